From an optimization exercise on the open Yosys and OpenROAD flow, aimed at small area and few clock cycles; shortcuts taken in it are not production practice. At most, simulation tests tie the RTL to the original design; equivalence was not proved. Runs are listed by start time; runs that overlapped did not see each other's results, and the first one shown may already differ from the original design. Not every run is shown, and edits may drop behaviour that the tests do not exercise. No functional check of the RTL was part of runs 2 to 7, 10 to 12, 15, 16, 25, 26, 32 and 36. Power figures rest on the tool's default switching activity, not on a simulated workload.

`design/flow/design.v`:
```
`default_nettype none
package usb_tx_pkg;
  typedef logic [7:0] host_byte_t;
  typedef struct packed {
    logic [3:0] check;
    logic [3:0] pid_type;
  } pid_fields_t;
  typedef union packed {
    logic [7:0]  raw;
    pid_fields_t f;
  } pid_t;
  typedef struct packed {
    logic [7:0] data;
    logic       last;   
    logic       pid;    
  } buf_entry_t;
  typedef struct packed {
    logic drive;   
    logic dp;
    logic dm;
  } line_t;
endpackage
`default_nettype wire
`timescale 1ns/1ps
`default_nettype none
module host_write_port (
  input  logic                   clock,
  input  logic                   reset,
  input  logic                   req,
  input  usb_tx_pkg::host_byte_t wdata,
  output logic                   ack,
  output logic                   pid_error,
  output logic                   wr_en,
  input  logic                   wr_slot,
  input  logic                   full,
  output logic                   hdr_v,      
  output logic                   hdr_done,   
  output logic [3:0]             hdr_type,
  output logic [5:0]             hdr_len,    
  input  logic                   hdr_take
);
  typedef enum logic [1:0] {PH_LEN, PH_PID, PH_DATA} phase_t;
  phase_t     phase;
  logic [5:0] rem;      
  logic       pid_ok;
  logic       pid_good;
  logic       last_in;
  logic       can;
  logic       accept;
  assign pid_good = (wdata[7:4] == ~wdata[3:0]);
  assign last_in  = (rem == 6'd1);
  assign hdr_done = !(phase == PH_DATA && pid_ok);
  always_comb begin
    case (phase)
      PH_LEN:  can = 1'b1;
      PH_PID:  can = !pid_good || !hdr_v || hdr_take;
      default: can = !pid_ok || (wr_slot && !full);
    endcase
  end
  assign accept = req && !ack && can;
  assign wr_en  = accept && phase == PH_DATA && pid_ok;
  always_ff @(posedge clock) begin
    if (reset) begin
      ack       <= 1'b0;
      pid_error <= 1'b0;
      phase     <= PH_LEN;
      rem       <= '0;
      pid_ok    <= 1'b0;
      hdr_v     <= 1'b0;
    end else begin
      pid_error <= 1'b0;
      if (hdr_take) hdr_v <= 1'b0;
      if (accept) begin
        ack <= 1'b1;
        rem <= rem - 6'd1;
        case (phase)
          PH_LEN: begin
            rem <= wdata[5:0];
            if (wdata[5:0] != '0) phase <= PH_PID;
          end
          PH_PID: begin
            pid_ok <= pid_good;
            if (pid_good) begin
              hdr_v    <= 1'b1;
              hdr_type <= wdata[3:0];
              hdr_len  <= rem - 6'd1;
            end
            if (last_in) begin
              phase     <= PH_LEN;
              pid_error <= !pid_good;
            end else begin
              phase <= PH_DATA;
            end
          end
          default: begin
            if (last_in) begin
              phase     <= PH_LEN;
              pid_error <= !pid_ok;
            end
          end
        endcase
      end else if (ack && !req) begin
        ack <= 1'b0;
      end
    end
  end
endmodule
`default_nettype wire
`timescale 1ns/1ps
`default_nettype none
module packet_buffer #(
  parameter int K = 31
) (
  input  logic       clock,
  input  logic       reset,
  input  logic       wr_en,
  input  logic [7:0] wdata,
  output logic       wr_slot,    
  input  logic       rd_en,
  output logic       rd_slot,    
  output logic [7:0] tap,
  output logic       full,
  output logic       empty
);
  logic [K*8-1:0] ring;
  logic [4:0]     ph;    
  logic [4:0]     wa;
  logic [4:0]     ra;
  logic           fl;
  logic [4:0]     wa_n;
  logic [4:0]     ra_n;
  assign wa_n = (wa >= 5'(K - 4)) ? wa - 5'(K - 4) : wa + 5'd4;
  assign ra_n = (ra >= 5'(K - 4)) ? ra - 5'(K - 4) : ra + 5'd4;
  assign tap     = ring[K*8-1 -: 8];
  assign wr_slot = (wa == ph);
  assign rd_slot = (ra == ph);
  assign empty   = (wa == ra) && !fl;
  assign full    = fl;
  always_ff @(posedge clock) begin
    ring <= {ring[K*8-9:0], wr_en ? wdata : tap};
  end
  always_ff @(posedge clock) begin
    if (reset) begin
      ph <= '0;
      wa <= '0;
      ra <= '0;
      fl <= 1'b0;
    end else begin
      ph <= (ph == 5'(K - 1)) ? '0 : ph + 5'd1;
      if (wr_en) wa <= wa_n;
      if (rd_en) ra <= ra_n;
      if (rd_en) fl <= 1'b0;
      else if (wr_en && wa_n == ra) fl <= 1'b1;
    end
  end
endmodule
`default_nettype wire
`timescale 1ns/1ps
`default_nettype none
module line_serializer (
  input  logic              clock,
  input  logic              reset,
  input  logic              hdr_v,
  input  logic              hdr_done,
  input  logic [3:0]        hdr_type,
  input  logic [5:0]        hdr_len,
  output logic              hdr_take,
  input  logic              rd_slot,
  input  logic              empty,
  input  logic [7:0]        tap,
  output logic              rd_en,
  output usb_tx_pkg::line_t line,
  output logic              busy
);
  typedef enum logic [3:0] {
    S_IDLE, S_SYNC, S_PID, S_DATA, S_CRCL, S_CRCH, S_EOP, S_SE0, S_JT, S_REL
  } state_t;
  state_t      state;
  logic [1:0]  cyc;
  logic        tick;
  logic [2:0]  ones;
  logic        stuff;
  logic [2:0]  bit_idx;
  logic [7:0]  sh;
  logic [7:0]  nx;
  logic        nxv;
  logic        lvl;
  logic        is_data;
  logic [5:0]  rem;
  logic [15:0] crc;
  logic        in_crc;
  logic        cur;
  logic        din;
  logic        se0;
  assign tick     = (cyc == 2'd3);
  assign stuff    = (ones == 3'd6);
  assign in_crc   = (state == S_CRCL) || (state == S_CRCH);
  assign cur      = (state == S_SYNC) ? (bit_idx == 3'd7) : in_crc ? ~crc[0] : sh[0];
  assign din      = in_crc ? crc[0] : sh[0];
  assign hdr_take = (state == S_IDLE) && hdr_v && hdr_done;
  assign rd_en    = !nxv && rd_slot && !empty;
  assign se0  = (state == S_SE0) || (state == S_JT);
  assign busy = (state != S_IDLE);
  assign line = {busy, busy && !se0 && lvl, busy && !se0 && !lvl};
  always_ff @(posedge clock) begin
    if (rd_en) nx <= tap;
  end
  always_ff @(posedge clock) begin
    if (reset) begin
      state <= S_IDLE;
      nxv   <= 1'b0;
    end else begin
      if (rd_en) nxv <= 1'b1;
      cyc <= cyc + 2'd1;
      if (state == S_IDLE) begin
        if (hdr_take) begin
          state   <= S_SYNC;
          cyc     <= '0;
          ones    <= '0;
          bit_idx <= '0;
          sh      <= {~hdr_type, hdr_type};
          is_data <= (hdr_type[1:0] == 2'b11);
          rem     <= hdr_len;
          crc     <= 16'hFFFF;
          lvl     <= 1'b1;
        end
      end else if (tick) begin
        case (state)
          S_SE0: state <= S_JT;
          S_JT: begin
            lvl   <= 1'b1;
            state <= S_REL;
          end
          S_REL: state <= S_IDLE;
          default: begin
            if (stuff) begin
              lvl  <= ~lvl;
              ones <= '0;
            end else if (state == S_EOP) begin
              state <= S_SE0;
            end else begin
              if (!cur) lvl <= ~lvl;
              ones <= cur ? ones + 3'd1 : '0;
              if (state == S_DATA || in_crc)
                crc <= {1'b0, crc[15:1]} ^ ((crc[0] ^ din) ? 16'hA001 : 16'h0000);
              if (state != S_SYNC) sh <= sh >> 1;
              bit_idx <= bit_idx + 3'd1;
              if (bit_idx == 3'd7) begin
                case (state)
                  S_SYNC: state <= S_PID;
                  S_PID, S_DATA: begin
                    if (rem != '0) begin
                      sh    <= nx;
                      nxv   <= 1'b0;
                      rem   <= rem - 6'd1;
                      state <= S_DATA;
                    end else if (is_data) begin
                      state <= S_CRCL;
                    end else begin
                      state <= S_EOP;
                    end
                  end
                  S_CRCL:  state <= S_CRCH;
                  default: state <= S_EOP;
                endcase
              end
            end
          end
        endcase
      end
    end
  end
endmodule
`default_nettype wire
`timescale 1ns/1ps
`default_nettype none
module usb_tx_top (
  input  logic                   clock,
  input  logic                   reset,
  input  logic                   req,
  input  usb_tx_pkg::host_byte_t wdata,
  output logic                   ack,
  output logic                   pid_error,
  output usb_tx_pkg::line_t      line,
  output logic                   busy
);
  logic       wr_en;
  logic       full;
  logic       empty;
  logic       wr_slot;
  logic       rd_slot;
  logic       rd_en;
  logic [7:0] tap;
  logic       hdr_v;
  logic       hdr_done;
  logic [3:0] hdr_type;
  logic [5:0] hdr_len;
  logic       hdr_take;
  host_write_port u_host_write_port (
    .clock     (clock),
    .reset     (reset),
    .req       (req),
    .wdata     (wdata),
    .ack       (ack),
    .pid_error (pid_error),
    .wr_en     (wr_en),
    .wr_slot   (wr_slot),
    .full      (full),
    .hdr_v     (hdr_v),
    .hdr_done  (hdr_done),
    .hdr_type  (hdr_type),
    .hdr_len   (hdr_len),
    .hdr_take  (hdr_take)
  );
  packet_buffer u_packet_buffer (
    .clock   (clock),
    .reset   (reset),
    .wr_en   (wr_en),
    .wdata   (wdata),
    .wr_slot (wr_slot),
    .rd_en   (rd_en),
    .rd_slot (rd_slot),
    .tap     (tap),
    .full    (full),
    .empty   (empty)
  );
  line_serializer u_line_serializer (
    .clock    (clock),
    .reset    (reset),
    .hdr_v    (hdr_v),
    .hdr_done (hdr_done),
    .hdr_type (hdr_type),
    .hdr_len  (hdr_len),
    .hdr_take (hdr_take),
    .rd_slot  (rd_slot),
    .empty    (empty),
    .tap      (tap),
    .rd_en    (rd_en),
    .line     (line),
    .busy     (busy)
  );
endmodule
`default_nettype wire
```
`design/flow/run.sh`:
```
#!/bin/bash
# synth_recipe.tcl (not shown) runs the flow's synth.tcl, then flattens the netlist and writes it again
# the make line also repeats each setting of config.mk as NAME=value (left out here)
make -C /OpenROAD-flow-scripts/flow DESIGN_CONFIG=/design/flow/config.mk WORK_HOME=/design/flow/orfs CLKGATE_MAP_FILE= SYNTH_SCRIPT=/design/flow/synth_recipe.tcl finish
```
`design/flow/config.mk`:
```
export PLATFORM = sky130hd
export DESIGN_NAME = usb_tx_top
export DESIGN_NICKNAME = usb_tx_top
export VERILOG_FILES = /design/flow/design.v
export SDC_FILE = /design/flow/constraint.sdc
export NUM_CORES = 4
export LEC_CHECK = 0
export CAP_MARGIN = 20
export CORE_MARGIN = 2
export CORE_UTILIZATION = 40
export SLEW_MARGIN = 20
```
`design/flow/constraint.sdc`:
```
create_clock -name core_clock -period 10.0 [get_ports {clock}]
set_input_delay 2.0000 -clock core_clock [delete_from_list [all_inputs] [get_ports {clock}]]
set_output_delay 2.0000 -clock core_clock [all_outputs]
set_load 0.01 [all_outputs]
```
==> flow_summary.json, run 1 <==
{
  "status": "timing/DRC/antenna clean",
  "syn-mean-instance-area_um2": 13.5,
  "async_reset_ff_share_pct": 0,
  "period_share_pct": 45.9,
  "synth_seq_cells": 339,
  "seq_area_frac_synth_pct": 73.9,
  "post_dp_cell_area_mm2": 0.0104,
  "multi_input_area_mm2": 0.00239,
  "drt_wl_total_mm": 15.0,
  "clk_latency_ns": 0.52,
  "critPathCaptureType": "primary output",
  "cts.sinks": 339,
  "path_cells": "nor4_4, buf_4, inv_2, clkdlybuf4s50_1",
  "setup-violations-final": 0,
  "power_density_mw_per_mm2": 235,
  "critical_path.top_delay_family": "buffers and inverters",
  "core_mm2": 0.0244,
  "gp_congestion": 0.798,
  "finalNonFillerCells": 1111,
  "synth_top_flop_cell": "dfxtp_1",
  "fp.dieArea_mm2": 0.0262,
  "initialDrtViolationCount": 310,
  "report.power.total_w": 0.00270,
  "synth.distinct_cells": 61,
  "cts_root_buf": "clkbuf_16",
  "die_w_um": 162,
  "grt_pass1_vias": 4874,
  "period_minus_slack_ns": 4.59,
  "wl_per_cell_um": 13.5,
  "synth_edf_count": 58,
  "synth_top_cell_by_area": "dfxtp_1",
  "drt.antenna.violating_nets": 0,
  "final_util_pct": 47.1,
  "critPathBufInv": 3,
  "synth_top_area_share_pct": 56.4,
  "finalHoldViolations": 0,
  "synthCells": 737,
  "max-slew-margin-rel_pct": 29.5,
  "fmaxAchievable_mhz": 218,
  "dpl.cell_count": 1052,
  "hpwlAfterDp_mm": 9.02,
  "holdBufCountCts": 0,
  "ir_drop_mv": 0.190,
  "maxCapViolations": 0,
  "grt_pass1_wl_mm": 25.1,
  "p_leak_nw": 4.31,
  "cts_tree": "done",
  "vias": 5052,
  "htreeDepth": 2,
  "antenna_found_initial": 0,
  "cts-buffers-inserted": 34,
  "grt_use_total_pct": 11.9,
  "drc": 0,
  "rows": 57,
  "postSynthNetCount": 765,
  "crit_type": "register to primary output",
  "nFillCells": 2150,
  "max-clock-path-buffers": 3,
  "finClkSkew_ns": 0.0178,
  "cts.clk_slew.worst_paths_ns": 0.06,
  "n_antenna_cell": 0,
  "seqCellArea_mm2": 0.00737,
  "synthTopCellsByArea": "dfxtp_1, edfxtp_1, ha_1, xnor2_1, xor2_1",
  "critPathSlowestCell": "dfxtp_1",
  "pin_count": 17,
  "firstDrtPassIters": 4,
  "rsz0062_at_grt": "false",
  "worstHoldPathType": "register to register",
  "die_y_um": 162,
  "worstPathRequired_ns": 8.00,
  "tightest_slew_ns": 1.05,
  "critical_path_arrival_ns": 2.59,
  "syn_to_final_growth_pct": 15.3,
  "yosysWarnings": 3,
  "final_area_mm2": 0.0115,
  "cts_resized": 0,
  "layout-drive-gt1-share_pct": 10.2,
  "finalSetupTns_ns": 0,
  "routed_via_density": 4.55,
  "layout.nets": 792,
  "slew_viol_final": 0,
  "worstPathMaxFanout": 35,
  "post_cts_buffers": 0,
  "worst_setup_path_start_kind": "register",
  "grt_max_degree": 36,
  "io_buffer_count": 16,
  "overflow": 0,
  "mappedNetlistArea_mm2": 0.00997,
  "slowest_delay_ns": 0.69,
  "start_util_pct": 40.9
}
-- state kept, by name, summed over array words and instances (netlist names), 4 cells and up --
signal	count
u_line_serializer.state	4
u_packet_buffer.ph	5
u_line_serializer.nx	8
u_host_write_port.rem	6
u_host_write_port.hdr_len	6
u_packet_buffer.wa	5
u_line_serializer.rem	6
u_host_write_port.hdr_type	4
u_line_serializer.sh	8
u_packet_buffer.ra	5
u_line_serializer.crc	16
u_packet_buffer.ring	248
-- cell usage in the layout, fill, tap and decap left out, types with 5 or more instances in the layout --
cell type | synthesis | routed
o21ai_0 | 26 | 26
edfxtp_1 | 58 | 58
mux2i_1 | 8 | 8
o31ai_1 | 6 | 6
nand3_1 | 13 | 13
nand4_1 | 5 | 5
nor2b_1 | 6 | 6
nand2_1 | 37 | 37
a211oi_1 | 5 | 5
o211ai_1 | 6 | 6
xor2_1 | 16 | 16
clkinv_2 | 0 | 7
or4_1 | 5 | 5
nor3_1 | 14 | 14
nor2_1 | 30 | 30
clkbuf_16 | 0 | 34
mux2_2 | 8 | 8
xnor2_1 | 22 | 22
clkdlybuf4s50_1 | 0 | 16
dfxtp_1 | 281 | 281
and2_1 | 8 | 8
inv_1 | 21 | 21
nor3b_1 | 7 | 7
nand2b_1 | 15 | 15
clkbuf_1 | 17 | 6
a21oi_1 | 26 | 26
or3_1 | 9 | 9
ha_1 | 17 | 17
-- final timing paths --
path	startpoint	endpoint	slack, ns	cells after the start
worst max-delay path	u_line_serializer.state[2]	busy	5.41	4
worst min-delay path	u_packet_buffer.ring[226]	u_packet_buffer.ring[234]	0.32	0
worst max register to register	u_line_serializer.state[2]	u_line_serializer.rem[0]	6.91	6
worst min register to register	u_packet_buffer.ring[226]	u_packet_buffer.ring[234]	0.32	0
-- metrics by stage --
| stage | hold WS [ns] | setup slack [ns] |
|---|---|---|
| floorplan | 0.310 | 5.94 |
| global placement | 0.310 | 5.46 |
| detailed placement | 0.312 | 5.39 |
| CTS | 0.318 | 5.35 |
| global route | 0.325 | 5.19 |
| finish | 0.316 | 5.41 |
-- metal layers --
| metal | global-route usage, % | vias up | share of wire [%] |
|---|---|---|---|
| met5 | 0 | - | 0 |
| met4 | 5.11 | 0 | 2.8 |
| met3 | 2.91 | 42 | 4.7 |
| met2 | 16.8 | 78 | 41 |
| met1 | 17.3 | 2316 | 51 |
| li1 | - | 2616 | - |
-- cells in the mapped netlist (3+ instances only) --
| cell type | number |
|---|---|
| o211ai_1 | 6 |
| mux2_2 | 8 |
| and2_1 | 8 |
| xnor2_1 | 22 |
| a211oi_1 | 5 |
| nor3_1 | 14 |
| buf_6 | 5 |
| and3b_1 | 4 |
| nand4_1 | 5 |
| a221oi_1 | 4 |
| nand2_1 | 37 |
| nor2b_1 | 6 |
| a21oi_1 | 26 |
| nor3b_1 | 7 |
| o31ai_1 | 6 |
| clkbuf_1 | 17 |
| ha_1 | 17 |
| nand3_1 | 13 |
| xor2_1 | 16 |
| o2111ai_1 | 4 |
| buf_2 | 6 |
| mux2i_1 | 8 |
| or3_1 | 9 |
| or4_1 | 5 |
| nand2b_1 | 15 |
| dfxtp_1 | 281 |
| inv_1 | 21 |
| nor4_1 | 4 |
| edfxtp_1 | 58 |
| o211a_1 | 3 |
| o21ai_0 | 26 |
| and3_1 | 3 |
| nor2_1 | 30 |
| a21o_1 | 3 |
-- area by class of cell --
| type | count | area share (%) |
|---|---|---|
| clock buffer | 42 | 7.83 |
| inverter | 22 | 0.718 |
| sequential | 339 | 64.1 |
| timing repair buffer | 20 | 1.65 |
| multi-input combinational | 347 | 20.8 |
| tap | 324 | 3.53 |
| clock inverter | 17 | 1.45 |
-- power by group --
part           internal (W)  switching [W]
logic             0.0000397      0.0000593
clock network      0.000676       0.000507
registers           0.00140      0.0000162
-- worst register-to-register path: stages (launching register included) --
cell      delay (ns)
dfxtp_1         0.69
nor4_4          0.05
buf_4           0.22
inv_2           0.47
nand3_1         0.24
a211oi_1        0.29
nor3b_1         0.77
-- cells by family after synthesis --
family | synth area share [%]
AO/OA/AOI/OAI | 6.98
XOR/XNOR | 3.66
adder cells (fa/ha/maj) | 2.13
buffers and inverters | 2.41
flip-flops | 73.9
multiplexers | 1.71
AND/OR/NAND/NOR | 9.25
Testbench counts, summed over its fixed seeds: cycles 130,410.
==> run 2, diff against run 1 <==
--- a/design/flow/design.v
+++ b/design/flow/design.v
@@ -36,7 +36,6 @@
   output logic                   hdr_v,      
   output logic                   hdr_done,   
   output logic [3:0]             hdr_type,
-  output logic [5:0]             hdr_len,    
   input  logic                   hdr_take
 );
   typedef enum logic [1:0] {PH_LEN, PH_PID, PH_DATA} phase_t;
@@ -83,7 +82,6 @@
             if (pid_good) begin
               hdr_v    <= 1'b1;
               hdr_type <= wdata[3:0];
-              hdr_len  <= rem - 6'd1;
             end
             if (last_in) begin
               phase     <= PH_LEN;
@@ -108,29 +106,28 @@
 `default_nettype wire
 `timescale 1ns/1ps
 `default_nettype none
-module packet_buffer #(
-  parameter int K = 31
-) (
+module packet_buffer (
   input  logic       clock,
   input  logic       reset,
   input  logic       wr_en,
   input  logic [7:0] wdata,
   output logic       wr_slot,    
+  output logic [4:0] wa,
   input  logic       rd_en,
   output logic       rd_slot,    
+  output logic [4:0] ra,
   output logic [7:0] tap,
   output logic       full,
   output logic       empty
 );
+  localparam int K = 31;
   logic [K*8-1:0] ring;
   logic [4:0]     ph;    
-  logic [4:0]     wa;
-  logic [4:0]     ra;
-  logic           fl;
   logic [4:0]     wa_n;
   logic [4:0]     ra_n;
-  assign wa_n = (wa >= 5'(K - 4)) ? wa - 5'(K - 4) : wa + 5'd4;
-  assign ra_n = (ra >= 5'(K - 4)) ? ra - 5'(K - 4) : ra + 5'd4;
+  logic           fl;
+  assign wa_n = {wa[0], wa[4] ^ wa[2], wa[3] ^ wa[1], wa[2] ^ wa[0], wa[1] ^ wa[4] ^ wa[2]};
+  assign ra_n = {ra[0], ra[4] ^ ra[2], ra[3] ^ ra[1], ra[2] ^ ra[0], ra[1] ^ ra[4] ^ ra[2]};
   assign tap     = ring[K*8-1 -: 8];
   assign wr_slot = (wa == ph);
   assign rd_slot = (ra == ph);
@@ -141,12 +138,12 @@
   end
   always_ff @(posedge clock) begin
     if (reset) begin
-      ph <= '0;
-      wa <= '0;
-      ra <= '0;
+      ph <= 5'd1;
+      wa <= 5'd1;
+      ra <= 5'd1;
       fl <= 1'b0;
     end else begin
-      ph <= (ph == 5'(K - 1)) ? '0 : ph + 5'd1;
+      ph <= {ph[3:0], ph[4] ^ ph[2]};
       if (wr_en) wa <= wa_n;
       if (rd_en) ra <= ra_n;
       if (rd_en) fl <= 1'b0;
@@ -163,10 +160,12 @@
   input  logic              hdr_v,
   input  logic              hdr_done,
   input  logic [3:0]        hdr_type,
-  input  logic [5:0]        hdr_len,
+  input  logic [4:0]        wa,
+  input  logic [4:0]        ra,
   output logic              hdr_take,
   input  logic              rd_slot,
   input  logic              empty,
+  input  logic              full,
   input  logic [7:0]        tap,
   output logic              rd_en,
   output usb_tx_pkg::line_t line,
@@ -186,7 +185,8 @@
   logic        nxv;
   logic        lvl;
   logic        is_data;
-  logic [5:0]  rem;
+  logic [4:0]  fin;       
+  logic        fin_full;  
   logic [15:0] crc;
   logic        in_crc;
   logic        cur;
@@ -198,12 +198,13 @@
   assign cur      = (state == S_SYNC) ? (bit_idx == 3'd7) : in_crc ? ~crc[0] : sh[0];
   assign din      = in_crc ? crc[0] : sh[0];
   assign hdr_take = (state == S_IDLE) && hdr_v && hdr_done;
-  assign rd_en    = !nxv && rd_slot && !empty;
+  assign rd_en    = !nxv && rd_slot && ((state == S_IDLE) ? !empty : (ra != fin || fin_full));
   assign se0  = (state == S_SE0) || (state == S_JT);
   assign busy = (state != S_IDLE);
   assign line = {busy, busy && !se0 && lvl, busy && !se0 && !lvl};
   always_ff @(posedge clock) begin
     if (rd_en) nx <= tap;
+    if (rd_en) fin_full <= 1'b0;
   end
   always_ff @(posedge clock) begin
     if (reset) begin
@@ -220,7 +221,8 @@
           bit_idx <= '0;
           sh      <= {~hdr_type, hdr_type};
           is_data <= (hdr_type[1:0] == 2'b11);
-          rem     <= hdr_len;
+          fin     <= wa;
+          fin_full <= full;
           crc     <= 16'hFFFF;
           lvl     <= 1'b1;
         end
@@ -249,10 +251,9 @@
                 case (state)
                   S_SYNC: state <= S_PID;
                   S_PID, S_DATA: begin
-                    if (rem != '0) begin
+                    if (nxv) begin
                       sh    <= nx;
                       nxv   <= 1'b0;
-                      rem   <= rem - 6'd1;
                       state <= S_DATA;
                     end else if (is_data) begin
                       state <= S_CRCL;
@@ -294,7 +295,8 @@
   logic       hdr_v;
   logic       hdr_done;
   logic [3:0] hdr_type;
-  logic [5:0] hdr_len;
+  logic [4:0] wa;
+  logic [4:0] ra;
   logic       hdr_take;
   host_write_port u_host_write_port (
     .clock     (clock),
@@ -309,7 +311,6 @@
     .hdr_v     (hdr_v),
     .hdr_done  (hdr_done),
     .hdr_type  (hdr_type),
-    .hdr_len   (hdr_len),
     .hdr_take  (hdr_take)
   );
   packet_buffer u_packet_buffer (
@@ -318,8 +319,10 @@
     .wr_en   (wr_en),
     .wdata   (wdata),
     .wr_slot (wr_slot),
+    .wa      (wa),
     .rd_en   (rd_en),
     .rd_slot (rd_slot),
+    .ra      (ra),
     .tap     (tap),
     .full    (full),
     .empty   (empty)
@@ -330,10 +333,12 @@
     .hdr_v    (hdr_v),
     .hdr_done (hdr_done),
     .hdr_type (hdr_type),
-    .hdr_len  (hdr_len),
+    .wa       (wa),
+    .ra       (ra),
     .hdr_take (hdr_take),
     .rd_slot  (rd_slot),
     .empty    (empty),
+    .full     (full),
     .tap      (tap),
     .rd_en    (rd_en),
     .line     (line),
--- a/design/flow/config.mk
+++ b/design/flow/config.mk
@@ -5,6 +5,7 @@
 export SDC_FILE = /design/flow/constraint.sdc
 export NUM_CORES = 4
 export LEC_CHECK = 0
+export ABC_AREA = 1
 export CAP_MARGIN = 20
 export CORE_MARGIN = 2
 export CORE_UTILIZATION = 40
==> run 2 against run 1 <==
Count of clock-buffer cells in the layout shrank 4. Via count grew 1.7%. Wire length shrank 3.6%. Final area shrank 3.7%. Clock power is essentially flat. Worst setup slack gained 0.43 ns. Cell count grew 7.1%. Sequential power is essentially flat. First-iteration DRC count shrank 10%. Worst hold slack gained 0.0068 ns. Total power grew 5.8%. Register-to-register slack gained 0.39 ns. Critical path type unchanged.
==> flow_summary.json, run 2 <==
{
  "status": "timing/DRC/antenna clean",
  "holdBufCountCts": 0,
  "initialDrtViolationCount": 279,
  "dpl.cell_count": 1132,
  "critical_path_arrival_ns": 2.16,
  "ir_drop_mv": 0.161,
  "routed_via_density": 4.32,
  "setup_ws_ns": 5.84,
  "worst_setup_path_start_kind": "register",
  "post_cts_buffers": 0,
  "finClkSkew_ns": 0.00935,
  "critPathSlowestCell": "clkdlybuf4s50_1",
  "overflow": 0,
  "syn_to_final_growth_pct": 16.6,
  "cts.sinks": 332,
  "top_usage_layer": "met2",
  "cts_tree": "done",
  "grt_pass1_wl_mm": 24.4,
  "power_density_mw_per_mm2": 258,
  "min_from": "u_packet_buffer.ring[81]",
  "grt_pass1_vias": 4995,
  "synth.most_common_cell": "dfxtp_1",
  "worstPathMaxFanout": 5,
  "fmaxAchievable_mhz": 240,
  "mappedNetlistArea_mm2": 0.00949,
  "rows": 56,
  "layout-drive-gt1-share_pct": 11.6,
  "rsz0062_at_grt": "false",
  "vias": 5136,
  "r2r_start": "u_line_serializer.state[1]",
  "firstDrtPassIters": 4,
  "synth_top_cell_by_area": "dfxtp_1",
  "largestRegisters": "u_packet_buffer.ring (248), u_line_serializer.crc (16)",
  "cp-startpoint": "u_line_serializer.state[1]",
  "finalNonFillerCells": 1190,
  "io_buffer_count": 16,
  "layout_common_cells": "dfxtp_1, nand2_1, nor2_1",
  "worstHoldPathType": "register to register",
  "largest_reg_flops": 248,
  "clk_latency_ns": 0.56,
  "gp_congestion": 0.806,
  "critical_path.top_delay_family": "buffers and inverters",
  "seqCellArea_mm2": 0.00716,
  "synth_edf_count": 51,
  "antenna_found_initial": 2,
  "pin_count": 17,
  "top_register": "u_packet_buffer.ring",
  "period_share_pct": 41.6,
  "grt_max_degree": 38,
  "critPathCaptureType": "primary output",
  "start_util_pct": 40.6,
  "max-slew-margin-rel_pct": 39.1,
  "finalSetupTns_ns": 0,
  "pre_cts_ws_ns": 5.71,
  "seq_area_frac_synth_pct": 75.4,
  "grt.met1_usage_pct": 16.6,
  "htreeDepth": 1,
  "nFillCells": 2157,
  "post_dp_cell_area_mm2": 0.00999,
  "critPathMostFrequentCell": "nand2_1",
  "die_w_um": 158,
  "layout.nets": 863,
  "final_common_cell": "dfxtp_1",
  "final_area_mm2": 0.0111,
  "drt_wl_total_mm": 14.4,
  "synthTopCellsByCount": "dfxtp_1, nand2_1, nor2_1",
  "period_minus_slack_ns": 4.16,
  "die_y_um": 158,
  "synth_top_flop_cell": "dfxtp_1",
  "core_mm2": 0.0234,
  "hpwlAfterDp_mm": 9.00,
  "grt_use_total_pct": 12.1,
  "yosysWarnings": 5,
  "path_cells": "inv_2, nand2_2, nor2_1, nand2_1, nand2_1, nor3_1, clkdlybuf4s50_1",
  "multi_input_area_mm2": 0.00200,
  "setup-violations-final": 0,
  "grt_use_met3_pct": 2.90,
  "drc": 0,
  "cts.clk_slew.worst_paths_ns": 0.06,
  "maxCapViolations": 0,
  "cts-buffers-inserted": 30,
  "p_leak_nw": 4.43,
  "max-clock-path-buffers": 3,
  "report.power.total_w": 0.00286,
  "fp.dieArea_mm2": 0.0250,
  "synthTopCellsByArea": "dfxtp_1, edfxtp_1, nand2_1, nor2_1, inv_1",
  "critPathBufInv": 2,
  "synthCells": 810,
  "async_reset_ff_share_pct": 0,
  "worstPathRequired_ns": 8.00,
  "slowest_delay_ns": 0.56,
  "finalHoldViolations": 0,
  "postSynthNetCount": 828,
  "cts_resized": 0,
  "crit_type": "register to primary output",
  "met2_usage_pct": 19.0,
  "drt.antenna.violating_nets": 0,
  "cts_root_buf": "clkbuf_16",
  "slew_viol_final": 0,
  "synth.distinct_cells": 40,
  "synth_top_area_share_pct": 59.3,
  "synth_seq_cells": 332,
  "syn-mean-instance-area_um2": 11.7,
  "wl_per_cell_um": 12.1,
  "tightest_slew_ns": 0.911
}
run 2: cell types whose count changed after synthesis, moves of 9 or more:
cell	change
xor2_1	-10
xnor2_1	-12
clkbuf_1	-10
or2_2	+11
or3_1	-9
nand2_1	+107
ha_1	-10
nor2_1	+45
o21ai_0	+11
nand2b_1	-15
inv_1	+35
nor3_1	-9
run 2: per-stage QoR:
| stage | hold WS, ns | util (%) |
|---|---|---|
| after floorplan | 0.310 | - |
| after detailed placement | 0.312 | 42.7 |
| after CTS | 0.324 | 47.3 |
| final | 0.323 | 47.3 |
| after global routing | 0.326 | 47.3 |
| after global placement | 0.310 | 42.7 |
run 2: kinds of logic after synthesis:
| group | after synthesis | synth area share [%] |
|---|---|---|
| xor gates and xnor gates | 16 | 1.48 |
| AOI/OAI and AO/OA | 87 | 5.22 |
| adders and majority gates | 7 | 0.922 |
| buffers and inverters | 81 | 3.57 |
| and+or+nand+nor | 287 | 13.4 |
| DFF | 332 | 75.4 |
run 2: worst reg2reg max path, stage by stage (launching register included):
cell,delay [ns]
dfxtp_1,0.36
inv_2,0.11
nand2_2,0.10
nor2_2,0.13
buf_4,0.34
nand3_4,0.17
o21ai_2,0.11
nand2_1,0.12
nor2_1,0.11
o21ai_1,0.09
nor2_1,0.71
run 2: layout make-up:
type,instances,area share [%]
clock inverters,18,2.25
diodes,2,0.0452
inverters,64,2.19
clock buffers,38,7.50
multi-input cells,397,18.0
well taps,319,3.60
repair buffers,20,1.72
flip-flops and latches,332,64.6
run 2: worst paths after layout:
| check | end | slack, ns | depth (start not counted) |
|---|---|---|---|
| hold / removal | u_packet_buffer.ring[89] | 0.32 | 0 |
| hold reg to reg | u_packet_buffer.ring[89] | 0.32 | 0 |
| setup / recovery | line[0] | 5.84 | 7 |
| setup reg to reg | u_line_serializer.sh[4] | 7.30 | 10 |
run 2: report_power, final:
| part | internal (W) | switching, W | leakage [nW] |
|---|---|---|---|
| clock network | 0.000703 | 0.000490 | 0.532 |
| logic | 0.0000882 | 0.000156 | 1.20 |
| registers | 0.00140 | 0.0000234 | 2.70 |
| total | 0.00219 | 0.000669 | 4.43 |
run 2: metal layers:
metal / vias to the layer above / part of all wire, %
li1: 2686 / -
met1: 2348 / 50
met2: 76 / 43
met3: 26 / 4.0
met4: 0 / 2.9
met5: - / 0
==> run 3, diff against run 2 <==
--- a/design/flow/config.mk
+++ b/design/flow/config.mk
@@ -8,5 +8,6 @@
 export ABC_AREA = 1
 export CAP_MARGIN = 20
 export CORE_MARGIN = 2
-export CORE_UTILIZATION = 40
+export CORE_UTILIZATION = 60
+export CTS_BUF_LIST = sky130_fd_sc_hd__clkbuf_4 sky130_fd_sc_hd__clkbuf_8
 export SLEW_MARGIN = 20
==> run 3 against run 2 <==
Flip-flop and latch count did not move. Worst setup slack got worse by 0.029 ns. Critical path depth stayed put. Still clean on timing, DRC and antenna. Count of clock-buffer cells in the layout up 34. Largest power group unchanged. Total power rose by 2.5%.
==> flow_summary.json, run 3 <==
{
  "maxCapViolations": 0,
  "dpl.cell_count": 1023,
  "drt.antenna.violating_nets": 0,
  "finalNonFillerCells": 1109,
  "wl_per_cell_um": 13.8,
  "syn_to_final_growth_pct": 16.2,
  "cts.clk_slew.worst_paths_ns": 0.07,
  "synthCells": 810,
  "p_leak_nw": 4.52,
  "max-slew-margin-rel_pct": 38.6,
  "cts_resized": 0,
  "power_density_mw_per_mm2": 266,
  "start_util_pct": 62.0,
  "drc": 0,
  "io_buffer_count": 16,
  "period_minus_slack_ns": 4.19,
  "gp_congestion": 0.878,
  "layout.nets": 879,
  "synth_top_cell_by_area": "dfxtp_1",
  "n_antenna_cell": 0,
  "rsz0062_at_grt": "false",
  "grt_use_total_pct": 19.1,
  "grt_max_degree": 38,
  "largestRegisters": "u_packet_buffer.ring (248), u_line_serializer.crc (16)",
  "initialDrtViolationCount": 355,
  "cts_tree": "done",
  "crit_type": "register to primary output",
  "status": "timing/DRC/antenna clean",
  "drt_wl_total_mm": 15.4,
  "die_w_um": 130,
  "antenna_found_initial": 0,
  "cts-buffers-inserted": 47,
  "async_reset_ff_share_pct": 0,
  "slew_viol_final": 0,
  "yosysWarnings": 5,
  "vias": 5414,
  "finalHoldViolations": 0,
  "synthTopCellsByArea": "dfxtp_1, edfxtp_1, nand2_1, nor2_1, inv_1",
  "die_y_um": 130,
  "worstPathRequired_ns": 8.00,
  "critical_path_arrival_ns": 2.19,
  "max-clock-path-buffers": 3,
  "layout-drive-gt1-share_pct": 14.9,
  "worstPathMaxFanout": 5,
  "core_mm2": 0.0153,
  "pin_count": 17,
  "nFillCells": 1050,
  "setup-violations-final": 0,
  "hpwlAfterDp_mm": 9.92,
  "holdBufCountCts": 0,
  "grt_pass1_wl_mm": 25.5,
  "firstDrtPassIters": 4,
  "critPathCaptureType": "primary output",
  "r2r_slack_ns": 7.26,
  "fp.dieArea_mm2": 0.0168,
  "layout_common_cells": "dfxtp_1, nand2_1, nor2_1",
  "synth.distinct_cells": 40,
  "synthTopCellsByCount": "dfxtp_1, nand2_1, nor2_1",
  "post_cts_buffers": 0,
  "grt_pass1_vias": 5372,
  "final_common_cell": "dfxtp_1",
  "ir_drop_mv": 0.192,
  "period_share_pct": 41.9,
  "cts.sinks": 332,
  "top_register": "u_packet_buffer.ring",
  "postSynthNetCount": 828,
  "worstHoldPathType": "register to register",
  "synth_top_area_share_pct": 59.3,
  "clk_latency_ns": 0.54,
  "setup_ws_ns": 5.81,
  "synth.most_common_cell": "dfxtp_1",
  "cts_root_buf": "clkbuf_8",
  "syn-mean-instance-area_um2": 11.7,
  "routed_via_density": 4.88,
  "post_dp_cell_area_mm2": 0.00984,
  "synth_edf_count": 51,
  "finClkSkew_ns": 0.0117,
  "worst_setup_path_start_kind": "register",
  "htreeDepth": 2,
  "final_area_mm2": 0.0110,
  "overflow": 0,
  "mappedNetlistArea_mm2": 0.00949,
  "fmaxAchievable_mhz": 239,
  "finalSetupTns_ns": 0,
  "seq_area_frac_synth_pct": 75.4,
  "rows": 45,
  "synth_top_flop_cell": "dfxtp_1",
  "synth_seq_cells": 332,
  "pre_cts_ws_ns": 5.71,
  "largest_reg_flops": 248,
  "tightest_slew_ns": 0.918
}
[run 3: cell count changes in the layout (fill, tap and decap cells not counted), sizes merged]
cell and change:
clkbuf +34, buf -1, inv -2, bufinv +3, diode -2, clkinv -5
[run 3: through the flow]
stage	hold slack (ns)	util [%]	total power (W)
floorplan	0.310	-	0.00163
global placement	0.311	64.3	0.00169
detailed placement	0.312	64.3	0.00170
CTS	0.319	72.0	0.00296
global route	0.322	72.0	0.00305
finish	0.313	72.0	0.00293
[run 3: cell type report]
| type | instances | area [um^2] | area share, % |
|---|---|---|---|
| sequential | 332 | 7160 | 64.9 |
| multi-input combinational | 397 | 2000 | 18.1 |
| clock buffer | 72 | 928 | 8.41 |
| tap | 211 | 264 | 2.39 |
| clock inverter | 14 | 260 | 2.36 |
| inverter | 64 | 243 | 2.20 |
| timing repair buffer | 19 | 183 | 1.66 |
[run 3: path summary, 6_finish.rpt]
path	to	startpoint	depth (start not counted)
max	line[0]	u_line_serializer.state[1]	7
min	u_packet_buffer.ring[72]	u_packet_buffer.ring[64]	0
max reg2reg	u_line_serializer.sh[4]	u_line_serializer.state[1]	10
min reg2reg	u_packet_buffer.ring[72]	u_packet_buffer.ring[64]	0
[run 3: kinds of logic after synthesis]
logic type      synth area share, %
flops                          75.4
simple gates                   13.4
compound gates                 5.22
buf+inv                        3.57
xor+xnor                       1.48
fa+ha+maj                     0.922
[run 3: where the power goes]
part           internal, W  switching [W]
clock network     0.000779       0.000480
registers          0.00140      0.0000245
logic            0.0000875       0.000160
total              0.00226       0.000665
[run 3: critical path, cell delays in order, from the launching register on]
cell and delay, ns:
dfxtp_1 0.42, inv_2 0.09, nand2_2 0.13, nor2_1 0.07
nand2_1 0.11, nand2_1 0.09, nor3_1 0.17, clkdlybuf4s50_1 0.57
[run 3: per-layer routing]
layer,routed length (um),vias up,track usage (%)
met3,727,35,4.43
met1,7440,2534,26.7
met4,371,0,7.59
met5,0,-,0
li1,-,2711,-
met2,6820,134,29.2
==> run 4, diff against run 3 <==
--- a/design/flow/design.v
+++ b/design/flow/design.v
@@ -125,14 +125,14 @@
   logic [4:0]     ph;    
   logic [4:0]     wa_n;
   logic [4:0]     ra_n;
-  logic           fl;
+  logic           lw;    
   assign wa_n = {wa[0], wa[4] ^ wa[2], wa[3] ^ wa[1], wa[2] ^ wa[0], wa[1] ^ wa[4] ^ wa[2]};
   assign ra_n = {ra[0], ra[4] ^ ra[2], ra[3] ^ ra[1], ra[2] ^ ra[0], ra[1] ^ ra[4] ^ ra[2]};
   assign tap     = ring[K*8-1 -: 8];
   assign wr_slot = (wa == ph);
   assign rd_slot = (ra == ph);
-  assign empty   = (wa == ra) && !fl;
-  assign full    = fl;
+  assign empty   = (wa == ra) && !lw;
+  assign full    = (wa == ra) && lw;
   always_ff @(posedge clock) begin
     ring <= {ring[K*8-9:0], wr_en ? wdata : tap};
   end
@@ -141,13 +141,12 @@
       ph <= 5'd1;
       wa <= 5'd1;
       ra <= 5'd1;
-      fl <= 1'b0;
+      lw <= 1'b0;
     end else begin
       ph <= {ph[3:0], ph[4] ^ ph[2]};
       if (wr_en) wa <= wa_n;
       if (rd_en) ra <= ra_n;
-      if (rd_en) fl <= 1'b0;
-      else if (wr_en && wa_n == ra) fl <= 1'b1;
+      if (wr_en != rd_en) lw <= wr_en;
     end
   end
 endmodule
--- a/design/flow/config.mk
+++ b/design/flow/config.mk
@@ -8,6 +8,7 @@
 export ABC_AREA = 1
 export CAP_MARGIN = 20
 export CORE_MARGIN = 2
-export CORE_UTILIZATION = 60
-export CTS_BUF_LIST = sky130_fd_sc_hd__clkbuf_4 sky130_fd_sc_hd__clkbuf_8
+export CORE_UTILIZATION = 40
+export CTS_CLUSTER_DIAMETER = 80
+export CTS_CLUSTER_SIZE = 24
 export SLEW_MARGIN = 20
==> run 4 against run 3 <==
Largest power group unchanged. Maximum frequency decreased by 6.6%. Core utilization down 27 points. Critical endpoint is now u_line_serializer.bit_idx[0]. Non-clock buffer count decreased by 2.
==> flow_summary.json, run 4 <==
{
  "setup_ws_ns": 5.51,
  "grt_use_total_pct": 11.2,
  "ir_drop_mv": 0.156,
  "hold_end": "u_packet_buffer.ring[186]",
  "overflow": 0,
  "postSynthNetCount": 783,
  "largestRegisters": "u_packet_buffer.ring (248), u_line_serializer.crc (16)",
  "pre_cts_ws_ns": 4.92,
  "grt_pass1_vias": 4472,
  "r2r_end": "u_line_serializer.bit_idx[0]",
  "largest_reg_flops": 248,
  "worstHoldPathType": "register to register",
  "synth.most_common_cell": "dfxtp_1",
  "path_cells": "clkdlybuf4s50_1, inv_1, nand2_1, nor2_1, o21ai_0, nor2_1",
  "layout.nets": 805,
  "min_from": "u_packet_buffer.ring[178]",
  "synthCells": 765,
  "synth.distinct_cells": 33,
  "cts-buffers-inserted": 18,
  "gp_congestion": 0.859,
  "finClkSkew_ns": 0.0199,
  "cts.clk_slew.worst_paths_ns": 0.09,
  "critPathSlowestCell": "clkdlybuf4s50_1",
  "p_switching_w": 0.000565,
  "cts_resized": 0,
  "dpl.cell_count": 1052,
  "nFillCells": 2060,
  "period_minus_slack_ns": 4.49,
  "status": "timing/DRC/antenna clean",
  "clk_latency_ns": 0.50,
  "rows": 55,
  "tightest_slew_ns": 0.909,
  "p_int_w": 0.00182,
  "comb_power_share_pct": 8.7,
  "worstPathMaxFanout": 25,
  "htreeDepth": 1,
  "critPathMostFrequentCell": "nor2_1",
  "antenna_found_initial": 0,
  "holdBufCountCts": 0,
  "drt.antenna.violating_nets": 0,
  "critPathCaptureType": "register",
  "vias": 4678,
  "power_density_mw_per_mm2": 232,
  "die_y_um": 156,
  "seqCellArea_mm2": 0.00716,
  "rsz0062_at_grt": "false",
  "pin_count": 17,
  "hpwlAfterDp_mm": 8.29,
  "async_reset_ff_share_pct": 0,
  "final_area_mm2": 0.0103,
  "finalNonFillerCells": 1079,
  "r2r_start": "u_line_serializer.state[3]",
  "core_mm2": 0.0227,
  "setup-violations-final": 0,
  "seqPwrFrac_pct": 60.0,
  "multi_input_area_mm2": 0.00182,
  "drc": 0,
  "p_sw_share_pct": 23.7,
  "cts_root_buf": "clkbuf_16",
  "top_register": "u_packet_buffer.ring",
  "initialDrtViolationCount": 272,
  "yosysWarnings": 5,
  "synth_top_cell_by_area": "dfxtp_1",
  "report.power.total_w": 0.00238,
  "synthTopCellsByArea": "dfxtp_1, edfxtp_1, nand2_1, nor2_1, inv_1",
  "grt_max_degree": 36,
  "crit_type": "primary input to register",
  "whs_path_depth": 0,
  "synth_edf_count": 51,
  "r2r_slack_ns": 7.39,
  "fmaxAchievable_mhz": 223,
  "routed_via_density": 4.34,
  "final_common_cell": "dfxtp_1",
  "worstPathRequired_ns": 10.13,
  "n_antenna_cell": 0,
  "syn-mean-instance-area_um2": 12.2,
  "max-clock-path-buffers": 3,
  "post_cts_buffers": 0,
  "period_share_pct": 44.9,
  "io_buffer_count": 16,
  "firstDrtPassIters": 4,
  "cts.sinks": 332,
  "cts_tree": "done",
  "grt_pass1_wl_mm": 22.2,
  "start_util_pct": 40.9,
  "drt_wl_total_mm": 13.1,
  "slew_viol_final": 0,
  "max-slew-margin-rel_pct": 39.2,
  "slowest_delay_ns": 0.73,
  "synth_seq_cells": 332,
  "worst_setup_path_start_kind": "primary input",
  "maxCapViolations": 0,
  "post_dp_cell_area_mm2": 0.00975,
  "p_leak_nw": 4.03,
  "finalHoldViolations": 0,
  "synth_top_flop_cell": "dfxtp_1",
  "fp.dieArea_mm2": 0.0245,
  "wl_per_cell_um": 12.1,
  "layout-drive-gt1-share_pct": 6.42,
  "layout_common_cells": "dfxtp_1, nand2_1, nor2_1",
  "die_w_um": 156,
  "reg2regPathDepth": 9,
  "seq_area_frac_synth_pct": 77.0,
  "critical_path_arrival_ns": 4.62,
  "mappedNetlistArea_mm2": 0.00930,
  "synthTopCellsByCount": "dfxtp_1, nand2_1, nor2_1",
  "clockPowerShare_pct": 31.3,
  "synth_top_area_share_pct": 60.5,
  "syn_to_final_growth_pct": 10.5,
  "finalSetupTns_ns": 0
}
run 4: cell types whose count changed after synthesis, moves of 4 or more:
cell,previous run,this run
inv_1,56,61
inv_2,6,2
nand2_1,144,121
nand2_2,7,2
nand3_1,18,10
nor2_1,75,68
o21ai_0,37,31
o21ai_1,4,9
o21ai_2,5,0
xnor2_1,10,16
run 4: routing by layer:
layer,track usage [%],wire length [um],up-vias
met3,2.52,542,23
met5,0,0,-
met4,3.28,311,0
li1,-,-,2466
met2,17.1,5430,67
met1,16.0,6790,2122
run 4: how the worst max path moves through the flow:
stage	slack [ns]	to	cells after the start	from
finish	5.51	u_line_serializer.bit_idx[0]	6	reset
global route	5.28	u_line_serializer.bit_idx[1]	6	reset
CTS	5.48	u_line_serializer.bit_idx[0]	6	reset
detailed placement	4.92	u_line_serializer.sh[3]	6	reset
global placement	5.02	u_line_serializer.sh[3]	6	reset
floorplan	6.39	u_line_serializer.crc[0]	5	reset
run 4: power groups by stage:
stage	clock network, W	registers, W	logic (W)
3_3_place_gp	0	0.00146	0.000208
2_1_floorplan	0	0.00144	0.000178
5_1_grt	0.000817	0.00144	0.000241
4_1_cts	0.000770	0.00143	0.000209
6_report	0.000745	0.00143	0.000207
3_5_place_dp	0	0.00146	0.000209
run 4: stage by stage:
stage / utilization, % / hold slack, ns
2_1_floorplan: - / 0.310
5_1_grt: 45.2 / 0.330
3_5_place_dp: 42.9 / 0.312
3_3_place_gp: 42.9 / 0.310
4_1_cts: 45.2 / 0.322
6_report: 45.2 / 0.324
run 4: layout make-up:
class                           instances  share of cell area, %
Sequential cell                       332                   69.7
Multi-Input combinational cell        354                   17.7
Clock buffer                           24                   4.60
Tap cell                              285                   3.47
Inverter                               64                   2.39
Timing Repair Buffer                   17                   1.63
Clock inverter                          3                  0.536
run 4: kinds of logic after synthesis:
logic type / share of synthesized area, %
DFF: 77.0
buffers and inverters: 3.46
and+or+nand+nor: 11.8
AOI/OAI and AO/OA: 4.59
xor gates and xnor gates: 2.26
adders and majority gates: 0.942
run 4: worst max-delay path: cells and delay by family:
family,cells,cell delay [ns]
AND/OR/NAND/NOR,3,1.04
buffers and inverters,2,1.45
AO/OA/AOI/OAI,1,0.11
==> run 5, diff against run 4 <==
--- a/design/flow/config.mk
+++ b/design/flow/config.mk
@@ -10,5 +10,5 @@
 export CORE_MARGIN = 2
 export CORE_UTILIZATION = 40
 export CTS_CLUSTER_DIAMETER = 80
-export CTS_CLUSTER_SIZE = 24
+export CTS_CLUSTER_SIZE = 30
 export SLEW_MARGIN = 20
==> run 5 against run 4 <==
Still clean on timing, DRC and antenna. Flip-flop and latch count is the same. Core utilization fell by 0.41 points. Die area did not move. Wire length shrank 0.37%. Worst setup slack got worse by 0.022 ns. Sequential power about the same. Maximum frequency fell by 0.50%. Worst hold slack improved by 0.0058 ns. Area after synthesis unchanged. Register-to-register slack barely moved. Critical endpoint is now u_line_serializer.bit_idx[2]. Largest power group unchanged. Highest routed layer unchanged.
==> flow_summary.json, run 5 <==
{
  "drc": 0,
  "crit_type": "primary input to register",
  "largest_reg_flops": 248,
  "async_reset_ff_share_pct": 0,
  "syn-mean-instance-area_um2": 12.2,
  "worst_setup_path_start_kind": "primary input",
  "critical_path_arrival_ns": 4.61,
  "synth.distinct_cells": 33,
  "max-clock-path-buffers": 3,
  "post_cts_buffers": 0,
  "mappedNetlistArea_mm2": 0.00930,
  "reg2regPathDepth": 9,
  "status": "timing/DRC/antenna clean",
  "holdBufCountCts": 0,
  "ir_drop_mv": 0.168,
  "cts-buffers-inserted": 15,
  "period_share_pct": 45.1,
  "drt-met1-wl_mm": 6.76,
  "critPathBufInv": 2,
  "firstDrtPassIters": 4,
  "fmaxAchievable_mhz": 222,
  "clk_latency_ns": 0.49,
  "finClkSkew_ns": 0.0219,
  "r2r_start": "u_line_serializer.state[3]",
  "worstHoldPathType": "register to register",
  "die_y_um": 156,
  "slowest_delay_ns": 0.73,
  "layout-drive-gt1-share_pct": 6.21,
  "whs_path_depth": 0,
  "critPathCaptureType": "register",
  "cts_resized": 0,
  "rsz0062_at_grt": "false",
  "wl_per_cell_um": 12.1,
  "synthTopCellsByCount": "dfxtp_1, nand2_1, nor2_1",
  "dpl.cell_count": 1052,
  "setup-violations-final": 0,
  "cts.sinks": 332,
  "synth_top_area_share_pct": 60.5,
  "yosysWarnings": 5,
  "dr_wl_met3_um": 617,
  "initialDrtViolationCount": 299,
  "top_register": "u_packet_buffer.ring",
  "layout_common_cells": "dfxtp_1, nand2_1, nor2_1",
  "fp.dieArea_mm2": 0.0245,
  "rows": 55,
  "r2r_end": "u_line_serializer.bit_idx[2]",
  "max-slew-margin-rel_pct": 40.5,
  "highest_layer": "met4",
  "antenna_found_initial": 0,
  "grt_pass1_wl_mm": 22.1,
  "min_from": "u_packet_buffer.ring[1]",
  "synth_seq_cells": 332,
  "r2r_slack_ns": 7.39,
  "hold_end": "u_packet_buffer.ring[9]",
  "maxCapViolations": 0,
  "finalSetupTns_ns": 0,
  "critPathSlowestCell": "clkdlybuf4s50_1",
  "path_cells": "clkdlybuf4s50_1, inv_1, nand2_1, nor2_1, o21ai_0, nor2_1",
  "grt_use_total_pct": 11.1,
  "cts_tree": "done",
  "slew_viol_final": 0,
  "cts.clk_slew.worst_paths_ns": 0.10,
  "critical_path.top_delay_family": "buffers and inverters",
  "layout.nets": 802,
  "final_common_cell": "dfxtp_1",
  "io_buffer_count": 16,
  "p_leak_nw": 3.99,
  "seq_area_frac_synth_pct": 77.0,
  "drt_wl_total_mm": 13.0,
  "synth.most_common_cell": "dfxtp_1",
  "synth_top_flop_cell": "dfxtp_1",
  "final_area_mm2": 0.0102,
  "htreeDepth": 1,
  "post_dp_cell_area_mm2": 0.00975,
  "start_util_pct": 40.9,
  "synthTopCellsByArea": "dfxtp_1, edfxtp_1, nand2_1, nor2_1, inv_1",
  "postSynthNetCount": 783,
  "synthCells": 765,
  "finalNonFillerCells": 1074,
  "drt.antenna.violating_nets": 0,
  "overflow": 0,
  "grt_max_degree": 36,
  "final_util_pct": 44.8,
  "power_density_mw_per_mm2": 226,
  "grt_pass1_vias": 4460,
  "routed_via_density": 4.34,
  "hpwlAfterDp_mm": 8.29,
  "gp_congestion": 0.859,
  "worstPathMaxFanout": 25,
  "synth_edf_count": 51,
  "period_minus_slack_ns": 4.51,
  "core_mm2": 0.0227,
  "largestRegisters": "u_packet_buffer.ring (248), u_line_serializer.crc (16)",
  "die_w_um": 156,
  "n_antenna_cell": 0,
  "vias": 4663,
  "finalHoldViolations": 0,
  "critPathMostFrequentCell": "nor2_1",
  "tightest_slew_ns": 0.889,
  "pin_count": 17,
  "wl_met2_mm": 5.48,
  "cts_root_buf": "clkbuf_16",
  "synth_top_cell_by_area": "dfxtp_1",
  "worstPathRequired_ns": 10.10,
  "syn_to_final_growth_pct": 9.50
}
## run 5: metrics by stage
step           hold slack (ns)  setup WS, ns  total power, W
2_1_floorplan            0.310          6.39         0.00162
3_3_place_gp             0.310          5.02         0.00167
3_5_place_dp             0.312          4.92         0.00167
4_1_cts                  0.332          5.45         0.00234
5_1_grt                  0.337          5.25         0.00242
6_report                 0.330          5.49         0.00230
## run 5: power breakdown
| group | internal, W | switching [W] | total (W) |
|---|---|---|---|
| combinational | 0.0000797 | 0.000127 | 0.000207 |
| sequential | 0.00139 | 0.0000367 | 0.00143 |
| clock | 0.000286 | 0.000381 | 0.000667 |
## run 5: area by class of cell
class	instances	area [um^2]
Fill cell	2061	12500
Sequential cell	332	7160
Multi-Input combinational cell	354	1820
Clock buffer	18	387
Tap cell	285	357
Inverter	64	245
Timing Repair Buffer	17	168
Clock inverter	4	48.8
## run 5: logic make-up (layout without fill, tap and decap cells)
logic type | count (synthesis) | in the layout | share of synthesized area [%]
flip-flops | 332 | 332 | 77.0
AO/OA/AOI/OAI | 79 | 79 | 4.59
AND/OR/NAND/NOR | 244 | 244 | 11.8
buffers and inverters | 79 | 103 | 3.46
XOR/XNOR | 24 | 24 | 2.26
adder cells (fa/ha/maj) | 7 | 7 | 0.942
## run 5: routing by layer
layer	vias up	track usage [%]
li1	2464	-
met1	2115	16.1
met2	70	17.0
met3	14	2.69
met4	0	2.53
met5	-	0
## run 5: how the worst max path moves through the flow
stage	cells after the start	start	slack (ns)	end
final	6	reset	5.49	u_line_serializer.bit_idx[2]
after global routing	6	reset	5.25	u_line_serializer.bit_idx[2]
after CTS	6	reset	5.45	u_line_serializer.sh[1]
after detailed placement	6	reset	4.92	u_line_serializer.sh[3]
after global placement	6	reset	5.02	u_line_serializer.sh[3]
after floorplan	5	reset	6.39	u_line_serializer.crc[0]
==> run 6, diff against run 5 <==
--- a/design/flow/design.v
+++ b/design/flow/design.v
@@ -35,7 +35,6 @@
   input  logic                   full,
   output logic                   hdr_v,      
   output logic                   hdr_done,   
-  output logic [3:0]             hdr_type,
   input  logic                   hdr_take
 );
   typedef enum logic [1:0] {PH_LEN, PH_PID, PH_DATA} phase_t;
@@ -52,12 +51,12 @@
   always_comb begin
     case (phase)
       PH_LEN:  can = 1'b1;
-      PH_PID:  can = !pid_good || !hdr_v || hdr_take;
+      PH_PID:  can = !pid_good || ((!hdr_v || hdr_take) && wr_slot && !full);
       default: can = !pid_ok || (wr_slot && !full);
     endcase
   end
   assign accept = req && !ack && can;
-  assign wr_en  = accept && phase == PH_DATA && pid_ok;
+  assign wr_en  = accept && ((phase == PH_DATA && pid_ok) || (phase == PH_PID && pid_good));
   always_ff @(posedge clock) begin
     if (reset) begin
       ack       <= 1'b0;
@@ -79,10 +78,7 @@
           end
           PH_PID: begin
             pid_ok <= pid_good;
-            if (pid_good) begin
-              hdr_v    <= 1'b1;
-              hdr_type <= wdata[3:0];
-            end
+            if (pid_good) hdr_v <= 1'b1;
             if (last_in) begin
               phase     <= PH_LEN;
               pid_error <= !pid_good;
@@ -158,7 +154,6 @@
   input  logic              reset,
   input  logic              hdr_v,
   input  logic              hdr_done,
-  input  logic [3:0]        hdr_type,
   input  logic [4:0]        wa,
   input  logic [4:0]        ra,
   output logic              hdr_take,
@@ -182,6 +177,7 @@
   logic [7:0]  sh;
   logic [7:0]  nx;
   logic        nxv;
+  logic        shv;       
   logic        lvl;
   logic        is_data;
   logic [4:0]  fin;       
@@ -209,8 +205,14 @@
     if (reset) begin
       state <= S_IDLE;
       nxv   <= 1'b0;
+      shv   <= 1'b0;
     end else begin
       if (rd_en) nxv <= 1'b1;
+      if ((state == S_IDLE || state == S_SYNC) && !shv && nxv) begin
+        sh  <= nx;
+        shv <= 1'b1;
+        nxv <= 1'b0;
+      end
       cyc <= cyc + 2'd1;
       if (state == S_IDLE) begin
         if (hdr_take) begin
@@ -218,8 +220,6 @@
           cyc     <= '0;
           ones    <= '0;
           bit_idx <= '0;
-          sh      <= {~hdr_type, hdr_type};
-          is_data <= (hdr_type[1:0] == 2'b11);
           fin     <= wa;
           fin_full <= full;
           crc     <= 16'hFFFF;
@@ -248,7 +248,11 @@
               bit_idx <= bit_idx + 3'd1;
               if (bit_idx == 3'd7) begin
                 case (state)
-                  S_SYNC: state <= S_PID;
+                  S_SYNC: begin
+                    shv     <= 1'b0;
+                    is_data <= (sh[1:0] == 2'b11);
+                    state   <= S_PID;
+                  end
                   S_PID, S_DATA: begin
                     if (nxv) begin
                       sh    <= nx;
@@ -293,7 +297,6 @@
   logic [7:0] tap;
   logic       hdr_v;
   logic       hdr_done;
-  logic [3:0] hdr_type;
   logic [4:0] wa;
   logic [4:0] ra;
   logic       hdr_take;
@@ -309,7 +312,6 @@
     .full      (full),
     .hdr_v     (hdr_v),
     .hdr_done  (hdr_done),
-    .hdr_type  (hdr_type),
     .hdr_take  (hdr_take)
   );
   packet_buffer u_packet_buffer (
@@ -331,7 +333,6 @@
     .reset    (reset),
     .hdr_v    (hdr_v),
     .hdr_done (hdr_done),
-    .hdr_type (hdr_type),
     .wa       (wa),
     .ra       (ra),
     .hdr_take (hdr_take),
--- a/design/flow/config.mk
+++ b/design/flow/config.mk
@@ -8,7 +8,7 @@
 export ABC_AREA = 1
 export CAP_MARGIN = 20
 export CORE_MARGIN = 2
-export CORE_UTILIZATION = 40
+export CORE_UTILIZATION = 65
 export CTS_CLUSTER_DIAMETER = 80
-export CTS_CLUSTER_SIZE = 30
+export CTS_CLUSTER_SIZE = 36
 export SLEW_MARGIN = 20
==> run 6 against run 5 <==
Core utilization rose by 26 points. Still clean on timing, DRC and antenna. Total power fell by 0.20%. Sequential power barely moved. Count of clock-buffer cells in the layout rose by 1. Non-clock buffer count fell by 1. Die area fell by 37%. Sequential share of layout area fell by 0.67 points.
==> flow_summary.json, run 6 <==
{
  "syn_to_final_growth_pct": 7.55,
  "synth_top_area_share_pct": 59.9,
  "synth.distinct_cells": 42,
  "grt_max_degree": 38,
  "worst_setup_path_start_kind": "primary input",
  "fmaxAchievable_mhz": 215,
  "post_cts_buffers": 0,
  "tightest_slew_ns": 1.03,
  "worstHoldPathType": "register to register",
  "seqPwrFrac_pct": 61.9,
  "cts.clk_slew.worst_paths_ns": 0.12,
  "slew_viol_final": 0,
  "status": "timing/DRC/antenna clean",
  "grt_pass1_vias": 4859,
  "cts_root_buf": "clkbuf_16",
  "grt_use_total_pct": 18.8,
  "power_density_mw_per_mm2": 227,
  "clk_latency_ns": 0.50,
  "io_buffer_count": 16,
  "worstPathRequired_ns": 10.14,
  "routed_via_density": 5.05,
  "layout-drive-gt1-share_pct": 7.77,
  "firstDrtPassIters": 5,
  "yosysWarnings": 5,
  "critical_path.top_delay_family": "buffers and inverters",
  "critPathBufInv": 2,
  "synth_seq_cells": 329,
  "critPathSlowestCell": "inv_1",
  "highest_layer": "met4",
  "die_y_um": 124,
  "p_leak_nw": 3.96,
  "top_register": "u_packet_buffer.ring",
  "synthTopCellsByCount": "dfxtp_1, nand2_1, nor2_1",
  "cts-buffers-inserted": 14,
  "antenna_found_initial": 0,
  "p_switching_w": 0.000545,
  "crit_type": "primary input to register",
  "synth_edf_count": 47,
  "gp_congestion": 0.862,
  "holdBufCountCts": 0,
  "mappedNetlistArea_mm2": 0.00942,
  "dr_wl_met3_um": 488,
  "async_reset_ff_share_pct": 0,
  "drt-met1-wl_mm": 6.81,
  "seqCellArea_mm2": 0.00706,
  "finClkSkew_ns": 0.0378,
  "synth_top_flop_cell": "dfxtp_1",
  "finalSetupTns_ns": 0,
  "report.power.total_w": 0.00230,
  "syn-mean-instance-area_um2": 12.1,
  "comb_power_share_pct": 7.9,
  "drt_wl_total_mm": 14.2,
  "maxCapViolations": 0,
  "r2r_slack_ns": 7.34,
  "n_antenna_cell": 0,
  "start_util_pct": 65.6,
  "wl_met2_mm": 6.55,
  "core_mm2": 0.0144,
  "synth.most_common_cell": "dfxtp_1",
  "period_share_pct": 46.5,
  "wl_per_cell_um": 14.4,
  "cts_tree": "done",
  "layout.nets": 810,
  "hpwlAfterDp_mm": 9.26,
  "largest_reg_flops": 248,
  "initialDrtViolationCount": 347,
  "synthCells": 779,
  "rsz0062_at_grt": "false",
  "path_cells": "clkdlybuf4s50_1, inv_1, nand3_1, a21oi_1, o21a_1",
  "pre_cts_ws_ns": 4.81,
  "synth_top_cell_by_area": "dfxtp_1",
  "cts_resized": 0,
  "rows": 44,
  "setup_ws_ns": 5.35,
  "pin_count": 17,
  "largestRegisters": "u_packet_buffer.ring (248), u_line_serializer.crc (16)",
  "drc": 0,
  "overflow": 0,
  "setup-violations-final": 0,
  "p_sw_share_pct": 23.7,
  "grt_pass1_wl_mm": 23.8,
  "max-clock-path-buffers": 3,
  "holdWs_ns": 0.334,
  "critPathCaptureType": "register",
  "cts.sinks": 329,
  "fp.dieArea_mm2": 0.0155,
  "seq_area_frac_synth_pct": 74.9,
  "final_common_cell": "dfxtp_1",
  "period_minus_slack_ns": 4.65,
  "max-slew-margin-rel_pct": 31.0,
  "vias": 4956,
  "slowest_delay_ns": 0.92,
  "ir_drop_mv": 0.188,
  "synthTopCellsByArea": "dfxtp_1, edfxtp_1, nand2_1, nor2_1, inv_1",
  "multi_input_area_mm2": 0.00196,
  "worstPathMaxFanout": 32,
  "critical_path_arrival_ns": 4.79,
  "postSynthNetCount": 797,
  "drt.antenna.violating_nets": 0,
  "nFillCells": 1007,
  "post_dp_cell_area_mm2": 0.00968,
  "htreeDepth": 1,
  "finalHoldViolations": 0,
  "p_int_w": 0.00176,
  "clockPowerShare_pct": 30.3,
  "final_area_mm2": 0.0101,
  "die_w_um": 124,
  "layout_common_cells": "dfxtp_1, nand2_1, nor2_1"
}
-- run 6: path summary, 6_finish.rpt --
kind                              start                   endpoint  cells after the start
min reg2reg   u_packet_buffer.ring[206]  u_packet_buffer.ring[214]                      0
min           u_packet_buffer.ring[206]  u_packet_buffer.ring[214]                      0
max reg2reg  u_line_serializer.state[3]   u_line_serializer.crc[5]                      7
max                               reset   u_line_serializer.crc[5]                      5
-- run 6: power groups by stage --
| stage | Sequential, W | Clock (W) | Combinational (W) |
|---|---|---|---|
| 2_1_floorplan | 0.00144 | 0 | 0.000151 |
| 3_3_place_gp | 0.00145 | 0 | 0.000174 |
| 3_5_place_dp | 0.00145 | 0 | 0.000181 |
| 4_1_cts | 0.00142 | 0.000706 | 0.000182 |
| 5_1_grt | 0.00143 | 0.000755 | 0.000208 |
| 6_report | 0.00142 | 0.000696 | 0.000181 |
-- run 6: final cells by class --
cell class                      instances  share of cell area (%)
Sequential cell                       329                    69.6
Multi-Input combinational cell        362                    19.4
Clock buffer                           19                    3.85
Inverter                               69                    2.60
Tap cell                              184                    2.27
Timing Repair Buffer                   16                    1.58
Clock inverter                          3                   0.691
-- run 6: per-stage QoR --
stage / instances / util (%)
floorplan: 779 / -
finish: 982 / 70.5
global placement: 960 / 67.3
CTS: 982 / 70.5
global route: 982 / 70.5
detailed placement: 960 / 67.3
-- run 6: kinds of logic after synthesis --
| kind of cell | after synthesis | synth area share (%) |
|---|---|---|
| AO/OA/AOI/OAI | 92 | 5.80 |
| XOR/XNOR | 26 | 2.42 |
| adder cells (fa/ha/maj) | 7 | 0.929 |
| buffers and inverters | 88 | 4.28 |
| flip-flops | 329 | 74.9 |
| AND/OR/NAND/NOR | 237 | 11.7 |
-- run 6: layer usage --
metal | up-vias | track usage [%]
li1 | 2522 | -
met1 | 2336 | 26.6
met2 | 76 | 30.5
met3 | 22 | 2.79
met4 | 0 | 5.75
met5 | - | 0
==> run 7, diff against run 6 <==
--- a/design/flow/config.mk
+++ b/design/flow/config.mk
@@ -8,7 +8,7 @@
 export ABC_AREA = 1
 export CAP_MARGIN = 20
 export CORE_MARGIN = 2
-export CORE_UTILIZATION = 65
+export CORE_UTILIZATION = 40
 export CTS_CLUSTER_DIAMETER = 80
-export CTS_CLUSTER_SIZE = 36
+export CTS_CLUSTER_SIZE = 30
 export SLEW_MARGIN = 20
==> run 7 against run 6 <==
Still clean. Die area increased by 60%. Combinational power about the same. Sequential share of layout area down 1.5 points. Worst setup slack got worse by 0.12 ns. Worst hold slack worse by 0.026 ns. Largest cell class unchanged.
==> flow_summary.json, run 7 <==
{
  "p_leak_nw": 3.98,
  "path_cells": "clkdlybuf4s50_1, clkinv_1, nand3_1, a21oi_1, o21a_1",
  "critPathBufInv": 2,
  "synth_seq_cells": 329,
  "nFillCells": 2161,
  "slew_viol_final": 0,
  "antenna_found_initial": 0,
  "period_share_pct": 47.7,
  "post_cts_buffers": 0,
  "worst_setup_path_start_kind": "primary input",
  "critPathSlowestCell": "clkinv_1",
  "clk_latency_ns": 0.49,
  "drc": 0,
  "grt_use_total_pct": 11.7,
  "tightest_slew_ns": 1.04,
  "grt_max_degree": 33,
  "multi_input_area_mm2": 0.00196,
  "cts.clk_slew.worst_paths_ns": 0.10,
  "cts.sinks": 329,
  "synth.distinct_cells": 42,
  "routed_via_density": 4.42,
  "synth_top_area_share_pct": 59.9,
  "firstDrtPassIters": 4,
  "die_w_um": 157,
  "max-clock-path-buffers": 3,
  "fp.dieArea_mm2": 0.0248,
  "synthTopCellsByArea": "dfxtp_1, edfxtp_1, nand2_1, nor2_1, inv_1",
  "largestRegisters": "u_packet_buffer.ring (248), u_line_serializer.crc (16)",
  "gp_congestion": 0.884,
  "mappedNetlistArea_mm2": 0.00942,
  "worstHoldPathType": "register to register",
  "seqCellArea_mm2": 0.00706,
  "top_register": "u_packet_buffer.ring",
  "synthCells": 779,
  "slowest_delay_ns": 1.07,
  "start_util_pct": 40.4,
  "seq_area_frac_synth_pct": 74.9,
  "r2r_start": "u_line_serializer.state[3]",
  "wl_per_cell_um": 12.2,
  "fmaxAchievable_mhz": 209,
  "rsz0062_at_grt": "false",
  "maxCapViolations": 0,
  "cts_resized": 0,
  "final_area_mm2": 0.0104,
  "n_antenna_cell": 0,
  "setup-violations-final": 0,
  "post_dp_cell_area_mm2": 0.00984,
  "yosysWarnings": 5,
  "drt_wl_total_mm": 13.6,
  "grt_pass1_wl_mm": 23.5,
  "cts-buffers-inserted": 16,
  "max-slew-margin-rel_pct": 30.4,
  "critical_path_arrival_ns": 4.93,
  "critical_path.top_delay_family": "buffers and inverters",
  "p_switching_w": 0.000545,
  "cp-startpoint": "reset",
  "clockPowerShare_pct": 31.3,
  "layout.nets": 812,
  "hpwlAfterDp_mm": 8.84,
  "finClkSkew_ns": 0.0235,
  "async_reset_ff_share_pct": 0,
  "vias": 4947,
  "overflow": 0,
  "io_buffer_count": 16,
  "finalHoldViolations": 0,
  "layout-drive-gt1-share_pct": 8.13,
  "critPathCaptureType": "register",
  "postSynthNetCount": 797,
  "p_sw_share_pct": 23.4,
  "cts_root_buf": "clkbuf_16",
  "synthTopCellsByCount": "dfxtp_1, nand2_1, nor2_1",
  "core_mm2": 0.0233,
  "initialDrtViolationCount": 288,
  "finalSetupTns_ns": 0,
  "holdBufCountCts": 0,
  "crit_type": "primary input to register",
  "largest_reg_flops": 248,
  "grt_pass1_vias": 4756,
  "rows": 56,
  "syn_to_final_growth_pct": 9.85,
  "worstPathMaxFanout": 32,
  "period_minus_slack_ns": 4.77,
  "die_y_um": 157,
  "status": "timing/DRC/antenna clean",
  "cts_tree": "done",
  "worstPathRequired_ns": 10.16,
  "synth_top_flop_cell": "dfxtp_1",
  "power_density_mw_per_mm2": 225,
  "synth_top_cell_by_area": "dfxtp_1",
  "comb_power_share_pct": 7.7,
  "layout_common_cells": "dfxtp_1, nand2_1, nor2_1",
  "synth.most_common_cell": "dfxtp_1",
  "min_from": "u_packet_buffer.ring[76]",
  "synth_edf_count": 47,
  "seqPwrFrac_pct": 60.9,
  "final_common_cell": "dfxtp_1",
  "syn-mean-instance-area_um2": 12.1,
  "htreeDepth": 1,
  "ir_drop_mv": 0.159,
  "drt.antenna.violating_nets": 0,
  "p_int_w": 0.00179,
  "pin_count": 17
}
## run 7: cell counts after synthesis
No cell type changed its count.
## run 7: cell type report
class,count,area share [%]
timing repair buffer,16,1.55
clock buffer,20,4.22
inverter,69,2.55
multi-input combinational,362,19.0
clock inverter,4,0.689
tap,319,3.86
sequential,329,68.2
## run 7: cell families (layout without fill, tap and decap cells)
group	Yosys count	count (layout)	share of synthesized area (%)
flops	329	329	74.9
simple gates	237	237	11.7
compound gates	92	92	5.80
buf+inv	88	109	4.28
xor+xnor	26	26	2.42
fa+ha+maj	7	7	0.929
## run 7: worst paths after layout
path	to	slack, ns	cells after the start
max	u_line_serializer.crc[1]	5.23	5
min	u_packet_buffer.ring[84]	0.31	0
max reg2reg	u_line_serializer.crc[1]	7.40	7
min reg2reg	u_packet_buffer.ring[84]	0.31	0
## run 7: metrics by stage
| step | setup slack, ns | cells | util (%) | total power (W) | hold slack, ns |
|---|---|---|---|---|---|
| floorplan | 6.54 | 779 | - | 0.00159 | 0.310 |
| global route | 4.94 | 1119 | 44.4 | 0.00244 | 0.303 |
| CTS | 5.15 | 1119 | 44.4 | 0.00236 | 0.308 |
| detailed placement | 4.61 | 1095 | 42.2 | 0.00163 | 0.312 |
| finish | 5.23 | 1119 | 44.4 | 0.00233 | 0.308 |
| global placement | 4.67 | 1095 | 42.2 | 0.00163 | 0.310 |
## run 7: power by group through the flow
stage	combinational [W]	sequential, W	clock, W
2_1_floorplan	0.000151	0.00144	0
3_3_place_gp	0.000177	0.00145	0
3_5_place_dp	0.000180	0.00145	0
4_1_cts	0.000181	0.00142	0.000759
5_1_grt	0.000210	0.00143	0.000805
6_report	0.000180	0.00142	0.000730
## run 7: metal layers
metal | GRT usage, % | share of wire [%] | vias up
met5 | 0 | 0 | -
met4 | 3.64 | 2.3 | 0
met3 | 1.98 | 5.0 | 25
met2 | 17.1 | 41 | 84
met1 | 17.6 | 52 | 2307
li1 | - | - | 2531
## run 7: worst reg2reg max path, delay by kind of cell (launching register included)
family / cells / cell delay (ns)
AO/OA/AOI/OAI: 2 / 0.93
AND/OR/NAND/NOR: 4 / 0.55
flip-flops: 1 / 0.45
buffers and inverters: 1 / 0.31
==> run 8, diff against run 7 <==
--- a/design/flow/design.v
+++ b/design/flow/design.v
@@ -166,13 +166,20 @@
   output logic              busy
 );
   typedef enum logic [3:0] {
-    S_IDLE, S_SYNC, S_PID, S_DATA, S_CRCL, S_CRCH, S_EOP, S_SE0, S_JT, S_REL
+    S_IDLE = 4'd0,
+    S_SYNC = 4'd1,
+    S_PID  = 4'd2,
+    S_DATA = 4'd3,
+    S_CRCL = 4'd4,
+    S_CRCH = 4'd5,
+    S_EOP  = 4'd8,
+    S_SE0  = 4'd9,
+    S_JT   = 4'd10,
+    S_REL  = 4'd11
   } state_t;
   state_t      state;
   logic [1:0]  cyc;
-  logic        tick;
   logic [2:0]  ones;
-  logic        stuff;
   logic [2:0]  bit_idx;
   logic [7:0]  sh;
   logic [7:0]  nx;
@@ -180,96 +187,72 @@
   logic        shv;       
   logic        lvl;
   logic        is_data;
+  logic [15:0] crc;
   logic [4:0]  fin;       
   logic        fin_full;  
-  logic [15:0] crc;
-  logic        in_crc;
-  logic        cur;
-  logic        din;
-  logic        se0;
+  logic tick, stuff, stream, in_crc, in_byte, cur, din;
+  logic bitstep, bytedone, start, preload, sh_load;
   assign tick     = (cyc == 2'd3);
   assign stuff    = (ones == 3'd6);
-  assign in_crc   = (state == S_CRCL) || (state == S_CRCH);
+  assign stream   = (state != S_IDLE) && !state[3];      
+  assign in_crc   = state[2];
+  assign in_byte  = (state == S_PID) || (state == S_DATA);
   assign cur      = (state == S_SYNC) ? (bit_idx == 3'd7) : in_crc ? ~crc[0] : sh[0];
   assign din      = in_crc ? crc[0] : sh[0];
-  assign hdr_take = (state == S_IDLE) && hdr_v && hdr_done;
+  assign bitstep  = tick && stream && !stuff;
+  assign bytedone = bitstep && (bit_idx == 3'd7);
+  assign start    = (state == S_IDLE) && hdr_v && hdr_done;
+  assign hdr_take = start;
+  assign preload  = ((state == S_IDLE) || (state == S_SYNC)) && !shv && nxv;
+  assign sh_load  = preload || (bytedone && in_byte && nxv);
   assign rd_en    = !nxv && rd_slot && ((state == S_IDLE) ? !empty : (ra != fin || fin_full));
-  assign se0  = (state == S_SE0) || (state == S_JT);
   assign busy = (state != S_IDLE);
-  assign line = {busy, busy && !se0 && lvl, busy && !se0 && !lvl};
+  assign line = {busy, busy && !(state == S_SE0 || state == S_JT) && lvl,
+                 busy && !(state == S_SE0 || state == S_JT) && !lvl};
   always_ff @(posedge clock) begin
     if (rd_en) nx <= tap;
-    if (rd_en) fin_full <= 1'b0;
+    if (sh_load) sh <= nx;
+    else if (bitstep && in_byte) sh <= sh >> 1;
+    if (start) crc <= 16'hFFFF;
+    else if (bitstep && (state == S_DATA || in_crc))
+      crc <= {1'b0, crc[15:1]} ^ ((crc[0] ^ din) ? 16'hA001 : 16'h0000);
+    if (start) fin <= wa;
+    if (start) fin_full <= full;
+    else if (rd_en) fin_full <= 1'b0;
+    if (start) ones <= '0;
+    else if (tick && (state == S_EOP || stream)) ones <= (stuff || !cur) ? 3'd0 : ones + 3'd1;
+    if (start) lvl <= 1'b1;
+    else if (tick && (state == S_EOP || stream) && (stuff || (!cur && state != S_EOP))) lvl <= ~lvl;
+    else if (tick && state == S_JT) lvl <= 1'b1;
+    if (bytedone && state == S_SYNC) is_data <= (sh[1:0] == 2'b11);
   end
   always_ff @(posedge clock) begin
     if (reset) begin
-      state <= S_IDLE;
-      nxv   <= 1'b0;
-      shv   <= 1'b0;
+      state   <= S_IDLE;
+      nxv     <= 1'b0;
+      shv     <= 1'b0;
+      cyc     <= '0;
+      bit_idx <= '0;
     end else begin
+      cyc <= busy ? cyc + 2'd1 : 2'd0;
       if (rd_en) nxv <= 1'b1;
-      if ((state == S_IDLE || state == S_SYNC) && !shv && nxv) begin
-        sh  <= nx;
-        shv <= 1'b1;
-        nxv <= 1'b0;
-      end
-      cyc <= cyc + 2'd1;
-      if (state == S_IDLE) begin
-        if (hdr_take) begin
-          state   <= S_SYNC;
-          cyc     <= '0;
-          ones    <= '0;
-          bit_idx <= '0;
-          fin     <= wa;
-          fin_full <= full;
-          crc     <= 16'hFFFF;
-          lvl     <= 1'b1;
-        end
-      end else if (tick) begin
+      else if (sh_load) nxv <= 1'b0;
+      if (preload) shv <= 1'b1;
+      else if (bytedone && state == S_SYNC) shv <= 1'b0;
+      if (bitstep) bit_idx <= bit_idx + 3'd1;
+      if (start) state <= S_SYNC;
+      else if (tick) begin
         case (state)
-          S_SE0: state <= S_JT;
-          S_JT: begin
-            lvl   <= 1'b1;
-            state <= S_REL;
-          end
-          S_REL: state <= S_IDLE;
-          default: begin
-            if (stuff) begin
-              lvl  <= ~lvl;
-              ones <= '0;
-            end else if (state == S_EOP) begin
-              state <= S_SE0;
-            end else begin
-              if (!cur) lvl <= ~lvl;
-              ones <= cur ? ones + 3'd1 : '0;
-              if (state == S_DATA || in_crc)
-                crc <= {1'b0, crc[15:1]} ^ ((crc[0] ^ din) ? 16'hA001 : 16'h0000);
-              if (state != S_SYNC) sh <= sh >> 1;
-              bit_idx <= bit_idx + 3'd1;
-              if (bit_idx == 3'd7) begin
-                case (state)
-                  S_SYNC: begin
-                    shv     <= 1'b0;
-                    is_data <= (sh[1:0] == 2'b11);
-                    state   <= S_PID;
-                  end
-                  S_PID, S_DATA: begin
-                    if (nxv) begin
-                      sh    <= nx;
-                      nxv   <= 1'b0;
-                      state <= S_DATA;
-                    end else if (is_data) begin
-                      state <= S_CRCL;
-                    end else begin
-                      state <= S_EOP;
-                    end
-                  end
-                  S_CRCL:  state <= S_CRCH;
-                  default: state <= S_EOP;
-                endcase
-              end
-            end
-          end
+          S_SYNC:  if (bytedone) state <= S_PID;
+          S_PID, S_DATA:
+            if (bytedone) state <= nxv ? S_DATA : is_data ? S_CRCL : S_EOP;
+          S_CRCL:  if (bytedone) state <= S_CRCH;
+          S_CRCH:  if (bytedone) state <= S_EOP;
+          S_EOP:   if (!stuff) state <= S_SE0;
+          S_SE0:   state <= S_JT;
+          S_JT:    state <= S_REL;
+          S_REL:   state <= S_IDLE;
+          default: state <= S_IDLE;
         endcase
       end
     end
==> run 8 against run 7 <==
Combinational power down 22%. Largest power group unchanged. Still clean on timing, DRC and antenna. Sequential share of layout area down 0.47 points. Worst hold slack better by 0.013 ns. First-iteration DRC count up 11%. Sequential power about the same. Highest routed layer unchanged. Area after synthesis down 3.5%. Synthesized cell count down 1.2%. Via count down 1.6%. Largest cell class unchanged.
==> flow_summary.json, run 8 <==
{
  "synth_top_flop_cell": "dfxtp_1",
  "fmaxAchievable_mhz": 231,
  "power_density_mw_per_mm2": 232,
  "cts-buffers-inserted": 17,
  "seq_area_frac_synth_pct": 75.2,
  "finalNonFillerCells": 1083,
  "holdBufCountCts": 0,
  "grt_max_degree": 32,
  "nFillCells": 2013,
  "critical_path_arrival_ns": 2.33,
  "initialDrtViolationCount": 319,
  "fp.dieArea_mm2": 0.0240,
  "critPathSlowestCell": "clkdlybuf4s50_1",
  "finalHoldViolations": 0,
  "n_antenna_cell": 0,
  "grt_pass1_wl_mm": 22.2,
  "worstPathRequired_ns": 8.00,
  "antenna_found_initial": 0,
  "crit_type": "register to primary output",
  "multi_input_area_mm2": 0.00192,
  "worst_setup_path_start_kind": "register",
  "synthTopCellsByCount": "dfxtp_1, nand2_1, nor2_1",
  "seqCellArea_mm2": 0.00684,
  "tightest_slew_ns": 0.747,
  "cts.clk_slew.worst_paths_ns": 0.10,
  "setup-violations-final": 0,
  "htreeDepth": 1,
  "yosysWarnings": 3,
  "period_minus_slack_ns": 4.33,
  "layout_common_cells": "dfxtp_1, nand2_1, nor2_1",
  "cts_resized": 0,
  "pin_count": 17,
  "final_common_cell": "dfxtp_1",
  "synth_top_area_share_pct": 67.6,
  "slew_viol_final": 0,
  "post_cts_buffers": 0,
  "synthSimpleGateAreaFrac_pct": 12.4,
  "mappedNetlistArea_mm2": 0.00909,
  "die_y_um": 155,
  "synth-compound-area-share_pct": 5.48,
  "largest_reg_flops": 248,
  "syn-mean-instance-area_um2": 11.8,
  "drt.antenna.violating_nets": 0,
  "io_buffer_count": 16,
  "synthXorXnorAreaFrac_pct": 2.31,
  "layout-drive-gt1-share_pct": 7.89,
  "critPathCaptureType": "primary output",
  "routed_via_density": 4.50,
  "start_util_pct": 40.4,
  "worstHoldPathType": "register to register",
  "period_share_pct": 43.3,
  "max-slew-margin-rel_pct": 50.1,
  "wl_per_cell_um": 12.3,
  "synth_top_cell_by_area": "dfxtp_1",
  "drt_wl_total_mm": 13.3,
  "grt_pass1_vias": 4509,
  "largestRegisters": "u_packet_buffer.ring (248), u_line_serializer.crc (16)",
  "synthTopCellsByArea": "dfxtp_1, edfxtp_1, nand2_1, nor2_1, inv_1",
  "cts.sinks": 330,
  "finalSetupTns_ns": 0,
  "muxShareOfSynthArea_pct": 0,
  "synth_fa_ha_area_share_pct": 0.963,
  "core_mm2": 0.0225,
  "drc": 0,
  "rsz0062_at_grt": "false",
  "cts_root_buf": "clkbuf_16",
  "postSynthNetCount": 788,
  "gp_congestion": 0.842,
  "cts_tree": "done",
  "synth_edf_count": 23,
  "top_register": "u_packet_buffer.ring",
  "die_w_um": 155,
  "clk_latency_ns": 0.51,
  "ir_drop_mv": 0.149,
  "dpl.cell_count": 1057,
  "synth_comb_area_leader": "simple AND/OR/NAND/NOR gates",
  "slowest_delay_ns": 0.54,
  "syn_to_final_growth_pct": 11.1,
  "path_cells": "inv_1, nand2_1, inv_1, o21ai_0, nand2_1, nor2_1, clkdlybuf4s50_1",
  "grt_use_total_pct": 11.4,
  "async_reset_ff_share_pct": 0,
  "synth.distinct_cells": 42,
  "hpwlAfterDp_mm": 8.70,
  "finClkSkew_ns": 0.0355,
  "synthCells": 770,
  "firstDrtPassIters": 4,
  "vias": 4869,
  "max-clock-path-buffers": 3,
  "synth_seq_cells": 330,
  "synth.most_common_cell": "dfxtp_1",
  "overflow": 0,
  "layout.nets": 809,
  "status": "timing/DRC/antenna clean",
  "p_leak_nw": 4.15,
  "worstPathMaxFanout": 5,
  "rows": 55,
  "maxCapViolations": 0
}
run 8: critical path: cells and delay by family, from the launching register on:
| family | cells | cell delay (ns) |
|---|---|---|
| buf+inv | 3 | 0.73 |
| flops | 1 | 0.44 |
| simple gates | 3 | 0.35 |
| compound gates | 1 | 0.32 |
run 8: power by group:
| group | switching [W] | internal (W) |
|---|---|---|
| combinational | 0.0000883 | 0.0000524 |
| sequential | 0.0000306 | 0.00138 |
| clock | 0.000424 | 0.000362 |
| total | 0.000543 | 0.00180 |
run 8: layout make-up:
type / instances / share of cell area, %
flip-flops and latches: 330 / 67.7
clock buffers: 19 / 4.29
repair buffers: 17 / 1.66
inverters: 63 / 2.38
well taps: 285 / 3.53
multi-input cells: 362 / 19.0
clock inverters: 7 / 1.42
run 8: routing by layer:
metal  vias up  track usage, %  share of wire [%]
li1       2495               -                  -
met5         -               0                  0
met3        24            2.02                4.4
met1      2250            17.0                 52
met4         0            3.53                2.0
met2       100            16.9                 42
run 8: worst paths after layout:
path | start | to | slack (ns) | cells past startpoint
worst min-delay path | u_packet_buffer.ring[20] | u_packet_buffer.ring[28] | 0.32 | 0
worst max-delay path | u_line_serializer.state[1] | line[0] | 5.67 | 7
worst max register to register | u_line_serializer.state[0] | u_line_serializer.sh[7] | 7.53 | 8
worst min register to register | u_packet_buffer.ring[20] | u_packet_buffer.ring[28] | 0.32 | 0
run 8: per-stage QoR:
stage               util, %  worst slack (ns)  cell area, um^2  power, W  hold WS [ns]
floorplan                 -              6.85             9090   0.00155         0.310
finish                 44.9              5.67            10100   0.00234         0.321
CTS                    44.9              5.68            10100   0.00237         0.315
global placement       42.3              6.07             9520   0.00158         0.311
global route           44.9              5.49            10100   0.00245         0.318
detailed placement     42.3              6.01             9520   0.00159         0.312
run 8: kinds of logic (layout without fill, tap and decap cells):
group / Yosys count / in the layout
flops: 330 / 330
simple gates: 248 / 248
compound gates: 83 / 83
buf+inv: 78 / 106
xor+xnor: 24 / 24
fa+ha+maj: 7 / 7
Testbench counts for the RTL of run 8, summed over its fixed seeds: cycles 130,680.
==> run 9, diff against run 8 <==
--- a/design/flow/config.mk
+++ b/design/flow/config.mk
@@ -5,7 +5,6 @@
 export SDC_FILE = /design/flow/constraint.sdc
 export NUM_CORES = 4
 export LEC_CHECK = 0
-export ABC_AREA = 1
 export CAP_MARGIN = 20
 export CORE_MARGIN = 2
 export CORE_UTILIZATION = 40
==> run 9 against run 8 <==
First-iteration DRC count is 34% lower. Cell count down 9.0%. Worst setup slack worse by 0.10 ns. Total power down 1.7%. Combinational power grew 34%. Critical path depth decreased by 1. Critical path type unchanged. Critical endpoint is now line[1].
==> flow_summary.json, run 9 <==
{
  "clk_latency_ns": 0.50,
  "post_cts_buffers": 0,
  "setup-violations-final": 0,
  "pre_cts_ws_ns": 5.31,
  "final_common_cell": "dfxtp_1",
  "seq_area_frac_synth_pct": 75.4,
  "holdWs_ns": 0.319,
  "cts_root_buf": "clkbuf_16",
  "tightest_slew_ns": 0.939,
  "cts-buffers-inserted": 15,
  "rows": 55,
  "synth_top_cell_by_area": "dfxtp_1",
  "crit_type": "register to primary output",
  "overflow": 0,
  "fp.dieArea_mm2": 0.0239,
  "rsz0062_at_grt": "false",
  "firstDrtPassIters": 4,
  "maxCapViolations": 0,
  "drt.antenna.violating_nets": 0,
  "worstHoldPathType": "register to register",
  "ir_drop_mv": 0.144,
  "io_buffer_count": 16,
  "finalSetupTns_ns": 0,
  "wl_per_cell_um": 13.6,
  "synthTopCellsByCount": "dfxtp_1, nand2_1, nor2_1",
  "die_w_um": 155,
  "synth_top_area_share_pct": 67.8,
  "vias": 4670,
  "synthTopCellsByArea": "dfxtp_1, edfxtp_1, nand2_1, xnor2_1, nand3_1",
  "critPathBufInv": 1,
  "max-clock-path-buffers": 3,
  "routed_via_density": 4.74,
  "min_from": "u_packet_buffer.ring[23]",
  "cts.clk_slew.worst_paths_ns": 0.11,
  "pin_count": 17,
  "setup_ws_ns": 5.56,
  "layout.nets": 714,
  "slowest_delay_ns": 0.65,
  "mappedNetlistArea_mm2": 0.00906,
  "die_y_um": 155,
  "max-slew-margin-rel_pct": 37.2,
  "layout-drive-gt1-share_pct": 5.14,
  "report.power.total_w": 0.00230,
  "power_density_mw_per_mm2": 232,
  "critPathMostFrequentCell": "nor2b_1",
  "synth_edf_count": 23,
  "hpwlAfterDp_mm": 8.34,
  "slew_viol_final": 0,
  "largestRegisters": "u_packet_buffer.ring (248), u_line_serializer.crc (16)",
  "drc": 0,
  "synth.most_common_cell": "dfxtp_1",
  "async_reset_ff_share_pct": 0,
  "start_util_pct": 40.4,
  "syn_to_final_growth_pct": 9.29,
  "holdBufCountCts": 0,
  "nFillCells": 2024,
  "critPathSlowestCell": "dfxtp_1",
  "largest_reg_flops": 248,
  "top_register": "u_packet_buffer.ring",
  "drt_wl_total_mm": 13.4,
  "cts.sinks": 330,
  "cts_resized": 0,
  "n_antenna_cell": 0,
  "cp-startpoint": "u_line_serializer.state[3]",
  "worstPathRequired_ns": 8.00,
  "finClkSkew_ns": 0.0138,
  "syn-mean-instance-area_um2": 13.1,
  "gp_congestion": 0.823,
  "postSynthNetCount": 712,
  "layout_common_cells": "dfxtp_1, nand2_1, nor2_1",
  "synth.distinct_cells": 54,
  "worst_setup_path_start_kind": "register",
  "synth_seq_cells": 330,
  "period_share_pct": 44.4,
  "cts_tree": "done",
  "grt_max_degree": 36,
  "core_mm2": 0.0224,
  "grt_use_total_pct": 11.6,
  "yosysWarnings": 3,
  "worstPathMaxFanout": 17,
  "synthCells": 694,
  "finalHoldViolations": 0,
  "p_leak_nw": 3.82,
  "initialDrtViolationCount": 210,
  "fmaxAchievable_mhz": 225,
  "critical_path_arrival_ns": 2.44,
  "antenna_found_initial": 0,
  "synth_top_flop_cell": "dfxtp_1",
  "path_cells": "nor2b_1, nor3_1, a21oi_1, nor2_1, nor2b_1, clkdlybuf4s50_1",
  "grt_pass1_vias": 4635,
  "critPathCaptureType": "primary output",
  "r2r_start": "u_line_serializer.state[1]",
  "critical_path.top_delay_family": "flip-flops",
  "period_minus_slack_ns": 4.44,
  "htreeDepth": 1,
  "grt_pass1_wl_mm": 22.9,
  "status": "timing/DRC/antenna clean"
}
[run 9: kinds of logic after synthesis]
| logic type | Yosys count | synth area share, % |
|---|---|---|
| AO/OA/AOI/OAI | 78 | 5.77 |
| XOR/XNOR | 36 | 3.48 |
| adder cells (fa/ha/maj) | 7 | 0.966 |
| buffers and inverters | 42 | 2.04 |
| flip-flops | 330 | 75.4 |
| multiplexers | 21 | 2.54 |
| AND/OR/NAND/NOR | 180 | 9.77 |
[run 9: report_power, final]
part | total, W | internal (W) | switching, W | leakage, nW
logic | 0.000189 | 0.0000802 | 0.000109 | 0.905
clock network | 0.000698 | 0.000312 | 0.000387 | 0.222
registers | 0.00142 | 0.00138 | 0.0000381 | 2.70
total | 0.00230 | 0.00177 | 0.000534 | 3.82
[run 9: path summary, 6_finish.rpt]
check	depth (start not counted)	slack, ns	to
worst min register to register	0	0.32	u_packet_buffer.ring[31]
worst max-delay path	6	5.56	line[1]
worst max register to register	5	7.12	u_packet_buffer.ring[7]
worst min-delay path	0	0.32	u_packet_buffer.ring[31]
[run 9: layer usage]
metal  wire length (um)  part of all wire (%)  track usage [%]
met1               6560                    49             16.1
met2               5940                    44             18.2
met3                499                   3.7             2.24
met4                403                   3.0             4.14
met5                  0                     0                0
[run 9: cell type report]
type	count	area, um^2	area share (%)
inverters	10	37.5	0.379
clock buffers	17	383	3.87
multi-input cells	322	2050	20.7
flip-flops and latches	330	6840	69.0
repair buffers	17	168	1.69
clock inverters	5	70.1	0.707
well taps	285	357	3.60
[run 9: per-stage QoR]
step	area [um^2]	instances	utilization [%]
floorplan	9060	694	-
global placement	9440	964	42.1
detailed placement	9440	964	42.1
CTS	9890	986	44.1
global route	9910	986	44.2
finish	9910	986	44.2
==> run 10, diff against run 9 <==
--- a/design/flow/design.v
+++ b/design/flow/design.v
@@ -37,67 +37,42 @@
   output logic                   hdr_done,   
   input  logic                   hdr_take
 );
-  typedef enum logic [1:0] {PH_LEN, PH_PID, PH_DATA} phase_t;
+  typedef enum logic [1:0] {PH_LEN = 2'd0, PH_PID = 2'd1, PH_DATA = 2'd2} phase_t;
   phase_t     phase;
   logic [5:0] rem;      
   logic       pid_ok;
-  logic       pid_good;
+  logic       good;
   logic       last_in;
   logic       can;
   logic       accept;
-  assign pid_good = (wdata[7:4] == ~wdata[3:0]);
+  assign good     = (phase == PH_PID) ? (wdata[7:4] == ~wdata[3:0]) : pid_ok;
   assign last_in  = (rem == 6'd1);
   assign hdr_done = !(phase == PH_DATA && pid_ok);
-  always_comb begin
-    case (phase)
-      PH_LEN:  can = 1'b1;
-      PH_PID:  can = !pid_good || ((!hdr_v || hdr_take) && wr_slot && !full);
-      default: can = !pid_ok || (wr_slot && !full);
-    endcase
-  end
+  assign can    = (phase == PH_LEN) || !good ||
+                  (wr_slot && !full && (phase == PH_DATA || !hdr_v || hdr_take));
   assign accept = req && !ack && can;
-  assign wr_en  = accept && ((phase == PH_DATA && pid_ok) || (phase == PH_PID && pid_good));
+  assign wr_en  = accept && phase != PH_LEN && good;
   always_ff @(posedge clock) begin
     if (reset) begin
       ack       <= 1'b0;
       pid_error <= 1'b0;
       phase     <= PH_LEN;
-      rem       <= '0;
-      pid_ok    <= 1'b0;
       hdr_v     <= 1'b0;
     end else begin
-      pid_error <= 1'b0;
-      if (hdr_take) hdr_v <= 1'b0;
+      ack       <= accept || (ack && req);
+      pid_error <= accept && phase != PH_LEN && last_in && !good;
       if (accept) begin
-        ack <= 1'b1;
-        rem <= rem - 6'd1;
-        case (phase)
-          PH_LEN: begin
-            rem <= wdata[5:0];
-            if (wdata[5:0] != '0) phase <= PH_PID;
-          end
-          PH_PID: begin
-            pid_ok <= pid_good;
-            if (pid_good) hdr_v <= 1'b1;
-            if (last_in) begin
-              phase     <= PH_LEN;
-              pid_error <= !pid_good;
-            end else begin
-              phase <= PH_DATA;
-            end
-          end
-          default: begin
-            if (last_in) begin
-              phase     <= PH_LEN;
-              pid_error <= !pid_ok;
-            end
-          end
-        endcase
-      end else if (ack && !req) begin
-        ack <= 1'b0;
+        if (phase == PH_LEN) phase <= (wdata[5:0] != '0) ? PH_PID : PH_LEN;
+        else                 phase <= last_in ? PH_LEN : PH_DATA;
       end
+      if (wr_en && phase == PH_PID) hdr_v <= 1'b1;
+      else if (hdr_take) hdr_v <= 1'b0;
     end
   end
+  always_ff @(posedge clock) begin
+    if (accept) rem <= (phase == PH_LEN) ? wdata[5:0] : rem - 6'd1;
+    if (accept && phase == PH_PID) pid_ok <= good;
+  end
 endmodule
 `default_nettype wire
 `timescale 1ns/1ps
@@ -119,16 +94,12 @@
   localparam int K = 31;
   logic [K*8-1:0] ring;
   logic [4:0]     ph;    
-  logic [4:0]     wa_n;
-  logic [4:0]     ra_n;
   logic           lw;    
-  assign wa_n = {wa[0], wa[4] ^ wa[2], wa[3] ^ wa[1], wa[2] ^ wa[0], wa[1] ^ wa[4] ^ wa[2]};
-  assign ra_n = {ra[0], ra[4] ^ ra[2], ra[3] ^ ra[1], ra[2] ^ ra[0], ra[1] ^ ra[4] ^ ra[2]};
   assign tap     = ring[K*8-1 -: 8];
   assign wr_slot = (wa == ph);
   assign rd_slot = (ra == ph);
-  assign empty   = (wa == ra) && !lw;
   assign full    = (wa == ra) && lw;
+  assign empty   = (wa == ra) && !lw;
   always_ff @(posedge clock) begin
     ring <= {ring[K*8-9:0], wr_en ? wdata : tap};
   end
@@ -140,9 +111,9 @@
       lw <= 1'b0;
     end else begin
       ph <= {ph[3:0], ph[4] ^ ph[2]};
-      if (wr_en) wa <= wa_n;
-      if (rd_en) ra <= ra_n;
-      if (wr_en != rd_en) lw <= wr_en;
+      if (wr_en) wa <= {wa[0], wa[4] ^ wa[2], wa[3] ^ wa[1], wa[2] ^ wa[0], wa[1] ^ wa[4] ^ wa[2]};
+      if (rd_en) ra <= {ra[0], ra[4] ^ ra[2], ra[3] ^ ra[1], ra[2] ^ ra[0], ra[1] ^ ra[4] ^ ra[2]};
+      if (wr_en || rd_en) lw <= wr_en;
     end
   end
 endmodule
==> run 10 against run 9 <==
Sequential power barely moved. Synthesized cell count fell by 4.5%. Core utilization is 0.90 points higher. Worst setup slack worse by 0.014 ns. First-iteration DRC count down 8.6%. Clock skew is 0.0066 ns higher. Still clean. Largest cell class unchanged. Combinational power is 31% lower. Count of clock-buffer cells in the layout increased by 4. Highest routed layer unchanged. Die area shrank 1.1%. Sequential share of layout area is 1.0 points higher.
==> flow_summary.json, run 10 <==
{
  "status": "timing/DRC/antenna clean",
  "mappedNetlistArea_mm2": 0.00896,
  "crit_type": "register to primary output",
  "finalHoldViolations": 0,
  "p_sw_share_pct": 22.5,
  "layout-drive-gt1-share_pct": 6.48,
  "layout_common_cells": "dfxtp_1, nor2_1, nand2_1",
  "dpl.cell_count": 933,
  "vias": 4401,
  "synth_top_area_share_pct": 67.0,
  "fp.dieArea_mm2": 0.0236,
  "layout.nets": 689,
  "maxCapViolations": 0,
  "io_buffer_count": 16,
  "holdBufCountCts": 0,
  "rsz0062_at_grt": "false",
  "synthTopCellsByCount": "dfxtp_1, nor2_1, nand2_1",
  "setup-violations-final": 0,
  "cts.sinks": 330,
  "antenna_found_initial": 0,
  "comb_power_share_pct": 5.7,
  "synth_top_flop_cell": "dfxtp_1",
  "worstHoldPathType": "register to register",
  "clockPowerShare_pct": 31.9,
  "yosysWarnings": 3,
  "syn-mean-instance-area_um2": 13.5,
  "max-clock-path-buffers": 3,
  "largest_reg_flops": 248,
  "max-slew-margin-rel_pct": 37.9,
  "wl_met2_mm": 5.48,
  "worstPathRequired_ns": 8.00,
  "synthCells": 663,
  "critPathCaptureType": "primary output",
  "synth_top_cell_by_area": "dfxtp_1",
  "highest_layer": "met4",
  "grt_pass1_wl_mm": 21.0,
  "cts_root_buf": "clkbuf_16",
  "final_common_cell": "dfxtp_1",
  "n_antenna_cell": 0,
  "grt_pass1_vias": 4228,
  "synth.most_common_cell": "dfxtp_1",
  "synth_edf_count": 30,
  "r2r_slack_ns": 7.45,
  "syn_to_final_growth_pct": 10.1,
  "firstDrtPassIters": 4,
  "overflow": 0,
  "p_int_w": 0.00177,
  "r2r_end": "u_host_write_port.rem[1]",
  "dr_wl_met3_um": 532,
  "seq_area_frac_synth_pct": 77.1,
  "hold_end": "u_packet_buffer.ring[145]",
  "reg2regPathDepth": 6,
  "clk_latency_ns": 0.50,
  "worstPathMaxFanout": 13,
  "largestRegisters": "u_packet_buffer.ring (248), u_line_serializer.crc (16)",
  "fmaxAchievable_mhz": 225,
  "cts.clk_slew.worst_paths_ns": 0.10,
  "htreeDepth": 1,
  "die_y_um": 154,
  "period_minus_slack_ns": 4.45,
  "power_density_mw_per_mm2": 231,
  "core_mm2": 0.0219,
  "cts-buffers-inserted": 16,
  "top_register": "u_packet_buffer.ring",
  "post_dp_cell_area_mm2": 0.00936,
  "slew_viol_final": 0,
  "start_util_pct": 40.9,
  "finClkSkew_ns": 0.0204,
  "grt_use_total_pct": 10.7,
  "r2r_start": "u_line_serializer.state[1]",
  "p_switching_w": 0.000513,
  "drt-met1-wl_mm": 6.33,
  "min_from": "u_packet_buffer.ring[137]",
  "final_area_mm2": 0.00986,
  "routed_via_density": 4.59,
  "critical_path_arrival_ns": 2.45,
  "grt_max_degree": 32,
  "period_share_pct": 44.5,
  "drc": 0,
  "pin_count": 17,
  "synth.distinct_cells": 51,
  "gp_congestion": 0.764,
  "whs_path_depth": 0,
  "finalNonFillerCells": 959,
  "finalSetupTns_ns": 0,
  "worst_setup_path_start_kind": "register",
  "hpwlAfterDp_mm": 8.07,
  "synthTopCellsByArea": "dfxtp_1, edfxtp_1, xor2_1, nor2_1, xnor2_1",
  "rows": 54,
  "initialDrtViolationCount": 192,
  "seqPwrFrac_pct": 62.4,
  "p_leak_nw": 3.93,
  "wl_per_cell_um": 13.1,
  "async_reset_ff_share_pct": 0,
  "synth_seq_cells": 330,
  "drt.antenna.violating_nets": 0,
  "die_w_um": 154,
  "cts_tree": "done",
  "cts_resized": 0,
  "postSynthNetCount": 681,
  "drt_wl_total_mm": 12.6,
  "ir_drop_mv": 0.178,
  "tightest_slew_ns": 0.929,
  "post_cts_buffers": 0
}
## run 10: worst max path at each step
| stage | from | end | slack (ns) |
|---|---|---|---|
| 2_1_floorplan | wdata[6] | u_packet_buffer.ring[4] | 6.69 |
| 3_3_place_gp | wdata[6] | u_packet_buffer.ring[5] | 5.86 |
| 3_5_place_dp | wdata[2] | u_packet_buffer.ring[1] | 5.76 |
| 4_1_cts | u_line_serializer.state[3] | line[1] | 5.55 |
| 5_1_grt | u_line_serializer.state[3] | line[1] | 5.32 |
| 6_report | u_line_serializer.state[3] | line[1] | 5.55 |
## run 10: cell families (layout without fill, tap and decap cells)
kind of cell	after synthesis	in the layout	synth area share, %
AOI/OAI and AO/OA	51	51	3.77
xor gates and xnor gates	41	41	4.01
adders and majority gates	7	7	0.977
buffers and inverters	42	58	2.00
DFF	330	330	77.1
muxes	29	29	3.57
and+or+nand+nor	163	163	8.60
## run 10: worst max-delay path, stage by stage (launching register included)
cell             delay (ns)
dfxtp_1                0.60
inv_1                  0.22
nor2_1                 0.19
nor3_1                 0.07
a21oi_1                0.13
nor2_1                 0.07
nor2b_1                0.14
clkdlybuf4s50_1        0.54
## run 10: per-stage QoR
step / utilization [%] / worst slack, ns / power (W) / hold slack, ns
2_1_floorplan: - / 6.69 / 0.00155 / 0.310
3_3_place_gp: 42.7 / 5.86 / 0.00157 / 0.311
3_5_place_dp: 42.7 / 5.76 / 0.00158 / 0.312
4_1_cts: 45.1 / 5.55 / 0.00231 / 0.317
5_1_grt: 45.1 / 5.32 / 0.00238 / 0.314
6_report: 45.1 / 5.55 / 0.00228 / 0.309
## run 10: layout make-up
cell class	count	area, um^2
clock buffers	21	419
repair buffers	17	168
inverters	15	56.3
flip-flops and latches	330	6910
well taps	280	350
multi-input cells	291	1880
clock inverters	5	87.6
fillers	1964	12000
## run 10: per-layer routing
layer  GRT usage [%]  up-vias
li1                -     2198
met5               0        -
met2            16.5       78
met4            2.84        0
met3            1.92       22
met1            15.5     2103
## run 10: power groups by stage
| stage | logic (W) | registers (W) | clock network, W |
|---|---|---|---|
| 6_report | 0.000130 | 0.00142 | 0.000727 |
| 5_1_grt | 0.000148 | 0.00143 | 0.000801 |
| 4_1_cts | 0.000131 | 0.00142 | 0.000755 |
| 3_5_place_dp | 0.000130 | 0.00145 | 0 |
| 3_3_place_gp | 0.000124 | 0.00145 | 0 |
| 2_1_floorplan | 0.000116 | 0.00143 | 0 |
==> run 11, diff against run 10 <==
==> design/flow/flow/run.sh (new file) <==
#!/bin/bash
# The standard layout, with the port buffers made of the smallest buffer cell.
set -euo pipefail
export BUFFER_PORTS_ARGS="-buffer_cell sky130_fd_sc_hd__buf_1"
bash standard.sh > standard_flow.log 2>&1
==> design/flow/standard.sh (new file) <==
#!/bin/bash
# synth_recipe.tcl (not shown) runs the flow's synth.tcl, then flattens the netlist and writes it again
# the make line also repeats each setting of config.mk as NAME=value (left out here)
make -C /OpenROAD-flow-scripts/flow DESIGN_CONFIG=/design/flow/config.mk WORK_HOME=/design/flow/orfs CLKGATE_MAP_FILE= SYNTH_SCRIPT=/design/flow/synth_recipe.tcl "${@:-finish}"
removed: design/flow/run.sh
==> run 11 against run 10 <==
Worst setup slack better by 0.32 ns. Combinational power barely moved. Worst hold slack improved by 0.013 ns. Synthesized cell count did not move. Total power up 0.50%. Critical path depth unchanged. Register-to-register slack about the same. Non-clock buffer count is the same. Clock skew shrank 0.0063 ns. Critical endpoint unchanged. Largest cell class unchanged.
==> flow_summary.json, run 11 <==
{
  "period_share_pct": 41.3,
  "whs_path_depth": 0,
  "synth.most_common_cell": "dfxtp_1",
  "top_register": "u_packet_buffer.ring",
  "finalSetupTns_ns": 0,
  "cts_tree": "done",
  "wl_per_cell_um": 13.4,
  "layout_common_cells": "dfxtp_1, nor2_1, nand2_1",
  "ir_drop_mv": 0.199,
  "gp_congestion": 0.757,
  "cts.sinks": 330,
  "power_density_mw_per_mm2": 234,
  "post_cts_buffers": 0,
  "maxCapViolations": 0,
  "path_cells": "inv_1, nor2_1, nor3_1, a21oi_1, nor2_1, nor2b_1, buf_1",
  "die_w_um": 154,
  "core_mm2": 0.0219,
  "crit_type": "register to primary output",
  "layout-drive-gt1-share_pct": 6.77,
  "cts_root_buf": "clkbuf_16",
  "slew_viol_final": 0,
  "synth_edf_count": 30,
  "grt_max_degree": 32,
  "cts-buffers-inserted": 16,
  "initialDrtViolationCount": 148,
  "critPathCaptureType": "primary output",
  "drt_wl_total_mm": 12.8,
  "layout.nets": 689,
  "syn-mean-instance-area_um2": 13.5,
  "drc": 0,
  "synth_seq_cells": 330,
  "synth_top_flop_cell": "dfxtp_1",
  "finalHoldViolations": 0,
  "antenna_found_initial": 0,
  "die_y_um": 154,
  "grt_pass1_vias": 4377,
  "reg2regPathDepth": 6,
  "critPathSlowestCell": "dfxtp_1",
  "worstPathRequired_ns": 8.00,
  "mappedNetlistArea_mm2": 0.00896,
  "tightest_slew_ns": 0.909,
  "htreeDepth": 1,
  "worstHoldPathType": "register to register",
  "largest_reg_flops": 248,
  "final_util_pct": 44.7,
  "syn_to_final_growth_pct": 9.15,
  "synthCells": 663,
  "grt_use_total_pct": 10.9,
  "synthTopCellsByCount": "dfxtp_1, nor2_1, nand2_1",
  "finClkSkew_ns": 0.0141,
  "yosysWarnings": 3,
  "async_reset_ff_share_pct": 0,
  "synth_top_area_share_pct": 67.0,
  "overflow": 0,
  "pre_cts_ws_ns": 6.17,
  "cts_resized": 0,
  "hpwlAfterDp_mm": 8.22,
  "setup-violations-final": 0,
  "seq_area_frac_synth_pct": 77.1,
  "rsz0062_at_grt": "false",
  "critical_path_arrival_ns": 2.13,
  "synth.distinct_cells": 51,
  "slowest_delay_ns": 0.61,
  "start_util_pct": 40.9,
  "n_antenna_cell": 0,
  "routed_via_density": 4.58,
  "clk_latency_ns": 0.50,
  "synth_top_cell_by_area": "dfxtp_1",
  "worst_setup_path_start_kind": "register",
  "vias": 4394,
  "setup_ws_ns": 5.87,
  "cts.clk_slew.worst_paths_ns": 0.10,
  "postSynthNetCount": 681,
  "nFillCells": 2003,
  "final_common_cell": "dfxtp_1",
  "io_buffer_count": 16,
  "drt.antenna.violating_nets": 0,
  "period_minus_slack_ns": 4.13,
  "grt_pass1_wl_mm": 21.4,
  "p_leak_nw": 3.90,
  "largestRegisters": "u_packet_buffer.ring (248), u_line_serializer.crc (16)",
  "holdBufCountCts": 0,
  "status": "timing/DRC/antenna clean",
  "synthTopCellsByArea": "dfxtp_1, edfxtp_1, xor2_1, nor2_1, xnor2_1",
  "worstPathMaxFanout": 13,
  "pin_count": 17,
  "max-slew-margin-rel_pct": 39.2,
  "firstDrtPassIters": 4,
  "fmaxAchievable_mhz": 242,
  "fp.dieArea_mm2": 0.0236,
  "critPathMostFrequentCell": "nor2_1",
  "max-clock-path-buffers": 3,
  "rows": 54,
  "report.power.total_w": 0.00229
}
==> run 11: cell counts after synthesis <==
Identical to the previous run, type by type.
==> run 11: final cells by class <==
type,count,area (um^2),area share (%)
Sequential cell,330,6910,70.6
Multi-Input combinational cell,291,1880,19.2
Clock buffer,21,439,4.49
Tap cell,280,350,3.58
Clock inverter,5,85.1,0.870
Timing Repair Buffer,17,67.6,0.691
Inverter,15,56.3,0.576
==> run 11: logic make-up (layout without fill, tap and decap cells) <==
family	Yosys count	after routing	share of synthesized area (%)
flops	330	330	77.1
simple gates	163	163	8.60
compound gates	51	51	3.77
buf+inv	42	58	2.00
xor+xnor	41	41	4.01
mux	29	29	3.57
fa+ha+maj	7	7	0.977
==> run 11: critical path, delay by kind of cell, from the launching register on <==
family,cells,cell delay (ns)
compound gates,1,0.16
simple gates,4,0.47
flops,1,0.61
buf+inv,2,0.38
==> run 11: metal layers <==
metal	vias to the layer above	track usage [%]	wire length (um)
li1	2198	-	-
met1	2108	15.1	6370
met2	67	17.6	5740
met3	21	1.89	513
met4	0	3.01	200
met5	-	0	0
==> run 11: final timing paths <==
path / to / slack, ns / start
setup / recovery: line[1] / 5.87 / u_line_serializer.state[3]
hold / removal: u_packet_buffer.ring[130] / 0.32 / u_packet_buffer.ring[122]
setup reg to reg: u_host_write_port.rem[3] / 7.45 / u_line_serializer.state[0]
hold reg to reg: u_packet_buffer.ring[130] / 0.32 / u_packet_buffer.ring[122]
==> run 11: through the flow <==
step | hold slack, ns | cell area [um^2] | std cells
6_report | 0.322 | 9780 | 959
2_1_floorplan | 0.310 | 8960 | 663
5_1_grt | 0.323 | 9780 | 959
3_5_place_dp | 0.312 | 9260 | 933
3_3_place_gp | 0.310 | 9260 | 933
4_1_cts | 0.325 | 9780 | 959
==> run 11: power breakdown <==
part	switching, W	leakage, nW	internal, W	total, W
clock	0.000411	0.253	0.000330	0.000742
sequential	0.0000339	2.69	0.00139	0.00142
combinational	0.0000683	0.954	0.0000586	0.000127
==> run 12, diff against run 11 <==
==> design/flow/run.sh (new file) <==
#!/bin/bash
# synth_recipe.tcl (not shown) runs the flow's synth.tcl, then flattens the netlist and writes it again
# the make line also repeats each setting of config.mk as NAME=value (left out here)
make -C /OpenROAD-flow-scripts/flow DESIGN_CONFIG=/design/flow/config.mk WORK_HOME=/design/flow/orfs CLKGATE_MAP_FILE= SYNTH_SCRIPT=/design/flow/synth_recipe.tcl finish
--- a/design/flow/config.mk
+++ b/design/flow/config.mk
@@ -8,6 +8,7 @@
 export CAP_MARGIN = 20
 export CORE_MARGIN = 2
 export CORE_UTILIZATION = 40
-export CTS_CLUSTER_DIAMETER = 80
-export CTS_CLUSTER_SIZE = 30
+export CTS_BUF_LIST = sky130_fd_sc_hd__clkbuf_8
+export CTS_CLUSTER_DIAMETER = 60
+export CTS_CLUSTER_SIZE = 20
 export SLEW_MARGIN = 20
removed: design/flow/flow/run.sh
removed: design/flow/standard.sh
==> run 12 against run 11 <==
Count of clock-buffer cells in the layout up 3. Critical path depth unchanged. Wire length down 1.6%. Clock power down 16%. Worst setup slack worse by 0.37 ns. Combinational power about the same. Flip-flop and latch count unchanged. Highest routed layer unchanged. Synthesized cell count unchanged. Largest power group unchanged. Global-route usage down 0.11 points. Final area down 0.15%. Sequential power about the same.
==> flow_summary.json, run 12 <==
{
  "status": "timing/DRC/antenna clean",
  "gp_congestion": 0.764,
  "rsz0062_at_grt": "false",
  "max-clock-path-buffers": 3,
  "grt_use_total_pct": 10.8,
  "mappedNetlistArea_mm2": 0.00896,
  "fmaxAchievable_mhz": 222,
  "cts.sinks": 330,
  "vias": 4413,
  "critPathCaptureType": "primary output",
  "reg2regPathDepth": 6,
  "grt_pass1_vias": 4294,
  "n_antenna_cell": 0,
  "p_switching_w": 0.000496,
  "async_reset_ff_share_pct": 0,
  "nFillCells": 1977,
  "synth_top_flop_cell": "dfxtp_1",
  "clk_latency_ns": 0.55,
  "routed_via_density": 4.57,
  "cts_resized": 0,
  "holdWs_ns": 0.320,
  "final_util_pct": 44.6,
  "hpwlAfterDp_mm": 8.07,
  "final_common_cell": "dfxtp_1",
  "critical_path_arrival_ns": 2.50,
  "drc": 0,
  "synthCells": 663,
  "syn-mean-instance-area_um2": 13.5,
  "synth_fa_ha_area_share_pct": 0.977,
  "p_int_w": 0.00168,
  "seqPwrFrac_pct": 65.3,
  "postSynthNetCount": 681,
  "crit_path_end": "line[1]",
  "largestRegisters": "u_packet_buffer.ring (248), u_line_serializer.crc (16)",
  "crit_type": "register to primary output",
  "setup-violations-final": 0,
  "synth_seq_cells": 330,
  "finClkSkew_ns": 0.0186,
  "layout.nets": 695,
  "p_sw_share_pct": 22.8,
  "die_w_um": 154,
  "synth.distinct_cells": 51,
  "layout_common_cells": "dfxtp_1, nor2_1, nand2_1",
  "grt_pass1_wl_mm": 21.1,
  "synthXorXnorAreaFrac_pct": 4.01,
  "synthTopCellsByCount": "dfxtp_1, nor2_1, nand2_1",
  "finalHoldViolations": 0,
  "period_share_pct": 45.0,
  "cts-buffers-inserted": 22,
  "grt_max_degree": 29,
  "htreeDepth": 1,
  "synthTopCellsByArea": "dfxtp_1, edfxtp_1, xor2_1, nor2_1, xnor2_1",
  "synth-compound-area-share_pct": 3.77,
  "cts_tree": "done",
  "synth_comb_area_leader": "simple AND/OR/NAND/NOR gates",
  "initialDrtViolationCount": 158,
  "antenna_found_initial": 0,
  "die_y_um": 154,
  "cts_root_buf": "clkbuf_8",
  "post_cts_buffers": 0,
  "worst_setup_path_start_kind": "register",
  "worstPathMaxFanout": 13,
  "seq_area_frac_synth_pct": 77.1,
  "r2r_end": "u_host_write_port.rem[4]",
  "synth_top_area_share_pct": 67.0,
  "drt.antenna.violating_nets": 0,
  "top_register": "u_packet_buffer.ring",
  "synth_top_cell_by_area": "dfxtp_1",
  "rows": 54,
  "max-slew-margin-rel_pct": 37.8,
  "wl_per_cell_um": 13.1,
  "holdBufCountCts": 0,
  "syn_to_final_growth_pct": 8.98,
  "overflow": 0,
  "ir_drop_mv": 0.164,
  "maxCapViolations": 0,
  "comb_power_share_pct": 6.0,
  "fp.dieArea_mm2": 0.0236,
  "worstPathRequired_ns": 8.00,
  "largest_reg_flops": 248,
  "slew_viol_final": 0,
  "power_density_mw_per_mm2": 223,
  "io_buffer_count": 16,
  "synthSimpleGateAreaFrac_pct": 8.60,
  "cp-startpoint": "u_line_serializer.state[3]",
  "drt_wl_total_mm": 12.6,
  "start_util_pct": 40.9,
  "synth.most_common_cell": "dfxtp_1",
  "clockPowerShare_pct": 28.7,
  "core_mm2": 0.0219,
  "layout-drive-gt1-share_pct": 7.87,
  "period_minus_slack_ns": 4.50,
  "r2r_start": "u_line_serializer.state[0]",
  "yosysWarnings": 3,
  "cts.clk_slew.worst_paths_ns": 0.11,
  "firstDrtPassIters": 4,
  "synth_edf_count": 30,
  "tightest_slew_ns": 0.930,
  "worstHoldPathType": "register to register",
  "finalSetupTns_ns": 0,
  "muxShareOfSynthArea_pct": 3.57,
  "r2r_slack_ns": 7.42,
  "p_leak_nw": 3.90,
  "pin_count": 17
}
run 12: worst min-delay path by stage:
stage,slack (ns),cells past startpoint,end,start
CTS,0.32,0,u_packet_buffer.ring[230],u_packet_buffer.ring[222]
global placement,0.31,0,u_packet_buffer.ring[136],u_packet_buffer.ring[128]
global route,0.32,0,u_packet_buffer.ring[127],u_packet_buffer.ring[119]
floorplan,0.31,0,u_packet_buffer.ring[100],u_packet_buffer.ring[92]
finish,0.32,0,u_packet_buffer.ring[230],u_packet_buffer.ring[222]
detailed placement,0.31,0,u_packet_buffer.ring[118],u_packet_buffer.ring[110]
run 12: stage by stage:
| stage | instance area [um^2] | std cells | setup slack [ns] | total power (W) |
|---|---|---|---|---|
| after floorplan | 8960 | 663 | 6.69 | 0.00155 |
| after detailed placement | 9360 | 933 | 5.76 | 0.00158 |
| after global placement | 9360 | 933 | 5.86 | 0.00157 |
| after global routing | 9770 | 966 | 5.25 | 0.00228 |
| after CTS | 9770 | 966 | 5.47 | 0.00221 |
| final | 9770 | 966 | 5.50 | 0.00218 |
run 12: worst max-delay path: stages, from the launching register on:
cell and delay, ns:
dfxtp_1 0.60, inv_1 0.21, nor2_1 0.19, nor3_1 0.07, a21oi_1 0.13, nor2_1 0.07, nor2b_1 0.14, clkdlybuf4s50_1 0.54
run 12: cell type report:
type / count / area, um^2 / area share (%)
Inverter: 15 / 56.3 / 0.577
Tap cell: 280 / 350 / 3.59
Timing Repair Buffer: 17 / 168 / 1.72
Clock inverter: 9 / 78.8 / 0.807
Sequential cell: 330 / 6910 / 70.7
Multi-Input combinational cell: 291 / 1880 / 19.2
Clock buffer: 24 / 330 / 3.38
run 12: per-layer routing:
layer  up-vias  part of all wire, %  global-route usage (%)
li1       2211                    -                       -
met1      2105                   49                    15.3
met2        69                   43                    16.7
met3        28                  5.0                    2.28
met4         0                  2.3                    3.28
met5         -                    0                       0
run 12: logic make-up after synthesis:
family	after synthesis
flops	330
simple gates	163
compound gates	51
buf+inv	42
xor+xnor	41
mux	29
fa+ha+maj	7
run 12: power groups by stage:
| stage | sequential (W) | clock, W | combinational, W |
|---|---|---|---|
| 2_1_floorplan | 0.00143 | 0 | 0.000116 |
| 3_3_place_gp | 0.00145 | 0 | 0.000124 |
| 4_1_cts | 0.00142 | 0.000654 | 0.000131 |
| 3_5_place_dp | 0.00145 | 0 | 0.000130 |
| 5_1_grt | 0.00143 | 0.000706 | 0.000148 |
| 6_report | 0.00142 | 0.000625 | 0.000130 |
==> run 13, diff against run 12 <==
--- a/design/flow/design.v
+++ b/design/flow/design.v
@@ -35,7 +35,8 @@
   input  logic                   full,
   output logic                   hdr_v,      
   output logic                   hdr_done,   
-  input  logic                   hdr_take
+  input  logic                   hdr_take,
+  input  logic                   draining
 );
   typedef enum logic [1:0] {PH_LEN = 2'd0, PH_PID = 2'd1, PH_DATA = 2'd2} phase_t;
   phase_t     phase;
@@ -49,7 +50,7 @@
   assign last_in  = (rem == 6'd1);
   assign hdr_done = !(phase == PH_DATA && pid_ok);
   assign can    = (phase == PH_LEN) || !good ||
-                  (wr_slot && !full && (phase == PH_DATA || !hdr_v || hdr_take));
+                  (wr_slot && !full && (phase == PH_DATA || !(hdr_v || draining)));
   assign accept = req && !ack && can;
   assign wr_en  = accept && phase != PH_LEN && good;
   always_ff @(posedge clock) begin
@@ -125,12 +126,10 @@
   input  logic              reset,
   input  logic              hdr_v,
   input  logic              hdr_done,
-  input  logic [4:0]        wa,
-  input  logic [4:0]        ra,
   output logic              hdr_take,
+  output logic              draining,  
   input  logic              rd_slot,
   input  logic              empty,
-  input  logic              full,
   input  logic [7:0]        tap,
   output logic              rd_en,
   output usb_tx_pkg::line_t line,
@@ -159,8 +158,7 @@
   logic        lvl;
   logic        is_data;
   logic [15:0] crc;
-  logic [4:0]  fin;       
-  logic        fin_full;  
+  logic        drained;   
   logic tick, stuff, stream, in_crc, in_byte, cur, din;
   logic bitstep, bytedone, start, preload, sh_load;
   assign tick     = (cyc == 2'd3);
@@ -176,7 +174,8 @@
   assign hdr_take = start;
   assign preload  = ((state == S_IDLE) || (state == S_SYNC)) && !shv && nxv;
   assign sh_load  = preload || (bytedone && in_byte && nxv);
-  assign rd_en    = !nxv && rd_slot && ((state == S_IDLE) ? !empty : (ra != fin || fin_full));
+  assign rd_en    = !nxv && rd_slot && !empty && !(busy && drained);
+  assign draining = busy && !drained;
   assign busy = (state != S_IDLE);
   assign line = {busy, busy && !(state == S_SE0 || state == S_JT) && lvl,
                  busy && !(state == S_SE0 || state == S_JT) && !lvl};
@@ -187,9 +186,6 @@
     if (start) crc <= 16'hFFFF;
     else if (bitstep && (state == S_DATA || in_crc))
       crc <= {1'b0, crc[15:1]} ^ ((crc[0] ^ din) ? 16'hA001 : 16'h0000);
-    if (start) fin <= wa;
-    if (start) fin_full <= full;
-    else if (rd_en) fin_full <= 1'b0;
     if (start) ones <= '0;
     else if (tick && (state == S_EOP || stream)) ones <= (stuff || !cur) ? 3'd0 : ones + 3'd1;
     if (start) lvl <= 1'b1;
@@ -204,12 +200,14 @@
       shv     <= 1'b0;
       cyc     <= '0;
       bit_idx <= '0;
+      drained <= 1'b0;
     end else begin
       cyc <= busy ? cyc + 2'd1 : 2'd0;
+      drained <= busy && (drained || empty);
       if (rd_en) nxv <= 1'b1;
       else if (sh_load) nxv <= 1'b0;
-      if (preload) shv <= 1'b1;
-      else if (bytedone && state == S_SYNC) shv <= 1'b0;
+      if (bytedone && state == S_SYNC) shv <= 1'b0;
+      else if (preload) shv <= 1'b1;
       if (bitstep) bit_idx <= bit_idx + 3'd1;
       if (start) state <= S_SYNC;
       else if (tick) begin
@@ -254,6 +252,7 @@
   logic [4:0] wa;
   logic [4:0] ra;
   logic       hdr_take;
+  logic       draining;
   host_write_port u_host_write_port (
     .clock     (clock),
     .reset     (reset),
@@ -266,7 +265,8 @@
     .full      (full),
     .hdr_v     (hdr_v),
     .hdr_done  (hdr_done),
-    .hdr_take  (hdr_take)
+    .hdr_take  (hdr_take),
+    .draining  (draining)
   );
   packet_buffer u_packet_buffer (
     .clock   (clock),
@@ -287,12 +287,10 @@
     .reset    (reset),
     .hdr_v    (hdr_v),
     .hdr_done (hdr_done),
-    .wa       (wa),
-    .ra       (ra),
     .hdr_take (hdr_take),
+    .draining (draining),
     .rd_slot  (rd_slot),
     .empty    (empty),
-    .full     (full),
     .tap      (tap),
     .rd_en    (rd_en),
     .line     (line),
==> design/flow/flow/run.sh (new file) <==
#!/bin/bash
# The standard layout, with the port buffers made of the smallest buffer cell.
set -euo pipefail
export BUFFER_PORTS_ARGS="-buffer_cell sky130_fd_sc_hd__buf_1"
bash standard.sh > standard_flow.log 2>&1
==> design/flow/standard.sh (new file) <==
#!/bin/bash
# synth_recipe.tcl (not shown) runs the flow's synth.tcl, then flattens the netlist and writes it again
# the make line also repeats each setting of config.mk as NAME=value (left out here)
make -C /OpenROAD-flow-scripts/flow DESIGN_CONFIG=/design/flow/config.mk WORK_HOME=/design/flow/orfs CLKGATE_MAP_FILE= SYNTH_SCRIPT=/design/flow/synth_recipe.tcl "${@:-finish}"
--- a/design/flow/config.mk
+++ b/design/flow/config.mk
@@ -8,7 +8,7 @@
 export CAP_MARGIN = 20
 export CORE_MARGIN = 2
 export CORE_UTILIZATION = 40
-export CTS_BUF_LIST = sky130_fd_sc_hd__clkbuf_8
-export CTS_CLUSTER_DIAMETER = 60
-export CTS_CLUSTER_SIZE = 20
+export CTS_BUF_LIST = sky130_fd_sc_hd__clkbuf_4
+export CTS_CLUSTER_DIAMETER = 50
+export CTS_CLUSTER_SIZE = 12
 export SLEW_MARGIN = 20
removed: design/flow/run.sh
==> run 13 against run 12 <==
Still clean. Combinational power shrank 6%. Count of clock-buffer cells in the layout grew 16. Global-route usage grew 0.57 points. Core utilization shrank 0.69 points. Via count shrank 1.0%. Synthesized cell count shrank 3.8%. Clock power is essentially flat. Non-clock buffer count grew 2. Wire length shrank 0.18%. Sequential power is essentially flat. Critical endpoint unchanged. Largest cell class unchanged. Highest routed layer unchanged.
==> flow_summary.json, run 13 <==
{
  "cts.sinks": 325,
  "syn_to_final_growth_pct": 8.34,
  "nFillCells": 1923,
  "largest_reg_flops": 248,
  "routed_via_density": 4.54,
  "cts-buffers-inserted": 34,
  "post_cts_buffers": 0,
  "synth_edf_count": 24,
  "die_w_um": 152,
  "synth_comb_area_leader": "simple AND/OR/NAND/NOR gates",
  "worstHoldPathType": "register to register",
  "period_share_pct": 41.9,
  "synthSimpleGateAreaFrac_pct": 8.28,
  "layout_common_cells": "dfxtp_1, nor2_1, nand2_1",
  "clk_latency_ns": 0.63,
  "cts.clk_slew.worst_paths_ns": 0.12,
  "drc": 0,
  "muxShareOfSynthArea_pct": 4.68,
  "maxCapViolations": 0,
  "setup-violations-final": 0,
  "critical_path_arrival_ns": 2.19,
  "htreeDepth": 2,
  "largestRegisters": "u_packet_buffer.ring (248), u_line_serializer.crc (16)",
  "initialDrtViolationCount": 158,
  "drt.antenna.violating_nets": 0,
  "r2r_start": "u_line_serializer.state[2]",
  "synth.distinct_cells": 59,
  "seq_area_frac_synth_pct": 76.7,
  "async_reset_ff_share_pct": 0,
  "drt_wl_total_mm": 12.6,
  "synthTopCellsByArea": "dfxtp_1, edfxtp_1, mux2i_1, xor2_1, mux2_2",
  "finalSetupTns_ns": 0,
  "synth_fa_ha_area_share_pct": 0.996,
  "synth-compound-area-share_pct": 4.18,
  "tightest_slew_ns": 0.847,
  "cts_root_buf": "clkbuf_4",
  "period_minus_slack_ns": 4.19,
  "p_leak_nw": 3.93,
  "ir_drop_mv": 0.118,
  "die_y_um": 152,
  "antenna_found_initial": 0,
  "fp.dieArea_mm2": 0.0232,
  "wl_per_cell_um": 13.1,
  "grt_max_degree": 34,
  "start_util_pct": 40.5,
  "slew_viol_final": 0,
  "cts_tree": "done",
  "layout-drive-gt1-share_pct": 11.7,
  "firstDrtPassIters": 4,
  "synth.most_common_cell": "dfxtp_1",
  "core_mm2": 0.0217,
  "cts_resized": 0,
  "final_common_cell": "dfxtp_1",
  "max-slew-margin-rel_pct": 43.4,
  "holdBufCountCts": 0,
  "synthXorXnorAreaFrac_pct": 3.59,
  "yosysWarnings": 3,
  "gp_congestion": 0.810,
  "pin_count": 17,
  "n_antenna_cell": 0,
  "finClkSkew_ns": 0.0381,
  "crit_type": "register to primary output",
  "status": "timing/DRC/antenna clean",
  "synthCells": 638,
  "synth_top_flop_cell": "dfxtp_1",
  "vias": 4368,
  "grt_pass1_vias": 4428,
  "cp-startpoint": "u_line_serializer.state[3]",
  "critPathCaptureType": "primary output",
  "max-clock-path-buffers": 3,
  "rows": 54,
  "power_density_mw_per_mm2": 224,
  "min_from": "u_packet_buffer.ring[138]",
  "synth_top_cell_by_area": "dfxtp_1",
  "grt_use_total_pct": 11.3,
  "postSynthNetCount": 656,
  "worstPathMaxFanout": 18,
  "final_util_pct": 43.9,
  "worst_setup_path_start_kind": "register",
  "synth_top_area_share_pct": 68.5,
  "grt_pass1_wl_mm": 21.6,
  "hpwlAfterDp_mm": 7.98,
  "mappedNetlistArea_mm2": 0.00879,
  "top_register": "u_packet_buffer.ring",
  "layout.nets": 689,
  "fmaxAchievable_mhz": 239,
  "synth_seq_cells": 325,
  "io_buffer_count": 16,
  "worstPathRequired_ns": 8.00,
  "overflow": 0,
  "rsz0062_at_grt": "false",
  "syn-mean-instance-area_um2": 13.8,
  "finalHoldViolations": 0,
  "synthTopCellsByCount": "dfxtp_1, nand2_1, nor2_1"
}
==> run 13: cell families (layout without fill, tap and decap cells) <==
family                     Yosys count  in the layout
xor gates and xnor gates            36             36
muxes                               39             39
adders and majority gates            7              7
and+or+nand+nor                    149            149
DFF                                325            325
buffers and inverters               32             77
AOI/OAI and AO/OA                   50             50
==> run 13: per-stage QoR <==
| stage | worst slack (ns) | total power, W | instances | cell area, um^2 | hold WS [ns] |
|---|---|---|---|---|---|
| after floorplan | 6.08 | 0.00151 | 638 | 8790 | 0.310 |
| after global placement | 5.45 | 0.00153 | 914 | 9120 | 0.310 |
| after detailed placement | 5.35 | 0.00154 | 914 | 9120 | 0.312 |
| after CTS | 5.75 | 0.00217 | 962 | 9520 | 0.315 |
| after global routing | 5.57 | 0.00224 | 963 | 9530 | 0.320 |
| final | 5.81 | 0.00213 | 963 | 9530 | 0.316 |
==> run 13: layout make-up <==
cell class | count | area [um^2] | share of cell area [%]
inverters | 10 | 37.5 | 0.394
multi-input cells | 281 | 1910 | 20.1
flip-flops and latches | 325 | 6750 | 70.8
repair buffers | 19 | 82.6 | 0.867
clock inverters | 8 | 98.8 | 1.04
clock buffers | 40 | 300 | 3.15
well taps | 280 | 350 | 3.68
==> run 13: layer usage <==
layer / GRT usage, % / vias up / wire length (um)
li1: - / 2184 / -
met1: 15.5 / 2067 / 6230
met2: 17.3 / 88 / 5510
met3: 3.10 / 29 / 575
met4: 4.36 / 0 / 274
met5: 0 / - / 0
==> run 13: path summary, 6_finish.rpt <==
| check | slack, ns | end | cells after the start |
|---|---|---|---|
| setup / recovery | 5.81 | line[1] | 6 |
| hold / removal | 0.32 | u_packet_buffer.ring[146] | 0 |
| setup reg to reg | 6.89 | u_host_write_port.pid_ok | 8 |
| hold reg to reg | 0.32 | u_packet_buffer.ring[146] | 0 |
==> run 13: worst max-delay path, stage by stage, from the launching register on <==
cell     delay [ns]
dfxtp_1        0.76
nor2b_1        0.25
nor3_1         0.07
a21oi_1        0.13
nor2_1         0.08
nor2b_1        0.14
buf_1          0.16
==> run 13: report_power, final <==
| part | switching, W | internal (W) |
|---|---|---|
| logic | 0.0000678 | 0.0000544 |
| registers | 0.0000283 | 0.00136 |
| clock network | 0.000378 | 0.000244 |
| total | 0.000474 | 0.00166 |
Testbench counts for the RTL of run 13, summed over its fixed seeds: cycles 131,526.
==> run 14, diff against run 13 <==
--- a/design/flow/config.mk
+++ b/design/flow/config.mk
@@ -8,7 +8,7 @@
 export CAP_MARGIN = 20
 export CORE_MARGIN = 2
 export CORE_UTILIZATION = 40
-export CTS_BUF_LIST = sky130_fd_sc_hd__clkbuf_4
-export CTS_CLUSTER_DIAMETER = 50
-export CTS_CLUSTER_SIZE = 12
+export CTS_BUF_LIST = sky130_fd_sc_hd__clkbuf_8
+export CTS_CLUSTER_DIAMETER = 60
+export CTS_CLUSTER_SIZE = 20
 export SLEW_MARGIN = 20
==> run 14 against run 13 <==
Wire length is 2.1% lower. First-iteration DRC count is 1.3% higher. Worst hold slack worse by 0.0027 ns. Global-route usage is 0.43 points lower. Total power is 0.64% higher. Sequential power hardly changed. Highest routed layer unchanged.
==> flow_summary.json, run 14 <==
{
  "postSynthNetCount": 656,
  "critPathSlowestCell": "dfxtp_1",
  "synthTopCellsByArea": "dfxtp_1, edfxtp_1, mux2i_1, xor2_1, mux2_2",
  "routed_via_density": 4.55,
  "synth.distinct_cells": 59,
  "io_buffer_count": 16,
  "finClkSkew_ns": 0.0325,
  "worst_setup_path_start_kind": "register",
  "finalNonFillerCells": 948,
  "overflow": 0,
  "status": "timing/DRC/antenna clean",
  "multi_input_area_mm2": 0.00191,
  "setup-violations-final": 0,
  "nFillCells": 1911,
  "max-slew-margin-rel_pct": 43.8,
  "critical_path_arrival_ns": 2.11,
  "period_minus_slack_ns": 4.11,
  "r2r_start": "u_line_serializer.state[2]",
  "slowest_delay_ns": 0.76,
  "firstDrtPassIters": 4,
  "largestRegisters": "u_packet_buffer.ring (248), u_line_serializer.crc (16)",
  "worstHoldPathType": "register to register",
  "post_cts_buffers": 0,
  "seqCellArea_mm2": 0.00675,
  "gp_congestion": 0.810,
  "slew_viol_final": 0,
  "wl_per_cell_um": 13.0,
  "fp.dieArea_mm2": 0.0232,
  "layout-drive-gt1-share_pct": 8.98,
  "tightest_slew_ns": 0.841,
  "drc": 0,
  "n_antenna_cell": 0,
  "core_mm2": 0.0217,
  "drt.antenna.violating_nets": 0,
  "synthTopCellsByCount": "dfxtp_1, nand2_1, nor2_1",
  "cts.clk_slew.worst_paths_ns": 0.11,
  "r2r_end": "u_host_write_port.pid_ok",
  "async_reset_ff_share_pct": 0,
  "htreeDepth": 1,
  "grt_use_total_pct": 10.9,
  "synthCells": 638,
  "grt_pass1_vias": 4346,
  "critPathCaptureType": "primary output",
  "syn-mean-instance-area_um2": 13.8,
  "maxCapViolations": 0,
  "die_y_um": 152,
  "cts_root_buf": "clkbuf_8",
  "power_density_mw_per_mm2": 225,
  "synth_top_cell_by_area": "dfxtp_1",
  "yosysWarnings": 3,
  "initialDrtViolationCount": 160,
  "rsz0062_at_grt": "false",
  "largest_reg_flops": 248,
  "cts_resized": 0,
  "clk_latency_ns": 0.55,
  "period_share_pct": 41.1,
  "finalHoldViolations": 0,
  "crit_type": "register to primary output",
  "path_cells": "nor2b_1, nor3_1, a21oi_1, nor2_1, nor2b_1, buf_1",
  "mappedNetlistArea_mm2": 0.00879,
  "grt_pass1_wl_mm": 21.1,
  "cp-startpoint": "u_line_serializer.state[3]",
  "pin_count": 17,
  "final_common_cell": "dfxtp_1",
  "seq_area_frac_synth_pct": 76.7,
  "p_leak_nw": 3.93,
  "cts-buffers-inserted": 22,
  "synth.most_common_cell": "dfxtp_1",
  "worstPathMaxFanout": 18,
  "crit_path_end": "line[1]",
  "layout_common_cells": "dfxtp_1, nor2_1, nand2_1",
  "layout.nets": 677,
  "worstPathRequired_ns": 8.00,
  "dpl.cell_count": 914,
  "synth_seq_cells": 325,
  "cts.sinks": 325,
  "r2r_slack_ns": 6.94,
  "grt_max_degree": 34,
  "rows": 54,
  "holdBufCountCts": 0,
  "synth_top_area_share_pct": 68.5,
  "top_register": "u_packet_buffer.ring",
  "max-clock-path-buffers": 3,
  "ir_drop_mv": 0.137,
  "antenna_found_initial": 0,
  "synth_top_flop_cell": "dfxtp_1",
  "synth_edf_count": 24,
  "finalSetupTns_ns": 0,
  "vias": 4311,
  "start_util_pct": 40.5,
  "drt_wl_total_mm": 12.3,
  "reg2regPathDepth": 8,
  "die_w_um": 152,
  "fmaxAchievable_mhz": 243,
  "syn_to_final_growth_pct": 8.58,
  "cts_tree": "done",
  "critPathMostFrequentCell": "nor2b_1",
  "hpwlAfterDp_mm": 7.98
}
[run 14: layer usage]
layer  GRT usage [%]  up-vias  routed length [um]  part of all wire (%)
met3            2.08       27                 487                   4.0
met5               0        -                   0                     0
met2            17.1       77                5350                    43
met1            15.3     2059                6210                    50
li1                -     2148                   -                     -
met4            3.83        0                 271                   2.2
[run 14: area by class of cell]
class	instances	share of cell area, %
clock buffer	22	3.17
clock inverter	11	1.23
inverter	10	0.393
multi-input combinational	281	20.0
sequential	325	70.7
tap	280	3.67
timing repair buffer	19	0.865
[run 14: cells by family (layout without fill, tap and decap cells)]
| logic type | count (synthesis) | in the layout | synth area share, % |
|---|---|---|---|
| and+or+nand+nor | 149 | 149 | 8.28 |
| buffers and inverters | 32 | 62 | 1.55 |
| DFF | 325 | 325 | 76.7 |
| muxes | 39 | 39 | 4.68 |
| xor gates and xnor gates | 36 | 36 | 3.59 |
| adders and majority gates | 7 | 7 | 0.996 |
| AOI/OAI and AO/OA | 50 | 50 | 4.18 |
[run 14: report_power, final]
part           leakage [nW]  internal [W]  switching (W)
clock                 0.231      0.000246       0.000391
combinational          1.05     0.0000544      0.0000675
sequential             2.65       0.00136      0.0000281
total                  3.93       0.00166       0.000487
[run 14: worst max-delay path, delay by kind of cell (launching register included)]
family / cells / cell delay [ns]
AOI/OAI and AO/OA: 1 / 0.13
buffers and inverters: 1 / 0.16
DFF: 1 / 0.76
and+or+nand+nor: 4 / 0.54
[run 14: per-stage QoR]
step / hold slack, ns / total power (W) / worst slack [ns] / utilization, % / area [um^2]
after global placement: 0.310 / 0.00153 / 5.45 / 42.1 / 9120
final: 0.313 / 0.00215 / 5.89 / 44.0 / 9550
after global routing: 0.308 / 0.00225 / 5.68 / 44.0 / 9550
after detailed placement: 0.312 / 0.00154 / 5.35 / 42.1 / 9120
after floorplan: 0.310 / 0.00151 / 6.08 / - / 8790
after CTS: 0.311 / 0.00218 / 5.84 / 44.0 / 9540
[run 14: worst min-delay path by stage]
stage                               from                   endpoint  cells after the start
3_3_place_gp   u_packet_buffer.ring[152]  u_packet_buffer.ring[160]                      0
3_5_place_dp    u_packet_buffer.ring[93]  u_packet_buffer.ring[101]                      0
4_1_cts        u_packet_buffer.ring[106]  u_packet_buffer.ring[114]                      0
6_report       u_packet_buffer.ring[106]  u_packet_buffer.ring[114]                      0
5_1_grt        u_packet_buffer.ring[106]  u_packet_buffer.ring[114]                      0
2_1_floorplan   u_packet_buffer.ring[92]  u_packet_buffer.ring[100]                      0
==> run 15, diff against run 14 <==
--- a/design/flow/design.v
+++ b/design/flow/design.v
@@ -135,17 +135,13 @@
   output usb_tx_pkg::line_t line,
   output logic              busy
 );
-  typedef enum logic [3:0] {
-    S_IDLE = 4'd0,
-    S_SYNC = 4'd1,
-    S_PID  = 4'd2,
-    S_DATA = 4'd3,
-    S_CRCL = 4'd4,
-    S_CRCH = 4'd5,
-    S_EOP  = 4'd8,
-    S_SE0  = 4'd9,
-    S_JT   = 4'd10,
-    S_REL  = 4'd11
+  typedef enum logic [2:0] {
+    S_IDLE = 3'b000,
+    S_SYNC = 3'b001,
+    S_PID  = 3'b010,
+    S_DATA = 3'b011,
+    S_CRC  = 3'b100,
+    S_TAIL = 3'b110    
   } state_t;
   state_t      state;
   logic [1:0]  cyc;
@@ -156,42 +152,37 @@
   logic        nxv;
   logic        shv;       
   logic        lvl;
-  logic        is_data;
+  logic        crc_lo;    
   logic [15:0] crc;
   logic        drained;   
-  logic tick, stuff, stream, in_crc, in_byte, cur, din;
-  logic bitstep, bytedone, start, preload, sh_load;
+  logic tick, stuff, tail, stream, in_byte, in_crc, cur, din;
+  logic bitstep, bytedone, start, preload, sh_load, se0;
   assign tick     = (cyc == 2'd3);
   assign stuff    = (ones == 3'd6);
-  assign stream   = (state != S_IDLE) && !state[3];      
-  assign in_crc   = state[2];
+  assign busy     = (state != S_IDLE);
+  assign tail     = (state == S_TAIL);
+  assign stream   = busy && !tail;
   assign in_byte  = (state == S_PID) || (state == S_DATA);
+  assign in_crc   = (state == S_CRC);
   assign cur      = (state == S_SYNC) ? (bit_idx == 3'd7) : in_crc ? ~crc[0] : sh[0];
   assign din      = in_crc ? crc[0] : sh[0];
   assign bitstep  = tick && stream && !stuff;
   assign bytedone = bitstep && (bit_idx == 3'd7);
-  assign start    = (state == S_IDLE) && hdr_v && hdr_done;
+  assign start    = !busy && hdr_v && hdr_done;
   assign hdr_take = start;
-  assign preload  = ((state == S_IDLE) || (state == S_SYNC)) && !shv && nxv;
+  assign preload  = (!busy || state == S_SYNC) && !shv && nxv;
   assign sh_load  = preload || (bytedone && in_byte && nxv);
   assign rd_en    = !nxv && rd_slot && !empty && !(busy && drained);
   assign draining = busy && !drained;
-  assign busy = (state != S_IDLE);
-  assign line = {busy, busy && !(state == S_SE0 || state == S_JT) && lvl,
-                 busy && !(state == S_SE0 || state == S_JT) && !lvl};
+  assign se0  = tail && (bit_idx[0] ^ bit_idx[1]);
+  assign line = {busy, busy && !se0 && lvl, busy && !se0 && !lvl};
   always_ff @(posedge clock) begin
     if (rd_en) nx <= tap;
     if (sh_load) sh <= nx;
     else if (bitstep && in_byte) sh <= sh >> 1;
-    if (start) crc <= 16'hFFFF;
+    if (state == S_SYNC) crc <= 16'hFFFF;
     else if (bitstep && (state == S_DATA || in_crc))
       crc <= {1'b0, crc[15:1]} ^ ((crc[0] ^ din) ? 16'hA001 : 16'h0000);
-    if (start) ones <= '0;
-    else if (tick && (state == S_EOP || stream)) ones <= (stuff || !cur) ? 3'd0 : ones + 3'd1;
-    if (start) lvl <= 1'b1;
-    else if (tick && (state == S_EOP || stream) && (stuff || (!cur && state != S_EOP))) lvl <= ~lvl;
-    else if (tick && state == S_JT) lvl <= 1'b1;
-    if (bytedone && state == S_SYNC) is_data <= (sh[1:0] == 2'b11);
   end
   always_ff @(posedge clock) begin
     if (reset) begin
@@ -201,26 +192,30 @@
       cyc     <= '0;
       bit_idx <= '0;
       drained <= 1'b0;
+      ones    <= '0;
+      lvl     <= 1'b1;
     end else begin
-      cyc <= busy ? cyc + 2'd1 : 2'd0;
+      if (tick) ones <= (stuff || !cur || tail) ? 3'd0 : ones + 3'd1;
+      if (tick && (stuff || (!cur && stream))) lvl <= !lvl;
+      else if (tick && tail && bit_idx == 3'd2) lvl <= 1'b1;
+      cyc     <= busy ? cyc + 2'd1 : 2'd0;
       drained <= busy && (drained || empty);
       if (rd_en) nxv <= 1'b1;
       else if (sh_load) nxv <= 1'b0;
       if (bytedone && state == S_SYNC) shv <= 1'b0;
       else if (preload) shv <= 1'b1;
-      if (bitstep) bit_idx <= bit_idx + 3'd1;
+      if (start) bit_idx <= '0;
+      else if (tick && !stuff) bit_idx <= bit_idx + 3'd1;
+      if (bytedone && state == S_SYNC) crc_lo <= (sh[1:0] == 2'b11);
+      else if (bytedone && in_crc) crc_lo <= 1'b0;
       if (start) state <= S_SYNC;
       else if (tick) begin
         case (state)
           S_SYNC:  if (bytedone) state <= S_PID;
           S_PID, S_DATA:
-            if (bytedone) state <= nxv ? S_DATA : is_data ? S_CRCL : S_EOP;
-          S_CRCL:  if (bytedone) state <= S_CRCH;
-          S_CRCH:  if (bytedone) state <= S_EOP;
-          S_EOP:   if (!stuff) state <= S_SE0;
-          S_SE0:   state <= S_JT;
-          S_JT:    state <= S_REL;
-          S_REL:   state <= S_IDLE;
+            if (bytedone) state <= nxv ? S_DATA : crc_lo ? S_CRC : S_TAIL;
+          S_CRC:   if (bytedone && !crc_lo) state <= S_TAIL;
+          S_TAIL:  if (!stuff && bit_idx == 3'd3) state <= S_IDLE;
           default: state <= S_IDLE;
         endcase
       end
==> run 15 against run 14 <==
Die area is 0.74% higher. Count of clock-buffer cells in the layout is 1 higher. Sequential power hardly changed. Clock power is 2% higher. Combinational power is 11% higher. Sequential share of layout area is 0.56 points lower. Worst setup slack better by 0.031 ns. Largest cell class unchanged.
==> flow_summary.json, run 15 <==
{
  "worstHoldPathType": "register to register",
  "synth.distinct_cells": 68,
  "worstPathMaxFanout": 18,
  "grt_pass1_vias": 4225,
  "maxCapViolations": 0,
  "final_area_mm2": 0.00960,
  "die_y_um": 153,
  "seqCellArea_mm2": 0.00673,
  "tightest_slew_ns": 0.767,
  "htreeDepth": 1,
  "p_switching_w": 0.000518,
  "finalHoldViolations": 0,
  "grt_use_total_pct": 11.0,
  "clk_latency_ns": 0.57,
  "p_int_w": 0.00164,
  "cts_resized": 0,
  "finalSetupTns_ns": 0,
  "crit_type": "register to primary output",
  "layout_common_cells": "dfxtp_1, nand2_1, nor2_1",
  "largest_reg_flops": 248,
  "overflow": 0,
  "drt.antenna.violating_nets": 0,
  "cts-buffers-inserted": 23,
  "slew_viol_final": 0,
  "pin_count": 17,
  "setup-violations-final": 0,
  "max-clock-path-buffers": 3,
  "async_reset_ff_share_pct": 0,
  "wl_per_cell_um": 13.3,
  "clockPowerShare_pct": 30.0,
  "ir_drop_mv": 0.132,
  "firstDrtPassIters": 4,
  "critPathMostFrequentCell": "nor2_1",
  "io_buffer_count": 16,
  "layout-drive-gt1-share_pct": 8.64,
  "critPathSlowestCell": "dfxtp_1",
  "post_dp_cell_area_mm2": 0.00916,
  "top_register": "u_packet_buffer.ring",
  "seqPwrFrac_pct": 63.7,
  "hpwlAfterDp_mm": 8.25,
  "synth_edf_count": 24,
  "status": "timing/DRC/antenna clean",
  "final_common_cell": "dfxtp_1",
  "layout.nets": 693,
  "report.power.total_w": 0.00215,
  "start_util_pct": 40.7,
  "gp_congestion": 0.786,
  "worst_setup_path_start_kind": "register",
  "seq_area_frac_synth_pct": 75.9,
  "synth_top_cell_by_area": "dfxtp_1",
  "core_mm2": 0.0218,
  "slowest_delay_ns": 0.79,
  "finClkSkew_ns": 0.0210,
  "yosysWarnings": 3,
  "synth_top_flop_cell": "dfxtp_1",
  "holdBufCountCts": 0,
  "routed_via_density": 4.57,
  "largestRegisters": "u_packet_buffer.ring (248), u_line_serializer.crc (16)",
  "rows": 54,
  "synth_top_area_share_pct": 67.8,
  "max-slew-margin-rel_pct": 48.8,
  "comb_power_share_pct": 6.3,
  "synth_seq_cells": 324,
  "path_cells": "nand2_1, nor2_1, nor2_1, nor2_1, nor2_1, buf_1",
  "holdWs_ns": 0.328,
  "worstPathRequired_ns": 8.00,
  "critical_path.top_delay_family": "flip-flops",
  "fmaxAchievable_mhz": 245,
  "r2r_slack_ns": 7.36,
  "fp.dieArea_mm2": 0.0234,
  "mappedNetlistArea_mm2": 0.00886,
  "initialDrtViolationCount": 186,
  "syn-mean-instance-area_um2": 13.6,
  "antenna_found_initial": 0,
  "nFillCells": 2003,
  "die_w_um": 153,
  "p_sw_share_pct": 24.0,
  "period_minus_slack_ns": 4.08,
  "syn_to_final_growth_pct": 8.29,
  "synth.most_common_cell": "dfxtp_1",
  "post_cts_buffers": 0,
  "rsz0062_at_grt": "false",
  "power_density_mw_per_mm2": 225,
  "critPathBufInv": 1,
  "multi_input_area_mm2": 0.00197,
  "period_share_pct": 40.8,
  "grt_pass1_wl_mm": 21.2,
  "synthTopCellsByCount": "dfxtp_1, nand2_1, nor2_1",
  "synthTopCellsByArea": "dfxtp_1, edfxtp_1, nand2_1, xnor2_1, xor2_1",
  "vias": 4397,
  "cts_root_buf": "clkbuf_8",
  "cts.sinks": 324,
  "drc": 0,
  "n_antenna_cell": 0,
  "critPathCaptureType": "primary output",
  "cts_tree": "done",
  "grt_max_degree": 27,
  "postSynthNetCount": 673,
  "cts.clk_slew.worst_paths_ns": 0.11,
  "p_leak_nw": 3.70,
  "drt_wl_total_mm": 12.8,
  "synthCells": 653,
  "critical_path_arrival_ns": 2.08
}
## run 15: cell types whose count changed in the layout (fill, tap and decap cells not counted), moves of 5 or more
cell / previous run / this run
xnor2_1: 15 / 20
nand3_1: 6 / 19
o21ai_0: 7 / 13
nor2_1: 43 / 29
nand2_1: 43 / 61
mux2i_1: 22 / 5
xor2_1: 21 / 16
mux2_2: 16 / 8
mux2_4: 0 / 6
## run 15: cell families after synthesis
| group | share of synthesized area [%] |
|---|---|
| buffers and inverters | 1.88 |
| xor gates and xnor gates | 3.56 |
| DFF | 75.9 |
| adders and majority gates | 1.27 |
| AOI/OAI and AO/OA | 5.11 |
| muxes | 2.98 |
| and+or+nand+nor | 9.29 |
## run 15: worst paths after layout
kind	start	endpoint	depth (start not counted)
setup / recovery	u_line_serializer.state[2]	line[1]	6
hold / removal	u_packet_buffer.ring[162]	u_packet_buffer.ring[170]	0
setup reg to reg	u_line_serializer.state[2]	u_packet_buffer.ring[0]	5
hold reg to reg	u_packet_buffer.ring[162]	u_packet_buffer.ring[170]	0
## run 15: power by group through the flow
stage | logic (W) | registers [W] | clock network (W)
5_1_grt | 0.000151 | 0.00138 | 0.000732
3_5_place_dp | 0.000136 | 0.00140 | 0
6_report | 0.000136 | 0.00137 | 0.000647
4_1_cts | 0.000136 | 0.00137 | 0.000678
2_1_floorplan | 0.000113 | 0.00139 | 0
3_3_place_gp | 0.000131 | 0.00140 | 0
## run 15: through the flow
stage,worst slack [ns],util [%],std cells
2_1_floorplan,6.64,-,653
3_3_place_gp,6.01,42.1,928
3_5_place_dp,5.90,42.1,928
4_1_cts,5.91,44.1,963
5_1_grt,5.74,44.1,963
6_report,5.92,44.1,963
## run 15: per-layer routing
metal | vias to the layer above | GRT usage [%] | wire length [um]
li1 | 2206 | - | -
met1 | 2105 | 16.0 | 6490
met2 | 64 | 16.4 | 5490
met3 | 22 | 2.32 | 563
met4 | 0 | 3.62 | 242
met5 | - | 0 | 0
## run 15: cell type report
class / instances / area share, %
sequential: 324 / 70.1
multi-input combinational: 294 / 20.5
tap: 280 / 3.65
clock buffer: 23 / 3.30
clock inverter: 12 / 1.23
timing repair buffer: 17 / 0.704
inverter: 13 / 0.509
## run 15: worst register-to-register path: cells and delay by family (launching register included)
family             cells  cell delay (ns)
muxes                  1             0.39
and+or+nand+nor        3             1.42
AOI/OAI and AO/OA      1             0.19
DFF                    1             0.54
==> run 16, diff against run 15 <==
--- a/design/flow/config.mk
+++ b/design/flow/config.mk
@@ -8,7 +8,7 @@
 export CAP_MARGIN = 20
 export CORE_MARGIN = 2
 export CORE_UTILIZATION = 40
-export CTS_BUF_LIST = sky130_fd_sc_hd__clkbuf_8
-export CTS_CLUSTER_DIAMETER = 60
-export CTS_CLUSTER_SIZE = 20
+export CTS_BUF_LIST = sky130_fd_sc_hd__clkbuf_4
+export CTS_CLUSTER_DIAMETER = 40
+export CTS_CLUSTER_SIZE = 10
 export SLEW_MARGIN = 20
==> run 16 against run 15 <==
Area after synthesis is the same. Die area is the same. Total power grew 2.4%. Sequential share of layout area shrank 0.50 points. Cell count grew 3.0%. Non-clock buffer count is the same. Via count grew 3.0%. Count of clock-buffer cells in the layout grew 23.
==> flow_summary.json, run 16 <==
{
  "status": "timing/DRC/antenna clean",
  "critPathSlowestCell": "dfxtp_1",
  "post_dp_cell_area_mm2": 0.00916,
  "clk_latency_ns": 0.67,
  "cts.clk_slew.worst_paths_ns": 0.10,
  "core_mm2": 0.0218,
  "cts.sinks": 324,
  "drc": 0,
  "tightest_slew_ns": 0.787,
  "post_cts_buffers": 0,
  "cts_root_buf": "clkbuf_4",
  "seqCellArea_mm2": 0.00673,
  "synthTopCellsByArea": "dfxtp_1, edfxtp_1, nand2_1, xnor2_1, xor2_1",
  "cts_tree": "done",
  "max-slew-margin-rel_pct": 47.5,
  "drt_wl_total_mm": 13.0,
  "layout_common_cells": "dfxtp_1, nand2_1, clkbuf_4",
  "vias": 4530,
  "pin_count": 17,
  "wl_per_cell_um": 13.1,
  "seq_area_frac_synth_pct": 75.9,
  "grt_pass1_vias": 4410,
  "hpwlAfterDp_mm": 8.25,
  "ir_drop_mv": 0.129,
  "period_share_pct": 41.5,
  "grt_use_total_pct": 11.5,
  "report.power.total_w": 0.00221,
  "slew_viol_final": 0,
  "async_reset_ff_share_pct": 0,
  "synth.most_common_cell": "dfxtp_1",
  "cts_resized": 0,
  "setup_ws_ns": 5.85,
  "start_util_pct": 40.7,
  "critPathCaptureType": "primary output",
  "top_usage_layer": "met2",
  "io_buffer_count": 16,
  "largestRegisters": "u_packet_buffer.ring (248), u_line_serializer.crc (16)",
  "htreeDepth": 2,
  "firstDrtPassIters": 5,
  "critical_path_arrival_ns": 2.15,
  "setup-violations-final": 0,
  "holdBufCountCts": 0,
  "grt_use_met3_pct": 2.95,
  "finalSetupTns_ns": 0,
  "pre_cts_ws_ns": 5.90,
  "rows": 54,
  "power_density_mw_per_mm2": 228,
  "finClkSkew_ns": 0.0571,
  "drt.antenna.violating_nets": 0,
  "maxCapViolations": 0,
  "postSynthNetCount": 673,
  "synthCells": 653,
  "rsz0062_at_grt": "false",
  "synth_edf_count": 24,
  "p_leak_nw": 3.74,
  "multi_input_area_mm2": 0.00197,
  "initialDrtViolationCount": 175,
  "period_minus_slack_ns": 4.15,
  "mappedNetlistArea_mm2": 0.00886,
  "worstPathRequired_ns": 8.00,
  "final_area_mm2": 0.00966,
  "met2_usage_pct": 16.6,
  "die_y_um": 153,
  "final_common_cell": "dfxtp_1",
  "cts-buffers-inserted": 43,
  "routed_via_density": 4.57,
  "synthTopCellsByCount": "dfxtp_1, nand2_1, nor2_1",
  "grt_pass1_wl_mm": 21.9,
  "critPathMostFrequentCell": "nor2_1",
  "grt_max_degree": 27,
  "die_w_um": 153,
  "antenna_found_initial": 1,
  "synth_top_cell_by_area": "dfxtp_1",
  "slowest_delay_ns": 0.77,
  "synth_top_area_share_pct": 67.8,
  "yosysWarnings": 3,
  "synth.distinct_cells": 68,
  "syn_to_final_growth_pct": 9.07,
  "synth_seq_cells": 324,
  "gp_congestion": 0.786,
  "overflow": 0,
  "worst_setup_path_start_kind": "register",
  "worstPathMaxFanout": 18,
  "nFillCells": 2010,
  "layout.nets": 713,
  "worstHoldPathType": "register to register",
  "synth_top_flop_cell": "dfxtp_1",
  "fmaxAchievable_mhz": 241,
  "max-clock-path-buffers": 3,
  "finalHoldViolations": 0,
  "layout-drive-gt1-share_pct": 12.1,
  "fp.dieArea_mm2": 0.0234,
  "largest_reg_flops": 248,
  "path_cells": "nand2_1, nor2_1, nor2_1, nor2_1, nor2_1, buf_1",
  "final_util_pct": 44.4,
  "top_register": "u_packet_buffer.ring",
  "syn-mean-instance-area_um2": 13.6,
  "grt.met1_usage_pct": 16.0,
  "crit_type": "register to primary output"
}
[run 16: cell count changes in the layout (fill, tap and decap cells not counted), moves of 3 or more]
cell,delta
clkinvlp_4,+3
clkbuf_4,+46
inv_8,-5
clkinv_1,+3
clkbuf_8,-23
inv_6,+4
inv_1,-3
clkinv_2,+3
[run 16: final timing paths]
kind                                            startpoint                   endpoint  slack (ns)  depth (start not counted)
worst max-delay path            u_line_serializer.state[2]                    line[1]        5.85                          6
worst min-delay path             u_packet_buffer.ring[224]  u_packet_buffer.ring[232]        0.32                          0
worst max register to register    u_line_serializer.cyc[0]    u_line_serializer.sh[0]        7.37                          6
worst min register to register   u_packet_buffer.ring[224]  u_packet_buffer.ring[232]        0.32                          0
[run 16: final cells by class]
class                   instances  area share, %
flip-flops and latches        324           69.6
clock inverters                16           1.58
inverters                      13          0.505
diodes                          2         0.0518
well taps                     280           3.63
clock buffers                  46           3.57
multi-input cells             294           20.4
repair buffers                 17          0.699
[run 16: cells by family (layout without fill, tap and decap cells)]
logic type	count (synthesis)	after routing	synth area share (%)
flops	324	324	75.9
simple gates	166	166	9.29
compound gates	61	61	5.11
xor+xnor	36	36	3.56
buf+inv	35	92	1.88
mux	22	22	2.98
fa+ha+maj	9	9	1.27
other cells	0	2	0
[run 16: per-layer routing]
metal  vias up  part of all wire [%]
met4         0                   2.8
li1       2275                     -
met2        85                    43
met5         -                     0
met3        33                   4.3
met1      2137                    50
[run 16: power breakdown]
group | internal [W] | switching (W)
clock | 0.000282 | 0.000417
sequential | 0.00135 | 0.0000262
combinational | 0.0000555 | 0.0000800
[run 16: per-stage QoR]
stage	hold slack, ns	instances
floorplan	0.310	653
global placement	0.310	928
detailed placement	0.312	928
CTS	0.316	990
global route	0.326	992
finish	0.317	992
[run 16: worst max-delay path, delay by kind of cell (launching register included)]
| kind | cells | cell delay, ns |
|---|---|---|
| buffers and inverters | 1 | 0.13 |
| flip-flops | 1 | 0.77 |
| AND/OR/NAND/NOR | 5 | 0.60 |
==> run 17, diff against run 16 <==
--- a/design/flow/design.v
+++ b/design/flow/design.v
@@ -183,6 +183,11 @@
     if (state == S_SYNC) crc <= 16'hFFFF;
     else if (bitstep && (state == S_DATA || in_crc))
       crc <= {1'b0, crc[15:1]} ^ ((crc[0] ^ din) ? 16'hA001 : 16'h0000);
+    if (start) ones <= '0;
+    else if (tick) ones <= (stuff || !cur || tail) ? 3'd0 : ones + 3'd1;
+    if (start) lvl <= 1'b1;
+    else if (tick && (stuff || (!cur && stream))) lvl <= !lvl;
+    else if (tick && tail && bit_idx == 3'd2) lvl <= 1'b1;
   end
   always_ff @(posedge clock) begin
     if (reset) begin
@@ -192,12 +197,7 @@
       cyc     <= '0;
       bit_idx <= '0;
       drained <= 1'b0;
-      ones    <= '0;
-      lvl     <= 1'b1;
     end else begin
-      if (tick) ones <= (stuff || !cur || tail) ? 3'd0 : ones + 3'd1;
-      if (tick && (stuff || (!cur && stream))) lvl <= !lvl;
-      else if (tick && tail && bit_idx == 3'd2) lvl <= 1'b1;
       cyc     <= busy ? cyc + 2'd1 : 2'd0;
       drained <= busy && (drained || empty);
       if (rd_en) nxv <= 1'b1;
--- a/design/flow/config.mk
+++ b/design/flow/config.mk
@@ -8,7 +8,7 @@
 export CAP_MARGIN = 20
 export CORE_MARGIN = 2
 export CORE_UTILIZATION = 40
-export CTS_BUF_LIST = sky130_fd_sc_hd__clkbuf_4
-export CTS_CLUSTER_DIAMETER = 40
-export CTS_CLUSTER_SIZE = 10
+export CTS_BUF_LIST = sky130_fd_sc_hd__clkbuf_8
+export CTS_CLUSTER_DIAMETER = 60
+export CTS_CLUSTER_SIZE = 20
 export SLEW_MARGIN = 20
==> run 17 against run 16 <==
Still clean. Count of clock-buffer cells in the layout decreased by 24. Clock power shrank 16%. Wire length fell by 4.4%. Synthesized cell count down 0.77%. Worst hold slack gained 0.0068 ns. Final area is 2.3% lower. Global-route usage shrank 0.16 points. Worst setup slack improved by 0.050 ns. Sequential share of layout area grew 1.6 points. Register-to-register slack worse by 0.05 ns. Cell count is 3.2% lower. Critical path type unchanged. Largest cell class unchanged. Highest routed layer unchanged.
==> flow_summary.json, run 17 <==
{
  "worstPathMaxFanout": 22,
  "maxCapViolations": 0,
  "holdBufCountCts": 0,
  "rows": 54,
  "synth_edf_count": 24,
  "vias": 4332,
  "finalSetupTns_ns": 0,
  "finClkSkew_ns": 0.0241,
  "clk_latency_ns": 0.55,
  "path_cells": "nand2_1, nor2_1, nor2_1, nor2_1, nor2b_1, buf_1",
  "layout.nets": 689,
  "pin_count": 17,
  "synth_top_area_share_pct": 68.8,
  "synth.distinct_cells": 56,
  "slowest_delay_ns": 0.85,
  "drt.antenna.violating_nets": 0,
  "synth_top_flop_cell": "dfxtp_1",
  "slew_viol_final": 0,
  "setup-violations-final": 0,
  "grt_max_degree": 26,
  "synthTopCellsByCount": "dfxtp_1, nand2_1, nor2_1",
  "hpwlAfterDp_mm": 7.81,
  "critPathSlowestCell": "dfxtp_1",
  "top_register": "u_packet_buffer.ring",
  "layout_common_cells": "dfxtp_1, nand2_1, nor2_1",
  "drt_wl_total_mm": 12.5,
  "routed_via_density": 4.51,
  "worst_setup_path_start_kind": "register",
  "crit_type": "register to primary output",
  "postSynthNetCount": 668,
  "holdWs_ns": 0.324,
  "synth.most_common_cell": "dfxtp_1",
  "cts_resized": 0,
  "report.power.total_w": 0.00208,
  "overflow": 0,
  "largestRegisters": "u_packet_buffer.ring (248), u_line_serializer.crc (16)",
  "drc": 0,
  "fmaxAchievable_mhz": 244,
  "fp.dieArea_mm2": 0.0230,
  "cts_tree": "done",
  "ir_drop_mv": 0.143,
  "seq_area_frac_synth_pct": 77.0,
  "syn_to_final_growth_pct": 8.12,
  "rsz0062_at_grt": "false",
  "cts.clk_slew.worst_paths_ns": 0.11,
  "critical_path_arrival_ns": 2.10,
  "synthCells": 648,
  "grt_pass1_wl_mm": 21.0,
  "synth_seq_cells": 324,
  "post_dp_cell_area_mm2": 0.00905,
  "p_leak_nw": 3.77,
  "final_common_cell": "dfxtp_1",
  "die_y_um": 152,
  "cts-buffers-inserted": 21,
  "grt_use_total_pct": 11.3,
  "grt_pass1_vias": 4276,
  "wl_per_cell_um": 13.0,
  "die_w_um": 152,
  "htreeDepth": 1,
  "initialDrtViolationCount": 228,
  "async_reset_ff_share_pct": 0,
  "worstPathRequired_ns": 8.00,
  "syn-mean-instance-area_um2": 13.5,
  "synthTopCellsByArea": "dfxtp_1, edfxtp_1, nand2_1, xor2_1, mux2_2",
  "max-clock-path-buffers": 3,
  "cts_root_buf": "clkbuf_8",
  "nFillCells": 2013,
  "final_area_mm2": 0.00944,
  "critPathMostFrequentCell": "nor2_1",
  "largest_reg_flops": 248,
  "layout-drive-gt1-share_pct": 8.39,
  "status": "timing/DRC/antenna clean",
  "worstHoldPathType": "register to register",
  "io_buffer_count": 16,
  "tightest_slew_ns": 1.03,
  "start_util_pct": 40.4,
  "synth_top_cell_by_area": "dfxtp_1",
  "finalHoldViolations": 0,
  "gp_congestion": 0.753,
  "mappedNetlistArea_mm2": 0.00873,
  "cts.sinks": 324,
  "period_minus_slack_ns": 4.10,
  "max-slew-margin-rel_pct": 31.0,
  "power_density_mw_per_mm2": 221,
  "firstDrtPassIters": 4,
  "period_share_pct": 41.0,
  "core_mm2": 0.0216,
  "yosysWarnings": 3,
  "antenna_found_initial": 1,
  "critPathCaptureType": "primary output",
  "post_cts_buffers": 0
}
[run 17: changes by cell type after synthesis, moves of 3 or more]
cell / previous run / this run
nor3_1: 15 / 11
mux2_1: 3 / 0
mux2_4: 6 / 0
a211oi_1: 5 / 2
xnor2_1: 20 / 16
o21ai_0: 13 / 16
mux2_2: 8 / 15
nor2_1: 29 / 34
nor2b_1: 11 / 7
mux2i_1: 5 / 8
xor2_1: 16 / 20
a31oi_1: 1 / 4
[run 17: area by class of cell]
class	instances	area, um^2	area share [%]
flip-flops and latches	324	6730	71.2
multi-input cells	288	1850	19.6
well taps	280	350	3.71
clock buffers	22	303	3.21
repair buffers	19	86.3	0.914
clock inverters	11	71.3	0.755
inverters	15	56.3	0.596
diodes	1	2.50	0.0265
[run 17: kinds of logic after synthesis]
kind of cell             after synthesis  share of synthesized area, %
AO/OA/AOI/OAI                         56                          4.44
XOR/XNOR                              36                          3.61
adder cells (fa/ha/maj)                9                          1.29
buffers and inverters                 36                          1.83
flip-flops                           324                          77.0
multiplexers                          23                          2.85
AND/OR/NAND/NOR                      164                          8.95
[run 17: report_power, final]
| part | switching (W) | internal (W) | total [W] |
|---|---|---|---|
| Clock | 0.000376 | 0.000212 | 0.000587 |
| Combinational | 0.0000635 | 0.0000522 | 0.000116 |
| Sequential | 0.0000276 | 0.00135 | 0.00138 |
[run 17: per-stage QoR]
step	setup slack, ns	instances	utilization [%]
global placement	5.97	925	41.9
global route	5.69	960	43.7
CTS	5.89	958	43.6
floorplan	6.52	648	-
detailed placement	5.82	925	41.9
finish	5.90	960	43.7
[run 17: path summary, 6_finish.rpt]
| kind | start | end | slack (ns) | cells past startpoint |
|---|---|---|---|---|
| worst min-delay path | u_packet_buffer.ring[68] | u_packet_buffer.ring[76] | 0.32 | 0 |
| worst max-delay path | u_line_serializer.state[2] | line[1] | 5.90 | 6 |
| worst max register to register | u_line_serializer.cyc[0] | u_line_serializer.sh[0] | 7.32 | 7 |
| worst min register to register | u_packet_buffer.ring[68] | u_packet_buffer.ring[76] | 0.32 | 0 |
[run 17: critical path: cells and delay by family, from the launching register on]
family | cells | cell delay, ns
and+or+nand+nor | 5 | 0.60
DFF | 1 | 0.85
buffers and inverters | 1 | 0.12
[run 17: routing by layer]
metal	share of wire [%]	wire length (um)	vias to the layer above	track usage [%]
met5	0	0	-	0
met2	44	5440	70	17.4
li1	-	-	2170	-
met1	49	6090	2066	15.5
met3	4.3	540	26	2.87
met4	3.0	376	0	4.03
Testbench counts for the RTL of run 17, summed over its fixed seeds: cycles 131,526.
==> run 18, diff against run 17 <==
--- a/design/flow/design.v
+++ b/design/flow/design.v
@@ -84,36 +84,35 @@
   input  logic       wr_en,
   input  logic [7:0] wdata,
   output logic       wr_slot,    
-  output logic [4:0] wa,
   input  logic       rd_en,
   output logic       rd_slot,    
-  output logic [4:0] ra,
   output logic [7:0] tap,
   output logic       full,
   output logic       empty
 );
   localparam int K = 31;
+  localparam logic [4:0] Z     = 5'b11111;
+  localparam logic [4:0] Z_M3  = 5'b10011;   
   logic [K*8-1:0] ring;
-  logic [4:0]     ph;    
+  logic [4:0]     wt;
+  logic [4:0]     rt;
   logic           lw;    
   assign tap     = ring[K*8-1 -: 8];
-  assign wr_slot = (wa == ph);
-  assign rd_slot = (ra == ph);
-  assign full    = (wa == ra) && lw;
-  assign empty   = (wa == ra) && !lw;
+  assign wr_slot = (wt == Z);
+  assign rd_slot = (rt == Z);
+  assign full    = (wt == rt) && lw;
+  assign empty   = (wt == rt) && !lw;
   always_ff @(posedge clock) begin
     ring <= {ring[K*8-9:0], wr_en ? wdata : tap};
   end
   always_ff @(posedge clock) begin
     if (reset) begin
-      ph <= 5'd1;
-      wa <= 5'd1;
-      ra <= 5'd1;
+      wt <= Z;
+      rt <= Z;
       lw <= 1'b0;
     end else begin
-      ph <= {ph[3:0], ph[4] ^ ph[2]};
-      if (wr_en) wa <= {wa[0], wa[4] ^ wa[2], wa[3] ^ wa[1], wa[2] ^ wa[0], wa[1] ^ wa[4] ^ wa[2]};
-      if (rd_en) ra <= {ra[0], ra[4] ^ ra[2], ra[3] ^ ra[1], ra[2] ^ ra[0], ra[1] ^ ra[4] ^ ra[2]};
+      wt <= wr_en ? Z_M3 : {wt[3:0], wt[4] ^ wt[2]};
+      rt <= rd_en ? Z_M3 : {rt[3:0], rt[4] ^ rt[2]};
       if (wr_en || rd_en) lw <= wr_en;
     end
   end
@@ -147,7 +146,7 @@
   logic [1:0]  cyc;
   logic [2:0]  ones;
   logic [2:0]  bit_idx;
-  logic [7:0]  sh;
+  logic [7:0]  sh;        
   logic [7:0]  nx;
   logic        nxv;
   logic        shv;       
@@ -155,6 +154,7 @@
   logic        crc_lo;    
   logic [15:0] crc;
   logic        drained;   
+  logic bit_sh;
   logic tick, stuff, tail, stream, in_byte, in_crc, cur, din;
   logic bitstep, bytedone, start, preload, sh_load, se0;
   assign tick     = (cyc == 2'd3);
@@ -164,8 +164,9 @@
   assign stream   = busy && !tail;
   assign in_byte  = (state == S_PID) || (state == S_DATA);
   assign in_crc   = (state == S_CRC);
-  assign cur      = (state == S_SYNC) ? (bit_idx == 3'd7) : in_crc ? ~crc[0] : sh[0];
-  assign din      = in_crc ? crc[0] : sh[0];
+  assign bit_sh   = sh[bit_idx];
+  assign cur      = (state == S_SYNC) ? (bit_idx == 3'd7) : in_crc ? ~crc[0] : bit_sh;
+  assign din      = in_crc ? crc[0] : bit_sh;
   assign bitstep  = tick && stream && !stuff;
   assign bytedone = bitstep && (bit_idx == 3'd7);
   assign start    = !busy && hdr_v && hdr_done;
@@ -179,7 +180,6 @@
   always_ff @(posedge clock) begin
     if (rd_en) nx <= tap;
     if (sh_load) sh <= nx;
-    else if (bitstep && in_byte) sh <= sh >> 1;
     if (state == S_SYNC) crc <= 16'hFFFF;
     else if (bitstep && (state == S_DATA || in_crc))
       crc <= {1'b0, crc[15:1]} ^ ((crc[0] ^ din) ? 16'hA001 : 16'h0000);
@@ -244,8 +244,6 @@
   logic [7:0] tap;
   logic       hdr_v;
   logic       hdr_done;
-  logic [4:0] wa;
-  logic [4:0] ra;
   logic       hdr_take;
   logic       draining;
   host_write_port u_host_write_port (
@@ -269,10 +267,8 @@
     .wr_en   (wr_en),
     .wdata   (wdata),
     .wr_slot (wr_slot),
-    .wa      (wa),
     .rd_en   (rd_en),
     .rd_slot (rd_slot),
-    .ra      (ra),
     .tap     (tap),
     .full    (full),
     .empty   (empty)
==> run 18 against run 17 <==
Global-route usage decreased by 0.52 points. Clock skew shrank 0.0045 ns. Register-to-register slack got worse by 0.17 ns. Combinational power about the same. Count of clock-buffer cells in the layout unchanged.
==> flow_summary.json, run 18 <==
{
  "start_util_pct": 40.9,
  "path_cells": "inv_1, ha_1, nand2b_1, a21oi_1, nor2b_1, buf_1",
  "p_leak_nw": 3.52,
  "holdBufCountCts": 0,
  "drc": 0,
  "p_sw_share_pct": 22.4,
  "ir_drop_mv": 0.137,
  "max-clock-path-buffers": 3,
  "synth_seq_cells": 319,
  "synth_top_flop_cell": "dfxtp_1",
  "path_depth": 6,
  "grt_pass1_vias": 3922,
  "die_w_um": 148,
  "comb_power_share_pct": 5.6,
  "antenna_found_initial": 1,
  "status": "timing/DRC/antenna clean",
  "finClkSkew_ns": 0.0196,
  "finalNonFillerCells": 889,
  "setup-violations-final": 0,
  "final_util_pct": 44.5,
  "final_common_cell": "dfxtp_1",
  "grt_pass1_wl_mm": 19.2,
  "synth_top_cell_by_area": "dfxtp_1",
  "async_reset_ff_share_pct": 0,
  "routed_via_density": 4.46,
  "pre_cts_ws_ns": 5.66,
  "cts.sinks": 319,
  "critPathBufInv": 2,
  "top_register": "u_packet_buffer.ring",
  "synthTopCellsByArea": "dfxtp_1, edfxtp_1, nand2_1, xnor2_1, ha_1",
  "synth_edf_count": 24,
  "io_buffer_count": 16,
  "wl_per_cell_um": 12.9,
  "finalHoldViolations": 0,
  "synthTopCellsByCount": "dfxtp_1, nand2_1, edfxtp_1",
  "crit_type": "register to primary output",
  "rows": 52,
  "fmaxAchievable_mhz": 250,
  "layout.nets": 630,
  "tightest_slew_ns": 0.618,
  "rsz0062_at_grt": "false",
  "largestRegisters": "u_packet_buffer.ring (248), u_line_serializer.crc (16)",
  "p_switching_w": 0.000478,
  "whs_path_depth": 0,
  "fp.dieArea_mm2": 0.0219,
  "power_density_mw_per_mm2": 235,
  "pin_count": 17,
  "syn-mean-instance-area_um2": 14.1,
  "cts_tree": "done",
  "critical_path.top_delay_family": "flip-flops",
  "reg2regPathDepth": 8,
  "firstDrtPassIters": 5,
  "seqPwrFrac_pct": 65.7,
  "max-slew-margin-rel_pct": 58.7,
  "hpwlAfterDp_mm": 7.50,
  "postSynthNetCount": 608,
  "vias": 3967,
  "yosysWarnings": 3,
  "post_cts_buffers": 0,
  "layout-drive-gt1-share_pct": 7.27,
  "period_minus_slack_ns": 4.00,
  "overflow": 0,
  "synth.distinct_cells": 53,
  "cts.clk_slew.worst_paths_ns": 0.12,
  "synth_top_area_share_pct": 71.1,
  "dpl.cell_count": 857,
  "layout_common_cells": "dfxtp_1, nand2_1, edfxtp_1",
  "initialDrtViolationCount": 239,
  "slowest_delay_ns": 0.48,
  "cts_resized": 0,
  "cts-buffers-inserted": 21,
  "setup_ws_ns": 6.00,
  "n_antenna_cell": 0,
  "critical_path_arrival_ns": 2.00,
  "gp_congestion": 0.732,
  "clockPowerShare_pct": 28.7,
  "grt_max_degree": 30,
  "htreeDepth": 1,
  "mappedNetlistArea_mm2": 0.00831,
  "clk_latency_ns": 0.54,
  "critPathCaptureType": "primary output",
  "critPathSlowestCell": "dfxtp_1",
  "drt_wl_total_mm": 11.5,
  "worstHoldPathType": "register to register",
  "p_int_w": 0.00165,
  "finalSetupTns_ns": 0,
  "nFillCells": 1845,
  "seq_area_frac_synth_pct": 79.8,
  "grt_use_total_pct": 10.8,
  "syn_to_final_growth_pct": 8.84,
  "die_y_um": 148,
  "synthCells": 588,
  "cts_root_buf": "clkbuf_8",
  "drt.antenna.violating_nets": 0,
  "slew_viol_final": 0,
  "worstPathRequired_ns": 8.00,
  "synth.most_common_cell": "dfxtp_1",
  "worstPathMaxFanout": 5,
  "period_share_pct": 40.0,
  "core_mm2": 0.0203,
  "worst_setup_path_start_kind": "register",
  "largest_reg_flops": 248,
  "maxCapViolations": 0
}
run 18: cell count changes in the layout (fill, tap and decap cells not counted), moves of 6 or more:
cell | previous run | this run
mux2_1 | 0 | 6
mux2_2 | 15 | 3
xor2_1 | 20 | 4
a21oi_1 | 13 | 20
nor2_1 | 34 | 22
o21ai_0 | 16 | 10
mux2i_1 | 8 | 2
nand2_1 | 62 | 38
run 18: per-stage QoR:
stage          power (W)  instance area, um^2  hold WS [ns]
2_1_floorplan    0.00151                 8310         0.310
3_3_place_gp     0.00154                 8630         0.310
3_5_place_dp     0.00155                 8630         0.312
4_1_cts          0.00216                 9040         0.330
5_1_grt          0.00223                 9040         0.333
6_report         0.00213                 9040         0.325
run 18: layout make-up:
class,instances,area (um^2),area share [%]
repair buffers,18,75.1,0.830
clock buffers,22,303,3.35
inverters,11,41.3,0.457
well taps,270,338,3.74
multi-input cells,239,1560,17.2
clock inverters,10,101,1.12
flip-flops and latches,319,6630,73.3
run 18: final timing paths:
path | slack [ns] | to | start
hold reg to reg | 0.33 | u_packet_buffer.ring[53] | u_packet_buffer.ring[45]
setup reg to reg | 7.15 | u_host_write_port.hdr_v | u_line_serializer.state[2]
setup / recovery | 6.00 | line[1] | u_line_serializer.bit_idx[0]
hold / removal | 0.33 | u_packet_buffer.ring[53] | u_packet_buffer.ring[45]
run 18: power groups by stage:
stage | registers, W | logic (W) | clock network (W)
final | 0.00140 | 0.000119 | 0.000611
after CTS | 0.00140 | 0.000121 | 0.000638
after detailed placement | 0.00143 | 0.000121 | 0
after global placement | 0.00142 | 0.000115 | 0
after floorplan | 0.00141 | 0.0000980 | 0
after global routing | 0.00141 | 0.000136 | 0.000687
run 18: metal layers:
metal | up-vias | track usage (%) | part of all wire [%]
li1 | 1998 | - | -
met1 | 1888 | 14.9 | 49
met3 | 21 | 2.15 | 3.8
met4 | 0 | 3.71 | 2.0
met2 | 60 | 17.1 | 45
met5 | - | 0 | 0
run 18: cells by family (layout without fill, tap and decap cells):
logic type / count (synthesis) / in the layout / share of synthesized area, %
and+or+nand+nor: 142 / 142 / 9.08
xor gates and xnor gates: 18 / 18 / 1.90
adders and majority gates: 9 / 9 / 1.36
DFF: 319 / 319 / 79.8
muxes: 13 / 13 / 2.00
AOI/OAI and AO/OA: 57 / 57 / 4.34
buffers and inverters: 30 / 61 / 1.55
Testbench counts for the RTL of run 18, summed over its fixed seeds: cycles 131,526.
==> run 19, diff against run 18 <==
--- a/design/flow/design.v
+++ b/design/flow/design.v
@@ -33,10 +33,8 @@
   output logic                   wr_en,
   input  logic                   wr_slot,
   input  logic                   full,
-  output logic                   hdr_v,      
   output logic                   hdr_done,   
-  input  logic                   hdr_take,
-  input  logic                   draining
+  input  logic                   pending
 );
   typedef enum logic [1:0] {PH_LEN = 2'd0, PH_PID = 2'd1, PH_DATA = 2'd2} phase_t;
   phase_t     phase;
@@ -50,7 +48,7 @@
   assign last_in  = (rem == 6'd1);
   assign hdr_done = !(phase == PH_DATA && pid_ok);
   assign can    = (phase == PH_LEN) || !good ||
-                  (wr_slot && !full && (phase == PH_DATA || !(hdr_v || draining)));
+                  (wr_slot && !full && (phase == PH_DATA || !pending));
   assign accept = req && !ack && can;
   assign wr_en  = accept && phase != PH_LEN && good;
   always_ff @(posedge clock) begin
@@ -58,7 +56,6 @@
       ack       <= 1'b0;
       pid_error <= 1'b0;
       phase     <= PH_LEN;
-      hdr_v     <= 1'b0;
     end else begin
       ack       <= accept || (ack && req);
       pid_error <= accept && phase != PH_LEN && last_in && !good;
@@ -66,8 +63,6 @@
         if (phase == PH_LEN) phase <= (wdata[5:0] != '0) ? PH_PID : PH_LEN;
         else                 phase <= last_in ? PH_LEN : PH_DATA;
       end
-      if (wr_en && phase == PH_PID) hdr_v <= 1'b1;
-      else if (hdr_take) hdr_v <= 1'b0;
     end
   end
   always_ff @(posedge clock) begin
@@ -123,10 +118,8 @@
 module line_serializer (
   input  logic              clock,
   input  logic              reset,
-  input  logic              hdr_v,
-  input  logic              hdr_done,
-  output logic              hdr_take,
-  output logic              draining,  
+  input  logic              hdr_done,  
+  output logic              pending,   
   input  logic              rd_slot,
   input  logic              empty,
   input  logic [7:0]        tap,
@@ -169,12 +162,11 @@
   assign din      = in_crc ? crc[0] : bit_sh;
   assign bitstep  = tick && stream && !stuff;
   assign bytedone = bitstep && (bit_idx == 3'd7);
-  assign start    = !busy && hdr_v && hdr_done;
-  assign hdr_take = start;
+  assign start    = !busy && hdr_done && (!empty || nxv || shv);
   assign preload  = (!busy || state == S_SYNC) && !shv && nxv;
   assign sh_load  = preload || (bytedone && in_byte && nxv);
   assign rd_en    = !nxv && rd_slot && !empty && !(busy && drained);
-  assign draining = busy && !drained;
+  assign pending  = !empty || (busy ? !drained : (nxv || shv));
   assign se0  = tail && (bit_idx[0] ^ bit_idx[1]);
   assign line = {busy, busy && !se0 && lvl, busy && !se0 && !lvl};
   always_ff @(posedge clock) begin
@@ -242,10 +234,8 @@
   logic       rd_slot;
   logic       rd_en;
   logic [7:0] tap;
-  logic       hdr_v;
   logic       hdr_done;
-  logic       hdr_take;
-  logic       draining;
+  logic       pending;
   host_write_port u_host_write_port (
     .clock     (clock),
     .reset     (reset),
@@ -256,10 +246,8 @@
     .wr_en     (wr_en),
     .wr_slot   (wr_slot),
     .full      (full),
-    .hdr_v     (hdr_v),
     .hdr_done  (hdr_done),
-    .hdr_take  (hdr_take),
-    .draining  (draining)
+    .pending   (pending)
   );
   packet_buffer u_packet_buffer (
     .clock   (clock),
@@ -276,10 +264,8 @@
   line_serializer u_line_serializer (
     .clock    (clock),
     .reset    (reset),
-    .hdr_v    (hdr_v),
     .hdr_done (hdr_done),
-    .hdr_take (hdr_take),
-    .draining (draining),
+    .pending  (pending),
     .rd_slot  (rd_slot),
     .empty    (empty),
     .tap      (tap),
==> run 19 against run 18 <==
Still clean on timing, DRC and antenna. Combinational power is 21% higher. Clock power up 2%. Die area shrank 0.26%. Critical path type unchanged. Largest power group unchanged.
==> flow_summary.json, run 19 <==
{
  "vias": 3992,
  "overflow": 0,
  "finalSetupTns_ns": 0,
  "synth_top_flop_cell": "dfxtp_1",
  "cts_tree": "done",
  "yosysWarnings": 3,
  "synth_top_cell_by_area": "dfxtp_1",
  "largest_reg_flops": 248,
  "seqCellArea_mm2": 0.00661,
  "report.power.total_w": 0.00214,
  "post_dp_cell_area_mm2": 0.00861,
  "p_sw_share_pct": 22.4,
  "worstPathMaxFanout": 16,
  "die_w_um": 148,
  "final_area_mm2": 0.00901,
  "syn-mean-instance-area_um2": 14.0,
  "cts.sinks": 318,
  "dpl.cell_count": 864,
  "finClkSkew_ns": 0.0238,
  "postSynthNetCount": 613,
  "seqPwrFrac_pct": 64.0,
  "comb_power_share_pct": 6.7,
  "r2r_start": "u_line_serializer.cyc[0]",
  "post_cts_buffers": 0,
  "p_switching_w": 0.000480,
  "grt_max_degree": 23,
  "finalNonFillerCells": 894,
  "power_density_mw_per_mm2": 237,
  "cts-buffers-inserted": 20,
  "synth.most_common_cell": "dfxtp_1",
  "initialDrtViolationCount": 196,
  "synth_top_area_share_pct": 71.0,
  "layout.nets": 636,
  "ir_drop_mv": 0.137,
  "largestRegisters": "u_packet_buffer.ring (248), u_line_serializer.crc (16)",
  "drt_wl_total_mm": 11.1,
  "n_antenna_cell": 0,
  "core_mm2": 0.0203,
  "cts_root_buf": "clkbuf_8",
  "cp-startpoint": "u_line_serializer.state[2]",
  "final_util_pct": 44.4,
  "pin_count": 17,
  "nFillCells": 1859,
  "worst_setup_path_start_kind": "register",
  "setup-violations-final": 0,
  "mappedNetlistArea_mm2": 0.00828,
  "fmaxAchievable_mhz": 249,
  "period_share_pct": 40.2,
  "worstHoldPathType": "register to register",
  "drc": 0,
  "synth.distinct_cells": 56,
  "maxCapViolations": 0,
  "synthTopCellsByCount": "dfxtp_1, nand2_1, nor2_1",
  "grt_pass1_vias": 3982,
  "routed_via_density": 4.47,
  "worstPathRequired_ns": 8.00,
  "finalHoldViolations": 0,
  "die_y_um": 148,
  "synthTopCellsByArea": "dfxtp_1, edfxtp_1, nand2_1, ha_1, nor2_1",
  "hpwlAfterDp_mm": 7.24,
  "critPathCaptureType": "primary output",
  "synthCells": 593,
  "max-slew-margin-rel_pct": 30.8,
  "firstDrtPassIters": 4,
  "fp.dieArea_mm2": 0.0219,
  "htreeDepth": 1,
  "start_util_pct": 40.8,
  "rsz0062_at_grt": "false",
  "syn_to_final_growth_pct": 8.81,
  "seq_area_frac_synth_pct": 79.7,
  "slew_viol_final": 0,
  "layout-drive-gt1-share_pct": 6.25,
  "cts_resized": 0,
  "grt_pass1_wl_mm": 19.0,
  "clk_latency_ns": 0.55,
  "synth_edf_count": 24,
  "crit_type": "register to primary output",
  "p_leak_nw": 3.54,
  "wl_per_cell_um": 12.5,
  "top_register": "u_packet_buffer.ring",
  "synth_seq_cells": 318,
  "min_from": "u_packet_buffer.ring[57]",
  "rows": 52,
  "critical_path_arrival_ns": 2.02,
  "io_buffer_count": 16,
  "final_common_cell": "dfxtp_1",
  "period_minus_slack_ns": 4.02,
  "gp_congestion": 0.810,
  "cts.clk_slew.worst_paths_ns": 0.11,
  "max-clock-path-buffers": 3,
  "status": "timing/DRC/antenna clean",
  "holdBufCountCts": 0,
  "antenna_found_initial": 0,
  "async_reset_ff_share_pct": 0,
  "clockPowerShare_pct": 29.2,
  "p_int_w": 0.00166,
  "tightest_slew_ns": 1.03,
  "layout_common_cells": "dfxtp_1, nand2_1, nor2_1",
  "multi_input_area_mm2": 0.00155,
  "drt.antenna.violating_nets": 0,
  "grt_use_total_pct": 10.7
}
==> run 19: cell count changes in the layout (fill, tap and decap cells not counted), sizes merged, moves of 3 or more <==
cell / change
nand2: +7
nor2: +7
inv: +6
xnor2: -6
xor2: +6
nor2b: -5
nand3: +4
a21o: -3
nand2b: -3
nor3b: -3
==> run 19: cell families after synthesis <==
kind of cell	after synthesis	synth area share [%]
flops	318	79.7
xor+xnor	18	1.90
compound gates	62	5.06
mux	13	2.01
fa+ha+maj	9	1.36
simple gates	143	8.40
buf+inv	30	1.53
==> run 19: critical path, stage by stage, from the launching register on <==
cell	delay, ns
dfxtp_1	0.73
and2_1	0.23
nand2b_1	0.06
a21oi_1	0.26
nor2_1	0.07
buf_1	0.14
==> run 19: layer usage <==
layer	GRT usage, %	routed length (um)	part of all wire [%]	vias to the layer above
met5	0	0	0	-
met4	4.71	332	3.0	0
met3	2.16	477	4.3	25
met2	15.8	4690	42	81
met1	15.2	5630	51	1880
li1	-	-	-	2006
==> run 19: power groups by stage <==
stage,sequential [W],combinational [W],clock [W]
after global routing,0.00138,0.000165,0.000698
after global placement,0.00140,0.000140,0
after floorplan,0.00139,0.000115,0
after CTS,0.00137,0.000146,0.000657
final,0.00137,0.000144,0.000625
after detailed placement,0.00140,0.000145,0
==> run 19: path summary, 6_finish.rpt <==
path         depth (start not counted)                  endpoint  slack, ns
max                                  5                   line[1]       5.98
min                                  0  u_packet_buffer.ring[65]       0.33
max reg2reg                          5   u_line_serializer.sh[5]       6.96
min reg2reg                          0  u_packet_buffer.ring[65]       0.33
==> run 19: layout make-up <==
type / count / share of cell area, %
inverters: 15 / 0.625
clock buffers: 20 / 3.05
multi-input cells: 245 / 17.2
repair buffers: 16 / 0.666
flip-flops and latches: 318 / 73.3
well taps: 270 / 3.75
clock inverters: 10 / 1.40
==> run 19: per-stage QoR <==
stage	hold WS, ns	setup slack [ns]
after detailed placement	0.312	5.85
after global placement	0.310	5.96
after global routing	0.332	5.83
after floorplan	0.310	6.48
after CTS	0.329	5.95
final	0.326	5.98
Testbench counts for the RTL of run 19, summed over its fixed seeds: cycles 131,526.
==> run 20, diff against run 19 <==
==> design/flow/flow/run.sh (replaced) <==
#!/bin/bash
# The standard layout with two changes: synthesis maps the logic with an
# area-oriented ABC script (flow/synth.tcl, flow/area.abc), and the port
# buffers are the smallest buffer cell. Each step's output goes to its own log.
set -euo pipefail
here=$(pwd)
export BUFFER_PORTS_ARGS="-buffer_cell sky130_fd_sc_hd__buf_1"
export AREA_ABC_SCRIPT=$here/flow/area.abc
export FLOW_SYNTH_TCL=$here/synth_recipe.tcl
sed -E "s#SYNTH_SCRIPT=('[^']*'|[^ ]*)#SYNTH_SCRIPT=$here/flow/synth.tcl#" standard.sh > area_synth.sh
grep -q "SYNTH_SCRIPT=$here/flow/synth.tcl" area_synth.sh
bash area_synth.sh synth > synth_step.log 2>&1
bash standard.sh > layout_steps.log 2>&1
==> design/flow/flow/area.abc (new file) <==
&get -n
&st
&dch -f
&nf -R 1000
&put
topo
dnsize -c
==> design/flow/flow/synth.tcl (new file) <==
# The standard flow's synthesis script, with ABC's logic mapping done by the area-oriented
# script flow/area.abc instead of ORFS's speed script. Registers are untouched.
proc abc {args} {
  set new {}
  set skip 0
  foreach a $args {
    if {$skip} { set skip 0; continue }
    if {$a eq "-script"} { set skip 1; lappend new -script $::env(AREA_ABC_SCRIPT); continue }
    lappend new $a
  }
  yosys abc {*}$new
}
source $::env(FLOW_SYNTH_TCL)
==> run 20 against run 19 <==
Core utilization increased by 0.78 points. Clock power decreased by 1%. Global-route usage down 0.42 points. Clock skew decreased by 0.0090 ns. Count of clock-buffer cells in the layout is 3 higher. Worst hold slack improved by 0.0018 ns. Final area shrank 1.8%. Worst setup slack worse by 0.26 ns. Still clean on timing, DRC and antenna. Area after synthesis is 2.9% lower. Largest power group unchanged.
==> flow_summary.json, run 20 <==
{
  "firstDrtPassIters": 5,
  "finalSetupTns_ns": 0,
  "routed_via_density": 4.41,
  "htreeDepth": 1,
  "cts-buffers-inserted": 21,
  "wl_per_cell_um": 12.3,
  "clockPowerShare_pct": 28.0,
  "slew_viol_final": 0,
  "critPathSlowestCell": "nor3_1",
  "status": "timing/DRC/antenna clean",
  "ir_drop_mv": 0.149,
  "power_density_mw_per_mm2": 249,
  "slowest_delay_ns": 0.46,
  "antenna_found_initial": 0,
  "r2r_end": "u_packet_buffer.wt[3]",
  "largestRegisters": "u_packet_buffer.ring (248), u_line_serializer.crc (16)",
  "n_antenna_cell": 0,
  "synth.distinct_cells": 36,
  "r2r_start": "u_line_serializer.state[0]",
  "gp_congestion": 0.846,
  "worstHoldPathType": "register to register",
  "largest_reg_flops": 248,
  "setup-violations-final": 0,
  "initialDrtViolationCount": 166,
  "cts_resized": 0,
  "p_sw_share_pct": 23.2,
  "critPathBufInv": 2,
  "async_reset_ff_share_pct": 0,
  "seqPwrFrac_pct": 64.8,
  "maxCapViolations": 0,
  "rows": 51,
  "worst_setup_path_start_kind": "register",
  "nFillCells": 1781,
  "synth_top_cell_by_area": "dfxtp_1",
  "drt_wl_total_mm": 10.6,
  "mappedNetlistArea_mm2": 0.00804,
  "cp-startpoint": "u_line_serializer.state[0]",
  "grt_use_total_pct": 10.2,
  "synth_top_area_share_pct": 73.2,
  "dpl.cell_count": 831,
  "synth.most_common_cell": "dfxtp_1",
  "syn_to_final_growth_pct": 10.0,
  "crit_path_end": "line[1]",
  "synthTopCellsByArea": "dfxtp_1, edfxtp_1, nand2_1, mux2i_1, ha_1",
  "synth_seq_cells": 318,
  "hpwlAfterDp_mm": 6.88,
  "critical_path.top_delay_family": "buffers and inverters",
  "period_minus_slack_ns": 4.28,
  "syn-mean-instance-area_um2": 14.6,
  "clk_latency_ns": 0.54,
  "cts.sinks": 318,
  "yosysWarnings": 3,
  "synth_top_flop_cell": "dfxtp_1",
  "holdWs_ns": 0.328,
  "reg2regPathDepth": 11,
  "r2r_slack_ns": 6.33,
  "final_area_mm2": 0.00885,
  "die_y_um": 146,
  "p_int_w": 0.00170,
  "worstPathRequired_ns": 8.00,
  "synth_edf_count": 24,
  "start_util_pct": 41.1,
  "rsz0062_at_grt": "false",
  "holdBufCountCts": 0,
  "io_buffer_count": 16,
  "fmaxAchievable_mhz": 234,
  "path_cells": "nor3_1, clkinv_1, o21ai_0, nor2_1, buf_1",
  "max-clock-path-buffers": 3,
  "critPathCaptureType": "primary output",
  "top_register": "u_packet_buffer.ring",
  "post_dp_cell_area_mm2": 0.00844,
  "drc": 0,
  "grt_pass1_vias": 3737,
  "critical_path_arrival_ns": 2.28,
  "core_mm2": 0.0196,
  "tightest_slew_ns": 1.07,
  "post_cts_buffers": 0,
  "grt_max_degree": 24,
  "final_common_cell": "dfxtp_1",
  "vias": 3812,
  "layout.nets": 609,
  "cts_root_buf": "clkbuf_8",
  "postSynthNetCount": 570,
  "p_leak_nw": 3.33,
  "synthTopCellsByCount": "dfxtp_1, nand2_1, nor2_1",
  "layout_common_cells": "dfxtp_1, nand2_1, nor2_1",
  "report.power.total_w": 0.00221,
  "crit_type": "register to primary output",
  "overflow": 0,
  "drt.antenna.violating_nets": 0,
  "cts_tree": "done",
  "layout-drive-gt1-share_pct": 5.34,
  "finClkSkew_ns": 0.0148,
  "comb_power_share_pct": 7.2,
  "fp.dieArea_mm2": 0.0213,
  "max-slew-margin-rel_pct": 28.9,
  "period_share_pct": 42.8,
  "seq_area_frac_synth_pct": 82.1,
  "cts.clk_slew.worst_paths_ns": 0.11,
  "synthCells": 550,
  "finalHoldViolations": 0,
  "grt_pass1_wl_mm": 18.1,
  "worstPathMaxFanout": 8,
  "pin_count": 17,
  "p_switching_w": 0.000513,
  "die_w_um": 146,
  "path_depth": 5,
  "finalNonFillerCells": 864
}
run 20: cell types whose count changed after synthesis, sizes merged, moves of 6 or more:
| cell | before | now |
|---|---|---|
| clkbuf | 10 | 0 |
| clkinv | 0 | 14 |
| inv | 15 | 0 |
| mux2i | 2 | 15 |
| nand3 | 19 | 6 |
| o21ai | 12 | 18 |
run 20: layout make-up:
type / instances / area [um^2] / area share, %
Clock buffer: 23 / 317 / 3.58
Clock inverter: 10 / 96.3 / 1.09
Inverter: 14 / 52.6 / 0.594
Multi-Input combinational cell: 217 / 1380 / 15.6
Sequential cell: 318 / 6610 / 74.6
Tap cell: 265 / 332 / 3.75
Timing Repair Buffer: 17 / 67.6 / 0.763
run 20: per-stage QoR:
| stage | util, % | setup slack [ns] |
|---|---|---|
| floorplan | - | 5.42 |
| global placement | 43.1 | 5.33 |
| detailed placement | 43.1 | 5.22 |
| CTS | 45.2 | 5.68 |
| global route | 45.2 | 5.42 |
| finish | 45.2 | 5.72 |
run 20: worst register-to-register path, cell delays in order, from the launching register on:
cell and delay [ns]:
dfxtp_1 0.38, nor3_1 0.46, clkinv_1 0.42, o31a_1 0.35, o22ai_1 0.11, a31oi_1 0.11
nor3b_1 0.19, buf_4 0.22, nor2b_1 0.23, and2_0 0.67, clkinv_1 0.22, a21o_1 0.22
run 20: cells by family after synthesis:
family	synth area share [%]
AO/OA/AOI/OAI	4.22
AND/OR/NAND/NOR	6.33
XOR/XNOR	1.63
adder cells (fa/ha/maj)	1.40
buffers and inverters	0.747
multiplexers	3.55
flip-flops	82.1
run 20: how the worst min path moves through the flow:
stage                               from                   endpoint  slack (ns)  cells past startpoint
6_report       u_packet_buffer.ring[186]  u_packet_buffer.ring[194]        0.33                      0
5_1_grt        u_packet_buffer.ring[237]  u_packet_buffer.ring[245]        0.33                      0
4_1_cts        u_packet_buffer.ring[186]  u_packet_buffer.ring[194]        0.33                      0
3_5_place_dp   u_packet_buffer.ring[149]  u_packet_buffer.ring[157]        0.31                      0
3_3_place_gp    u_packet_buffer.ring[25]   u_packet_buffer.ring[33]        0.31                      0
2_1_floorplan   u_packet_buffer.ring[92]  u_packet_buffer.ring[100]        0.31                      0
run 20: power by group through the flow:
stage,Sequential (W),Clock (W),Combinational [W]
2_1_floorplan,0.00145,0,0.000122
3_3_place_gp,0.00146,0,0.000157
3_5_place_dp,0.00146,0,0.000163
4_1_cts,0.00143,0.000644,0.000163
5_1_grt,0.00144,0.000699,0.000184
6_report,0.00143,0.000617,0.000160
run 20: per-layer routing:
| metal | GRT usage, % | vias to the layer above | share of wire [%] |
|---|---|---|---|
| met5 | 0 | - | 0 |
| li1 | - | 1907 | - |
| met3 | 2.45 | 26 | 4.5 |
| met2 | 15.8 | 64 | 43 |
| met1 | 14.3 | 1815 | 51 |
| met4 | 3.28 | 0 | 2.2 |
==> run 21, diff against run 20 <==
==> design/flow/flow/area.abc (replaced) <==
&get -n
&st
&dch -f
&nf -R 1000
&put
strash
&get -n
&st
&dch -f
&nf -R 1000
&put
topo
dnsize -c
==> run 21 against run 20 <==
Still clean on timing, DRC and antenna. Die area shrank 0.25%. Via count grew 0.16%. Core utilization shrank 0.43 points. Wire length grew 2.3%. Global-route usage grew 0.13 points. Critical path type unchanged.
==> flow_summary.json, run 21 <==
{
  "gp_congestion": 0.807,
  "max-clock-path-buffers": 3,
  "drc": 0,
  "overflow": 0,
  "p_int_w": 0.00164,
  "clockPowerShare_pct": 26.1,
  "slowest_delay_ns": 0.77,
  "p_switching_w": 0.000485,
  "layout.nets": 617,
  "finalSetupTns_ns": 0,
  "io_buffer_count": 16,
  "max-slew-margin-rel_pct": 30.7,
  "grt.met1_usage_pct": 14.7,
  "layout-drive-gt1-share_pct": 4.79,
  "critical_path_arrival_ns": 2.44,
  "cts_root_buf": "clkbuf_8",
  "period_share_pct": 44.4,
  "drt_wl_total_mm": 10.9,
  "cts.clk_slew.worst_paths_ns": 0.12,
  "min_from": "u_packet_buffer.ring[216]",
  "p_sw_share_pct": 22.8,
  "nFillCells": 1814,
  "seq_area_frac_synth_pct": 82.3,
  "synth.distinct_cells": 41,
  "final_common_cell": "dfxtp_1",
  "top_register": "u_packet_buffer.ring",
  "comb_power_share_pct": 6.8,
  "post_cts_buffers": 0,
  "grt_use_total_pct": 10.4,
  "grt_max_degree": 24,
  "routed_via_density": 4.38,
  "holdBufCountCts": 0,
  "layout_common_cells": "dfxtp_1, nor2_1, nand2_1",
  "whs_path_depth": 0,
  "synthCells": 558,
  "initialDrtViolationCount": 178,
  "maxCapViolations": 0,
  "syn_to_final_growth_pct": 9.26,
  "die_y_um": 146,
  "final_util_pct": 44.8,
  "hpwlAfterDp_mm": 7.03,
  "vias": 3818,
  "reg2regPathDepth": 10,
  "r2r_start": "u_line_serializer.state[0]",
  "worstHoldPathType": "register to register",
  "power_density_mw_per_mm2": 243,
  "yosysWarnings": 3,
  "report.power.total_w": 0.00213,
  "status": "timing/DRC/antenna clean",
  "seqPwrFrac_pct": 67.1,
  "fp.dieArea_mm2": 0.0212,
  "syn-mean-instance-area_um2": 14.4,
  "critPathSlowestCell": "nor3_1",
  "cts_tree": "done",
  "ir_drop_mv": 0.139,
  "synth_top_flop_cell": "dfxtp_1",
  "setup-violations-final": 0,
  "worstPathMaxFanout": 7,
  "hold_end": "u_packet_buffer.ring[224]",
  "cts.sinks": 318,
  "r2r_end": "u_packet_buffer.ring[1]",
  "synthTopCellsByArea": "dfxtp_1, edfxtp_1, nor2_1, a21oi_1, ha_1",
  "slew_viol_final": 0,
  "core_mm2": 0.0196,
  "p_leak_nw": 3.34,
  "critPathBufInv": 2,
  "cts_resized": 0,
  "synth_top_cell_by_area": "dfxtp_1",
  "die_w_um": 146,
  "synth_seq_cells": 318,
  "synth_edf_count": 24,
  "pin_count": 17,
  "fmaxAchievable_mhz": 225,
  "async_reset_ff_share_pct": 0,
  "path_depth": 3,
  "critical_path.top_delay_family": "simple AND/OR/NAND/NOR gates",
  "worstPathRequired_ns": 8.00,
  "finClkSkew_ns": 0.0191,
  "grt_pass1_wl_mm": 18.2,
  "finalHoldViolations": 0,
  "synth_top_area_share_pct": 73.4,
  "synthTopCellsByCount": "dfxtp_1, nor2_1, nand2_1",
  "antenna_found_initial": 0,
  "firstDrtPassIters": 5,
  "wl_per_cell_um": 12.5,
  "critPathCaptureType": "primary output",
  "largestRegisters": "u_packet_buffer.ring (248), u_line_serializer.crc (16)",
  "mappedNetlistArea_mm2": 0.00802,
  "htreeDepth": 1,
  "tightest_slew_ns": 1.04,
  "largest_reg_flops": 248,
  "start_util_pct": 41.0,
  "postSynthNetCount": 578,
  "met2_usage_pct": 15.8,
  "path_cells": "nor3_1, clkinv_1, buf_1",
  "top_usage_layer": "met2",
  "r2r_slack_ns": 6.33,
  "cts-buffers-inserted": 20,
  "period_minus_slack_ns": 4.44,
  "rows": 51,
  "clk_latency_ns": 0.53,
  "worst_setup_path_start_kind": "register",
  "synth.most_common_cell": "dfxtp_1",
  "grt_pass1_vias": 3802,
  "rsz0062_at_grt": "false",
  "drt.antenna.violating_nets": 0,
  "crit_type": "register to primary output",
  "grt_use_met3_pct": 2.29
}
## run 21: cell types whose count changed in the layout (fill, tap and decap cells not counted), sizes merged, moves of 3 or more
| cell | delta |
|---|---|
| mux2i | -13 |
| nand2 | -20 |
| a211oi | -3 |
| or2 | +4 |
| or3 | -5 |
| o211ai | +3 |
| o21ai | +3 |
| nor2 | +25 |
| a21oi | +7 |
| nand3 | +3 |
## run 21: cell families (layout without fill, tap and decap cells)
| logic type | after synthesis | count (layout) | synth area share, % |
|---|---|---|---|
| AO/OA/AOI/OAI | 69 | 69 | 5.05 |
| XOR/XNOR | 15 | 15 | 1.64 |
| adder cells (fa/ha/maj) | 9 | 9 | 1.40 |
| buffers and inverters | 15 | 62 | 0.749 |
| flip-flops | 318 | 318 | 82.3 |
| multiplexers | 12 | 12 | 1.93 |
| other | 0 | 1 | 0 |
| AND/OR/NAND/NOR | 120 | 120 | 6.89 |
## run 21: how the worst max path moves through the flow
stage	slack, ns	to	start
2_1_floorplan	5.65	u_packet_buffer.ring[0]	wdata[1]
6_report	5.56	busy	u_line_serializer.state[0]
3_5_place_dp	5.68	u_packet_buffer.ring[5]	wdata[1]
5_1_grt	5.37	line[2]	u_line_serializer.state[0]
3_3_place_gp	5.89	u_packet_buffer.ring[1]	wdata[0]
4_1_cts	5.56	line[2]	u_line_serializer.state[0]
## run 21: per-stage QoR
| stage | instances | setup WS (ns) | instance area [um^2] | hold slack, ns |
|---|---|---|---|---|
| floorplan | 558 | 5.65 | 8020 | 0.310 |
| global placement | 839 | 5.89 | 8420 | 0.310 |
| detailed placement | 839 | 5.68 | 8420 | 0.312 |
| CTS | 869 | 5.56 | 8760 | 0.326 |
| global route | 870 | 5.37 | 8760 | 0.335 |
| finish | 871 | 5.56 | 8770 | 0.329 |
## run 21: worst reg2reg max path, cell delays in order, from the launching register on
cell and delay (ns):
dfxtp_1 0.39, nor3_1 0.77, clkinv_1 0.51, nor3_1 0.25, a21oi_1 0.08, o22ai_1 0.11
nand3_1 0.09, a311oi_1 0.38, and2_0 0.23, nand2_1 0.31, mux2_1 0.42
## run 21: area by class of cell
type | instances | area (um^2) | share of cell area, %
Sequential cell | 318 | 6610 | 75.4
Clock buffer | 21 | 289 | 3.30
Tap cell | 265 | 332 | 3.78
Inverter | 14 | 52.6 | 0.599
Multi-Input combinational cell | 225 | 1360 | 15.5
Clock inverter | 9 | 55.1 | 0.628
Timing Repair Buffer | 18 | 72.6 | 0.828
Antenna cell | 1 | 2.50 | 0.0285
## run 21: power groups by stage
stage               combinational [W]  sequential [W]  clock [W]
global placement             0.000139         0.00145          0
global route                 0.000164         0.00144   0.000632
finish                       0.000145         0.00143   0.000555
detailed placement           0.000143         0.00146          0
CTS                          0.000144         0.00143   0.000584
floorplan                    0.000109         0.00144          0
## run 21: metal layers
metal / up-vias / part of all wire (%)
met1: 1803 / 50
met5: - / 0
met3: 21 / 4.7
met2: 64 / 43
li1: 1930 / -
met4: 0 / 2.0
==> run 22, diff against run 21 <==
--- a/design/flow/config.mk
+++ b/design/flow/config.mk
@@ -7,7 +7,7 @@
 export LEC_CHECK = 0
 export CAP_MARGIN = 20
 export CORE_MARGIN = 2
-export CORE_UTILIZATION = 40
+export CORE_UTILIZATION = 70
 export CTS_BUF_LIST = sky130_fd_sc_hd__clkbuf_8
 export CTS_CLUSTER_DIAMETER = 60
 export CTS_CLUSTER_SIZE = 20
==> run 22 against run 21 <==
Still clean on timing, DRC and antenna. Maximum frequency is 4.3% higher. Synthesized cell count stayed put. Core utilization is 31 points higher. Die area is 42% lower. Worst setup slack better by 0.18 ns. Register-to-register slack better by 0.19 ns. Critical path type unchanged.
==> flow_summary.json, run 22 <==
{
  "status": "timing/DRC/antenna clean",
  "start_util_pct": 70.9,
  "holdWs_ns": 0.323,
  "drt_wl_total_mm": 10.7,
  "routed_via_density": 5.13,
  "dpl.cell_count": 717,
  "critPathCaptureType": "primary output",
  "cts.sinks": 318,
  "post_cts_buffers": 0,
  "postSynthNetCount": 578,
  "synth_top_area_share_pct": 73.4,
  "p_int_w": 0.00162,
  "synthCells": 558,
  "finalHoldViolations": 0,
  "final_common_cell": "dfxtp_1",
  "htreeDepth": 1,
  "critical_path.top_delay_family": "simple AND/OR/NAND/NOR gates",
  "final_util_pct": 75.6,
  "syn-mean-instance-area_um2": 14.4,
  "holdBufCountCts": 0,
  "core_mm2": 0.0113,
  "layout.nets": 615,
  "ir_drop_mv": 0.183,
  "top_usage_layer": "met2",
  "grt_use_met3_pct": 3.55,
  "synthTopCellsByArea": "dfxtp_1, edfxtp_1, nor2_1, a21oi_1, ha_1",
  "nFillCells": 725,
  "final_area_mm2": 0.00856,
  "grt.met1_usage_pct": 26.3,
  "p_switching_w": 0.000469,
  "clockPowerShare_pct": 24.7,
  "synth_top_cell_by_area": "dfxtp_1",
  "synth_seq_cells": 318,
  "synthTopCellsByCount": "dfxtp_1, nor2_1, nand2_1",
  "cts-buffers-inserted": 19,
  "fmaxAchievable_mhz": 235,
  "grt_max_degree": 24,
  "synth_top_flop_cell": "dfxtp_1",
  "cts.clk_slew.worst_paths_ns": 0.11,
  "n_antenna_cell": 0,
  "worstPathMaxFanout": 7,
  "critical_path_arrival_ns": 2.26,
  "clk_latency_ns": 0.53,
  "vias": 3813,
  "synth_edf_count": 24,
  "die_w_um": 111,
  "layout_common_cells": "dfxtp_1, nor2_1, nand2_1",
  "worstHoldPathType": "register to register",
  "post_dp_cell_area_mm2": 0.00826,
  "syn_to_final_growth_pct": 6.66,
  "max-slew-margin-rel_pct": 37.1,
  "comb_power_share_pct": 6.9,
  "synth.distinct_cells": 41,
  "maxCapViolations": 0,
  "pin_count": 17,
  "power_density_mw_per_mm2": 244,
  "path_cells": "nor3_1, clkinv_1, buf_1",
  "met2_usage_pct": 28.1,
  "die_y_um": 111,
  "period_minus_slack_ns": 4.26,
  "gp_congestion": 0.804,
  "synth.most_common_cell": "dfxtp_1",
  "layout-drive-gt1-share_pct": 4.00,
  "period_share_pct": 42.6,
  "seqPwrFrac_pct": 68.4,
  "largest_reg_flops": 248,
  "grt_pass1_vias": 3704,
  "top_register": "u_packet_buffer.ring",
  "cts_tree": "done",
  "rsz0062_at_grt": "false",
  "crit_type": "register to primary output",
  "grt_pass1_wl_mm": 17.9,
  "wl_per_cell_um": 14.5,
  "tightest_slew_ns": 0.944,
  "critPathSlowestCell": "nor3_1",
  "drt.antenna.violating_nets": 0,
  "p_sw_share_pct": 22.5,
  "cp-startpoint": "u_line_serializer.state[0]",
  "cts_resized": 0,
  "critPathBufInv": 2,
  "setup-violations-final": 0,
  "mappedNetlistArea_mm2": 0.00802,
  "r2r_start": "u_line_serializer.state[0]",
  "overflow": 0,
  "worstPathRequired_ns": 8.00,
  "finClkSkew_ns": 0.0243,
  "min_from": "u_packet_buffer.ring[101]",
  "io_buffer_count": 16,
  "initialDrtViolationCount": 302,
  "slew_viol_final": 0,
  "antenna_found_initial": 0,
  "p_leak_nw": 3.31,
  "grt_use_total_pct": 18.1,
  "worst_setup_path_start_kind": "register",
  "rows": 39,
  "finalSetupTns_ns": 0,
  "seq_area_frac_synth_pct": 82.3,
  "fp.dieArea_mm2": 0.0123,
  "largestRegisters": "u_packet_buffer.ring (248), u_line_serializer.crc (16)",
  "finalNonFillerCells": 743,
  "yosysWarnings": 3,
  "slowest_delay_ns": 0.67,
  "hpwlAfterDp_mm": 7.01,
  "firstDrtPassIters": 4,
  "cts_root_buf": "clkbuf_8",
  "async_reset_ff_share_pct": 0,
  "drc": 0,
  "max-clock-path-buffers": 3
}
run 22: cell counts after synthesis:
Identical to the previous run, type by type.
run 22: worst paths after layout:
path | endpoint | slack [ns] | cells after the start
hold reg to reg | u_packet_buffer.ring[109] | 0.32 | 0
setup / recovery | line[2] | 5.74 | 3
setup reg to reg | u_packet_buffer.ring[6] | 6.52 | 10
hold / removal | u_packet_buffer.ring[109] | 0.32 | 0
run 22: cells by family after synthesis:
logic type | synth area share [%]
AOI/OAI and AO/OA | 5.05
xor gates and xnor gates | 1.64
adders and majority gates | 1.40
buffers and inverters | 0.749
DFF | 82.3
muxes | 1.93
and+or+nand+nor | 6.89
run 22: power groups by stage:
stage	Clock [W]	Combinational (W)	Sequential, W
after CTS	0.000532	0.000144	0.00143
after global placement	0	0.000138	0.00145
after global routing	0.000575	0.000162	0.00144
after detailed placement	0	0.000143	0.00146
after floorplan	0	0.000109	0.00144
final	0.000515	0.000144	0.00143
run 22: stage by stage:
step / total power [W] / worst slack [ns]
6_report: 0.00209 / 5.74
4_1_cts: 0.00210 / 5.71
3_5_place_dp: 0.00160 / 5.63
2_1_floorplan: 0.00155 / 5.65
5_1_grt: 0.00218 / 5.55
3_3_place_gp: 0.00159 / 5.82
run 22: layer usage:
layer  part of all wire, %  routed length, um
met4                   2.6                275
met2                    44               4720
met3                   4.1                440
met5                     0                  0
met1                    49               5310
run 22: cell type report:
cell class | instances | area [um^2] | area share [%]
multi-input combinational | 225 | 1360 | 15.9
tap | 143 | 179 | 2.09
clock buffer | 19 | 262 | 3.06
sequential | 318 | 6610 | 77.2
clock inverter | 7 | 30.0 | 0.351
timing repair buffer | 17 | 67.6 | 0.789
inverter | 14 | 52.6 | 0.614
==> run 23, diff against run 22 <==
==> design/flow/config.mk (replaced) <==
export PLATFORM = sky130hd
export DESIGN_NAME = usb_tx_top
export DESIGN_NICKNAME = usb_tx_top
export VERILOG_FILES = /design/flow/design.v
export SDC_FILE = /design/flow/constraint.sdc
export NUM_CORES = 4
export LEC_CHECK = 0
export CAP_MARGIN = 20
export CORE_MARGIN = 2
export CORE_UTILIZATION = 40
export CTS_BUF_LIST = sky130_fd_sc_hd__clkbuf_4
export CTS_CLUSTER_DIAMETER = 40
export CTS_CLUSTER_SIZE = 12
export SLEW_MARGIN = 20
==> run 23 against run 22 <==
Clock power grew 23%. Highest routed layer unchanged. Combinational power hardly changed. First-iteration DRC count shrank 25%. Wire length grew 3.1%.
==> flow_summary.json, run 23 <==
{
  "critical_path_arrival_ns": 2.54,
  "pre_cts_ws_ns": 5.68,
  "cp-startpoint": "u_line_serializer.state[0]",
  "min_from": "u_packet_buffer.ring[57]",
  "synth_top_cell_by_area": "dfxtp_1",
  "postSynthNetCount": 578,
  "drt_wl_total_mm": 11.1,
  "period_minus_slack_ns": 4.54,
  "slowest_delay_ns": 0.79,
  "critPathBufInv": 2,
  "grt_pass1_wl_mm": 18.6,
  "start_util_pct": 41.0,
  "final_common_cell": "dfxtp_1",
  "crit_type": "register to primary output",
  "rows": 51,
  "gp_congestion": 0.807,
  "layout.nets": 633,
  "hpwlAfterDp_mm": 7.03,
  "worstHoldPathType": "register to register",
  "fmaxAchievable_mhz": 220,
  "worst_setup_path_start_kind": "register",
  "synthCells": 558,
  "setup_ws_ns": 5.46,
  "yosysWarnings": 3,
  "worstPathRequired_ns": 8.00,
  "io_buffer_count": 16,
  "synth.distinct_cells": 41,
  "cts.clk_slew.worst_paths_ns": 0.11,
  "cts_root_buf": "clkbuf_4",
  "max-clock-path-buffers": 3,
  "slew_viol_final": 0,
  "period_share_pct": 45.4,
  "routed_via_density": 4.37,
  "async_reset_ff_share_pct": 0,
  "rsz0062_at_grt": "false",
  "critPathSlowestCell": "nor3_1",
  "die_w_um": 146,
  "grt_pass1_vias": 3942,
  "max-slew-margin-rel_pct": 29.7,
  "drt.antenna.violating_nets": 0,
  "syn-mean-instance-area_um2": 14.4,
  "synth_seq_cells": 318,
  "path_cells": "nor3_1, clkinv_1, buf_1",
  "worstPathMaxFanout": 7,
  "seqPwrFrac_pct": 64.7,
  "synth_edf_count": 24,
  "finalSetupTns_ns": 0,
  "finalHoldViolations": 0,
  "die_y_um": 146,
  "post_cts_buffers": 0,
  "setup-violations-final": 0,
  "layout-drive-gt1-share_pct": 8.60,
  "maxCapViolations": 0,
  "cts_tree": "done",
  "ir_drop_mv": 0.148,
  "p_sw_share_pct": 23.2,
  "finClkSkew_ns": 0.0289,
  "r2r_start": "u_line_serializer.state[0]",
  "overflow": 0,
  "p_switching_w": 0.000513,
  "wl_per_cell_um": 12.4,
  "antenna_found_initial": 0,
  "p_int_w": 0.00169,
  "clockPowerShare_pct": 28.7,
  "firstDrtPassIters": 6,
  "seq_area_frac_synth_pct": 82.3,
  "htreeDepth": 2,
  "grt_max_degree": 24,
  "synthTopCellsByArea": "dfxtp_1, edfxtp_1, nor2_1, a21oi_1, ha_1",
  "critical_path.top_delay_family": "simple AND/OR/NAND/NOR gates",
  "core_mm2": 0.0196,
  "syn_to_final_growth_pct": 10.4,
  "cts_resized": 0,
  "p_leak_nw": 3.39,
  "power_density_mw_per_mm2": 249,
  "synth.most_common_cell": "dfxtp_1",
  "synth_top_flop_cell": "dfxtp_1",
  "largestRegisters": "u_packet_buffer.ring (248), u_line_serializer.crc (16)",
  "vias": 3906,
  "drc": 0,
  "grt_use_total_pct": 10.7,
  "largest_reg_flops": 248,
  "pin_count": 17,
  "critPathCaptureType": "primary output",
  "comb_power_share_pct": 6.6,
  "top_register": "u_packet_buffer.ring",
  "initialDrtViolationCount": 228,
  "clk_latency_ns": 0.61,
  "holdBufCountCts": 0,
  "status": "timing/DRC/antenna clean",
  "synthTopCellsByCount": "dfxtp_1, nor2_1, nand2_1",
  "synth_top_area_share_pct": 73.4,
  "fp.dieArea_mm2": 0.0212,
  "cts-buffers-inserted": 36,
  "tightest_slew_ns": 1.05,
  "mappedNetlistArea_mm2": 0.00802,
  "cts.sinks": 318,
  "layout_common_cells": "dfxtp_1, nor2_1, clkbuf_4"
}
==> run 23: cell counts after synthesis <==
Identical to the previous run, type by type.
==> run 23: final timing paths <==
check | end | slack [ns] | cells after the start
worst max register to register | u_packet_buffer.ring[5] | 6.30 | 10
worst max-delay path | busy | 5.46 | 3
worst min register to register | u_packet_buffer.ring[65] | 0.32 | 0
worst min-delay path | u_packet_buffer.ring[65] | 0.32 | 0
==> run 23: layout make-up <==
| cell class | instances | area [um^2] |
|---|---|---|
| Tap cell | 265 | 332 |
| Multi-Input combinational cell | 225 | 1360 |
| Clock inverter | 13 | 133 |
| Clock buffer | 40 | 300 |
| Fill cell | 1807 | 10700 |
| Antenna cell | 1 | 2.50 |
| Timing Repair Buffer | 18 | 72.6 |
| Sequential cell | 318 | 6610 |
| Inverter | 14 | 52.6 |
==> run 23: per-layer routing <==
metal	track usage, %	up-vias	share of wire, %
met5	0	-	0
met4	4.22	0	2.1
met3	3.45	22	4.2
met2	15.9	60	43
met1	14.6	1840	50
li1	-	1984	-
==> run 23: logic make-up after synthesis <==
family                   Yosys count  share of synthesized area, %
buffers and inverters             15                         0.749
AO/OA/AOI/OAI                     69                          5.05
XOR/XNOR                          15                          1.64
AND/OR/NAND/NOR                  120                          6.89
flip-flops                       318                          82.3
adder cells (fa/ha/maj)            9                          1.40
multiplexers                      12                          1.93
==> run 23: metrics by stage <==
step	cells	utilization (%)	area (um^2)	total power, W	hold WS [ns]
2_1_floorplan	558	-	8020	0.00155	0.310
5_1_grt	893	45.2	8850	0.00232	0.326
4_1_cts	892	45.2	8850	0.00224	0.324
6_report	894	45.2	8860	0.00221	0.325
3_5_place_dp	839	43.0	8420	0.00160	0.312
3_3_place_gp	839	43.0	8420	0.00159	0.310
==> run 23: power by group through the flow <==
stage	Clock, W	Combinational, W	Sequential (W)
after CTS	0.000664	0.000144	0.00143
after floorplan	0	0.000109	0.00144
after global routing	0.000716	0.000164	0.00144
after global placement	0	0.000139	0.00145
final	0.000633	0.000145	0.00143
after detailed placement	0	0.000143	0.00146
==> run 24, diff against run 23 <==
--- a/design/flow/config.mk
+++ b/design/flow/config.mk
@@ -7,7 +7,7 @@
 export LEC_CHECK = 0
 export CAP_MARGIN = 20
 export CORE_MARGIN = 2
-export CORE_UTILIZATION = 40
+export CORE_UTILIZATION = 70
 export CTS_BUF_LIST = sky130_fd_sc_hd__clkbuf_4
 export CTS_CLUSTER_DIAMETER = 40
 export CTS_CLUSTER_SIZE = 12
==> run 24 against run 23 <==
Die area is 42% lower. Sequential share of layout area is 2.4 points higher. Wire length is 1.8% lower. Clock power is 18% lower. Still clean on timing, DRC and antenna. Combinational power hardly changed. Worst hold slack worse by 0.0060 ns. Flip-flop and latch count stayed put. Area after synthesis stayed put. Sequential power hardly changed.
==> flow_summary.json, run 24 <==
{
  "async_reset_ff_share_pct": 0,
  "grt_max_degree": 24,
  "drt.antenna.violating_nets": 0,
  "tightest_slew_ns": 0.918,
  "finalHoldViolations": 0,
  "power_density_mw_per_mm2": 244,
  "routed_via_density": 5.13,
  "synth_top_flop_cell": "dfxtp_1",
  "period_minus_slack_ns": 4.37,
  "ir_drop_mv": 0.191,
  "cts_root_buf": "clkbuf_4",
  "pin_count": 17,
  "setup-violations-final": 0,
  "met2_usage_pct": 28.6,
  "die_y_um": 111,
  "critPathCaptureType": "primary output",
  "overflow": 0,
  "io_buffer_count": 16,
  "grt_pass1_wl_mm": 18.2,
  "cts_resized": 0,
  "largestRegisters": "u_packet_buffer.ring (248), u_line_serializer.crc (16)",
  "postSynthNetCount": 578,
  "top_usage_layer": "met2",
  "status": "timing/DRC/antenna clean",
  "p_int_w": 0.00162,
  "synth_edf_count": 24,
  "holdBufCountCts": 0,
  "crit_type": "register to primary output",
  "grt_pass1_vias": 3826,
  "post_cts_buffers": 0,
  "worst_setup_path_start_kind": "register",
  "grt_use_total_pct": 18.4,
  "fp.dieArea_mm2": 0.0123,
  "initialDrtViolationCount": 304,
  "clk_latency_ns": 0.65,
  "dpl.cell_count": 717,
  "synth_seq_cells": 318,
  "synth_top_area_share_pct": 73.4,
  "seq_area_frac_synth_pct": 82.3,
  "final_common_cell": "dfxtp_1",
  "synth.most_common_cell": "dfxtp_1",
  "worstPathRequired_ns": 8.00,
  "cts.sinks": 318,
  "syn_to_final_growth_pct": 6.88,
  "finClkSkew_ns": 0.0305,
  "drt_wl_total_mm": 10.9,
  "gp_congestion": 0.804,
  "layout_common_cells": "dfxtp_1, nor2_1, clkbuf_4",
  "synthTopCellsByCount": "dfxtp_1, nor2_1, nand2_1",
  "firstDrtPassIters": 5,
  "yosysWarnings": 3,
  "p_switching_w": 0.000480,
  "p_leak_nw": 3.33,
  "layout.nets": 627,
  "antenna_found_initial": 1,
  "comb_power_share_pct": 6.9,
  "synthTopCellsByArea": "dfxtp_1, edfxtp_1, nor2_1, a21oi_1, ha_1",
  "worstHoldPathType": "register to register",
  "fmaxAchievable_mhz": 229,
  "top_register": "u_packet_buffer.ring",
  "cts-buffers-inserted": 31,
  "rsz0062_at_grt": "false",
  "period_share_pct": 43.7,
  "htreeDepth": 1,
  "maxCapViolations": 0,
  "core_mm2": 0.0113,
  "slew_viol_final": 0,
  "synth_top_cell_by_area": "dfxtp_1",
  "vias": 3900,
  "cts_tree": "done",
  "synthCells": 558,
  "clockPowerShare_pct": 24.9,
  "p_sw_share_pct": 22.9,
  "layout-drive-gt1-share_pct": 7.31,
  "grt.met1_usage_pct": 25.9,
  "pre_cts_ws_ns": 5.63,
  "critical_path_arrival_ns": 2.37,
  "finalNonFillerCells": 760,
  "largest_reg_flops": 248,
  "max-slew-margin-rel_pct": 38.8,
  "cts.clk_slew.worst_paths_ns": 0.12,
  "wl_per_cell_um": 14.3,
  "start_util_pct": 70.9,
  "syn-mean-instance-area_um2": 14.4,
  "rows": 39,
  "worstPathMaxFanout": 8,
  "die_w_um": 111,
  "setup_ws_ns": 5.63,
  "synth.distinct_cells": 41,
  "finalSetupTns_ns": 0,
  "seqPwrFrac_pct": 68.2,
  "hpwlAfterDp_mm": 7.01,
  "max-clock-path-buffers": 3,
  "mappedNetlistArea_mm2": 0.00802,
  "drc": 0,
  "grt_use_met3_pct": 3.88
}
==> run 24: cell counts after synthesis <==
No cell type changed its count.
==> run 24: worst paths after layout <==
kind,startpoint,endpoint,slack (ns),cells after the start
worst max register to register,u_line_serializer.state[2],u_packet_buffer.ring[4],6.54,10
worst min-delay path,u_packet_buffer.ring[131],u_packet_buffer.ring[139],0.32,0
worst min register to register,u_packet_buffer.ring[131],u_packet_buffer.ring[139],0.32,0
worst max-delay path,u_line_serializer.state[2],busy,5.63,3
==> run 24: cell type report <==
cell class	instances	area [um^2]
antenna	1	2.50
multi-input combinational	225	1360
fill	742	2750
timing repair buffer	17	67.6
clock inverter	5	28.8
tap	143	179
sequential	318	6610
clock buffer	37	278
inverter	14	52.6
==> run 24: cell families (layout without fill, tap and decap cells) <==
group	after synthesis	count (layout)	share of synthesized area, %
adders and majority gates	9	9	1.40
muxes	12	12	1.93
other	0	1	0
xor gates and xnor gates	15	15	1.64
AOI/OAI and AO/OA	69	69	5.05
DFF	318	318	82.3
and+or+nand+nor	120	120	6.89
buffers and inverters	15	73	0.749
==> run 24: worst max-delay path, stage by stage, from the launching register on <==
cell      delay, ns
dfxtp_1        0.39
nor3_1         0.66
clkinv_1       0.45
buf_1          0.22
==> run 24: power groups by stage <==
stage	clock network, W	logic [W]	registers [W]
floorplan	0	0.000109	0.00144
global placement	0	0.000138	0.00145
detailed placement	0	0.000143	0.00146
CTS	0.000544	0.000144	0.00143
global route	0.000590	0.000162	0.00144
finish	0.000522	0.000145	0.00143
==> run 24: routing by layer <==
layer  routed length, um  part of all wire (%)
met4                 292                   2.7
met2                4740                    44
met1                5320                    49
met5                   0                     0
met3                 532                   4.9
==> run 24: stage by stage <==
stage	util [%]	hold slack [ns]	total power (W)	area, um^2
after floorplan	-	0.310	0.00155	8020
after global placement	73.0	0.310	0.00159	8260
after detailed placement	73.0	0.312	0.00160	8260
after CTS	75.7	0.329	0.00212	8570
after global routing	75.8	0.328	0.00219	8580
final	75.8	0.319	0.00210	8580
==> run 25, diff against run 24 <==
--- a/design/flow/design.v
+++ b/design/flow/design.v
@@ -147,7 +147,7 @@
   logic        crc_lo;    
   logic [15:0] crc;
   logic        drained;   
-  logic bit_sh;
+  logic bit_sh, fb, hdr;
   logic tick, stuff, tail, stream, in_byte, in_crc, cur, din;
   logic bitstep, bytedone, start, preload, sh_load, se0;
   assign tick     = (cyc == 2'd3);
@@ -160,6 +160,8 @@
   assign bit_sh   = sh[bit_idx];
   assign cur      = (state == S_SYNC) ? (bit_idx == 3'd7) : in_crc ? ~crc[0] : bit_sh;
   assign din      = in_crc ? crc[0] : bit_sh;
+  assign fb       = crc[0] ^ din;
+  assign hdr      = (state == S_SYNC) || (state == S_PID);
   assign bitstep  = tick && stream && !stuff;
   assign bytedone = bitstep && (bit_idx == 3'd7);
   assign start    = !busy && hdr_done && (!empty || nxv || shv);
@@ -172,14 +174,8 @@
   always_ff @(posedge clock) begin
     if (rd_en) nx <= tap;
     if (sh_load) sh <= nx;
-    if (state == S_SYNC) crc <= 16'hFFFF;
-    else if (bitstep && (state == S_DATA || in_crc))
-      crc <= {1'b0, crc[15:1]} ^ ((crc[0] ^ din) ? 16'hA001 : 16'h0000);
-    if (start) ones <= '0;
-    else if (tick) ones <= (stuff || !cur || tail) ? 3'd0 : ones + 3'd1;
-    if (start) lvl <= 1'b1;
-    else if (tick && (stuff || (!cur && stream))) lvl <= !lvl;
-    else if (tick && tail && bit_idx == 3'd2) lvl <= 1'b1;
+    if (bitstep)
+      crc <= {hdr || fb, crc[15], crc[14] ^ (fb && !hdr), crc[13:2], crc[1] ^ (fb && !hdr)};
   end
   always_ff @(posedge clock) begin
     if (reset) begin
@@ -187,16 +183,20 @@
       nxv     <= 1'b0;
       shv     <= 1'b0;
       cyc     <= '0;
-      bit_idx <= '0;
       drained <= 1'b0;
+      ones    <= '0;
+      lvl     <= 1'b1;
     end else begin
+      if (tick) ones <= (stuff || !cur || tail) ? 3'd0 : ones + 3'd1;
+      if (tick && (stuff || (!cur && stream))) lvl <= !lvl;
+      else if (tick && tail && bit_idx == 3'd2) lvl <= 1'b1;
       cyc     <= busy ? cyc + 2'd1 : 2'd0;
       drained <= busy && (drained || empty);
       if (rd_en) nxv <= 1'b1;
       else if (sh_load) nxv <= 1'b0;
       if (bytedone && state == S_SYNC) shv <= 1'b0;
       else if (preload) shv <= 1'b1;
-      if (start) bit_idx <= '0;
+      if (!busy) bit_idx <= '0;
       else if (tick && !stuff) bit_idx <= bit_idx + 3'd1;
       if (bytedone && state == S_SYNC) crc_lo <= (sh[1:0] == 2'b11);
       else if (bytedone && in_crc) crc_lo <= 1'b0;
--- a/design/flow/config.mk
+++ b/design/flow/config.mk
@@ -8,7 +8,7 @@
 export CAP_MARGIN = 20
 export CORE_MARGIN = 2
 export CORE_UTILIZATION = 70
-export CTS_BUF_LIST = sky130_fd_sc_hd__clkbuf_4
-export CTS_CLUSTER_DIAMETER = 40
-export CTS_CLUSTER_SIZE = 12
+export CTS_BUF_LIST = sky130_fd_sc_hd__clkbuf_8
+export CTS_CLUSTER_DIAMETER = 60
+export CTS_CLUSTER_SIZE = 20
 export SLEW_MARGIN = 20
==> run 25 against run 24 <==
Still clean on timing, DRC and antenna. Combinational power rose by 9%. Sequential share of layout area rose by 2.6 points. Sequential power barely moved. Maximum frequency rose by 14%. Final area fell by 0.50%. Synthesized cell count fell by 8.2%. Count of clock-buffer cells in the layout fell by 17. Largest power group unchanged.
==> flow_summary.json, run 25 <==
{
  "synth_top_area_share_pct": 69.0,
  "worstHoldPathType": "register to register",
  "worstPathRequired_ns": 10.42,
  "syn-mean-instance-area_um2": 15.6,
  "finalHoldViolations": 0,
  "synthCells": 512,
  "post_cts_buffers": 0,
  "pin_count": 17,
  "layout_common_cells": "dfxtp_1, edfxtp_1, nand2_1",
  "hpwlAfterDp_mm": 6.64,
  "final_common_cell": "dfxtp_1",
  "slew_viol_final": 0,
  "start_util_pct": 72.6,
  "wl_per_cell_um": 15.6,
  "muxShareOfSynthArea_pct": 1.94,
  "syn_to_final_growth_pct": 6.96,
  "fmaxAchievable_mhz": 262,
  "die_y_um": 111,
  "postSynthNetCount": 532,
  "max-clock-path-buffers": 3,
  "path_cells": "buf_1, o22ai_1, a221oi_1, nand3_1, o21ai_0, a31oi_1, and3_1, nand2_1, mux2_1",
  "status": "timing/DRC/antenna clean",
  "power_density_mw_per_mm2": 250,
  "ir_drop_mv": 0.215,
  "max-slew-margin-rel_pct": 31.6,
  "cts_root_buf": "clkbuf_8",
  "slowest_delay_ns": 0.37,
  "grt_use_total_pct": 18.5,
  "core_mm2": 0.0110,
  "clk_latency_ns": 0.52,
  "period_minus_slack_ns": 3.82,
  "critPathSlowestCell": "mux2_1",
  "async_reset_ff_share_pct": 0,
  "synth_top_flop_cell": "dfxtp_1",
  "critical_path_arrival_ns": 4.24,
  "synthXorXnorAreaFrac_pct": 1.76,
  "holdBufCountCts": 0,
  "synthSimpleGateAreaFrac_pct": 5.96,
  "n_antenna_cell": 0,
  "rows": 38,
  "htreeDepth": 1,
  "period_share_pct": 38.2,
  "top_register": "u_packet_buffer.ring",
  "fp.dieArea_mm2": 0.0123,
  "firstDrtPassIters": 4,
  "synthTopCellsByArea": "dfxtp_1, edfxtp_1, nand2_1, ha_1, nor2_1",
  "tightest_slew_ns": 1.03,
  "largestRegisters": "u_packet_buffer.ring (248), u_line_serializer.crc (16)",
  "dpl.cell_count": 669,
  "synthTopCellsByCount": "dfxtp_1, edfxtp_1, nand2_1",
  "drt_wl_total_mm": 10.9,
  "worst_setup_path_start_kind": "primary input",
  "setup-violations-final": 0,
  "vias": 3568,
  "p_leak_nw": 3.30,
  "gp_congestion": 0.842,
  "finalSetupTns_ns": 0,
  "synth_seq_cells": 318,
  "synth_top_cell_by_area": "dfxtp_1",
  "cts.sinks": 318,
  "worstPathMaxFanout": 12,
  "layout.nets": 570,
  "drc": 0,
  "yosysWarnings": 3,
  "finalNonFillerCells": 698,
  "seq_area_frac_synth_pct": 85.2,
  "synth_comb_area_leader": "simple AND/OR/NAND/NOR gates",
  "overflow": 0,
  "grt_pass1_vias": 3682,
  "synth.most_common_cell": "dfxtp_1",
  "cts.clk_slew.worst_paths_ns": 0.11,
  "layout-drive-gt1-share_pct": 4.48,
  "initialDrtViolationCount": 259,
  "synth_edf_count": 43,
  "synth-compound-area-share_pct": 3.12,
  "antenna_found_initial": 0,
  "synth_fa_ha_area_share_pct": 1.41,
  "routed_via_density": 5.11,
  "die_w_um": 111,
  "cts_resized": 0,
  "drt.antenna.violating_nets": 0,
  "synth.distinct_cells": 35,
  "critPathCaptureType": "register",
  "grt_pass1_wl_mm": 18.3,
  "maxCapViolations": 0,
  "io_buffer_count": 16,
  "rsz0062_at_grt": "false",
  "largest_reg_flops": 248,
  "cts-buffers-inserted": 19,
  "mappedNetlistArea_mm2": 0.00798,
  "crit_type": "primary input to register",
  "grt_max_degree": 23,
  "cts_tree": "done",
  "finClkSkew_ns": 0.0217
}
## run 25: critical path, delay by kind of cell
kind,cells,cell delay [ns]
and+or+nand+nor,3,0.73
AOI/OAI and AO/OA,4,0.91
buffers and inverters,1,0.22
muxes,1,0.37
## run 25: logic make-up after synthesis
group	count (synthesis)
multiplexers	12
adder cells (fa/ha/maj)	9
XOR/XNOR	16
flip-flops	318
AO/OA/AOI/OAI	42
AND/OR/NAND/NOR	103
buffers and inverters	12
## run 25: metrics by stage
step	worst slack [ns]	util, %	hold WS [ns]	total power [W]	area (um^2)
final	6.18	77.7	0.322	0.00213	8530
after global routing	6.00	77.7	0.334	0.00223	8530
after CTS	6.13	77.7	0.325	0.00215	8530
after detailed placement	5.73	74.8	0.312	0.00163	8220
after global placement	5.84	74.8	0.313	0.00162	8220
after floorplan	6.27	-	0.310	0.00158	7980
## run 25: power breakdown
group          internal [W]  total (W)  switching [W]  leakage [nW]
Sequential          0.00140    0.00145      0.0000430          2.63
Combinational     0.0000613   0.000158      0.0000966         0.486
Clock              0.000186   0.000531       0.000345         0.187
Total               0.00165    0.00213       0.000484          3.30
## run 25: area by class of cell
type	count	area, um^2
fillers	635	2450
clock buffers	20	275
clock inverters	9	37.5
flip-flops and latches	318	6800
multi-input cells	182	1130
inverters	11	41.3
well taps	140	175
repair buffers	18	75.1
## run 25: path summary, 6_finish.rpt
path                              from                         to  slack (ns)  depth (start not counted)
min          u_packet_buffer.ring[235]  u_packet_buffer.ring[243]        0.32                          0
min reg2reg  u_packet_buffer.ring[235]  u_packet_buffer.ring[243]        0.32                          0
max reg2reg      u_packet_buffer.rt[2]    u_packet_buffer.ring[2]        7.03                         10
max                           wdata[2]    u_packet_buffer.ring[2]        6.18                          9
## run 25: routing by layer
metal	GRT usage, %	wire length (um)	vias to the layer above	part of all wire, %
met4	6.00	246	0	2.3
met1	26.3	5120	1690	47
li1	-	-	1776	-
met2	29.7	5030	79	46
met5	0	0	-	0
met3	2.79	465	23	4.3
==> run 26, diff against run 25 <==
--- a/design/flow/config.mk
+++ b/design/flow/config.mk
@@ -7,7 +7,7 @@
 export LEC_CHECK = 0
 export CAP_MARGIN = 20
 export CORE_MARGIN = 2
-export CORE_UTILIZATION = 70
+export CORE_UTILIZATION = 40
 export CTS_BUF_LIST = sky130_fd_sc_hd__clkbuf_8
 export CTS_CLUSTER_DIAMETER = 60
 export CTS_CLUSTER_SIZE = 20
==> run 26 against run 25 <==
Still clean on timing, DRC and antenna. Total power rose by 2.0%. Register-to-register slack improved by 0.09 ns. Sequential power barely moved. Final area rose by 2.6%. Combinational power fell by 3%. Maximum frequency barely moved. Clock skew rose by 0.0098 ns. Cell count rose by 18%. Via count barely moved. Count of clock-buffer cells in the layout rose by 1. Critical path depth fell by 4. Critical path type is now register to primary output.
==> flow_summary.json, run 26 <==
{
  "layout-drive-gt1-share_pct": 5.17,
  "layout_common_cells": "dfxtp_1, edfxtp_1, nand2_1",
  "cts.sinks": 318,
  "critical_path_arrival_ns": 1.82,
  "worstPathRequired_ns": 8.00,
  "synth_top_cell_by_area": "dfxtp_1",
  "postSynthNetCount": 532,
  "status": "timing/DRC/antenna clean",
  "period_share_pct": 38.2,
  "min_from": "u_packet_buffer.ring[216]",
  "cp-startpoint": "u_line_serializer.bit_idx[0]",
  "power_density_mw_per_mm2": 249,
  "synthTopCellsByCount": "dfxtp_1, edfxtp_1, nand2_1",
  "pin_count": 17,
  "fmaxAchievable_mhz": 262,
  "io_buffer_count": 16,
  "synth.most_common_cell": "dfxtp_1",
  "syn-mean-instance-area_um2": 15.6,
  "worst_setup_path_start_kind": "register",
  "htreeDepth": 1,
  "worstHoldPathType": "register to register",
  "synth_comb_area_leader": "simple AND/OR/NAND/NOR gates",
  "synth_edf_count": 43,
  "setup_ws_ns": 6.18,
  "drt_wl_total_mm": 10.2,
  "cts-buffers-inserted": 20,
  "cts_tree": "done",
  "synthCells": 512,
  "die_y_um": 145,
  "rows": 51,
  "async_reset_ff_share_pct": 0,
  "top_register": "u_packet_buffer.ring",
  "max-slew-margin-rel_pct": 29.5,
  "layout.nets": 571,
  "synthXorXnorAreaFrac_pct": 1.76,
  "synth_seq_cells": 318,
  "firstDrtPassIters": 4,
  "holdBufCountCts": 0,
  "core_mm2": 0.0195,
  "largest_reg_flops": 248,
  "finClkSkew_ns": 0.0315,
  "pre_cts_ws_ns": 5.69,
  "largestRegisters": "u_packet_buffer.ring (248), u_line_serializer.crc (16)",
  "clk_latency_ns": 0.53,
  "synth-compound-area-share_pct": 3.12,
  "critPathCaptureType": "primary output",
  "gp_congestion": 0.800,
  "nFillCells": 1769,
  "fp.dieArea_mm2": 0.0211,
  "synth_top_flop_cell": "dfxtp_1",
  "antenna_found_initial": 0,
  "cts_root_buf": "clkbuf_8",
  "r2r_start": "u_packet_buffer.rt[2]",
  "finalSetupTns_ns": 0,
  "hpwlAfterDp_mm": 6.40,
  "rsz0062_at_grt": "false",
  "synth_fa_ha_area_share_pct": 1.41,
  "ir_drop_mv": 0.130,
  "wl_per_cell_um": 12.4,
  "grt_max_degree": 23,
  "tightest_slew_ns": 1.06,
  "grt_pass1_vias": 3608,
  "vias": 3569,
  "grt_use_total_pct": 10.0,
  "cts.clk_slew.worst_paths_ns": 0.11,
  "overflow": 0,
  "mappedNetlistArea_mm2": 0.00798,
  "synthTopCellsByArea": "dfxtp_1, edfxtp_1, nand2_1, ha_1, nor2_1",
  "n_antenna_cell": 0,
  "cts_resized": 0,
  "finalHoldViolations": 0,
  "synth.distinct_cells": 35,
  "die_w_um": 145,
  "synth_top_area_share_pct": 69.0,
  "yosysWarnings": 3,
  "worstPathMaxFanout": 5,
  "period_minus_slack_ns": 3.82,
  "routed_via_density": 4.32,
  "p_leak_nw": 3.33,
  "max-clock-path-buffers": 3,
  "crit_type": "register to primary output",
  "final_common_cell": "dfxtp_1",
  "seq_area_frac_synth_pct": 85.2,
  "grt_pass1_wl_mm": 17.8,
  "start_util_pct": 40.9,
  "post_cts_buffers": 0,
  "drc": 0,
  "slew_viol_final": 0,
  "synthSimpleGateAreaFrac_pct": 5.96,
  "drt.antenna.violating_nets": 0,
  "syn_to_final_growth_pct": 9.69,
  "muxShareOfSynthArea_pct": 1.94,
  "maxCapViolations": 0,
  "initialDrtViolationCount": 165,
  "setup-violations-final": 0
}
## run 26: final cells by class
class | instances | area [um^2] | area share [%]
inverters | 11 | 41.3 | 0.472
repair buffers | 18 | 75.1 | 0.858
well taps | 265 | 332 | 3.79
clock buffers | 21 | 289 | 3.30
multi-input cells | 182 | 1130 | 12.9
flip-flops and latches | 318 | 6800 | 77.7
clock inverters | 11 | 85.1 | 0.972
## run 26: final timing paths
path,endpoint,slack (ns),cells after the start
max,line[1],6.18,5
min,u_packet_buffer.ring[224],0.32,0
max reg2reg,u_packet_buffer.ring[7],7.12,10
min reg2reg,u_packet_buffer.ring[224],0.32,0
## run 26: where the power goes
part	internal (W)	leakage [nW]	switching (W)
registers	0.00140	2.63	0.0000414
logic	0.0000610	0.486	0.0000923
clock network	0.000226	0.217	0.000353
## run 26: cell families after synthesis
kind of cell	after synthesis
xor gates and xnor gates	16
muxes	12
AOI/OAI and AO/OA	42
DFF	318
and+or+nand+nor	103
buffers and inverters	12
adders and majority gates	9
## run 26: layer usage
| metal | GRT usage [%] | routed length [um] |
|---|---|---|
| met1 | 14.4 | 5220 |
| met2 | 14.8 | 4300 |
| met3 | 2.55 | 384 |
| met4 | 3.38 | 307 |
| met5 | 0 | 0 |
## run 26: stage by stage
step,utilization (%),instances,power (W),hold slack [ns],cell area [um^2]
after CTS,44.8,826,0.00221,0.312,8750
after global routing,44.8,826,0.00229,0.328,8750
after floorplan,-,512,0.00158,0.310,7980
after global placement,42.9,794,0.00162,0.312,8380
final,44.8,826,0.00218,0.323,8750
after detailed placement,42.9,794,0.00163,0.312,8380
## run 26: worst max-delay path, stage by stage, from the launching register on
cell and delay, ns:
edfxtp_1 0.50, clkinv_1 0.11, ha_1 0.30, nor2_1 0.06
nor3b_1 0.18, buf_1 0.17
==> run 27, diff against run 26 <==
--- a/design/flow/design.v
+++ b/design/flow/design.v
@@ -36,38 +36,37 @@
   output logic                   hdr_done,   
   input  logic                   pending
 );
-  typedef enum logic [1:0] {PH_LEN = 2'd0, PH_PID = 2'd1, PH_DATA = 2'd2} phase_t;
-  phase_t     phase;
-  logic [5:0] rem;      
+  logic [5:0] rem;        
+  logic       pid_next;   
   logic       pid_ok;
+  logic       len_in;
+  logic       pid_in;
   logic       good;
   logic       last_in;
   logic       can;
   logic       accept;
-  assign good     = (phase == PH_PID) ? (wdata[7:4] == ~wdata[3:0]) : pid_ok;
+  assign len_in   = (rem == '0);
+  assign pid_in   = !len_in && pid_next;
+  assign good     = pid_in ? (wdata[7:4] == ~wdata[3:0]) : pid_ok;
   assign last_in  = (rem == 6'd1);
-  assign hdr_done = !(phase == PH_DATA && pid_ok);
-  assign can    = (phase == PH_LEN) || !good ||
-                  (wr_slot && !full && (phase == PH_DATA || !pending));
+  assign hdr_done = len_in || pid_in || !pid_ok;
+  assign can    = len_in || !good || (wr_slot && !full && !(pid_in && pending));
   assign accept = req && !ack && can;
-  assign wr_en  = accept && phase != PH_LEN && good;
+  assign wr_en  = accept && !len_in && good;
   always_ff @(posedge clock) begin
     if (reset) begin
       ack       <= 1'b0;
       pid_error <= 1'b0;
-      phase     <= PH_LEN;
+      rem       <= '0;
     end else begin
       ack       <= accept || (ack && req);
-      pid_error <= accept && phase != PH_LEN && last_in && !good;
-      if (accept) begin
-        if (phase == PH_LEN) phase <= (wdata[5:0] != '0) ? PH_PID : PH_LEN;
-        else                 phase <= last_in ? PH_LEN : PH_DATA;
-      end
+      pid_error <= accept && last_in && !good;
+      if (accept) rem <= len_in ? wdata[5:0] : rem - 6'd1;
     end
   end
   always_ff @(posedge clock) begin
-    if (accept) rem <= (phase == PH_LEN) ? wdata[5:0] : rem - 6'd1;
-    if (accept && phase == PH_PID) pid_ok <= good;
+    if (accept) pid_next <= len_in;
+    if (accept && pid_in) pid_ok <= good;
   end
 endmodule
 `default_nettype wire
--- a/design/flow/config.mk
+++ b/design/flow/config.mk
@@ -7,7 +7,7 @@
 export LEC_CHECK = 0
 export CAP_MARGIN = 20
 export CORE_MARGIN = 2
-export CORE_UTILIZATION = 40
+export CORE_UTILIZATION = 70
 export CTS_BUF_LIST = sky130_fd_sc_hd__clkbuf_8
 export CTS_CLUSTER_DIAMETER = 60
 export CTS_CLUSTER_SIZE = 20
==> run 27 against run 26 <==
Via count is 1.5% lower. Maximum frequency shrank 6.6%. Core utilization increased by 33 points. Combinational power grew 130%. Final area is 2.8% lower. Cell count fell by 16%. Worst setup slack got worse by 0.27 ns. Sequential power rose by about 30%.
==> flow_summary.json, run 27 <==
{
  "finClkSkew_ns": 0.0362,
  "drt.antenna.violating_nets": 0,
  "cts.clk_slew.worst_paths_ns": 0.12,
  "synth_top_flop_cell": "dfxtp_1",
  "post_dp_cell_area_mm2": 0.00821,
  "antenna_found_initial": 0,
  "worstPathRequired_ns": 8.00,
  "final_common_cell": "dfxtp_1",
  "die_w_um": 111,
  "post_cts_buffers": 0,
  "cts_root_buf": "clkbuf_8",
  "synth.distinct_cells": 36,
  "worstHoldPathType": "register to register",
  "cts-buffers-inserted": 19,
  "postSynthNetCount": 528,
  "synth_edf_count": 38,
  "mappedNetlistArea_mm2": 0.00796,
  "initialDrtViolationCount": 182,
  "drt_wl_total_mm": 10.4,
  "synthTopCellsByCount": "dfxtp_1, edfxtp_1, nor2_1",
  "layout_common_cells": "dfxtp_1, edfxtp_1, nor2_1",
  "clk_latency_ns": 0.54,
  "yosysWarnings": 3,
  "critical_path.top_delay_family": "buffers and inverters",
  "layout.nets": 568,
  "power_density_mw_per_mm2": 323,
  "grt_use_total_pct": 17.6,
  "critPathCaptureType": "primary output",
  "status": "timing/DRC/antenna clean",
  "finalHoldViolations": 0,
  "fp.dieArea_mm2": 0.0122,
  "syn-mean-instance-area_um2": 15.7,
  "routed_via_density": 5.07,
  "seq_area_frac_synth_pct": 84.5,
  "setup_ws_ns": 5.91,
  "nFillCells": 642,
  "async_reset_ff_share_pct": 0,
  "largest_reg_flops": 248,
  "gp_congestion": 0.852,
  "synth_top_cell_by_area": "dfxtp_1",
  "synthTopCellsByArea": "dfxtp_1, edfxtp_1, ha_1, nor2_1, mux2_1",
  "n_antenna_cell": 0,
  "vias": 3516,
  "p_leak_nw": 3.30,
  "critical_path_arrival_ns": 2.09,
  "top_register": "u_packet_buffer.ring",
  "pre_cts_ws_ns": 5.39,
  "period_share_pct": 40.9,
  "slew_viol_final": 0,
  "maxCapViolations": 0,
  "core_mm2": 0.0110,
  "setup-violations-final": 0,
  "grt_pass1_vias": 3489,
  "synth.most_common_cell": "dfxtp_1",
  "layout-drive-gt1-share_pct": 4.87,
  "die_y_um": 111,
  "grt_max_degree": 33,
  "cts_resized": 0,
  "htreeDepth": 1,
  "final_area_mm2": 0.00851,
  "fmaxAchievable_mhz": 244,
  "rows": 38,
  "holdBufCountCts": 0,
  "critPathSlowestCell": "nor3_1",
  "critPathBufInv": 3,
  "firstDrtPassIters": 4,
  "path_cells": "nor3_1, clkbuf_2, clkinv_1, buf_1",
  "cts_tree": "done",
  "crit_type": "register to primary output",
  "grt_pass1_wl_mm": 17.3,
  "period_minus_slack_ns": 4.09,
  "pin_count": 17,
  "drc": 0,
  "hpwlAfterDp_mm": 6.47,
  "tightest_slew_ns": 1.05,
  "synth_seq_cells": 317,
  "worst_setup_path_start_kind": "register",
  "ir_drop_mv": 0.216,
  "finalSetupTns_ns": 0,
  "io_buffer_count": 16,
  "overflow": 0,
  "rsz0062_at_grt": "false",
  "syn_to_final_growth_pct": 6.93,
  "worstPathMaxFanout": 7,
  "synthCells": 508,
  "largestRegisters": "u_packet_buffer.ring (248), u_line_serializer.crc (16)",
  "synth_top_area_share_pct": 70.2,
  "slowest_delay_ns": 0.48,
  "cts.sinks": 317,
  "max-clock-path-buffers": 3,
  "max-slew-margin-rel_pct": 30.1,
  "wl_per_cell_um": 14.9,
  "start_util_pct": 72.5
}
[run 27: report_power, final]
group / total (W) / leakage, nW / switching [W] / internal [W]
combinational: 0.000358 / 0.496 / 0.000212 / 0.000146
sequential: 0.00187 / 2.63 / 0.000147 / 0.00173
clock: 0.000519 / 0.173 / 0.000341 / 0.000178
total: 0.00275 / 3.30 / 0.000700 / 0.00205
[run 27: cell families after synthesis]
kind of cell | count (synthesis) | share of synthesized area, %
AND/OR/NAND/NOR | 90 | 5.50
adder cells (fa/ha/maj) | 9 | 1.42
flip-flops | 317 | 84.5
XOR/XNOR | 18 | 1.98
buffers and inverters | 14 | 0.708
AO/OA/AOI/OAI | 47 | 3.77
multiplexers | 13 | 2.09
[run 27: worst reg2reg max path, delay by kind of cell, from the launching register on]
family,cells,cell delay (ns)
AND/OR/NAND/NOR,3,1.53
buffers and inverters,4,0.99
AO/OA/AOI/OAI,4,0.84
flip-flops,1,0.38
[run 27: path summary, 6_finish.rpt]
path	cells past startpoint	start	endpoint	slack [ns]
worst max-delay path	4	u_line_serializer.state[1]	line[2]	5.91
worst min-delay path	0	u_packet_buffer.ring[43]	u_packet_buffer.ring[51]	0.32
worst max register to register	11	u_line_serializer.state[1]	u_packet_buffer.wt[3]	6.19
worst min register to register	0	u_packet_buffer.ring[43]	u_packet_buffer.ring[51]	0.32
[run 27: metal layers]
metal	up-vias	global-route usage [%]	wire [um]
li1	1772	-	-
met1	1656	25.7	5080
met2	65	27.0	4660
met3	23	2.80	319
met4	0	6.75	293
met5	-	0	0
[run 27: metrics by stage]
| step | cells | power (W) | hold slack, ns | utilization (%) |
|---|---|---|---|---|
| 2_1_floorplan | 508 | 0.00212 | 0.310 | - |
| 3_3_place_gp | 666 | 0.00223 | 0.310 | 74.7 |
| 3_5_place_dp | 666 | 0.00225 | 0.312 | 74.7 |
| 4_1_cts | 693 | 0.00277 | 0.324 | 77.4 |
| 5_1_grt | 694 | 0.00290 | 0.323 | 77.5 |
| 6_report | 694 | 0.00275 | 0.319 | 77.5 |
[run 27: cell type report]
cell class | instances | area [um^2] | area share (%)
clock buffers | 19 | 262 | 3.07
well taps | 140 | 175 | 2.06
repair buffers | 20 | 87.6 | 1.03
flip-flops and latches | 317 | 6730 | 79.0
multi-input cells | 177 | 1170 | 13.8
inverters | 13 | 48.8 | 0.573
clock inverters | 8 | 35.0 | 0.412
Testbench counts for the RTL of run 27, summed over its fixed seeds: cycles 131,526.
==> run 28, diff against run 27 <==
--- a/design/flow/config.mk
+++ b/design/flow/config.mk
@@ -7,7 +7,7 @@
 export LEC_CHECK = 0
 export CAP_MARGIN = 20
 export CORE_MARGIN = 2
-export CORE_UTILIZATION = 70
+export CORE_UTILIZATION = 80
 export CTS_BUF_LIST = sky130_fd_sc_hd__clkbuf_8
 export CTS_CLUSTER_DIAMETER = 60
 export CTS_CLUSTER_SIZE = 20
==> run 28 against run 27 <==
Still clean. Core utilization increased by 10 points. Final area hardly changed. Clock skew shrank 0.00098 ns. First-iteration DRC count increased by 42%. Count of clock-buffer cells in the layout did not move. Combinational power up 11%. Sequential power rose by 2%. Non-clock buffer count stayed put. Critical path depth is 7 higher. Wire length rose by 28%. Critical endpoint is now u_packet_buffer.wt[3]. Highest routed layer unchanged.
==> flow_summary.json, run 28 <==
{
  "critPathCaptureType": "register",
  "cts_resized": 0,
  "status": "timing/DRC/antenna clean",
  "synth_edf_count": 38,
  "final_util_pct": 87.5,
  "max-clock-path-buffers": 3,
  "pin_count": 17,
  "firstDrtPassIters": 5,
  "critPathMostFrequentCell": "a31oi_1",
  "overflow": 0,
  "synth.most_common_cell": "dfxtp_1",
  "slowest_delay_ns": 0.58,
  "synthCells": 508,
  "die_w_um": 104,
  "worstHoldPathType": "register to register",
  "gp_congestion": 0.804,
  "clk_latency_ns": 0.53,
  "post_cts_buffers": 0,
  "critPathSlowestCell": "nor2b_2",
  "seqPwrFrac_pct": 67.4,
  "worstPathMaxFanout": 16,
  "synth_top_flop_cell": "dfxtp_1",
  "rows": 36,
  "synth.distinct_cells": 36,
  "p_int_w": 0.00206,
  "grt_use_total_pct": 25.9,
  "largestRegisters": "u_packet_buffer.ring (248), u_line_serializer.crc (16)",
  "initialDrtViolationCount": 259,
  "htreeDepth": 1,
  "postSynthNetCount": 528,
  "seqCellArea_mm2": 0.00673,
  "drt.antenna.violating_nets": 0,
  "mappedNetlistArea_mm2": 0.00796,
  "finalHoldViolations": 0,
  "yosysWarnings": 3,
  "cts_root_buf": "clkbuf_8",
  "syn-mean-instance-area_um2": 15.7,
  "slew_viol_final": 0,
  "routed_via_density": 5.55,
  "die_y_um": 104,
  "path_cells": "buf_1, xor2_1, nand4_1, a31oi_1, nand2_1, a31oi_1, nor3b_1, buf_4, nor2b_2, clkinv_1, a21o_1",
  "finalSetupTns_ns": 0,
  "antenna_found_initial": 0,
  "synthTopCellsByCount": "dfxtp_1, edfxtp_1, nor2_1",
  "worstPathRequired_ns": 10.43,
  "holdBufCountCts": 0,
  "cts_tree": "done",
  "worst_setup_path_start_kind": "primary input",
  "layout_common_cells": "dfxtp_1, edfxtp_1, nor2_1",
  "setup-violations-final": 0,
  "period_minus_slack_ns": 3.94,
  "clockPowerShare_pct": 18.5,
  "p_sw_share_pct": 27.3,
  "cts.clk_slew.worst_paths_ns": 0.11,
  "fp.dieArea_mm2": 0.0108,
  "layout.nets": 568,
  "finalNonFillerCells": 689,
  "seq_area_frac_synth_pct": 84.5,
  "async_reset_ff_share_pct": 0,
  "multi_input_area_mm2": 0.00118,
  "power_density_mw_per_mm2": 332,
  "wl_per_cell_um": 19.3,
  "layout-drive-gt1-share_pct": 5.04,
  "largest_reg_flops": 248,
  "tightest_slew_ns": 0.752,
  "synth_top_cell_by_area": "dfxtp_1",
  "drt_wl_total_mm": 13.3,
  "hpwlAfterDp_mm": 8.73,
  "cts-buffers-inserted": 19,
  "r2r_slack_ns": 6.62,
  "period_share_pct": 39.4,
  "start_util_pct": 81.8,
  "rsz0062_at_grt": "false",
  "vias": 3821,
  "maxCapViolations": 0,
  "nFillCells": 398,
  "comb_power_share_pct": 14.1,
  "drc": 0,
  "dpl.cell_count": 660,
  "finClkSkew_ns": 0.0352,
  "synthTopCellsByArea": "dfxtp_1, edfxtp_1, ha_1, nor2_1, mux2_1",
  "max-slew-margin-rel_pct": 49.5,
  "p_switching_w": 0.000771,
  "synth_seq_cells": 317,
  "synth_top_area_share_pct": 70.2,
  "crit_type": "primary input to register",
  "ir_drop_mv": 0.264,
  "grt_pass1_wl_mm": 21.1,
  "grt_max_degree": 33,
  "cts.sinks": 317,
  "io_buffer_count": 16,
  "n_antenna_cell": 0,
  "top_register": "u_packet_buffer.ring",
  "grt_pass1_vias": 3987,
  "core_mm2": 0.00973,
  "syn_to_final_growth_pct": 6.98,
  "p_leak_nw": 3.31,
  "final_common_cell": "dfxtp_1",
  "fmaxAchievable_mhz": 254,
  "critical_path_arrival_ns": 4.37
}
[run 28: power groups by stage]
| stage | clock network (W) | logic, W | registers [W] |
|---|---|---|---|
| after floorplan | 0 | 0.000278 | 0.00184 |
| after global placement | 0 | 0.000337 | 0.00189 |
| after detailed placement | 0 | 0.000380 | 0.00193 |
| after CTS | 0.000533 | 0.000390 | 0.00191 |
| after global routing | 0.000575 | 0.000434 | 0.00194 |
| final | 0.000524 | 0.000398 | 0.00191 |
[run 28: final timing paths]
| check | end | cells after the start | startpoint |
|---|---|---|---|
| max reg2reg | u_packet_buffer.wt[3] | 11 | u_line_serializer.state[1] |
| min reg2reg | u_packet_buffer.ring[43] | 0 | u_packet_buffer.ring[35] |
| max | u_packet_buffer.wt[3] | 11 | wdata[5] |
| min | u_packet_buffer.ring[43] | 0 | u_packet_buffer.ring[35] |
[run 28: metrics by stage]
stage	hold slack, ns	total power [W]	worst slack, ns	cell area (um^2)
floorplan	0.310	0.00212	5.42	7960
global placement	0.311	0.00223	5.64	8210
detailed placement	0.312	0.00231	5.33	8210
CTS	0.322	0.00283	5.79	8510
global route	0.312	0.00295	5.90	8510
finish	0.314	0.00283	6.06	8510
[run 28: cell type report]
class                           instances  share of cell area, %
Inverter                               13                  0.573
Timing Repair Buffer                   20                   1.06
Multi-Input combinational cell        177                   13.8
Tap cell                              133                   1.95
Clock inverter                         10                  0.500
Clock buffer                           19                   3.07
Sequential cell                       317                   79.0
[run 28: kinds of logic (layout without fill, tap and decap cells)]
group | count (synthesis) | count (layout) | synth area share (%)
and+or+nand+nor | 90 | 90 | 5.50
buffers and inverters | 14 | 62 | 0.708
xor gates and xnor gates | 18 | 18 | 1.98
adders and majority gates | 9 | 9 | 1.42
AOI/OAI and AO/OA | 47 | 47 | 3.77
DFF | 317 | 317 | 84.5
muxes | 13 | 13 | 2.09
[run 28: per-layer routing]
layer  routed length [um]  vias to the layer above  GRT usage (%)
met5                    0                        -              0
met4                  500                        0           11.2
met3                  733                       42           4.34
met2                 6780                      156           45.2
met1                 5280                     1847           32.2
li1                     -                     1776              -
[run 28: critical path: cells and delay by family]
kind	cells	cell delay, ns
buffers and inverters	3	0.58
XOR/XNOR	1	0.17
AO/OA/AOI/OAI	3	0.48
AND/OR/NAND/NOR	4	1.12
==> run 29, diff against run 28 <==
--- a/design/flow/design.v
+++ b/design/flow/design.v
@@ -136,7 +136,7 @@
   } state_t;
   state_t      state;
   logic [1:0]  cyc;
-  logic [2:0]  ones;
+  logic [2:0]  ones;      
   logic [2:0]  bit_idx;
   logic [7:0]  sh;        
   logic [7:0]  nx;
@@ -150,7 +150,7 @@
   logic tick, stuff, tail, stream, in_byte, in_crc, cur, din;
   logic bitstep, bytedone, start, preload, sh_load, se0;
   assign tick     = (cyc == 2'd3);
-  assign stuff    = (ones == 3'd6);
+  assign stuff    = (ones == 3'b100);    
   assign busy     = (state != S_IDLE);
   assign tail     = (state == S_TAIL);
   assign stream   = busy && !tail;
@@ -183,10 +183,10 @@
       shv     <= 1'b0;
       cyc     <= '0;
       drained <= 1'b0;
-      ones    <= '0;
+      ones    <= 3'b001;
       lvl     <= 1'b1;
     end else begin
-      if (tick) ones <= (stuff || !cur || tail) ? 3'd0 : ones + 3'd1;
+      if (tick) ones <= (stuff || !cur || tail) ? 3'b001 : {ones[1:0], ones[2] ^ ones[1]};
       if (tick && (stuff || (!cur && stream))) lvl <= !lvl;
       else if (tick && tail && bit_idx == 3'd2) lvl <= 1'b1;
       cyc     <= busy ? cyc + 2'd1 : 2'd0;
--- a/design/flow/config.mk
+++ b/design/flow/config.mk
@@ -9,6 +9,6 @@
 export CORE_MARGIN = 2
 export CORE_UTILIZATION = 80
 export CTS_BUF_LIST = sky130_fd_sc_hd__clkbuf_8
-export CTS_CLUSTER_DIAMETER = 60
-export CTS_CLUSTER_SIZE = 20
+export CTS_CLUSTER_DIAMETER = 50
+export CTS_CLUSTER_SIZE = 16
 export SLEW_MARGIN = 20
==> run 29 against run 28 <==
Area after synthesis is 0.41% lower. Wire length increased by 13%. Flip-flop and latch count is the same. Largest cell class unchanged.
==> flow_summary.json, run 29 <==
{
  "rsz0062_at_grt": "false",
  "grt_use_total_pct": 29.2,
  "cp-startpoint": "wdata[1]",
  "core_mm2": 0.00968,
  "mappedNetlistArea_mm2": 0.00793,
  "synthCells": 508,
  "status": "timing/DRC/antenna clean",
  "pin_count": 17,
  "worstHoldPathType": "register to register",
  "max-clock-path-buffers": 3,
  "clk_latency_ns": 0.52,
  "critical_path_arrival_ns": 4.63,
  "layout-drive-gt1-share_pct": 5.56,
  "synthTopCellsByCount": "dfxtp_1, edfxtp_1, nor2_1",
  "cts_resized": 0,
  "crit_type": "primary input to register",
  "layout_common_cells": "dfxtp_1, edfxtp_1, nor2_1",
  "worstPathRequired_ns": 10.40,
  "drc": 0,
  "layout.nets": 570,
  "syn-mean-instance-area_um2": 15.6,
  "reg2regPathDepth": 13,
  "grt_pass1_vias": 4219,
  "final_common_cell": "dfxtp_1",
  "cts.clk_slew.worst_paths_ns": 0.10,
  "maxCapViolations": 0,
  "crit_path_end": "u_packet_buffer.wt[3]",
  "ir_drop_mv": 0.238,
  "r2r_start": "u_host_write_port.rem[0]",
  "synth_edf_count": 38,
  "finalSetupTns_ns": 0,
  "largest_reg_flops": 248,
  "worst_setup_path_start_kind": "primary input",
  "synth_top_area_share_pct": 70.5,
  "n_antenna_cell": 0,
  "gp_congestion": 0.837,
  "vias": 4002,
  "cts_root_buf": "clkbuf_8",
  "worstPathMaxFanout": 16,
  "cts_tree": "done",
  "finClkSkew_ns": 0.0225,
  "routed_via_density": 5.79,
  "p_leak_nw": 3.29,
  "htreeDepth": 1,
  "largestRegisters": "u_packet_buffer.ring (248), u_line_serializer.crc (16)",
  "postSynthNetCount": 526,
  "async_reset_ff_share_pct": 0,
  "cts-buffers-inserted": 23,
  "grt_pass1_wl_mm": 23.8,
  "drt.antenna.violating_nets": 0,
  "die_y_um": 104,
  "r2r_slack_ns": 6.13,
  "wl_per_cell_um": 21.8,
  "nFillCells": 339,
  "power_density_mw_per_mm2": 309,
  "overflow": 0,
  "cts.sinks": 317,
  "period_minus_slack_ns": 4.23,
  "grt_max_degree": 33,
  "synth_top_cell_by_area": "dfxtp_1",
  "setup-violations-final": 0,
  "top_register": "u_packet_buffer.ring",
  "synth_seq_cells": 317,
  "synth_top_flop_cell": "dfxtp_1",
  "max-slew-margin-rel_pct": 46.7,
  "io_buffer_count": 16,
  "fmaxAchievable_mhz": 237,
  "antenna_found_initial": 0,
  "synth.most_common_cell": "dfxtp_1",
  "hpwlAfterDp_mm": 8.77,
  "firstDrtPassIters": 5,
  "seq_area_frac_synth_pct": 84.9,
  "initialDrtViolationCount": 475,
  "r2r_end": "u_packet_buffer.wt[3]",
  "holdBufCountCts": 0,
  "rows": 36,
  "start_util_pct": 81.8,
  "drt_wl_total_mm": 15.0,
  "syn_to_final_growth_pct": 7.56,
  "fp.dieArea_mm2": 0.0107,
  "post_cts_buffers": 0,
  "critPathCaptureType": "register",
  "yosysWarnings": 3,
  "synth.distinct_cells": 34,
  "tightest_slew_ns": 0.794,
  "slew_viol_final": 0,
  "report.power.total_w": 0.00263,
  "synthTopCellsByArea": "dfxtp_1, edfxtp_1, a21oi_1, nor2_1, mux2_1",
  "die_w_um": 104,
  "period_share_pct": 42.3,
  "finalHoldViolations": 0
}
## run 29: layer usage
layer  up-vias  GRT usage [%]  share of wire, %
met3        73           4.66               7.2
met1      1913           37.2                38
met2       242           50.5                50
met4         0           12.1               4.8
met5         -              0                 0
li1       1774              -                 -
## run 29: cell families after synthesis
group / share of synthesized area [%]
mux: 1.83
flops: 84.9
xor+xnor: 1.88
fa+ha+maj: 1.11
compound gates: 3.92
buf+inv: 0.711
simple gates: 5.68
## run 29: area by class of cell
| class | count | area [um^2] | share of cell area, % |
|---|---|---|---|
| flip-flops and latches | 317 | 6730 | 78.9 |
| multi-input cells | 177 | 1140 | 13.4 |
| clock buffers | 23 | 317 | 3.71 |
| well taps | 133 | 166 | 1.95 |
| repair buffers | 20 | 90.1 | 1.06 |
| inverters | 13 | 48.8 | 0.572 |
| clock inverters | 8 | 31.3 | 0.367 |
## run 29: worst min path at each step
stage / startpoint / depth (start not counted) / endpoint / slack, ns
finish: u_packet_buffer.ring[39] / 0 / u_packet_buffer.ring[47] / 0.32
global placement: u_packet_buffer.ring[233] / 0 / u_packet_buffer.ring[241] / 0.31
detailed placement: u_packet_buffer.ring[50] / 0 / u_packet_buffer.ring[58] / 0.31
CTS: u_packet_buffer.ring[232] / 0 / u_packet_buffer.ring[240] / 0.32
floorplan: u_packet_buffer.ring[92] / 0 / u_packet_buffer.ring[100] / 0.31
global route: u_packet_buffer.ring[98] / 0 / u_packet_buffer.ring[106] / 0.33
## run 29: where the power goes
part	leakage, nW	total, W	switching, W	internal [W]
registers	2.63	0.00170	0.000127	0.00157
logic	0.457	0.000355	0.000236	0.000119
clock network	0.207	0.000573	0.000361	0.000212
## run 29: critical path, stage by stage
cell and delay, ns:
buf_1 0.13, xor2_1 0.21, nand4_1 0.12, o21ai_0 0.18, nand2_1 0.19, a31oi_1 0.10, nor3b_1 0.27, buf_4 0.27
nor2b_2 0.66, clkinv_1 0.25, a21o_1 0.24
## run 29: per-stage QoR
| step | hold WS [ns] | setup WS (ns) | cell area (um^2) | utilization (%) | std cells |
|---|---|---|---|---|---|
| 6_report | 0.324 | 5.77 | 8520 | 88.0 | 691 |
| 5_1_grt | 0.326 | 5.70 | 8520 | 88.0 | 691 |
| 4_1_cts | 0.323 | 5.49 | 8520 | 88.0 | 691 |
| 3_5_place_dp | 0.312 | 5.04 | 8170 | 84.4 | 660 |
| 3_3_place_gp | 0.311 | 5.58 | 8170 | 84.4 | 660 |
| 2_1_floorplan | 0.310 | 5.42 | 7930 | - | 508 |
Testbench counts for the RTL of run 29, summed over its fixed seeds: cycles 131,526.
==> run 30, diff against run 29 <==
--- a/design/flow/config.mk
+++ b/design/flow/config.mk
@@ -10,5 +10,5 @@
 export CORE_UTILIZATION = 80
 export CTS_BUF_LIST = sky130_fd_sc_hd__clkbuf_8
 export CTS_CLUSTER_DIAMETER = 50
-export CTS_CLUSTER_SIZE = 16
+export CTS_CLUSTER_SIZE = 18
 export SLEW_MARGIN = 20
==> run 30 against run 29 <==
Combinational power rose by 3%. Register-to-register slack lost 0.08 ns. Total power rose by 1.1%. Still clean on timing, DRC and antenna. Global-route usage up 1.3 points. Flip-flop and latch count is the same. Wire length up 4.9%. Worst setup slack worse by 0.11 ns. Maximum frequency shrank 2.4%.
==> flow_summary.json, run 30 <==
{
  "whs_path_depth": 0,
  "io_buffer_count": 16,
  "dpl.cell_count": 660,
  "final_common_cell": "dfxtp_1",
  "firstDrtPassIters": 5,
  "nFillCells": 332,
  "n_antenna_cell": 0,
  "setup-violations-final": 0,
  "synthTopCellsByArea": "dfxtp_1, edfxtp_1, a21oi_1, nor2_1, mux2_1",
  "critical_path_arrival_ns": 4.75,
  "htreeDepth": 1,
  "holdBufCountCts": 0,
  "synthTopCellsByCount": "dfxtp_1, edfxtp_1, nor2_1",
  "synth_seq_cells": 317,
  "start_util_pct": 81.8,
  "rows": 36,
  "power_density_mw_per_mm2": 312,
  "layout.nets": 568,
  "worstHoldPathType": "register to register",
  "final_util_pct": 88.1,
  "async_reset_ff_share_pct": 0,
  "layout-drive-gt1-share_pct": 5.38,
  "synth_top_cell_by_area": "dfxtp_1",
  "p_leak_nw": 3.29,
  "initialDrtViolationCount": 376,
  "wl_per_cell_um": 22.8,
  "cts.clk_slew.worst_paths_ns": 0.11,
  "synth.distinct_cells": 34,
  "synth.most_common_cell": "dfxtp_1",
  "synth_top_flop_cell": "dfxtp_1",
  "worstPathMaxFanout": 16,
  "drc": 0,
  "die_w_um": 104,
  "grt_use_total_pct": 30.5,
  "drt_wl_total_mm": 15.8,
  "clk_latency_ns": 0.52,
  "period_share_pct": 43.3,
  "ir_drop_mv": 0.229,
  "antenna_found_initial": 2,
  "hpwlAfterDp_mm": 8.77,
  "cts_root_buf": "clkbuf_8",
  "max-clock-path-buffers": 3,
  "largest_reg_flops": 248,
  "core_mm2": 0.00968,
  "mappedNetlistArea_mm2": 0.00793,
  "status": "timing/DRC/antenna clean",
  "maxCapViolations": 0,
  "final_area_mm2": 0.00853,
  "finalHoldViolations": 0,
  "postSynthNetCount": 526,
  "critPathCaptureType": "register",
  "die_y_um": 104,
  "syn-mean-instance-area_um2": 15.6,
  "rsz0062_at_grt": "false",
  "grt_pass1_wl_mm": 24.6,
  "finClkSkew_ns": 0.0202,
  "synth_edf_count": 38,
  "post_dp_cell_area_mm2": 0.00817,
  "reg2regPathDepth": 13,
  "cts.sinks": 317,
  "layout_common_cells": "dfxtp_1, edfxtp_1, nor2_1",
  "worstPathRequired_ns": 10.42,
  "post_cts_buffers": 0,
  "crit_type": "primary input to register",
  "worst_setup_path_start_kind": "primary input",
  "gp_congestion": 0.837,
  "period_minus_slack_ns": 4.33,
  "report.power.total_w": 0.00266,
  "max-slew-margin-rel_pct": 48.5,
  "synthCells": 508,
  "top_register": "u_packet_buffer.ring",
  "seq_area_frac_synth_pct": 84.9,
  "vias": 4060,
  "largestRegisters": "u_packet_buffer.ring (248), u_line_serializer.crc (16)",
  "overflow": 0,
  "cts_resized": 0,
  "grt_max_degree": 33,
  "finalSetupTns_ns": 0,
  "tightest_slew_ns": 0.768,
  "synth_top_area_share_pct": 70.5,
  "slew_viol_final": 0,
  "yosysWarnings": 3,
  "fp.dieArea_mm2": 0.0107,
  "cts_tree": "done",
  "routed_via_density": 5.88,
  "grt_pass1_vias": 4305,
  "finalNonFillerCells": 691,
  "cts-buffers-inserted": 21,
  "pin_count": 17,
  "syn_to_final_growth_pct": 7.64,
  "drt.antenna.violating_nets": 0,
  "fmaxAchievable_mhz": 231
}
-- run 30: cell counts after synthesis --
Identical to the previous run, type by type.
-- run 30: path summary, 6_finish.rpt --
kind,end,slack [ns],from
max reg2reg,u_packet_buffer.wt[2],6.05,u_host_write_port.rem[0]
min reg2reg,u_packet_buffer.ring[232],0.32,u_packet_buffer.ring[224]
min,u_packet_buffer.ring[232],0.32,u_packet_buffer.ring[224]
max,u_packet_buffer.wt[2],5.67,wdata[4]
-- run 30: per-layer routing --
| metal | vias up | global-route usage, % | wire, um |
|---|---|---|---|
| li1 | 1774 | - | - |
| met5 | - | 0 | 27 |
| met1 | 1931 | 38.2 | 5920 |
| met4 | 4 | 13.9 | 886 |
| met3 | 90 | 6.67 | 1140 |
| met2 | 261 | 51.6 | 7790 |
-- run 30: logic make-up after synthesis --
family                     Yosys count  share of synthesized area, %
AOI/OAI and AO/OA                   52                          3.92
xor gates and xnor gates            17                          1.88
adders and majority gates            7                          1.11
buffers and inverters               14                         0.711
DFF                                317                          84.9
muxes                               11                          1.83
and+or+nand+nor                     90                          5.68
-- run 30: stage by stage --
step | hold slack [ns] | worst slack [ns]
floorplan | 0.310 | 5.42
global placement | 0.311 | 5.58
detailed placement | 0.312 | 5.04
CTS | 0.329 | 5.39
global route | 0.336 | 5.64
finish | 0.325 | 5.67
-- run 30: critical path, cell delays in order --
cell and delay (ns):
buf_1 0.23, xor2_1 0.14, nand4_1 0.12, o21ai_0 0.20, nand2_1 0.18, a31oi_1 0.09, nor3b_1 0.31, buf_4 0.29
nor2b_2 0.68, clkinv_1 0.25, a21o_1 0.25
-- run 30: power by group --
group | switching [W] | internal [W]
combinational | 0.000245 | 0.000119
clock | 0.000366 | 0.000222
sequential | 0.000132 | 0.00158
total | 0.000743 | 0.00192
-- run 30: final cells by class --
| type | count | area, um^2 | area share [%] |
|---|---|---|---|
| sequential | 317 | 6730 | 78.9 |
| multi-input combinational | 177 | 1140 | 13.4 |
| clock buffer | 21 | 289 | 3.39 |
| tap | 133 | 166 | 1.95 |
| timing repair buffer | 20 | 90.1 | 1.06 |
| clock inverter | 10 | 65.1 | 0.763 |
| inverter | 13 | 48.8 | 0.572 |
==> run 31, diff against run 30 <==
==> design/flow/config.mk (replaced) <==
export PLATFORM = sky130hd
export DESIGN_NAME = usb_tx_top
export DESIGN_NICKNAME = usb_tx_top
export VERILOG_FILES = /design/flow/design.v
export SDC_FILE = /design/flow/constraint.sdc
export NUM_CORES = 4
export LEC_CHECK = 0
export CAP_MARGIN = 5
export CORE_MARGIN = 2
export CORE_UTILIZATION = 70
export CTS_BUF_LIST = sky130_fd_sc_hd__clkbuf_8
export CTS_CLUSTER_DIAMETER = 50
export CTS_CLUSTER_SIZE = 18
export SLEW_MARGIN = 5
==> run 31 against run 30 <==
Still clean. Register-to-register slack improved by 0.46 ns. Sequential power down 2%. Synthesized cell count is the same. Sequential share of layout area grew 0.12 points. Clock power decreased by 6.6%. Non-clock buffer count is 1 lower. Core utilization shrank 10 points. Count of clock-buffer cells in the layout rose by 1. Critical path depth unchanged.
==> flow_summary.json, run 31 <==
{
  "synthTopCellsByArea": "dfxtp_1, edfxtp_1, a21oi_1, nor2_1, mux2_1",
  "postSynthNetCount": 526,
  "power_density_mw_per_mm2": 294,
  "cts.sinks": 317,
  "final_common_cell": "dfxtp_1",
  "gp_congestion": 0.815,
  "die_w_um": 110,
  "r2r_start": "u_host_write_port.rem[0]",
  "post_cts_buffers": 0,
  "rows": 38,
  "wl_per_cell_um": 14.4,
  "setup_ws_ns": 5.85,
  "layout-drive-gt1-share_pct": 5.40,
  "synth_top_cell_by_area": "dfxtp_1",
  "hpwlAfterDp_mm": 6.27,
  "max-clock-path-buffers": 3,
  "top_register": "u_packet_buffer.ring",
  "htreeDepth": 1,
  "status": "timing/DRC/antenna clean",
  "synth_seq_cells": 317,
  "pre_cts_ws_ns": 5.37,
  "routed_via_density": 5.07,
  "drt.antenna.violating_nets": 0,
  "crit_type": "primary input to register",
  "worstPathMaxFanout": 16,
  "critPathCaptureType": "register",
  "start_util_pct": 72.5,
  "report.power.total_w": 0.00251,
  "fp.dieArea_mm2": 0.0122,
  "max-slew-margin-rel_pct": 15.8,
  "seq_area_frac_synth_pct": 84.9,
  "synth.distinct_cells": 34,
  "grt_max_degree": 33,
  "vias": 3530,
  "cts_resized": 0,
  "maxCapViolations": 0,
  "grt_pass1_wl_mm": 17.2,
  "tightest_slew_ns": 1.25,
  "cts-buffers-inserted": 21,
  "synthCells": 508,
  "cp-startpoint": "wdata[1]",
  "finalSetupTns_ns": 0,
  "worstHoldPathType": "register to register",
  "dpl.cell_count": 666,
  "drc": 0,
  "overflow": 0,
  "io_buffer_count": 16,
  "min_from": "u_packet_buffer.ring[8]",
  "core_mm2": 0.0109,
  "setup-violations-final": 0,
  "firstDrtPassIters": 4,
  "syn_to_final_growth_pct": 7.48,
  "mappedNetlistArea_mm2": 0.00793,
  "n_antenna_cell": 0,
  "fmaxAchievable_mhz": 241,
  "cts.clk_slew.worst_paths_ns": 0.11,
  "critical_path_arrival_ns": 4.57,
  "worstPathRequired_ns": 10.42,
  "synth.most_common_cell": "dfxtp_1",
  "largestRegisters": "u_packet_buffer.ring (248), u_line_serializer.crc (16)",
  "synth_top_area_share_pct": 70.5,
  "largest_reg_flops": 248,
  "holdBufCountCts": 0,
  "ir_drop_mv": 0.201,
  "synth_edf_count": 38,
  "drt_wl_total_mm": 10.1,
  "slew_viol_final": 0,
  "async_reset_ff_share_pct": 0,
  "finalHoldViolations": 0,
  "die_y_um": 110,
  "syn-mean-instance-area_um2": 15.6,
  "period_share_pct": 41.5,
  "p_leak_nw": 3.27,
  "synth_top_flop_cell": "dfxtp_1",
  "layout.nets": 567,
  "synthTopCellsByCount": "dfxtp_1, edfxtp_1, nor2_1",
  "cts_tree": "done",
  "rsz0062_at_grt": "false",
  "worst_setup_path_start_kind": "primary input",
  "period_minus_slack_ns": 4.15,
  "initialDrtViolationCount": 224,
  "yosysWarnings": 3,
  "grt_pass1_vias": 3535,
  "nFillCells": 656,
  "cts_root_buf": "clkbuf_8",
  "pin_count": 17,
  "finClkSkew_ns": 0.0256,
  "clk_latency_ns": 0.52,
  "finalNonFillerCells": 696,
  "layout_common_cells": "dfxtp_1, edfxtp_1, nor2_1",
  "antenna_found_initial": 0,
  "grt_use_total_pct": 17.2
}
[run 31: path summary, 6_finish.rpt]
kind | endpoint | slack (ns) | cells past startpoint
max | u_packet_buffer.wt[2] | 5.85 | 11
min | u_packet_buffer.ring[16] | 0.32 | 0
max reg2reg | u_packet_buffer.wt[2] | 6.51 | 13
min reg2reg | u_packet_buffer.ring[16] | 0.32 | 0
[run 31: power breakdown]
group	switching, W	leakage (nW)	internal (W)
Clock	0.000346	0.190	0.000204
Sequential	0.0000980	2.63	0.00157
Combinational	0.000171	0.450	0.000116
[run 31: logic make-up after synthesis]
| kind of cell | share of synthesized area [%] |
|---|---|
| DFF | 84.9 |
| and+or+nand+nor | 5.68 |
| AOI/OAI and AO/OA | 3.92 |
| xor gates and xnor gates | 1.88 |
| buffers and inverters | 0.711 |
| muxes | 1.83 |
| adders and majority gates | 1.11 |
[run 31: layout make-up]
type	count	area [um^2]	share of cell area, %
Inverter	13	48.8	0.573
Sequential cell	317	6730	79.0
Timing Repair Buffer	19	82.6	0.969
Clock buffer	22	303	3.55
Multi-Input combinational cell	177	1140	13.4
Tap cell	140	175	2.06
Clock inverter	8	37.5	0.441
[run 31: stage by stage]
step / util, % / cell area (um^2) / hold WS, ns
CTS: 77.9 / 8520 / 0.321
floorplan: - / 7930 / 0.310
finish: 77.9 / 8520 / 0.318
global placement: 74.8 / 8180 / 0.310
detailed placement: 74.8 / 8180 / 0.312
global route: 77.9 / 8520 / 0.332
[run 31: layer usage]
layer	GRT usage [%]	routed length [um]
met1	26.1	5020
met2	25.2	4310
met3	3.07	480
met4	6.33	244
met5	0	0
[run 31: worst max-delay path, stage by stage]
cell,delay (ns)
buf_1,0.12
xor2_1,0.19
nand4_1,0.10
o21ai_0,0.12
nand2_1,0.12
a31oi_1,0.07
nor3b_1,0.20
buf_4,0.23
nor2b_1,0.89
clkinv_1,0.28
a21o_1,0.24
==> run 32, diff against run 31 <==
--- a/design/flow/design.v
+++ b/design/flow/design.v
@@ -87,12 +87,13 @@
   localparam int K = 31;
   localparam logic [4:0] Z     = 5'b11111;
   localparam logic [4:0] Z_M3  = 5'b10011;   
+  localparam logic [4:0] Z_S1  = 5'b11110;   
   logic [K*8-1:0] ring;
   logic [4:0]     wt;
   logic [4:0]     rt;
   logic           lw;    
   assign tap     = ring[K*8-1 -: 8];
-  assign wr_slot = (wt == Z);
+  assign wr_slot = (wt == Z) || empty;
   assign rd_slot = (rt == Z);
   assign full    = (wt == rt) && lw;
   assign empty   = (wt == rt) && !lw;
@@ -106,7 +107,9 @@
       lw <= 1'b0;
     end else begin
       wt <= wr_en ? Z_M3 : {wt[3:0], wt[4] ^ wt[2]};
-      rt <= rd_en ? Z_M3 : {rt[3:0], rt[4] ^ rt[2]};
+      if (rd_en) rt <= Z_M3;
+      else if (wr_en && empty) rt <= Z_S1;
+      else rt <= {rt[3:0], rt[4] ^ rt[2]};
       if (wr_en || rd_en) lw <= wr_en;
     end
   end
--- a/design/flow/config.mk
+++ b/design/flow/config.mk
@@ -5,10 +5,10 @@
 export SDC_FILE = /design/flow/constraint.sdc
 export NUM_CORES = 4
 export LEC_CHECK = 0
-export CAP_MARGIN = 5
+export CAP_MARGIN = 20
 export CORE_MARGIN = 2
 export CORE_UTILIZATION = 70
 export CTS_BUF_LIST = sky130_fd_sc_hd__clkbuf_8
 export CTS_CLUSTER_DIAMETER = 50
 export CTS_CLUSTER_SIZE = 18
-export SLEW_MARGIN = 5
+export SLEW_MARGIN = 20
==> run 32 against run 31 <==
Critical endpoint is now u_packet_buffer.rt[1]. Highest routed layer unchanged. Worst setup slack better by 0.15 ns. Largest power group unchanged. Combinational power is 16% higher. Still clean on timing, DRC and antenna. Total power is 7.2% higher. Maximum frequency is 3.8% higher. Clock skew is 0.0043 ns higher.
==> flow_summary.json, run 32 <==
{
  "status": "timing/DRC/antenna clean",
  "async_reset_ff_share_pct": 0,
  "finalNonFillerCells": 704,
  "period_minus_slack_ns": 4.00,
  "n_antenna_cell": 0,
  "synthXorXnorAreaFrac_pct": 1.77,
  "layout.nets": 574,
  "crit_type": "primary input to register",
  "vias": 3623,
  "core_mm2": 0.0109,
  "largestRegisters": "u_packet_buffer.ring (248), u_line_serializer.crc (16)",
  "finClkSkew_ns": 0.0299,
  "ir_drop_mv": 0.222,
  "r2r_slack_ns": 6.57,
  "synth_seq_cells": 317,
  "drt_wl_total_mm": 10.7,
  "worstPathRequired_ns": 10.42,
  "synth_edf_count": 38,
  "cts.clk_slew.worst_paths_ns": 0.10,
  "largest_reg_flops": 248,
  "final_util_pct": 78.3,
  "clk_latency_ns": 0.54,
  "gp_congestion": 0.803,
  "postSynthNetCount": 531,
  "critPathSlowestCell": "nand3_1",
  "finalHoldViolations": 0,
  "p_leak_nw": 3.32,
  "holdBufCountCts": 0,
  "start_util_pct": 72.6,
  "max-clock-path-buffers": 3,
  "top_register": "u_packet_buffer.ring",
  "synth.distinct_cells": 36,
  "muxShareOfSynthArea_pct": 1.83,
  "synthCells": 513,
  "wl_per_cell_um": 15.2,
  "slew_viol_final": 0,
  "antenna_found_initial": 0,
  "drt.antenna.violating_nets": 0,
  "worstHoldPathType": "register to register",
  "die_y_um": 110,
  "cts_resized": 0,
  "htreeDepth": 1,
  "routed_via_density": 5.15,
  "grt_use_total_pct": 18.3,
  "overflow": 0,
  "critPathBufInv": 2,
  "synth_fa_ha_area_share_pct": 1.10,
  "cts.sinks": 317,
  "synth_top_cell_by_area": "dfxtp_1",
  "holdWs_ns": 0.321,
  "critPathCaptureType": "register",
  "drc": 0,
  "post_dp_cell_area_mm2": 0.00819,
  "critPathMostFrequentCell": "o21ai_0",
  "firstDrtPassIters": 4,
  "syn-mean-instance-area_um2": 15.5,
  "layout_common_cells": "dfxtp_1, edfxtp_1, nor2_1",
  "cts_tree": "done",
  "critical_path_arrival_ns": 4.42,
  "cts-buffers-inserted": 22,
  "period_share_pct": 40.0,
  "dpl.cell_count": 672,
  "synth_top_area_share_pct": 70.4,
  "power_density_mw_per_mm2": 314,
  "grt_max_degree": 30,
  "layout-drive-gt1-share_pct": 5.50,
  "critical_path.top_delay_family": "simple AND/OR/NAND/NOR gates",
  "synth-compound-area-share_pct": 3.75,
  "final_area_mm2": 0.00857,
  "grt_pass1_wl_mm": 18.1,
  "synth_comb_area_leader": "simple AND/OR/NAND/NOR gates",
  "tightest_slew_ns": 0.773,
  "rows": 38,
  "setup-violations-final": 0,
  "synthTopCellsByArea": "dfxtp_1, edfxtp_1, nor2_1, mux2_1, ha_1",
  "post_cts_buffers": 0,
  "final_common_cell": "dfxtp_1",
  "synth_top_flop_cell": "dfxtp_1",
  "die_w_um": 110,
  "cts_root_buf": "clkbuf_8",
  "finalSetupTns_ns": 0,
  "synth.most_common_cell": "dfxtp_1",
  "mappedNetlistArea_mm2": 0.00793,
  "yosysWarnings": 3,
  "worst_setup_path_start_kind": "primary input",
  "synthSimpleGateAreaFrac_pct": 6.15,
  "initialDrtViolationCount": 191,
  "rsz0062_at_grt": "false",
  "path_cells": "buf_1, xor2_1, nand4_1, o21ai_0, nand2_1, a311oi_1, nor3b_1, buf_4, nand3_1, o21ai_0, or2_0",
  "syn_to_final_growth_pct": 7.98,
  "worstPathMaxFanout": 16,
  "slowest_delay_ns": 0.55,
  "pin_count": 17,
  "seq_area_frac_synth_pct": 84.8,
  "max-slew-margin-rel_pct": 48.3,
  "fmaxAchievable_mhz": 250,
  "grt_pass1_vias": 3697,
  "io_buffer_count": 16,
  "hpwlAfterDp_mm": 6.80,
  "maxCapViolations": 0,
  "fp.dieArea_mm2": 0.0122,
  "synthTopCellsByCount": "dfxtp_1, edfxtp_1, nor2_1"
}
[run 32: cell count changes after synthesis, moves of 2 or more]
cell	before	now
a21oi_1	21	17
or3_1	5	2
nand2b_1	6	8
nand2_1	12	20
nor2_1	28	32
clkinv_1	13	11
o21ai_0	12	15
nor3_1	12	10
a21o_1	5	3
[run 32: final timing paths]
check	end	start	cells past startpoint
setup / recovery	u_packet_buffer.rt[1]	wdata[4]	11
hold / removal	u_packet_buffer.ring[151]	u_packet_buffer.ring[143]	0
setup reg to reg	u_packet_buffer.ring[2]	u_host_write_port.rem[0]	12
hold reg to reg	u_packet_buffer.ring[151]	u_packet_buffer.ring[143]	0
[run 32: power breakdown]
| part | total [W] | internal, W | switching, W |
|---|---|---|---|
| logic | 0.000334 | 0.000128 | 0.000206 |
| clock network | 0.000577 | 0.000218 | 0.000359 |
| registers | 0.00178 | 0.00165 | 0.000123 |
[run 32: stage by stage]
| step | power [W] | worst slack [ns] |
|---|---|---|
| floorplan | 0.00201 | 5.45 |
| global placement | 0.00211 | 5.68 |
| detailed placement | 0.00214 | 5.47 |
| CTS | 0.00271 | 6.03 |
| global route | 0.00283 | 5.79 |
| finish | 0.00269 | 6.00 |
[run 32: metal layers]
metal  wire length, um  vias to the layer above  track usage (%)
met1              5030                     1733             25.8
met5                 0                        -                0
met4               309                        0             6.50
li1                  -                     1789                -
met2              4940                       75             29.0
met3               444                       26             3.62
[run 32: logic make-up (layout without fill, tap and decap cells)]
kind of cell / Yosys count / count (layout)
AO/OA/AOI/OAI: 50 / 50
XOR/XNOR: 16 / 16
adder cells (fa/ha/maj): 7 / 7
buffers and inverters: 12 / 63
flip-flops: 317 / 317
multiplexers: 11 / 11
AND/OR/NAND/NOR: 100 / 100
[run 32: layout make-up]
class,instances,area (um^2)
sequential,317,6730
inverter,11,41.3
timing repair buffer,20,90.1
clock buffer,23,317
multi-input combinational,184,1160
fill,660,2370
clock inverter,9,58.8
tap,140,175
==> run 33, diff against run 32 <==
--- a/design/flow/design.v
+++ b/design/flow/design.v
@@ -87,13 +87,12 @@
   localparam int K = 31;
   localparam logic [4:0] Z     = 5'b11111;
   localparam logic [4:0] Z_M3  = 5'b10011;   
-  localparam logic [4:0] Z_S1  = 5'b11110;   
   logic [K*8-1:0] ring;
   logic [4:0]     wt;
   logic [4:0]     rt;
   logic           lw;    
   assign tap     = ring[K*8-1 -: 8];
-  assign wr_slot = (wt == Z) || empty;
+  assign wr_slot = (wt == Z);
   assign rd_slot = (rt == Z);
   assign full    = (wt == rt) && lw;
   assign empty   = (wt == rt) && !lw;
@@ -107,9 +106,7 @@
       lw <= 1'b0;
     end else begin
       wt <= wr_en ? Z_M3 : {wt[3:0], wt[4] ^ wt[2]};
-      if (rd_en) rt <= Z_M3;
-      else if (wr_en && empty) rt <= Z_S1;
-      else rt <= {rt[3:0], rt[4] ^ rt[2]};
+      rt <= rd_en ? Z_M3 : {rt[3:0], rt[4] ^ rt[2]};
       if (wr_en || rd_en) lw <= wr_en;
     end
   end
==> run 33 against run 32 <==
Still clean on timing, DRC and antenna. Final area decreased by 0.57%. Clock skew decreased by 0.0057 ns. Total power decreased by 6.9%. Via count fell by 1.9%. Combinational power shrank 14%. Critical path type unchanged.
==> flow_summary.json, run 33 <==
{
  "synthTopCellsByArea": "dfxtp_1, edfxtp_1, a21oi_1, nor2_1, mux2_1",
  "path_cells": "buf_1, xor2_1, nand4_1, o21ai_0, nand2_1, a31oi_1, nor3b_1, buf_4, nor2b_1, clkinv_1, a21o_1",
  "syn_to_final_growth_pct": 7.48,
  "core_mm2": 0.0109,
  "grt_max_degree": 33,
  "worstPathMaxFanout": 16,
  "async_reset_ff_share_pct": 0,
  "worst_setup_path_start_kind": "primary input",
  "die_y_um": 110,
  "overflow": 0,
  "period_share_pct": 41.2,
  "clk_latency_ns": 0.51,
  "whs_path_depth": 0,
  "synth.distinct_cells": 34,
  "critPathSlowestCell": "nor2b_1",
  "holdBufCountCts": 0,
  "postSynthNetCount": 526,
  "power_density_mw_per_mm2": 294,
  "finalSetupTns_ns": 0,
  "cts.clk_slew.worst_paths_ns": 0.11,
  "layout-drive-gt1-share_pct": 5.40,
  "firstDrtPassIters": 4,
  "largest_reg_flops": 248,
  "yosysWarnings": 3,
  "tightest_slew_ns": 1.07,
  "worstPathRequired_ns": 10.41,
  "hpwlAfterDp_mm": 6.26,
  "grt_pass1_vias": 3562,
  "drt_wl_total_mm": 10.0,
  "n_antenna_cell": 0,
  "htreeDepth": 1,
  "setup-violations-final": 0,
  "gp_congestion": 0.815,
  "pre_cts_ws_ns": 5.37,
  "wl_per_cell_um": 14.4,
  "synth_top_cell_by_area": "dfxtp_1",
  "synth.most_common_cell": "dfxtp_1",
  "critPathBufInv": 3,
  "rows": 38,
  "start_util_pct": 72.5,
  "io_buffer_count": 16,
  "layout.nets": 567,
  "status": "timing/DRC/antenna clean",
  "synthCells": 508,
  "die_w_um": 110,
  "setup_ws_ns": 5.88,
  "max-clock-path-buffers": 3,
  "p_leak_nw": 3.27,
  "vias": 3553,
  "grt_pass1_wl_mm": 17.2,
  "syn-mean-instance-area_um2": 15.6,
  "drt.antenna.violating_nets": 0,
  "maxCapViolations": 0,
  "finClkSkew_ns": 0.0243,
  "finalHoldViolations": 0,
  "cts_resized": 0,
  "cts.sinks": 317,
  "synth_top_area_share_pct": 70.5,
  "rsz0062_at_grt": "false",
  "cts_tree": "done",
  "slew_viol_final": 0,
  "top_usage_layer": "met2",
  "max-slew-margin-rel_pct": 28.4,
  "final_common_cell": "dfxtp_1",
  "crit_type": "primary input to register",
  "fp.dieArea_mm2": 0.0122,
  "largestRegisters": "u_packet_buffer.ring (248), u_line_serializer.crc (16)",
  "drc": 0,
  "grt_use_total_pct": 17.1,
  "mappedNetlistArea_mm2": 0.00793,
  "critical_path_arrival_ns": 4.53,
  "seq_area_frac_synth_pct": 84.9,
  "antenna_found_initial": 0,
  "initialDrtViolationCount": 233,
  "pin_count": 17,
  "routed_via_density": 5.10,
  "synthTopCellsByCount": "dfxtp_1, edfxtp_1, nor2_1",
  "grt.met1_usage_pct": 25.4,
  "critical_path.top_delay_family": "simple AND/OR/NAND/NOR gates",
  "ir_drop_mv": 0.201,
  "path_depth": 11,
  "post_cts_buffers": 0,
  "met2_usage_pct": 25.6,
  "cts-buffers-inserted": 21,
  "critPathCaptureType": "register",
  "period_minus_slack_ns": 4.12,
  "reg2regPathDepth": 12,
  "grt_use_met3_pct": 3.90,
  "cts_root_buf": "clkbuf_8",
  "top_register": "u_packet_buffer.ring",
  "synth_top_flop_cell": "dfxtp_1",
  "synth_edf_count": 38,
  "slowest_delay_ns": 0.87,
  "worstHoldPathType": "register to register",
  "layout_common_cells": "dfxtp_1, edfxtp_1, nor2_1",
  "synth_seq_cells": 317,
  "fmaxAchievable_mhz": 243
}
run 33: changes by cell type after synthesis, moves of 3 or more:
cell,delta
nand2_1,-8
a21oi_1,+4
o21ai_0,-3
or3_1,+3
nor2_1,-4
run 33: area by class of cell:
class / count / area (um^2)
Clock inverter: 8 / 37.5
Multi-Input combinational cell: 177 / 1140
Inverter: 13 / 48.8
Timing Repair Buffer: 19 / 82.6
Tap cell: 140 / 175
Sequential cell: 317 / 6730
Fill cell: 657 / 2420
Clock buffer: 22 / 303
run 33: cells by family after synthesis:
family          Yosys count  share of synthesized area (%)
flops                   317                           84.9
fa+ha+maj                 7                           1.11
mux                      11                           1.83
buf+inv                  14                          0.711
xor+xnor                 17                           1.88
simple gates             90                           5.68
compound gates           52                           3.92
run 33: report_power, final:
| part | internal [W] | switching (W) | total (W) | leakage, nW |
|---|---|---|---|---|
| sequential | 0.00157 | 0.0000973 | 0.00167 | 2.63 |
| clock | 0.000203 | 0.000342 | 0.000545 | 0.190 |
| combinational | 0.000117 | 0.000171 | 0.000288 | 0.450 |
run 33: worst register-to-register path, cell delays in order, from the launching register on:
cell and delay [ns]:
dfxtp_1 0.36, nor3_1 0.22, buf_4 0.21, clkinv_1 0.24, nor3_1 0.20, a21oi_1 0.07, o21bai_1 0.14, a31oi_1 0.13
nor3b_1 0.19, buf_4 0.23, nor2b_1 0.87, clkinv_1 0.25, a21o_1 0.23
run 33: metrics by stage:
step                      hold slack, ns  util (%)  std cells  total power, W  instance area (um^2)
after floorplan                    0.310         -        508         0.00188                  7930
after global placement             0.310      74.8        666         0.00197                  8180
after detailed placement           0.312      74.8        666         0.00199                  8180
after CTS                          0.321      77.9        696         0.00252                  8520
after global routing               0.332      77.9        696         0.00264                  8520
final                              0.316      77.9        696         0.00250                  8520
run 33: path summary, 6_finish.rpt:
path / to / slack (ns) / from
setup / recovery: u_packet_buffer.wt[2] / 5.88 / wdata[1]
hold reg to reg: u_packet_buffer.ring[24] / 0.32 / u_packet_buffer.ring[16]
hold / removal: u_packet_buffer.ring[24] / 0.32 / u_packet_buffer.ring[16]
setup reg to reg: u_packet_buffer.wt[2] / 6.56 / u_line_serializer.state[1]
run 33: per-layer routing:
| layer | wire length (um) | vias up |
|---|---|---|
| li1 | - | 1775 |
| met1 | 4960 | 1687 |
| met2 | 4300 | 72 |
| met3 | 538 | 19 |
| met4 | 232 | 0 |
| met5 | 0 | - |
Testbench counts for the RTL of run 33, summed over its fixed seeds: cycles 131,526.
==> run 34, diff against run 33 <==
--- a/design/flow/config.mk
+++ b/design/flow/config.mk
@@ -11,4 +11,6 @@
 export CTS_BUF_LIST = sky130_fd_sc_hd__clkbuf_8
 export CTS_CLUSTER_DIAMETER = 50
 export CTS_CLUSTER_SIZE = 18
+export GPL_ROUTABILITY_DRIVEN = 0
+export GPL_TIMING_DRIVEN = 0
 export SLEW_MARGIN = 20
==> run 34 against run 33 <==
Core utilization increased by 0.33 points. Highest routed layer unchanged. Clock skew down 0.0035 ns. Largest power group unchanged. Synthesized cell count did not move. Register-to-register slack about the same. Sequential share of layout area decreased by 0.33 points. Largest cell class unchanged. Critical path type is now register to primary output.
==> flow_summary.json, run 34 <==
{
  "status": "timing/DRC/antenna clean",
  "report.power.total_w": 0.00255,
  "synth_top_cell_by_area": "dfxtp_1",
  "synthTopCellsByCount": "dfxtp_1, edfxtp_1, nor2_1",
  "cts_root_buf": "clkbuf_8",
  "period_share_pct": 43.1,
  "postSynthNetCount": 526,
  "cts_tree": "done",
  "max-slew-margin-rel_pct": 44.9,
  "worstPathRequired_ns": 8.00,
  "overflow": 0,
  "layout.nets": 567,
  "finalHoldViolations": 0,
  "whs_path_depth": 0,
  "hold_end": "u_packet_buffer.ring[76]",
  "holdBufCountCts": 0,
  "routed_via_density": 5.10,
  "layout-drive-gt1-share_pct": 6.63,
  "r2r_end": "u_packet_buffer.ring[6]",
  "critical_path_arrival_ns": 2.31,
  "io_buffer_count": 16,
  "synthCells": 508,
  "slowest_delay_ns": 0.63,
  "grt_pass1_vias": 3588,
  "grt_use_total_pct": 18.3,
  "finalSetupTns_ns": 0,
  "min_from": "u_packet_buffer.ring[68]",
  "setup-violations-final": 0,
  "maxCapViolations": 0,
  "critPathCaptureType": "primary output",
  "drc": 0,
  "async_reset_ff_share_pct": 0,
  "yosysWarnings": 3,
  "antenna_found_initial": 0,
  "ir_drop_mv": 0.221,
  "largestRegisters": "u_packet_buffer.ring (248), u_line_serializer.crc (16)",
  "clk_latency_ns": 0.53,
  "firstDrtPassIters": 4,
  "vias": 3561,
  "seq_area_frac_synth_pct": 84.9,
  "hpwlAfterDp_mm": 6.84,
  "grt_max_degree": 33,
  "top_register": "u_packet_buffer.ring",
  "fmaxAchievable_mhz": 232,
  "synth.most_common_cell": "dfxtp_1",
  "crit_type": "register to primary output",
  "post_cts_buffers": 0,
  "pin_count": 17,
  "synth_seq_cells": 317,
  "rows": 38,
  "die_y_um": 110,
  "rsz0062_at_grt": "false",
  "reg2regPathDepth": 9,
  "r2r_slack_ns": 6.55,
  "max-clock-path-buffers": 3,
  "grt_pass1_wl_mm": 18.0,
  "cts_resized": 0,
  "drt.antenna.violating_nets": 0,
  "synth_edf_count": 38,
  "cts.sinks": 317,
  "worstPathMaxFanout": 10,
  "synthTopCellsByArea": "dfxtp_1, edfxtp_1, a21oi_1, nor2_1, mux2_1",
  "pre_cts_ws_ns": 5.43,
  "r2r_start": "u_line_serializer.state[1]",
  "setup_ws_ns": 5.69,
  "largest_reg_flops": 248,
  "synth_top_flop_cell": "dfxtp_1",
  "initialDrtViolationCount": 226,
  "fp.dieArea_mm2": 0.0122,
  "layout_common_cells": "dfxtp_1, edfxtp_1, nor2_1",
  "finClkSkew_ns": 0.0208,
  "mappedNetlistArea_mm2": 0.00793,
  "power_density_mw_per_mm2": 298,
  "p_leak_nw": 3.29,
  "worstHoldPathType": "register to register",
  "core_mm2": 0.0109,
  "drt_wl_total_mm": 11.0,
  "cts.clk_slew.worst_paths_ns": 0.11,
  "wl_per_cell_um": 15.7,
  "syn-mean-instance-area_um2": 15.6,
  "n_antenna_cell": 0,
  "die_w_um": 110,
  "tightest_slew_ns": 0.825,
  "critPathSlowestCell": "nor3_2",
  "htreeDepth": 1,
  "synth_top_area_share_pct": 70.5,
  "path_cells": "nor3_2, clkinv_1, buf_4, buf_1",
  "start_util_pct": 72.5,
  "syn_to_final_growth_pct": 7.94,
  "synth.distinct_cells": 34,
  "final_common_cell": "dfxtp_1",
  "worst_setup_path_start_kind": "register",
  "cts-buffers-inserted": 22,
  "slew_viol_final": 0,
  "period_minus_slack_ns": 4.31
}
-- run 34: cell types whose count changed in the layout (fill, tap and decap cells not counted), sizes merged --
cell      previous run  this run
clkinvlp             2         1
clkinv              13        15
clkbuf              22        23
inv                  6         7
buf                 19        18
-- run 34: cells by family after synthesis --
family                     synth area share (%)
muxes                                      1.83
and+or+nand+nor                            5.68
xor gates and xnor gates                   1.88
AOI/OAI and AO/OA                          3.92
adders and majority gates                  1.11
buffers and inverters                     0.711
DFF                                        84.9
-- run 34: per-layer routing --
metal	up-vias	global-route usage (%)	share of wire [%]
li1	1779	-	-
met1	1680	25.2	46
met2	74	29.1	47
met3	28	4.23	4.6
met4	0	6.08	2.6
met5	-	0	0
-- run 34: area by class of cell --
cell class	instances	area, um^2
plain buffers	1	7.51
clock buffers	23	317
clock inverters	10	53.8
fillers	629	2380
inverters	13	48.8
multi-input cells	177	1160
flip-flops and latches	317	6730
well taps	140	175
repair buffers	17	68.8
-- run 34: worst max path at each step --
stage                                     from               endpoint
global route        u_line_serializer.state[1]                line[2]
global placement                      wdata[1]  u_packet_buffer.wt[3]
floorplan                             wdata[1]  u_packet_buffer.wt[2]
finish              u_line_serializer.state[1]                line[2]
CTS                 u_line_serializer.state[0]                line[2]
detailed placement                    wdata[2]  u_packet_buffer.wt[3]
-- run 34: critical path, delay by kind of cell (launching register included) --
family	cells	cell delay, ns
flip-flops	1	0.38
buffers and inverters	3	0.78
AND/OR/NAND/NOR	1	0.63
-- run 34: through the flow --
stage	cells	area (um^2)	hold slack [ns]	util, %
2_1_floorplan	508	7930	0.310	-
3_3_place_gp	664	8160	0.312	74.6
3_5_place_dp	665	8180	0.312	74.8
4_1_cts	698	8550	0.325	78.2
5_1_grt	698	8550	0.337	78.2
6_report	698	8550	0.319	78.2
-- run 34: power breakdown --
group / internal, W / switching (W)
logic: 0.000118 / 0.000178
clock network: 0.000217 / 0.000358
registers: 0.00157 / 0.000103
==> run 35, diff against run 34 <==
==> design/flow/flow/area.abc (replaced) <==
&get -n
&st
&deepsyn -T 20
&dch -f
&nf -R 1000
&put
topo
dnsize -c
--- a/design/flow/config.mk
+++ b/design/flow/config.mk
@@ -11,6 +11,4 @@
 export CTS_BUF_LIST = sky130_fd_sc_hd__clkbuf_8
 export CTS_CLUSTER_DIAMETER = 50
 export CTS_CLUSTER_SIZE = 18
-export GPL_ROUTABILITY_DRIVEN = 0
-export GPL_TIMING_DRIVEN = 0
 export SLEW_MARGIN = 20
==> run 35 against run 34 <==
Worst setup slack worse by 0.28 ns. Count of clock-buffer cells in the layout decreased by 2. Clock power down 5.7%. Cell count shrank 1.4%. Highest routed layer unchanged. Largest power group unchanged. Via count is 2.8% lower. Global-route usage decreased by 0.71 points. Clock skew grew 0.00050 ns. Register-to-register slack got worse by 0.03 ns. Worst hold slack worse by 0.0043 ns.
==> flow_summary.json, run 35 <==
{
  "status": "timing/DRC/antenna clean",
  "post_cts_buffers": 0,
  "rows": 38,
  "crit_path_end": "line[1]",
  "postSynthNetCount": 518,
  "dpl.cell_count": 657,
  "ir_drop_mv": 0.185,
  "drt_wl_total_mm": 10.2,
  "cts.clk_slew.worst_paths_ns": 0.12,
  "clockPowerShare_pct": 22.1,
  "yosysWarnings": 3,
  "io_buffer_count": 16,
  "period_share_pct": 45.9,
  "slew_viol_final": 0,
  "critical_path_arrival_ns": 2.59,
  "largestRegisters": "u_packet_buffer.ring (248), u_line_serializer.crc (16)",
  "overflow": 0,
  "cts.sinks": 317,
  "wl_per_cell_um": 14.8,
  "top_register": "u_packet_buffer.ring",
  "core_mm2": 0.0109,
  "finalNonFillerCells": 688,
  "clk_latency_ns": 0.53,
  "holdBufCountCts": 0,
  "grt_max_degree": 32,
  "syn_to_final_growth_pct": 7.36,
  "rsz0062_at_grt": "false",
  "cts-buffers-inserted": 21,
  "cp-startpoint": "u_line_serializer.state[1]",
  "tightest_slew_ns": 0.905,
  "final_util_pct": 77.5,
  "mappedNetlistArea_mm2": 0.00786,
  "synth_seq_cells": 317,
  "p_sw_share_pct": 24.4,
  "gp_congestion": 0.853,
  "r2r_start": "u_line_serializer.state[1]",
  "vias": 3463,
  "critPathCaptureType": "primary output",
  "worstPathRequired_ns": 8.00,
  "synth_top_flop_cell": "dfxtp_1",
  "seq_area_frac_synth_pct": 85.6,
  "p_int_w": 0.00185,
  "synthTopCellsByCount": "dfxtp_1, edfxtp_1, nor2_1",
  "layout_common_cells": "dfxtp_1, edfxtp_1, nor2_1",
  "pin_count": 17,
  "htreeDepth": 1,
  "syn-mean-instance-area_um2": 15.7,
  "n_antenna_cell": 0,
  "async_reset_ff_share_pct": 0,
  "worst_setup_path_start_kind": "register",
  "hpwlAfterDp_mm": 6.55,
  "synthCells": 500,
  "grt_pass1_wl_mm": 16.2,
  "synth_top_area_share_pct": 71.1,
  "worstPathMaxFanout": 8,
  "die_y_um": 110,
  "r2r_slack_ns": 6.52,
  "r2r_end": "u_packet_buffer.ring[7]",
  "layout.nets": 558,
  "antenna_found_initial": 0,
  "comb_power_share_pct": 10.3,
  "synth.most_common_cell": "dfxtp_1",
  "synth.distinct_cells": 37,
  "finalSetupTns_ns": 0,
  "drc": 0,
  "synthTopCellsByArea": "dfxtp_1, edfxtp_1, nor2_1, mux2_1, ha_1",
  "layout-drive-gt1-share_pct": 4.93,
  "drt.antenna.violating_nets": 0,
  "setup-violations-final": 0,
  "fp.dieArea_mm2": 0.0121,
  "wl_met2_mm": 4.62,
  "synth_top_cell_by_area": "dfxtp_1",
  "drt-met1-wl_mm": 5.04,
  "power_density_mw_per_mm2": 290,
  "cts_root_buf": "clkbuf_8",
  "worstHoldPathType": "register to register",
  "start_util_pct": 72.2,
  "finalHoldViolations": 0,
  "max-clock-path-buffers": 3,
  "reg2regPathDepth": 9,
  "finClkSkew_ns": 0.0213,
  "crit_type": "register to primary output",
  "p_switching_w": 0.000599,
  "cts_tree": "done",
  "cts_resized": 0,
  "firstDrtPassIters": 4,
  "period_minus_slack_ns": 4.59,
  "largest_reg_flops": 248,
  "final_common_cell": "dfxtp_1",
  "initialDrtViolationCount": 284,
  "dr_wl_met3_um": 369,
  "fmaxAchievable_mhz": 218,
  "routed_via_density": 5.03,
  "seqPwrFrac_pct": 67.6,
  "maxCapViolations": 0,
  "die_w_um": 110,
  "whs_path_depth": 0,
  "max-slew-margin-rel_pct": 39.2,
  "highest_layer": "met4",
  "grt_pass1_vias": 3408,
  "p_leak_nw": 3.28,
  "synth_edf_count": 38,
  "grt_use_total_pct": 17.6
}
-- run 35: stage by stage --
| step | total power (W) | instance area [um^2] | worst slack (ns) | hold slack (ns) |
|---|---|---|---|---|
| after floorplan | 0.00184 | 7860 | 6.24 | 0.310 |
| after global placement | 0.00192 | 8100 | 5.80 | 0.310 |
| after detailed placement | 0.00194 | 8100 | 5.60 | 0.312 |
| after CTS | 0.00247 | 8440 | 5.45 | 0.320 |
| after global routing | 0.00257 | 8440 | 5.12 | 0.324 |
| final | 0.00245 | 8440 | 5.41 | 0.315 |
-- run 35: how the worst min path moves through the flow --
stage | to | slack, ns | from
2_1_floorplan | u_packet_buffer.ring[100] | 0.31 | u_packet_buffer.ring[92]
4_1_cts | u_packet_buffer.ring[50] | 0.32 | u_packet_buffer.ring[42]
6_report | u_packet_buffer.ring[34] | 0.31 | u_packet_buffer.ring[26]
5_1_grt | u_packet_buffer.ring[50] | 0.32 | u_packet_buffer.ring[42]
3_5_place_dp | u_packet_buffer.ring[163] | 0.31 | u_packet_buffer.ring[155]
3_3_place_gp | u_packet_buffer.ring[9] | 0.31 | u_packet_buffer.ring[1]
-- run 35: cell families (layout without fill, tap and decap cells) --
kind of cell    count (synthesis)  after routing  share of synthesized area (%)
simple gates                   94             94                           5.75
flops                         317            317                           85.6
fa+ha+maj                       7              7                           1.11
mux                            11             11                           1.85
compound gates                 44             44                           3.52
xor+xnor                       13             13                           1.45
buf+inv                        14             62                          0.717
-- run 35: power groups by stage --
| stage | logic, W | clock network [W] | registers [W] |
|---|---|---|---|
| 3_5_place_dp | 0.000251 | 0 | 0.00168 |
| 3_3_place_gp | 0.000242 | 0 | 0.00167 |
| 2_1_floorplan | 0.000197 | 0 | 0.00164 |
| 6_report | 0.000253 | 0.000541 | 0.00166 |
| 5_1_grt | 0.000290 | 0.000601 | 0.00168 |
| 4_1_cts | 0.000252 | 0.000560 | 0.00166 |
-- run 35: area by class of cell --
class                      instances  area [um^2]
clock buffer                      21          289
clock inverter                    10         46.3
sequential                       317         6730
fill                             649         2450
tap                              140          175
multi-input combinational        169         1070
timing repair buffer              18         75.1
inverter                          13         48.8
-- run 35: metal layers --
metal,track usage (%),vias up
met5,0,-
met2,27.7,58
li1,-,1743
met1,24.8,1647
met3,3.56,15
met4,5.52,0
-- run 35: worst max-delay path, stage by stage (launching register included) --
cell      delay, ns
dfxtp_1        0.41
nor3_1         0.77
clkinv_1       0.46
o21ai_0        0.23
nor2b_1        0.07
buf_1          0.13
==> run 36, diff against run 35 <==
--- a/design/flow/design.v
+++ b/design/flow/design.v
@@ -87,12 +87,13 @@
   localparam int K = 31;
   localparam logic [4:0] Z     = 5'b11111;
   localparam logic [4:0] Z_M3  = 5'b10011;   
+  localparam logic [4:0] Z_S1  = 5'b11110;   
   logic [K*8-1:0] ring;
   logic [4:0]     wt;
   logic [4:0]     rt;
   logic           lw;    
   assign tap     = ring[K*8-1 -: 8];
-  assign wr_slot = (wt == Z);
+  assign wr_slot = (wt == Z) || empty;
   assign rd_slot = (rt == Z);
   assign full    = (wt == rt) && lw;
   assign empty   = (wt == rt) && !lw;
@@ -106,7 +107,9 @@
       lw <= 1'b0;
     end else begin
       wt <= wr_en ? Z_M3 : {wt[3:0], wt[4] ^ wt[2]};
-      rt <= rd_en ? Z_M3 : {rt[3:0], rt[4] ^ rt[2]};
+      if (rd_en) rt <= Z_M3;
+      else if (wr_en && empty) rt <= Z_S1;
+      else rt <= {rt[3:0], rt[4] ^ rt[2]};
       if (wr_en || rd_en) lw <= wr_en;
     end
   end
==> run 36 against run 35 <==
Non-clock buffer count up 1. Via count up 3.0%. Area after synthesis up 0.30%. Register-to-register slack worse by 0.37 ns. Maximum frequency up 16%. Sequential power about the same. First-iteration DRC count down 11%. Sequential share of layout area down 0.40 points. Worst hold slack better by 0.010 ns. Final area up 0.50%.
==> flow_summary.json, run 36 <==
{
  "drt_wl_total_mm": 10.3,
  "power_density_mw_per_mm2": 293,
  "critical_path_arrival_ns": 4.35,
  "cts_tree": "done",
  "final_area_mm2": 0.00848,
  "synth_top_area_share_pct": 70.9,
  "holdBufCountCts": 0,
  "report.power.total_w": 0.00248,
  "drc": 0,
  "synthTopCellsByArea": "dfxtp_1, edfxtp_1, nor2_1, nand2_1, ha_1",
  "async_reset_ff_share_pct": 0,
  "mappedNetlistArea_mm2": 0.00788,
  "clk_latency_ns": 0.52,
  "setup-violations-final": 0,
  "synthTopCellsByCount": "dfxtp_1, edfxtp_1, nor2_1",
  "multi_input_area_mm2": 0.00110,
  "worst_setup_path_start_kind": "primary input",
  "rsz0062_at_grt": "false",
  "path_cells": "buf_1, xnor2_1, nor4_1, nand3_1, o21ai_0, nand2_1, and3b_1, and2_0, a21oi_1, o21ai_0",
  "routed_via_density": 5.13,
  "worstPathMaxFanout": 17,
  "cts_resized": 0,
  "grt_use_met3_pct": 3.76,
  "drt.antenna.violating_nets": 0,
  "synth_comb_area_leader": "simple AND/OR/NAND/NOR gates",
  "synth_seq_cells": 317,
  "pin_count": 17,
  "critPathMostFrequentCell": "o21ai_0",
  "syn-mean-instance-area_um2": 15.5,
  "whs_path_depth": 0,
  "crit_type": "primary input to register",
  "vias": 3567,
  "synth.distinct_cells": 43,
  "final_common_cell": "dfxtp_1",
  "max-clock-path-buffers": 3,
  "slew_viol_final": 0,
  "grt_pass1_vias": 3465,
  "initialDrtViolationCount": 254,
  "io_buffer_count": 16,
  "firstDrtPassIters": 5,
  "n_antenna_cell": 0,
  "finalSetupTns_ns": 0,
  "nFillCells": 659,
  "fp.dieArea_mm2": 0.0121,
  "layout_common_cells": "dfxtp_1, edfxtp_1, nor2_1",
  "grt.met1_usage_pct": 25.0,
  "post_dp_cell_area_mm2": 0.00814,
  "top_register": "u_packet_buffer.ring",
  "rows": 38,
  "crit_path_end": "u_packet_buffer.rt[2]",
  "muxShareOfSynthArea_pct": 1.70,
  "die_w_um": 110,
  "met2_usage_pct": 28.0,
  "period_share_pct": 39.5,
  "cts.sinks": 317,
  "synth_top_cell_by_area": "dfxtp_1",
  "seq_area_frac_synth_pct": 85.3,
  "syn_to_final_growth_pct": 7.57,
  "r2r_start": "u_packet_buffer.wt[2]",
  "grt_use_total_pct": 17.8,
  "antenna_found_initial": 1,
  "reg2regPathDepth": 10,
  "grt_pass1_wl_mm": 16.5,
  "cts.clk_slew.worst_paths_ns": 0.11,
  "slowest_delay_ns": 0.54,
  "synth_edf_count": 38,
  "top_usage_layer": "met2",
  "postSynthNetCount": 525,
  "fmaxAchievable_mhz": 253,
  "tightest_slew_ns": 1.05,
  "cts-buffers-inserted": 21,
  "r2r_end": "u_packet_buffer.rt[0]",
  "overflow": 0,
  "synth.most_common_cell": "dfxtp_1",
  "cts_root_buf": "clkbuf_8",
  "status": "timing/DRC/antenna clean",
  "largest_reg_flops": 248,
  "critPathSlowestCell": "and2_0",
  "max-slew-margin-rel_pct": 29.1,
  "worstHoldPathType": "register to register",
  "start_util_pct": 72.1,
  "synthSimpleGateAreaFrac_pct": 6.11,
  "gp_congestion": 0.860,
  "finalHoldViolations": 0,
  "die_y_um": 110,
  "core_mm2": 0.0109,
  "largestRegisters": "u_packet_buffer.ring (248), u_line_serializer.crc (16)",
  "synth_top_flop_cell": "dfxtp_1",
  "worstPathRequired_ns": 10.40,
  "period_minus_slack_ns": 3.95,
  "synthXorXnorAreaFrac_pct": 1.33,
  "layout.nets": 566,
  "cp-startpoint": "wdata[4]",
  "finClkSkew_ns": 0.0273,
  "synth_fa_ha_area_share_pct": 1.11,
  "maxCapViolations": 0,
  "layout-drive-gt1-share_pct": 5.22,
  "synth-compound-area-share_pct": 3.68,
  "synthCells": 507,
  "post_cts_buffers": 0,
  "seqCellArea_mm2": 0.00673,
  "grt_max_degree": 20,
  "hpwlAfterDp_mm": 6.76,
  "critPathCaptureType": "register",
  "yosysWarnings": 3,
  "p_leak_nw": 3.31,
  "r2r_slack_ns": 6.15,
  "ir_drop_mv": 0.204,
  "htreeDepth": 1,
  "wl_per_cell_um": 14.8
}
==> run 36: worst min-delay path by stage <==
stage / from / slack [ns] / endpoint
after floorplan: u_packet_buffer.ring[92] / 0.31 / u_packet_buffer.ring[100]
after global placement: u_packet_buffer.ring[11] / 0.31 / u_packet_buffer.ring[19]
after detailed placement: u_packet_buffer.ring[139] / 0.31 / u_packet_buffer.ring[147]
after CTS: u_packet_buffer.ring[100] / 0.32 / u_packet_buffer.ring[108]
after global routing: u_packet_buffer.ring[133] / 0.33 / u_packet_buffer.ring[141]
final: u_packet_buffer.ring[100] / 0.33 / u_packet_buffer.ring[108]
==> run 36: metal layers <==
layer / vias up / part of all wire, %
li1: 1774 / -
met1: 1688 / 48
met2: 77 / 44
met3: 28 / 4.9
met4: 0 / 2.9
met5: - / 0
==> run 36: logic make-up (layout without fill, tap and decap cells) <==
logic type,Yosys count,after routing
compound gates,46,46
xor+xnor,12,12
fa+ha+maj,7,7
buf+inv,14,63
flops,317,317
mux,10,10
simple gates,101,101
==> run 36: final cells by class <==
class | count | share of cell area [%]
Clock buffer | 22 | 3.57
Clock inverter | 9 | 0.472
Inverter | 13 | 0.576
Multi-Input combinational cell | 176 | 13.0
Sequential cell | 317 | 79.3
Tap cell | 140 | 2.07
Timing Repair Buffer | 19 | 1.02
==> run 36: stage by stage <==
step                      hold slack (ns)  utilization, %  cells  setup WS [ns]
after global placement              0.312            74.3    664           5.74
after floorplan                     0.310               -    507           6.15
final                               0.325            77.5    696           6.05
after CTS                           0.323            77.5    696           6.10
after detailed placement            0.312            74.4    665           5.55
after global routing                0.331            77.5    696           5.89
==> run 36: report_power, final <==
part	switching, W	internal, W
Sequential	0.0000976	0.00156
Clock	0.000346	0.000204
Combinational	0.000168	0.000103
==> run 36: worst max-delay path, delay by kind of cell <==
family                    cells  cell delay (ns)
buffers and inverters         1             0.12
xor gates and xnor gates      1             0.13
and+or+nand+nor               5             1.37
AOI/OAI and AO/OA             3             0.71
==> run 37, diff against run 36 <==
--- a/design/flow/design.v
+++ b/design/flow/design.v
@@ -87,13 +87,12 @@
   localparam int K = 31;
   localparam logic [4:0] Z     = 5'b11111;
   localparam logic [4:0] Z_M3  = 5'b10011;   
-  localparam logic [4:0] Z_S1  = 5'b11110;   
   logic [K*8-1:0] ring;
   logic [4:0]     wt;
   logic [4:0]     rt;
   logic           lw;    
   assign tap     = ring[K*8-1 -: 8];
-  assign wr_slot = (wt == Z) || empty;
+  assign wr_slot = (wt == Z);
   assign rd_slot = (rt == Z);
   assign full    = (wt == rt) && lw;
   assign empty   = (wt == rt) && !lw;
@@ -107,9 +106,7 @@
       lw <= 1'b0;
     end else begin
       wt <= wr_en ? Z_M3 : {wt[3:0], wt[4] ^ wt[2]};
-      if (rd_en) rt <= Z_M3;
-      else if (wr_en && empty) rt <= Z_S1;
-      else rt <= {rt[3:0], rt[4] ^ rt[2]};
+      rt <= rd_en ? Z_M3 : {rt[3:0], rt[4] ^ rt[2]};
       if (wr_en || rd_en) lw <= wr_en;
     end
   end
--- a/design/flow/config.mk
+++ b/design/flow/config.mk
@@ -7,8 +7,8 @@
 export LEC_CHECK = 0
 export CAP_MARGIN = 20
 export CORE_MARGIN = 2
-export CORE_UTILIZATION = 70
+export CORE_UTILIZATION = 80
 export CTS_BUF_LIST = sky130_fd_sc_hd__clkbuf_8
-export CTS_CLUSTER_DIAMETER = 50
-export CTS_CLUSTER_SIZE = 18
+export CTS_CLUSTER_DIAMETER = 45
+export CTS_CLUSTER_SIZE = 20
 export SLEW_MARGIN = 20
==> run 37 against run 36 <==
Maximum frequency down 15%. Synthesized cell count down 1.4%. Total power up 5.6%. Clock power up 13%.
==> flow_summary.json, run 37 <==
{
  "wl_met2_mm": 7.16,
  "antenna_found_initial": 0,
  "maxCapViolations": 0,
  "seq_area_frac_synth_pct": 85.6,
  "fmaxAchievable_mhz": 216,
  "setup-violations-final": 0,
  "highest_layer": "met4",
  "vias": 3804,
  "post_cts_buffers": 0,
  "critPathCaptureType": "primary output",
  "synth-compound-area-share_pct": 3.52,
  "core_mm2": 0.00964,
  "clk_latency_ns": 0.55,
  "synthXorXnorAreaFrac_pct": 1.45,
  "grt_pass1_vias": 3798,
  "synthSimpleGateAreaFrac_pct": 5.75,
  "layout_common_cells": "dfxtp_1, edfxtp_1, nor2_1",
  "die_y_um": 103,
  "drt_wl_total_mm": 14.3,
  "critical_path.top_delay_family": "simple AND/OR/NAND/NOR gates",
  "whs_path_depth": 0,
  "grt_max_degree": 32,
  "max-clock-path-buffers": 3,
  "rsz0062_at_grt": "false",
  "syn-mean-instance-area_um2": 15.7,
  "syn_to_final_growth_pct": 8.11,
  "cts_root_buf": "clkbuf_8",
  "drt-met1-wl_mm": 5.53,
  "mappedNetlistArea_mm2": 0.00786,
  "initialDrtViolationCount": 343,
  "path_cells": "nor3_1, clkinv_1, o21ai_0, nor2b_1, buf_1",
  "postSynthNetCount": 518,
  "max-slew-margin-rel_pct": 35.1,
  "p_leak_nw": 3.31,
  "start_util_pct": 81.5,
  "cts_resized": 0,
  "synth_fa_ha_area_share_pct": 1.11,
  "synth_edf_count": 38,
  "cts_tree": "done",
  "fp.dieArea_mm2": 0.0106,
  "synth.most_common_cell": "dfxtp_1",
  "htreeDepth": 1,
  "async_reset_ff_share_pct": 0,
  "nFillCells": 350,
  "rows": 36,
  "critical_path_arrival_ns": 2.63,
  "reg2regPathDepth": 9,
  "worstPathRequired_ns": 8.00,
  "power_density_mw_per_mm2": 308,
  "die_w_um": 103,
  "finalHoldViolations": 0,
  "cts.sinks": 317,
  "crit_type": "register to primary output",
  "top_register": "u_packet_buffer.ring",
  "synth_comb_area_leader": "simple AND/OR/NAND/NOR gates",
  "cts-buffers-inserted": 21,
  "drt.antenna.violating_nets": 0,
  "critPathBufInv": 2,
  "dr_wl_met3_um": 846,
  "period_share_pct": 46.3,
  "status": "timing/DRC/antenna clean",
  "firstDrtPassIters": 6,
  "tightest_slew_ns": 0.971,
  "routed_via_density": 5.55,
  "gp_congestion": 0.904,
  "report.power.total_w": 0.00262,
  "drc": 0,
  "slowest_delay_ns": 0.81,
  "muxShareOfSynthArea_pct": 1.85,
  "critPathSlowestCell": "nor3_1",
  "synth_top_area_share_pct": 71.1,
  "layout.nets": 558,
  "io_buffer_count": 16,
  "overflow": 0,
  "synth_seq_cells": 317,
  "finClkSkew_ns": 0.0252,
  "ir_drop_mv": 0.217,
  "n_antenna_cell": 0,
  "final_common_cell": "dfxtp_1",
  "synthCells": 500,
  "synthTopCellsByCount": "dfxtp_1, edfxtp_1, nor2_1",
  "slew_viol_final": 0,
  "holdBufCountCts": 0,
  "grt_use_total_pct": 28.5,
  "synth.distinct_cells": 37,
  "path_depth": 5,
  "hpwlAfterDp_mm": 8.34,
  "largestRegisters": "u_packet_buffer.ring (248), u_line_serializer.crc (16)",
  "synth_top_cell_by_area": "dfxtp_1",
  "yosysWarnings": 3,
  "pin_count": 17,
  "worstHoldPathType": "register to register",
  "grt_pass1_wl_mm": 21.6,
  "synth_top_flop_cell": "dfxtp_1",
  "period_minus_slack_ns": 4.63,
  "finalSetupTns_ns": 0,
  "r2r_slack_ns": 5.89,
  "cts.clk_slew.worst_paths_ns": 0.12,
  "synthTopCellsByArea": "dfxtp_1, edfxtp_1, nor2_1, mux2_1, ha_1",
  "worst_setup_path_start_kind": "register",
  "worstPathMaxFanout": 8,
  "largest_reg_flops": 248,
  "layout-drive-gt1-share_pct": 5.80,
  "wl_per_cell_um": 20.8
}
## run 37: cell count changes after synthesis, sizes merged, moves of 2 or more
cell    delta
nand2b     +2
nand2      -5
nor2b      +3
a21oi      -2
or2        +3
a221oi     +2
nand3      -2
xor2       +5
nor2       -2
a21o       +2
xnor2      -4
or3        -3
## run 37: layer usage
| metal | vias to the layer above | global-route usage [%] |
|---|---|---|
| met1 | 1805 | 34.5 |
| met5 | - | 0 |
| met3 | 57 | 5.90 |
| li1 | 1746 | - |
| met2 | 196 | 48.7 |
| met4 | 0 | 14.9 |
## run 37: final timing paths
check                             end                        from
min          u_packet_buffer.ring[92]    u_packet_buffer.ring[84]
max reg2reg  u_host_write_port.rem[4]  u_line_serializer.state[1]
min reg2reg  u_packet_buffer.ring[92]    u_packet_buffer.ring[84]
max                           line[1]  u_line_serializer.state[1]
## run 37: through the flow
stage                     util, %  instances  area, um^2  setup slack (ns)  hold WS, ns
after CTS                    88.1        685        8490              5.42        0.315
after floorplan                 -        500        7860              6.24        0.310
after global placement       83.9        650        8090              5.82        0.310
final                        88.1        685        8490              5.37        0.305
after global routing         88.1        685        8490              5.27        0.317
after detailed placement     83.9        650        8090              5.27        0.312
## run 37: report_power, final
group / total (W) / switching [W] / internal (W)
Clock: 0.000620 / 0.000387 / 0.000233
Combinational: 0.000313 / 0.000215 / 0.0000979
Sequential: 0.00168 / 0.000126 / 0.00156
## run 37: logic make-up after synthesis
group | after synthesis
fa+ha+maj | 7
mux | 11
compound gates | 44
simple gates | 94
xor+xnor | 13
flops | 317
buf+inv | 14
## run 37: cell type report
type / instances / area [um^2] / area share (%)
Sequential cell: 317 / 6730 / 79.2
Multi-Input combinational cell: 169 / 1070 / 12.7
Clock buffer: 21 / 289 / 3.40
Tap cell: 133 / 166 / 1.96
Timing Repair Buffer: 18 / 75.1 / 0.884
Inverter: 13 / 48.8 / 0.574
Clock inverter: 14 / 114 / 1.34
Testbench counts for the RTL of run 37, summed over its fixed seeds: cycles 131,526.
==> run 38, diff against run 37 <==
--- a/design/flow/config.mk
+++ b/design/flow/config.mk
@@ -7,8 +7,8 @@
 export LEC_CHECK = 0
 export CAP_MARGIN = 20
 export CORE_MARGIN = 2
-export CORE_UTILIZATION = 80
+export CORE_UTILIZATION = 75
 export CTS_BUF_LIST = sky130_fd_sc_hd__clkbuf_8
-export CTS_CLUSTER_DIAMETER = 45
-export CTS_CLUSTER_SIZE = 20
+export CTS_CLUSTER_DIAMETER = 50
+export CTS_CLUSTER_SIZE = 19
 export SLEW_MARGIN = 20
==> run 38 against run 37 <==
Highest routed layer unchanged. Total power fell by 6.1%. Non-clock buffer count did not move. Maximum frequency fell by 1.8%.
==> flow_summary.json, run 38 <==
{
  "routed_via_density": 5.19,
  "antenna_found_initial": 0,
  "finClkSkew_ns": 0.0189,
  "syn-mean-instance-area_um2": 15.7,
  "layout-drive-gt1-share_pct": 4.76,
  "r2r_end": "u_packet_buffer.ring[2]",
  "period_share_pct": 47.2,
  "max-slew-margin-rel_pct": 30.2,
  "max-clock-path-buffers": 3,
  "cts-buffers-inserted": 20,
  "drt.antenna.violating_nets": 0,
  "setup-violations-final": 0,
  "htreeDepth": 1,
  "layout_common_cells": "dfxtp_1, edfxtp_1, nor2_1",
  "p_int_w": 0.00185,
  "synth_top_flop_cell": "dfxtp_1",
  "postSynthNetCount": 518,
  "critPathSlowestCell": "nor3_1",
  "worst_setup_path_start_kind": "register",
  "drt_wl_total_mm": 11.0,
  "grt_pass1_vias": 3652,
  "layout.nets": 557,
  "clockPowerShare_pct": 21.8,
  "post_cts_buffers": 0,
  "nFillCells": 514,
  "ir_drop_mv": 0.195,
  "critPathCaptureType": "primary output",
  "top_register": "u_packet_buffer.ring",
  "drc": 0,
  "period_minus_slack_ns": 4.72,
  "tightest_slew_ns": 1.04,
  "synth_edf_count": 38,
  "largest_reg_flops": 248,
  "seq_area_frac_synth_pct": 85.6,
  "worstPathRequired_ns": 8.00,
  "core_mm2": 0.0102,
  "reg2regPathDepth": 9,
  "p_leak_nw": 3.28,
  "rows": 37,
  "synthCells": 500,
  "async_reset_ff_share_pct": 0,
  "firstDrtPassIters": 4,
  "initialDrtViolationCount": 216,
  "grt_use_total_pct": 20.6,
  "final_util_pct": 82.3,
  "hold_end": "u_packet_buffer.ring[24]",
  "fp.dieArea_mm2": 0.0113,
  "cts.sinks": 317,
  "mappedNetlistArea_mm2": 0.00786,
  "p_sw_share_pct": 24.8,
  "r2r_start": "u_line_serializer.state[1]",
  "p_switching_w": 0.000610,
  "cts_root_buf": "clkbuf_8",
  "vias": 3539,
  "gp_congestion": 0.833,
  "critical_path_arrival_ns": 2.72,
  "critPathBufInv": 2,
  "critical_path.top_delay_family": "simple AND/OR/NAND/NOR gates",
  "pin_count": 17,
  "status": "timing/DRC/antenna clean",
  "die_w_um": 106,
  "r2r_slack_ns": 6.12,
  "synth_top_cell_by_area": "dfxtp_1",
  "whs_path_depth": 0,
  "maxCapViolations": 0,
  "slew_viol_final": 0,
  "synth_top_area_share_pct": 71.1,
  "wl_per_cell_um": 16.2,
  "synth.distinct_cells": 37,
  "rsz0062_at_grt": "false",
  "grt_max_degree": 32,
  "cts_resized": 0,
  "worstPathMaxFanout": 8,
  "hpwlAfterDp_mm": 7.13,
  "power_density_mw_per_mm2": 292,
  "die_y_um": 106,
  "path_cells": "nor3_1, clkinv_1, o21ai_0, nor2b_1, buf_1",
  "worstHoldPathType": "register to register",
  "synthTopCellsByArea": "dfxtp_1, edfxtp_1, nor2_1, mux2_1, ha_1",
  "clk_latency_ns": 0.51,
  "synth_seq_cells": 317,
  "comb_power_share_pct": 10.7,
  "min_from": "u_packet_buffer.ring[16]",
  "crit_type": "register to primary output",
  "io_buffer_count": 16,
  "overflow": 0,
  "cts.clk_slew.worst_paths_ns": 0.12,
  "seqPwrFrac_pct": 67.5,
  "largestRegisters": "u_packet_buffer.ring (248), u_line_serializer.crc (16)",
  "start_util_pct": 76.8,
  "holdBufCountCts": 0,
  "n_antenna_cell": 0,
  "final_common_cell": "dfxtp_1",
  "synthTopCellsByCount": "dfxtp_1, edfxtp_1, nor2_1",
  "fmaxAchievable_mhz": 212,
  "slowest_delay_ns": 0.87,
  "grt_pass1_wl_mm": 18.1,
  "yosysWarnings": 3,
  "finalHoldViolations": 0,
  "finalSetupTns_ns": 0,
  "synth.most_common_cell": "dfxtp_1",
  "cts_tree": "done",
  "syn_to_final_growth_pct": 7.15
}
==> run 38: cell counts after synthesis <==
Identical to the previous run, type by type.
==> run 38: final cells by class <==
cell class              count  area (um^2)  area share, %
clock buffers              21          289           3.43
clock inverters             8         35.0          0.416
inverters                  13         48.8          0.580
multi-input cells         169         1070           12.8
flip-flops and latches    317         6730           79.9
well taps                 136          170           2.02
repair buffers             18         75.1          0.892
==> run 38: cells by family after synthesis <==
kind of cell	Yosys count	share of synthesized area, %
and+or+nand+nor	94	5.75
DFF	317	85.6
adders and majority gates	7	1.11
muxes	11	1.85
AOI/OAI and AO/OA	44	3.52
buffers and inverters	14	0.717
xor gates and xnor gates	13	1.45
==> run 38: how the worst max path moves through the flow <==
stage,startpoint,end,depth (start not counted)
3_5_place_dp,wdata[0],u_packet_buffer.ring[2],9
5_1_grt,u_line_serializer.state[1],line[1],5
3_3_place_gp,wdata[0],u_packet_buffer.ring[5],9
2_1_floorplan,wdata[7],u_packet_buffer.ring[0],8
4_1_cts,u_line_serializer.state[1],line[1],5
6_report,u_line_serializer.state[1],line[1],5
==> run 38: metal layers <==
metal / share of wire, % / vias to the layer above / GRT usage (%)
met4: 1.5 / 0 / 6.02
met2: 48 / 89 / 34.2
met1: 46 / 1697 / 28.3
li1: - / 1735 / -
met5: 0 / - / 0
met3: 4.7 / 18 / 3.68
==> run 38: stage by stage <==
step	cells	hold slack, ns	setup WS, ns	area, um^2	total power (W)
floorplan	500	0.310	6.24	7860	0.00184
global placement	653	0.310	5.81	8100	0.00192
detailed placement	653	0.312	5.51	8100	0.00195
CTS	682	0.322	5.22	8420	0.00248
global route	682	0.318	5.11	8420	0.00258
finish	682	0.324	5.28	8420	0.00246
==> run 38: power by group through the flow <==
stage               clock [W]  sequential (W)  combinational [W]
floorplan                   0         0.00164           0.000197
global placement            0         0.00167           0.000243
detailed placement          0         0.00169           0.000258
CTS                  0.000549         0.00166           0.000264
global route         0.000594         0.00169           0.000298
finish               0.000536         0.00166           0.000263
==> run 39, diff against run 38 <==
--- a/design/flow/config.mk
+++ b/design/flow/config.mk
@@ -8,7 +8,7 @@
 export CAP_MARGIN = 20
 export CORE_MARGIN = 2
 export CORE_UTILIZATION = 75
-export CTS_BUF_LIST = sky130_fd_sc_hd__clkbuf_8
-export CTS_CLUSTER_DIAMETER = 50
-export CTS_CLUSTER_SIZE = 19
+export CTS_BUF_LIST = sky130_fd_sc_hd__clkbuf_8 sky130_fd_sc_hd__clkbuf_16
+export CTS_CLUSTER_DIAMETER = 60
+export CTS_CLUSTER_SIZE = 24
 export SLEW_MARGIN = 20
==> run 39 against run 38 <==
Core utilization rose by 1.2 points. Worst hold slack got worse by 0.013 ns. Wire length increased by 19%. Register-to-register slack better by 0.25 ns. Clock power rose by 23%. Sequential power barely moved. Largest cell class unchanged. Largest power group unchanged.
==> flow_summary.json, run 39 <==
{
  "overflow": 0,
  "critical_path_arrival_ns": 2.41,
  "start_util_pct": 76.8,
  "seq_area_frac_synth_pct": 85.6,
  "period_minus_slack_ns": 4.41,
  "report.power.total_w": 0.00262,
  "r2r_slack_ns": 6.37,
  "worstPathRequired_ns": 8.00,
  "period_share_pct": 44.1,
  "holdBufCountCts": 0,
  "slew_viol_final": 0,
  "min_from": "u_packet_buffer.ring[32]",
  "synth_top_area_share_pct": 71.1,
  "grt_max_degree": 32,
  "drt.antenna.violating_nets": 0,
  "grt_pass1_wl_mm": 20.5,
  "ir_drop_mv": 0.213,
  "cts-buffers-inserted": 17,
  "post_cts_buffers": 0,
  "core_mm2": 0.0102,
  "worstPathMaxFanout": 8,
  "top_register": "u_packet_buffer.ring",
  "layout_common_cells": "dfxtp_1, edfxtp_1, nor2_1",
  "firstDrtPassIters": 4,
  "final_area_mm2": 0.00854,
  "hpwlAfterDp_mm": 7.13,
  "io_buffer_count": 16,
  "max-slew-margin-rel_pct": 41.7,
  "htreeDepth": 1,
  "cts_tree": "done",
  "power_density_mw_per_mm2": 307,
  "tightest_slew_ns": 0.871,
  "crit_type": "register to primary output",
  "final_util_pct": 83.5,
  "finalHoldViolations": 0,
  "routed_via_density": 5.40,
  "synth.most_common_cell": "dfxtp_1",
  "vias": 3662,
  "mappedNetlistArea_mm2": 0.00786,
  "grt_use_total_pct": 24.2,
  "synth_seq_cells": 317,
  "synth_top_cell_by_area": "dfxtp_1",
  "max-clock-path-buffers": 3,
  "final_common_cell": "dfxtp_1",
  "status": "timing/DRC/antenna clean",
  "maxCapViolations": 0,
  "antenna_found_initial": 0,
  "fmaxAchievable_mhz": 227,
  "cts.sinks": 317,
  "drt_wl_total_mm": 13.2,
  "p_leak_nw": 3.32,
  "postSynthNetCount": 518,
  "drc": 0,
  "hold_end": "u_packet_buffer.ring[40]",
  "cts_root_buf": "clkbuf_8",
  "critPathCaptureType": "primary output",
  "synthTopCellsByCount": "dfxtp_1, edfxtp_1, nor2_1",
  "worstHoldPathType": "register to register",
  "cts.clk_slew.worst_paths_ns": 0.09,
  "rsz0062_at_grt": "false",
  "fp.dieArea_mm2": 0.0113,
  "wl_per_cell_um": 19.4,
  "synthCells": 500,
  "whs_path_depth": 0,
  "syn_to_final_growth_pct": 8.68,
  "clk_latency_ns": 0.53,
  "largestRegisters": "u_packet_buffer.ring (248), u_line_serializer.crc (16)",
  "gp_congestion": 0.833,
  "cts_resized": 0,
  "synth_edf_count": 38,
  "synth.distinct_cells": 37,
  "async_reset_ff_share_pct": 0,
  "rows": 37,
  "die_y_um": 106,
  "pin_count": 17,
  "r2r_end": "u_packet_buffer.ring[2]",
  "n_antenna_cell": 0,
  "finClkSkew_ns": 0.0177,
  "post_dp_cell_area_mm2": 0.00810,
  "synthTopCellsByArea": "dfxtp_1, edfxtp_1, nor2_1, mux2_1, ha_1",
  "layout-drive-gt1-share_pct": 4.43,
  "synth_top_flop_cell": "dfxtp_1",
  "grt_pass1_vias": 3794,
  "holdWs_ns": 0.310,
  "worst_setup_path_start_kind": "register",
  "r2r_start": "u_host_write_port.rem[2]",
  "reg2regPathDepth": 10,
  "syn-mean-instance-area_um2": 15.7,
  "setup-violations-final": 0,
  "initialDrtViolationCount": 229,
  "finalSetupTns_ns": 0,
  "layout.nets": 554,
  "largest_reg_flops": 248,
  "die_w_um": 106,
  "yosysWarnings": 3
}
## run 39: changes by cell type in the layout (fill, tap and decap cells not counted)
| cell | previous run | this run |
|---|---|---|
| clkbuf_8 | 21 | 3 |
| inv_6 | 0 | 1 |
| nor3_1 | 14 | 13 |
| inv_1 | 7 | 6 |
| clkinv_4 | 1 | 0 |
| nor3_2 | 0 | 1 |
| clkinv_8 | 0 | 1 |
| clkbuf_16 | 0 | 14 |
## run 39: worst max-delay path by stage
stage                                    start                      end  cells after the start
global route        u_line_serializer.state[1]                  line[1]                      5
detailed placement                    wdata[0]  u_packet_buffer.ring[2]                      9
floorplan                             wdata[7]  u_packet_buffer.ring[0]                      8
CTS                 u_line_serializer.state[1]                  line[1]                      5
global placement                      wdata[0]  u_packet_buffer.ring[5]                      9
finish              u_line_serializer.state[1]                  line[1]                      5
## run 39: logic make-up (layout without fill, tap and decap cells)
logic type / count (synthesis) / after routing / synth area share, %
AOI/OAI and AO/OA: 44 / 44 / 3.52
xor gates and xnor gates: 13 / 13 / 1.45
adders and majority gates: 7 / 7 / 1.11
buffers and inverters: 14 / 56 / 0.717
DFF: 317 / 317 / 85.6
muxes: 11 / 11 / 1.85
and+or+nand+nor: 94 / 94 / 5.75
## run 39: report_power, final
part | switching, W | internal (W) | leakage [nW] | total [W]
combinational | 0.000186 | 0.0000985 | 0.467 | 0.000284
sequential | 0.000115 | 0.00156 | 2.62 | 0.00167
clock | 0.000374 | 0.000286 | 0.237 | 0.000659
total | 0.000675 | 0.00194 | 3.32 | 0.00262
## run 39: metal layers
metal  track usage, %  routed length (um)  part of all wire, %  vias to the layer above
met5                0                   0                    0                        -
met4             8.74                 366                  2.8                        0
met3             4.11                 517                  3.9                       37
met2             41.6                6690                   51                      107
met1             31.1                5580                   42                     1791
li1                 -                   -                    -                     1727
## run 39: area by class of cell
cell class	count	area, um^2
Multi-Input combinational cell	169	1080
Tap cell	136	170
Fill cell	459	1690
Sequential cell	317	6730
Inverter	13	48.8
Clock buffer	17	392
Clock inverter	8	47.5
Timing Repair Buffer	18	75.1
## run 39: worst max-delay path, stage by stage (launching register included)
cell and delay, ns:
dfxtp_1 0.41, nor3_2 0.59, clkinv_1 0.43, o21ai_0 0.23, nor2b_1 0.08, buf_1 0.13
## run 39: through the flow
stage,worst slack [ns],cells
after floorplan,6.24,500
after global placement,5.81,653
after detailed placement,5.51,653
after CTS,5.19,678
after global routing,5.49,678
final,5.59,678
==> run 40, diff against run 39 <==
--- a/design/flow/config.mk
+++ b/design/flow/config.mk
@@ -8,7 +8,8 @@
 export CAP_MARGIN = 20
 export CORE_MARGIN = 2
 export CORE_UTILIZATION = 75
-export CTS_BUF_LIST = sky130_fd_sc_hd__clkbuf_8 sky130_fd_sc_hd__clkbuf_16
-export CTS_CLUSTER_DIAMETER = 60
-export CTS_CLUSTER_SIZE = 24
+export CTS_BUF_LIST = sky130_fd_sc_hd__clkbuf_8
+export CTS_CLUSTER_DIAMETER = 50
+export CTS_CLUSTER_SIZE = 19
+export PLACE_DENSITY = 0.85
 export SLEW_MARGIN = 20
==> run 40 against run 39 <==
Still clean on timing, DRC and antenna. Critical path depth is the same. Clock skew grew 0.0023 ns. Final area shrank 1.2%. Critical path type unchanged.
==> flow_summary.json, run 40 <==
{
  "finClkSkew_ns": 0.0200,
  "nFillCells": 501,
  "postSynthNetCount": 518,
  "synthTopCellsByCount": "dfxtp_1, edfxtp_1, nor2_1",
  "vias": 3642,
  "die_w_um": 106,
  "layout.nets": 556,
  "min_from": "u_packet_buffer.ring[70]",
  "grt_pass1_vias": 3815,
  "synth_seq_cells": 317,
  "r2r_slack_ns": 6.19,
  "fmaxAchievable_mhz": 217,
  "htreeDepth": 1,
  "initialDrtViolationCount": 267,
  "layout-drive-gt1-share_pct": 4.76,
  "critical_path_arrival_ns": 2.61,
  "synth_top_area_share_pct": 71.1,
  "setup-violations-final": 0,
  "synthCells": 500,
  "wl_per_cell_um": 17.2,
  "max-clock-path-buffers": 3,
  "syn_to_final_growth_pct": 7.37,
  "r2r_end": "u_packet_buffer.ring[0]",
  "critPathCaptureType": "primary output",
  "synth.distinct_cells": 37,
  "grt_pass1_wl_mm": 19.5,
  "holdWs_ns": 0.328,
  "synth_edf_count": 38,
  "seq_area_frac_synth_pct": 85.6,
  "cts_root_buf": "clkbuf_8",
  "drt.antenna.violating_nets": 0,
  "mappedNetlistArea_mm2": 0.00786,
  "antenna_found_initial": 0,
  "max-slew-margin-rel_pct": 38.1,
  "grt_max_degree": 32,
  "synth_top_cell_by_area": "dfxtp_1",
  "worst_setup_path_start_kind": "register",
  "finalNonFillerCells": 683,
  "largest_reg_flops": 248,
  "firstDrtPassIters": 7,
  "p_leak_nw": 3.28,
  "cts.sinks": 317,
  "cts-buffers-inserted": 20,
  "holdBufCountCts": 0,
  "gp_congestion": 0.818,
  "worstPathRequired_ns": 8.00,
  "crit_type": "register to primary output",
  "hpwlAfterDp_mm": 7.28,
  "period_share_pct": 46.1,
  "syn-mean-instance-area_um2": 15.7,
  "whs_path_depth": 0,
  "tightest_slew_ns": 0.922,
  "grt_use_total_pct": 22.4,
  "synth_top_flop_cell": "dfxtp_1",
  "finalHoldViolations": 0,
  "largestRegisters": "u_packet_buffer.ring (248), u_line_serializer.crc (16)",
  "status": "timing/DRC/antenna clean",
  "finalSetupTns_ns": 0,
  "post_cts_buffers": 0,
  "cts_tree": "done",
  "reg2regPathDepth": 7,
  "final_common_cell": "dfxtp_1",
  "routed_via_density": 5.33,
  "worstPathMaxFanout": 8,
  "r2r_start": "u_line_serializer.state[1]",
  "core_mm2": 0.0102,
  "cts_resized": 0,
  "power_density_mw_per_mm2": 297,
  "fp.dieArea_mm2": 0.0113,
  "layout_common_cells": "dfxtp_1, edfxtp_1, nor2_1",
  "yosysWarnings": 3,
  "top_register": "u_packet_buffer.ring",
  "final_util_pct": 82.5,
  "maxCapViolations": 0,
  "synth.most_common_cell": "dfxtp_1",
  "clk_latency_ns": 0.53,
  "async_reset_ff_share_pct": 0,
  "dpl.cell_count": 652,
  "cts.clk_slew.worst_paths_ns": 0.11,
  "pin_count": 17,
  "slew_viol_final": 0,
  "die_y_um": 106,
  "period_minus_slack_ns": 4.61,
  "start_util_pct": 76.8,
  "rows": 37,
  "ir_drop_mv": 0.225,
  "overflow": 0,
  "synthTopCellsByArea": "dfxtp_1, edfxtp_1, nor2_1, mux2_1, ha_1",
  "drc": 0,
  "rsz0062_at_grt": "false",
  "worstHoldPathType": "register to register",
  "hold_end": "u_packet_buffer.ring[78]",
  "drt_wl_total_mm": 11.8,
  "io_buffer_count": 16
}
-- run 40: layout make-up --
class	count	area (um^2)	share of cell area, %
Inverter	13	48.8	0.578
Clock buffer	20	275	3.26
Clock inverter	10	68.8	0.816
Antenna cell	1	2.50	0.0297
Timing Repair Buffer	17	67.6	0.801
Tap cell	136	170	2.02
Sequential cell	317	6730	79.7
Multi-Input combinational cell	169	1080	12.8
-- run 40: cell families (layout without fill, tap and decap cells) --
kind of cell	after synthesis	count (layout)	share of synthesized area [%]
AO/OA/AOI/OAI	44	44	3.52
XOR/XNOR	13	13	1.45
adder cells (fa/ha/maj)	7	7	1.11
buffers and inverters	14	60	0.717
flip-flops	317	317	85.6
multiplexers	11	11	1.85
other	0	1	0
AND/OR/NAND/NOR	94	94	5.75
-- run 40: where the power goes --
group          total (W)  internal, W  leakage, nW  switching [W]
combinational   0.000279    0.0000980        0.460       0.000181
clock           0.000564     0.000214        0.205       0.000350
sequential       0.00166      0.00156         2.62       0.000106
total            0.00251      0.00187         3.28       0.000637
-- run 40: how the worst max path moves through the flow --
stage                                          start                       to  slack [ns]  cells past startpoint
after floorplan                             wdata[7]  u_packet_buffer.ring[0]        6.24                      8
after global placement                      wdata[5]  u_packet_buffer.ring[5]        5.87                      9
after detailed placement                    wdata[0]  u_packet_buffer.ring[0]        5.45                      9
after CTS                 u_line_serializer.state[1]                  line[0]        5.39                      5
after global routing      u_line_serializer.state[1]                  line[0]        5.21                      5
final                     u_line_serializer.state[1]                  line[0]        5.39                      5
-- run 40: stage by stage --
| step | power (W) | instance area [um^2] | setup WS [ns] |
|---|---|---|---|
| after global placement | 0.00191 | 8090 | 5.87 |
| after detailed placement | 0.00195 | 8090 | 5.45 |
| after global routing | 0.00262 | 8430 | 5.21 |
| after CTS | 0.00252 | 8430 | 5.39 |
| final | 0.00251 | 8440 | 5.39 |
| after floorplan | 0.00184 | 7860 | 6.24 |
-- run 40: layer usage --
layer	vias up	wire length (um)	GRT usage, %
met5	-	0	0
met4	0	269	6.86
met2	139	5850	38.3
met1	1743	5050	29.6
met3	24	614	3.86
li1	1736	-	-
-- run 40: critical path, cell delays in order (launching register included) --
cell and delay [ns]:
dfxtp_1 0.40, nor3_1 0.78, clkinv_1 0.45, o21ai_0 0.25, nor2_1 0.08, buf_1 0.13

==> what the ideal ports hide <==
Ports are ideal in the flow. The routed layouts listed here were re-timed in OpenROAD.
Step 1: set_driving_cell puts a clkbuf_16 on clock and a buf_2 on each other input, an assumption about the parent block.
Step 2 also shifts input and output timing later by t, the mid clock arrival at the registers, as if the neighbouring blocks saw the same clock.
Slacks: ideal ports / drivers / drivers and shift; pairs: ideal ports / drivers.
run	t, ns	setup WS [ns]	worst data-port slew with drivers (ns)
run 1	0.554	5.407 / 5.364 / 5.547	0.05
run 2	0.595	5.838 / 5.794 / 5.725	0.08
run 3	0.575	5.809 / 5.771 / 5.677	0.05
run 4	0.536	5.515 / 5.532 / 5.000	0.06
run 5	0.520	5.492 / 5.510 / 4.990	0.06
run 6	0.526	5.350 / 5.373 / 4.847	0.04
run 7	0.523	5.226 / 5.240 / 4.717	0.03
run 8	0.533	5.666 / 5.622 / 6.050	0.04
run 9	0.532	5.563 / 5.521 / 5.274	0.06
run 10	0.534	5.549 / 5.508 / 5.731	0.07
run 11	0.534	5.873 / 5.831 / 6.124	0.08
run 12	0.572	5.498 / 5.461 / 5.727	0.07
run 13	0.645	5.811 / 5.778 / 5.597	0.06
run 14	0.566	5.886 / 5.852 / 5.618	0.06
run 15	0.587	5.917 / 5.880 / 5.889	0.07
run 16	0.678	5.847 / 5.807 / 5.866	0.07
run 17	0.576	5.897 / 5.856 / 6.014	0.07
run 18	0.566	6.002 / 5.965 / 5.658	0.07
run 19	0.571	5.981 / 5.942 / 5.884	0.04
run 20	0.557	5.722 / 5.688 / 5.198	0.06
run 21	0.560	5.556 / 5.520 / 5.704	0.06
run 22	0.548	5.739 / 5.703 / 5.619	0.05
run 23	0.625	5.461 / 5.430 / 5.651	0.06
run 24	0.669	5.633 / 5.596 / 5.606	0.05
run 25	0.545	6.176 / 6.142 / 5.635	0.06
run 26	0.552	6.176 / 6.141 / 5.668	0.06
run 27	0.552	5.908 / 5.873 / 5.412	0.05
run 28	0.553	6.063 / 6.028 / 5.518	0.04
run 29	0.540	5.774 / 5.770 / 5.231	0.05
run 30	0.548	5.668 / 5.662 / 5.114	0.05
run 31	0.542	5.848 / 5.865 / 5.323	0.07
run 32	0.557	6.000 / 5.992 / 5.435	0.05
run 33	0.538	5.882 / 5.898 / 5.360	0.06
run 34	0.552	5.689 / 5.653 / 5.767	0.05
run 35	0.548	5.411 / 5.377 / 5.542	0.06
run 36	0.543	6.050 / 6.061 / 5.518	0.03
run 37	0.573	5.369 / 5.330 / 5.028	0.06
run 38	0.532	5.282 / 5.247 / 5.464	0.06
run 39	0.552	5.587 / 5.555 / 5.206	0.06
run 40	0.553	5.386 / 5.352 / 5.326	0.05
After both steps setup and hold are still met in every run listed. The setup slack of run 32, which loses most, moves by -0.008 ns with the drivers and by -0.565 ns with both steps.
